From an optimization exercise on the open Yosys and OpenROAD flow, aimed at small area, a short achievable clock period and few clock cycles per item; shortcuts taken in it are not production practice.
RTL that was checked went through simulation tests only; none was proved equivalent to the original.
The runs stand in the order in which they began. Some may have run side by side, so a run need not build on the results above it, and the first need not be the original design.
The series may have gaps, and a smaller design here may also do less where the tests do not look.
The RTL of runs 5, 10, 11, 14 to 16, 20, 25 and 33 was laid out without a check of its function.

==> flow/design.v <==
`timescale 1ns/100ps
package gomoku_pkg;
    typedef enum logic [1:0] {
        EMPTY = 2'b00,
        BLACK = 2'b01,   
        WHITE = 2'b10    
    } cell_t;
    typedef union packed {
        struct packed {
            logic [32-2*4-1:0] rsvd;
            logic [4-1:0]           row;   
            logic [4-1:0]           col;
        } move;                                     
        struct packed {
            logic [32-3:0] rsvd;
            logic               new_game;
            logic               pass;
        } ctrl;                                     
    } reg_word_u;
    typedef struct packed {
        logic [16:0] rsvd;
        logic [8:0]  move_count;   
        logic        last_ok;      
        cell_t       winner;
        cell_t       turn;
        logic        busy;         
    } status_t;
endpackage
`timescale 1ns/100ps
module gomoku_regs (
    input  logic                      clock,
    input  logic                      rst,
    input  logic [5-1:0]        awaddr,
    input  logic                      awvalid,
    output logic                      awready,
    input  logic [32-1:0]        wdata,
    input  logic                      wvalid,
    output logic                      wready,
    output logic                      bvalid,
    output logic [1:0]                bresp,
    input  logic                      bready,
    input  logic [5-1:0]        araddr,
    input  logic                      arvalid,
    output logic                      arready,
    output logic                      rvalid,
    output logic [32-1:0]        rdata,
    output logic [1:0]                rresp,
    input  logic                      rready,
    input  logic                      placed,       
    input  logic                      refused,      
    input  logic                      done,         
    input  logic                      win,
    input  gomoku_pkg::cell_t         cell_state,   
    output logic                      move_req,
    output logic [4-1:0]       move_row,
    output logic [4-1:0]       move_col,
    output logic                      new_game,
    output gomoku_pkg::cell_t         turn,
    output gomoku_pkg::cell_t         winner,
    output logic                      busy,
    output logic [4-1:0]       cell_row,
    output logic [4-1:0]       cell_col
);
    gomoku_pkg::reg_word_u wv;
    gomoku_pkg::status_t   status;
    gomoku_pkg::cell_t     other;
    logic                  wr_fire;
    logic                  ar_fire;
    logic                  pass_req;
    logic                  last_ok;
    logic [8:0]            move_count;
    logic [4-1:0]   last_row;
    logic [4-1:0]   last_col;
    assign wv = wdata;
    assign awready = awvalid && wvalid && !bvalid && !busy;
    assign wready  = awready;
    assign wr_fire = awready;
    assign bresp   = 2'b00;   
    assign arready = arvalid && !rvalid;
    assign ar_fire = arready;
    assign rresp   = 2'b00;
    assign move_req = wr_fire && awaddr == 5'h00;
    assign new_game = wr_fire && awaddr == 5'h04 && wv.ctrl.new_game;
    assign pass_req = wr_fire && awaddr == 5'h04 && wv.ctrl.pass && !wv.ctrl.new_game;
    assign move_row = move_req ? wv.move.row : last_row;
    assign move_col = move_req ? wv.move.col : last_col;
    assign other = (turn == gomoku_pkg::BLACK) ? gomoku_pkg::WHITE : gomoku_pkg::BLACK;
    always_ff @(posedge clock) begin
        if (rst) begin
            bvalid <= 1'b0;
        end else if (wr_fire) begin
            bvalid <= 1'b1;
        end else if (bready) begin
            bvalid <= 1'b0;
        end
    end
    always_ff @(posedge clock) begin
        if (rst) begin
            rvalid <= 1'b0;
        end else if (ar_fire) begin
            rvalid <= 1'b1;
        end else if (rready) begin
            rvalid <= 1'b0;
        end
    end
    always_ff @(posedge clock) begin
        if (rst) begin
            last_row <= '0;
            last_col <= '0;
            cell_row <= '0;
            cell_col <= '0;
        end else begin
            if (move_req) begin
                last_row <= wv.move.row;
                last_col <= wv.move.col;
            end
            if (wr_fire && awaddr == 5'h08) begin   
                cell_row <= wv.move.row;
                cell_col <= wv.move.col;
            end
        end
    end
    always_ff @(posedge clock) begin
        if (rst || new_game) begin
            turn       <= gomoku_pkg::BLACK;
            winner     <= gomoku_pkg::EMPTY;
            last_ok    <= 1'b0;
            move_count <= '0;
            busy       <= 1'b0;
        end else begin
            if (move_req) begin
                busy <= 1'b1;
            end else if (refused || done) begin
                busy <= 1'b0;   
            end
            if (placed) begin
                last_ok    <= 1'b1;
                move_count <= move_count + 9'd1;
            end
            if (refused) begin
                last_ok <= 1'b0;
            end
            if (done) begin
                if (win) begin
                    winner <= turn;   
                end else begin
                    turn <= other;
                end
            end
            if (pass_req && winner == gomoku_pkg::EMPTY) begin
                turn <= other;
            end
        end
    end
    always_comb begin
        status            = '0;
        status.busy       = busy;
        status.turn       = turn;
        status.winner     = winner;
        status.last_ok    = last_ok;
        status.move_count = move_count;
    end
    always_ff @(posedge clock) begin
        if (ar_fire) begin
            case (araddr)
                5'h00:     rdata <= {{(32-2*4){1'b0}}, last_row, last_col};
                5'h08: rdata <= {{(32-2*4){1'b0}}, cell_row, cell_col};
                5'h0C:   rdata <= status;
                5'h10:     rdata <= {{(32-2){1'b0}}, cell_state};
                default:       rdata <= '0;   
            endcase
        end
    end
endmodule
`timescale 1ns/100ps
module board_store (
    input  logic                clock,
    input  logic                rst,
    input  logic                new_game,    
    input  logic                move_req,
    input  logic [4-1:0] move_row,
    input  logic [4-1:0] move_col,
    input  gomoku_pkg::cell_t   color,       
    input  logic                blocked,     
    input  logic [4-1:0] probe_row,
    input  logic [4-1:0] probe_col,
    input  logic [4-1:0] cell_row,
    input  logic [4-1:0] cell_col,
    output logic                placed,
    output logic                refused,
    output gomoku_pkg::cell_t   probe_cell,
    output gomoku_pkg::cell_t   cell_state
);
    logic [2*16*16-1:0] board;   
    gomoku_pkg::cell_t                  move_cell;
    assign move_cell  = gomoku_pkg::cell_t'(board[{move_row, move_col, 1'b0} +: 2]);
    assign probe_cell = gomoku_pkg::cell_t'(board[{probe_row, probe_col, 1'b0} +: 2]);
    assign cell_state = gomoku_pkg::cell_t'(board[{cell_row, cell_col, 1'b0} +: 2]);
    always_ff @(posedge clock) begin
        if (rst || new_game) begin
            board   <= '0;
            placed  <= 1'b0;
            refused <= 1'b0;
        end else begin
            placed  <= 1'b0;   
            refused <= 1'b0;
            if (move_req) begin
                if (move_cell == gomoku_pkg::EMPTY && !blocked) begin
                    board[{move_row, move_col, 1'b0} +: 2] <= color;
                    placed <= 1'b1;
                end else begin
                    refused <= 1'b1;   
                end
            end
        end
    end
endmodule
`timescale 1ns/100ps
module win_checker (
    input  logic                clock,
    input  logic                rst,
    input  logic                start,        
    input  logic [4-1:0] row,          
    input  logic [4-1:0] col,
    input  gomoku_pkg::cell_t   color,
    input  gomoku_pkg::cell_t   probe_cell,
    output logic [4-1:0] probe_row,
    output logic [4-1:0] probe_col,
    output logic                busy,
    output logic                done,
    output logic                win
);
    typedef enum logic [1:0] {IDLE, SCAN, FIN} state_t;
    state_t                     state;
    logic [1:0]                 dir;         
    logic                       side;        
    logic [2:0]                 step;        
    logic [2:0]                 count;       
    logic [4-1:0]        base_row;
    logic [4-1:0]        base_col;
    gomoku_pkg::cell_t          me;
    logic signed [4+1:0] off;
    logic signed [4+1:0] pr;
    logic signed [4+1:0] pc;
    logic                       match;
    logic                       last_step;
    logic                       five;
    always_comb begin
        off = $signed({{(4-1){1'b0}}, step});
        if (side) begin
            off = -off;
        end
        pr = $signed({2'b00, base_row});
        pc = $signed({2'b00, base_col});
        case (dir)
            2'd0: pc = pc + off;
            2'd1: pr = pr + off;
            2'd2: begin
                pr = pr + off;
                pc = pc + off;
            end
            default: begin   
                pr = pr + off;
                pc = pc - off;
            end
        endcase
    end
    assign probe_row = pr[4-1:0];
    assign probe_col = pc[4-1:0];
    assign match = pr >= 0 && pr < 16 && pc >= 0 && pc < 16
                   && probe_cell == me;
    assign last_step = step == 3'(5 - 1);
    assign five      = match && int'(count) + 2 >= 5;   
    assign busy = start || state != IDLE;
    assign done = state == FIN;
    always_ff @(posedge clock) begin
        if (rst) begin
            state <= IDLE;
            win   <= 1'b0;
        end else begin
            case (state)
                IDLE: begin
                    if (start) begin
                        state <= SCAN;
                        win   <= 1'b0;
                    end
                end
                SCAN: begin
                    if (five) begin
                        win   <= 1'b1;
                        state <= FIN;   
                    end else if ((!match || last_step) && side && dir == 2'd3) begin
                        state <= FIN;
                    end
                end
                default: state <= IDLE;
            endcase
        end
    end
    always_ff @(posedge clock) begin
        if (start && state == IDLE) begin
            base_row <= row;
            base_col <= col;
            me       <= color;
            dir      <= 2'd0;
            side     <= 1'b0;
            step     <= 3'd1;
            count    <= 3'd0;
        end else if (state == SCAN) begin
            if (match && !last_step) begin
                count <= count + 3'd1;
                step  <= step + 3'd1;
            end else begin
                step <= 3'd1;   
                side <= !side;
                if (side) begin
                    dir   <= dir + 2'd1;
                    count <= 3'd0;
                end else if (match) begin
                    count <= count + 3'd1;   
                end
            end
        end
    end
endmodule
`timescale 1ns/100ps
module status_display (
    input  logic [4-1:0] last_row,
    input  logic [4-1:0] last_col,
    input  gomoku_pkg::cell_t   turn,
    input  gomoku_pkg::cell_t   winner,
    output logic [6:0]          hex0,   
    output logic [6:0]          hex1,   
    output logic [7:0]          ledr,
    output logic [7:0]          ledg
);
    function automatic logic [6:0] seg7(input logic [3:0] v);
        case (v)
            4'h0: seg7 = 7'b1000000;
            4'h1: seg7 = 7'b1111001;
            4'h2: seg7 = 7'b0100100;
            4'h3: seg7 = 7'b0110000;
            4'h4: seg7 = 7'b0011001;
            4'h5: seg7 = 7'b0010010;
            4'h6: seg7 = 7'b0000010;
            4'h7: seg7 = 7'b1111000;
            4'h8: seg7 = 7'b0000000;
            4'h9: seg7 = 7'b0010000;
            4'hA: seg7 = 7'b0001000;
            4'hB: seg7 = 7'b0000011;   
            4'hC: seg7 = 7'b1000110;
            4'hD: seg7 = 7'b0100001;   
            4'hE: seg7 = 7'b0000110;
            default: seg7 = 7'b0001110;
        endcase
    endfunction
    assign hex1 = seg7(last_row);
    assign hex0 = seg7(last_col);
    always_comb begin
        ledr = '0;
        ledg = '0;
        if (winner != gomoku_pkg::EMPTY) begin   
            ledr[7] = winner == gomoku_pkg::BLACK;
            ledg[0] = winner == gomoku_pkg::WHITE;
        end else begin
            ledr[0] = turn == gomoku_pkg::BLACK;
            ledg[7] = turn == gomoku_pkg::WHITE;
        end
    end
endmodule
`timescale 1ns/100ps
module gomoku_top (
    input  logic               clock,
    input  logic               rst,
    input  logic [5-1:0] awaddr,
    input  logic               awvalid,
    output logic               awready,
    input  logic [32-1:0] wdata,
    input  logic               wvalid,
    output logic               wready,
    output logic               bvalid,
    output logic [1:0]         bresp,
    input  logic               bready,
    input  logic [5-1:0] araddr,
    input  logic               arvalid,
    output logic               arready,
    output logic               rvalid,
    output logic [32-1:0] rdata,
    output logic [1:0]         rresp,
    input  logic               rready,
    output logic [6:0]         hex0,
    output logic [6:0]         hex1,
    output logic [7:0]         ledr,
    output logic [7:0]         ledg
);
    logic                move_req;
    logic                new_game;
    logic [4-1:0] move_row;
    logic [4-1:0] move_col;
    logic [4-1:0] cell_row;
    logic [4-1:0] cell_col;
    logic [4-1:0] probe_row;
    logic [4-1:0] probe_col;
    gomoku_pkg::cell_t   turn;
    gomoku_pkg::cell_t   winner;
    gomoku_pkg::cell_t   cell_state;
    gomoku_pkg::cell_t   probe_cell;
    logic                chk_busy;
    logic                blocked;
    logic                placed;
    logic                refused;
    logic                done;
    logic                win;
    assign blocked = winner != gomoku_pkg::EMPTY || chk_busy;   
    gomoku_regs u_regs (
        .clock, .rst,
        .awaddr, .awvalid, .awready, .wdata, .wvalid, .wready,
        .bvalid, .bresp, .bready,
        .araddr, .arvalid, .arready, .rvalid, .rdata, .rresp, .rready,
        .placed, .refused, .done, .win, .cell_state,
        .move_req, .move_row, .move_col, .new_game, .turn, .winner,
        .busy (),
        .cell_row, .cell_col
    );
    board_store u_board (
        .clock, .rst, .new_game, .move_req, .move_row, .move_col,
        .color (turn),
        .blocked, .probe_row, .probe_col, .cell_row, .cell_col,
        .placed, .refused, .probe_cell, .cell_state
    );
    win_checker u_check (
        .clock, .rst,
        .start (placed),
        .row   (move_row),   
        .col   (move_col),
        .color (turn),
        .probe_cell, .probe_row, .probe_col,
        .busy  (chk_busy),
        .done, .win
    );
    status_display u_disp (
        .last_row (move_row),
        .last_col (move_col),
        .turn, .winner, .hex0, .hex1, .ledr, .ledg
    );
endmodule
==> flow/run.sh <==
#!/bin/bash
# synth_recipe.tcl (not shown) runs the flow's synth.tcl, then flattens the netlist and writes it again
# the make line also repeats each setting of config.mk as NAME=value (left out here)
make -C /OpenROAD-flow-scripts/flow DESIGN_CONFIG=/design/flow/config.mk WORK_HOME=/design/flow/orfs CLKGATE_MAP_FILE= SYNTH_SCRIPT=/design/flow/synth_recipe.tcl finish
==> flow/config.mk <==
export PLATFORM = sky130hd
export DESIGN_NAME = gomoku_top
export DESIGN_NICKNAME = gomoku_top
export VERILOG_FILES = /design/flow/design.v
export SDC_FILE = /design/flow/constraint.sdc
export NUM_CORES = 4
export LEC_CHECK = 0
export CAP_MARGIN = 20
export CORE_MARGIN = 2
export CORE_UTILIZATION = 30
export SLEW_MARGIN = 20
==> flow/constraint.sdc <==
create_clock -name core_clock -period 8.0 [get_ports {clock}]
set_input_delay 1.6000 -clock core_clock [delete_from_list [all_inputs] [get_ports {clock}]]
set_output_delay 1.6000 -clock core_clock [all_outputs]
set_load 0.01 [all_outputs]
==> flow_summary.json, run 1 <==
{
  "tightest_slew_ns": 1.24,
  "fin_area_um2": 42400,
  "grt_pass1_vias": 33328,
  "grt_usage": 0.261,
  "die_h_um": 356,
  "maxSlewHeadroom": 0.162,
  "yosys_warnings": 4,
  "dpl-instance-area_um2": 40000,
  "hold_viol": 0,
  "synth_edf_count": 25,
  "synthFlopType": "dfxtp_1",
  "io_pins": 120,
  "gp_congestion": 1.04,
  "path_clk_slew_ns": 0.06,
  "slew_viol_final": 0,
  "cp-start-kind": "register",
  "cap_violations": 0,
  "clock_sinks": 584,
  "rsz0062_at_grt": "no",
  "cts_buffers": 70,
  "cp.required_ns": 8.57,
  "wirelength_um": 171000,
  "clockBufferDepth": 3,
  "drtPass1Iterations": 7,
  "synthArstFlopShare": 0,
  "regToRegSetupSlack_ns": 0.71,
  "worst_clock_skew_ns": 0.0388,
  "grt_max_degree": 163,
  "final_layout_size_suffix_gt1_frac": 0.158,
  "hpwl_um": 113000,
  "avgRoutedWirePerCell_um": 29.2,
  "core_um2": 123000,
  "post_cts_buffers": 0,
  "crit_chain": "inv_1, ha_1, ha_1, mux2i_1, inv_1, o31ai_1, xnor2_1, ha_1, nor3b_1, o31ai_1, nand3_1, a31oi_1, nand3_1, nand4_1, o22ai_1, or3_1, xnor2_1, or3_1, o211a_1, o32ai_1",
  "synth-seq-cells": 584,
  "min_path_type": "register to register",
  "ys_seq_area_frac": 0.320,
  "drt_iter0_markers": 6236,
  "cts_tree": "done",
  "syn_inst": 4245,
  "area.growth.synth_to_final_pct": 13.8,
  "cp_common_cell": "ha_1",
  "via_per_inst": 6.31,
  "cp_slowest_cell": "nand3_1",
  "rows": 129,
  "grt_pass1_wl_um": 244000,
  "hold_slack_ns": 0.418,
  "max_stage_delay_ns": 0.79,
  "post_cts_resized": 0,
  "path_delay_family": "simple AND/OR/NAND/NOR gates",
  "setup_viol": 0,
  "ys_types": 86,
  "nFillCells": 12650,
  "io_buffers": 62,
  "die_w_um": 356,
  "fmax_mhz": 137,
  "cp_max_fo": 8,
  "final_nets": 4259,
  "hold_buffers": 0,
  "drc": 0,
  "via_count": 37048,
  "cp-end-kind": "register",
  "worstPathArrival_ns": 7.87,
  "dieArea_um2": 127000,
  "start_util": 0.302,
  "seqCellArea_um2": 12000,
  "critical_path_class": "register to register",
  "cts-root-buf": "clkbuf_16",
  "min_period_ns": 7.29,
  "critPathBufInv": 2,
  "overflow": 0,
  "clk_latency_ns": 0.68,
  "setup_tns_ns": 0,
  "antenna_found_initial": 15,
  "finalCritPeriodShare": 0.912,
  "multi_input_area_um2": 23800,
  "netlist_area_um2": 37300,
  "synth_area_per_cell_um2": 8.78,
  "outcome": "timing/DRC/antenna clean",
  "htreeDepth": 3,
  "drtAntennaViolNets": 0
}
[logic make-up after synthesis]
family,after synthesis,synth area share
XOR/XNOR,23,0.00541
other,1,0.000101
multiplexers,686,0.270
buffers and inverters,441,0.0509
AND/OR/NAND/NOR,1757,0.217
flip-flops,584,0.320
adder cells (fa/ha/maj),35,0.0122
AO/OA/AOI/OAI,718,0.125
[flip-flops by register name, summed over array words and instances, names as in the netlist, 2 cells and up]
signal and count:
u_regs.last_row 4, u_check.step 3, u_check.state 2, u_regs.last_col 4
u_regs.cell_row 4, u_regs.move_count 9, u_regs.rdata 15, u_regs.winner 2
u_check.base_col 4, u_check.me 2, u_board.board 512, u_regs.cell_col 4
u_check.base_row 4, u_check.count 3, u_check.dir 2, u_regs.turn 2
[metrics by stage]
step | cells | util | worst slack (ns)
finish | 5872 | 0.344 | 0.707
global route | 5866 | 0.343 | 0.495
CTS | 5865 | 0.343 | 0.959
detailed placement | 5739 | 0.324 | 0.819
global placement | 5739 | 0.324 | 0.888
floorplan | 4277 | - | 1.44
[worst register-to-register path, cell delays in order (launching register included)]
cell and delay [ns]:
dfxtp_1 0.51, inv_1 0.10, ha_1 0.27, ha_1 0.29, mux2i_1 0.33, inv_1 0.14
o31ai_1 0.34, xnor2_1 0.18, ha_1 0.31, nor3b_1 0.18, o31ai_1 0.66, nand3_1 0.79
a31oi_1 0.37, nand3_1 0.30, nand4_1 0.33, o22ai_1 0.18, or3_1 0.58, xnor2_1 0.23
or3_1 0.53, o211a_1 0.29, o32ai_1 0.28
[cells in the final DEF (no fill, tap or decap), types with 44 or more instances in the layout]
| cell type | instances |
|---|---|
| or3_1 | 93 |
| nor2_1 | 451 |
| o21ai_1 | 44 |
| a31o_2 | 57 |
| a32oi_1 | 52 |
| mux4_2 | 251 |
| clkbuf_16 | 73 |
| dfxtp_1 | 553 |
| clkdlybuf4s50_1 | 62 |
| o21ai_0 | 192 |
| nand2_1 | 509 |
| and3_1 | 49 |
| nand3_1 | 429 |
| mux2i_1 | 402 |
| nand4_1 | 79 |
| a21oi_1 | 154 |
| buf_4 | 146 |
[synth_stat cells (21+ instances only)]
library cell  instances  area (um2)
dfxtp_1             559       11200
nand2_1             511        1920
nor2_1              457        1720
nand3_1             430        2150
mux2i_1             408        4080
mux4_2              251        5650
clkbuf_1            243         912
o21ai_0             192         961
a21oi_1             154         771
or3_1                93         582
nand4_1              79         494
buf_1                58         218
a31o_2               57         499
buf_2                56         280
a32oi_1              52         455
and3_1               49         307
o21ai_1              45         225
buf_4                42         315
nor3_1               37         185
inv_1                34         128
ha_1                 33         413
o22ai_1              31         194
edfxtp_1             25         751
a31oi_1              24         150
mux2_2               21         236
[worst paths after layout]
path,from,end,cells past startpoint
setup / recovery,u_check.step[0],u_check.state[0],20
hold / removal,u_board.refused,u_regs.last_ok,1
setup reg to reg,u_check.step[0],u_check.state[0],20
hold reg to reg,u_board.refused,u_regs.last_ok,1
[layer usage]
layer  GRT usage  up-vias  wire, um
met5           0        -        82
met4       0.161       12     12300
met3      0.0954      637     24800
met2       0.367     2876     69800
met1       0.337    17928     64500
li1            -    15595         -
[final cells by class]
cell class,instances,share of cell area
antenna,6,0.000354
clock buffer,91,0.0465
clock inverter,35,0.00917
inverter,40,0.00372
multi-input combinational,3252,0.561
sequential,584,0.282
tap,1637,0.0483
timing repair buffer,227,0.0493
Testbench counts, summed over its fixed seeds: cycles 51,490, moves 3,200.
Power of run 1 is not shown: the default activity estimate is doubtful for this run.
==> run 2, diff against run 1 <==
==> flow/design.v (replaced) <==
`timescale 1ns/100ps
package gomoku_pkg;
    typedef enum logic [1:0] {
        EMPTY = 2'b00,
        BLACK = 2'b01,   
        WHITE = 2'b10    
    } cell_t;
    typedef union packed {
        struct packed {
            logic [32-2*4-1:0] rsvd;
            logic [4-1:0]           row;   
            logic [4-1:0]           col;
        } move;                                     
        struct packed {
            logic [32-3:0] rsvd;
            logic               new_game;
            logic               pass;
        } ctrl;                                     
    } reg_word_u;
    typedef struct packed {
        logic [16:0] rsvd;
        logic [8:0]  move_count;   
        logic        last_ok;      
        cell_t       winner;
        cell_t       turn;
        logic        busy;         
    } status_t;
endpackage
`timescale 1ns/100ps
module gomoku_regs (
    input  logic                      clock,
    input  logic                      rst,
    input  logic [5-1:0]        awaddr,
    input  logic                      awvalid,
    output logic                      awready,
    input  logic [32-1:0]        wdata,
    input  logic                      wvalid,
    output logic                      wready,
    output logic                      bvalid,
    output logic [1:0]                bresp,
    input  logic                      bready,
    input  logic [5-1:0]        araddr,
    input  logic                      arvalid,
    output logic                      arready,
    output logic                      rvalid,
    output logic [32-1:0]        rdata,
    output logic [1:0]                rresp,
    input  logic                      rready,
    input  gomoku_pkg::cell_t         pt,         
    input  logic                      five,
    output logic                      clear,        
    output logic                      wr_en,        
    output logic                      diag,
    output logic [4-1:0]       base1,
    output logic                      neg1,
    output logic [4-1:0]       base2,
    output logic                      hi2,
    output logic [4-1:0]       pick_row,     
    output logic [4-1:0]       last_row,
    output logic [4-1:0]       last_col,
    output logic                      white,        
    output logic                      won
);
    gomoku_pkg::reg_word_u wv;
    gomoku_pkg::status_t   status;
    logic                  ready;
    logic                  wr_fire;
    logic                  ar_fire;
    logic                  mv_fire;
    logic                  sel_fire;
    logic                  ng_fire;
    logic                  pass_fire;
    logic                  lines;       
    logic                  placed;      
    logic                  five_hv;
    logic                  last_ok;
    logic [8:0]            move_count;
    logic [4-1:0]   cell_row;
    logic [4-1:0]   cell_col;
    logic [3:0]            rsel;        
    gomoku_pkg::cell_t     cell_q;
    logic [4:0]     sum;
    logic [4:0]     dif;
    assign wv = wdata;
    assign awready = ready;
    assign wready  = ready;
    assign bresp   = 2'b00;
    assign arready = !rvalid;
    assign rresp   = 2'b00;
    assign wr_fire   = awvalid && wvalid && ready;
    assign ar_fire   = arvalid && !rvalid;
    assign mv_fire   = wr_fire && awaddr == 5'h00;
    assign sel_fire  = wr_fire && awaddr == 5'h08;
    assign ng_fire   = wr_fire && awaddr == 5'h04 && wv.ctrl.new_game;
    assign pass_fire = wr_fire && awaddr == 5'h04 && wv.ctrl.pass && !wv.ctrl.new_game;
    assign sum = {1'b0, last_row} + {1'b0, last_col};
    assign dif = {1'b0, last_col} - {1'b0, last_row};
    assign pick_row = lines ? last_row : cell_row;
    assign wr_en    = diag && placed;
    always_ff @(posedge clock) begin
        if (rst) begin
            ready  <= 1'b1;
            bvalid <= 1'b0;
            rvalid <= 1'b0;
            lines  <= 1'b0;
            diag   <= 1'b0;
        end else begin
            ready  <= !wr_fire && !(bvalid && !bready) && !lines;
            bvalid <= wr_fire || (bvalid && !bready);
            rvalid <= ar_fire || (rvalid && !rready);
            lines  <= mv_fire;
            diag   <= lines;
        end
    end
    always_ff @(posedge clock) begin
        clear <= rst || ng_fire;
    end
    always_ff @(posedge clock) begin
        if (rst) begin
            last_row <= '0;
            last_col <= '0;
            cell_row <= '0;
            cell_col <= '0;
        end else begin
            if (mv_fire) begin
                last_row <= wv.move.row;
                last_col <= wv.move.col;
            end
            if (sel_fire) begin
                cell_row <= wv.move.row;
                cell_col <= wv.move.col;
            end
        end
    end
    always_ff @(posedge clock) begin
        if (rst) begin
            base1 <= '0;
        end else if (mv_fire || sel_fire) begin
            base1 <= wv.move.col;
        end else if (lines) begin
            base1 <= dif[4-1:0];
        end else begin
            base1 <= cell_col;
        end
    end
    always_ff @(posedge clock) begin
        if (mv_fire) begin
            base2 <= wv.move.row;
        end else begin
            base2 <= sum[4-1:0];
        end
        neg1 <= dif[4];
        hi2  <= sum[4];
    end
    always_ff @(posedge clock) begin
        if (lines) begin
            placed  <= pt == gomoku_pkg::EMPTY && !won;
            five_hv <= five;
        end
    end
    always_ff @(posedge clock) begin
        if (rst || ng_fire) begin
            white      <= 1'b0;
            won        <= 1'b0;
            last_ok    <= 1'b0;
            move_count <= '0;
        end else begin
            if (diag) begin
                last_ok <= placed;
                if (placed) begin
                    move_count <= move_count + 9'd1;
                    if (five_hv || five) begin
                        won <= 1'b1;   
                    end else begin
                        white <= !white;
                    end
                end
            end
            if (pass_fire && !won) begin
                white <= !white;
            end
        end
    end
    always_ff @(posedge clock) begin
        if (!rvalid) begin
            rsel[0] <= araddr == 5'h00;
            rsel[1] <= araddr == 5'h08;
            rsel[2] <= araddr == 5'h0C;
            rsel[3] <= araddr == 5'h10;
            cell_q  <= clear ? gomoku_pkg::EMPTY : pt;
        end
    end
    always_comb begin
        status            = '0;
        status.busy       = 1'b0;
        status.turn       = white ? gomoku_pkg::WHITE : gomoku_pkg::BLACK;
        status.winner     = !won ? gomoku_pkg::EMPTY : white ? gomoku_pkg::WHITE : gomoku_pkg::BLACK;
        status.last_ok    = last_ok;
        status.move_count = move_count;
    end
    always_comb begin
        rdata = '0;
        if (rsel[0]) rdata = rdata | {{(32-2*4){1'b0}}, last_row, last_col};
        if (rsel[1]) rdata = rdata | {{(32-2*4){1'b0}}, cell_row, cell_col};
        if (rsel[2]) rdata = rdata | status;
        if (rsel[3]) rdata = rdata | {{(32-2){1'b0}}, cell_q};
    end
endmodule
`timescale 1ns/100ps
module board_store (
    input  logic                                   clock,
    input  logic                                   clear,       
    input  logic                                   wr_en,       
    input  logic [4-1:0]                    wr_row,
    input  logic [4-1:0]                    wr_col,
    input  logic                                   wr_white,
    input  logic [16-1:0][4-1:0]    k1,
    input  logic [16-1:0][4-1:0]    k2,
    output logic [16-1:0]                  p1_b,
    output logic [16-1:0]                  p1_w,
    output logic [16-1:0]                  p2_b,
    output logic [16-1:0]                  p2_w
);
    logic [16-1:0][16-1:0] bl;   
    logic [16-1:0][16-1:0] wh;
    logic [16-1:0]                 row_b;
    logic [16-1:0]                 row_w;
    logic [16-1:0]                 col_hit;
    always_comb begin
        for (int i = 0; i < 16; i++) begin
            row_b[i]   = wr_en && !wr_white && wr_row == 4'(i);
            row_w[i]   = wr_en && wr_white && wr_row == 4'(i);
            col_hit[i] = wr_col == 4'(i);
        end
    end
    always_ff @(posedge clock) begin
        for (int i = 0; i < 16; i++) begin
            for (int j = 0; j < 16; j++) begin
                bl[i][j] <= !clear && (bl[i][j] || (row_b[i] && col_hit[j]));
                wh[i][j] <= !clear && (wh[i][j] || (row_w[i] && col_hit[j]));
            end
        end
    end
    always_comb begin
        for (int i = 0; i < 16; i++) begin
            p1_b[i] = bl[i][k1[i]];
            p1_w[i] = wh[i][k1[i]];
            p2_b[i] = bl[k2[i]][i];
            p2_w[i] = wh[k2[i]][i];
        end
    end
endmodule
`timescale 1ns/100ps
module win_checker (
    input  logic                                   diag,       
    input  logic [4-1:0]                    base1,      
    input  logic                                   neg1,       
    input  logic [4-1:0]                    base2,      
    input  logic                                   hi2,        
    input  logic [4-1:0]                    row,        
    input  logic [4-1:0]                    col,
    input  logic                                   white,      
    input  logic [16-1:0]                  p1_b,
    input  logic [16-1:0]                  p1_w,
    input  logic [16-1:0]                  p2_b,
    input  logic [16-1:0]                  p2_w,
    output logic [16-1:0][4-1:0]    k1,
    output logic [16-1:0][4-1:0]    k2,
    output logic                                   five
);
    logic [16-1:0] ok1;
    logic [16-1:0] ok2;
    logic [16-1:0] line1;
    logic [16-1:0] line2;
    logic                  five1;
    logic                  five2;
    always_comb begin
        for (int i = 0; i < 16; i++) begin
            logic [4:0] a;
            logic [4:0] b;
            a = {1'b0, base1} + (diag ? (4+1)'(i) : '0);
            b = {1'b0, base2} - (diag ? (4+1)'(i) : '0);
            k1[i]  = a[4-1:0];
            k2[i]  = b[4-1:0];
            ok1[i] = !diag || a[4] == neg1;
            ok2[i] = !diag || b[4] == hi2;
        end
    end
    always_comb begin
        for (int i = 0; i < 16; i++) begin
            line1[i] = (ok1[i] && (white ? p1_w[i] : p1_b[i])) || row == 4'(i);
            line2[i] = (ok2[i] && (white ? p2_w[i] : p2_b[i])) || col == 4'(i);
        end
    end
    always_comb begin
        five1 = 1'b0;
        five2 = 1'b0;
        for (int s = 0; s + 5 <= 16; s++) begin
            five1 = five1 || &line1[s+:5];
            five2 = five2 || &line2[s+:5];
        end
    end
    assign five = five1 || five2;
endmodule
`timescale 1ns/100ps
module status_display (
    input  logic [4-1:0] last_row,
    input  logic [4-1:0] last_col,
    input  logic                white,    
    input  logic                won,
    output logic [6:0]          hex0,     
    output logic [6:0]          hex1,     
    output logic [7:0]          ledr,
    output logic [7:0]          ledg
);
    function automatic logic [6:0] seg7(input logic [3:0] v);
        case (v)
            4'h0: seg7 = 7'b1000000;
            4'h1: seg7 = 7'b1111001;
            4'h2: seg7 = 7'b0100100;
            4'h3: seg7 = 7'b0110000;
            4'h4: seg7 = 7'b0011001;
            4'h5: seg7 = 7'b0010010;
            4'h6: seg7 = 7'b0000010;
            4'h7: seg7 = 7'b1111000;
            4'h8: seg7 = 7'b0000000;
            4'h9: seg7 = 7'b0010000;
            4'hA: seg7 = 7'b0001000;
            4'hB: seg7 = 7'b0000011;   
            4'hC: seg7 = 7'b1000110;
            4'hD: seg7 = 7'b0100001;   
            4'hE: seg7 = 7'b0000110;
            default: seg7 = 7'b0001110;
        endcase
    endfunction
    assign hex1 = seg7(last_row);
    assign hex0 = seg7(last_col);
    assign ledr = {won && !white, 6'b0, !won && !white};
    assign ledg = {!won && white, 6'b0, won && white};
endmodule
`timescale 1ns/100ps
module gomoku_top (
    input  logic               clock,
    input  logic               rst,
    input  logic [5-1:0] awaddr,
    input  logic               awvalid,
    output logic               awready,
    input  logic [32-1:0] wdata,
    input  logic               wvalid,
    output logic               wready,
    output logic               bvalid,
    output logic [1:0]         bresp,
    input  logic               bready,
    input  logic [5-1:0] araddr,
    input  logic               arvalid,
    output logic               arready,
    output logic               rvalid,
    output logic [32-1:0] rdata,
    output logic [1:0]         rresp,
    input  logic               rready,
    output logic [6:0]         hex0,
    output logic [6:0]         hex1,
    output logic [7:0]         ledr,
    output logic [7:0]         ledg
);
    logic                                 clear;
    logic                                 wr_en;
    logic                                 diag;
    logic [4-1:0]                  base1;
    logic                                 neg1;
    logic [4-1:0]                  base2;
    logic                                 hi2;
    logic [4-1:0]                  pick_row;
    logic [4-1:0]                  last_row;
    logic [4-1:0]                  last_col;
    logic                                 white;
    logic                                 won;
    logic                                 five;
    gomoku_pkg::cell_t                    pt;
    logic [16-1:0][4-1:0]  k1;
    logic [16-1:0][4-1:0]  k2;
    logic [16-1:0]                p1_b;
    logic [16-1:0]                p1_w;
    logic [16-1:0]                p2_b;
    logic [16-1:0]                p2_w;
    assign pt = gomoku_pkg::cell_t'({p1_w[pick_row], p1_b[pick_row]});
    gomoku_regs u_regs (
        .clock, .rst,
        .awaddr, .awvalid, .awready, .wdata, .wvalid, .wready,
        .bvalid, .bresp, .bready,
        .araddr, .arvalid, .arready, .rvalid, .rdata, .rresp, .rready,
        .pt, .five, .clear, .wr_en, .diag, .base1, .neg1, .base2, .hi2,
        .pick_row, .last_row, .last_col, .white, .won
    );
    board_store u_board (
        .clock, .clear, .wr_en,
        .wr_row (last_row),
        .wr_col (last_col),
        .wr_white (white),
        .k1, .k2, .p1_b, .p1_w, .p2_b, .p2_w
    );
    win_checker u_check (
        .diag, .base1, .neg1, .base2, .hi2,
        .row (last_row),
        .col (last_col),
        .white, .p1_b, .p1_w, .p2_b, .p2_w,
        .k1, .k2, .five
    );
    status_display u_disp (
        .last_row, .last_col, .white, .won, .hex0, .hex1, .ledr, .ledg
    );
endmodule
==> run 2 against run 1 <==
Against the previous run:
- critical path depth shrank 6
- still clean
- core utilization down 0.41 points
- global-route usage down 5.4 points
- flip-flop and latch count shrank 6
- clock skew fell by 0.0098 ns
- design area down 22%
- maximum frequency up 31%
- first-iteration DRC count shrank 47%
- via count fell by 34%
==> flow_summary.json, run 2 <==
{
  "post_cts_resized": 0,
  "gp_congestion": 0.977,
  "grt_max_degree": 214,
  "reg_top3": "u_board.bl x256, u_board.wh x256, u_regs.move_count x9",
  "max_stage_delay_ns": 1.07,
  "fmax_mhz": 180,
  "io_buffers": 62,
  "setup_tns_ns": 0,
  "yosys-top-cells-count": "nor2_1, dfxtp_1, a21oi_1, mux4_2, clkbuf_1",
  "nFillCells": 9866,
  "min_path_type": "register to register",
  "synthFlopType": "dfxtp_1",
  "maxSlewHeadroom": 0.204,
  "htreeDepth": 2,
  "min_period_ns": 5.57,
  "outcome": "timing/DRC/antenna clean",
  "grt_pass1_vias": 23212,
  "clockBufferDepth": 3,
  "final_nets": 3019,
  "synth_area_leaders": "dfxtp_1, mux4_2, a21oi_1",
  "wirelength_um": 108000,
  "final_layout_size_suffix_gt1_frac": 0.170,
  "crit_chain": "buf_4, clkinv_1, buf_4, ha_1, nor2b_1, nor4_1, nor2_1, mux4_2, o2111a_1, o21ai_0, o22a_1, o32ai_1, nor2_1, a211oi_1",
  "cp-start-kind": "register",
  "synth_top_area_frac": 0.386,
  "core_um2": 98000,
  "regToRegSetupSlack_ns": 2.43,
  "synth-seq-cells": 578,
  "top_usage_layer": "met2",
  "overflow": 0,
  "netlist_area_um2": 29600,
  "grt_usage": 0.207,
  "io_pins": 120,
  "post_cts_buffers": 0,
  "rows": 115,
  "drtPass1Iterations": 6,
  "synth_area_per_cell_um2": 9.92,
  "clock_sinks": 578,
  "synth_edf_count": 8,
  "tightest_slew_ns": 1.16,
  "drt_iter0_markers": 3302,
  "via_count": 24555,
  "ys_types": 77,
  "syn_inst": 2982,
  "finalCritPeriodShare": 0.696,
  "clk_latency_ns": 0.66,
  "area.growth.synth_to_final_pct": 12.4,
  "path_clk_slew_ns": 0.06,
  "grtUsageMet1": 0.282,
  "cp_slowest_cell": "ha_1",
  "yosysMostFrequentCell": "nor2_1",
  "cp-end-kind": "register",
  "drc": 0,
  "layout_commonest_cell": "nor2_1",
  "start_util": 0.302,
  "critical_path_class": "register to register",
  "seqCellArea_um2": 11700,
  "hpwl_um": 72200,
  "antenna_found_initial": 6,
  "die_h_um": 318,
  "die_w_um": 318,
  "cap_violations": 0,
  "cts_buffers": 59,
  "setup_viol": 0,
  "synthArstFlopShare": 0,
  "cp_max_fo": 35,
  "use_met2": 0.309,
  "min_path_cells": 2,
  "rsz0062_at_grt": "no",
  "cts-root-buf": "clkbuf_16",
  "slew_viol_final": 0,
  "worst_clock_skew_ns": 0.0290,
  "ys_seq_area_frac": 0.394,
  "mostFrequentLayoutCells": "nor2_1, a21oi_1, dfxtp_1",
  "drtAntennaViolNets": 0,
  "yosys_warnings": 4,
  "multi_input_area_um2": 16600,
  "avgRoutedWirePerCell_um": 25.3,
  "via_per_inst": 5.77,
  "hold_viol": 0,
  "hold_buffers": 0,
  "worstPathArrival_ns": 6.12,
  "dieArea_um2": 101000,
  "cts_tree": "done",
  "ff2ff_path_depth": 14,
  "synth_largest_area_cell": "dfxtp_1",
  "grt_use_met3": 0.0497,
  "cp.required_ns": 8.55,
  "grt_pass1_wl_um": 159000
}
[run 2: cell types whose count changed after synthesis, sizes merged, moves of 71 or more]
cell and change:
nor2 +176, nand2 -435, o21ai -212, a21oi +415, nand4 -71, nand3 -397
mux2i -344, or3 -86
[run 2: metal layers]
layer / up-vias / wire length (um)
met4: 8 / 5380
li1: 10626 / -
met1: 12203 / 43800
met2: 1458 / 46500
met5: - / 47
met3: 260 / 11800
[run 2: worst paths after layout]
kind                                      from             end
worst max-delay path               u_regs.diag      u_regs.won
worst min-delay path            u_board.bl[14]  u_board.bl[14]
worst max register to register     u_regs.diag      u_regs.won
worst min register to register  u_board.bl[14]  u_board.bl[14]
[run 2: through the flow]
stage	instances	worst slack, ns	utilization	instance area, um2	hold slack (ns)
global route	4254	2.28	0.339	33300	0.511
floorplan	3014	3.29	-	29700	0.442
finish	4255	2.43	0.339	33300	0.485
CTS	4254	2.62	0.339	33200	0.481
global placement	4149	2.71	0.319	31300	0.459
detailed placement	4150	2.65	0.319	31300	0.471
[run 2: cells by family after synthesis]
logic type	after synthesis	share of synthesized area
and+or+nand+nor	852	0.119
adders and majority gates	46	0.0215
AOI/OAI and AO/OA	719	0.134
xor gates and xnor gates	68	0.0201
muxes	382	0.258
DFF	578	0.394
other	1	0.000127
buffers and inverters	336	0.0532
[run 2: critical path: cells and delay by family, from the launching register on]
family                   cells  cell delay (ns)
AO/OA/AOI/OAI                5             1.59
AND/OR/NAND/NOR              4             1.11
adder cells (fa/ha/maj)      1             1.07
buffers and inverters        3             1.03
multiplexers                 1             0.33
flip-flops                   1             0.31
[run 2: area by class of cell]
type                    count  area share
diodes                      1   0.0000753
well taps                1287      0.0484
repair buffers            139      0.0369
multi-input cells        2100       0.499
clock inverters            15     0.00647
inverters                  46     0.00519
clock buffers              89      0.0526
flip-flops and latches    578       0.351
Testbench counts for the RTL of run 2, summed over its fixed seeds: cycles 17,312, moves 3,200.
Power of run 2 is not shown: the default activity estimate is doubtful for this run.
==> run 3, diff against run 2 <==
--- a/flow/config.mk
+++ b/flow/config.mk
@@ -5,7 +5,9 @@
 export SDC_FILE = /design/flow/constraint.sdc
 export NUM_CORES = 4
 export LEC_CHECK = 0
+export ABC_CLOCK_PERIOD_IN_PS = 3000
 export CAP_MARGIN = 20
 export CORE_MARGIN = 2
 export CORE_UTILIZATION = 30
+export SETUP_SLACK_MARGIN = 5
 export SLEW_MARGIN = 20
==> run 3 against run 2 <==
Against the previous run:
- core utilization up 2.2 points
- register-to-register slack better by 1.5 ns
- die area unchanged
- routed wire length up 6.5%
- sequential share of layout area down 2.1 points
- clock-buffer cell count up 5
- largest cell class unchanged
==> flow_summary.json, run 3 <==
{
  "outcome": "timing/DRC/antenna clean",
  "maxSlewHeadroom": 0.111,
  "io_pins": 120,
  "tightest_slew_ns": 1.33,
  "hold_viol": 0,
  "drc": 0,
  "synthXorXnorAreaFrac": 0.0201,
  "htreeDepth": 2,
  "cp_max_fo": 8,
  "via_per_inst": 5.81,
  "fmax_mhz": 246,
  "via_count": 25441,
  "nFillCells": 9584,
  "cts_buffers": 60,
  "synth-compound-area-share": 0.134,
  "drt_iter0_markers": 3306,
  "gp_congestion": 1.01,
  "dr.max_layer_used": "met5",
  "cp-start-kind": "register",
  "yosys-top-cells-count": "nor2_1, dfxtp_1, a21oi_1, mux4_2, clkbuf_1",
  "hpwl_um": 72300,
  "synth_area_per_cell_um2": 9.92,
  "mostFrequentLayoutCells": "nor2_1, a21oi_1, dfxtp_1",
  "r2r-start": "u_regs.diag",
  "synth_edf_count": 8,
  "cts_tree": "done",
  "crit_path_start": "u_regs.diag",
  "final_layout_size_suffix_gt1_frac": 0.250,
  "grt_pass1_wl_um": 166000,
  "setup_viol": 0,
  "cp.required_ns": 8.57,
  "hp-start": "u_board.bl[87]",
  "clk_latency_ns": 0.66,
  "die_h_um": 318,
  "synthFlopType": "dfxtp_1",
  "worst_clock_skew_ns": 0.0194,
  "critical_path_class": "register to register",
  "avgRoutedWirePerCell_um": 26.2,
  "start_util": 0.302,
  "synth_area_leaders": "dfxtp_1, mux4_2, a21oi_1",
  "synth_comb_area_leader": "multiplexers",
  "grt_usage": 0.219,
  "slew_viol_final": 0,
  "reg_top3": "u_board.bl x256, u_board.wh x256, u_regs.move_count x9",
  "cts-root-buf": "clkbuf_16",
  "ys_seq_area_frac": 0.394,
  "yosys-mux-area-fraction": 0.258,
  "layout_commonest_cell": "nor2_1",
  "clock_sinks": 578,
  "wl_met1_um": 46500,
  "drtPass1Iterations": 6,
  "antenna_found_initial": 3,
  "netlist_area_um2": 29600,
  "ys_types": 77,
  "yosysMostFrequentCell": "nor2_1",
  "yosys_warnings": 4,
  "synthArstFlopShare": 0,
  "worstPathArrival_ns": 4.63,
  "drtAntennaViolNets": 0,
  "hold_buffers": 0,
  "min_path_type": "register to register",
  "grt_pass1_vias": 23786,
  "path_clk_slew_ns": 0.06,
  "multi_input_area_um2": 17400,
  "synth-seq-cells": 578,
  "core_um2": 98000,
  "cp-end-kind": "register",
  "wl_met3_um": 12300,
  "wl_met2_um": 49100,
  "overflow": 0,
  "cap_violations": 0,
  "yosys.area_share.adder": 0.0215,
  "finalCritPeriodShare": 0.507,
  "final_nets": 3135,
  "die_w_um": 318,
  "min_period_ns": 4.06,
  "syn_inst": 2982,
  "seqCellArea_um2": 11700,
  "clockBufferDepth": 3,
  "grt_max_degree": 227,
  "rsz0062_at_grt": "yes",
  "synth_largest_area_cell": "dfxtp_1",
  "setup_tns_ns": 0,
  "rows": 115,
  "wirelength_um": 115000,
  "dieArea_um2": 101000,
  "io_buffers": 62,
  "synth_top_area_frac": 0.386,
  "synth-simple-area-share": 0.119,
  "area.growth.synth_to_final_pct": 19.7
}
run 3: cell counts after synthesis:
Identical to the previous run, type by type.
run 3: cell type report:
| cell class | instances | share of cell area |
|---|---|---|
| multi-input combinational | 2100 | 0.491 |
| sequential | 578 | 0.330 |
| timing repair buffer | 252 | 0.0707 |
| clock buffer | 94 | 0.0509 |
| tap | 1287 | 0.0455 |
| inverter | 46 | 0.00664 |
| clock inverter | 15 | 0.00463 |
| timing repair inverter | 2 | 0.000707 |
| antenna | 2 | 0.000141 |
run 3: worst paths after layout:
kind / end / slack, ns / cells past startpoint
max: u_regs.white / 3.94 / 14
min: u_board.bl[87] / 0.49 / 2
max reg2reg: u_regs.white / 3.94 / 14
min reg2reg: u_board.bl[87] / 0.49 / 2
run 3: repair_timing:
item,CTS,global route
pin swaps,45,20
setup endpoints to repair,74,48
setup buffers,102,13
cloned,3,1
gates resized for setup,275,49
run 3: through the flow:
stage | area [um2] | hold WS [ns] | instances | worst slack, ns | util
floorplan | 30000 | 0.445 | 3014 | 4.01 | -
global placement | 31400 | 0.460 | 4143 | 2.93 | 0.320
detailed placement | 31400 | 0.474 | 4145 | 2.86 | 0.321
CTS | 35100 | 0.487 | 4359 | 4.04 | 0.358
global route | 35400 | 0.514 | 4374 | 3.90 | 0.361
finish | 35400 | 0.487 | 4376 | 3.94 | 0.361
run 3: cells by family after synthesis:
| kind of cell | after synthesis |
|---|---|
| AND/OR/NAND/NOR | 852 |
| multiplexers | 382 |
| buffers and inverters | 336 |
| other | 1 |
| XOR/XNOR | 68 |
| AO/OA/AOI/OAI | 719 |
| flip-flops | 578 |
| adder cells (fa/ha/maj) | 46 |
run 3: critical path: stages (launching register included):
cell,delay (ns)
dfxtp_4,0.48
buf_12,0.15
clkinv_8,0.07
fa_4,0.87
buf_12,0.13
buf_12,0.15
mux4_2,0.32
mux4_2,0.55
mux2i_2,0.24
a221oi_2,0.12
a21o_1,0.18
o2111ai_2,0.08
o22ai_4,0.14
or3_4,0.39
o211ai_2,0.07
run 3: metal layers:
layer / track usage / up-vias
li1: - / 10850
met1: 0.299 / 12683
met2: 0.325 / 1599
met3: 0.0502 / 307
met4: 0.113 / 2
met5: 0 / -
Power of run 3 is not shown: the default activity estimate is doubtful for this run.
==> run 4, diff against run 3 <==
--- a/flow/config.mk
+++ b/flow/config.mk
@@ -5,9 +5,8 @@
 export SDC_FILE = /design/flow/constraint.sdc
 export NUM_CORES = 4
 export LEC_CHECK = 0
-export ABC_CLOCK_PERIOD_IN_PS = 3000
 export CAP_MARGIN = 20
 export CORE_MARGIN = 2
 export CORE_UTILIZATION = 30
-export SETUP_SLACK_MARGIN = 5
+export SETUP_SLACK_MARGIN = 3.5
 export SLEW_MARGIN = 20
==> run 4 against run 3 <==
Against the previous run:
- area after synthesis unchanged
- core utilization is 1.5 points lower
- register-to-register slack got worse by 0.45 ns
- global-route usage down 1.2 points
- critical endpoint is now u_regs.won
- still clean
- routed wire length is 5.0% lower
- setup slack lost 0.45 ns
- first-iteration DRC count grew 6.5%
- highest routed layer unchanged
==> flow_summary.json, run 4 <==
{
  "min_period_ns": 4.51,
  "final_layout_size_suffix_gt1_frac": 0.188,
  "via_per_inst": 5.78,
  "rows": 115,
  "yosysMostFrequentCell": "nor2_1",
  "clk_latency_ns": 0.66,
  "io_buffers": 62,
  "synthArstFlopShare": 0,
  "avgRoutedWirePerCell_um": 25.4,
  "rr_endpoint": "u_regs.won",
  "crit_chain": "buf_12, clkinv_4, ha_2, nor2b_1, nor4_1, nor2_1, mux4_2, o2111a_1, o21ai_0, o22a_1, o32ai_1, nor2_2, a211oi_1",
  "die_w_um": 318,
  "path_clk_slew_ns": 0.06,
  "drc": 0,
  "core_um2": 98000,
  "yosys-top-cells-count": "nor2_1, dfxtp_1, a21oi_1, mux4_2, clkbuf_1",
  "worstPathArrival_ns": 5.05,
  "synth_top_area_frac": 0.386,
  "cts_tree": "done",
  "ys_types": 77,
  "worst-path-stages": 13,
  "netlist_area_um2": 29600,
  "place_inst": 4148,
  "grt_pass1_wl_um": 158000,
  "r2r-start": "u_regs.diag",
  "worst_clock_skew_ns": 0.0307,
  "cts-root-buf": "clkbuf_16",
  "slew_viol_final": 0,
  "cp_max_fo": 15,
  "ys_seq_area_frac": 0.394,
  "cap_violations": 0,
  "start_util": 0.302,
  "synthFlopType": "dfxtp_1",
  "maxSlewHeadroom": 0.223,
  "cp-end-kind": "register",
  "nFillCells": 9784,
  "clock_sinks": 578,
  "layoutNonFillerInstCount": 4285,
  "crit_path_end": "u_regs.won",
  "antenna_found_initial": 3,
  "hpwl_um": 72800,
  "synth-seq-cells": 578,
  "setup_ws_ns": 3.49,
  "synth_area_per_cell_um2": 9.92,
  "layout_commonest_cell": "nor2_1",
  "dp_slack_ns": 2.34,
  "gp_congestion": 1.00,
  "cp.required_ns": 8.55,
  "grt_max_degree": 178,
  "syn_inst": 2982,
  "regToRegSetupSlack_ns": 3.49,
  "grt_pass1_vias": 22625,
  "drt_iter0_markers": 3522,
  "clockBufferDepth": 3,
  "path_delay_family": "compound AO/OA/AOI/OAI gates",
  "drtPass1Iterations": 7,
  "min_path_type": "register to register",
  "mostFrequentLayoutCells": "nor2_1, a21oi_1, dfxtp_1",
  "grt_usage": 0.208,
  "hold_slack_ns": 0.488,
  "critical_path_class": "register to register",
  "setup_tns_ns": 0,
  "wirelength_um": 109000,
  "critPathBufInv": 2,
  "die_h_um": 318,
  "ff2ff_path_depth": 13,
  "finalCritPeriodShare": 0.563,
  "htreeDepth": 2,
  "synth_edf_count": 8,
  "cp-start-kind": "register",
  "rsz0062_at_grt": "yes",
  "via_count": 24788,
  "setup_viol": 0,
  "cts_buffers": 61,
  "final_nets": 3043,
  "tightest_slew_ns": 1.16,
  "crit_path_start": "u_regs.diag",
  "hold_viol": 0,
  "yosys_warnings": 4,
  "outcome": "timing/DRC/antenna clean",
  "fmax_mhz": 222,
  "overflow": 0,
  "io_pins": 120,
  "synth_area_leaders": "dfxtp_1, mux4_2, a21oi_1",
  "max_stage_delay_ns": 0.77,
  "drtAntennaViolNets": 0,
  "hold_buffers": 0,
  "cp_slowest_cell": "ha_2",
  "area.growth.synth_to_final_pct": 14.7,
  "synth_largest_area_cell": "dfxtp_1",
  "dieArea_um2": 101000,
  "reg_top3": "u_board.bl x256, u_board.wh x256, u_regs.move_count x9"
}
-- run 4: cell types whose count changed in the layout (fill, tap and decap cells not counted), sizes merged --
cell / change
clkbuf: -7
dlygate4sd2: -20
buf: -117
bufinv: +5
clkinv: +7
inv: -2
diode: -1
clkdlybuf4s15: -1
clkdlybuf4s50: +45
-- run 4: layer usage --
layer  vias up  GRT usage  part of all wire
met2      1529      0.310              0.43
met1     12315      0.286              0.41
met3       251     0.0502              0.11
li1      10691          -                 -
met5         -          0           0.00012
met4         2     0.0912             0.050
-- run 4: tightest hold or removal path, cell delays in order (launching register included) --
cell and delay [ns]:
dfxtp_1 0.33, nand2_1 0.06, a21oi_1 0.05
-- run 4: area by class of cell --
cell class,instances,area (um2),area share
Antenna cell,1,2.50,0.0000737
Clock buffer,85,1770,0.0521
Clock inverter,27,349,0.0103
Inverter,46,184,0.00542
Multi-Input combinational cell,2100,16800,0.494
Sequential cell,578,11700,0.344
Tap cell,1287,1610,0.0475
Timing Repair Buffer,161,1570,0.0464
-- run 4: what timing repair did --
action,in CTS,in global routing
endpoints found under the setup margin,8,7
pin swaps,4,3
gates resized for setup,25,21
setup buffers,12,11
cloned,0,1
-- run 4: cell families (layout without fill, tap and decap cells) --
group                    count (synthesis)  count (layout)  synth area share
other                                    1              34          0.000127
AND/OR/NAND/NOR                        852             852             0.119
buffers and inverters                  336             319            0.0532
multiplexers                           382             382             0.258
flip-flops                             578             578             0.394
AO/OA/AOI/OAI                          719             719             0.134
XOR/XNOR                                68              68            0.0201
adder cells (fa/ha/maj)                 46              46            0.0215
-- run 4: stage by stage --
step | area [um2] | util
global placement | 31200 | 0.319
CTS | 33700 | 0.344
floorplan | 29700 | -
detailed placement | 31300 | 0.319
finish | 33900 | 0.346
global route | 33900 | 0.346
-- run 4: worst min path at each step --
stage | from | end | slack (ns) | cells after the start
after detailed placement | u_board.bl[173] | u_board.bl[173] | 0.47 | 2
after global placement | u_board.bl[58] | u_board.bl[58] | 0.46 | 2
after global routing | u_regs.cell_row[3] | u_regs.cell_row[3] | 0.51 | 2
after floorplan | u_board.bl[254] | u_board.bl[254] | 0.44 | 2
final | u_regs.cell_row[3] | u_regs.cell_row[3] | 0.49 | 2
after CTS | u_board.bl[248] | u_board.bl[248] | 0.49 | 2
Power of run 4 is not shown: the default activity estimate is doubtful for this run.
==> run 5, diff against run 4 <==
--- a/flow/design.v
+++ b/flow/design.v
@@ -52,8 +52,10 @@
     output logic                      wr_en,        
     output logic                      diag,
     output logic [4-1:0]       base1,
+    output logic [3:0][1:0]           lo1,
     output logic                      neg1,
     output logic [4-1:0]       base2,
+    output logic [3:0][1:0]           lo2,
     output logic                      hi2,
     output logic [4-1:0]       pick_row,     
     output logic [4-1:0]       last_row,
@@ -62,7 +64,6 @@
     output logic                      won
 );
     gomoku_pkg::reg_word_u wv;
-    gomoku_pkg::status_t   status;
     logic                  ready;
     logic                  wr_fire;
     logic                  ar_fire;
@@ -77,7 +78,9 @@
     logic [8:0]            move_count;
     logic [4-1:0]   cell_row;
     logic [4-1:0]   cell_col;
-    logic [3:0]            rsel;        
+    logic                  rsel_st;     
+    logic [14:0]           rd_q;
+    logic [8:0]            count_nx;
     gomoku_pkg::cell_t     cell_q;
     logic [4:0]     sum;
     logic [4:0]     dif;
@@ -96,7 +99,7 @@
     assign sum = {1'b0, last_row} + {1'b0, last_col};
     assign dif = {1'b0, last_col} - {1'b0, last_row};
     assign pick_row = lines ? last_row : cell_row;
-    assign wr_en    = diag && placed;
+    assign wr_en    = placed;
     always_ff @(posedge clock) begin
         if (rst) begin
             ready  <= 1'b1;
@@ -135,29 +138,40 @@
     always_ff @(posedge clock) begin
         if (rst) begin
             base1 <= '0;
+            lo1   <= '0;
         end else if (mv_fire || sel_fire) begin
             base1 <= wv.move.col;
+            for (int q = 0; q < 4; q++) lo1[q] <= wv.move.col[1:0];
         end else if (lines) begin
             base1 <= dif[4-1:0];
+            for (int q = 0; q < 4; q++) lo1[q] <= dif[1:0] + 2'(q);
         end else begin
             base1 <= cell_col;
+            for (int q = 0; q < 4; q++) lo1[q] <= cell_col[1:0];
         end
     end
     always_ff @(posedge clock) begin
         if (mv_fire) begin
             base2 <= wv.move.row;
+            for (int q = 0; q < 4; q++) lo2[q] <= wv.move.row[1:0];
         end else begin
             base2 <= sum[4-1:0];
+            for (int q = 0; q < 4; q++) lo2[q] <= sum[1:0] - 2'(q);
         end
         neg1 <= dif[4];
         hi2  <= sum[4];
     end
     always_ff @(posedge clock) begin
+        if (rst) begin
+            placed <= 1'b0;
+        end else begin
+            placed <= lines && pt == gomoku_pkg::EMPTY && !won;
+        end
         if (lines) begin
-            placed  <= pt == gomoku_pkg::EMPTY && !won;
             five_hv <= five;
         end
     end
+    assign count_nx = move_count + 9'(placed);
     always_ff @(posedge clock) begin
         if (rst || ng_fire) begin
             white      <= 1'b0;
@@ -167,13 +181,13 @@
         end else begin
             if (diag) begin
                 last_ok <= placed;
-                if (placed) begin
-                    move_count <= move_count + 9'd1;
-                    if (five_hv || five) begin
-                        won <= 1'b1;   
-                    end else begin
-                        white <= !white;
-                    end
+            end
+            move_count <= count_nx;
+            if (placed) begin
+                if (five_hv || five) begin
+                    won <= 1'b1;   
+                end else begin
+                    white <= !white;
                 end
             end
             if (pass_fire && !won) begin
@@ -182,29 +196,21 @@
         end
     end
     always_ff @(posedge clock) begin
+        cell_q <= (rst || clear) ? gomoku_pkg::EMPTY : pt;
         if (!rvalid) begin
-            rsel[0] <= araddr == 5'h00;
-            rsel[1] <= araddr == 5'h08;
-            rsel[2] <= araddr == 5'h0C;
-            rsel[3] <= araddr == 5'h10;
-            cell_q  <= clear ? gomoku_pkg::EMPTY : pt;
+            rsel_st <= araddr == 5'h0C;
+            case (araddr)
+                5'h00:     rd_q <= {7'b0, last_row, last_col};
+                5'h08: rd_q <= {7'b0, cell_row, cell_col};
+                5'h0C:   rd_q <= {count_nx, diag ? placed : last_ok, 5'b0};
+                5'h10:     rd_q <= {13'b0, cell_q};
+                default:       rd_q <= '0;
+            endcase
         end
     end
-    always_comb begin
-        status            = '0;
-        status.busy       = 1'b0;
-        status.turn       = white ? gomoku_pkg::WHITE : gomoku_pkg::BLACK;
-        status.winner     = !won ? gomoku_pkg::EMPTY : white ? gomoku_pkg::WHITE : gomoku_pkg::BLACK;
-        status.last_ok    = last_ok;
-        status.move_count = move_count;
-    end
-    always_comb begin
-        rdata = '0;
-        if (rsel[0]) rdata = rdata | {{(32-2*4){1'b0}}, last_row, last_col};
-        if (rsel[1]) rdata = rdata | {{(32-2*4){1'b0}}, cell_row, cell_col};
-        if (rsel[2]) rdata = rdata | status;
-        if (rsel[3]) rdata = rdata | {{(32-2){1'b0}}, cell_q};
-    end
+    assign rdata = {17'b0, rd_q[14:5],
+                    rd_q[4:1] | {4{rsel_st}} & {won && white, won && !white, white, !white},
+                    rd_q[0]};
 endmodule
 `timescale 1ns/100ps
 module board_store (
@@ -254,8 +260,10 @@
 module win_checker (
     input  logic                                   diag,       
     input  logic [4-1:0]                    base1,      
+    input  logic [3:0][1:0]                        lo1,        
     input  logic                                   neg1,       
     input  logic [4-1:0]                    base2,      
+    input  logic [3:0][1:0]                        lo2,        
     input  logic                                   hi2,        
     input  logic [4-1:0]                    row,        
     input  logic [4-1:0]                    col,
@@ -276,14 +284,18 @@
     logic                  five2;
     always_comb begin
         for (int i = 0; i < 16; i++) begin
-            logic [4:0] a;
-            logic [4:0] b;
-            a = {1'b0, base1} + (diag ? (4+1)'(i) : '0);
-            b = {1'b0, base2} - (diag ? (4+1)'(i) : '0);
-            k1[i]  = a[4-1:0];
-            k2[i]  = b[4-1:0];
-            ok1[i] = !diag || a[4] == neg1;
-            ok2[i] = !diag || b[4] == hi2;
+            logic [2:0] c1;
+            logic [2:0] c2;
+            logic [2:0] h1;
+            logic [2:0] h2;
+            c1 = {1'b0, base1[1:0]} + 3'(i % 4);
+            c2 = {1'b0, base2[1:0]} - 3'(i % 4);
+            h1 = {1'b0, base1[3:2]} + {2'b0, c1[2]} + 3'(i / 4);
+            h2 = {1'b0, base2[3:2]} - {2'b0, c2[2]} - 3'(i / 4);
+            k1[i]  = {diag ? h1[1:0] : base1[3:2], lo1[i % 4]};
+            k2[i]  = {diag ? h2[1:0] : base2[3:2], lo2[i % 4]};
+            ok1[i] = !diag || h1[2] == neg1;
+            ok2[i] = !diag || h2[2] == hi2;
         end
     end
     always_comb begin
@@ -367,6 +379,8 @@
     logic                                 wr_en;
     logic                                 diag;
     logic [4-1:0]                  base1;
+    logic [3:0][1:0]                      lo1;
+    logic [3:0][1:0]                      lo2;
     logic                                 neg1;
     logic [4-1:0]                  base2;
     logic                                 hi2;
@@ -389,7 +403,7 @@
         .awaddr, .awvalid, .awready, .wdata, .wvalid, .wready,
         .bvalid, .bresp, .bready,
         .araddr, .arvalid, .arready, .rvalid, .rdata, .rresp, .rready,
-        .pt, .five, .clear, .wr_en, .diag, .base1, .neg1, .base2, .hi2,
+        .pt, .five, .clear, .wr_en, .diag, .base1, .lo1, .neg1, .base2, .lo2, .hi2,
         .pick_row, .last_row, .last_col, .white, .won
     );
     board_store u_board (
@@ -400,7 +414,7 @@
         .k1, .k2, .p1_b, .p1_w, .p2_b, .p2_w
     );
     win_checker u_check (
-        .diag, .base1, .neg1, .base2, .hi2,
+        .diag, .base1, .lo1, .neg1, .base2, .lo2, .hi2,
         .row (last_row),
         .col (last_col),
         .white, .p1_b, .p1_w, .p2_b, .p2_w,
--- a/flow/config.mk
+++ b/flow/config.mk
@@ -5,8 +5,9 @@
 export SDC_FILE = /design/flow/constraint.sdc
 export NUM_CORES = 4
 export LEC_CHECK = 0
+export ABC_CLOCK_PERIOD_IN_PS = 3000
 export CAP_MARGIN = 20
 export CORE_MARGIN = 2
 export CORE_UTILIZATION = 30
-export SETUP_SLACK_MARGIN = 3.5
+export SETUP_SLACK_MARGIN = 5
 export SLEW_MARGIN = 20
==> run 5 against run 4 <==
Against the previous run:
- still clean on timing, DRC and antenna
- area after synthesis rose by 2.9%
- final cell count rose by 7.1%
- setup slack better by 0.75 ns
- design area is 8.7% higher
- worst hold slack got worse by 0.0096 ns
- flip-flop and latch count grew 20
- routed wire length rose by 4.9%
- clock skew shrank 0.017 ns
- maximum frequency is 20% higher
- core utilization is 2.1 points higher
- highest routed layer is now met4
==> flow_summary.json, run 5 <==
{
  "grt_usage": 0.213,
  "wirelength_um": 114000,
  "drtAntennaViolNets": 0,
  "synth_edf_count": 17,
  "outcome": "timing/DRC/antenna clean",
  "synth_area_leaders": "dfxtp_1, mux4_2, a21oi_1",
  "overflow": 0,
  "cp_common_cell": "inv_2",
  "dieArea_um2": 104000,
  "via_count": 26261,
  "yosys_warnings": 4,
  "synthFlopType": "dfxtp_1",
  "hold_slack_ns": 0.479,
  "worst_clock_skew_ns": 0.0138,
  "drc": 0,
  "hpwl_um": 72400,
  "worst-path-stages": 15,
  "cts-root-buf": "clkbuf_16",
  "die_w_um": 323,
  "cts_tree": "done",
  "start_util": 0.303,
  "min_period_ns": 3.75,
  "min_path_cells": 2,
  "cp_slowest_cell": "fa_1",
  "setup_tns_ns": 0,
  "ys_types": 78,
  "hold_viol": 0,
  "cts_buffers": 66,
  "critPathBufInv": 3,
  "avgRoutedWirePerCell_um": 24.9,
  "crit_chain": "nand2_1, ha_4, inv_2, fa_1, inv_2, o21ai_4, mux4_2, mux2_4, a21o_1, o211ai_1, a22oi_2, nor4_4, buf_6, a31oi_4, mux2i_1",
  "die_h_um": 323,
  "mostFrequentLayoutCells": "nor2_1, a21oi_1, dfxtp_1",
  "gp_congestion": 0.997,
  "cp.required_ns": 8.50,
  "hold_buffers": 0,
  "reg_top3": "u_board.bl x256, u_board.wh x256, u_regs.rd_q x15",
  "final_nets": 3285,
  "clk_latency_ns": 0.62,
  "yosysMostFrequentCell": "nor2_1",
  "worstPathArrival_ns": 4.26,
  "htreeDepth": 3,
  "synth_area_per_cell_um2": 9.80,
  "multi_input_area_um2": 17800,
  "fmax_mhz": 266,
  "synthArstFlopShare": 0,
  "setup_viol": 0,
  "yosys-top-cells-count": "nor2_1, dfxtp_1, a21oi_1, mux4_2, clkbuf_1",
  "syn_inst": 3106,
  "cp-end-kind": "register",
  "finalCritPeriodShare": 0.469,
  "seqCellArea_um2": 12200,
  "tightest_slew_ns": 1.07,
  "io_pins": 120,
  "min_path_type": "register to register",
  "via_per_inst": 5.72,
  "rows": 116,
  "clockBufferDepth": 3,
  "core_um2": 100000,
  "critical_path_class": "register to register",
  "layout_commonest_cell": "nor2_1",
  "path_clk_slew_ns": 0.06,
  "cap_violations": 0,
  "io_buffers": 62,
  "path_delay_family": "adder cells",
  "diodes": 0,
  "drtPass1Iterations": 6,
  "maxSlewHeadroom": 0.289,
  "ys_seq_area_frac": 0.399,
  "drt_iter0_markers": 3799,
  "grt_pass1_vias": 24329,
  "synth_largest_area_cell": "dfxtp_1",
  "grt_pass1_wl_um": 165000,
  "final_layout_size_suffix_gt1_frac": 0.265,
  "synth_top_area_frac": 0.382,
  "netlist_area_um2": 30400,
  "place_inst": 4326,
  "grt_max_degree": 205,
  "rsz0062_at_grt": "yes",
  "synth-seq-cells": 598,
  "max_stage_delay_ns": 0.56,
  "clock_sinks": 598,
  "cp-start-kind": "register",
  "cp_max_fo": 10,
  "layoutNonFillerInstCount": 4588,
  "slew_viol_final": 0,
  "antenna_found_initial": 0,
  "nFillCells": 9882,
  "ff2ff_path_depth": 15,
  "area.growth.synth_to_final_pct": 21.2
}
run 5: cell count changes in the layout (fill, tap and decap cells not counted), sizes merged, moves of 16 or more:
cell / before / now
buf: 97 / 218
clkdlybuf4s50: 62 / 17
dlygate4sd2: 0 / 31
mux2: 20 / 36
mux2i: 66 / 98
mux4: 296 / 278
nand2: 76 / 128
o21ai: 25 / 56
xor2: 38 / 22
run 5: logic make-up (layout without fill, tap and decap cells):
logic type | Yosys count | count (layout) | synth area share
simple gates | 890 | 890 | 0.120
fa+ha+maj | 59 | 59 | 0.0265
xor+xnor | 49 | 49 | 0.0146
other cells | 1 | 33 | 0.000123
buf+inv | 352 | 445 | 0.0544
compound gates | 745 | 745 | 0.134
mux | 412 | 412 | 0.251
flops | 598 | 598 | 0.399
run 5: worst paths after layout:
check,start,end,slack [ns]
setup / recovery,u_regs.lo2[4],u_regs.white,4.25
hold / removal,u_regs.cell_col[2],u_regs.cell_col[2],0.48
hold reg to reg,u_regs.cell_col[2],u_regs.cell_col[2],0.48
setup reg to reg,u_regs.lo2[4],u_regs.white,4.25
run 5: area by class of cell:
| class | count | share of cell area |
|---|---|---|
| clock inverters | 24 | 0.00858 |
| multi-input cells | 2188 | 0.484 |
| inverters | 52 | 0.00648 |
| well taps | 1357 | 0.0460 |
| repair buffers | 270 | 0.0700 |
| clock buffers | 98 | 0.0538 |
| repair inverters | 1 | 0.000237 |
| flip-flops and latches | 598 | 0.331 |
run 5: worst min-delay path, cell delays in order (launching register included):
cell and delay [ns]:
dfxtp_1 0.32, nand2_1 0.06, a21oi_1 0.05
run 5: what timing repair did:
item / 4_1_cts / 5_1_grt
endpoints found under the setup margin: 244 / 124
pin swaps: 44 / 43
cloned: 2 / 2
gates resized for setup: 236 / 76
setup buffers: 93 / 43
run 5: through the flow:
stage | util | cell area, um2 | setup slack (ns)
finish | 0.368 | 36900 | 4.25
global route | 0.368 | 36900 | 4.15
CTS | 0.360 | 36100 | 4.22
detailed placement | 0.323 | 32400 | 2.74
global placement | 0.323 | 32400 | 2.76
floorplan | - | 30900 | 4.04
run 5: layer usage:
metal	vias up	global-route usage	share of wire
met5	-	0	0
met4	0	0.0943	0.045
met3	288	0.0511	0.12
met2	1717	0.315	0.43
met1	13030	0.295	0.40
li1	11226	-	-
Power of run 5 is not shown: the default activity estimate is doubtful for this run.
==> run 6, diff against run 5 <==
--- a/flow/design.v
+++ b/flow/design.v
@@ -51,12 +51,12 @@
     output logic                      clear,        
     output logic                      wr_en,        
     output logic                      diag,
-    output logic [4-1:0]       base1,
-    output logic [3:0][1:0]           lo1,
+    output logic [3:0][4:0]    s1,
     output logic                      neg1,
-    output logic [4-1:0]       base2,
-    output logic [3:0][1:0]           lo2,
+    output logic [3:0][4:0]    s2,
     output logic                      hi2,
+    output logic [6:0]                hex0,
+    output logic [6:0]                hex1,
     output logic [4-1:0]       pick_row,     
     output logic [4-1:0]       last_row,
     output logic [4-1:0]       last_col,
@@ -84,6 +84,26 @@
     gomoku_pkg::cell_t     cell_q;
     logic [4:0]     sum;
     logic [4:0]     dif;
+    function automatic logic [6:0] seg7(input logic [3:0] v);
+        case (v)
+            4'h0: seg7 = 7'b1000000;
+            4'h1: seg7 = 7'b1111001;
+            4'h2: seg7 = 7'b0100100;
+            4'h3: seg7 = 7'b0110000;
+            4'h4: seg7 = 7'b0011001;
+            4'h5: seg7 = 7'b0010010;
+            4'h6: seg7 = 7'b0000010;
+            4'h7: seg7 = 7'b1111000;
+            4'h8: seg7 = 7'b0000000;
+            4'h9: seg7 = 7'b0010000;
+            4'hA: seg7 = 7'b0001000;
+            4'hB: seg7 = 7'b0000011;   
+            4'hC: seg7 = 7'b1000110;
+            4'hD: seg7 = 7'b0100001;   
+            4'hE: seg7 = 7'b0000110;
+            default: seg7 = 7'b0001110;
+        endcase
+    endfunction
     assign wv = wdata;
     assign awready = ready;
     assign wready  = ready;
@@ -136,30 +156,33 @@
         end
     end
     always_ff @(posedge clock) begin
-        if (rst) begin
-            base1 <= '0;
-            lo1   <= '0;
-        end else if (mv_fire || sel_fire) begin
-            base1 <= wv.move.col;
-            for (int q = 0; q < 4; q++) lo1[q] <= wv.move.col[1:0];
-        end else if (lines) begin
-            base1 <= dif[4-1:0];
-            for (int q = 0; q < 4; q++) lo1[q] <= dif[1:0] + 2'(q);
-        end else begin
-            base1 <= cell_col;
-            for (int q = 0; q < 4; q++) lo1[q] <= cell_col[1:0];
+        for (int q = 0; q < 4; q++) begin
+            if (rst) begin
+                s1[q] <= '0;
+            end else if (mv_fire || sel_fire) begin
+                s1[q] <= {1'b0, wv.move.col};
+            end else if (lines) begin
+                s1[q] <= {1'b0, dif[4-1:0]} + (4+1)'(q);
+            end else begin
+                s1[q] <= {1'b0, cell_col};
+            end
+            if (mv_fire) begin
+                s2[q] <= {1'b0, wv.move.row};
+            end else begin
+                s2[q] <= {1'b0, sum[4-1:0]} - (4+1)'(q);
+            end
         end
+        neg1 <= dif[4];
+        hi2  <= sum[4];
     end
     always_ff @(posedge clock) begin
-        if (mv_fire) begin
-            base2 <= wv.move.row;
-            for (int q = 0; q < 4; q++) lo2[q] <= wv.move.row[1:0];
-        end else begin
-            base2 <= sum[4-1:0];
-            for (int q = 0; q < 4; q++) lo2[q] <= sum[1:0] - 2'(q);
+        if (rst) begin
+            hex1 <= seg7('0);
+            hex0 <= seg7('0);
+        end else if (mv_fire) begin
+            hex1 <= seg7(wv.move.row);
+            hex0 <= seg7(wv.move.col);
         end
-        neg1 <= dif[4];
-        hi2  <= sum[4];
     end
     always_ff @(posedge clock) begin
         if (rst) begin
@@ -259,11 +282,9 @@
 `timescale 1ns/100ps
 module win_checker (
     input  logic                                   diag,       
-    input  logic [4-1:0]                    base1,      
-    input  logic [3:0][1:0]                        lo1,        
+    input  logic [3:0][4:0]                 s1,         
     input  logic                                   neg1,       
-    input  logic [4-1:0]                    base2,      
-    input  logic [3:0][1:0]                        lo2,        
+    input  logic [3:0][4:0]                 s2,         
     input  logic                                   hi2,        
     input  logic [4-1:0]                    row,        
     input  logic [4-1:0]                    col,
@@ -284,16 +305,12 @@
     logic                  five2;
     always_comb begin
         for (int i = 0; i < 16; i++) begin
-            logic [2:0] c1;
-            logic [2:0] c2;
             logic [2:0] h1;
             logic [2:0] h2;
-            c1 = {1'b0, base1[1:0]} + 3'(i % 4);
-            c2 = {1'b0, base2[1:0]} - 3'(i % 4);
-            h1 = {1'b0, base1[3:2]} + {2'b0, c1[2]} + 3'(i / 4);
-            h2 = {1'b0, base2[3:2]} - {2'b0, c2[2]} - 3'(i / 4);
-            k1[i]  = {diag ? h1[1:0] : base1[3:2], lo1[i % 4]};
-            k2[i]  = {diag ? h2[1:0] : base2[3:2], lo2[i % 4]};
+            h1 = s1[i % 4][4:2] + (diag ? 3'(i / 4) : 3'd0);
+            h2 = s2[i % 4][4:2] - (diag ? 3'(i / 4) : 3'd0);
+            k1[i]  = {h1[1:0], s1[i % 4][1:0]};
+            k2[i]  = {h2[1:0], s2[i % 4][1:0]};
             ok1[i] = !diag || h1[2] == neg1;
             ok2[i] = !diag || h2[2] == hi2;
         end
@@ -316,37 +333,11 @@
 endmodule
 `timescale 1ns/100ps
 module status_display (
-    input  logic [4-1:0] last_row,
-    input  logic [4-1:0] last_col,
     input  logic                white,    
     input  logic                won,
-    output logic [6:0]          hex0,     
-    output logic [6:0]          hex1,     
     output logic [7:0]          ledr,
     output logic [7:0]          ledg
 );
-    function automatic logic [6:0] seg7(input logic [3:0] v);
-        case (v)
-            4'h0: seg7 = 7'b1000000;
-            4'h1: seg7 = 7'b1111001;
-            4'h2: seg7 = 7'b0100100;
-            4'h3: seg7 = 7'b0110000;
-            4'h4: seg7 = 7'b0011001;
-            4'h5: seg7 = 7'b0010010;
-            4'h6: seg7 = 7'b0000010;
-            4'h7: seg7 = 7'b1111000;
-            4'h8: seg7 = 7'b0000000;
-            4'h9: seg7 = 7'b0010000;
-            4'hA: seg7 = 7'b0001000;
-            4'hB: seg7 = 7'b0000011;   
-            4'hC: seg7 = 7'b1000110;
-            4'hD: seg7 = 7'b0100001;   
-            4'hE: seg7 = 7'b0000110;
-            default: seg7 = 7'b0001110;
-        endcase
-    endfunction
-    assign hex1 = seg7(last_row);
-    assign hex0 = seg7(last_col);
     assign ledr = {won && !white, 6'b0, !won && !white};
     assign ledg = {!won && white, 6'b0, won && white};
 endmodule
@@ -378,11 +369,9 @@
     logic                                 clear;
     logic                                 wr_en;
     logic                                 diag;
-    logic [4-1:0]                  base1;
-    logic [3:0][1:0]                      lo1;
-    logic [3:0][1:0]                      lo2;
+    logic [3:0][4:0]               s1;
+    logic [3:0][4:0]               s2;
     logic                                 neg1;
-    logic [4-1:0]                  base2;
     logic                                 hi2;
     logic [4-1:0]                  pick_row;
     logic [4-1:0]                  last_row;
@@ -403,7 +392,7 @@
         .awaddr, .awvalid, .awready, .wdata, .wvalid, .wready,
         .bvalid, .bresp, .bready,
         .araddr, .arvalid, .arready, .rvalid, .rdata, .rresp, .rready,
-        .pt, .five, .clear, .wr_en, .diag, .base1, .lo1, .neg1, .base2, .lo2, .hi2,
+        .pt, .five, .clear, .wr_en, .diag, .s1, .neg1, .s2, .hi2, .hex0, .hex1,
         .pick_row, .last_row, .last_col, .white, .won
     );
     board_store u_board (
@@ -414,13 +403,13 @@
         .k1, .k2, .p1_b, .p1_w, .p2_b, .p2_w
     );
     win_checker u_check (
-        .diag, .base1, .lo1, .neg1, .base2, .lo2, .hi2,
+        .diag, .s1, .neg1, .s2, .hi2,
         .row (last_row),
         .col (last_col),
         .white, .p1_b, .p1_w, .p2_b, .p2_w,
         .k1, .k2, .five
     );
     status_display u_disp (
-        .last_row, .last_col, .white, .won, .hex0, .hex1, .ledr, .ledg
+        .white, .won, .ledr, .ledg
     );
 endmodule
==> run 6 against run 5 <==
Against the previous run:
- flip-flop and latch count grew 18
- critical endpoint is now u_regs.five_hv
- non-clock buffer count shrank 33
- first-iteration DRC count grew 11%
- die area grew 1.6%
- critical path type unchanged
- maximum frequency grew 9.3%
- worst hold slack lost 0.022 ns
- clock-buffer cell count shrank 1
- final cell count grew 0.50%
- via count grew 1.4%
- global-route usage grew 0.25 points
- clock skew grew 0.018 ns
- highest routed layer unchanged
- routed wire length grew 4.0%
==> flow_summary.json, run 6 <==
{
  "io_buffers": 62,
  "io_pins": 120,
  "yosysMostFrequentCell": "nor2_1",
  "dieArea_um2": 106000,
  "slew_viol_final": 0,
  "reg_top3": "u_board.bl x256, u_board.wh x256",
  "synthArstFlopShare": 0,
  "hold_buffers": 0,
  "path_clk_slew_ns": 0.06,
  "setup_tns_ns": 0,
  "overflow": 0,
  "layout_commonest_cell": "nor2_1",
  "seqCellArea_um2": 12600,
  "fmax_mhz": 291,
  "yosys-top-cells-count": "nor2_1, dfxtp_1, a21oi_1, mux4_2, clkbuf_1",
  "critical_path_class": "register to register",
  "hold_slack_ns": 0.457,
  "synth_edf_count": 17,
  "yosys.area_share.adder": 0.0307,
  "drtPass1Iterations": 6,
  "wirelength_um": 119000,
  "yosys_warnings": 3,
  "synth-seq-cells": 616,
  "synth_area_per_cell_um2": 9.79,
  "synth_comb_area_leader": "multiplexers",
  "min_period_ns": 3.43,
  "clk_latency_ns": 0.64,
  "synth_area_leaders": "dfxtp_1, mux4_2, a21oi_1",
  "worst_clock_skew_ns": 0.0317,
  "clock_sinks": 616,
  "core_um2": 102000,
  "ys_types": 77,
  "dp_slack_ns": 3.34,
  "cp-start-kind": "register",
  "via_per_inst": 5.78,
  "drt_iter0_markers": 4221,
  "min_path_type": "register to register",
  "cp-end-kind": "register",
  "grt_max_degree": 220,
  "avgRoutedWirePerCell_um": 25.8,
  "nFillCells": 10090,
  "die_w_um": 325,
  "htreeDepth": 3,
  "synth-simple-area-share": 0.119,
  "cp_max_fo": 7,
  "syn_inst": 3158,
  "grt_pass1_vias": 24955,
  "multi_input_area_um2": 17600,
  "via_count": 26635,
  "synthFlopType": "dfxtp_1",
  "synth-compound-area-share": 0.138,
  "yosys-mux-area-fraction": 0.238,
  "grt_usage": 0.216,
  "synth_top_area_frac": 0.388,
  "hpwl_um": 73800,
  "tightest_slew_ns": 1.25,
  "drc": 0,
  "setup_viol": 0,
  "finalCritPeriodShare": 0.429,
  "clockBufferDepth": 3,
  "mostFrequentLayoutCells": "nor2_1, a21oi_1, dfxtp_1",
  "cts_buffers": 70,
  "cap_violations": 0,
  "worstPathArrival_ns": 3.82,
  "gp_congestion": 1.02,
  "regToRegSetupSlack_ns": 4.57,
  "maxSlewHeadroom": 0.168,
  "synth_largest_area_cell": "dfxtp_1",
  "start_util": 0.303,
  "area.growth.synth_to_final_pct": 19.5,
  "netlist_area_um2": 30900,
  "cts_tree": "done",
  "cp.required_ns": 8.39,
  "synthXorXnorAreaFrac": 0.0154,
  "grt_pass1_wl_um": 171000,
  "setup_ws_ns": 4.57,
  "final_nets": 3308,
  "hold_viol": 0,
  "rsz0062_at_grt": "yes",
  "ys_seq_area_frac": 0.404,
  "cts-root-buf": "clkbuf_16",
  "outcome": "timing/DRC/antenna clean",
  "antenna_found_initial": 2,
  "die_h_um": 325,
  "rows": 117,
  "drtAntennaViolNets": 0,
  "final_layout_size_suffix_gt1_frac": 0.229
}
## run 6: cell type report
type                    count  share of cell area
flip-flops and latches    616               0.340
clock buffers              97              0.0542
diodes                      1           0.0000677
clock inverters            28              0.0108
multi-input cells        2219               0.476
well taps                1368              0.0463
repair buffers            237              0.0679
inverters                  45             0.00504
## run 6: what timing repair did
action	in CTS	in global routing
endpoints found under the setup margin	180	35
setup buffers	81	13
pin swaps	34	26
resized for setup	210	52
gates cloned	9	2
## run 6: kinds of logic after synthesis
logic type,after synthesis
buffers and inverters,357
AOI/OAI and AO/OA,766
xor gates and xnor gates,51
DFF,616
and+or+nand+nor,902
other,1
adders and majority gates,70
muxes,395
## run 6: final timing paths
kind                     to  cells after the start      startpoint
max          u_regs.five_hv                     12     u_regs.diag
min          u_regs.hex1[6]                      1  u_regs.hex1[6]
max reg2reg  u_regs.five_hv                     12     u_regs.diag
min reg2reg  u_regs.hex1[6]                      1  u_regs.hex1[6]
## run 6: routing by layer
metal  vias up  GRT usage  part of all wire
met5         -          0                 0
met4         0      0.115             0.059
met3       365     0.0534              0.12
met2      1768      0.322              0.44
met1     13162      0.286              0.38
li1      11340          -                 -
## run 6: worst max-delay path, stage by stage (launching register included)
cell and delay (ns):
dfxtp_4 0.40, buf_16 0.17, buf_12 0.14, ha_1 0.46
and2_1 0.24, a22oi_1 0.33, o211ai_1 0.33, a21boi_2 0.32
a32oi_1 0.13, o211ai_1 0.17, o21a_2 0.25, and3_4 0.21
inv_1 0.04
## run 6: through the flow
step,instances,instance area (um2),util
finish,4611,37000,0.362
global route,4610,37000,0.362
CTS,4595,36600,0.359
detailed placement,4380,32700,0.321
global placement,4380,32700,0.320
floorplan,3190,31300,-
Testbench counts for the RTL of run 6, summed over its fixed seeds: cycles 17,312, moves 3,200.
Power of run 6 is not shown: the default activity estimate is doubtful for this run.
==> run 7, diff against run 6 <==
--- a/flow/config.mk
+++ b/flow/config.mk
@@ -9,5 +9,6 @@
 export CAP_MARGIN = 20
 export CORE_MARGIN = 2
 export CORE_UTILIZATION = 30
+export CTS_BUF_LIST = sky130_fd_sc_hd__clkbuf_4 sky130_fd_sc_hd__clkbuf_8 sky130_fd_sc_hd__clkbuf_16
 export SETUP_SLACK_MARGIN = 5
 export SLEW_MARGIN = 20
==> run 7 against run 6 <==
Against the previous run:
- still clean
- final cell count hardly changed
- non-clock buffer count is 1 higher
- routed wire length is 0.15% higher
- area after synthesis stayed put
- first-iteration DRC count is 0.90% lower
- flip-flop and latch count stayed put
- core utilization is 0.054 points higher
- clock skew is 0.0032 ns lower
- setup slack worse by 0.020 ns
- sequential share of layout area hardly changed
- worst hold slack hardly changed
- critical path type unchanged
==> flow_summary.json, run 7 <==
{
  "rows": 117,
  "rsz0062_at_grt": "yes",
  "crit_chain": "buf_8, buf_12, buf_4, mux4_2, mux2i_1, mux4_2, a21oi_1, o32ai_1, o2111a_2, and3_4, inv_1",
  "worstPathArrival_ns": 3.84,
  "hp-start": "u_regs.hex1[6]",
  "grt_pass1_wl_um": 171000,
  "path_clk_slew_ns": 0.06,
  "synth_edf_count": 17,
  "core_um2": 102000,
  "cp_max_fo": 6,
  "drc": 0,
  "antenna_found_initial": 3,
  "synth-seq-cells": 616,
  "crit_path_start": "u_regs.s2[15]",
  "drt_iter0_markers": 4183,
  "synthArstFlopShare": 0,
  "syn_inst": 3158,
  "min_path_cells": 1,
  "dieArea_um2": 106000,
  "max_stage_delay_ns": 0.56,
  "regToRegSetupSlack_ns": 4.55,
  "tightest_slew_ns": 1.19,
  "clk_latency_ns": 0.64,
  "final_layout_size_suffix_gt1_frac": 0.233,
  "yosys_warnings": 3,
  "path_delay_family": "multiplexers",
  "yosys-top-cells-count": "nor2_1, dfxtp_1, a21oi_1, mux4_2, clkbuf_1",
  "gp_congestion": 1.02,
  "reg_top3": "u_board.bl x256, u_board.wh x256",
  "setup_tns_ns": 0,
  "synth_largest_area_cell": "dfxtp_1",
  "io_pins": 120,
  "worst_clock_skew_ns": 0.0285,
  "hpwl_um": 73800,
  "min_path_type": "register to register",
  "avgRoutedWirePerCell_um": 25.8,
  "ys_types": 77,
  "drtPass1Iterations": 6,
  "via_count": 26768,
  "cap_violations": 0,
  "die_h_um": 325,
  "ys_seq_area_frac": 0.404,
  "die_w_um": 325,
  "fmax_mhz": 290,
  "synth_area_per_cell_um2": 9.79,
  "netlist_area_um2": 30900,
  "r2r-start": "u_regs.s2[15]",
  "via_per_inst": 5.80,
  "min_period_ns": 3.45,
  "cp-start-kind": "register",
  "drtAntennaViolNets": 0,
  "hold_slack_ns": 0.457,
  "cts_tree": "done",
  "yosysMostFrequentCell": "nor2_1",
  "synthFlopType": "dfxtp_1",
  "synth_top_area_frac": 0.388,
  "area.growth.synth_to_final_pct": 19.7,
  "holdPathEnd": "u_regs.hex1[6]",
  "clock_sinks": 616,
  "cp-end-kind": "register",
  "fin_area_um2": 37000,
  "finish.utilization": 0.363,
  "final_nets": 3309,
  "slew_viol_final": 0,
  "outcome": "timing/DRC/antenna clean",
  "layout_commonest_cell": "nor2_1",
  "cp.required_ns": 8.39,
  "cp_slowest_cell": "mux4_2",
  "nFillCells": 10071,
  "cts_buffers": 70,
  "clockBufferDepth": 3,
  "grt_usage": 0.216,
  "rr_endpoint": "u_regs.five_hv",
  "start_util": 0.303,
  "ff2ff_path_depth": 11,
  "mostFrequentLayoutCells": "nor2_1, a21oi_1, dfxtp_1",
  "overflow": 0,
  "hold_viol": 0,
  "dpl-instance-area_um2": 32700,
  "finalCritPeriodShare": 0.432,
  "cp_common_cell": "mux4_2",
  "critical_path_class": "register to register",
  "setup_viol": 0,
  "io_buffers": 62,
  "cts-root-buf": "clkbuf_16",
  "wirelength_um": 119000,
  "grt_pass1_vias": 24932,
  "synth_area_leaders": "dfxtp_1, mux4_2, a21oi_1",
  "maxSlewHeadroom": 0.204,
  "grt_max_degree": 220,
  "critPathBufInv": 4,
  "htreeDepth": 3
}
[run 7: cell count changes in the layout (fill, tap and decap cells not counted), sizes merged]
cell and change:
buf +1
[run 7: metal layers]
layer  part of all wire  vias to the layer above  track usage
li1                   -                    11343            -
met1               0.39                    13202        0.286
met2               0.44                     1816        0.323
met3               0.12                      403       0.0533
met4              0.060                        4        0.114
met5            0.00024                        -            0
[run 7: logic make-up (layout without fill, tap and decap cells)]
| kind of cell | after synthesis | count (layout) | synth area share |
|---|---|---|---|
| fa+ha+maj | 70 | 70 | 0.0307 |
| flops | 616 | 616 | 0.404 |
| mux | 395 | 395 | 0.238 |
| compound gates | 766 | 766 | 0.138 |
| buf+inv | 357 | 408 | 0.0535 |
| simple gates | 902 | 904 | 0.119 |
| other cells | 1 | 34 | 0.000121 |
| xor+xnor | 51 | 51 | 0.0154 |
[run 7: area by class of cell]
cell class                      count  area [um2]  area share
Sequential cell                   616       12600       0.339
Tap cell                         1368        1710      0.0462
Inverter                           45         186     0.00504
Antenna cell                        1        2.50   0.0000676
Multi-Input combinational cell   2219       17600       0.475
Clock buffer                       97        2050      0.0555
Clock inverter                     28         400      0.0108
Timing Repair Buffer              238        2520      0.0680
[run 7: how the worst max path moves through the flow]
stage,end,slack (ns),cells after the start
3_5_place_dp,u_regs.five_hv,3.34,10
4_1_cts,u_regs.five_hv,4.67,12
2_1_floorplan,u_regs.white,4.86,8
5_1_grt,u_regs.placed,4.58,12
6_report,u_regs.five_hv,4.55,11
3_3_place_gp,u_regs.five_hv,3.33,10
[run 7: metrics by stage]
stage,std cells,worst slack (ns)
after floorplan,3190,4.86
after global placement,4380,3.33
after detailed placement,4380,3.34
after CTS,4595,4.67
after global routing,4611,4.58
final,4612,4.55
[run 7: timing repair]
action | CTS | global route
hold buffers | 0 | 0
pin swaps | 34 | 28
setup buffers | 81 | 14
endpoints found under the setup margin | 180 | 35
gates resized for setup | 210 | 52
gates cloned | 9 | 2
Power of run 7 is not shown: the default activity estimate is doubtful for this run.
==> run 8, diff against run 7 <==
--- a/flow/config.mk
+++ b/flow/config.mk
@@ -9,6 +9,8 @@
 export CAP_MARGIN = 20
 export CORE_MARGIN = 2
 export CORE_UTILIZATION = 30
-export CTS_BUF_LIST = sky130_fd_sc_hd__clkbuf_4 sky130_fd_sc_hd__clkbuf_8 sky130_fd_sc_hd__clkbuf_16
+export CTS_BUF_LIST = sky130_fd_sc_hd__clkbuf_8
+export CTS_CLUSTER_DIAMETER = 40
+export CTS_CLUSTER_SIZE = 10
 export SETUP_SLACK_MARGIN = 5
 export SLEW_MARGIN = 20
==> run 8 against run 7 <==
Against the previous run:
- synthesized cell count is the same
- maximum frequency grew 0.42%
- non-clock buffer count shrank 3
- core utilization shrank 0.16 points
- clock skew grew 0.024 ns
- die area is the same
==> flow_summary.json, run 8 <==
{
  "synth_largest_area_cell": "dfxtp_1",
  "reg_top3": "u_board.bl x256, u_board.wh x256",
  "regToRegSetupSlack_ns": 4.56,
  "io_buffers": 62,
  "hpwl_um": 73800,
  "cts_tree": "done",
  "synthFlopType": "dfxtp_1",
  "dieArea_um2": 106000,
  "outcome": "timing/DRC/antenna clean",
  "ys_types": 77,
  "tightest_slew_ns": 1.23,
  "r2r-start": "u_regs.white",
  "rsz0062_at_grt": "yes",
  "cts_buffers": 104,
  "yosys-top-cells-count": "nor2_1, dfxtp_1, a21oi_1, mux4_2, clkbuf_1",
  "synthArstFlopShare": 0,
  "netlist_area_um2": 30900,
  "final_layout_size_suffix_gt1_frac": 0.243,
  "layout_commonest_cell": "nor2_1",
  "clk_latency_ns": 0.74,
  "rr_endpoint": "u_regs.white",
  "yosys_warnings": 3,
  "min_path_cells": 1,
  "syn_inst": 3158,
  "nFillCells": 10151,
  "grt_pass1_wl_um": 172000,
  "via_per_inst": 5.73,
  "synth_area_leaders": "dfxtp_1, mux4_2, a21oi_1",
  "min_period_ns": 3.44,
  "cp_common_cell": "mux2i_1",
  "maxSlewHeadroom": 0.182,
  "mostFrequentLayoutCells": "nor2_1, dfxtp_1, a21oi_1",
  "cp-start-kind": "register",
  "crit_chain": "buf_4, bufbuf_16, mux4_2, mux2i_1, mux2i_1, o22ai_1, o211a_1, o22a_1, or3_4, and3_4, o211ai_1",
  "antenna_found_initial": 3,
  "cp_max_fo": 16,
  "htreeDepth": 3,
  "worstPathArrival_ns": 4.06,
  "grt_max_degree": 220,
  "ys_seq_area_frac": 0.404,
  "grt_pass1_vias": 25125,
  "min_path_type": "register to register",
  "synth_edf_count": 17,
  "drtAntennaViolNets": 0,
  "holdPathEnd": "u_regs.hex1[6]",
  "area.growth.synth_to_final_pct": 19.2,
  "hold_viol": 0,
  "drtPass1Iterations": 6,
  "worst_clock_skew_ns": 0.0521,
  "finalCritPeriodShare": 0.430,
  "hp-start": "u_regs.hex1[6]",
  "cts-root-buf": "clkbuf_8",
  "rows": 117,
  "grt_usage": 0.216,
  "yosysMostFrequentCell": "nor2_1",
  "synth_area_per_cell_um2": 9.79,
  "fmax_mhz": 291,
  "io_pins": 120,
  "drt_iter0_markers": 3993,
  "max_stage_delay_ns": 0.48,
  "ff2ff_path_depth": 11,
  "cp.required_ns": 8.62,
  "crit_path_start": "u_regs.white",
  "cp-end-kind": "register",
  "synth-seq-cells": 616,
  "drc": 0,
  "synth_top_area_frac": 0.388,
  "cp_slowest_cell": "mux2i_1",
  "clockBufferDepth": 3,
  "final_nets": 3340,
  "die_w_um": 325,
  "die_h_um": 325,
  "path_clk_slew_ns": 0.07,
  "clock_sinks": 616,
  "core_um2": 102000,
  "wirelength_um": 118000,
  "setup_tns_ns": 0,
  "gp_congestion": 1.02,
  "avgRoutedWirePerCell_um": 25.3,
  "setup_viol": 0,
  "overflow": 0,
  "critical_path_class": "register to register",
  "cap_violations": 0,
  "start_util": 0.303,
  "slew_viol_final": 0,
  "via_count": 26814
}
-- run 8: cell counts after synthesis --
No cell type changed its count.
-- run 8: area by class of cell --
| type | instances | area, um2 | area share |
|---|---|---|---|
| repair buffers | 235 | 2490 | 0.0677 |
| diodes | 2 | 5.00 | 0.000136 |
| flip-flops and latches | 616 | 12600 | 0.341 |
| well taps | 1368 | 1710 | 0.0464 |
| inverters | 45 | 186 | 0.00506 |
| multi-input cells | 2219 | 17600 | 0.478 |
| clock inverters | 77 | 712 | 0.0193 |
| clock buffers | 115 | 1580 | 0.0429 |
-- run 8: how the worst max path moves through the flow --
stage	end	slack, ns	cells after the start
floorplan	u_regs.white	4.86	8
global placement	u_regs.five_hv	3.33	10
detailed placement	u_regs.five_hv	3.34	10
CTS	u_regs.placed	4.67	12
global route	u_regs.placed	4.62	12
finish	u_regs.white	4.56	11
-- run 8: what timing repair did --
action,CTS,global route
hold buffers,0,0
pin swaps,32,32
setup buffers,64,29
cloned,10,0
resized for setup,203,58
endpoints found under the setup margin,147,118
-- run 8: logic make-up after synthesis --
kind of cell / count (synthesis) / synth area share
buffers and inverters: 357 / 0.0535
XOR/XNOR: 51 / 0.0154
AO/OA/AOI/OAI: 766 / 0.138
multiplexers: 395 / 0.238
AND/OR/NAND/NOR: 902 / 0.119
other: 1 / 0.000121
adder cells (fa/ha/maj): 70 / 0.0307
flip-flops: 616 / 0.404
-- run 8: metal layers --
metal	up-vias	GRT usage	wire length (um)
met1	13285	0.287	45900
met2	1724	0.322	51600
li1	11440	-	-
met3	365	0.0516	13900
met5	-	0	0
met4	0	0.121	7030
-- run 8: metrics by stage --
stage                     utilization  setup slack [ns]  cell area (um2)  instances  hold WS (ns)
final                           0.361              4.56            36900       4677         0.456
after global routing            0.361              4.62            36900       4676         0.498
after CTS                       0.356              4.67            36400       4646         0.457
after detailed placement        0.321              3.34            32700       4380         0.450
after global placement          0.320              3.33            32700       4380         0.447
after floorplan                     -              4.86            31300       3190         0.432
-- run 8: worst max-delay path, delay by kind of cell, from the launching register on --
family	cells	cell delay [ns]
and+or+nand+nor	2	0.59
buffers and inverters	2	0.59
muxes	3	0.90
DFF	1	0.39
AOI/OAI and AO/OA	4	0.86
Power of run 8 is not shown: the default activity estimate is doubtful for this run.
==> run 9, diff against run 8 <==
--- a/flow/design.v
+++ b/flow/design.v
@@ -190,9 +190,7 @@
         end else begin
             placed <= lines && pt == gomoku_pkg::EMPTY && !won;
         end
-        if (lines) begin
-            five_hv <= five;
-        end
+        five_hv <= five;   
     end
     assign count_nx = move_count + 9'(placed);
     always_ff @(posedge clock) begin
@@ -303,14 +301,30 @@
     logic [16-1:0] line2;
     logic                  five1;
     logic                  five2;
+    function automatic logic [2:0] add_m(input logic [2:0] t, input int m);
+        case (m)
+            0: add_m = {t[2], t[1], t[0]};
+            1: add_m = {t[2] || (t[1] && t[0]), t[1] ^ t[0], !t[0]};
+            2: add_m = {t[2] || t[1], !t[1], t[0]};
+            default: add_m = {t[2] || t[1] || t[0], !(t[1] ^ t[0]), !t[0]};
+        endcase
+    endfunction
+    function automatic logic [2:0] sub_m(input logic [2:0] t, input int m);
+        case (m)
+            0: sub_m = {t[2], t[1], t[0]};
+            1: sub_m = {t[2] || (!t[1] && !t[0]), !(t[1] ^ t[0]), !t[0]};
+            2: sub_m = {t[2] || !t[1], !t[1], t[0]};
+            default: sub_m = {t[2] || !(t[1] && t[0]), t[1] ^ t[0], !t[0]};
+        endcase
+    endfunction
     always_comb begin
         for (int i = 0; i < 16; i++) begin
             logic [2:0] h1;
             logic [2:0] h2;
-            h1 = s1[i % 4][4:2] + (diag ? 3'(i / 4) : 3'd0);
-            h2 = s2[i % 4][4:2] - (diag ? 3'(i / 4) : 3'd0);
-            k1[i]  = {h1[1:0], s1[i % 4][1:0]};
-            k2[i]  = {h2[1:0], s2[i % 4][1:0]};
+            h1 = add_m(s1[i % 4][4:2], i / 4);
+            h2 = sub_m(s2[i % 4][4:2], i / 4);
+            k1[i]  = {diag ? h1[1:0] : s1[i % 4][3:2], s1[i % 4][1:0]};
+            k2[i]  = {diag ? h2[1:0] : s2[i % 4][3:2], s2[i % 4][1:0]};
             ok1[i] = !diag || h1[2] == neg1;
             ok2[i] = !diag || h2[2] == hi2;
         end
--- a/flow/config.mk
+++ b/flow/config.mk
@@ -9,8 +9,5 @@
 export CAP_MARGIN = 20
 export CORE_MARGIN = 2
 export CORE_UTILIZATION = 30
-export CTS_BUF_LIST = sky130_fd_sc_hd__clkbuf_8
-export CTS_CLUSTER_DIAMETER = 40
-export CTS_CLUSTER_SIZE = 10
 export SETUP_SLACK_MARGIN = 5
 export SLEW_MARGIN = 20
==> run 9 against run 8 <==
Against the previous run:
- still clean on timing, DRC and antenna
- worst hold slack improved by 0.023 ns
- core utilization decreased by 0.17 points
- highest routed layer is now met5
- critical path depth increased by 2
==> flow_summary.json, run 9 <==
{
  "outcome": "timing/DRC/antenna clean",
  "diodes": 0,
  "gp_congestion": 1.03,
  "tightest_slew_ns": 1.25,
  "setup_viol": 0,
  "grtUsageMet1": 0.291,
  "dpl-instance-area_um2": 33000,
  "cts_buffers": 70,
  "avgRoutedWirePerCell_um": 25.5,
  "setup_tns_ns": 0,
  "layout_commonest_cell": "nor2_1",
  "maxSlewHeadroom": 0.164,
  "syn_inst": 3297,
  "die_w_um": 326,
  "yosys_warnings": 3,
  "multi_input_area_um2": 17600,
  "grt_usage": 0.217,
  "slew_viol_final": 0,
  "layoutNonFillerInstCount": 4772,
  "fmax_mhz": 280,
  "cts-root-buf": "clkbuf_16",
  "cap_violations": 0,
  "top_usage_layer": "met2",
  "via_per_inst": 5.80,
  "rsz0062_at_grt": "yes",
  "min_period_ns": 3.57,
  "dieArea_um2": 106000,
  "clockBufferDepth": 3,
  "cp-end-kind": "register",
  "seqCellArea_um2": 12500,
  "cts_tree": "done",
  "grt_pass1_vias": 25374,
  "synth_area_per_cell_um2": 9.44,
  "overflow": 0,
  "synth_edf_count": 16,
  "finalCritPeriodShare": 0.446,
  "synth_area_leaders": "dfxtp_1, mux4_2, a21oi_1",
  "synthArstFlopShare": 0,
  "cp-start-kind": "register",
  "netlist_area_um2": 31100,
  "final_nets": 3436,
  "cp_max_fo": 12,
  "yosysMostFrequentCell": "nor2_1",
  "synth_largest_area_cell": "dfxtp_1",
  "drt_iter0_markers": 3961,
  "io_buffers": 62,
  "drtPass1Iterations": 6,
  "synthFlopType": "dfxtp_1",
  "rows": 118,
  "core_um2": 103000,
  "reg_top3": "u_board.bl x256, u_board.wh x256",
  "hpwl_um": 77200,
  "final_layout_size_suffix_gt1_frac": 0.210,
  "mostFrequentLayoutCells": "nor2_1, dfxtp_1, a21oi_1",
  "yosys-top-cells-count": "nor2_1, dfxtp_1, a21oi_1, mux4_2, clkbuf_1",
  "ys_types": 79,
  "start_util": 0.301,
  "worstPathArrival_ns": 4.07,
  "nFillCells": 10283,
  "die_h_um": 326,
  "cp.required_ns": 8.50,
  "area.growth.synth_to_final_pct": 19.3,
  "drtAntennaViolNets": 0,
  "grt_use_met3": 0.0577,
  "clk_latency_ns": 0.64,
  "critical_path_class": "register to register",
  "via_count": 27692,
  "use_met2": 0.325,
  "wirelength_um": 122000,
  "path_clk_slew_ns": 0.06,
  "clock_sinks": 616,
  "synth_top_area_frac": 0.386,
  "place_inst": 4532,
  "grt_max_degree": 221,
  "ys_seq_area_frac": 0.401,
  "fin_area_um2": 37100,
  "worst_clock_skew_ns": 0.0385,
  "io_pins": 120,
  "min_path_type": "register to register",
  "hold_viol": 0,
  "grt_pass1_wl_um": 174000,
  "htreeDepth": 3,
  "antenna_found_initial": 4,
  "synth-seq-cells": 616,
  "drc": 0
}
-- run 9: cell count changes in the layout (fill, tap and decap cells not counted), sizes merged, moves of 14 or more --
cell	delta
buf	+20
clkinv	-20
ha	-15
mux2	-14
nand2	+22
nand3	+26
nor3	+25
-- run 9: metal layers --
| layer | up-vias | share of wire |
|---|---|---|
| met4 | 6 | 0.053 |
| li1 | 11885 | - |
| met1 | 13667 | 0.40 |
| met5 | - | 0.00026 |
| met3 | 341 | 0.12 |
| met2 | 1793 | 0.43 |
-- run 9: cell families after synthesis --
logic type,count (synthesis),share of synthesized area
multiplexers,373,0.225
AO/OA/AOI/OAI,805,0.146
adder cells (fa/ha/maj),47,0.0194
buffers and inverters,378,0.0531
XOR/XNOR,61,0.0172
other,1,0.000121
AND/OR/NAND/NOR,1016,0.138
flip-flops,616,0.401
-- run 9: layout make-up --
class / count / area share
multi-input combinational: 2338 / 0.474
tap: 1380 / 0.0465
clock buffer: 95 / 0.0545
timing repair buffer: 257 / 0.0716
sequential: 616 / 0.338
clock inverter: 29 / 0.00910
timing repair inverter: 1 / 0.000135
inverter: 56 / 0.00637
-- run 9: final timing paths --
kind,start,to,slack [ns],cells after the start
setup / recovery,u_regs.s1[10],u_regs.won,4.43,13
hold / removal,u_regs.hex1[6],u_regs.hex1[6],0.48,1
setup reg to reg,u_regs.s1[10],u_regs.won,4.43,13
hold reg to reg,u_regs.hex1[6],u_regs.hex1[6],0.48,1
-- run 9: timing repair --
item	in CTS	in global routing
gates resized for setup	144	88
pin swaps	13	11
gates cloned	6	5
endpoints found under the setup margin	102	55
hold buffers	0	0
setup buffers	48	55
-- run 9: critical path, cell delays in order, from the launching register on --
cell	delay, ns
dfxtp_4	0.46
buf_4	0.22
buf_16	0.20
buf_4	0.19
mux4_2	0.53
mux2i_1	0.17
mux2i_1	0.20
a32o_1	0.31
a31oi_1	0.32
nor4_1	0.13
a31oi_1	0.18
o21a_2	0.23
nand2_2	0.07
o31a_1	0.23
-- run 9: stage by stage --
| stage | util | hold slack, ns | worst slack, ns |
|---|---|---|---|
| final | 0.360 | 0.479 | 4.43 |
| after global routing | 0.360 | 0.505 | 4.41 |
| after CTS | 0.351 | 0.476 | 4.38 |
| after detailed placement | 0.320 | 0.467 | 3.25 |
| after global placement | 0.319 | 0.461 | 3.26 |
| after floorplan | - | 0.445 | 4.88 |
Testbench counts for the RTL of run 9, summed over its fixed seeds: cycles 17,312, moves 3,200.
Power of run 9 is not shown: the default activity estimate is doubtful for this run.
==> run 10, diff against run 9 <==
==> flow/design.v (replaced) <==
`timescale 1ns/100ps
package gomoku_pkg;
    typedef enum logic [1:0] {
        EMPTY = 2'b00,
        BLACK = 2'b01,   
        WHITE = 2'b10    
    } cell_t;
    typedef union packed {
        struct packed {
            logic [32-2*4-1:0] rsvd;
            logic [4-1:0]           row;   
            logic [4-1:0]           col;
        } move;                                     
        struct packed {
            logic [32-3:0] rsvd;
            logic               new_game;
            logic               pass;
        } ctrl;                                     
    } reg_word_u;
    typedef struct packed {
        logic [16:0] rsvd;
        logic [8:0]  move_count;   
        logic        last_ok;      
        cell_t       winner;
        cell_t       turn;
        logic        busy;         
    } status_t;
endpackage
`timescale 1ns/100ps
module gomoku_regs (
    input  logic                      clock,
    input  logic                      rst,
    input  logic [5-1:0]        awaddr,
    input  logic                      awvalid,
    output logic                      awready,
    input  logic [32-1:0]        wdata,
    input  logic                      wvalid,
    output logic                      wready,
    output logic                      bvalid,
    output logic [1:0]                bresp,
    input  logic                      bready,
    input  logic [5-1:0]        araddr,
    input  logic                      arvalid,
    output logic                      arready,
    output logic                      rvalid,
    output logic [32-1:0]        rdata,
    output logic [1:0]                rresp,
    input  logic                      rready,
    input  gomoku_pkg::cell_t         pt,           
    input  logic                      five,
    output logic                      clear,        
    output logic                      wr_en,        
    output logic [4-1:0]       kv,
    output logic [4-1:0]       kh,
    output logic [4-1:0]       kd,
    output logic [4-1:0]       ka,
    output logic [6:0]                hex0,
    output logic [6:0]                hex1,
    output logic [4-1:0]       pick_row,
    output logic [4-1:0]       last_row,
    output logic [4-1:0]       last_col,
    output logic                      white,        
    output logic                      won
);
    gomoku_pkg::reg_word_u wv;
    logic                  ready;
    logic                  wr_fire;
    logic                  ar_fire;
    logic                  mv_fire;
    logic                  sel_fire;
    logic                  ng_fire;
    logic                  pass_fire;
    logic                  lines;       
    logic                  settle;      
    logic                  placed;      
    logic                  five_q;
    logic                  last_ok;
    logic [8:0]            move_count;
    logic [4-1:0]   cell_row;
    logic [4-1:0]   cell_col;
    logic [14:0]           rd_q;
    logic                  rv_q;
    gomoku_pkg::cell_t     cell_q;
    logic                  white_nx;
    logic                  won_nx;
    logic                  last_ok_nx;
    logic [8:0]            count_nx;
    function automatic logic [6:0] seg7(input logic [3:0] v);
        case (v)
            4'h0: seg7 = 7'b1000000;
            4'h1: seg7 = 7'b1111001;
            4'h2: seg7 = 7'b0100100;
            4'h3: seg7 = 7'b0110000;
            4'h4: seg7 = 7'b0011001;
            4'h5: seg7 = 7'b0010010;
            4'h6: seg7 = 7'b0000010;
            4'h7: seg7 = 7'b1111000;
            4'h8: seg7 = 7'b0000000;
            4'h9: seg7 = 7'b0010000;
            4'hA: seg7 = 7'b0001000;
            4'hB: seg7 = 7'b0000011;   
            4'hC: seg7 = 7'b1000110;
            4'hD: seg7 = 7'b0100001;   
            4'hE: seg7 = 7'b0000110;
            default: seg7 = 7'b0001110;
        endcase
    endfunction
    assign wv = wdata;
    assign awready = ready;
    assign wready  = ready;
    assign bresp   = 2'b00;
    assign rresp   = 2'b00;
    assign rvalid  = rv_q;
    assign wr_fire   = awvalid && wvalid && ready;
    assign ar_fire   = arvalid && arready;
    assign mv_fire   = wr_fire && awaddr == 5'h00;
    assign sel_fire  = wr_fire && awaddr == 5'h08;
    assign ng_fire   = wr_fire && awaddr == 5'h04 && wv.ctrl.new_game;
    assign pass_fire = wr_fire && awaddr == 5'h04 && wv.ctrl.pass && !wv.ctrl.new_game;
    assign pick_row = lines ? last_row : cell_row;
    assign wr_en    = placed;
    always_ff @(posedge clock) begin
        if (rst) begin
            ready   <= 1'b1;
            bvalid  <= 1'b0;
            rv_q    <= 1'b0;
            arready <= 1'b1;
            lines   <= 1'b0;
            settle  <= 1'b0;
        end else begin
            ready   <= !wr_fire && !(bvalid && !bready) && !lines;
            bvalid  <= wr_fire || (bvalid && !bready);
            rv_q    <= ar_fire || (rv_q && !rready);
            arready <= !(ar_fire || (rv_q && !rready));
            lines   <= mv_fire;
            settle  <= lines;
        end
    end
    always_ff @(posedge clock) begin
        clear <= rst || ng_fire;
    end
    always_ff @(posedge clock) begin
        if (rst) begin
            last_row <= '0;
            last_col <= '0;
            cell_row <= '0;
            cell_col <= '0;
            hex1     <= seg7('0);
            hex0     <= seg7('0);
        end else begin
            if (mv_fire) begin
                last_row <= wv.move.row;
                last_col <= wv.move.col;
                hex1     <= seg7(wv.move.row);
                hex0     <= seg7(wv.move.col);
            end
            if (sel_fire) begin
                cell_row <= wv.move.row;
                cell_col <= wv.move.col;
            end
        end
    end
    always_ff @(posedge clock) begin
        if (rst) begin
            kv <= '0;
        end else if (mv_fire || sel_fire) begin
            kv <= wv.move.col;
        end else begin
            kv <= cell_col;
        end
        if (mv_fire) begin
            kh <= wv.move.row;
            kd <= wv.move.col - wv.move.row;
            ka <= wv.move.col + wv.move.row;
        end
    end
    always_ff @(posedge clock) begin
        if (rst) begin
            placed <= 1'b0;
        end else begin
            placed <= lines && pt == gomoku_pkg::EMPTY && !won;
        end
        five_q <= five;   
    end
    always_comb begin
        white_nx   = white;
        won_nx     = won;
        last_ok_nx = last_ok;
        count_nx   = move_count + 9'(placed);
        if (settle) begin
            last_ok_nx = placed;
        end
        if (placed) begin
            if (five_q) begin
                won_nx = 1'b1;   
            end else begin
                white_nx = !white;
            end
        end
        if (pass_fire && !won) begin
            white_nx = !white;
        end
    end
    always_ff @(posedge clock) begin
        if (rst || ng_fire) begin
            white      <= 1'b0;
            won        <= 1'b0;
            last_ok    <= 1'b0;
            move_count <= '0;
        end else begin
            white      <= white_nx;
            won        <= won_nx;
            last_ok    <= last_ok_nx;
            move_count <= count_nx;
        end
    end
    always_ff @(posedge clock) begin
        cell_q <= (rst || clear) ? gomoku_pkg::EMPTY : pt;
        if (!rv_q) begin
            case (araddr)
                5'h00:     rd_q <= {7'b0, last_row, last_col};
                5'h08: rd_q <= {7'b0, cell_row, cell_col};
                5'h0C:   rd_q <= {count_nx, last_ok_nx,
                                        won_nx && white_nx, won_nx && !white_nx,
                                        white_nx, !white_nx, 1'b0};
                5'h10:     rd_q <= {13'b0, cell_q};
                default:       rd_q <= '0;
            endcase
        end
    end
    assign rdata = {17'b0, rd_q};
endmodule
`timescale 1ns/100ps
module board_store (
    input  logic                    clock,
    input  logic                    clear,       
    input  logic                    wr_en,       
    input  logic [4-1:0]     wr_row,
    input  logic [4-1:0]     wr_col,
    input  logic                    wr_white,
    input  logic                    white,       
    input  logic [4-1:0]     kv,          
    input  logic [4-1:0]     kh,          
    input  logic [4-1:0]     kd,          
    input  logic [4-1:0]     ka,          
    output logic [16-1:0]   pv_b,        
    output logic [16-1:0]   pv_w,
    output logic [16-1:0]   ph,          
    output logic [16-1:0]   pd,          
    output logic [16-1:0]   pa           
);
    logic [16-1:0][16-1:0] bl;   
    logic [16-1:0][16-1:0] wh;
    logic [16-1:0][16-1:0] mine;
    logic [16-1:0][16-1:0] mine_d;   
    logic [16-1:0][16-1:0] mine_a;   
    logic [16-1:0]                 row_b;
    logic [16-1:0]                 row_w;
    logic [16-1:0]                 col_hit;
    always_comb begin
        for (int i = 0; i < 16; i++) begin
            row_b[i]   = wr_en && !wr_white && wr_row == 4'(i);
            row_w[i]   = wr_en && wr_white && wr_row == 4'(i);
            col_hit[i] = wr_col == 4'(i);
        end
    end
    always_ff @(posedge clock) begin
        for (int i = 0; i < 16; i++) begin
            for (int j = 0; j < 16; j++) begin
                bl[i][j] <= !clear && (bl[i][j] || (row_b[i] && col_hit[j]));
                wh[i][j] <= !clear && (wh[i][j] || (row_w[i] && col_hit[j]));
            end
        end
    end
    always_comb begin
        for (int i = 0; i < 16; i++) begin
            for (int j = 0; j < 16; j++) begin
                mine[i][j] = white ? wh[i][j] : bl[i][j];
            end
        end
        for (int i = 0; i < 16; i++) begin
            for (int j = 0; j < 16; j++) begin
                mine_d[i][j] = mine[i][(j + i) % 16];
                mine_a[i][j] = mine[i][(j + 16 - i) % 16];
            end
        end
    end
    always_comb begin
        for (int i = 0; i < 16; i++) begin
            pv_b[i] = bl[i][kv];
            pv_w[i] = wh[i][kv];
            ph[i]   = mine[kh][i];
            pd[i]   = mine_d[i][kd];
            pa[i]   = mine_a[i][ka];
        end
    end
endmodule
`timescale 1ns/100ps
module win_checker (
    input  logic [4-1:0]     row,        
    input  logic [4-1:0]     col,
    input  logic                    white,      
    input  logic [16-1:0]   pv_b,       
    input  logic [16-1:0]   pv_w,
    input  logic [16-1:0]   ph,         
    input  logic [16-1:0]   pd,         
    input  logic [16-1:0]   pa,         
    output logic                    five
);
    logic [16-1:0] lv;
    logic [16-1:0] lh;
    logic [16-1:0] ld;
    logic [16-1:0] la;
    always_comb begin
        for (int i = 0; i < 16; i++) begin
            int dc;
            int ac;
            dc = int'(col) - int'(row) + i;   
            ac = int'(col) + int'(row) - i;
            lv[i] = (white ? pv_w[i] : pv_b[i]) || row == 4'(i);
            lh[i] = ph[i] || col == 4'(i);
            ld[i] = (pd[i] && dc >= 0 && dc < 16) || row == 4'(i);
            la[i] = (pa[i] && ac >= 0 && ac < 16) || row == 4'(i);
        end
    end
    always_comb begin
        five = 1'b0;
        for (int s = 0; s + 5 <= 16; s++) begin
            five = five || &lv[s+:5] || &lh[s+:5]
                        || &ld[s+:5] || &la[s+:5];
        end
    end
endmodule
`timescale 1ns/100ps
module status_display (
    input  logic                white,    
    input  logic                won,
    output logic [7:0]          ledr,
    output logic [7:0]          ledg
);
    assign ledr = {won && !white, 6'b0, !won && !white};
    assign ledg = {!won && white, 6'b0, won && white};
endmodule
`timescale 1ns/100ps
module gomoku_top (
    input  logic               clock,
    input  logic               rst,
    input  logic [5-1:0] awaddr,
    input  logic               awvalid,
    output logic               awready,
    input  logic [32-1:0] wdata,
    input  logic               wvalid,
    output logic               wready,
    output logic               bvalid,
    output logic [1:0]         bresp,
    input  logic               bready,
    input  logic [5-1:0] araddr,
    input  logic               arvalid,
    output logic               arready,
    output logic               rvalid,
    output logic [32-1:0] rdata,
    output logic [1:0]         rresp,
    input  logic               rready,
    output logic [6:0]         hex0,
    output logic [6:0]         hex1,
    output logic [7:0]         ledr,
    output logic [7:0]         ledg
);
    logic                  clear;
    logic                  wr_en;
    logic [4-1:0]   kv;
    logic [4-1:0]   kh;
    logic [4-1:0]   kd;
    logic [4-1:0]   ka;
    logic [4-1:0]   pick_row;
    logic [4-1:0]   last_row;
    logic [4-1:0]   last_col;
    logic                  white;
    logic                  won;
    logic                  five;
    gomoku_pkg::cell_t     pt;
    logic [16-1:0] pv_b;
    logic [16-1:0] pv_w;
    logic [16-1:0] ph;
    logic [16-1:0] pd;
    logic [16-1:0] pa;
    assign pt = gomoku_pkg::cell_t'({pv_w[pick_row], pv_b[pick_row]});
    gomoku_regs u_regs (
        .clock, .rst,
        .awaddr, .awvalid, .awready, .wdata, .wvalid, .wready,
        .bvalid, .bresp, .bready,
        .araddr, .arvalid, .arready, .rvalid, .rdata, .rresp, .rready,
        .pt, .five, .clear, .wr_en, .kv, .kh, .kd, .ka, .hex0, .hex1,
        .pick_row, .last_row, .last_col, .white, .won
    );
    board_store u_board (
        .clock, .clear, .wr_en,
        .wr_row (last_row),
        .wr_col (last_col),
        .wr_white (white),
        .white, .kv, .kh, .kd, .ka, .pv_b, .pv_w, .ph, .pd, .pa
    );
    win_checker u_check (
        .row (last_row),
        .col (last_col),
        .white, .pv_b, .pv_w, .ph, .pd, .pa, .five
    );
    status_display u_disp (
        .white, .won, .ledr, .ledg
    );
endmodule
==> run 10 against run 9 <==
Against the previous run:
- non-clock buffer count down 16
- largest cell class unchanged
- flip-flop and latch count down 21
- global-route usage up 3.3 points
==> flow_summary.json, run 10 <==
{
  "rsz0062_at_grt": "yes",
  "setup_viol": 0,
  "drtAntennaViolNets": 0,
  "hold_viol": 0,
  "critPathBufInv": 2,
  "yosys.area_share.adder": 0.0448,
  "dp_slack_ns": 2.11,
  "min_period_ns": 4.38,
  "synth_largest_area_cell": "dfxtp_1",
  "avgRoutedWirePerCell_um": 30.0,
  "grt_usage": 0.250,
  "fmax_mhz": 228,
  "drc": 0,
  "overflow": 0,
  "min_path_type": "register to register",
  "clock_sinks": 595,
  "clockBufferDepth": 3,
  "synth_edf_count": 26,
  "core_um2": 133000,
  "mostFrequentLayoutCells": "nor2_1, a21oi_1, dfxtp_1",
  "area.growth.synth_to_final_pct": 15.2,
  "yosysMostFrequentCell": "nor2_1",
  "grt_pass1_wl_um": 252000,
  "drtPass1Iterations": 8,
  "hpwl_um": 117000,
  "die_w_um": 370,
  "cap_violations": 0,
  "dieArea_um2": 137000,
  "drt_iter0_markers": 6089,
  "path_delay_family": "simple AND/OR/NAND/NOR gates",
  "htreeDepth": 3,
  "r2r-start": "u_regs.last_col[1]",
  "yosys-top-cells-count": "nor2_1, a21oi_1, dfxtp_1, mux4_2, clkbuf_1",
  "antenna_found_initial": 10,
  "synthArstFlopShare": 0,
  "cp-start-kind": "register",
  "synthXorXnorAreaFrac": 0.00503,
  "path_clk_slew_ns": 0.06,
  "regToRegSetupSlack_ns": 3.62,
  "cts_buffers": 71,
  "synthFlopType": "dfxtp_1",
  "yosys_warnings": 3,
  "yosys-mux-area-fraction": 0.328,
  "via_per_inst": 6.30,
  "start_util": 0.301,
  "critical_path_class": "register to register",
  "hp-start": "u_regs.hex0[3]",
  "gp_congestion": 1.06,
  "maxSlewHeadroom": 0.232,
  "cp_slowest_cell": "nor2_1",
  "cp_max_fo": 24,
  "synth-seq-cells": 595,
  "rows": 134,
  "outcome": "timing/DRC/antenna clean",
  "grt_max_degree": 130,
  "layout_commonest_cell": "nor2_1",
  "cts_tree": "done",
  "finalCritPeriodShare": 0.548,
  "setup_tns_ns": 0,
  "crit_chain": "buf_6, ha_2, nor2b_4, o21ai_4, xnor2_2, buf_4, nor2_1, a21oi_1, ha_1, nor4bb_1, nand4b_1, nor2_1, o221ai_1, o21ai_0, a21boi_0, a21boi_0, a311oi_1, nand4_1",
  "worst_clock_skew_ns": 0.0392,
  "synth-compound-area-share": 0.136,
  "synth-simple-area-share": 0.129,
  "syn_inst": 4054,
  "clk_latency_ns": 0.66,
  "tightest_slew_ns": 1.15,
  "crit_path_start": "u_regs.last_col[1]",
  "synth_area_per_cell_um2": 9.89,
  "hold_buffers": 0,
  "setup_ws_ns": 3.62,
  "worstPathArrival_ns": 4.98,
  "synth_comb_area_leader": "multiplexers",
  "via_count": 36729,
  "wirelength_um": 175000,
  "cp.required_ns": 8.60,
  "io_pins": 120,
  "synth_area_leaders": "dfxtp_1, mux4_2, a21oi_1",
  "cts-root-buf": "clkbuf_16",
  "cp-end-kind": "register",
  "grt_pass1_vias": 34080,
  "netlist_area_um2": 40100,
  "ys_seq_area_frac": 0.304,
  "max_stage_delay_ns": 0.59,
  "final_nets": 4192,
  "slew_viol_final": 0,
  "io_buffers": 62,
  "reg_top3": "u_board.bl x256, u_board.wh x256, u_regs.rd_q x15",
  "final_layout_size_suffix_gt1_frac": 0.236,
  "ys_types": 82,
  "die_h_um": 370,
  "synth_top_area_frac": 0.284
}
[run 10: changes by cell type in the layout (fill, tap and decap cells not counted), sizes merged, moves of 17 or more]
cell | previous run | this run
dfxtp | 600 | 569
mux2i | 92 | 184
nand2b | 14 | 34
nand2 | 125 | 192
o21ai | 54 | 86
o22ai | 5 | 22
xor2 | 35 | 11
ha | 45 | 137
a21oi | 581 | 615
mux4 | 259 | 481
mux2 | 22 | 39
a22oi | 12 | 48
nor2 | 672 | 696
[run 10: worst reg2reg max path, cell delays in order, from the launching register on]
cell and delay (ns):
dfxtp_4 0.36, buf_6 0.12, ha_2 0.35, nor2b_4 0.20
o21ai_4 0.12, xnor2_2 0.16, buf_4 0.23, nor2_1 0.60
a21oi_1 0.16, ha_1 0.21, nor4bb_1 0.28, nand4b_1 0.12
nor2_1 0.17, o221ai_1 0.20, o21ai_0 0.29, a21boi_0 0.32
a21boi_0 0.24, a311oi_1 0.12, nand4_1 0.12
[run 10: through the flow]
| stage | instances | hold slack (ns) | instance area, um2 | utilization |
|---|---|---|---|---|
| 6_report | 5831 | 0.451 | 46200 | 0.347 |
| 3_5_place_dp | 5612 | 0.447 | 42200 | 0.317 |
| 5_1_grt | 5827 | 0.473 | 46100 | 0.347 |
| 2_1_floorplan | 4086 | 0.446 | 40500 | - |
| 4_1_cts | 5824 | 0.452 | 46000 | 0.346 |
| 3_3_place_gp | 5610 | 0.446 | 42200 | 0.317 |
[run 10: path summary, 6_finish.rpt]
| path | endpoint | depth (start not counted) |
|---|---|---|
| setup reg to reg | u_regs.five_q | 18 |
| setup / recovery | u_regs.five_q | 18 |
| hold / removal | u_regs.hex0[3] | 2 |
| hold reg to reg | u_regs.hex0[3] | 2 |
[run 10: cell type report]
cell class                      instances  area, um2
Fill cell                           13359      86800
Timing Repair Buffer                  241       2400
Timing Repair inverter                  2       17.5
Tap cell                             1768       2210
Clock inverter                         30        407
Inverter                               57        254
Antenna cell                            4       10.0
Sequential cell                       595      12200
Multi-Input combinational cell       3034      26600
Clock buffer                          100       2060
[run 10: per-layer routing]
layer | vias to the layer above | global-route usage | part of all wire
met5 | - | 0 | 0.00018
met4 | 4 | 0.142 | 0.067
met3 | 531 | 0.0752 | 0.13
met2 | 2830 | 0.356 | 0.42
met1 | 18275 | 0.335 | 0.38
li1 | 15089 | - | -
[run 10: cells by family after synthesis]
logic type	count (synthesis)
multiplexers	704
AND/OR/NAND/NOR	1185
XOR/XNOR	23
adder cells (fa/ha/maj)	141
buffers and inverters	457
flip-flops	595
other	1
AO/OA/AOI/OAI	948
[run 10: what timing repair did]
action                                  4_1_cts  5_1_grt
setup buffers                                74        2
pin swaps                                    31        7
endpoints found under the setup margin      347       89
cloned                                        8        1
resized for setup                           210       17
Power of run 10 is not shown: the default activity estimate is doubtful for this run.
==> run 11, diff against run 10 <==
--- a/flow/design.v
+++ b/flow/design.v
@@ -54,6 +54,8 @@
     output logic [4-1:0]       kh,
     output logic [4-1:0]       kd,
     output logic [4-1:0]       ka,
+    output logic                      negd,
+    output logic                      hia,
     output logic [6:0]                hex0,
     output logic [6:0]                hex1,
     output logic [4-1:0]       pick_row,
@@ -170,8 +172,8 @@
         end
         if (mv_fire) begin
             kh <= wv.move.row;
-            kd <= wv.move.col - wv.move.row;
-            ka <= wv.move.col + wv.move.row;
+            {negd, kd} <= {1'b0, wv.move.col} - {1'b0, wv.move.row};
+            {hia, ka}  <= {1'b0, wv.move.col} + {1'b0, wv.move.row};
         end
     end
     always_ff @(posedge clock) begin
@@ -299,6 +301,10 @@
 module win_checker (
     input  logic [4-1:0]     row,        
     input  logic [4-1:0]     col,
+    input  logic [4-1:0]     kd,         
+    input  logic                    negd,       
+    input  logic [4-1:0]     ka,         
+    input  logic                    hia,        
     input  logic                    white,      
     input  logic [16-1:0]   pv_b,       
     input  logic [16-1:0]   pv_w,
@@ -311,16 +317,16 @@
     logic [16-1:0] lh;
     logic [16-1:0] ld;
     logic [16-1:0] la;
+    logic [16-1:0] le_d;   
+    logic [16-1:0] le_a;   
+    assign le_d = ~(16'hFFFE << ~kd);
+    assign le_a = ~(16'hFFFE << ka);
     always_comb begin
         for (int i = 0; i < 16; i++) begin
-            int dc;
-            int ac;
-            dc = int'(col) - int'(row) + i;   
-            ac = int'(col) + int'(row) - i;
             lv[i] = (white ? pv_w[i] : pv_b[i]) || row == 4'(i);
             lh[i] = ph[i] || col == 4'(i);
-            ld[i] = (pd[i] && dc >= 0 && dc < 16) || row == 4'(i);
-            la[i] = (pa[i] && ac >= 0 && ac < 16) || row == 4'(i);
+            ld[i] = (pd[i] && (le_d[i] ^ negd)) || row == 4'(i);
+            la[i] = (pa[i] && (le_a[i] ^ hia)) || row == 4'(i);
         end
     end
     always_comb begin
@@ -372,6 +378,8 @@
     logic [4-1:0]   kh;
     logic [4-1:0]   kd;
     logic [4-1:0]   ka;
+    logic                  negd;
+    logic                  hia;
     logic [4-1:0]   pick_row;
     logic [4-1:0]   last_row;
     logic [4-1:0]   last_col;
@@ -390,7 +398,7 @@
         .awaddr, .awvalid, .awready, .wdata, .wvalid, .wready,
         .bvalid, .bresp, .bready,
         .araddr, .arvalid, .arready, .rvalid, .rdata, .rresp, .rready,
-        .pt, .five, .clear, .wr_en, .kv, .kh, .kd, .ka, .hex0, .hex1,
+        .pt, .five, .clear, .wr_en, .kv, .kh, .kd, .ka, .negd, .hia, .hex0, .hex1,
         .pick_row, .last_row, .last_col, .white, .won
     );
     board_store u_board (
@@ -403,6 +411,7 @@
     win_checker u_check (
         .row (last_row),
         .col (last_col),
+        .kd, .negd, .ka, .hia,
         .white, .pv_b, .pv_w, .ph, .pd, .pa, .five
     );
     status_display u_disp (
==> run 11 against run 10 <==
Against the previous run:
- synthesized cell count is 6.4% lower
- maximum frequency grew 24%
- clock-buffer cell count fell by 11
- first-iteration DRC count down 6.5%
- routed wire length shrank 6.4%
- highest routed layer unchanged
==> flow_summary.json, run 11 <==
{
  "cp-end-kind": "register",
  "yosys-mux-area-fraction": 0.327,
  "clockBufferDepth": 3,
  "cp_max_fo": 6,
  "cts_tree": "done",
  "via_per_inst": 6.32,
  "finalCritPeriodShare": 0.441,
  "drt_iter0_markers": 5691,
  "io_buffers": 62,
  "cp.required_ns": 8.52,
  "layoutNonFillerInstCount": 5441,
  "via_count": 34409,
  "wirelength_um": 164000,
  "min_period_ns": 3.53,
  "synth-compound-area-share": 0.151,
  "overflow": 0,
  "grt_usage": 0.248,
  "synth_edf_count": 28,
  "synth-seq-cells": 597,
  "final_nets": 3833,
  "final_layout_size_suffix_gt1_frac": 0.231,
  "core_um2": 122000,
  "mostFrequentLayoutCells": "nor2_1, a21oi_1, dfxtp_1",
  "synth_area_per_cell_um2": 9.76,
  "synthArstFlopShare": 0,
  "netlist_area_um2": 37000,
  "hold_viol": 0,
  "rsz0062_at_grt": "yes",
  "cap_violations": 0,
  "htreeDepth": 3,
  "die_h_um": 355,
  "synthXorXnorAreaFrac": 0.00591,
  "drtPass1Iterations": 8,
  "synth_top_area_frac": 0.308,
  "cts_buffers": 66,
  "syn_inst": 3793,
  "ys_seq_area_frac": 0.330,
  "cp-start-kind": "register",
  "io_pins": 120,
  "drc": 0,
  "fin_area_um2": 43400,
  "synth_area_leaders": "dfxtp_1, mux4_2, a21oi_1",
  "grt_pass1_vias": 31401,
  "drtAntennaViolNets": 0,
  "synth-simple-area-share": 0.121,
  "synth_comb_area_leader": "multiplexers",
  "dpl-instance-area_um2": 38800,
  "path_clk_slew_ns": 0.07,
  "cts-root-buf": "clkbuf_16",
  "clock_sinks": 597,
  "setup_viol": 0,
  "fmax_mhz": 284,
  "gp_congestion": 1.05,
  "slew_viol_final": 0,
  "start_util": 0.303,
  "antenna_found_initial": 13,
  "yosys-top-cells-count": "nor2_1, a21oi_1, dfxtp_1, mux4_2, mux2i_1",
  "grt_max_degree": 227,
  "maxSlewHeadroom": 0.161,
  "yosys.area_share.adder": 0.00851,
  "die_w_um": 355,
  "yosysMostFrequentCell": "nor2_1",
  "outcome": "timing/DRC/antenna clean",
  "grt_pass1_wl_um": 231000,
  "worstPathArrival_ns": 4.05,
  "critical_path_class": "register to register",
  "clk_latency_ns": 0.66,
  "ys_types": 87,
  "worst_clock_skew_ns": 0.0402,
  "layout_commonest_cell": "nor2_1",
  "place_inst": 5203,
  "hpwl_um": 103000,
  "synth_largest_area_cell": "dfxtp_1",
  "dieArea_um2": 126000,
  "min_path_type": "register to register",
  "reg_top3": "u_board.bl x256, u_board.wh x256, u_regs.rd_q x15",
  "synthFlopType": "dfxtp_1",
  "avgRoutedWirePerCell_um": 30.1,
  "tightest_slew_ns": 1.26,
  "setup_tns_ns": 0,
  "area.growth.synth_to_final_pct": 17.3,
  "rows": 128,
  "yosys_warnings": 3
}
==> run 11: changes by cell type in the layout (fill, tap and decap cells not counted), sizes merged, moves of 11 or more <==
cell | previous run | this run
o21ai | 86 | 71
nor2 | 696 | 675
inv | 55 | 37
ha | 137 | 22
nand2 | 192 | 173
a22oi | 48 | 75
nor3 | 55 | 32
mux2i | 184 | 265
nand2b | 34 | 23
a21oi | 615 | 591
a221oi | 3 | 14
mux4 | 481 | 393
a22o | 8 | 24
==> run 11: timing repair <==
action | in CTS | in global routing
hold buffers | 0 | 0
setup buffers | 61 | 21
setup endpoints to repair | 130 | 73
pin swaps | 17 | 10
resized for setup | 228 | 51
cloned | 25 | 4
==> run 11: worst paths after layout <==
kind                        from              to  slack, ns  cells after the start
setup / recovery    u_regs.ka[0]   u_regs.five_q       4.47                     12
hold / removal    u_regs.hex0[3]  u_regs.hex0[3]       0.46                      2
setup reg to reg    u_regs.ka[0]   u_regs.five_q       4.47                     12
hold reg to reg   u_regs.hex0[3]  u_regs.hex0[3]       0.46                      2
==> run 11: layout make-up <==
| type | instances | area [um2] |
|---|---|---|
| Clock inverter | 31 | 369 |
| Timing Repair inverter | 1 | 20.0 |
| Inverter | 33 | 163 |
| Tap cell | 1625 | 2030 |
| Fill cell | 12145 | 78800 |
| Multi-Input combinational cell | 2797 | 23400 |
| Clock buffer | 89 | 1840 |
| Timing Repair Buffer | 264 | 3320 |
| Sequential cell | 597 | 12300 |
| Antenna cell | 4 | 10.0 |
==> run 11: logic make-up after synthesis <==
kind of cell | count (synthesis)
multiplexers | 707
AND/OR/NAND/NOR | 1064
AO/OA/AOI/OAI | 944
flip-flops | 597
adder cells (fa/ha/maj) | 24
XOR/XNOR | 25
other | 1
buffers and inverters | 431
==> run 11: stage by stage <==
stage	setup slack (ns)	hold WS, ns	util
finish	4.47	0.460	0.355
global route	4.41	0.481	0.355
CTS	4.61	0.462	0.351
detailed placement	3.71	0.455	0.317
global placement	3.72	0.453	0.317
floorplan	4.74	0.446	-
==> run 11: worst max-delay path: stages (launching register included) <==
cell	delay (ns)
edfxtp_1	0.37
buf_4	0.17
buf_16	0.17
bufbuf_16	0.30
mux4_2	0.53
mux2i_2	0.25
mux2i_1	0.13
a211oi_2	0.35
a211o_1	0.25
a21oi_1	0.10
nor4_2	0.36
nor4b_2	0.25
nand4_1	0.16
==> run 11: per-layer routing <==
layer / vias up / wire, um / GRT usage
met5: - / 61 / 0
met4: 10 / 11500 / 0.152
met3: 620 / 21800 / 0.0724
met2: 2938 / 69800 / 0.363
met1: 16791 / 60700 / 0.322
li1: 14050 / - / -
Power of run 11 is not shown: the default activity estimate is doubtful for this run.
==> run 12, diff against run 11 <==
==> flow/design.v: back to that of run 9 <==
--- a/flow/config.mk
+++ b/flow/config.mk
@@ -8,6 +8,10 @@
 export ABC_CLOCK_PERIOD_IN_PS = 3000
 export CAP_MARGIN = 20
 export CORE_MARGIN = 2
-export CORE_UTILIZATION = 30
+export CORE_UTILIZATION = 45
+export CTS_BUF_LIST = sky130_fd_sc_hd__clkbuf_8
+export CTS_CLUSTER_DIAMETER = 40
+export CTS_CLUSTER_SIZE = 10
+export PLACE_DENSITY = 0.6
 export SETUP_SLACK_MARGIN = 5
 export SLEW_MARGIN = 20
==> run 12 against run 11 <==
Against the previous run:
- clock skew is 0.016 ns lower
- first-iteration DRC count is 30% lower
- design area is 15% lower
- clock-buffer cell count is 31 higher
- highest routed layer unchanged
- synthesized cell count is 13% lower
- still clean on timing, DRC and antenna
- core utilization is 18 points higher
- via count is 18% lower
- critical endpoint is now u_regs.won
- non-clock buffer count is 16 higher
- final cell count is 20% lower
- critical path depth is 1 lower
- register-to-register slack worse by 0.11 ns
==> flow_summary.json, run 12 <==
{
  "cp_common_cell": "mux4_2",
  "cp.required_ns": 8.61,
  "die_w_um": 267,
  "grt_pass1_vias": 25749,
  "clk_latency_ns": 0.74,
  "fmax_mhz": 275,
  "multi_input_area_um2": 17700,
  "grt_usage": 0.337,
  "ff2ff_path_depth": 11,
  "cp_max_fo": 24,
  "tightest_slew_ns": 1.13,
  "seqCellArea_um2": 12500,
  "hold_buffers": 0,
  "synth-seq-cells": 616,
  "yosys-top-cells-count": "nor2_1, dfxtp_1, a21oi_1, mux4_2, clkbuf_1",
  "clock_sinks": 616,
  "dieArea_um2": 71300,
  "critPathBufInv": 2,
  "hold_viol": 0,
  "rr_endpoint": "u_regs.won",
  "core_um2": 68500,
  "regToRegSetupSlack_ns": 4.36,
  "setup_viol": 0,
  "grt_pass1_wl_um": 176000,
  "synth_area_per_cell_um2": 9.44,
  "grt_max_degree": 219,
  "start_util": 0.454,
  "max_stage_delay_ns": 0.64,
  "synthArstFlopShare": 0,
  "cts_tree": "done",
  "path_clk_slew_ns": 0.07,
  "setup_tns_ns": 0,
  "reg_top3": "u_board.bl x256, u_board.wh x256",
  "layout_commonest_cell": "nor2_1",
  "maxSlewHeadroom": 0.246,
  "min_period_ns": 3.64,
  "cp-start-kind": "register",
  "worst-path-stages": 11,
  "holdPathEnd": "u_regs.hex1[6]",
  "worstPathArrival_ns": 4.24,
  "yosysMostFrequentCell": "nor2_1",
  "mostFrequentLayoutCells": "nor2_1, dfxtp_1, a21oi_1",
  "finalCritPeriodShare": 0.454,
  "rsz0062_at_grt": "yes",
  "min_path_cells": 1,
  "r2r-start": "u_regs.s2[1]",
  "cts-root-buf": "clkbuf_8",
  "synth_largest_area_cell": "dfxtp_1",
  "wirelength_um": 123000,
  "nFillCells": 6050,
  "min_path_type": "register to register",
  "drc": 0,
  "use_met2": 0.488,
  "cap_violations": 0,
  "dpl-instance-area_um2": 32400,
  "cp_slowest_cell": "mux4_2",
  "ys_seq_area_frac": 0.401,
  "path_delay_family": "multiplexers",
  "area.growth.synth_to_final_pct": 18.2,
  "cts_buffers": 98,
  "slew_viol_final": 0,
  "hpwl_um": 78800,
  "hp-start": "u_regs.hex1[6]",
  "synth_area_leaders": "dfxtp_1, mux4_2, a21oi_1",
  "via_count": 28237,
  "io_buffers": 62,
  "grt_use_met3": 0.0832,
  "fin_area_um2": 36800,
  "drt_iter0_markers": 3989,
  "rows": 96,
  "clockBufferDepth": 3,
  "outcome": "timing/DRC/antenna clean",
  "top_usage_layer": "met2",
  "synthFlopType": "dfxtp_1",
  "drtPass1Iterations": 7,
  "synth_edf_count": 16,
  "yosys_warnings": 3,
  "overflow": 0,
  "final_layout_size_suffix_gt1_frac": 0.232,
  "avgRoutedWirePerCell_um": 28.4,
  "antenna_found_initial": 5,
  "io_pins": 120,
  "cp-end-kind": "register",
  "crit_chain": "clkbuf_8, mux4_2, mux4_2, a2111oi_4, a311oi_2, nor2_1, a211oi_2, nor4_4, buf_6, nand2_2, o31a_1",
  "syn_inst": 3297,
  "netlist_area_um2": 31100,
  "gp_congestion": 1.02,
  "grtUsageMet1": 0.466,
  "htreeDepth": 3,
  "ys_types": 79,
  "critical_path_class": "register to register",
  "worst_clock_skew_ns": 0.0238,
  "final_nets": 3485,
  "synth_top_area_frac": 0.386,
  "die_h_um": 267,
  "via_per_inst": 6.49,
  "drtAntennaViolNets": 0
}
run 12: kinds of logic (layout without fill, tap and decap cells):
family	after synthesis	in the layout	synth area share
mux	373	373	0.225
fa+ha+maj	47	47	0.0194
other cells	1	38	0.000121
simple gates	1016	1018	0.138
compound gates	805	805	0.146
xor+xnor	61	61	0.0172
flops	616	616	0.401
buf+inv	378	513	0.0531
run 12: how the worst max path moves through the flow:
stage	startpoint	endpoint
after floorplan	awaddr[1]	u_regs.hex0[6]
after global placement	u_regs.diag	u_regs.won
after detailed placement	u_regs.diag	u_regs.won
after CTS	u_regs.s1[10]	u_regs.won
after global routing	u_regs.s2[10]	u_regs.won
final	u_regs.s2[1]	u_regs.won
run 12: worst reg2reg max path, cell delays in order (launching register included):
cell and delay [ns]:
dfxtp_1 0.32, clkbuf_8 0.37, mux4_2 0.67, mux4_2 0.59, a2111oi_4 0.44, a311oi_2 0.14
nor2_1 0.15, a211oi_2 0.09, nor4_4 0.29, buf_6 0.17, nand2_2 0.06, o31a_1 0.23
run 12: what timing repair did:
| item | 4_1_cts | 5_1_grt |
|---|---|---|
| setup buffers | 42 | 83 |
| gates resized for setup | 138 | 133 |
| endpoints found under the setup margin | 210 | 55 |
| gates cloned | 4 | 7 |
| pin swaps | 5 | 15 |
run 12: per-stage QoR:
stage	hold slack (ns)	setup WS (ns)	util	cells
finish	0.459	4.36	0.537	4353
global route	0.491	4.27	0.537	4350
CTS	0.460	4.35	0.516	4258
detailed placement	0.448	3.32	0.473	4035
global placement	0.452	3.34	0.472	4032
floorplan	0.445	4.88	-	3329
run 12: area by class of cell:
type,count,share of cell area
diodes,5,0.000340
clock buffers,120,0.0449
clock inverters,57,0.0156
inverters,56,0.00647
multi-input cells,2337,0.482
flip-flops and latches,616,0.341
well taps,882,0.0300
repair buffers,280,0.0799
run 12: routing by layer:
layer | share of wire | wire length, um | vias to the layer above
met5 | 0.00011 | 13 | -
met4 | 0.051 | 6300 | 2
met3 | 0.13 | 15600 | 331
met2 | 0.43 | 53400 | 2005
met1 | 0.39 | 48100 | 13906
li1 | - | - | 11993
Testbench counts for the RTL of run 12, summed over its fixed seeds: cycles 17,312, moves 3,200.
Power of run 12 is not shown: the default activity estimate is doubtful for this run.
==> run 13, diff against run 12 <==
==> flow/config.mk (replaced) <==
export PLATFORM = sky130hd
export DESIGN_NAME = gomoku_top
export DESIGN_NICKNAME = gomoku_top
export VERILOG_FILES = /design/flow/design.v
export SDC_FILE = /design/flow/constraint.sdc
export NUM_CORES = 4
export LEC_CHECK = 0
export ABC_CLOCK_PERIOD_IN_PS = 2500
export CAP_MARGIN = 20
export CORE_MARGIN = 2
export CORE_UTILIZATION = 30
export SETUP_SLACK_MARGIN = 4.5
export SLEW_MARGIN = 20
==> run 13 against run 12 <==
Against the previous run:
- register-to-register slack gained 0.06 ns
- via count shrank 2.2%
- clock skew grew 0.010 ns
- area after synthesis is the same
- routed wire length shrank 1.0%
- final cell count grew 8.4%
- critical path type unchanged
- maximum frequency grew 1.6%
- still clean on timing, DRC and antenna
- highest routed layer unchanged
- global-route usage shrank 12 points
- first-iteration DRC count grew 4.6%
- flip-flop and latch count is the same
- largest cell class unchanged
==> flow_summary.json, run 13 <==
{
  "outcome": "timing/DRC/antenna clean",
  "synth_area_leaders": "dfxtp_1, mux4_2, a21oi_1",
  "ff2ff_path_depth": 12,
  "synth-seq-cells": 616,
  "setup_tns_ns": 0,
  "netlist_area_um2": 31100,
  "cp_max_fo": 8,
  "regToRegSetupSlack_ns": 4.42,
  "reg_top3": "u_board.bl x256, u_board.wh x256",
  "drtPass1Iterations": 6,
  "r2r-start": "u_regs.s1[3]",
  "worst_clock_skew_ns": 0.0343,
  "rsz0062_at_grt": "yes",
  "syn_inst": 3297,
  "final_nets": 3381,
  "place_inst": 4533,
  "maxSlewHeadroom": 0.205,
  "ys_types": 79,
  "hold_buffers": 0,
  "via_count": 27610,
  "drtAntennaViolNets": 0,
  "cap_violations": 0,
  "yosys_warnings": 3,
  "area.growth.synth_to_final_pct": 17.6,
  "grt_max_degree": 188,
  "clk_latency_ns": 0.65,
  "synth_edf_count": 16,
  "finalCritPeriodShare": 0.447,
  "dieArea_um2": 106000,
  "hpwl_um": 76300,
  "drc": 0,
  "rows": 118,
  "synth_area_per_cell_um2": 9.44,
  "ys_seq_area_frac": 0.401,
  "layoutNonFillerInstCount": 4719,
  "crit_path_start": "u_regs.s1[3]",
  "cts_buffers": 68,
  "io_pins": 120,
  "wirelength_um": 122000,
  "min_period_ns": 3.58,
  "cp.required_ns": 8.51,
  "layout_commonest_cell": "nor2_1",
  "grt_pass1_vias": 25129,
  "cts_tree": "done",
  "yosysMostFrequentCell": "nor2_1",
  "cts-root-buf": "clkbuf_16",
  "drt_iter0_markers": 4174,
  "synthArstFlopShare": 0,
  "hp-start": "u_regs.hex1[6]",
  "cp-start-kind": "register",
  "mostFrequentLayoutCells": "nor2_1, dfxtp_1, a21oi_1",
  "hold_viol": 0,
  "crit_path_end": "u_regs.placed",
  "die_h_um": 326,
  "htreeDepth": 3,
  "die_w_um": 326,
  "synthFlopType": "dfxtp_1",
  "clockBufferDepth": 3,
  "critical_path_class": "register to register",
  "setup_viol": 0,
  "synth_largest_area_cell": "dfxtp_1",
  "fmax_mhz": 279,
  "synth_top_area_frac": 0.386,
  "worstPathArrival_ns": 4.09,
  "slew_viol_final": 0,
  "antenna_found_initial": 3,
  "tightest_slew_ns": 1.19,
  "hold_slack_ns": 0.465,
  "core_um2": 103000,
  "clock_sinks": 616,
  "overflow": 0,
  "gp_congestion": 1.00,
  "cp-end-kind": "register",
  "grt_usage": 0.218,
  "final_layout_size_suffix_gt1_frac": 0.185,
  "avgRoutedWirePerCell_um": 25.9,
  "via_per_inst": 5.85,
  "grt_pass1_wl_um": 173000,
  "yosys-top-cells-count": "nor2_1, dfxtp_1, a21oi_1, mux4_2, clkbuf_1",
  "rr_endpoint": "u_regs.placed",
  "io_buffers": 62,
  "start_util": 0.301,
  "setup_ws_ns": 4.42,
  "path_clk_slew_ns": 0.06,
  "min_path_type": "register to register",
  "dp_slack_ns": 3.47
}
## run 13: cell counts after synthesis
No cell type changed its count.
## run 13: final cells by class
type / instances / area [um2]
sequential: 616 / 12500
antenna: 2 / 5.00
clock buffer: 99 / 1970
clock inverter: 23 / 394
fill: 10391 / 66600
multi-input combinational: 2335 / 17400
inverter: 56 / 220
tap: 1380 / 1730
timing repair buffer: 208 / 2340
## run 13: what timing repair did
item | 4_1_cts | 5_1_grt
resized for setup | 50 | 42
gates cloned | 4 | 7
endpoints found under the setup margin | 58 | 14
pin swaps | 2 | 6
setup buffers | 37 | 14
## run 13: logic make-up (layout without fill, tap and decap cells)
logic type | after synthesis | in the layout | synth area share
xor+xnor | 61 | 61 | 0.0172
compound gates | 805 | 805 | 0.146
simple gates | 1016 | 1016 | 0.138
other cells | 1 | 35 | 0.000121
flops | 616 | 616 | 0.401
fa+ha+maj | 47 | 47 | 0.0194
buf+inv | 378 | 386 | 0.0531
mux | 373 | 373 | 0.225
## run 13: how the worst min path moves through the flow
| stage | end | slack [ns] | cells past startpoint |
|---|---|---|---|
| final | u_regs.hex1[6] | 0.47 | 1 |
| after global placement | u_regs.hex1[6] | 0.45 | 1 |
| after floorplan | u_board.bl[225] | 0.44 | 2 |
| after detailed placement | u_regs.hex1[6] | 0.45 | 1 |
| after CTS | u_regs.hex1[6] | 0.47 | 1 |
| after global routing | u_regs.hex1[6] | 0.49 | 1 |
## run 13: per-layer routing
metal | up-vias | GRT usage | routed length, um
met5 | - | 0 | 41
met4 | 6 | 0.112 | 6510
met3 | 336 | 0.0538 | 14700
met2 | 1798 | 0.325 | 53500
met1 | 13688 | 0.291 | 47400
li1 | 11782 | - | -
## run 13: metrics by stage
stage | util | instance area [um2]
floorplan | - | 31200
global placement | 0.319 | 32900
detailed placement | 0.319 | 33000
CTS | 0.350 | 36100
global route | 0.354 | 36600
finish | 0.355 | 36600
## run 13: critical path, cell delays in order, from the launching register on
cell and delay (ns):
dfxtp_1 0.31, buf_4 0.26, inv_2 0.21, ha_1 0.33, nand2_1 0.18, a21boi_1 0.37
nor3_1 0.10, nor4_1 0.40, mux2i_1 0.24, a21oi_1 0.39, mux2_2 0.23, mux2i_1 0.14
and4b_1 0.27
Power of run 13 is not shown: the default activity estimate is doubtful for this run.
==> run 14, diff against run 13 <==
--- a/flow/design.v
+++ b/flow/design.v
@@ -55,8 +55,6 @@
     output logic                      neg1,
     output logic [3:0][4:0]    s2,
     output logic                      hi2,
-    output logic [6:0]                hex0,
-    output logic [6:0]                hex1,
     output logic [4-1:0]       pick_row,     
     output logic [4-1:0]       last_row,
     output logic [4-1:0]       last_col,
@@ -78,32 +76,11 @@
     logic [8:0]            move_count;
     logic [4-1:0]   cell_row;
     logic [4-1:0]   cell_col;
-    logic                  rsel_st;     
-    logic [14:0]           rd_q;
+    logic [3:0]            rsel;        
     logic [8:0]            count_nx;
     gomoku_pkg::cell_t     cell_q;
     logic [4:0]     sum;
     logic [4:0]     dif;
-    function automatic logic [6:0] seg7(input logic [3:0] v);
-        case (v)
-            4'h0: seg7 = 7'b1000000;
-            4'h1: seg7 = 7'b1111001;
-            4'h2: seg7 = 7'b0100100;
-            4'h3: seg7 = 7'b0110000;
-            4'h4: seg7 = 7'b0011001;
-            4'h5: seg7 = 7'b0010010;
-            4'h6: seg7 = 7'b0000010;
-            4'h7: seg7 = 7'b1111000;
-            4'h8: seg7 = 7'b0000000;
-            4'h9: seg7 = 7'b0010000;
-            4'hA: seg7 = 7'b0001000;
-            4'hB: seg7 = 7'b0000011;   
-            4'hC: seg7 = 7'b1000110;
-            4'hD: seg7 = 7'b0100001;   
-            4'hE: seg7 = 7'b0000110;
-            default: seg7 = 7'b0001110;
-        endcase
-    endfunction
     assign wv = wdata;
     assign awready = ready;
     assign wready  = ready;
@@ -177,15 +154,6 @@
     end
     always_ff @(posedge clock) begin
         if (rst) begin
-            hex1 <= seg7('0);
-            hex0 <= seg7('0);
-        end else if (mv_fire) begin
-            hex1 <= seg7(wv.move.row);
-            hex0 <= seg7(wv.move.col);
-        end
-    end
-    always_ff @(posedge clock) begin
-        if (rst) begin
             placed <= 1'b0;
         end else begin
             placed <= lines && pt == gomoku_pkg::EMPTY && !won;
@@ -219,19 +187,20 @@
     always_ff @(posedge clock) begin
         cell_q <= (rst || clear) ? gomoku_pkg::EMPTY : pt;
         if (!rvalid) begin
-            rsel_st <= araddr == 5'h0C;
-            case (araddr)
-                5'h00:     rd_q <= {7'b0, last_row, last_col};
-                5'h08: rd_q <= {7'b0, cell_row, cell_col};
-                5'h0C:   rd_q <= {count_nx, diag ? placed : last_ok, 5'b0};
-                5'h10:     rd_q <= {13'b0, cell_q};
-                default:       rd_q <= '0;
-            endcase
+            rsel[0] <= araddr == 5'h00;
+            rsel[1] <= araddr == 5'h08;
+            rsel[2] <= araddr == 5'h0C;
+            rsel[3] <= araddr == 5'h10;
         end
     end
-    assign rdata = {17'b0, rd_q[14:5],
-                    rd_q[4:1] | {4{rsel_st}} & {won && white, won && !white, white, !white},
-                    rd_q[0]};
+    always_comb begin
+        rdata = '0;
+        if (rsel[0]) rdata[7:0] = rdata[7:0] | {last_row, last_col};
+        if (rsel[1]) rdata[7:0] = rdata[7:0] | {cell_row, cell_col};
+        if (rsel[2]) rdata[14:0] = rdata[14:0] | {move_count, last_ok, won && white, won && !white,
+                                                  white, !white, 1'b0};
+        if (rsel[3]) rdata[1:0] = rdata[1:0] | cell_q;
+    end
 endmodule
 `timescale 1ns/100ps
 module board_store (
@@ -347,11 +316,22 @@
 endmodule
 `timescale 1ns/100ps
 module status_display (
+    input  logic [4-1:0] last_row,
+    input  logic [4-1:0] last_col,
     input  logic                white,    
     input  logic                won,
+    output logic [6:0]          hex0,     
+    output logic [6:0]          hex1,     
     output logic [7:0]          ledr,
     output logic [7:0]          ledg
 );
+    localparam logic [16*7-1:0] SEGS = {
+        7'b0001110, 7'b0000110, 7'b0100001, 7'b1000110,    
+        7'b0000011, 7'b0001000, 7'b0010000, 7'b0000000,    
+        7'b1111000, 7'b0000010, 7'b0010010, 7'b0011001,    
+        7'b0110000, 7'b0100100, 7'b1111001, 7'b1000000};   
+    assign hex1 = SEGS[7*last_row +: 7];
+    assign hex0 = SEGS[7*last_col +: 7];
     assign ledr = {won && !white, 6'b0, !won && !white};
     assign ledg = {!won && white, 6'b0, won && white};
 endmodule
@@ -406,7 +386,7 @@
         .awaddr, .awvalid, .awready, .wdata, .wvalid, .wready,
         .bvalid, .bresp, .bready,
         .araddr, .arvalid, .arready, .rvalid, .rdata, .rresp, .rready,
-        .pt, .five, .clear, .wr_en, .diag, .s1, .neg1, .s2, .hi2, .hex0, .hex1,
+        .pt, .five, .clear, .wr_en, .diag, .s1, .neg1, .s2, .hi2,
         .pick_row, .last_row, .last_col, .white, .won
     );
     board_store u_board (
@@ -424,6 +404,6 @@
         .k1, .k2, .five
     );
     status_display u_disp (
-        .white, .won, .ledr, .ledg
+        .last_row, .last_col, .white, .won, .hex0, .hex1, .ledr, .ledg
     );
 endmodule
--- a/flow/config.mk
+++ b/flow/config.mk
@@ -5,9 +5,9 @@
 export SDC_FILE = /design/flow/constraint.sdc
 export NUM_CORES = 4
 export LEC_CHECK = 0
-export ABC_CLOCK_PERIOD_IN_PS = 2500
+export ABC_CLOCK_PERIOD_IN_PS = 3000
 export CAP_MARGIN = 20
 export CORE_MARGIN = 2
 export CORE_UTILIZATION = 30
-export SETUP_SLACK_MARGIN = 4.5
+export SETUP_SLACK_MARGIN = 5
 export SLEW_MARGIN = 20
==> run 14 against run 13 <==
Against the previous run:
- critical path depth fell by 7
- sequential share of layout area fell by 1.5 points
- worst hold slack improved by 0.025 ns
- critical endpoint is now hex0[0]
- largest cell class unchanged
- critical path type is now register to output port
- setup slack got worse by 0.23 ns
- non-clock buffer count rose by 92
- final cell count fell by 3.6%
- routed wire length barely moved
- design area fell by 0.45%
- global-route usage rose by 1.1 points
==> flow_summary.json, run 14 <==
{
  "synth_edf_count": 4,
  "setup_viol": 0,
  "avgRoutedWirePerCell_um": 26.8,
  "slew_viol_final": 0,
  "clk_latency_ns": 0.65,
  "critPathBufInv": 2,
  "start_util": 0.301,
  "cp.required_ns": 6.40,
  "grt_max_degree": 230,
  "ys_seq_area_frac": 0.395,
  "htreeDepth": 2,
  "synth_largest_area_cell": "dfxtp_1",
  "max_stage_delay_ns": 0.52,
  "hpwl_um": 71600,
  "dpl-instance-area_um2": 31600,
  "grt_pass1_wl_um": 174000,
  "synth_area_leaders": "dfxtp_1, mux4_2, a21oi_1",
  "setup_tns_ns": 0,
  "drt_iter0_markers": 4146,
  "crit_chain": "nor2b_1, and2_4, buf_12, or4_4, buf_6",
  "io_buffers": 62,
  "area.growth.synth_to_final_pct": 21.3,
  "yosys-top-cells-count": "nor2_1, a21oi_1, dfxtp_1, mux4_2, clkbuf_1",
  "tightest_slew_ns": 1.21,
  "yosys_warnings": 3,
  "synthArstFlopShare": 0,
  "io_pins": 120,
  "synth_top_area_frac": 0.391,
  "maxSlewHeadroom": 0.190,
  "antenna_found_initial": 8,
  "overflow": 0,
  "layout_commonest_cell": "nor2_1",
  "cts-root-buf": "clkbuf_16",
  "die_w_um": 320,
  "grt_pass1_vias": 24413,
  "fmax_mhz": 263,
  "cts_buffers": 61,
  "die_h_um": 320,
  "hold_viol": 0,
  "via_per_inst": 5.89,
  "cts_tree": "done",
  "cp_max_fo": 12,
  "clock_sinks": 590,
  "place_inst": 4268,
  "ys_types": 77,
  "wirelength_um": 122000,
  "min_path_type": "register to register",
  "grt_usage": 0.228,
  "gp_congestion": 1.05,
  "clockBufferDepth": 3,
  "mostFrequentLayoutCells": "nor2_1, a21oi_1, dfxtp_1",
  "final_layout_size_suffix_gt1_frac": 0.252,
  "drc": 0,
  "cp-start-kind": "register",
  "yosysMostFrequentCell": "nor2_1",
  "min_period_ns": 3.80,
  "synth-seq-cells": 590,
  "rsz0062_at_grt": "yes",
  "worst_clock_skew_ns": 0.0176,
  "finalCritPeriodShare": 0.476,
  "core_um2": 99700,
  "fin_area_um2": 36400,
  "layoutNonFillerInstCount": 4550,
  "cp_slowest_cell": "or4_4",
  "via_count": 26822,
  "worstPathArrival_ns": 2.20,
  "nFillCells": 9815,
  "synth_area_per_cell_um2": 9.64,
  "hold_slack_ns": 0.490,
  "drtPass1Iterations": 7,
  "outcome": "timing/DRC/antenna clean",
  "synthFlopType": "dfxtp_1",
  "critical_path_class": "register to output port",
  "netlist_area_um2": 30000,
  "drtAntennaViolNets": 0,
  "rows": 116,
  "cap_violations": 0,
  "final_nets": 3297,
  "cp-end-kind": "output port",
  "dieArea_um2": 103000,
  "syn_inst": 3115,
  "path_delay_family": "simple AND/OR/NAND/NOR gates",
  "reg_top3": "u_board.bl x256, u_board.wh x256",
  "path_clk_slew_ns": 0.06
}
[run 14: cell types whose count changed in the layout (fill, tap and decap cells not counted), moves of 20 or more]
| cell | before | now |
|---|---|---|
| buf_12 | 10 | 30 |
| buf_2 | 1 | 24 |
| buf_4 | 99 | 157 |
| buf_6 | 11 | 39 |
| clkdlybuf4s50_1 | 59 | 21 |
| dfxtp_1 | 584 | 559 |
| nand3_1 | 61 | 26 |
| nor2_1 | 652 | 617 |
| nor3_1 | 41 | 14 |
[run 14: timing repair]
item,4_1_cts,5_1_grt
resized for setup,345,65
pin swaps,32,28
hold buffers,0,0
endpoints found under the setup margin,115,67
cloned,13,2
setup buffers,110,43
[run 14: final timing paths]
check                          start             end  slack, ns  cells after the start
hold / removal        u_board.wh[46]  u_board.wh[46]       0.49                      2
setup / recovery  u_regs.last_col[3]         hex0[0]       4.20                      5
setup reg to reg       u_regs.s2[10]    u_regs.white       4.50                     14
hold reg to reg       u_board.wh[46]  u_board.wh[46]       0.49                      2
[run 14: cell type report]
type	instances	area (um2)	share of cell area
antenna	1	2.50	0.0000687
tap	1298	1620	0.0446
multi-input combinational	2205	17400	0.479
clock buffer	88	1770	0.0486
inverter	43	193	0.00529
timing repair buffer	300	3180	0.0874
sequential	590	11900	0.327
clock inverter	25	295	0.00811
[run 14: layer usage]
layer / share of wire / vias up / wire [um] / GRT usage
met3: 0.13 / 382 / 15900 / 0.0558
met5: 0.00036 / - / 44 / 0
li1: - / 11294 / - / -
met4: 0.063 / 6 / 7660 / 0.118
met1: 0.38 / 13197 / 46600 / 0.311
met2: 0.42 / 1943 / 51800 / 0.334
[run 14: logic make-up after synthesis]
group,synth area share
AO/OA/AOI/OAI,0.140
flip-flops,0.395
XOR/XNOR,0.0170
buffers and inverters,0.0535
multiplexers,0.249
other,0.000125
AND/OR/NAND/NOR,0.125
adder cells (fa/ha/maj),0.0201
[run 14: stage by stage]
step	worst slack, ns	util
detailed placement	3.00	0.317
finish	4.20	0.365
global route	4.17	0.365
CTS	4.21	0.358
floorplan	4.91	-
global placement	3.03	0.317
[run 14: tightest hold or removal path, cell delays in order, from the launching register on]
cell and delay, ns:
dfxtp_1 0.34, a21oi_1 0.04, nor2_1 0.07
Power of run 14 is not shown: the default activity estimate is doubtful for this run.
==> run 15, diff against run 14 <==
--- a/flow/design.v
+++ b/flow/design.v
@@ -54,7 +54,9 @@
     output logic [3:0][4:0]    s1,
     output logic                      neg1,
     output logic [3:0][4:0]    s2,
-    output logic                      hi2,
+    output logic [15:0][1:0]          lo1,
+    output logic [15:0][1:0]          lo2,
+    output logic                      top2,
     output logic [4-1:0]       pick_row,     
     output logic [4-1:0]       last_row,
     output logic [4-1:0]       last_col,
@@ -150,7 +152,25 @@
             end
         end
         neg1 <= dif[4];
-        hi2  <= sum[4];
+    end
+    always_ff @(posedge clock) begin
+        for (int i = 0; i < 16; i++) begin
+            if (rst) begin
+                lo1[i] <= 2'(i / 4);
+            end else if (mv_fire || sel_fire) begin
+                lo1[i] <= wv.move.col[1:0] ^ 2'(i / 4);
+            end else if (lines) begin
+                lo1[i] <= (dif[1:0] + 2'(i % 4)) ^ 2'(i / 4);
+            end else begin
+                lo1[i] <= cell_col[1:0] ^ 2'(i / 4);
+            end
+            if (mv_fire) begin
+                lo2[i] <= wv.move.row[1:0] ^ 2'(i / 4);
+            end else begin
+                lo2[i] <= (sum[1:0] - 2'(i % 4)) ^ 2'(i / 4);
+            end
+        end
+        top2 <= sum[4];
     end
     always_ff @(posedge clock) begin
         if (rst) begin
@@ -210,8 +230,10 @@
     input  logic [4-1:0]                    wr_row,
     input  logic [4-1:0]                    wr_col,
     input  logic                                   wr_white,
-    input  logic [16-1:0][4-1:0]    k1,
-    input  logic [16-1:0][4-1:0]    k2,
+    input  logic [16-1:0][1:0]             lo1,    
+    input  logic [16-1:0][1:0]             hi1,
+    input  logic [16-1:0][1:0]             lo2,    
+    input  logic [16-1:0][1:0]             hi2,
     output logic [16-1:0]                  p1_b,
     output logic [16-1:0]                  p1_w,
     output logic [16-1:0]                  p2_b,
@@ -237,13 +259,22 @@
             end
         end
     end
-    always_comb begin
-        for (int i = 0; i < 16; i++) begin
-            p1_b[i] = bl[i][k1[i]];
-            p1_w[i] = wh[i][k1[i]];
-            p2_b[i] = bl[k2[i]][i];
-            p2_w[i] = wh[k2[i]][i];
-        end
+    logic [16-1:0][16-1:0] r1b;
+    logic [16-1:0][16-1:0] r1w;
+    logic [16-1:0][16-1:0] r2b;
+    logic [16-1:0][16-1:0] r2w;
+    for (genvar i = 0; i < 16; i++) begin : g_port
+        for (genvar x = 0; x < 16; x++) begin : g_in
+            localparam int Y = (x / 4) * 4 + ((x % 4) ^ (i / 4));
+            assign r1b[i][x] = bl[i][Y];
+            assign r1w[i][x] = wh[i][Y];
+            assign r2b[i][x] = bl[Y][i];
+            assign r2w[i][x] = wh[Y][i];
+        end
+        assign p1_b[i] = r1b[i][{hi1[i], lo1[i]}];
+        assign p1_w[i] = r1w[i][{hi1[i], lo1[i]}];
+        assign p2_b[i] = r2b[i][{hi2[i], lo2[i]}];
+        assign p2_w[i] = r2w[i][{hi2[i], lo2[i]}];
     end
 endmodule
 `timescale 1ns/100ps
@@ -252,7 +283,7 @@
     input  logic [3:0][4:0]                 s1,         
     input  logic                                   neg1,       
     input  logic [3:0][4:0]                 s2,         
-    input  logic                                   hi2,        
+    input  logic                                   top2,       
     input  logic [4-1:0]                    row,        
     input  logic [4-1:0]                    col,
     input  logic                                   white,      
@@ -260,8 +291,8 @@
     input  logic [16-1:0]                  p1_w,
     input  logic [16-1:0]                  p2_b,
     input  logic [16-1:0]                  p2_w,
-    output logic [16-1:0][4-1:0]    k1,
-    output logic [16-1:0][4-1:0]    k2,
+    output logic [16-1:0][1:0]             hi1,
+    output logic [16-1:0][1:0]             hi2,
     output logic                                   five
 );
     logic [16-1:0] ok1;
@@ -292,10 +323,10 @@
             logic [2:0] h2;
             h1 = add_m(s1[i % 4][4:2], i / 4);
             h2 = sub_m(s2[i % 4][4:2], i / 4);
-            k1[i]  = {diag ? h1[1:0] : s1[i % 4][3:2], s1[i % 4][1:0]};
-            k2[i]  = {diag ? h2[1:0] : s2[i % 4][3:2], s2[i % 4][1:0]};
+            hi1[i] = diag ? h1[1:0] : s1[i % 4][3:2];
+            hi2[i] = diag ? h2[1:0] : s2[i % 4][3:2];
             ok1[i] = !diag || h1[2] == neg1;
-            ok2[i] = !diag || h2[2] == hi2;
+            ok2[i] = !diag || h2[2] == top2;
         end
     end
     always_comb begin
@@ -366,7 +397,7 @@
     logic [3:0][4:0]               s1;
     logic [3:0][4:0]               s2;
     logic                                 neg1;
-    logic                                 hi2;
+    logic                                 top2;
     logic [4-1:0]                  pick_row;
     logic [4-1:0]                  last_row;
     logic [4-1:0]                  last_col;
@@ -374,8 +405,10 @@
     logic                                 won;
     logic                                 five;
     gomoku_pkg::cell_t                    pt;
-    logic [16-1:0][4-1:0]  k1;
-    logic [16-1:0][4-1:0]  k2;
+    logic [16-1:0][1:0]           lo1;
+    logic [16-1:0][1:0]           lo2;
+    logic [16-1:0][1:0]           hi1;
+    logic [16-1:0][1:0]           hi2;
     logic [16-1:0]                p1_b;
     logic [16-1:0]                p1_w;
     logic [16-1:0]                p2_b;
@@ -386,7 +419,7 @@
         .awaddr, .awvalid, .awready, .wdata, .wvalid, .wready,
         .bvalid, .bresp, .bready,
         .araddr, .arvalid, .arready, .rvalid, .rdata, .rresp, .rready,
-        .pt, .five, .clear, .wr_en, .diag, .s1, .neg1, .s2, .hi2,
+        .pt, .five, .clear, .wr_en, .diag, .s1, .neg1, .s2, .top2, .lo1, .lo2,
         .pick_row, .last_row, .last_col, .white, .won
     );
     board_store u_board (
@@ -394,14 +427,14 @@
         .wr_row (last_row),
         .wr_col (last_col),
         .wr_white (white),
-        .k1, .k2, .p1_b, .p1_w, .p2_b, .p2_w
+        .lo1, .hi1, .lo2, .hi2, .p1_b, .p1_w, .p2_b, .p2_w
     );
     win_checker u_check (
-        .diag, .s1, .neg1, .s2, .hi2,
+        .diag, .s1, .neg1, .s2, .top2,
         .row (last_row),
         .col (last_col),
         .white, .p1_b, .p1_w, .p2_b, .p2_w,
-        .k1, .k2, .five
+        .hi1, .hi2, .five
     );
     status_display u_disp (
         .last_row, .last_col, .white, .won, .hex0, .hex1, .ledr, .ledg
==> run 15 against run 14 <==
Against the previous run:
- still clean on timing, DRC and antenna
- synthesized cell count grew 2.4%
- first-iteration DRC count grew 0.29%
- non-clock buffer count grew 4
- area after synthesis grew 1.2%
- worst hold slack gained 0.0010 ns
- flip-flop and latch count grew 12
- setup slack gained 0.067 ns
- die area grew 1.2%
- highest routed layer unchanged
==> flow_summary.json, run 15 <==
{
  "min_period_ns": 3.74,
  "hold_buffers": 0,
  "clock_sinks": 602,
  "cts_buffers": 67,
  "synth-seq-cells": 602,
  "drtAntennaViolNets": 0,
  "avgRoutedWirePerCell_um": 25.4,
  "rsz0062_at_grt": "yes",
  "cts-root-buf": "clkbuf_16",
  "antenna_found_initial": 3,
  "worstPathArrival_ns": 2.14,
  "worst-path-stages": 6,
  "critical_path_class": "register to output port",
  "min_path_type": "register to register",
  "core_um2": 100000,
  "finalCritPeriodShare": 0.467,
  "synth_area_per_cell_um2": 9.53,
  "synthArstFlopShare": 0,
  "yosys-top-cells-count": "nor2_1, dfxtp_1, a21oi_1, mux4_2, clkbuf_1",
  "layoutNonFillerInstCount": 4699,
  "path_clk_slew_ns": 0.06,
  "clockBufferDepth": 3,
  "yosys_warnings": 3,
  "synth_top_area_frac": 0.394,
  "cp_common_cell": "buf_6",
  "setup_tns_ns": 0,
  "critPathBufInv": 3,
  "hpwl_um": 73700,
  "overflow": 0,
  "grt_pass1_wl_um": 172000,
  "min_path_cells": 2,
  "mostFrequentLayoutCells": "nor2_1, a21oi_1, dfxtp_1",
  "ff2ff_path_depth": 13,
  "grt_pass1_vias": 25091,
  "maxSlewHeadroom": 0.185,
  "drtPass1Iterations": 6,
  "cp.required_ns": 6.40,
  "setup_viol": 0,
  "yosysMostFrequentCell": "nor2_1",
  "hold_viol": 0,
  "cp_max_fo": 4,
  "synthFlopType": "dfxtp_1",
  "fmax_mhz": 268,
  "max_stage_delay_ns": 0.43,
  "drt_iter0_markers": 4158,
  "grt_usage": 0.224,
  "htreeDepth": 3,
  "via_count": 26891,
  "area.growth.synth_to_final_pct": 23.1,
  "layout_commonest_cell": "nor2_1",
  "dp_slack_ns": 3.59,
  "synth_area_leaders": "dfxtp_1, mux4_2, a21oi_1",
  "grt_max_degree": 234,
  "cp-start-kind": "register",
  "worst_clock_skew_ns": 0.0168,
  "wirelength_um": 119000,
  "path_delay_family": "simple AND/OR/NAND/NOR gates",
  "start_util": 0.303,
  "synth_largest_area_cell": "dfxtp_1",
  "final_nets": 3384,
  "drc": 0,
  "synth_edf_count": 4,
  "cp_slowest_cell": "or4_4",
  "slew_viol_final": 0,
  "die_w_um": 322,
  "cts_tree": "done",
  "netlist_area_um2": 30400,
  "clk_latency_ns": 0.61,
  "dieArea_um2": 104000,
  "cap_violations": 0,
  "gp_congestion": 0.996,
  "ys_seq_area_frac": 0.398,
  "final_layout_size_suffix_gt1_frac": 0.247,
  "syn_inst": 3190,
  "place_inst": 4417,
  "die_h_um": 322,
  "io_buffers": 62,
  "outcome": "timing/DRC/antenna clean",
  "setup_ws_ns": 4.26,
  "io_pins": 120,
  "tightest_slew_ns": 1.22,
  "cp-end-kind": "output port",
  "reg_top3": "u_board.bl x256, u_board.wh x256",
  "ys_types": 68,
  "rows": 116,
  "crit_chain": "buf_4, buf_6, ha_4, and2_2, or4_4, buf_6",
  "via_per_inst": 5.72
}
## run 15: cell types whose count changed after synthesis, sizes merged, moves of 6 or more
cell,previous run,this run
dfxtp,586,598
inv,38,61
mux2i,106,161
mux4,274,250
nand2,117,104
nand2b,8,14
nand3,30,44
nand3b,1,8
nor2,627,635
o21ai,57,42
or3,6,12
xnor2,19,33
xor2,36,27
## run 15: layout make-up
type,count,area (um2)
Inverter,63,275
Fill cell,9746,62900
Multi-Input combinational cell,2250,17700
Timing Repair Buffer,304,3330
Sequential cell,602,12200
Clock inverter,15,206
Timing Repair inverter,1,8.76
Tap cell,1357,1700
Clock buffer,103,2060
Antenna cell,4,10.0
## run 15: logic make-up after synthesis
kind of cell,Yosys count,synth area share
AO/OA/AOI/OAI,758,0.137
XOR/XNOR,60,0.0175
adder cells (fa/ha/maj),46,0.0194
buffers and inverters,370,0.0537
flip-flops,602,0.398
multiplexers,433,0.246
other,1,0.000123
AND/OR/NAND/NOR,920,0.128
## run 15: worst paths after layout
| path | endpoint | from | slack (ns) |
|---|---|---|---|
| hold / removal | u_board.bl[45] | u_board.bl[45] | 0.49 |
| setup reg to reg | u_regs.won | u_regs.white | 4.43 |
| hold reg to reg | u_board.bl[45] | u_board.bl[45] | 0.49 |
| setup / recovery | hex0[0] | u_regs.last_col[1] | 4.26 |
## run 15: per-layer routing
| metal | GRT usage | up-vias | share of wire |
|---|---|---|---|
| met5 | 0 | - | 0.00011 |
| met4 | 0.119 | 2 | 0.058 |
| met3 | 0.0539 | 337 | 0.12 |
| met2 | 0.339 | 1716 | 0.44 |
| met1 | 0.294 | 13281 | 0.39 |
| li1 | - | 11555 | - |
## run 15: per-stage QoR
step / instance area (um2) / utilization / hold slack [ns]
2_1_floorplan: 30800 / - / 0.444
3_3_place_gp: 32300 / 0.322 / 0.463
3_5_place_dp: 32300 / 0.322 / 0.474
4_1_cts: 36600 / 0.365 / 0.488
5_1_grt: 37400 / 0.373 / 0.511
6_report: 37400 / 0.373 / 0.491
## run 15: repair_timing
item                       CTS  global route
cloned                      11             5
setup buffers              111            32
gates resized for setup    369            93
pin swaps                   38            30
setup endpoints to repair   95            73
## run 15: worst reg2reg max path, delay by kind of cell (launching register included)
kind / cells / cell delay (ns)
AO/OA/AOI/OAI: 4 / 1.07
AND/OR/NAND/NOR: 2 / 0.44
flip-flops: 1 / 0.35
buffers and inverters: 5 / 0.69
multiplexers: 2 / 0.92
Power of run 15 is not shown: the default activity estimate is doubtful for this run.
==> run 16, diff against run 15 <==
==> flow/design.v: back to that of run 14 <==
--- a/flow/config.mk
+++ b/flow/config.mk
@@ -9,5 +9,8 @@
 export CAP_MARGIN = 20
 export CORE_MARGIN = 2
 export CORE_UTILIZATION = 30
+export CTS_BUF_LIST = sky130_fd_sc_hd__clkbuf_16
+export CTS_CLUSTER_DIAMETER = 80
+export CTS_CLUSTER_SIZE = 25
 export SETUP_SLACK_MARGIN = 5
 export SLEW_MARGIN = 20
==> run 16 against run 15 <==
Against the previous run:
- non-clock buffer count down 3
- critical path depth stayed put
- routed wire length up 1.2%
- critical path type unchanged
- still clean
- highest routed layer unchanged
==> flow_summary.json, run 16 <==
{
  "htreeDepth": 1,
  "tightest_slew_ns": 1.27,
  "core_um2": 99700,
  "mostFrequentLayoutCells": "nor2_1, a21oi_1, dfxtp_1",
  "dp_slack_ns": 3.00,
  "path_clk_slew_ns": 0.10,
  "min_period_ns": 3.83,
  "overflow": 0,
  "finish.utilization": 0.354,
  "drtPass1Iterations": 6,
  "finalCritPeriodShare": 0.478,
  "gp_congestion": 1.05,
  "hold_buffers": 0,
  "synth_area_per_cell_um2": 9.64,
  "rsz0062_at_grt": "yes",
  "outcome": "timing/DRC/antenna clean",
  "min_path_type": "register to register",
  "grt_pass1_wl_um": 172000,
  "cp-end-kind": "output port",
  "setup_ws_ns": 4.17,
  "cp-start-kind": "register",
  "wirelength_um": 121000,
  "maxSlewHeadroom": 0.152,
  "dieArea_um2": 103000,
  "hp-start": "u_regs.bvalid",
  "synth_largest_area_cell": "dfxtp_1",
  "grt_max_degree": 230,
  "antenna_found_initial": 8,
  "rows": 116,
  "yosys_warnings": 3,
  "grt_use_met3": 0.0429,
  "worstPathArrival_ns": 2.23,
  "yosysMostFrequentCell": "nor2_1",
  "final_nets": 3267,
  "ys_seq_area_frac": 0.395,
  "use_met2": 0.335,
  "regToRegSetupSlack_ns": 4.56,
  "hold_slack_ns": 0.497,
  "synth-seq-cells": 590,
  "synth_top_area_frac": 0.391,
  "ff2ff_path_depth": 13,
  "synthFlopType": "dfxtp_1",
  "reg_top3": "u_board.bl x256, u_board.wh x256",
  "crit_path_start": "u_regs.last_col[1]",
  "setup_viol": 0,
  "synth_area_leaders": "dfxtp_1, mux4_2, a21oi_1",
  "grt_usage": 0.225,
  "diodes": 0,
  "ys_types": 77,
  "clockBufferDepth": 3,
  "cts-root-buf": "clkbuf_16",
  "final_layout_size_suffix_gt1_frac": 0.241,
  "nFillCells": 9906,
  "cts_buffers": 30,
  "slew_viol_final": 0,
  "io_buffers": 62,
  "io_pins": 120,
  "clock_sinks": 590,
  "syn_inst": 3115,
  "drtAntennaViolNets": 0,
  "start_util": 0.301,
  "grtUsageMet1": 0.315,
  "yosys-top-cells-count": "nor2_1, a21oi_1, dfxtp_1, mux4_2, clkbuf_1",
  "rr_endpoint": "u_regs.white",
  "top_usage_layer": "met2",
  "cp.required_ns": 6.40,
  "holdPathEnd": "u_regs.bvalid",
  "die_h_um": 320,
  "hold_viol": 0,
  "fmax_mhz": 261,
  "drt_iter0_markers": 4325,
  "setup_tns_ns": 0,
  "cts_tree": "done",
  "cap_violations": 0,
  "min_path_cells": 2,
  "cp_max_fo": 5,
  "avgRoutedWirePerCell_um": 27.0,
  "via_per_inst": 5.92,
  "drc": 0,
  "layout_commonest_cell": "nor2_1",
  "critical_path_class": "register to output port",
  "grt_pass1_vias": 23879,
  "synthArstFlopShare": 0,
  "worst_clock_skew_ns": 0.0304,
  "hpwl_um": 71600,
  "netlist_area_um2": 30000,
  "synth_edf_count": 4,
  "via_count": 26542,
  "area.growth.synth_to_final_pct": 17.4,
  "die_w_um": 320,
  "clk_latency_ns": 0.66,
  "r2r-start": "u_regs.s2[15]"
}
## run 16: worst max-delay path by stage
| stage | endpoint |
|---|---|
| after floorplan | rdata[3] |
| after global placement | u_regs.white |
| after detailed placement | u_regs.white |
| after CTS | hex0[0] |
| after global routing | hex0[0] |
| final | hex0[0] |
## run 16: what timing repair did
action	in CTS	in global routing
resized for setup	333	88
pin swaps	33	38
endpoints found under the setup margin	112	61
setup buffers	110	47
gates cloned	11	1
## run 16: kinds of logic after synthesis
logic type | Yosys count | share of synthesized area
multiplexers | 402 | 0.249
adder cells (fa/ha/maj) | 47 | 0.0201
other | 1 | 0.000125
XOR/XNOR | 55 | 0.0170
flip-flops | 590 | 0.395
AND/OR/NAND/NOR | 900 | 0.125
buffers and inverters | 354 | 0.0535
AO/OA/AOI/OAI | 766 | 0.140
## run 16: routing by layer
layer / part of all wire / up-vias
met5: 0.00041 / -
met4: 0.052 / 8
met3: 0.13 / 282
met2: 0.43 / 1871
li1: - / 11203
met1: 0.39 / 13178
## run 16: area by class of cell
cell class	instances	area, um2	share of cell area
Tap cell	1298	1620	0.0461
Sequential cell	590	11900	0.338
Inverter	43	188	0.00532
Clock inverter	13	120	0.00341
Clock buffer	31	776	0.0220
Multi-Input combinational cell	2205	17400	0.495
Timing Repair Buffer	301	3170	0.0900
## run 16: worst max-delay path, stage by stage, from the launching register on
cell	delay [ns]
dfxtp_4	0.41
inv_4	0.06
ha_4	0.17
and2_4	0.15
buf_12	0.12
or4_4	0.52
buf_6	0.14
## run 16: metrics by stage
step                area, um2  instances
CTS                     34500       4433
floorplan               30300       3147
global route            35300       4481
global placement        31600       4268
detailed placement      31600       4268
finish                  35300       4481
Power of run 16 is not shown: the default activity estimate is doubtful for this run.
==> run 17, diff against run 16 <==
--- a/flow/design.v
+++ b/flow/design.v
@@ -76,7 +76,8 @@
     logic [8:0]            move_count;
     logic [4-1:0]   cell_row;
     logic [4-1:0]   cell_col;
-    logic [3:0]            rsel;        
+    logic                  rsel_st;     
+    logic [14:0]           rd_q;
     logic [8:0]            count_nx;
     gomoku_pkg::cell_t     cell_q;
     logic [4:0]     sum;
@@ -187,20 +188,19 @@
     always_ff @(posedge clock) begin
         cell_q <= (rst || clear) ? gomoku_pkg::EMPTY : pt;
         if (!rvalid) begin
-            rsel[0] <= araddr == 5'h00;
-            rsel[1] <= araddr == 5'h08;
-            rsel[2] <= araddr == 5'h0C;
-            rsel[3] <= araddr == 5'h10;
+            rsel_st <= araddr == 5'h0C;
+            case (araddr)
+                5'h00:     rd_q <= {7'b0, last_row, last_col};
+                5'h08: rd_q <= {7'b0, cell_row, cell_col};
+                5'h0C:   rd_q <= {count_nx, diag ? placed : last_ok, 5'b0};
+                5'h10:     rd_q <= {13'b0, cell_q};
+                default:       rd_q <= '0;
+            endcase
         end
     end
-    always_comb begin
-        rdata = '0;
-        if (rsel[0]) rdata[7:0] = rdata[7:0] | {last_row, last_col};
-        if (rsel[1]) rdata[7:0] = rdata[7:0] | {cell_row, cell_col};
-        if (rsel[2]) rdata[14:0] = rdata[14:0] | {move_count, last_ok, won && white, won && !white,
-                                                  white, !white, 1'b0};
-        if (rsel[3]) rdata[1:0] = rdata[1:0] | cell_q;
-    end
+    assign rdata = {17'b0, rd_q[14:5],
+                    rd_q[4:1] | {4{rsel_st}} & {won && white, won && !white, white, !white},
+                    rd_q[0]};
 endmodule
 `timescale 1ns/100ps
 module board_store (
@@ -316,6 +316,8 @@
 endmodule
 `timescale 1ns/100ps
 module status_display (
+    input  logic                clock,
+    input  logic                rst,
     input  logic [4-1:0] last_row,
     input  logic [4-1:0] last_col,
     input  logic                white,    
@@ -330,8 +332,15 @@
         7'b0000011, 7'b0001000, 7'b0010000, 7'b0000000,    
         7'b1111000, 7'b0000010, 7'b0010010, 7'b0011001,    
         7'b0110000, 7'b0100100, 7'b1111001, 7'b1000000};   
-    assign hex1 = SEGS[7*last_row +: 7];
-    assign hex0 = SEGS[7*last_col +: 7];
+    always_ff @(posedge clock) begin
+        if (rst) begin
+            hex1 <= SEGS[6:0];
+            hex0 <= SEGS[6:0];
+        end else begin
+            hex1 <= SEGS[7*last_row +: 7];
+            hex0 <= SEGS[7*last_col +: 7];
+        end
+    end
     assign ledr = {won && !white, 6'b0, !won && !white};
     assign ledg = {!won && white, 6'b0, won && white};
 endmodule
@@ -404,6 +413,7 @@
         .k1, .k2, .five
     );
     status_display u_disp (
+        .clock, .rst,
         .last_row, .last_col, .white, .won, .hex0, .hex1, .ledr, .ledg
     );
 endmodule
--- a/flow/config.mk
+++ b/flow/config.mk
@@ -9,8 +9,5 @@
 export CAP_MARGIN = 20
 export CORE_MARGIN = 2
 export CORE_UTILIZATION = 30
-export CTS_BUF_LIST = sky130_fd_sc_hd__clkbuf_16
-export CTS_CLUSTER_DIAMETER = 80
-export CTS_CLUSTER_SIZE = 25
 export SETUP_SLACK_MARGIN = 5
 export SLEW_MARGIN = 20
==> run 17 against run 16 <==
Against the previous run:
- worst hold slack got worse by 0.010 ns
- routed wire length fell by 1.4%
- die area rose by 2.9%
- critical path depth rose by 7
- via count rose by 0.99%
- design area rose by 5.6%
- global-route usage fell by 0.86 points
- clock skew fell by 0.0040 ns
- highest routed layer unchanged
==> flow_summary.json, run 17 <==
{
  "outcome": "timing/DRC/antenna clean",
  "grt_pass1_wl_um": 170000,
  "slew_viol_final": 0,
  "synth_top_area_frac": 0.389,
  "wl_met3_um": 15300,
  "drc": 0,
  "grt_max_degree": 224,
  "rows": 117,
  "critical_path_class": "register to register",
  "cts_tree": "done",
  "place_inst": 4396,
  "overflow": 0,
  "clock_sinks": 616,
  "yosys-top-cells-count": "nor2_1, dfxtp_1, a21oi_1, mux4_2, clkbuf_1",
  "finalCritPeriodShare": 0.429,
  "ys_seq_area_frac": 0.404,
  "diodes": 0,
  "die_w_um": 325,
  "netlist_area_um2": 30900,
  "cts_buffers": 68,
  "io_buffers": 62,
  "layoutNonFillerInstCount": 4643,
  "grt_usage": 0.217,
  "cp.required_ns": 8.50,
  "ys_types": 88,
  "final_nets": 3320,
  "io_pins": 120,
  "gp_congestion": 0.981,
  "dr.max_layer_used": "met5",
  "synth_edf_count": 16,
  "start_util": 0.303,
  "min_path_type": "register to register",
  "hp-start": "u_board.wh[78]",
  "clockBufferDepth": 3,
  "syn_inst": 3183,
  "maxSlewHeadroom": 0.145,
  "dpl-instance-area_um2": 32400,
  "synth_area_per_cell_um2": 9.71,
  "rsz0062_at_grt": "yes",
  "dieArea_um2": 106000,
  "hold_viol": 0,
  "htreeDepth": 3,
  "mostFrequentLayoutCells": "nor2_1, a21oi_1, dfxtp_1",
  "cp_max_fo": 13,
  "yosys_warnings": 4,
  "wirelength_um": 119000,
  "setup_tns_ns": 0,
  "avgRoutedWirePerCell_um": 25.7,
  "clk_latency_ns": 0.63,
  "cts-root-buf": "clkbuf_16",
  "setup_viol": 0,
  "regToRegSetupSlack_ns": 4.57,
  "reg_top3": "u_board.bl x256, u_board.wh x256",
  "antenna_found_initial": 3,
  "setup_ws_ns": 4.57,
  "synth-seq-cells": 616,
  "cp-end-kind": "register",
  "yosysMostFrequentCell": "nor2_1",
  "grt_pass1_vias": 24604,
  "worst_clock_skew_ns": 0.0264,
  "synthArstFlopShare": 0,
  "final_layout_size_suffix_gt1_frac": 0.230,
  "via_count": 26805,
  "drtAntennaViolNets": 0,
  "area.growth.synth_to_final_pct": 20.5,
  "wl_met1_um": 46300,
  "min_path_cells": 2,
  "hpwl_um": 72300,
  "synth_largest_area_cell": "dfxtp_1",
  "min_period_ns": 3.43,
  "r2r-start": "u_regs.white",
  "core_um2": 102000,
  "worstPathArrival_ns": 3.93,
  "rr_endpoint": "u_regs.won",
  "via_per_inst": 5.77,
  "fmax_mhz": 292,
  "synthFlopType": "dfxtp_1",
  "path_clk_slew_ns": 0.06,
  "nFillCells": 10093,
  "synth_area_leaders": "dfxtp_1, mux4_2, a21oi_1",
  "cap_violations": 0,
  "wl_met2_um": 49800,
  "ff2ff_path_depth": 13,
  "die_h_um": 325,
  "fin_area_um2": 37200,
  "drtPass1Iterations": 9,
  "cp-start-kind": "register",
  "tightest_slew_ns": 1.25,
  "holdPathEnd": "u_board.wh[78]",
  "dp_slack_ns": 3.67,
  "layout_commonest_cell": "nor2_1",
  "drt_iter0_markers": 3913
}
run 17: changes by cell type after synthesis, sizes merged, moves of 6 or more:
cell and delta:
a211oi +8, a21oi +10, a222oi -6, a22oi -7
and2 -15, buf +14, dfxtp +14, edfxtp +12
nand2 -8, nor2 +39, o21ai -10, o22ai +7
xnor2 +9
run 17: cell families after synthesis:
| group | share of synthesized area |
|---|---|
| flops | 0.404 |
| xor+xnor | 0.0180 |
| compound gates | 0.139 |
| other cells | 0.000121 |
| fa+ha+maj | 0.0191 |
| mux | 0.240 |
| simple gates | 0.123 |
| buf+inv | 0.0573 |
run 17: per-layer routing:
metal,track usage,vias up
li1,-,11416
met1,0.286,13117
met2,0.312,1852
met3,0.0691,412
met4,0.121,8
met5,0,-
run 17: area by class of cell:
| type | instances | area (um2) | area share |
|---|---|---|---|
| Tap cell | 1368 | 1710 | 0.0460 |
| Timing Repair inverter | 1 | 8.76 | 0.000235 |
| Clock inverter | 20 | 234 | 0.00628 |
| Timing Repair Buffer | 265 | 3110 | 0.0834 |
| Multi-Input combinational cell | 2234 | 17400 | 0.467 |
| Sequential cell | 616 | 12600 | 0.337 |
| Clock buffer | 100 | 2050 | 0.0549 |
| Inverter | 39 | 188 | 0.00504 |
run 17: timing repair:
action / 4_1_cts / 5_1_grt
gates cloned: 16 / 0
setup buffers: 71 / 40
resized for setup: 209 / 77
endpoints found under the setup margin: 117 / 49
pin swaps: 13 / 13
hold buffers: 0 / 0
run 17: through the flow:
step	hold slack, ns	utilization
2_1_floorplan	0.445	-
3_3_place_gp	0.460	0.318
3_5_place_dp	0.472	0.318
4_1_cts	0.487	0.358
5_1_grt	0.503	0.365
6_report	0.486	0.365
run 17: worst max path at each step:
stage | depth (start not counted) | end | slack (ns) | from
2_1_floorplan | 13 | u_regs.white | 4.94 | u_regs.s1[3]
3_3_place_gp | 11 | u_regs.won | 3.65 | u_regs.white
3_5_place_dp | 10 | u_regs.won | 3.67 | u_regs.s2[15]
4_1_cts | 5 | rdata[3] | 4.63 | u_regs.white
5_1_grt | 11 | u_regs.won | 4.53 | u_regs.s1[18]
6_report | 13 | u_regs.won | 4.57 | u_regs.white
run 17: critical path: stages, from the launching register on:
cell	delay [ns]
dfxtp_4	0.46
buf_12	0.14
buf_16	0.13
buf_12	0.17
mux4_2	0.37
mux4_2	0.57
nor2_1	0.16
a2111oi_2	0.07
nor2_2	0.18
o21a_1	0.17
a221oi_2	0.04
a32o_2	0.28
nand4b_1	0.27
o31a_1	0.29
Testbench counts for the RTL of run 17, summed over its fixed seeds: cycles 17,312, moves 3,200.
Power of run 17 is not shown: the default activity estimate is doubtful for this run.
==> run 18, diff against run 17 <==
--- a/flow/config.mk
+++ b/flow/config.mk
@@ -5,9 +5,12 @@
 export SDC_FILE = /design/flow/constraint.sdc
 export NUM_CORES = 4
 export LEC_CHECK = 0
-export ABC_CLOCK_PERIOD_IN_PS = 3000
+export ABC_CLOCK_PERIOD_IN_PS = 2000
 export CAP_MARGIN = 20
 export CORE_MARGIN = 2
 export CORE_UTILIZATION = 30
+export CTS_BUF_LIST = sky130_fd_sc_hd__clkbuf_16
+export CTS_CLUSTER_DIAMETER = 100
+export CTS_CLUSTER_SIZE = 30
 export SETUP_SLACK_MARGIN = 5
 export SLEW_MARGIN = 20
==> run 18 against run 17 <==
Against the previous run:
- still clean
- clock-buffer cell count fell by 73
- register-to-register slack got worse by 0.05 ns
- non-clock buffer count rose by 13
- setup slack got worse by 0.046 ns
- clock skew fell by 0.0032 ns
- area after synthesis did not move
- maximum frequency fell by 1.3%
- core utilization fell by 1.3 points
- largest cell class unchanged
==> flow_summary.json, run 18 <==
{
  "synthArstFlopShare": 0,
  "htreeDepth": 1,
  "reg_top3": "u_board.bl x256, u_board.wh x256",
  "io_buffers": 62,
  "synth-simple-area-share": 0.123,
  "cap_violations": 0,
  "layout_commonest_cell": "nor2_1",
  "setup_ws_ns": 4.53,
  "cp_slowest_cell": "mux2i_1",
  "finalCritPeriodShare": 0.434,
  "cts_tree": "done",
  "drc": 0,
  "yosys.area_share.adder": 0.0191,
  "yosys-mux-area-fraction": 0.240,
  "dp_slack_ns": 3.67,
  "ys_types": 88,
  "diodes": 0,
  "cp-end-kind": "register",
  "synth_largest_area_cell": "dfxtp_1",
  "slew_viol_final": 0,
  "ys_seq_area_frac": 0.404,
  "drt_iter0_markers": 3879,
  "clk_latency_ns": 0.64,
  "place_inst": 4396,
  "grt_max_degree": 224,
  "hpwl_um": 72300,
  "avgRoutedWirePerCell_um": 25.8,
  "netlist_area_um2": 30900,
  "synth_edf_count": 16,
  "worstPathArrival_ns": 3.99,
  "cp.required_ns": 8.52,
  "yosys_warnings": 4,
  "synth_top_area_frac": 0.389,
  "regToRegSetupSlack_ns": 4.53,
  "grt_usage": 0.212,
  "tightest_slew_ns": 1.27,
  "drtAntennaViolNets": 0,
  "core_um2": 102000,
  "synth-seq-cells": 616,
  "max_stage_delay_ns": 0.49,
  "synthFlopType": "dfxtp_1",
  "rows": 117,
  "worst_clock_skew_ns": 0.0232,
  "overflow": 0,
  "grt_pass1_vias": 23922,
  "critical_path_class": "register to register",
  "final_layout_size_suffix_gt1_frac": 0.219,
  "clock_sinks": 616,
  "die_w_um": 325,
  "syn_inst": 3183,
  "dieArea_um2": 106000,
  "final_nets": 3291,
  "synth_area_per_cell_um2": 9.71,
  "setup_viol": 0,
  "wirelength_um": 118000,
  "min_period_ns": 3.47,
  "synth_comb_area_leader": "multiplexers",
  "start_util": 0.303,
  "layoutNonFillerInstCount": 4578,
  "via_per_inst": 5.77,
  "grt_pass1_wl_um": 168000,
  "mostFrequentLayoutCells": "nor2_1, a21oi_1, dfxtp_1",
  "yosys-top-cells-count": "nor2_1, dfxtp_1, a21oi_1, mux4_2, clkbuf_1",
  "cp-start-kind": "register",
  "gp_congestion": 0.981,
  "hold_slack_ns": 0.489,
  "hold_viol": 0,
  "min_path_type": "register to register",
  "nFillCells": 10194,
  "fmax_mhz": 288,
  "hold_buffers": 0,
  "drtPass1Iterations": 8,
  "yosysMostFrequentCell": "nor2_1",
  "crit_chain": "buf_4, buf_12, buf_16, buf_12, mux4_2, mux2i_1, a32o_1, o31a_1, o21a_1, a221oi_2, a32o_2, nand4b_1, o31a_1",
  "clockBufferDepth": 3,
  "synth-compound-area-share": 0.139,
  "cts_buffers": 26,
  "rsz0062_at_grt": "yes",
  "cp_max_fo": 12,
  "antenna_found_initial": 1,
  "outcome": "timing/DRC/antenna clean",
  "die_h_um": 325,
  "maxSlewHeadroom": 0.156,
  "area.growth.synth_to_final_pct": 16.1,
  "setup_tns_ns": 0,
  "via_count": 26420,
  "path_clk_slew_ns": 0.12,
  "cts-root-buf": "clkbuf_16",
  "synth_area_leaders": "dfxtp_1, mux4_2, a21oi_1",
  "synthXorXnorAreaFrac": 0.0180,
  "io_pins": 120
}
## run 18: worst max-delay path: cells and delay by family (launching register included)
family | cells | cell delay (ns)
buffers and inverters | 4 | 0.56
flip-flops | 1 | 0.45
multiplexers | 2 | 0.85
AO/OA/AOI/OAI | 6 | 1.19
AND/OR/NAND/NOR | 1 | 0.27
## run 18: kinds of logic after synthesis
logic type / count (synthesis)
other: 1
AND/OR/NAND/NOR: 919
adder cells (fa/ha/maj): 46
AO/OA/AOI/OAI: 778
flip-flops: 616
buffers and inverters: 365
multiplexers: 397
XOR/XNOR: 61
## run 18: path summary, 6_finish.rpt
| check | depth (start not counted) | startpoint | end |
|---|---|---|---|
| worst max register to register | 13 | u_regs.white | u_regs.won |
| worst min-delay path | 1 | u_regs.five_hv | u_regs.won |
| worst min register to register | 1 | u_regs.five_hv | u_regs.won |
| worst max-delay path | 13 | u_regs.white | u_regs.won |
## run 18: timing repair
| action | 4_1_cts | 5_1_grt |
|---|---|---|
| pin swaps | 9 | 25 |
| setup buffers | 64 | 62 |
| resized for setup | 190 | 112 |
| endpoints found under the setup margin | 103 | 46 |
| cloned | 12 | 2 |
## run 18: per-stage QoR
stage               instance area [um2]   util
CTS                               34800  0.341
floorplan                         31100      -
global placement                  32400  0.318
detailed placement                32400  0.318
global route                      35900  0.352
finish                            35900  0.352
## run 18: layout make-up
cell class / count / area (um2) / area share
clock inverter: 15 / 188 / 0.00523
timing repair inverter: 1 / 8.76 / 0.000244
timing repair buffer: 278 / 3150 / 0.0876
multi-input combinational: 2234 / 17400 / 0.485
inverter: 39 / 184 / 0.00512
clock buffer: 27 / 676 / 0.0188
tap: 1368 / 1710 / 0.0477
sequential: 616 / 12600 / 0.350
## run 18: metal layers
metal,vias up,track usage,wire (um)
met5,-,0,13
met4,2,0.109,6580
met2,1782,0.311,50400
li1,11312,-,-
met3,323,0.0507,15100
met1,13001,0.288,45900
Power of run 18 is not shown: the default activity estimate is doubtful for this run.
==> run 19, diff against run 18 <==
==> flow/config.mk (replaced) <==
export PLATFORM = sky130hd
export DESIGN_NAME = gomoku_top
export DESIGN_NICKNAME = gomoku_top
export VERILOG_FILES = /design/flow/design.v
export SDC_FILE = /design/flow/constraint.sdc
export NUM_CORES = 4
export LEC_CHECK = 0
export ABC_CLOCK_PERIOD_IN_PS = 3000
export CAP_MARGIN = 20
export CORE_MARGIN = 2
export CORE_UTILIZATION = 30
export CTS_BUF_LIST = sky130_fd_sc_hd__clkbuf_16
export CTS_CLUSTER_DIAMETER = 80
export CTS_CLUSTER_SIZE = 25
export SETUP_SLACK_MARGIN = 5
export SLEW_MARGIN = 20
==> run 19 against run 18 <==
Against the previous run:
- design area up 0.27%
- non-clock buffer count is 11 lower
- clock-buffer cell count increased by 11
- die area unchanged
- critical path depth is the same
- area after synthesis unchanged
- worst hold slack got worse by 0.0015 ns
- setup slack lost 0.020 ns
- via count down 0.39%
- critical endpoint is now u_regs.white
- largest cell class unchanged
- highest routed layer unchanged
==> flow_summary.json, run 19 <==
{
  "cap_violations": 0,
  "grt_usage": 0.213,
  "min_path_type": "register to register",
  "synthXorXnorAreaFrac": 0.0180,
  "r2r-start": "u_regs.s2[15]",
  "diodes": 0,
  "gp_congestion": 0.981,
  "yosys-top-cells-count": "nor2_1, dfxtp_1, a21oi_1, mux4_2, clkbuf_1",
  "worst_clock_skew_ns": 0.0243,
  "start_util": 0.303,
  "cp-end-kind": "register",
  "fmax_mhz": 286,
  "ys_seq_area_frac": 0.404,
  "synth_top_area_frac": 0.389,
  "finalCritPeriodShare": 0.437,
  "core_um2": 102000,
  "final_layout_size_suffix_gt1_frac": 0.215,
  "cts_buffers": 34,
  "setup_viol": 0,
  "synth_area_leaders": "dfxtp_1, mux4_2, a21oi_1",
  "synth-simple-area-share": 0.123,
  "cp-start-kind": "register",
  "synth_largest_area_cell": "dfxtp_1",
  "drt_iter0_markers": 4029,
  "critical_path_class": "register to register",
  "grt_max_degree": 224,
  "cts_tree": "done",
  "area.growth.synth_to_final_pct": 16.5,
  "cp.required_ns": 8.51,
  "synth_comb_area_leader": "multiplexers",
  "cts-root-buf": "clkbuf_16",
  "finish.utilization": 0.353,
  "min_period_ns": 3.49,
  "dieArea_um2": 106000,
  "slew_viol_final": 0,
  "io_pins": 120,
  "ys_types": 88,
  "clk_latency_ns": 0.60,
  "yosys_warnings": 4,
  "synth-compound-area-share": 0.139,
  "drc": 0,
  "via_per_inst": 5.75,
  "die_w_um": 325,
  "overflow": 0,
  "synth-seq-cells": 616,
  "hpwl_um": 72300,
  "synthArstFlopShare": 0,
  "rsz0062_at_grt": "yes",
  "hold_buffers": 0,
  "hp-start": "u_regs.cell_row[3]",
  "antenna_found_initial": 1,
  "reg_top3": "u_board.bl x256, u_board.wh x256",
  "avgRoutedWirePerCell_um": 25.8,
  "wirelength_um": 118000,
  "htreeDepth": 2,
  "via_count": 26317,
  "yosys.area_share.adder": 0.0191,
  "drtAntennaViolNets": 0,
  "path_clk_slew_ns": 0.09,
  "netlist_area_um2": 30900,
  "yosys-mux-area-fraction": 0.240,
  "synth_area_per_cell_um2": 9.71,
  "maxSlewHeadroom": 0.104,
  "yosysMostFrequentCell": "nor2_1",
  "drtPass1Iterations": 7,
  "setup_tns_ns": 0,
  "clock_sinks": 616,
  "outcome": "timing/DRC/antenna clean",
  "die_h_um": 325,
  "layout_commonest_cell": "nor2_1",
  "clockBufferDepth": 3,
  "mostFrequentLayoutCells": "nor2_1, a21oi_1, dfxtp_1",
  "worstPathArrival_ns": 4.01,
  "synth_edf_count": 16,
  "crit_path_start": "u_regs.s2[15]",
  "synthFlopType": "dfxtp_1",
  "hold_viol": 0,
  "syn_inst": 3183,
  "rows": 117,
  "grt_pass1_wl_um": 169000,
  "tightest_slew_ns": 1.34,
  "cp_max_fo": 18,
  "grt_pass1_vias": 24125,
  "io_buffers": 62,
  "final_nets": 3288
}
==> run 19: layer usage <==
metal  GRT usage  up-vias  share of wire
li1            -    11317              -
met1       0.289    12834           0.40
met2       0.312     1814           0.42
met3      0.0549      350           0.12
met4       0.112        2          0.057
met5           0        -        0.00012
==> run 19: metrics by stage <==
stage               cell area (um2)  setup slack [ns]  hold slack (ns)  std cells
CTS                           35300              4.66            0.482       4537
finish                        36000              4.51            0.487       4579
detailed placement            32400              3.67            0.472       4396
global placement              32400              3.65            0.460       4396
global route                  36000              4.55            0.509       4579
floorplan                     31100              4.94            0.445       3215
==> run 19: cell families (layout without fill, tap and decap cells) <==
logic type      Yosys count  after routing
buf+inv                 365            361
fa+ha+maj                46             46
simple gates            919            919
mux                     397            397
compound gates          778            778
xor+xnor                 61             61
other cells               1             33
flops                   616            616
==> run 19: timing repair <==
item | in CTS | in global routing
setup buffers | 74 | 41
setup endpoints to repair | 119 | 53
gates cloned | 13 | 1
gates resized for setup | 206 | 75
pin swaps | 19 | 22
==> run 19: worst paths after layout <==
path,to,slack (ns),cells past startpoint
worst min register to register,u_regs.cell_row[3],0.49,2
worst max register to register,u_regs.white,4.51,13
worst min-delay path,u_regs.cell_row[3],0.49,2
worst max-delay path,u_regs.white,4.51,13
==> run 19: critical path, cell delays in order (launching register included) <==
cell and delay (ns):
dfxtp_4 0.44, buf_16 0.21, buf_4 0.15, mux4_2 0.54, mux2i_1 0.52, a32o_1 0.26, o31a_1 0.16, o21bai_1 0.19
a211oi_2 0.14, o22ai_2 0.18, buf_4 0.15, nand4_2 0.09, o21ai_2 0.17, mux2i_1 0.19
==> run 19: layout make-up <==
type,instances,area (um2)
Clock buffer,38,951
Clock inverter,16,179
Fill cell,10183,66000
Inverter,39,188
Multi-Input combinational cell,2234,17400
Sequential cell,616,12600
Tap cell,1368,1710
Timing Repair Buffer,267,3040
Timing Repair inverter,1,8.76
Power of run 19 is not shown: the default activity estimate is doubtful for this run.
==> run 20, diff against run 19 <==
--- a/flow/design.v
+++ b/flow/design.v
@@ -51,10 +51,11 @@
     output logic                      clear,        
     output logic                      wr_en,        
     output logic                      diag,
+    output logic                      lines,      
     output logic [3:0][4:0]    s1,
     output logic                      neg1,
     output logic [3:0][4:0]    s2,
-    output logic                      hi2,
+    output logic                      top2,
     output logic [4-1:0]       pick_row,     
     output logic [4-1:0]       last_row,
     output logic [4-1:0]       last_col,
@@ -69,7 +70,6 @@
     logic                  sel_fire;
     logic                  ng_fire;
     logic                  pass_fire;
-    logic                  lines;       
     logic                  placed;      
     logic                  five_hv;
     logic                  last_ok;
@@ -94,8 +94,8 @@
     assign sel_fire  = wr_fire && awaddr == 5'h08;
     assign ng_fire   = wr_fire && awaddr == 5'h04 && wv.ctrl.new_game;
     assign pass_fire = wr_fire && awaddr == 5'h04 && wv.ctrl.pass && !wv.ctrl.new_game;
-    assign sum = {1'b0, last_row} + {1'b0, last_col};
-    assign dif = {1'b0, last_col} - {1'b0, last_row};
+    assign sum = {1'b0, wv.move.row} + {1'b0, wv.move.col};
+    assign dif = {1'b0, wv.move.col} - {1'b0, wv.move.row};
     assign pick_row = lines ? last_row : cell_row;
     assign wr_en    = placed;
     always_ff @(posedge clock) begin
@@ -137,21 +137,25 @@
         for (int q = 0; q < 4; q++) begin
             if (rst) begin
                 s1[q] <= '0;
-            end else if (mv_fire || sel_fire) begin
+            end else if (mv_fire) begin
+                s1[q] <= {1'b0, dif[4-1:0]} + (4+1)'(q);
+            end else if (sel_fire) begin
                 s1[q] <= {1'b0, wv.move.col};
             end else if (lines) begin
-                s1[q] <= {1'b0, dif[4-1:0]} + (4+1)'(q);
+                s1[q] <= {1'b0, last_col};
             end else begin
                 s1[q] <= {1'b0, cell_col};
             end
             if (mv_fire) begin
-                s2[q] <= {1'b0, wv.move.row};
-            end else begin
                 s2[q] <= {1'b0, sum[4-1:0]} - (4+1)'(q);
+            end else begin
+                s2[q] <= {1'b0, last_row};
             end
         end
-        neg1 <= dif[4];
-        hi2  <= sum[4];
+        if (mv_fire) begin
+            neg1 <= dif[4];
+            top2 <= sum[4];
+        end
     end
     always_ff @(posedge clock) begin
         if (rst) begin
@@ -252,7 +256,7 @@
     input  logic [3:0][4:0]                 s1,         
     input  logic                                   neg1,       
     input  logic [3:0][4:0]                 s2,         
-    input  logic                                   hi2,        
+    input  logic                                   top2,       
     input  logic [4-1:0]                    row,        
     input  logic [4-1:0]                    col,
     input  logic                                   white,      
@@ -295,7 +299,7 @@
             k1[i]  = {diag ? h1[1:0] : s1[i % 4][3:2], s1[i % 4][1:0]};
             k2[i]  = {diag ? h2[1:0] : s2[i % 4][3:2], s2[i % 4][1:0]};
             ok1[i] = !diag || h1[2] == neg1;
-            ok2[i] = !diag || h2[2] == hi2;
+            ok2[i] = !diag || h2[2] == top2;
         end
     end
     always_comb begin
@@ -375,7 +379,8 @@
     logic [3:0][4:0]               s1;
     logic [3:0][4:0]               s2;
     logic                                 neg1;
-    logic                                 hi2;
+    logic                                 top2;
+    logic                                 lines;
     logic [4-1:0]                  pick_row;
     logic [4-1:0]                  last_row;
     logic [4-1:0]                  last_col;
@@ -395,7 +400,7 @@
         .awaddr, .awvalid, .awready, .wdata, .wvalid, .wready,
         .bvalid, .bresp, .bready,
         .araddr, .arvalid, .arready, .rvalid, .rdata, .rresp, .rready,
-        .pt, .five, .clear, .wr_en, .diag, .s1, .neg1, .s2, .hi2,
+        .pt, .five, .clear, .wr_en, .diag, .s1, .neg1, .s2, .top2, .lines,
         .pick_row, .last_row, .last_col, .white, .won
     );
     board_store u_board (
@@ -406,7 +411,7 @@
         .k1, .k2, .p1_b, .p1_w, .p2_b, .p2_w
     );
     win_checker u_check (
-        .diag, .s1, .neg1, .s2, .hi2,
+        .diag (lines), .s1, .neg1, .s2, .top2,
         .row (last_row),
         .col (last_col),
         .white, .p1_b, .p1_w, .p2_b, .p2_w,
==> run 20 against run 19 <==
Against the previous run:
- register-to-register slack lost 0.19 ns
- critical path type unchanged
- design area barely moved
- non-clock buffer count shrank 8
- sequential share of layout area barely moved
- area after synthesis about the same
- core utilization about the same
- first-iteration DRC count is 8.1% higher
- global-route usage up 0.43 points
- synthesized cell count is 0.75% lower
==> flow_summary.json, run 20 <==
{
  "dp_slack_ns": 3.41,
  "synthArstFlopShare": 0,
  "synth_edf_count": 18,
  "min_path_type": "register to register",
  "slew_viol_final": 0,
  "wirelength_um": 119000,
  "finalCritPeriodShare": 0.461,
  "clk_latency_ns": 0.60,
  "rows": 117,
  "via_count": 26344,
  "drt_iter0_markers": 4354,
  "die_h_um": 325,
  "layout_commonest_cell": "nor2_1",
  "drtAntennaViolNets": 0,
  "clock_sinks": 616,
  "drtPass1Iterations": 8,
  "synth_largest_area_cell": "dfxtp_1",
  "tightest_slew_ns": 1.14,
  "use_met2": 0.324,
  "cts_buffers": 35,
  "cp.required_ns": 8.48,
  "mostFrequentLayoutCells": "nor2_1, dfxtp_1, a21oi_1",
  "gp_congestion": 1.00,
  "grt_usage": 0.218,
  "min_period_ns": 3.69,
  "io_pins": 120,
  "outcome": "timing/DRC/antenna clean",
  "synth_area_per_cell_um2": 9.79,
  "synthFlopType": "dfxtp_1",
  "hp-start": "u_regs.bvalid",
  "synth_top_area_frac": 0.387,
  "clockBufferDepth": 3,
  "drc": 0,
  "grt_pass1_vias": 24293,
  "yosysMostFrequentCell": "nor2_1",
  "dieArea_um2": 106000,
  "fmax_mhz": 271,
  "synth_area_leaders": "dfxtp_1, mux4_2, a21oi_1",
  "final_nets": 3268,
  "setup_ws_ns": 4.31,
  "grt_pass1_wl_um": 172000,
  "ys_types": 89,
  "holdPathEnd": "u_regs.bvalid",
  "netlist_area_um2": 30900,
  "maxSlewHeadroom": 0.237,
  "yosys_warnings": 4,
  "setup_tns_ns": 0,
  "setup_viol": 0,
  "cp_max_fo": 6,
  "grt_use_met3": 0.0412,
  "synth-seq-cells": 616,
  "r2r-start": "u_regs.s2[10]",
  "cp-start-kind": "register",
  "die_w_um": 325,
  "worstPathArrival_ns": 4.17,
  "htreeDepth": 2,
  "grt_max_degree": 220,
  "start_util": 0.303,
  "ff2ff_path_depth": 12,
  "area.growth.synth_to_final_pct": 16.4,
  "cts_tree": "done",
  "avgRoutedWirePerCell_um": 26.1,
  "cap_violations": 0,
  "syn_inst": 3159,
  "io_buffers": 62,
  "yosys-top-cells-count": "nor2_1, dfxtp_1, a21oi_1, mux4_2, clkbuf_1",
  "cts-root-buf": "clkbuf_16",
  "cp-end-kind": "register",
  "reg_top3": "u_board.bl x256, u_board.wh x256",
  "via_per_inst": 5.78,
  "core_um2": 102000,
  "grtUsageMet1": 0.301,
  "regToRegSetupSlack_ns": 4.31,
  "rsz0062_at_grt": "yes",
  "rr_endpoint": "u_regs.white",
  "hold_viol": 0,
  "final_layout_size_suffix_gt1_frac": 0.214,
  "antenna_found_initial": 4,
  "ys_seq_area_frac": 0.405,
  "overflow": 0,
  "nFillCells": 10217,
  "path_clk_slew_ns": 0.10,
  "hold_slack_ns": 0.493,
  "min_path_cells": 2,
  "top_usage_layer": "met2",
  "critical_path_class": "register to register",
  "finish.utilization": 0.353,
  "worst_clock_skew_ns": 0.0326,
  "hpwl_um": 73700
}
[run 20: cell count changes in the layout (fill, tap and decap cells not counted), sizes merged, moves of 5 or more]
cell	before	now
o211ai	6	13
dlygate4sd2	30	35
mux2i	102	136
clkdlybuf4s50	19	13
o311ai	2	7
and3	11	6
o21ai	47	57
a21oi	599	572
or3	4	9
nor2	666	650
mux4	269	262
buf	205	196
[run 20: critical path, cell delays in order, from the launching register on]
cell	delay, ns
dfxtp_4	0.47
buf_12	0.18
buf_8	0.13
mux4_2	0.60
mux4_2	0.51
or3_4	0.35
o311ai_4	0.12
a211oi_2	0.08
a21oi_1	0.22
nor4_2	0.10
or4b_1	0.47
o21a_1	0.22
mux2i_1	0.12
[run 20: final cells by class]
| class | count | area [um2] | area share |
|---|---|---|---|
| clock inverters | 19 | 255 | 0.00709 |
| diodes | 1 | 2.50 | 0.0000696 |
| clock buffers | 37 | 926 | 0.0257 |
| repair buffers | 259 | 2900 | 0.0807 |
| flip-flops and latches | 616 | 12600 | 0.349 |
| multi-input cells | 2218 | 17400 | 0.484 |
| repair inverters | 1 | 6.26 | 0.000174 |
| well taps | 1368 | 1710 | 0.0476 |
| inverters | 42 | 191 | 0.00532 |
[run 20: per-layer routing]
metal  wire length, um  part of all wire  vias to the layer above
met2             51600              0.43                     1731
met4              6240             0.052                        6
li1                  -                 -                    11259
met3             12800              0.11                      293
met5                40           0.00034                        -
met1             48400              0.41                    13055
[run 20: logic make-up (layout without fill, tap and decap cells)]
family	after synthesis	after routing	synth area share
other	1	34	0.000121
AOI/OAI and AO/OA	756	756	0.135
adders and majority gates	46	46	0.0191
DFF	616	616	0.405
xor gates and xnor gates	60	60	0.0185
muxes	424	424	0.246
and+or+nand+nor	897	899	0.120
buffers and inverters	359	358	0.0566
[run 20: how the worst max path moves through the flow]
stage | start | to | slack, ns
2_1_floorplan | wdata[0] | u_regs.s1[8] | 4.84
3_3_place_gp | u_regs.s2[10] | u_regs.white | 3.45
3_5_place_dp | u_regs.s2[10] | u_regs.white | 3.41
4_1_cts | u_regs.s2[10] | u_regs.white | 4.40
5_1_grt | u_regs.lines | u_regs.won | 4.29
6_report | u_regs.s2[10] | u_regs.white | 4.31
[run 20: what timing repair did]
item | CTS | global route
endpoints found under the setup margin | 168 | 40
pin swaps | 15 | 13
resized for setup | 221 | 51
cloned | 13 | 1
hold buffers | 0 | 0
setup buffers | 78 | 25
[run 20: through the flow]
| step | std cells | area, um2 |
|---|---|---|
| floorplan | 3191 | 31400 |
| global placement | 4387 | 32700 |
| detailed placement | 4387 | 32700 |
| CTS | 4534 | 35500 |
| global route | 4560 | 36000 |
| finish | 4561 | 36000 |
Power of run 20 is not shown: the default activity estimate is doubtful for this run.
==> run 21, diff against run 20 <==
==> flow/design.v: back to that of run 17 <==
--- a/flow/config.mk
+++ b/flow/config.mk
@@ -14,3 +14,4 @@
 export CTS_CLUSTER_SIZE = 25
 export SETUP_SLACK_MARGIN = 5
 export SLEW_MARGIN = 20
+export TNS_END_PERCENT = 12
==> run 21 against run 20 <==
Against the previous run:
- still clean
- highest routed layer unchanged
- register-to-register slack improved by 0.28 ns
- clock-buffer cell count fell by 6
- critical path type unchanged
- core utilization fell by 0.32 points
- largest cell class unchanged
- setup slack improved by 0.28 ns
- first-iteration DRC count fell by 3.9%
- area after synthesis barely moved
- worst hold slack improved by 0.00060 ns
- clock skew fell by 0.0022 ns
- non-clock buffer count rose by 4
- synthesized cell count rose by 0.76%
==> flow_summary.json, run 21 <==
{
  "outcome": "timing/DRC/antenna clean",
  "avgRoutedWirePerCell_um": 25.5,
  "synth-seq-cells": 616,
  "layout_commonest_cell": "nor2_1",
  "worstPathArrival_ns": 3.96,
  "r2r-start": "u_regs.white",
  "grt_usage": 0.211,
  "drtAntennaViolNets": 0,
  "htreeDepth": 1,
  "cp.required_ns": 8.55,
  "critical_path_class": "register to register",
  "worst_clock_skew_ns": 0.0304,
  "synthArstFlopShare": 0,
  "hp-start": "u_board.wh[142]",
  "setup_tns_ns": 0,
  "gp_congestion": 0.988,
  "maxSlewHeadroom": 0.236,
  "area.growth.synth_to_final_pct": 15.4,
  "io_pins": 120,
  "mostFrequentLayoutCells": "nor2_1, a21oi_1, dfxtp_1",
  "max_stage_delay_ns": 0.60,
  "rr_endpoint": "u_regs.won",
  "hpwl_um": 73000,
  "drt_iter0_markers": 4186,
  "grt_pass1_wl_um": 168000,
  "crit_chain": "buf_16, buf_4, buf_4, mux4_2, mux4_2, a211oi_1, a21oi_1, a21oi_2, a211oi_1, o22ai_2, nand4b_1, o31a_1",
  "dieArea_um2": 106000,
  "cts_buffers": 31,
  "via_per_inst": 5.76,
  "slew_viol_final": 0,
  "grt_max_degree": 209,
  "grt_pass1_vias": 24234,
  "hold_slack_ns": 0.493,
  "ys_seq_area_frac": 0.404,
  "cp-start-kind": "register",
  "min_path_cells": 2,
  "synth_area_leaders": "dfxtp_1, mux4_2, a21oi_1",
  "holdPathEnd": "u_board.wh[142]",
  "regToRegSetupSlack_ns": 4.60,
  "hold_buffers": 0,
  "hold_viol": 0,
  "ys_types": 88,
  "overflow": 0,
  "io_buffers": 62,
  "clk_latency_ns": 0.67,
  "syn_inst": 3183,
  "min_path_type": "register to register",
  "antenna_found_initial": 3,
  "rsz0062_at_grt": "yes",
  "die_h_um": 325,
  "drc": 0,
  "path_clk_slew_ns": 0.10,
  "core_um2": 102000,
  "cts_tree": "done",
  "yosysMostFrequentCell": "nor2_1",
  "rows": 117,
  "ff2ff_path_depth": 12,
  "synth_edf_count": 16,
  "clock_sinks": 616,
  "synth_area_per_cell_um2": 9.71,
  "via_count": 26337,
  "cp_max_fo": 6,
  "finalCritPeriodShare": 0.425,
  "synth_top_area_frac": 0.389,
  "yosys_warnings": 4,
  "final_layout_size_suffix_gt1_frac": 0.209,
  "cts-root-buf": "clkbuf_16",
  "drtPass1Iterations": 7,
  "cp_slowest_cell": "mux4_2",
  "cap_violations": 0,
  "synth_largest_area_cell": "dfxtp_1",
  "setup_viol": 0,
  "final_nets": 3282,
  "reg_top3": "u_board.bl x256, u_board.wh x256",
  "tightest_slew_ns": 1.14,
  "netlist_area_um2": 30900,
  "clockBufferDepth": 3,
  "wirelength_um": 117000,
  "cp-end-kind": "register",
  "start_util": 0.303,
  "fmax_mhz": 294,
  "yosys-top-cells-count": "nor2_1, dfxtp_1, a21oi_1, mux4_2, clkbuf_1",
  "synthFlopType": "dfxtp_1",
  "min_period_ns": 3.40,
  "die_w_um": 325
}
[run 21: worst max-delay path by stage]
stage | start | endpoint | slack (ns) | cells after the start
final | u_regs.white | u_regs.won | 4.60 | 12
after CTS | u_regs.white | rdata[3] | 4.61 | 4
after detailed placement | u_regs.white | u_regs.won | 3.35 | 12
after global placement | u_regs.white | u_regs.won | 3.41 | 12
after floorplan | u_regs.white | rdata[4] | 4.86 | 6
after global routing | u_regs.white | u_regs.won | 4.60 | 14
[run 21: cell families (layout without fill, tap and decap cells)]
logic type / count (synthesis) / after routing / synth area share
other: 1 / 34 / 0.000121
flip-flops: 616 / 616 / 0.404
AND/OR/NAND/NOR: 919 / 920 / 0.123
adder cells (fa/ha/maj): 46 / 46 / 0.0191
XOR/XNOR: 61 / 61 / 0.0180
AO/OA/AOI/OAI: 778 / 778 / 0.139
multiplexers: 397 / 397 / 0.240
buffers and inverters: 365 / 350 / 0.0573
[run 21: through the flow]
| stage | cells | utilization | setup slack, ns | area, um2 |
|---|---|---|---|---|
| floorplan | 3215 | - | 4.86 | 31100 |
| finish | 4570 | 0.349 | 4.60 | 35700 |
| CTS | 4516 | 0.342 | 4.61 | 34900 |
| detailed placement | 4397 | 0.318 | 3.35 | 32400 |
| global route | 4569 | 0.349 | 4.60 | 35700 |
| global placement | 4397 | 0.317 | 3.41 | 32400 |
[run 21: timing repair]
action,CTS,global route
setup buffers,63,49
pin swaps,12,13
hold endpoints to repair,0,0
gates cloned,9,4
gates resized for setup,186,60
endpoints found under the setup margin,589,162
[run 21: per-layer routing]
layer	global-route usage	routed length, um
met1	0.290	46100
met2	0.316	50400
met3	0.0445	13500
met4	0.0993	6510
met5	0	23
[run 21: area by class of cell]
| class | instances | area (um2) |
|---|---|---|
| clock inverter | 16 | 133 |
| antenna | 1 | 2.50 |
| tap | 1368 | 1710 |
| inverter | 39 | 181 |
| timing repair inverter | 1 | 8.76 |
| fill | 10256 | 66400 |
| multi-input combinational | 2235 | 17300 |
| clock buffer | 31 | 776 |
| sequential | 616 | 12500 |
| timing repair buffer | 263 | 2980 |
[run 21: critical path: cells and delay by family (launching register included)]
kind            cells  cell delay [ns]
simple gates        1             0.19
mux                 2             0.95
buf+inv             3             0.53
flops               1             0.47
compound gates      6             1.14
Testbench counts for the RTL of run 21, summed over its fixed seeds: cycles 17,312, moves 3,200.
Power of run 21 is not shown: the default activity estimate is doubtful for this run.
==> run 22, diff against run 21 <==
--- a/flow/config.mk
+++ b/flow/config.mk
@@ -6,12 +6,12 @@
 export NUM_CORES = 4
 export LEC_CHECK = 0
 export ABC_CLOCK_PERIOD_IN_PS = 3000
-export CAP_MARGIN = 20
+export CAP_MARGIN = 35
 export CORE_MARGIN = 2
 export CORE_UTILIZATION = 30
 export CTS_BUF_LIST = sky130_fd_sc_hd__clkbuf_16
 export CTS_CLUSTER_DIAMETER = 80
 export CTS_CLUSTER_SIZE = 25
 export SETUP_SLACK_MARGIN = 5
-export SLEW_MARGIN = 20
-export TNS_END_PERCENT = 12
+export SLEW_MARGIN = 35
+export TNS_END_PERCENT = 5
==> run 22 against run 21 <==
Against the previous run:
- now fails the layout checks on capacitance limit, slew limit
- maximum frequency rose by 1.4%
- routed wire length decreased by 0.53%
- sequential share of layout area up 0.57 points
- design area is 1.5% lower
- synthesized cell count stayed put
- via count fell by 0.17%
- clock skew decreased by 0.0037 ns
- register-to-register slack gained 0.05 ns
- flip-flop and latch count did not move
- setup slack better by 0.048 ns
- first-iteration DRC count fell by 4.8%
- clock-buffer cell count stayed put
- critical endpoint unchanged
- largest cell class unchanged
==> flow_summary.json, run 22 <==
{
  "synth-seq-cells": 616,
  "cp.required_ns": 8.53,
  "fmax_mhz": 298,
  "antenna_found_initial": 6,
  "grt_usage": 0.210,
  "start_util": 0.303,
  "grt_pass1_wl_um": 168000,
  "dieArea_um2": 106000,
  "synth_area_per_cell_um2": 9.71,
  "cts-root-buf": "clkbuf_16",
  "drt_iter0_markers": 3987,
  "outcome": "complete, but fails checks",
  "drtPass1Iterations": 5,
  "synth_area_leaders": "dfxtp_1, mux4_2, a21oi_1",
  "gp_congestion": 1.01,
  "wirelength_um": 116000,
  "cap_violations": 1,
  "setup_ws_ns": 4.64,
  "nFillCells": 10258,
  "critPathBufInv": 3,
  "syn_inst": 3183,
  "path_clk_slew_ns": 0.10,
  "clockBufferDepth": 3,
  "synth_edf_count": 16,
  "io_pins": 120,
  "crit_chain": "buf_8, buf_12, buf_16, mux4_2, mux4_2, nor2_2, a2111oi_2, nor2_2, o32ai_2, a32o_2, nand4b_1, o31a_1",
  "synthArstFlopShare": 0,
  "die_h_um": 325,
  "hpwl_um": 73000,
  "ys_seq_area_frac": 0.404,
  "setup_tns_ns": 0,
  "min_path_type": "register to register",
  "worst_clock_skew_ns": 0.0267,
  "hold_buffers": 0,
  "synth_top_area_frac": 0.389,
  "netlist_area_um2": 30900,
  "layout_commonest_cell": "nor2_1",
  "reg_top3": "u_board.bl x256, u_board.wh x256",
  "path_delay_family": "multiplexers",
  "cp_max_fo": 6,
  "cts_tree": "done",
  "worstPathArrival_ns": 3.89,
  "clock_sinks": 616,
  "grt_pass1_vias": 23910,
  "avgRoutedWirePerCell_um": 25.6,
  "min_period_ns": 3.36,
  "cp-end-kind": "register",
  "yosys-top-cells-count": "nor2_1, dfxtp_1, a21oi_1, mux4_2, clkbuf_1",
  "overflow": 0,
  "slew_viol_final": 19,
  "setup_viol": 0,
  "htreeDepth": 1,
  "via_count": 26291,
  "hold_viol": 0,
  "critical_path_class": "register to register",
  "rows": 117,
  "drtAntennaViolNets": 0,
  "finalCritPeriodShare": 0.419,
  "area.growth.synth_to_final_pct": 13.7,
  "yosys_warnings": 4,
  "clk_latency_ns": 0.65,
  "seqCellArea_um2": 12600,
  "final_layout_size_suffix_gt1_frac": 0.196,
  "grt_max_degree": 212,
  "cts_buffers": 30,
  "cp_slowest_cell": "mux4_2",
  "maxSlewHeadroom": -0.0132,
  "ys_types": 88,
  "synthFlopType": "dfxtp_1",
  "dp_slack_ns": 3.64,
  "multi_input_area_um2": 17300,
  "yosysMostFrequentCell": "nor2_1",
  "via_per_inst": 5.80,
  "mostFrequentLayoutCells": "nor2_1, a21oi_1, dfxtp_1",
  "final_nets": 3245,
  "so.violations": "capacitance limit, slew limit",
  "rsz0062_at_grt": "yes",
  "max_stage_delay_ns": 0.57,
  "cp-start-kind": "register",
  "die_w_um": 325,
  "io_buffers": 62,
  "tightest_slew_ns": 1.52,
  "synth_largest_area_cell": "dfxtp_1",
  "core_um2": 102000,
  "drc": 0
}
run 22: area by class of cell:
| class | instances | share of cell area |
|---|---|---|
| multi-input combinational | 2235 | 0.492 |
| sequential | 616 | 0.358 |
| timing repair buffer | 228 | 0.0709 |
| tap | 1368 | 0.0487 |
| clock buffer | 31 | 0.0221 |
| inverter | 39 | 0.00477 |
| clock inverter | 14 | 0.00399 |
| antenna | 2 | 0.000142 |
run 22: kinds of logic (layout without fill, tap and decap cells):
group	after synthesis	count (layout)	synth area share
AOI/OAI and AO/OA	778	778	0.139
muxes	397	397	0.240
xor gates and xnor gates	61	61	0.0180
and+or+nand+nor	919	920	0.123
buffers and inverters	365	312	0.0573
DFF	616	616	0.404
adders and majority gates	46	46	0.0191
other	1	35	0.000121
run 22: worst paths after layout:
check                                         from                  to  slack (ns)  cells after the start
worst max-delay path                 u_regs.s2[15]          u_regs.won        4.64                     12
worst min-delay path            u_regs.cell_row[3]  u_regs.cell_row[3]        0.49                      2
worst max register to register       u_regs.s2[15]          u_regs.won        4.64                     12
worst min register to register  u_regs.cell_row[3]  u_regs.cell_row[3]        0.49                      2
run 22: worst reg2reg max path, cell delays in order (launching register included):
cell	delay, ns
dfxtp_4	0.38
buf_8	0.14
buf_12	0.19
buf_16	0.18
mux4_2	0.57
mux4_2	0.54
nor2_2	0.14
a2111oi_2	0.05
nor2_2	0.18
o32ai_2	0.11
a32o_2	0.29
nand4b_1	0.22
o31a_1	0.26
run 22: timing repair:
action | 4_1_cts | 5_1_grt
pin swaps | 12 | 18
setup endpoints to repair | 71 | 100
setup buffers | 60 | 19
resized for setup | 125 | 56
cloned | 6 | 2
run 22: per-stage QoR:
stage | util | cell area [um2] | hold WS (ns) | cells
3_3_place_gp | 0.318 | 32400 | 0.460 | 4397
6_report | 0.344 | 35100 | 0.490 | 4533
4_1_cts | 0.340 | 34700 | 0.490 | 4509
3_5_place_dp | 0.318 | 32500 | 0.471 | 4398
5_1_grt | 0.344 | 35100 | 0.511 | 4532
2_1_floorplan | - | 31100 | 0.445 | 3215
run 22: per-layer routing:
| metal | GRT usage | share of wire | routed length, um | vias to the layer above |
|---|---|---|---|---|
| li1 | - | - | - | 11229 |
| met1 | 0.291 | 0.39 | 45500 | 12936 |
| met2 | 0.312 | 0.43 | 50100 | 1833 |
| met3 | 0.0463 | 0.12 | 14200 | 285 |
| met4 | 0.0971 | 0.052 | 6080 | 8 |
| met5 | 0 | 0.00033 | 38 | - |
Power of run 22 is not shown: the default activity estimate is doubtful for this run.
==> run 23, diff against run 22 <==
--- a/flow/design.v
+++ b/flow/design.v
@@ -54,7 +54,9 @@
     output logic [3:0][4:0]    s1,
     output logic                      neg1,
     output logic [3:0][4:0]    s2,
-    output logic                      hi2,
+    output logic [15:0][1:0]          lo1,
+    output logic [15:0][1:0]          lo2,
+    output logic                      top2,
     output logic [4-1:0]       pick_row,     
     output logic [4-1:0]       last_row,
     output logic [4-1:0]       last_col,
@@ -151,7 +153,25 @@
             end
         end
         neg1 <= dif[4];
-        hi2  <= sum[4];
+    end
+    always_ff @(posedge clock) begin
+        for (int i = 0; i < 16; i++) begin
+            if (rst) begin
+                lo1[i] <= 2'(i / 4);
+            end else if (mv_fire || sel_fire) begin
+                lo1[i] <= wv.move.col[1:0] ^ 2'(i / 4);
+            end else if (lines) begin
+                lo1[i] <= (dif[1:0] + 2'(i % 4)) ^ 2'(i / 4);
+            end else begin
+                lo1[i] <= cell_col[1:0] ^ 2'(i / 4);
+            end
+            if (mv_fire) begin
+                lo2[i] <= wv.move.row[1:0] ^ 2'(i / 4);
+            end else begin
+                lo2[i] <= (sum[1:0] - 2'(i % 4)) ^ 2'(i / 4);
+            end
+        end
+        top2 <= sum[4];
     end
     always_ff @(posedge clock) begin
         if (rst) begin
@@ -210,8 +230,10 @@
     input  logic [4-1:0]                    wr_row,
     input  logic [4-1:0]                    wr_col,
     input  logic                                   wr_white,
-    input  logic [16-1:0][4-1:0]    k1,
-    input  logic [16-1:0][4-1:0]    k2,
+    input  logic [16-1:0][1:0]             lo1,    
+    input  logic [16-1:0][1:0]             hi1,
+    input  logic [16-1:0][1:0]             lo2,    
+    input  logic [16-1:0][1:0]             hi2,
     output logic [16-1:0]                  p1_b,
     output logic [16-1:0]                  p1_w,
     output logic [16-1:0]                  p2_b,
@@ -237,13 +259,22 @@
             end
         end
     end
-    always_comb begin
-        for (int i = 0; i < 16; i++) begin
-            p1_b[i] = bl[i][k1[i]];
-            p1_w[i] = wh[i][k1[i]];
-            p2_b[i] = bl[k2[i]][i];
-            p2_w[i] = wh[k2[i]][i];
-        end
+    logic [16-1:0][16-1:0] r1b;
+    logic [16-1:0][16-1:0] r1w;
+    logic [16-1:0][16-1:0] r2b;
+    logic [16-1:0][16-1:0] r2w;
+    for (genvar i = 0; i < 16; i++) begin : g_port
+        for (genvar x = 0; x < 16; x++) begin : g_in
+            localparam int Y = (x / 4) * 4 + ((x % 4) ^ (i / 4));
+            assign r1b[i][x] = bl[i][Y];
+            assign r1w[i][x] = wh[i][Y];
+            assign r2b[i][x] = bl[Y][i];
+            assign r2w[i][x] = wh[Y][i];
+        end
+        assign p1_b[i] = r1b[i][{hi1[i], lo1[i]}];
+        assign p1_w[i] = r1w[i][{hi1[i], lo1[i]}];
+        assign p2_b[i] = r2b[i][{hi2[i], lo2[i]}];
+        assign p2_w[i] = r2w[i][{hi2[i], lo2[i]}];
     end
 endmodule
 `timescale 1ns/100ps
@@ -252,7 +283,7 @@
     input  logic [3:0][4:0]                 s1,         
     input  logic                                   neg1,       
     input  logic [3:0][4:0]                 s2,         
-    input  logic                                   hi2,        
+    input  logic                                   top2,       
     input  logic [4-1:0]                    row,        
     input  logic [4-1:0]                    col,
     input  logic                                   white,      
@@ -260,16 +291,12 @@
     input  logic [16-1:0]                  p1_w,
     input  logic [16-1:0]                  p2_b,
     input  logic [16-1:0]                  p2_w,
-    output logic [16-1:0][4-1:0]    k1,
-    output logic [16-1:0][4-1:0]    k2,
+    output logic [16-1:0][1:0]             hi1,
+    output logic [16-1:0][1:0]             hi2,
     output logic                                   five
 );
     logic [16-1:0] ok1;
     logic [16-1:0] ok2;
-    logic [16-1:0] line1;
-    logic [16-1:0] line2;
-    logic                  five1;
-    logic                  five2;
     function automatic logic [2:0] add_m(input logic [2:0] t, input int m);
         case (m)
             0: add_m = {t[2], t[1], t[0]};
@@ -292,27 +319,35 @@
             logic [2:0] h2;
             h1 = add_m(s1[i % 4][4:2], i / 4);
             h2 = sub_m(s2[i % 4][4:2], i / 4);
-            k1[i]  = {diag ? h1[1:0] : s1[i % 4][3:2], s1[i % 4][1:0]};
-            k2[i]  = {diag ? h2[1:0] : s2[i % 4][3:2], s2[i % 4][1:0]};
+            hi1[i] = diag ? h1[1:0] : s1[i % 4][3:2];
+            hi2[i] = diag ? h2[1:0] : s2[i % 4][3:2];
             ok1[i] = !diag || h1[2] == neg1;
-            ok2[i] = !diag || h2[2] == hi2;
+            ok2[i] = !diag || h2[2] == top2;
         end
     end
+    logic [16-1:0] line1_b;
+    logic [16-1:0] line1_w;
+    logic [16-1:0] line2_b;
+    logic [16-1:0] line2_w;
+    logic                  five_b;
+    logic                  five_w;
     always_comb begin
         for (int i = 0; i < 16; i++) begin
-            line1[i] = (ok1[i] && (white ? p1_w[i] : p1_b[i])) || row == 4'(i);
-            line2[i] = (ok2[i] && (white ? p2_w[i] : p2_b[i])) || col == 4'(i);
+            line1_b[i] = (ok1[i] && p1_b[i]) || row == 4'(i);
+            line1_w[i] = (ok1[i] && p1_w[i]) || row == 4'(i);
+            line2_b[i] = (ok2[i] && p2_b[i]) || col == 4'(i);
+            line2_w[i] = (ok2[i] && p2_w[i]) || col == 4'(i);
         end
     end
     always_comb begin
-        five1 = 1'b0;
-        five2 = 1'b0;
+        five_b = 1'b0;
+        five_w = 1'b0;
         for (int s = 0; s + 5 <= 16; s++) begin
-            five1 = five1 || &line1[s+:5];
-            five2 = five2 || &line2[s+:5];
+            five_b = five_b || &line1_b[s+:5] || &line2_b[s+:5];
+            five_w = five_w || &line1_w[s+:5] || &line2_w[s+:5];
         end
     end
-    assign five = five1 || five2;
+    assign five = white ? five_w : five_b;
 endmodule
 `timescale 1ns/100ps
 module status_display (
@@ -375,7 +410,7 @@
     logic [3:0][4:0]               s1;
     logic [3:0][4:0]               s2;
     logic                                 neg1;
-    logic                                 hi2;
+    logic                                 top2;
     logic [4-1:0]                  pick_row;
     logic [4-1:0]                  last_row;
     logic [4-1:0]                  last_col;
@@ -383,8 +418,10 @@
     logic                                 won;
     logic                                 five;
     gomoku_pkg::cell_t                    pt;
-    logic [16-1:0][4-1:0]  k1;
-    logic [16-1:0][4-1:0]  k2;
+    logic [16-1:0][1:0]           lo1;
+    logic [16-1:0][1:0]           lo2;
+    logic [16-1:0][1:0]           hi1;
+    logic [16-1:0][1:0]           hi2;
     logic [16-1:0]                p1_b;
     logic [16-1:0]                p1_w;
     logic [16-1:0]                p2_b;
@@ -395,7 +432,7 @@
         .awaddr, .awvalid, .awready, .wdata, .wvalid, .wready,
         .bvalid, .bresp, .bready,
         .araddr, .arvalid, .arready, .rvalid, .rdata, .rresp, .rready,
-        .pt, .five, .clear, .wr_en, .diag, .s1, .neg1, .s2, .hi2,
+        .pt, .five, .clear, .wr_en, .diag, .s1, .neg1, .s2, .top2, .lo1, .lo2,
         .pick_row, .last_row, .last_col, .white, .won
     );
     board_store u_board (
@@ -403,14 +440,14 @@
         .wr_row (last_row),
         .wr_col (last_col),
         .wr_white (white),
-        .k1, .k2, .p1_b, .p1_w, .p2_b, .p2_w
+        .lo1, .hi1, .lo2, .hi2, .p1_b, .p1_w, .p2_b, .p2_w
     );
     win_checker u_check (
-        .diag, .s1, .neg1, .s2, .hi2,
+        .diag, .s1, .neg1, .s2, .top2,
         .row (last_row),
         .col (last_col),
         .white, .p1_b, .p1_w, .p2_b, .p2_w,
-        .k1, .k2, .five
+        .hi1, .hi2, .five
     );
     status_display u_disp (
         .clock, .rst,
--- a/flow/config.mk
+++ b/flow/config.mk
@@ -6,12 +6,12 @@
 export NUM_CORES = 4
 export LEC_CHECK = 0
 export ABC_CLOCK_PERIOD_IN_PS = 3000
-export CAP_MARGIN = 35
+export CAP_MARGIN = 20
 export CORE_MARGIN = 2
 export CORE_UTILIZATION = 30
 export CTS_BUF_LIST = sky130_fd_sc_hd__clkbuf_16
 export CTS_CLUSTER_DIAMETER = 80
 export CTS_CLUSTER_SIZE = 25
 export SETUP_SLACK_MARGIN = 5
-export SLEW_MARGIN = 35
-export TNS_END_PERCENT = 5
+export SLEW_MARGIN = 20
+export TNS_END_PERCENT = 25
==> run 23 against run 22 <==
Against the previous run:
- now clean on timing, DRC and antenna
- synthesized cell count up 3.5%
- sequential share of layout area rose by 0.089 points
- via count grew 3.7%
- critical path depth shrank 1
- non-clock buffer count shrank 16
- flip-flop and latch count is 12 higher
- first-iteration DRC count down 3.9%
- core utilization increased by 0.076 points
- clock-buffer cell count increased by 5
- setup slack better by 0.021 ns
- worst hold slack better by 0.0052 ns
- design area increased by 1.9%
- critical path type unchanged
- largest cell class unchanged
==> flow_summary.json, run 23 <==
{
  "outcome": "timing/DRC/antenna clean",
  "synth-seq-cells": 628,
  "hold_viol": 0,
  "rsz0062_at_grt": "yes",
  "min_path_type": "register to register",
  "netlist_area_um2": 31500,
  "cts_tree": "done",
  "cp-end-kind": "register",
  "rows": 118,
  "multi_input_area_um2": 17700,
  "cap_violations": 0,
  "tightest_slew_ns": 1.12,
  "grt_pass1_wl_um": 180000,
  "mostFrequentLayoutCells": "nor2_1, a21oi_1, dfxtp_1",
  "synth_edf_count": 16,
  "via_count": 27256,
  "via_per_inst": 5.86,
  "drc": 0,
  "setup_tns_ns": 0,
  "syn_inst": 3295,
  "finalCritPeriodShare": 0.417,
  "drtPass1Iterations": 5,
  "setup_viol": 0,
  "fin_area_um2": 35800,
  "dpl-instance-area_um2": 33200,
  "htreeDepth": 2,
  "max_stage_delay_ns": 0.49,
  "crit_chain": "inv_1, ha_1, nand3_2, o221ai_2, o21ai_1, nor4b_1, o221ai_1, nand4_1, and4b_4, nor3_1, nand3b_1",
  "synth_top_area_frac": 0.389,
  "worst_clock_skew_ns": 0.0197,
  "worstPathArrival_ns": 3.86,
  "hold_buffers": 0,
  "synth_area_per_cell_um2": 9.56,
  "overflow": 0,
  "grt_pass1_vias": 24747,
  "critical_path_class": "register to register",
  "clock_sinks": 628,
  "seqCellArea_um2": 12800,
  "synth_largest_area_cell": "dfxtp_1",
  "start_util": 0.303,
  "slew_viol_final": 0,
  "wirelength_um": 127000,
  "die_h_um": 328,
  "antenna_found_initial": 1,
  "min_period_ns": 3.33,
  "core_um2": 104000,
  "cts_buffers": 34,
  "yosys-top-cells-count": "nor2_1, dfxtp_1, a21oi_1, mux4_2, clkbuf_1",
  "drt_iter0_markers": 3833,
  "grt_max_degree": 228,
  "cp.required_ns": 8.53,
  "cts-root-buf": "clkbuf_16",
  "io_pins": 120,
  "fmax_mhz": 300,
  "finish.utilization": 0.345,
  "clk_latency_ns": 0.60,
  "final_nets": 3353,
  "cp_max_fo": 10,
  "clockBufferDepth": 3,
  "reg_top3": "u_board.bl x256, u_board.wh x256, u_regs.rd_q x15",
  "maxSlewHeadroom": 0.257,
  "path_delay_family": "simple AND/OR/NAND/NOR gates",
  "ys_types": 80,
  "critPathBufInv": 1,
  "area.growth.synth_to_final_pct": 13.8,
  "diodes": 0,
  "ys_seq_area_frac": 0.404,
  "grt_usage": 0.228,
  "layout_commonest_cell": "nor2_1",
  "hold_slack_ns": 0.495,
  "synthArstFlopShare": 0,
  "path_clk_slew_ns": 0.10,
  "dieArea_um2": 108000,
  "avgRoutedWirePerCell_um": 27.3,
  "cp_slowest_cell": "ha_1",
  "yosysMostFrequentCell": "nor2_1",
  "cp-start-kind": "register",
  "final_layout_size_suffix_gt1_frac": 0.197,
  "synthFlopType": "dfxtp_1",
  "die_w_um": 328,
  "nFillCells": 10504,
  "hpwl_um": 85300,
  "synth_area_leaders": "dfxtp_1, mux4_2, a21oi_1",
  "drtAntennaViolNets": 0,
  "yosys_warnings": 4,
  "io_buffers": 62,
  "gp_congestion": 1.08
}
run 23: cell count changes after synthesis, moves of 8 or more:
cell	delta
o22ai_1	-8
dfxtp_1	+12
nand3_1	+18
nand2_1	+78
and2_1	+8
clkbuf_1	+13
nor2_1	-28
a2111oi_0	-8
buf_6	-10
o211ai_1	+10
run 23: layout make-up:
type	instances	area share
Sequential cell	628	0.359
Multi-Input combinational cell	2334	0.495
Clock buffer	36	0.0252
Tap cell	1380	0.0482
Timing Repair Buffer	212	0.0627
Clock inverter	16	0.00534
Inverter	47	0.00538
run 23: per-layer routing:
| layer | part of all wire | wire, um | vias up | track usage |
|---|---|---|---|---|
| met3 | 0.11 | 14400 | 335 | 0.0427 |
| met1 | 0.40 | 50900 | 13468 | 0.316 |
| met2 | 0.42 | 52900 | 1884 | 0.331 |
| li1 | - | - | 11569 | - |
| met4 | 0.069 | 8800 | 0 | 0.131 |
| met5 | 0 | 0 | - | 0 |
run 23: tightest hold or removal path, delay by kind of cell, from the launching register on:
kind	cells	cell delay (ns)
AOI/OAI and AO/OA	1	0.07
and+or+nand+nor	1	0.06
DFF	1	0.32
run 23: final timing paths:
| path | depth (start not counted) | start | to | slack (ns) |
|---|---|---|---|---|
| min | 2 | u_regs.bvalid | u_regs.bvalid | 0.49 |
| min reg2reg | 2 | u_regs.bvalid | u_regs.bvalid | 0.49 |
| max reg2reg | 11 | u_regs.last_row[1] | u_regs.white | 4.67 |
| max | 11 | u_regs.last_row[1] | u_regs.white | 4.67 |
run 23: cell families after synthesis:
| group | after synthesis | share of synthesized area |
|---|---|---|
| and+or+nand+nor | 1016 | 0.135 |
| AOI/OAI and AO/OA | 784 | 0.137 |
| DFF | 628 | 0.404 |
| muxes | 395 | 0.233 |
| buffers and inverters | 366 | 0.0524 |
| xor gates and xnor gates | 58 | 0.0188 |
| adders and majority gates | 47 | 0.0192 |
| other | 1 | 0.000119 |
run 23: what timing repair did:
| action | 4_1_cts | 5_1_grt |
|---|---|---|
| pin swaps | 12 | 8 |
| setup endpoints to repair | 90 | 83 |
| gates cloned | 5 | 2 |
| gates resized for setup | 213 | 39 |
| setup buffers | 56 | 5 |
run 23: metrics by stage:
| stage | setup WS, ns | cells |
|---|---|---|
| 2_1_floorplan | 5.00 | 3327 |
| 3_3_place_gp | 3.54 | 4533 |
| 3_5_place_dp | 3.46 | 4533 |
| 4_1_cts | 4.78 | 4646 |
| 5_1_grt | 4.65 | 4653 |
| 6_report | 4.67 | 4653 |
Testbench counts for the RTL of run 23, summed over its fixed seeds: cycles 17,312, moves 3,200.
Power of run 23 is not shown: the default activity estimate is doubtful for this run.
==> run 24, diff against run 23 <==
==> flow/design.v: back to that of run 17 <==
==> run 24 against run 23 <==
Against the previous run:
- synthesized cell count down 3.4%
- non-clock buffer count is 46 higher
- critical path depth increased by 3
- area after synthesis decreased by 1.8%
- routed wire length is 8.3% lower
==> flow_summary.json, run 24 <==
{
  "worstPathArrival_ns": 3.96,
  "cp-start-kind": "register",
  "slew_viol_final": 0,
  "layout_commonest_cell": "nor2_1",
  "setup_tns_ns": 0,
  "yosys-mux-area-fraction": 0.240,
  "die_w_um": 325,
  "start_util": 0.303,
  "die_h_um": 325,
  "synthXorXnorAreaFrac": 0.0180,
  "yosys_warnings": 4,
  "worst_clock_skew_ns": 0.0360,
  "finalCritPeriodShare": 0.426,
  "yosysMostFrequentCell": "nor2_1",
  "synth_area_leaders": "dfxtp_1, mux4_2, a21oi_1",
  "synth-compound-area-share": 0.139,
  "rows": 117,
  "regToRegSetupSlack_ns": 4.59,
  "max_stage_delay_ns": 0.57,
  "clock_sinks": 616,
  "netlist_area_um2": 30900,
  "path_delay_family": "multiplexers",
  "synthArstFlopShare": 0,
  "ys_seq_area_frac": 0.404,
  "hold_buffers": 0,
  "cp-end-kind": "register",
  "seqCellArea_um2": 12600,
  "grt_usage": 0.211,
  "syn_inst": 3183,
  "maxSlewHeadroom": 0.221,
  "setup_viol": 0,
  "synth_top_area_frac": 0.389,
  "ys_types": 88,
  "avgRoutedWirePerCell_um": 25.5,
  "hp-start": "u_board.wh[142]",
  "holdPathEnd": "u_board.wh[142]",
  "crit_path_start": "u_regs.white",
  "drt_iter0_markers": 4305,
  "grt_pass1_wl_um": 168000,
  "gp_congestion": 0.988,
  "grt_pass1_vias": 24234,
  "synth_edf_count": 16,
  "htreeDepth": 1,
  "ff2ff_path_depth": 14,
  "cap_violations": 0,
  "critPathBufInv": 4,
  "rr_endpoint": "u_regs.won",
  "synth-seq-cells": 616,
  "overflow": 0,
  "drtPass1Iterations": 6,
  "synth_comb_area_leader": "multiplexers",
  "grt_max_degree": 209,
  "r2r-start": "u_regs.white",
  "area.growth.synth_to_final_pct": 15.4,
  "critical_path_class": "register to register",
  "reg_top3": "u_board.bl x256, u_board.wh x256",
  "yosys-top-cells-count": "nor2_1, dfxtp_1, a21oi_1, mux4_2, clkbuf_1",
  "io_buffers": 62,
  "cp_max_fo": 4,
  "mostFrequentLayoutCells": "nor2_1, a21oi_1, dfxtp_1",
  "final_layout_size_suffix_gt1_frac": 0.211,
  "final_nets": 3277,
  "cts_buffers": 31,
  "tightest_slew_ns": 1.17,
  "io_pins": 120,
  "dieArea_um2": 106000,
  "hpwl_um": 73000,
  "min_path_type": "register to register",
  "multi_input_area_um2": 17400,
  "clk_latency_ns": 0.67,
  "synth_area_per_cell_um2": 9.71,
  "rsz0062_at_grt": "yes",
  "synth-simple-area-share": 0.123,
  "cts-root-buf": "clkbuf_16",
  "cp_slowest_cell": "mux4_2",
  "outcome": "timing/DRC/antenna clean",
  "synth_largest_area_cell": "dfxtp_1",
  "hold_viol": 0,
  "min_period_ns": 3.41,
  "crit_chain": "buf_16, buf_12, buf_16, buf_4, mux4_2, mux4_2, nor2_2, a2111oi_2, nor2_2, o21a_1, a221oi_2, a32o_2, nand4b_1, o31a_1",
  "min_path_cells": 2,
  "via_count": 26338,
  "path_clk_slew_ns": 0.10,
  "drc": 0,
  "synthFlopType": "dfxtp_1",
  "cp.required_ns": 8.55,
  "antenna_found_initial": 3,
  "wirelength_um": 116000,
  "yosys.area_share.adder": 0.0191,
  "nFillCells": 10252,
  "cts_tree": "done",
  "via_per_inst": 5.77,
  "core_um2": 102000,
  "fmax_mhz": 294,
  "drtAntennaViolNets": 0,
  "clockBufferDepth": 3
}
run 24: cell types whose count changed after synthesis, sizes merged, moves of 10 or more:
cell,change
nand2,-78
nor2,+27
clkbuf,-11
o211ai,-10
nand3,-18
dfxtp,-12
buf,+18
run 24: cells by family (layout without fill, tap and decap cells):
kind of cell | Yosys count | count (layout)
other cells | 1 | 34
simple gates | 919 | 920
fa+ha+maj | 46 | 46
flops | 616 | 616
xor+xnor | 61 | 61
mux | 397 | 397
buf+inv | 365 | 345
compound gates | 778 | 778
run 24: metrics by stage:
step / std cells / util / instance area [um2] / setup WS, ns / hold WS (ns)
global placement: 4397 / 0.317 / 32400 / 3.41 / 0.455
detailed placement: 4397 / 0.318 / 32400 / 3.35 / 0.468
floorplan: 3215 / - / 31100 / 4.86 / 0.445
global route: 4564 / 0.350 / 35700 / 4.59 / 0.502
CTS: 4516 / 0.342 / 34900 / 4.61 / 0.494
finish: 4565 / 0.350 / 35700 / 4.59 / 0.494
run 24: final cells by class:
type,count,share of cell area
Antenna cell,1,0.0000702
Clock buffer,31,0.0217
Clock inverter,16,0.00372
Inverter,39,0.00509
Multi-Input combinational cell,2235,0.487
Sequential cell,616,0.352
Tap cell,1368,0.0480
Timing Repair Buffer,258,0.0826
Timing Repair inverter,1,0.000246
run 24: metal layers:
layer | vias up | GRT usage | routed length (um)
li1 | 11289 | - | -
met1 | 12962 | 0.290 | 45800
met2 | 1759 | 0.316 | 50300
met3 | 324 | 0.0445 | 14000
met4 | 4 | 0.0993 | 6430
met5 | - | 0 | 24
run 24: worst max path at each step:
stage	endpoint	cells after the start
4_1_cts	rdata[3]	4
2_1_floorplan	rdata[4]	6
3_3_place_gp	u_regs.won	12
6_report	u_regs.won	14
5_1_grt	u_regs.won	14
3_5_place_dp	u_regs.won	12
run 24: worst register-to-register path: stages (launching register included):
cell	delay, ns
dfxtp_4	0.46
buf_16	0.14
buf_12	0.14
buf_16	0.14
buf_4	0.11
mux4_2	0.34
mux4_2	0.57
nor2_2	0.13
a2111oi_2	0.05
nor2_2	0.21
o21a_1	0.15
a221oi_2	0.04
a32o_2	0.26
nand4b_1	0.23
o31a_1	0.32
run 24: what timing repair did:
| item | CTS | global route |
|---|---|---|
| pin swaps | 12 | 12 |
| cloned | 9 | 4 |
| setup buffers | 63 | 44 |
| setup endpoints to repair | 589 | 158 |
| resized for setup | 190 | 71 |
Testbench counts for the RTL of run 24, summed over its fixed seeds: cycles 17,312, moves 3,200.
Power of run 24 is not shown: the default activity estimate is doubtful for this run.
==> run 25, diff against run 24 <==
--- a/flow/design.v
+++ b/flow/design.v
@@ -54,7 +54,9 @@
     output logic [3:0][4:0]    s1,
     output logic                      neg1,
     output logic [3:0][4:0]    s2,
-    output logic                      hi2,
+    output logic [15:0][1:0]          lo1,
+    output logic [15:0][1:0]          lo2,
+    output logic                      top2,
     output logic [4-1:0]       pick_row,     
     output logic [4-1:0]       last_row,
     output logic [4-1:0]       last_col,
@@ -94,8 +96,12 @@
     assign sel_fire  = wr_fire && awaddr == 5'h08;
     assign ng_fire   = wr_fire && awaddr == 5'h04 && wv.ctrl.new_game;
     assign pass_fire = wr_fire && awaddr == 5'h04 && wv.ctrl.pass && !wv.ctrl.new_game;
-    assign sum = {1'b0, last_row} + {1'b0, last_col};
-    assign dif = {1'b0, last_col} - {1'b0, last_row};
+    always_ff @(posedge clock) begin
+        if (mv_fire) begin
+            sum <= {1'b0, wv.move.row} + {1'b0, wv.move.col};
+            dif <= {1'b0, wv.move.col} - {1'b0, wv.move.row};
+        end
+    end
     assign pick_row = lines ? last_row : cell_row;
     assign wr_en    = placed;
     always_ff @(posedge clock) begin
@@ -151,7 +157,25 @@
             end
         end
         neg1 <= dif[4];
-        hi2  <= sum[4];
+    end
+    always_ff @(posedge clock) begin
+        for (int i = 0; i < 16; i++) begin
+            if (rst) begin
+                lo1[i] <= 2'(i / 4);
+            end else if (mv_fire || sel_fire) begin
+                lo1[i] <= wv.move.col[1:0] ^ 2'(i / 4);
+            end else if (lines) begin
+                lo1[i] <= (dif[1:0] + 2'(i % 4)) ^ 2'(i / 4);
+            end else begin
+                lo1[i] <= cell_col[1:0] ^ 2'(i / 4);
+            end
+            if (mv_fire) begin
+                lo2[i] <= wv.move.row[1:0] ^ 2'(i / 4);
+            end else begin
+                lo2[i] <= (sum[1:0] - 2'(i % 4)) ^ 2'(i / 4);
+            end
+        end
+        top2 <= sum[4];
     end
     always_ff @(posedge clock) begin
         if (rst) begin
@@ -210,8 +234,10 @@
     input  logic [4-1:0]                    wr_row,
     input  logic [4-1:0]                    wr_col,
     input  logic                                   wr_white,
-    input  logic [16-1:0][4-1:0]    k1,
-    input  logic [16-1:0][4-1:0]    k2,
+    input  logic [16-1:0][1:0]             lo1,    
+    input  logic [16-1:0][1:0]             hi1,
+    input  logic [16-1:0][1:0]             lo2,    
+    input  logic [16-1:0][1:0]             hi2,
     output logic [16-1:0]                  p1_b,
     output logic [16-1:0]                  p1_w,
     output logic [16-1:0]                  p2_b,
@@ -237,13 +263,22 @@
             end
         end
     end
-    always_comb begin
-        for (int i = 0; i < 16; i++) begin
-            p1_b[i] = bl[i][k1[i]];
-            p1_w[i] = wh[i][k1[i]];
-            p2_b[i] = bl[k2[i]][i];
-            p2_w[i] = wh[k2[i]][i];
-        end
+    logic [16-1:0][16-1:0] r1b;
+    logic [16-1:0][16-1:0] r1w;
+    logic [16-1:0][16-1:0] r2b;
+    logic [16-1:0][16-1:0] r2w;
+    for (genvar i = 0; i < 16; i++) begin : g_port
+        for (genvar x = 0; x < 16; x++) begin : g_in
+            localparam int Y = (x / 4) * 4 + ((x % 4) ^ (i / 4));
+            assign r1b[i][x] = bl[i][Y];
+            assign r1w[i][x] = wh[i][Y];
+            assign r2b[i][x] = bl[Y][i];
+            assign r2w[i][x] = wh[Y][i];
+        end
+        assign p1_b[i] = r1b[i][{hi1[i], lo1[i]}];
+        assign p1_w[i] = r1w[i][{hi1[i], lo1[i]}];
+        assign p2_b[i] = r2b[i][{hi2[i], lo2[i]}];
+        assign p2_w[i] = r2w[i][{hi2[i], lo2[i]}];
     end
 endmodule
 `timescale 1ns/100ps
@@ -252,7 +287,7 @@
     input  logic [3:0][4:0]                 s1,         
     input  logic                                   neg1,       
     input  logic [3:0][4:0]                 s2,         
-    input  logic                                   hi2,        
+    input  logic                                   top2,       
     input  logic [4-1:0]                    row,        
     input  logic [4-1:0]                    col,
     input  logic                                   white,      
@@ -260,16 +295,12 @@
     input  logic [16-1:0]                  p1_w,
     input  logic [16-1:0]                  p2_b,
     input  logic [16-1:0]                  p2_w,
-    output logic [16-1:0][4-1:0]    k1,
-    output logic [16-1:0][4-1:0]    k2,
+    output logic [16-1:0][1:0]             hi1,
+    output logic [16-1:0][1:0]             hi2,
     output logic                                   five
 );
     logic [16-1:0] ok1;
     logic [16-1:0] ok2;
-    logic [16-1:0] line1;
-    logic [16-1:0] line2;
-    logic                  five1;
-    logic                  five2;
     function automatic logic [2:0] add_m(input logic [2:0] t, input int m);
         case (m)
             0: add_m = {t[2], t[1], t[0]};
@@ -292,27 +323,35 @@
             logic [2:0] h2;
             h1 = add_m(s1[i % 4][4:2], i / 4);
             h2 = sub_m(s2[i % 4][4:2], i / 4);
-            k1[i]  = {diag ? h1[1:0] : s1[i % 4][3:2], s1[i % 4][1:0]};
-            k2[i]  = {diag ? h2[1:0] : s2[i % 4][3:2], s2[i % 4][1:0]};
+            hi1[i] = diag ? h1[1:0] : s1[i % 4][3:2];
+            hi2[i] = diag ? h2[1:0] : s2[i % 4][3:2];
             ok1[i] = !diag || h1[2] == neg1;
-            ok2[i] = !diag || h2[2] == hi2;
+            ok2[i] = !diag || h2[2] == top2;
         end
     end
+    logic [16-1:0] line1_b;
+    logic [16-1:0] line1_w;
+    logic [16-1:0] line2_b;
+    logic [16-1:0] line2_w;
+    logic                  five_b;
+    logic                  five_w;
     always_comb begin
         for (int i = 0; i < 16; i++) begin
-            line1[i] = (ok1[i] && (white ? p1_w[i] : p1_b[i])) || row == 4'(i);
-            line2[i] = (ok2[i] && (white ? p2_w[i] : p2_b[i])) || col == 4'(i);
+            line1_b[i] = (ok1[i] && p1_b[i]) || row == 4'(i);
+            line1_w[i] = (ok1[i] && p1_w[i]) || row == 4'(i);
+            line2_b[i] = (ok2[i] && p2_b[i]) || col == 4'(i);
+            line2_w[i] = (ok2[i] && p2_w[i]) || col == 4'(i);
         end
     end
     always_comb begin
-        five1 = 1'b0;
-        five2 = 1'b0;
+        five_b = 1'b0;
+        five_w = 1'b0;
         for (int s = 0; s + 5 <= 16; s++) begin
-            five1 = five1 || &line1[s+:5];
-            five2 = five2 || &line2[s+:5];
+            five_b = five_b || &line1_b[s+:5] || &line2_b[s+:5];
+            five_w = five_w || &line1_w[s+:5] || &line2_w[s+:5];
         end
     end
-    assign five = five1 || five2;
+    assign five = white ? five_w : five_b;
 endmodule
 `timescale 1ns/100ps
 module status_display (
@@ -375,7 +414,7 @@
     logic [3:0][4:0]               s1;
     logic [3:0][4:0]               s2;
     logic                                 neg1;
-    logic                                 hi2;
+    logic                                 top2;
     logic [4-1:0]                  pick_row;
     logic [4-1:0]                  last_row;
     logic [4-1:0]                  last_col;
@@ -383,8 +422,10 @@
     logic                                 won;
     logic                                 five;
     gomoku_pkg::cell_t                    pt;
-    logic [16-1:0][4-1:0]  k1;
-    logic [16-1:0][4-1:0]  k2;
+    logic [16-1:0][1:0]           lo1;
+    logic [16-1:0][1:0]           lo2;
+    logic [16-1:0][1:0]           hi1;
+    logic [16-1:0][1:0]           hi2;
     logic [16-1:0]                p1_b;
     logic [16-1:0]                p1_w;
     logic [16-1:0]                p2_b;
@@ -395,7 +436,7 @@
         .awaddr, .awvalid, .awready, .wdata, .wvalid, .wready,
         .bvalid, .bresp, .bready,
         .araddr, .arvalid, .arready, .rvalid, .rdata, .rresp, .rready,
-        .pt, .five, .clear, .wr_en, .diag, .s1, .neg1, .s2, .hi2,
+        .pt, .five, .clear, .wr_en, .diag, .s1, .neg1, .s2, .top2, .lo1, .lo2,
         .pick_row, .last_row, .last_col, .white, .won
     );
     board_store u_board (
@@ -403,14 +444,14 @@
         .wr_row (last_row),
         .wr_col (last_col),
         .wr_white (white),
-        .k1, .k2, .p1_b, .p1_w, .p2_b, .p2_w
+        .lo1, .hi1, .lo2, .hi2, .p1_b, .p1_w, .p2_b, .p2_w
     );
     win_checker u_check (
-        .diag, .s1, .neg1, .s2, .hi2,
+        .diag, .s1, .neg1, .s2, .top2,
         .row (last_row),
         .col (last_col),
         .white, .p1_b, .p1_w, .p2_b, .p2_w,
-        .k1, .k2, .five
+        .hi1, .hi2, .five
     );
     status_display u_disp (
         .clock, .rst,
==> run 25 against run 24 <==
Against the previous run:
- non-clock buffer count is 8 lower
- maximum frequency is 1.4% lower
- flip-flop and latch count is 21 higher
- first-iteration DRC count is 6.4% lower
- critical path type unchanged
==> flow_summary.json, run 25 <==
{
  "ff2ff_path_depth": 13,
  "gp_congestion": 1.04,
  "max_stage_delay_ns": 0.62,
  "cts-root-buf": "clkbuf_16",
  "grtUsageMet1": 0.328,
  "cp_max_fo": 13,
  "synth_top_area_frac": 0.383,
  "drc": 0,
  "tightest_slew_ns": 1.13,
  "finalCritPeriodShare": 0.432,
  "htreeDepth": 2,
  "reg_top3": "u_board.bl x256, u_board.wh x256, u_regs.rd_q x15",
  "setup_ws_ns": 4.55,
  "synthArstFlopShare": 0,
  "area.growth.synth_to_final_pct": 15.2,
  "cp-end-kind": "register",
  "clk_latency_ns": 0.59,
  "cts_buffers": 35,
  "ys_seq_area_frac": 0.407,
  "fmax_mhz": 289,
  "overflow": 0,
  "avgRoutedWirePerCell_um": 28.7,
  "maxSlewHeadroom": 0.244,
  "final_nets": 3396,
  "fin_area_um2": 36800,
  "die_h_um": 330,
  "synth-seq-cells": 637,
  "use_met2": 0.361,
  "critical_path_class": "register to register",
  "min_path_type": "register to register",
  "slew_viol_final": 0,
  "setup_viol": 0,
  "start_util": 0.303,
  "core_um2": 105000,
  "hpwl_um": 90700,
  "synth_edf_count": 25,
  "cp-start-kind": "register",
  "outcome": "timing/DRC/antenna clean",
  "via_count": 27919,
  "wirelength_um": 135000,
  "clock_sinks": 637,
  "hold_viol": 0,
  "yosys_warnings": 4,
  "netlist_area_um2": 32000,
  "layout_commonest_cell": "nor2_1",
  "ys_types": 76,
  "hold_buffers": 0,
  "io_pins": 120,
  "clockBufferDepth": 3,
  "final_layout_size_suffix_gt1_frac": 0.214,
  "setup_tns_ns": 0,
  "grt_usage": 0.242,
  "cp.required_ns": 8.52,
  "path_clk_slew_ns": 0.10,
  "min_period_ns": 3.45,
  "drt_iter0_markers": 4028,
  "crit_path_start": "u_regs.lo2[11]",
  "cp_slowest_cell": "a2111oi_0",
  "dpl-instance-area_um2": 33700,
  "dieArea_um2": 109000,
  "worst_clock_skew_ns": 0.0193,
  "grt_pass1_wl_um": 190000,
  "antenna_found_initial": 14,
  "cap_violations": 0,
  "syn_inst": 3304,
  "dp_slack_ns": 3.58,
  "via_per_inst": 5.92,
  "synth_area_leaders": "dfxtp_1, mux4_2, a21oi_1",
  "rsz0062_at_grt": "yes",
  "rows": 119,
  "worstPathArrival_ns": 3.97,
  "r2r-start": "u_regs.lo2[11]",
  "io_buffers": 62,
  "synth_largest_area_cell": "dfxtp_1",
  "synth_area_per_cell_um2": 9.67,
  "mostFrequentLayoutCells": "nor2_1, a21oi_1, dfxtp_1",
  "synthFlopType": "dfxtp_1",
  "grt_max_degree": 224,
  "crit_path_end": "u_regs.won",
  "crit_chain": "buf_8, mux2i_1, and3_1, a2111oi_0, a31oi_1, o21ai_0, o41ai_1, a211o_1, nand4_1, buf_6, and2_1, o21ai_2, a21oi_1",
  "grt_pass1_vias": 25696,
  "cts_tree": "done",
  "rr_endpoint": "u_regs.won",
  "grt_use_met3": 0.0658,
  "yosysMostFrequentCell": "nor2_1",
  "regToRegSetupSlack_ns": 4.55,
  "drtAntennaViolNets": 0,
  "drtPass1Iterations": 19,
  "top_usage_layer": "met2",
  "die_w_um": 330,
  "yosys-top-cells-count": "nor2_1, dfxtp_1, a21oi_1, mux4_2, clkbuf_1"
}
[run 25: cell count changes after synthesis, moves of 9 or more]
| cell | previous run | this run |
|---|---|---|
| buf_6 | 12 | 3 |
| nor2_1 | 666 | 638 |
| o21ai_0 | 41 | 63 |
| o211ai_1 | 6 | 22 |
| nand3_1 | 31 | 43 |
| edfxtp_1 | 16 | 25 |
| nand2b_1 | 10 | 21 |
| nand2_1 | 109 | 125 |
| mux2i_1 | 101 | 89 |
| dfxtp_1 | 600 | 612 |
| inv_1 | 36 | 65 |
[run 25: stage by stage]
| step | instances | hold slack (ns) | util |
|---|---|---|---|
| finish | 4714 | 0.372 | 0.349 |
| global route | 4711 | 0.386 | 0.349 |
| CTS | 4708 | 0.378 | 0.348 |
| detailed placement | 4552 | 0.337 | 0.319 |
| global placement | 4551 | 0.346 | 0.319 |
| floorplan | 3336 | 0.323 | - |
[run 25: layer usage]
layer / wire length, um / up-vias
li1: - / 11757
met1: 53300 / 13902
met2: 57800 / 1916
met3: 17200 / 334
met4: 6840 / 10
met5: 68 / -
[run 25: cell type report]
cell class,instances,area (um2)
Clock buffer,37,926
Timing Repair Buffer,250,2630
Fill cell,10715,68600
Clock inverter,19,200
Timing Repair inverter,2,12.5
Inverter,68,280
Tap cell,1391,1740
Antenna cell,3,7.51
Sequential cell,637,13100
Multi-Input combinational cell,2307,17900
[run 25: worst max-delay path: cells and delay by family, from the launching register on]
family / cells / cell delay [ns]
flip-flops: 1 / 0.58
multiplexers: 1 / 0.22
buffers and inverters: 2 / 0.41
AO/OA/AOI/OAI: 7 / 1.61
AND/OR/NAND/NOR: 3 / 0.53
[run 25: cell families after synthesis]
family / Yosys count / share of synthesized area
XOR/XNOR: 56 / 0.0163
flip-flops: 637 / 0.407
buffers and inverters: 395 / 0.0555
other: 1 / 0.000117
AND/OR/NAND/NOR: 946 / 0.124
multiplexers: 396 / 0.235
adder cells (fa/ha/maj): 46 / 0.0185
AO/OA/AOI/OAI: 827 / 0.144
[run 25: how the worst min path moves through the flow]
stage	from	end	depth (start not counted)
after floorplan	u_regs.dif[4]	u_regs.neg1	0
after global placement	u_regs.dif[4]	u_regs.neg1	0
after detailed placement	u_regs.dif[4]	u_regs.neg1	0
after CTS	u_regs.dif[4]	u_regs.neg1	0
after global routing	u_regs.dif[4]	u_regs.neg1	0
final	u_regs.dif[4]	u_regs.neg1	0
[run 25: repair_timing]
item / 4_1_cts / 5_1_grt
setup buffers: 89 / 3
pin swaps: 35 / 15
resized for setup: 256 / 36
setup endpoints to repair: 127 / 97
cloned: 11 / 0
Power of run 25 is not shown: the default activity estimate is doubtful for this run.
==> run 26, diff against run 25 <==
--- a/flow/design.v
+++ b/flow/design.v
@@ -96,12 +96,8 @@
     assign sel_fire  = wr_fire && awaddr == 5'h08;
     assign ng_fire   = wr_fire && awaddr == 5'h04 && wv.ctrl.new_game;
     assign pass_fire = wr_fire && awaddr == 5'h04 && wv.ctrl.pass && !wv.ctrl.new_game;
-    always_ff @(posedge clock) begin
-        if (mv_fire) begin
-            sum <= {1'b0, wv.move.row} + {1'b0, wv.move.col};
-            dif <= {1'b0, wv.move.col} - {1'b0, wv.move.row};
-        end
-    end
+    assign sum = {1'b0, last_row} + {1'b0, last_col};
+    assign dif = {1'b0, last_col} - {1'b0, last_row};
     assign pick_row = lines ? last_row : cell_row;
     assign wr_en    = placed;
     always_ff @(posedge clock) begin
--- a/flow/config.mk
+++ b/flow/config.mk
@@ -12,6 +12,7 @@
 export CTS_BUF_LIST = sky130_fd_sc_hd__clkbuf_16
 export CTS_CLUSTER_DIAMETER = 80
 export CTS_CLUSTER_SIZE = 25
+export PLACE_DENSITY = 0.8
 export SETUP_SLACK_MARGIN = 5
 export SLEW_MARGIN = 20
 export TNS_END_PERCENT = 25
==> run 26 against run 25 <==
Against the previous run:
- setup slack better by 0.18 ns
- register-to-register slack better by 0.18 ns
- via count is 2.0% higher
- worst hold slack better by 0.13 ns
- routed wire length is 7.3% lower
- non-clock buffer count down 11
- critical path type unchanged
- area after synthesis fell by 1.5%
==> flow_summary.json, run 26 <==
{
  "grt_pass1_wl_um": 177000,
  "start_util": 0.303,
  "via_count": 28471,
  "rsz0062_at_grt": "yes",
  "fmax_mhz": 306,
  "cp_slowest_cell": "dfxtp_4",
  "rows": 118,
  "syn_inst": 3295,
  "yosys-top-cells-count": "nor2_1, dfxtp_1, a21oi_1, mux4_2, clkbuf_1",
  "die_h_um": 328,
  "synth_area_leaders": "dfxtp_1, mux4_2, a21oi_1",
  "synthFlopType": "dfxtp_1",
  "ys_seq_area_frac": 0.404,
  "drtPass1Iterations": 15,
  "clock_sinks": 628,
  "core_um2": 104000,
  "grt_max_degree": 109,
  "min_period_ns": 3.27,
  "outcome": "timing/DRC/antenna clean",
  "hpwl_um": 81400,
  "cp-end-kind": "register",
  "tightest_slew_ns": 1.15,
  "cts-root-buf": "clkbuf_16",
  "area.growth.synth_to_final_pct": 15.3,
  "synth_edf_count": 16,
  "ys_types": 80,
  "setup_tns_ns": 0,
  "reg_top3": "u_board.bl x256, u_board.wh x256, u_regs.rd_q x15",
  "cp_max_fo": 9,
  "antenna_found_initial": 6,
  "drtAntennaViolNets": 0,
  "synthArstFlopShare": 0,
  "final_layout_size_suffix_gt1_frac": 0.210,
  "maxSlewHeadroom": 0.228,
  "min_path_type": "register to register",
  "mostFrequentLayoutCells": "nor2_1, a21oi_1, dfxtp_1",
  "clockBufferDepth": 3,
  "avgRoutedWirePerCell_um": 26.8,
  "cp-start-kind": "register",
  "overflow": 0,
  "finalCritPeriodShare": 0.409,
  "hold_buffers": 0,
  "synth-seq-cells": 628,
  "cts_buffers": 31,
  "grt_usage": 0.221,
  "gp_congestion": 1.05,
  "max_stage_delay_ns": 0.52,
  "path_clk_slew_ns": 0.10,
  "clk_latency_ns": 0.66,
  "slew_viol_final": 0,
  "netlist_area_um2": 31500,
  "grt_pass1_vias": 25884,
  "layout_commonest_cell": "nor2_1",
  "hold_viol": 0,
  "dieArea_um2": 108000,
  "synth_top_area_frac": 0.389,
  "via_per_inst": 6.09,
  "drc": 0,
  "setup_viol": 0,
  "worst_clock_skew_ns": 0.0304,
  "synth_area_per_cell_um2": 9.56,
  "drt_iter0_markers": 5645,
  "cap_violations": 0,
  "io_pins": 120,
  "io_buffers": 62,
  "critical_path_class": "register to register",
  "die_w_um": 328,
  "crit_chain": "buf_4, mux4_2, mux2i_1, o32ai_1, a311oi_2, a211oi_2, a31oi_4, nand4_1, and4b_4, nor2_2, o31a_1",
  "htreeDepth": 1,
  "wirelength_um": 125000,
  "cts_tree": "done",
  "yosysMostFrequentCell": "nor2_1",
  "final_nets": 3376,
  "synth_largest_area_cell": "dfxtp_1",
  "worstPathArrival_ns": 3.82,
  "yosys_warnings": 4,
  "cp.required_ns": 8.55
}
==> run 26: cell type report <==
class	instances	area, um2
Sequential cell	628	12900
Clock buffer	31	776
Multi-Input combinational cell	2333	18000
Fill cell	10139	67500
Inverter	47	201
Timing Repair Buffer	239	2620
Antenna cell	3	7.51
Tap cell	1380	1730
Clock inverter	11	126
==> run 26: through the flow <==
| step | hold slack [ns] | worst slack, ns | instances | util | instance area, um2 |
|---|---|---|---|---|---|
| 2_1_floorplan | 0.448 | 5.00 | 3327 | - | 31700 |
| 3_3_place_gp | 0.461 | 3.75 | 4515 | 0.318 | 33000 |
| 3_5_place_dp | 0.472 | 3.75 | 4517 | 0.318 | 33000 |
| 4_1_cts | 0.497 | 4.82 | 4634 | 0.343 | 35600 |
| 5_1_grt | 0.514 | 4.72 | 4669 | 0.350 | 36300 |
| 6_report | 0.501 | 4.73 | 4672 | 0.350 | 36300 |
==> run 26: timing repair <==
action | 4_1_cts | 5_1_grt
resized for setup | 236 | 83
setup buffers | 69 | 32
setup endpoints to repair | 174 | 165
cloned | 6 | 2
pin swaps | 18 | 17
==> run 26: logic make-up (layout without fill, tap and decap cells) <==
| kind of cell | Yosys count | in the layout | share of synthesized area |
|---|---|---|---|
| muxes | 395 | 395 | 0.233 |
| xor gates and xnor gates | 58 | 58 | 0.0188 |
| adders and majority gates | 47 | 47 | 0.0192 |
| DFF | 628 | 628 | 0.404 |
| and+or+nand+nor | 1016 | 1016 | 0.135 |
| buffers and inverters | 366 | 328 | 0.0524 |
| AOI/OAI and AO/OA | 784 | 784 | 0.137 |
| other | 1 | 36 | 0.000119 |
==> run 26: final timing paths <==
| kind | cells after the start | to | from | slack (ns) |
|---|---|---|---|---|
| max | 11 | u_regs.won | u_regs.lo2[23] | 4.73 |
| min reg2reg | 2 | u_board.bl[161] | u_board.bl[161] | 0.50 |
| max reg2reg | 11 | u_regs.won | u_regs.lo2[23] | 4.73 |
| min | 2 | u_board.bl[161] | u_board.bl[161] | 0.50 |
==> run 26: per-layer routing <==
metal | vias to the layer above | track usage | share of wire
met5 | - | 0 | 0.00035
met4 | 6 | 0.143 | 0.086
met3 | 603 | 0.0731 | 0.16
met2 | 2617 | 0.321 | 0.41
met1 | 13633 | 0.280 | 0.35
li1 | 11612 | - | -
==> run 26: critical path: cells and delay by family, from the launching register on <==
family / cells / cell delay [ns]
compound gates: 5 / 1.04
buf+inv: 1 / 0.33
flops: 1 / 0.52
simple gates: 3 / 0.55
mux: 2 / 0.69
Testbench counts for the RTL of run 26, summed over its fixed seeds: cycles 17,312, moves 3,200.
Power of run 26 is not shown: the default activity estimate is doubtful for this run.
==> run 27, diff against run 26 <==
--- a/flow/config.mk
+++ b/flow/config.mk
@@ -13,6 +13,6 @@
 export CTS_CLUSTER_DIAMETER = 80
 export CTS_CLUSTER_SIZE = 25
 export PLACE_DENSITY = 0.8
-export SETUP_SLACK_MARGIN = 5
+export SETUP_SLACK_MARGIN = 4.7
 export SLEW_MARGIN = 20
 export TNS_END_PERCENT = 25
==> run 27 against run 26 <==
Against the previous run:
- clock skew down 0.010 ns
- worst hold slack worse by 0.0041 ns
- core utilization is 1.1 points lower
- sequential share of layout area is 1.1 points higher
- flip-flop and latch count unchanged
- routed wire length is 5.0% lower
- area after synthesis did not move
- synthesized cell count is the same
- clock-buffer cell count stayed put
==> flow_summary.json, run 27 <==
{
  "outcome": "timing/DRC/antenna clean",
  "die_h_um": 328,
  "synthFlopType": "dfxtp_1",
  "mostFrequentLayoutCells": "nor2_1, a21oi_1, dfxtp_1",
  "ys_seq_area_frac": 0.404,
  "rows": 118,
  "grt_pass1_wl_um": 169000,
  "hold_viol": 0,
  "multi_input_area_um2": 17600,
  "reg_top3": "u_board.bl x256, u_board.wh x256, u_regs.rd_q x15",
  "path_delay_family": "buffers and inverters",
  "crit_chain": "buf_4, nor2b_1, clkdlybuf4s50_1",
  "critical_path_class": "register to output port",
  "dieArea_um2": 108000,
  "worst_clock_skew_ns": 0.0201,
  "ys_types": 80,
  "min_path_cells": 2,
  "synth-seq-cells": 628,
  "overflow": 0,
  "hpwl_um": 80100,
  "min_path_type": "register to register",
  "critPathBufInv": 2,
  "area.growth.synth_to_final_pct": 11.6,
  "synth_area_leaders": "dfxtp_1, mux4_2, a21oi_1",
  "cts_tree": "done",
  "cp-end-kind": "output port",
  "avgRoutedWirePerCell_um": 25.8,
  "seqCellArea_um2": 12800,
  "netlist_area_um2": 31500,
  "hold_slack_ns": 0.497,
  "via_count": 27966,
  "synth_edf_count": 16,
  "yosysMostFrequentCell": "nor2_1",
  "cap_violations": 0,
  "synth_top_area_frac": 0.389,
  "cp_slowest_cell": "clkdlybuf4s50_1",
  "die_w_um": 328,
  "dpl-instance-area_um2": 33100,
  "cts-root-buf": "clkbuf_16",
  "layout_commonest_cell": "nor2_1",
  "drtAntennaViolNets": 0,
  "yosys_warnings": 4,
  "io_buffers": 62,
  "cp.required_ns": 6.40,
  "cp-start-kind": "register",
  "cp_max_fo": 5,
  "io_pins": 120,
  "htreeDepth": 1,
  "min_period_ns": 3.40,
  "nFillCells": 10225,
  "drt_iter0_markers": 5107,
  "wirelength_um": 119000,
  "syn_inst": 3295,
  "worstPathArrival_ns": 1.80,
  "final_nets": 3320,
  "final_layout_size_suffix_gt1_frac": 0.179,
  "grt_usage": 0.209,
  "clk_latency_ns": 0.65,
  "ff2ff_path_depth": 11,
  "core_um2": 104000,
  "drc": 0,
  "path_clk_slew_ns": 0.10,
  "fin_area_um2": 35100,
  "clockBufferDepth": 3,
  "hp-start": "u_regs.cell_row[2]",
  "clock_sinks": 628,
  "finalCritPeriodShare": 0.425,
  "cts_buffers": 30,
  "setup_tns_ns": 0,
  "grt_max_degree": 235,
  "maxSlewHeadroom": 0.221,
  "r2r-start": "u_regs.lo1[9]",
  "holdPathEnd": "u_regs.cell_row[2]",
  "antenna_found_initial": 10,
  "via_per_inst": 6.06,
  "synth_area_per_cell_um2": 9.56,
  "grt_pass1_vias": 25276,
  "fmax_mhz": 294,
  "start_util": 0.303,
  "rr_endpoint": "u_regs.won",
  "synthArstFlopShare": 0,
  "max_stage_delay_ns": 0.55,
  "tightest_slew_ns": 1.17,
  "yosys-top-cells-count": "nor2_1, dfxtp_1, a21oi_1, mux4_2, clkbuf_1",
  "synth_largest_area_cell": "dfxtp_1",
  "regToRegSetupSlack_ns": 4.63,
  "drtPass1Iterations": 8,
  "slew_viol_final": 0,
  "rsz0062_at_grt": "yes",
  "gp_congestion": 1.06,
  "setup_viol": 0,
  "hold_buffers": 0
}
==> run 27: cell counts after synthesis <==
No cell type changed its count.
==> run 27: how the worst max path moves through the flow <==
stage	slack [ns]	from	depth (start not counted)	end
finish	4.60	u_regs.white	3	ledr[7]
global route	4.55	u_regs.white	3	ledr[7]
CTS	4.56	u_regs.rsel_st	2	rdata[4]
detailed placement	3.66	awvalid	7	u_regs.s2[2]
global placement	3.75	awvalid	7	u_regs.last_row[2]
floorplan	4.79	awaddr[1]	6	u_regs.last_col[1]
==> run 27: layer usage <==
metal | vias up | part of all wire | track usage
li1 | 11522 | - | -
met5 | - | 0.00085 | 0
met1 | 13348 | 0.34 | 0.262
met4 | 16 | 0.085 | 0.145
met3 | 589 | 0.15 | 0.0663
met2 | 2491 | 0.42 | 0.307
==> run 27: metrics by stage <==
step / worst slack (ns) / util / instances
final: 4.60 / 0.338 / 4613
after global routing: 4.55 / 0.338 / 4611
after CTS: 4.56 / 0.333 / 4584
after detailed placement: 3.66 / 0.318 / 4518
after global placement: 3.75 / 0.318 / 4515
after floorplan: 4.79 / - / 3327
==> run 27: cell families after synthesis <==
family,after synthesis,share of synthesized area
muxes,395,0.233
adders and majority gates,47,0.0192
DFF,628,0.404
and+or+nand+nor,1016,0.135
AOI/OAI and AO/OA,784,0.137
xor gates and xnor gates,58,0.0188
buffers and inverters,366,0.0524
other,1,0.000119
==> run 27: worst min-delay path: cells and delay by family, from the launching register on <==
kind            cells  cell delay, ns
flops               1            0.34
simple gates        1            0.06
compound gates      1            0.05
==> run 27: layout make-up <==
type	count	area share
multi-input cells	2334	0.502
clock buffers	31	0.0221
well taps	1380	0.0492
clock inverters	8	0.00189
flip-flops and latches	628	0.366
repair buffers	183	0.0534
inverters	47	0.00520
diodes	2	0.000142
==> run 27: timing repair <==
item,4_1_cts,5_1_grt
pin swaps,5,8
gates resized for setup,101,64
setup buffers,26,24
setup endpoints to repair,35,35
cloned,1,3
Power of run 27 is not shown: the default activity estimate is doubtful for this run.
==> run 28, diff against run 27 <==
--- a/flow/config.mk
+++ b/flow/config.mk
@@ -13,6 +13,6 @@
 export CTS_CLUSTER_DIAMETER = 80
 export CTS_CLUSTER_SIZE = 25
 export PLACE_DENSITY = 0.8
-export SETUP_SLACK_MARGIN = 4.7
+export SETUP_SLACK_MARGIN = 4.4
 export SLEW_MARGIN = 20
 export TNS_END_PERCENT = 25
==> run 28 against run 27 <==
Against the previous run:
- via count decreased by 2.0%
- still clean on timing, DRC and antenna
- maximum frequency is 5.6% lower
- clock skew up 0.0076 ns
- routed wire length decreased by 2.5%
- non-clock buffer count decreased by 34
- first-iteration DRC count decreased by 5.5%
- core utilization is 0.77 points lower
- highest routed layer unchanged
- area after synthesis stayed put
- critical path depth rose by 8
- global-route usage is 0.32 points lower
- final cell count is 0.72% lower
- flip-flop and latch count unchanged
==> flow_summary.json, run 28 <==
{
  "outcome": "timing/DRC/antenna clean",
  "cp.required_ns": 8.58,
  "area.growth.synth_to_final_pct": 9.01,
  "cap_violations": 0,
  "synth_area_per_cell_um2": 9.56,
  "grt_max_degree": 235,
  "layout_commonest_cell": "nor2_1",
  "start_util": 0.303,
  "netlist_area_um2": 31500,
  "cp_max_fo": 7,
  "synth-seq-cells": 628,
  "clock_sinks": 628,
  "setup_ws_ns": 4.40,
  "via_per_inst": 5.99,
  "avgRoutedWirePerCell_um": 25.4,
  "synth_edf_count": 16,
  "io_buffers": 62,
  "dieArea_um2": 108000,
  "wirelength_um": 116000,
  "io_pins": 120,
  "hpwl_um": 80100,
  "slew_viol_final": 0,
  "fin_area_um2": 34300,
  "nFillCells": 10364,
  "cts_buffers": 30,
  "rows": 118,
  "top_usage_layer": "met2",
  "yosysMostFrequentCell": "nor2_1",
  "reg_top3": "u_board.bl x256, u_board.wh x256, u_regs.rd_q x15",
  "max_stage_delay_ns": 0.54,
  "ys_seq_area_frac": 0.404,
  "grt_usage": 0.206,
  "clk_latency_ns": 0.65,
  "worstPathArrival_ns": 4.18,
  "drc": 0,
  "critical_path_class": "register to register",
  "drt_iter0_markers": 4825,
  "overflow": 0,
  "cp-end-kind": "register",
  "rsz0062_at_grt": "yes",
  "synth_area_leaders": "dfxtp_1, mux4_2, a21oi_1",
  "worst_clock_skew_ns": 0.0277,
  "synthArstFlopShare": 0,
  "die_h_um": 328,
  "tightest_slew_ns": 1.20,
  "cts_tree": "done",
  "final_nets": 3285,
  "grt_use_met3": 0.0632,
  "dp_slack_ns": 3.66,
  "syn_inst": 3295,
  "synth_top_area_frac": 0.389,
  "grtUsageMet1": 0.259,
  "cp-start-kind": "register",
  "multi_input_area_um2": 17400,
  "ys_types": 80,
  "use_met2": 0.305,
  "synth_largest_area_cell": "dfxtp_1",
  "drtPass1Iterations": 8,
  "mostFrequentLayoutCells": "nor2_1, a21oi_1, dfxtp_1",
  "path_clk_slew_ns": 0.10,
  "finalCritPeriodShare": 0.451,
  "setup_viol": 0,
  "cp_slowest_cell": "or4_1",
  "hp-start": "u_board.wh[103]",
  "min_path_type": "register to register",
  "dpl-instance-area_um2": 33100,
  "crit_path_start": "u_regs.s2[7]",
  "crit_chain": "clkinv_2, ha_1, mux2i_4, mux2i_1, o221ai_1, nor2b_1, a21boi_0, or4_1, and4_2, nor3_1, nand3b_1",
  "grt_pass1_wl_um": 167000,
  "synthFlopType": "dfxtp_1",
  "fmax_mhz": 277,
  "clockBufferDepth": 3,
  "r2r-start": "u_regs.s2[7]",
  "final_layout_size_suffix_gt1_frac": 0.156,
  "drtAntennaViolNets": 0,
  "yosys-top-cells-count": "nor2_1, dfxtp_1, a21oi_1, mux4_2, clkbuf_1",
  "yosys_warnings": 4,
  "gp_congestion": 1.06,
  "finish.utilization": 0.331,
  "cts-root-buf": "clkbuf_16",
  "seqCellArea_um2": 12800,
  "die_w_um": 328,
  "grt_pass1_vias": 25139,
  "maxSlewHeadroom": 0.198,
  "via_count": 27418,
  "setup_tns_ns": 0,
  "htreeDepth": 1,
  "min_period_ns": 3.60,
  "hold_viol": 0,
  "core_um2": 104000,
  "antenna_found_initial": 12
}
-- run 28: cell counts after synthesis --
Identical to the previous run, type by type.
-- run 28: cell families (layout without fill, tap and decap cells) --
family | count (synthesis) | after routing | share of synthesized area
compound gates | 784 | 784 | 0.137
mux | 395 | 395 | 0.233
fa+ha+maj | 47 | 47 | 0.0192
flops | 628 | 628 | 0.404
other cells | 1 | 37 | 0.000119
simple gates | 1016 | 1016 | 0.135
buf+inv | 366 | 235 | 0.0524
xor+xnor | 58 | 58 | 0.0188
-- run 28: final cells by class --
class	instances	area share
clock inverters	8	0.00193
repair buffers	149	0.0406
clock buffers	31	0.0226
well taps	1380	0.0503
flip-flops and latches	628	0.372
inverters	47	0.00521
diodes	4	0.000292
multi-input cells	2333	0.507
-- run 28: repair_timing --
| action | CTS | global route |
|---|---|---|
| pin swaps | 2 | 2 |
| hold buffers | 0 | 0 |
| cloned | 0 | 0 |
| gates resized for setup | 30 | 33 |
| setup buffers | 5 | 14 |
| endpoints found under the setup margin | 17 | 28 |
-- run 28: routing by layer --
metal / vias to the layer above / part of all wire
li1: 11433 / -
met1: 13149 / 0.35
met2: 2304 / 0.42
met3: 516 / 0.14
met4: 16 / 0.080
met5: - / 0.00089
-- run 28: through the flow --
stage,instances,hold WS (ns)
3_5_place_dp,4518,0.472
6_report,4580,0.497
2_1_floorplan,3327,0.448
5_1_grt,4577,0.516
4_1_cts,4562,0.496
3_3_place_gp,4515,0.460
-- run 28: final timing paths --
path	depth (start not counted)	slack [ns]	to
setup / recovery	11	4.40	u_regs.white
hold / removal	2	0.50	u_board.wh[103]
setup reg to reg	11	4.40	u_regs.white
hold reg to reg	2	0.50	u_board.wh[103]
-- run 28: worst max-delay path, delay by kind of cell (launching register included) --
family	cells	cell delay, ns
flip-flops	1	0.48
adder cells (fa/ha/maj)	1	0.38
AND/OR/NAND/NOR	5	1.41
buffers and inverters	1	0.19
AO/OA/AOI/OAI	2	0.50
multiplexers	2	0.55
Power of run 28 is not shown: the default activity estimate is doubtful for this run.
==> run 29, diff against run 28 <==
--- a/flow/config.mk
+++ b/flow/config.mk
@@ -13,6 +13,6 @@
 export CTS_CLUSTER_DIAMETER = 80
 export CTS_CLUSTER_SIZE = 25
 export PLACE_DENSITY = 0.8
-export SETUP_SLACK_MARGIN = 4.4
+export SETUP_SLACK_MARGIN = 4.0
 export SLEW_MARGIN = 20
 export TNS_END_PERCENT = 25
==> run 29 against run 28 <==
Against the previous run:
- via count fell by 0.74%
- global-route usage fell by 0.078 points
- register-to-register slack got worse by 0.39 ns
- flip-flop and latch count did not move
- largest cell class unchanged
==> flow_summary.json, run 29 <==
{
  "outcome": "timing/DRC/antenna clean",
  "cp-end-kind": "register",
  "drtAntennaViolNets": 0,
  "cp.required_ns": 8.56,
  "drt_iter0_markers": 4630,
  "final_nets": 3267,
  "slew_viol_final": 0,
  "yosysMostFrequentCell": "nor2_1",
  "synth_top_area_frac": 0.389,
  "grt_pass1_wl_um": 166000,
  "overflow": 0,
  "grt_max_degree": 235,
  "hp-start": "u_regs.cell_row[2]",
  "yosys_warnings": 4,
  "finish.utilization": 0.328,
  "grt_pass1_vias": 25061,
  "setup_tns_ns": 0,
  "ff2ff_path_depth": 12,
  "min_path_cells": 2,
  "grt_usage": 0.205,
  "synthFlopType": "dfxtp_1",
  "hpwl_um": 80100,
  "drtPass1Iterations": 6,
  "rr_endpoint": "u_regs.won",
  "gp_congestion": 1.06,
  "reg_top3": "u_board.bl x256, u_board.wh x256, u_regs.rd_q x15",
  "cp_max_fo": 11,
  "io_pins": 120,
  "clockBufferDepth": 3,
  "wl_met2_um": 48100,
  "wirelength_um": 115000,
  "min_period_ns": 3.99,
  "dieArea_um2": 108000,
  "die_h_um": 328,
  "rsz0062_at_grt": "yes",
  "drc": 0,
  "synthArstFlopShare": 0,
  "synth_area_per_cell_um2": 9.56,
  "cts-root-buf": "clkbuf_16",
  "rows": 118,
  "r2r-start": "u_regs.s2[13]",
  "syn_inst": 3295,
  "clk_latency_ns": 0.65,
  "clock_sinks": 628,
  "layout_commonest_cell": "nor2_1",
  "yosys-top-cells-count": "nor2_1, dfxtp_1, a21oi_1, mux4_2, clkbuf_1",
  "max_stage_delay_ns": 0.71,
  "final_layout_size_suffix_gt1_frac": 0.143,
  "cp_slowest_cell": "dfxtp_1",
  "netlist_area_um2": 31500,
  "wl_met3_um": 16400,
  "finalCritPeriodShare": 0.499,
  "cp_common_cell": "a21oi_1",
  "regToRegSetupSlack_ns": 4.01,
  "min_path_type": "register to register",
  "cts_buffers": 30,
  "cp-start-kind": "register",
  "setup_viol": 0,
  "synth_area_leaders": "dfxtp_1, mux4_2, a21oi_1",
  "crit_chain": "inv_1, ha_1, and2_1, a21oi_1, mux2i_1, a21oi_1, or3_1, a31oi_1, nand4_1, and4b_4, nor2_2, o31a_1",
  "worstPathArrival_ns": 4.55,
  "ys_types": 80,
  "wl_met1_um": 41000,
  "hold_buffers": 0,
  "synth_largest_area_cell": "dfxtp_1",
  "io_buffers": 62,
  "critical_path_class": "register to register",
  "antenna_found_initial": 8,
  "hold_viol": 0,
  "die_w_um": 328,
  "mostFrequentLayoutCells": "nor2_1, a21oi_1, dfxtp_1",
  "synth-seq-cells": 628,
  "via_count": 27216,
  "maxSlewHeadroom": 0.178,
  "cap_violations": 0,
  "start_util": 0.303,
  "via_per_inst": 5.97,
  "core_um2": 104000,
  "area.growth.synth_to_final_pct": 8.04,
  "holdPathEnd": "u_regs.cell_row[2]",
  "nFillCells": 10398,
  "dr.max_layer_used": "met5",
  "synth_edf_count": 16,
  "worst_clock_skew_ns": 0.0293,
  "htreeDepth": 1,
  "cts_tree": "done",
  "tightest_slew_ns": 1.23,
  "ys_seq_area_frac": 0.404,
  "avgRoutedWirePerCell_um": 25.3,
  "fmax_mhz": 251,
  "path_clk_slew_ns": 0.11
}
[run 29: cell counts after synthesis]
Identical to the previous run, type by type.
[run 29: final cells by class]
cell class / instances / area [um2] / area share
Tap cell: 1380 / 1730 / 0.0508
Clock inverter: 8 / 66.3 / 0.00195
Multi-Input combinational cell: 2333 / 17300 / 0.509
Sequential cell: 628 / 12800 / 0.375
Clock buffer: 31 / 776 / 0.0228
Timing Repair Buffer: 131 / 1180 / 0.0347
Antenna cell: 1 / 2.50 / 0.0000736
Inverter: 47 / 180 / 0.00530
[run 29: how the worst max path moves through the flow]
stage	startpoint	to	slack (ns)	cells after the start
floorplan	awaddr[1]	u_regs.last_col[1]	4.79	6
global placement	awvalid	u_regs.last_row[2]	3.75	7
detailed placement	awvalid	u_regs.s2[2]	3.66	7
CTS	u_regs.white	rdata[3]	4.04	3
global route	u_regs.s1[12]	u_regs.won	3.98	11
finish	u_regs.s2[13]	u_regs.won	4.01	12
[run 29: critical path: cells and delay by family, from the launching register on]
| family | cells | cell delay, ns |
|---|---|---|
| AO/OA/AOI/OAI | 4 | 1.14 |
| AND/OR/NAND/NOR | 5 | 1.12 |
| flip-flops | 1 | 0.71 |
| adder cells (fa/ha/maj) | 1 | 0.36 |
| multiplexers | 1 | 0.33 |
| buffers and inverters | 1 | 0.27 |
[run 29: logic make-up after synthesis]
| logic type | after synthesis | share of synthesized area |
|---|---|---|
| compound gates | 784 | 0.137 |
| xor+xnor | 58 | 0.0188 |
| fa+ha+maj | 47 | 0.0192 |
| buf+inv | 366 | 0.0524 |
| flops | 628 | 0.404 |
| mux | 395 | 0.233 |
| other cells | 1 | 0.000119 |
| simple gates | 1016 | 0.135 |
[run 29: metrics by stage]
stage	setup slack [ns]	instances	hold slack (ns)	cell area (um2)
floorplan	4.79	3327	0.448	31600
global placement	3.75	4515	0.460	33000
detailed placement	3.66	4518	0.472	33100
CTS	4.04	4557	0.496	33900
global route	3.98	4558	0.516	34000
finish	4.01	4559	0.500	34000
[run 29: metal layers]
layer	vias up	GRT usage
li1	11388	-
met5	-	0
met4	10	0.139
met3	546	0.0624
met2	2287	0.302
met1	12985	0.259
[run 29: repair_timing]
item,4_1_cts,5_1_grt
pin swaps,0,1
resized for setup,4,10
setup buffers,0,1
endpoints found under the setup margin,3,6
Power of run 29 is not shown: the default activity estimate is doubtful for this run.
==> run 30, diff against run 29 <==
--- a/flow/config.mk
+++ b/flow/config.mk
@@ -13,6 +13,6 @@
 export CTS_CLUSTER_DIAMETER = 80
 export CTS_CLUSTER_SIZE = 25
 export PLACE_DENSITY = 0.8
-export SETUP_SLACK_MARGIN = 4.0
+export SETUP_SLACK_MARGIN = 4.6
 export SLEW_MARGIN = 20
 export TNS_END_PERCENT = 25
==> run 30 against run 29 <==
Against the previous run:
- highest routed layer unchanged
- register-to-register slack improved by 0.56 ns
- die area unchanged
- setup slack better by 0.55 ns
- synthesized cell count stayed put
- worst hold slack got worse by 0.0032 ns
- non-clock buffer count grew 20
- global-route usage rose by 0.16 points
- maximum frequency grew 16%
- area after synthesis unchanged
==> flow_summary.json, run 30 <==
{
  "worstPathArrival_ns": 1.84,
  "htreeDepth": 1,
  "final_layout_size_suffix_gt1_frac": 0.164,
  "die_h_um": 328,
  "drtAntennaViolNets": 0,
  "cp-end-kind": "output port",
  "min_path_type": "register to register",
  "grt_use_met3": 0.0628,
  "via_per_inst": 6.01,
  "grt_pass1_wl_um": 168000,
  "area.growth.synth_to_final_pct": 9.90,
  "hold_slack_ns": 0.497,
  "setup_viol": 0,
  "ys_seq_area_frac": 0.404,
  "synth_top_area_frac": 0.389,
  "tightest_slew_ns": 1.18,
  "overflow": 0,
  "syn_inst": 3295,
  "yosys_warnings": 4,
  "setup_tns_ns": 0,
  "layout_commonest_cell": "nor2_1",
  "cp_max_fo": 4,
  "fmax_mhz": 291,
  "outcome": "timing/DRC/antenna clean",
  "min_period_ns": 3.44,
  "rsz0062_at_grt": "yes",
  "clk_latency_ns": 0.65,
  "die_w_um": 328,
  "yosysMostFrequentCell": "nor2_1",
  "gp_congestion": 1.06,
  "multi_input_area_um2": 17500,
  "via_count": 27542,
  "seqCellArea_um2": 12800,
  "reg_top3": "u_board.bl x256, u_board.wh x256, u_regs.rd_q x15",
  "mostFrequentLayoutCells": "nor2_1, a21oi_1, dfxtp_1",
  "cp.required_ns": 6.40,
  "io_pins": 120,
  "synth_area_per_cell_um2": 9.56,
  "yosys-top-cells-count": "nor2_1, dfxtp_1, a21oi_1, mux4_2, clkbuf_1",
  "cap_violations": 0,
  "top_usage_layer": "met2",
  "clockBufferDepth": 3,
  "drtPass1Iterations": 7,
  "maxSlewHeadroom": 0.213,
  "use_met2": 0.307,
  "grt_pass1_vias": 25276,
  "drc": 0,
  "hold_viol": 0,
  "cts-root-buf": "clkbuf_16",
  "cts_buffers": 30,
  "hold_buffers": 0,
  "rows": 118,
  "io_buffers": 62,
  "setup_ws_ns": 4.56,
  "finalCritPeriodShare": 0.430,
  "slew_viol_final": 0,
  "start_util": 0.303,
  "crit_path_start": "u_regs.rsel_st",
  "r2r-start": "u_regs.diag",
  "synthArstFlopShare": 0,
  "hp-start": "u_board.bl[70]",
  "antenna_found_initial": 7,
  "synth_largest_area_cell": "dfxtp_1",
  "path_clk_slew_ns": 0.11,
  "synth_edf_count": 16,
  "dieArea_um2": 108000,
  "ys_types": 80,
  "hpwl_um": 80100,
  "wirelength_um": 117000,
  "drt_iter0_markers": 4931,
  "worst_clock_skew_ns": 0.0251,
  "grt_max_degree": 235,
  "dp_slack_ns": 3.66,
  "grt_usage": 0.207,
  "synth-seq-cells": 628,
  "final_nets": 3287,
  "synthFlopType": "dfxtp_1",
  "critical_path_class": "register to output port",
  "grtUsageMet1": 0.260,
  "cts_tree": "done",
  "synth_area_leaders": "dfxtp_1, mux4_2, a21oi_1",
  "cp-start-kind": "register",
  "avgRoutedWirePerCell_um": 25.6,
  "core_um2": 104000,
  "clock_sinks": 628,
  "netlist_area_um2": 31500,
  "nFillCells": 10327
}
run 30: critical path, cell delays in order, from the launching register on:
cell,delay [ns]
edfxtp_1,0.45
a31o_2,0.28
clkdlybuf4s50_1,0.47
run 30: timing repair:
action | CTS | global route
gates cloned | 0 | 1
pin swaps | 3 | 4
setup buffers | 14 | 6
resized for setup | 68 | 51
endpoints found under the hold margin | 0 | 0
endpoints found under the setup margin | 35 | 28
run 30: through the flow:
step	cells	cell area, um2	utilization
finish	4581	34600	0.333
global route	4578	34600	0.333
CTS	4571	34300	0.330
detailed placement	4518	33100	0.318
global placement	4515	33000	0.318
floorplan	3327	31600	-
run 30: worst paths after layout:
| kind | slack (ns) | endpoint | cells after the start |
|---|---|---|---|
| worst max-delay path | 4.56 | rdata[4] | 2 |
| worst min-delay path | 0.50 | u_board.bl[70] | 2 |
| worst max register to register | 4.57 | u_regs.placed | 10 |
| worst min register to register | 0.50 | u_board.bl[70] | 2 |
run 30: area by class of cell:
class / instances / area share
multi-input combinational: 2333 / 0.506
sequential: 628 / 0.370
tap: 1380 / 0.0499
timing repair buffer: 151 / 0.0437
clock buffer: 31 / 0.0224
inverter: 47 / 0.00517
clock inverter: 8 / 0.00192
antenna: 3 / 0.000217
run 30: cell families after synthesis:
family / share of synthesized area
AND/OR/NAND/NOR: 0.135
XOR/XNOR: 0.0188
buffers and inverters: 0.0524
AO/OA/AOI/OAI: 0.137
flip-flops: 0.404
adder cells (fa/ha/maj): 0.0192
multiplexers: 0.233
other: 0.000119
run 30: metal layers:
metal / vias up / part of all wire
li1: 11436 / -
met1: 13294 / 0.35
met2: 2279 / 0.42
met3: 523 / 0.15
met4: 10 / 0.078
met5: - / 0.00085
Power of run 30 is not shown: the default activity estimate is doubtful for this run.
==> run 31, diff against run 30 <==
--- a/flow/config.mk
+++ b/flow/config.mk
@@ -13,6 +13,6 @@
 export CTS_CLUSTER_DIAMETER = 80
 export CTS_CLUSTER_SIZE = 25
 export PLACE_DENSITY = 0.8
-export SETUP_SLACK_MARGIN = 4.6
+export SETUP_SLACK_MARGIN = 4.8
 export SLEW_MARGIN = 20
 export TNS_END_PERCENT = 25
==> run 31 against run 30 <==
Against the previous run:
- critical path depth up 7
- core utilization increased by 0.37 points
- largest cell class unchanged
- design area increased by 1.1%
- flip-flop and latch count unchanged
- routed wire length decreased by 0.45%
- die area unchanged
- critical endpoint is now u_regs.won
- clock-buffer cell count is the same
- still clean
==> flow_summary.json, run 31 <==
{
  "drtPass1Iterations": 7,
  "worstPathArrival_ns": 3.92,
  "synth_top_area_frac": 0.389,
  "cts_tree": "done",
  "synthArstFlopShare": 0,
  "top_usage_layer": "met2",
  "cp.required_ns": 8.56,
  "cts_buffers": 31,
  "htreeDepth": 1,
  "io_pins": 120,
  "layout_commonest_cell": "nor2_1",
  "grt_max_degree": 205,
  "core_um2": 104000,
  "start_util": 0.303,
  "grt_use_met3": 0.0661,
  "final_nets": 3298,
  "min_path_type": "register to register",
  "regToRegSetupSlack_ns": 4.64,
  "via_count": 27194,
  "yosysMostFrequentCell": "nor2_1",
  "io_buffers": 62,
  "die_h_um": 328,
  "grt_pass1_vias": 25227,
  "synth-seq-cells": 628,
  "via_per_inst": 5.92,
  "cp-end-kind": "register",
  "fmax_mhz": 298,
  "min_period_ns": 3.36,
  "ys_types": 80,
  "netlist_area_um2": 31500,
  "grt_usage": 0.209,
  "rows": 118,
  "synth_area_per_cell_um2": 9.56,
  "ys_seq_area_frac": 0.404,
  "hold_viol": 0,
  "overflow": 0,
  "synthFlopType": "dfxtp_1",
  "grt_pass1_wl_um": 169000,
  "yosys-top-cells-count": "nor2_1, dfxtp_1, a21oi_1, mux4_2, clkbuf_1",
  "rsz0062_at_grt": "yes",
  "maxSlewHeadroom": 0.159,
  "gp_congestion": 1.06,
  "mostFrequentLayoutCells": "nor2_1, a21oi_1, dfxtp_1",
  "finalCritPeriodShare": 0.420,
  "setup_viol": 0,
  "drt_iter0_markers": 4722,
  "hold_buffers": 0,
  "hpwl_um": 79400,
  "drc": 0,
  "die_w_um": 328,
  "clk_latency_ns": 0.66,
  "reg_top3": "u_board.bl x256, u_board.wh x256, u_regs.rd_q x15",
  "antenna_found_initial": 11,
  "slew_viol_final": 0,
  "worst_clock_skew_ns": 0.0296,
  "area.growth.synth_to_final_pct": 11.1,
  "avgRoutedWirePerCell_um": 25.4,
  "critical_path_class": "register to register",
  "cap_violations": 0,
  "cts-root-buf": "clkbuf_16",
  "clockBufferDepth": 3,
  "path_clk_slew_ns": 0.10,
  "synth_area_leaders": "dfxtp_1, mux4_2, a21oi_1",
  "grtUsageMet1": 0.260,
  "yosys_warnings": 4,
  "dieArea_um2": 108000,
  "synth_largest_area_cell": "dfxtp_1",
  "synth_edf_count": 16,
  "use_met2": 0.305,
  "final_layout_size_suffix_gt1_frac": 0.177,
  "syn_inst": 3295,
  "cp-start-kind": "register",
  "outcome": "timing/DRC/antenna clean",
  "nFillCells": 10199,
  "clock_sinks": 628,
  "wirelength_um": 117000,
  "cp_max_fo": 16,
  "drtAntennaViolNets": 0,
  "tightest_slew_ns": 1.23,
  "setup_tns_ns": 0
}
-- run 31: path summary, 6_finish.rpt --
kind	start	endpoint	cells after the start
hold / removal	u_board.bl[142]	u_board.bl[142]	2
setup / recovery	u_regs.lo2[29]	u_regs.won	9
hold reg to reg	u_board.bl[142]	u_board.bl[142]	2
setup reg to reg	u_regs.lo2[29]	u_regs.won	9
-- run 31: layout make-up --
cell class / instances / area, um2 / area share
Multi-Input combinational cell: 2333 / 17700 / 0.506
Sequential cell: 628 / 12800 / 0.367
Tap cell: 1380 / 1730 / 0.0494
Timing Repair Buffer: 161 / 1650 / 0.0472
Clock buffer: 31 / 776 / 0.0222
Inverter: 47 / 191 / 0.00547
Clock inverter: 10 / 121 / 0.00347
Antenna cell: 1 / 2.50 / 0.0000715
-- run 31: what timing repair did --
item	CTS	global route
setup buffers	37	4
pin swaps	7	2
resized for setup	142	30
endpoints found under the setup margin	65	51
-- run 31: worst max-delay path, cell delays in order, from the launching register on --
cell and delay (ns):
dfxtp_2 0.93, mux4_2 0.44, mux2i_1 0.33, nor2_1 0.08
nor3_1 0.46, a311oi_1 0.23, a31oi_1 0.19, and4_4 0.29
nor2_2 0.05, o31a_1 0.23
-- run 31: metrics by stage --
stage	instances	hold WS [ns]	cell area (um2)	worst slack [ns]	utilization
after floorplan	3327	0.448	31600	4.79	-
after detailed placement	4508	0.473	33000	3.56	0.318
after CTS	4586	0.496	34800	4.59	0.335
after global placement	4507	0.460	32900	3.64	0.317
final	4591	0.494	35000	4.64	0.337
after global routing	4590	0.511	35000	4.63	0.337
-- run 31: logic make-up (layout without fill, tap and decap cells) --
logic type / after synthesis / in the layout / share of synthesized area
compound gates: 784 / 784 / 0.137
mux: 395 / 395 / 0.233
xor+xnor: 58 / 58 / 0.0188
flops: 628 / 628 / 0.404
fa+ha+maj: 47 / 47 / 0.0192
other cells: 1 / 34 / 0.000119
simple gates: 1016 / 1016 / 0.135
buf+inv: 366 / 249 / 0.0524
-- run 31: metal layers --
layer  up-vias  wire, um
li1      11471         -
met1     13015     40800
met2      2197     48500
met5         -       127
met4        22     10200
met3       489     17100
Power of run 31 is not shown: the default activity estimate is doubtful for this run.
==> run 32, diff against run 31 <==
--- a/flow/config.mk
+++ b/flow/config.mk
@@ -11,7 +11,7 @@
 export CORE_UTILIZATION = 30
 export CTS_BUF_LIST = sky130_fd_sc_hd__clkbuf_16
 export CTS_CLUSTER_DIAMETER = 80
-export CTS_CLUSTER_SIZE = 25
+export CTS_CLUSTER_SIZE = 20
 export PLACE_DENSITY = 0.8
 export SETUP_SLACK_MARGIN = 4.8
 export SLEW_MARGIN = 20
==> run 32 against run 31 <==
Against the previous run:
- still clean on timing, DRC and antenna
- via count increased by 2.9%
- area after synthesis is the same
- critical path depth down 6
- worst hold slack gained 0.0018 ns
- flip-flop and latch count stayed put
- die area is the same
- final cell count rose by 1.4%
- clock skew shrank 0.0082 ns
- design area grew 2.5%
- setup slack improved by 0.015 ns
==> flow_summary.json, run 32 <==
{
  "yosys-top-cells-count": "nor2_1, dfxtp_1, a21oi_1, mux4_2, clkbuf_1",
  "cap_violations": 0,
  "synth-seq-cells": 628,
  "worstPathArrival_ns": 1.74,
  "ys_types": 80,
  "area.growth.synth_to_final_pct": 13.8,
  "hold_viol": 0,
  "grt_pass1_wl_um": 169000,
  "core_um2": 104000,
  "wirelength_um": 121000,
  "yosys.area_share.adder": 0.0192,
  "clockBufferDepth": 3,
  "htreeDepth": 2,
  "crit_path_start": "u_regs.white",
  "min_path_type": "register to register",
  "wl_met3_um": 18900,
  "reg_top3": "u_board.bl x256, u_board.wh x256, u_regs.rd_q x15",
  "fmax_mhz": 299,
  "overflow": 0,
  "crit_chain": "buf_4, nor2b_1, clkdlybuf4s50_1",
  "synth-compound-area-share": 0.137,
  "avgRoutedWirePerCell_um": 26.1,
  "wl_met2_um": 50200,
  "tightest_slew_ns": 1.20,
  "synth_comb_area_leader": "multiplexers",
  "cp.required_ns": 6.40,
  "synth_top_area_frac": 0.389,
  "cp_slowest_cell": "clkdlybuf4s50_1",
  "rows": 118,
  "min_period_ns": 3.34,
  "grt_pass1_vias": 25215,
  "cts_tree": "done",
  "ys_seq_area_frac": 0.404,
  "clk_latency_ns": 0.61,
  "cts_buffers": 38,
  "min_path_cells": 2,
  "drtPass1Iterations": 7,
  "synthXorXnorAreaFrac": 0.0188,
  "synthFlopType": "dfxtp_1",
  "hpwl_um": 79400,
  "layout_commonest_cell": "nor2_1",
  "cp_max_fo": 5,
  "final_nets": 3361,
  "via_count": 27970,
  "multi_input_area_um2": 17800,
  "path_delay_family": "buffers and inverters",
  "rr_endpoint": "u_regs.placed",
  "grt_usage": 0.210,
  "holdPathEnd": "u_board.bl[142]",
  "drtAntennaViolNets": 0,
  "mostFrequentLayoutCells": "nor2_1, a21oi_1, dfxtp_1",
  "rsz0062_at_grt": "yes",
  "netlist_area_um2": 31500,
  "drc": 0,
  "cp-start-kind": "register",
  "outcome": "timing/DRC/antenna clean",
  "ff2ff_path_depth": 11,
  "dr.max_layer_used": "met5",
  "maxSlewHeadroom": 0.198,
  "synth_area_per_cell_um2": 9.56,
  "max_stage_delay_ns": 0.53,
  "synthArstFlopShare": 0,
  "die_h_um": 328,
  "cp-end-kind": "output port",
  "start_util": 0.303,
  "final_layout_size_suffix_gt1_frac": 0.200,
  "critical_path_class": "register to output port",
  "drt_iter0_markers": 5209,
  "syn_inst": 3295,
  "synth_area_leaders": "dfxtp_1, mux4_2, a21oi_1",
  "synth_largest_area_cell": "dfxtp_1",
  "slew_viol_final": 0,
  "yosys-mux-area-fraction": 0.233,
  "clock_sinks": 628,
  "gp_congestion": 1.06,
  "synth-simple-area-share": 0.135,
  "dieArea_um2": 108000,
  "hp-start": "u_board.bl[142]",
  "io_pins": 120,
  "grt_max_degree": 205,
  "seqCellArea_um2": 12800,
  "setup_viol": 0,
  "worst_clock_skew_ns": 0.0214,
  "critPathBufInv": 2,
  "finalCritPeriodShare": 0.418,
  "yosysMostFrequentCell": "nor2_1",
  "cts-root-buf": "clkbuf_16",
  "antenna_found_initial": 11,
  "io_buffers": 62,
  "setup_tns_ns": 0,
  "die_w_um": 328,
  "yosys_warnings": 4,
  "nFillCells": 10100,
  "path_clk_slew_ns": 0.09,
  "regToRegSetupSlack_ns": 4.67,
  "r2r-start": "u_regs.s1[2]",
  "wl_met1_um": 41600,
  "via_per_inst": 6.01,
  "synth_edf_count": 16
}
[run 32: timing repair]
| action | CTS | global route |
|---|---|---|
| hold buffers | 0 | 0 |
| pin swaps | 6 | 16 |
| gates cloned | 0 | 5 |
| setup buffers | 31 | 61 |
| resized for setup | 137 | 73 |
| setup endpoints to repair | 61 | 54 |
[run 32: stage by stage]
step / setup slack, ns / hold slack [ns] / instance area, um2 / util / std cells
3_5_place_dp: 3.56 / 0.473 / 33000 / 0.318 / 4508
3_3_place_gp: 3.64 / 0.460 / 32900 / 0.317 / 4507
4_1_cts: 4.65 / 0.493 / 34900 / 0.336 / 4587
5_1_grt: 4.61 / 0.507 / 35800 / 0.345 / 4653
2_1_floorplan: 4.79 / 0.448 / 31600 / - / 3327
6_report: 4.66 / 0.496 / 35800 / 0.345 / 4654
[run 32: worst max-delay path by stage]
stage,end,cells past startpoint,slack [ns]
after global routing,ledr[7],2,4.61
final,ledr[7],3,4.66
after CTS,ledr[7],3,4.65
after global placement,u_regs.last_row[2],7,3.64
after detailed placement,u_regs.last_row[2],7,3.56
after floorplan,u_regs.won,7,4.79
[run 32: layer usage]
layer  vias up  track usage
li1      11593            -
met1     13330        0.263
met2      2485        0.310
met3       546       0.0654
met4        16        0.142
met5         -            0
[run 32: cells by family after synthesis]
logic type / after synthesis
and+or+nand+nor: 1016
AOI/OAI and AO/OA: 784
DFF: 628
muxes: 395
buffers and inverters: 366
xor gates and xnor gates: 58
adders and majority gates: 47
other: 1
[run 32: layout make-up]
class,instances,area share
sequential,628,0.358
timing repair buffer,217,0.0614
clock buffer,39,0.0272
multi-input combinational,2333,0.498
inverter,47,0.00552
antenna,1,0.0000698
tap,1380,0.0482
clock inverter,9,0.00175
[run 32: worst reg2reg max path, stage by stage (launching register included)]
cell      delay (ns)
dfxtp_1         0.37
buf_12          0.18
xor2_4          0.20
buf_12          0.16
mux4_2          0.31
mux2i_1         0.54
a21oi_1         0.16
a211oi_1        0.20
a31oi_1         0.12
mux2_2          0.31
o21ai_0         0.47
and4b_1         0.26
Power of run 32 is not shown: the default activity estimate is doubtful for this run.
==> run 33, diff against run 32 <==
--- a/flow/design.v
+++ b/flow/design.v
@@ -51,6 +51,7 @@
     output logic                      clear,        
     output logic                      wr_en,        
     output logic                      diag,
+    output logic                      placed,       
     output logic [3:0][4:0]    s1,
     output logic                      neg1,
     output logic [3:0][4:0]    s2,
@@ -72,7 +73,6 @@
     logic                  ng_fire;
     logic                  pass_fire;
     logic                  lines;       
-    logic                  placed;      
     logic                  five_hv;
     logic                  last_ok;
     logic [8:0]            move_count;
@@ -193,12 +193,11 @@
                 last_ok <= placed;
             end
             move_count <= count_nx;
-            if (placed) begin
-                if (five_hv || five) begin
-                    won <= 1'b1;   
-                end else begin
-                    white <= !white;
-                end
+            if (diag && (five || (placed && five_hv))) begin
+                won <= 1'b1;   
+            end
+            if (placed && !five_hv && !five) begin
+                white <= !white;
             end
             if (pass_fire && !won) begin
                 white <= !white;
@@ -287,6 +286,7 @@
     input  logic [4-1:0]                    row,        
     input  logic [4-1:0]                    col,
     input  logic                                   white,      
+    input  logic                                   placed,     
     input  logic [16-1:0]                  p1_b,
     input  logic [16-1:0]                  p1_w,
     input  logic [16-1:0]                  p2_b,
@@ -325,6 +325,8 @@
             ok2[i] = !diag || h2[2] == top2;
         end
     end
+    logic ctr;
+    assign ctr = !diag || placed;
     logic [16-1:0] line1_b;
     logic [16-1:0] line1_w;
     logic [16-1:0] line2_b;
@@ -333,10 +335,10 @@
     logic                  five_w;
     always_comb begin
         for (int i = 0; i < 16; i++) begin
-            line1_b[i] = (ok1[i] && p1_b[i]) || row == 4'(i);
-            line1_w[i] = (ok1[i] && p1_w[i]) || row == 4'(i);
-            line2_b[i] = (ok2[i] && p2_b[i]) || col == 4'(i);
-            line2_w[i] = (ok2[i] && p2_w[i]) || col == 4'(i);
+            line1_b[i] = (ok1[i] && p1_b[i]) || (ctr && row == 4'(i));
+            line1_w[i] = (ok1[i] && p1_w[i]) || (ctr && row == 4'(i));
+            line2_b[i] = (ok2[i] && p2_b[i]) || (ctr && col == 4'(i));
+            line2_w[i] = (ok2[i] && p2_w[i]) || (ctr && col == 4'(i));
         end
     end
     always_comb begin
@@ -407,6 +409,7 @@
     logic                                 clear;
     logic                                 wr_en;
     logic                                 diag;
+    logic                                 placed;
     logic [3:0][4:0]               s1;
     logic [3:0][4:0]               s2;
     logic                                 neg1;
@@ -432,7 +435,7 @@
         .awaddr, .awvalid, .awready, .wdata, .wvalid, .wready,
         .bvalid, .bresp, .bready,
         .araddr, .arvalid, .arready, .rvalid, .rdata, .rresp, .rready,
-        .pt, .five, .clear, .wr_en, .diag, .s1, .neg1, .s2, .top2, .lo1, .lo2,
+        .pt, .five, .clear, .wr_en, .diag, .placed, .s1, .neg1, .s2, .top2, .lo1, .lo2,
         .pick_row, .last_row, .last_col, .white, .won
     );
     board_store u_board (
@@ -446,7 +449,7 @@
         .diag, .s1, .neg1, .s2, .top2,
         .row (last_row),
         .col (last_col),
-        .white, .p1_b, .p1_w, .p2_b, .p2_w,
+        .white, .placed, .p1_b, .p1_w, .p2_b, .p2_w,
         .hi1, .hi2, .five
     );
     status_display u_disp (
--- a/flow/config.mk
+++ b/flow/config.mk
@@ -11,7 +11,7 @@
 export CORE_UTILIZATION = 30
 export CTS_BUF_LIST = sky130_fd_sc_hd__clkbuf_16
 export CTS_CLUSTER_DIAMETER = 80
-export CTS_CLUSTER_SIZE = 20
+export CTS_CLUSTER_SIZE = 25
 export PLACE_DENSITY = 0.8
 export SETUP_SLACK_MARGIN = 4.8
 export SLEW_MARGIN = 20
==> run 33 against run 32 <==
Against the previous run:
- still clean
- routed wire length is 1.6% higher
- non-clock buffer count shrank 19
- design area decreased by 0.29%
- setup slack lost 0.13 ns
- synthesized cell count is 0.30% higher
- clock-buffer cell count decreased by 7
==> flow_summary.json, run 33 <==
{
  "ys_seq_area_frac": 0.401,
  "cp_slowest_cell": "dfxtp_4",
  "path_clk_slew_ns": 0.10,
  "drt_iter0_markers": 5140,
  "io_buffers": 62,
  "critPathBufInv": 2,
  "io_pins": 120,
  "rows": 119,
  "hold_viol": 0,
  "worstPathArrival_ns": 4.02,
  "drtAntennaViolNets": 0,
  "netlist_area_um2": 31800,
  "rr_endpoint": "u_regs.white",
  "cp_max_fo": 11,
  "core_um2": 105000,
  "yosysMostFrequentCell": "nor2_1",
  "synthFlopType": "dfxtp_1",
  "start_util": 0.302,
  "wl_met2_um": 50900,
  "slew_viol_final": 0,
  "cts-root-buf": "clkbuf_16",
  "antenna_found_initial": 8,
  "reg_top3": "u_board.bl x256, u_board.wh x256, u_regs.rd_q x15",
  "fmax_mhz": 288,
  "synth_edf_count": 16,
  "ff2ff_path_depth": 13,
  "syn_inst": 3305,
  "outcome": "timing/DRC/antenna clean",
  "synth_comb_area_leader": "multiplexers",
  "clockBufferDepth": 3,
  "hold_buffers": 0,
  "final_layout_size_suffix_gt1_frac": 0.189,
  "critical_path_class": "register to register",
  "yosys-mux-area-fraction": 0.239,
  "drtPass1Iterations": 7,
  "wl_met1_um": 43400,
  "die_w_um": 329,
  "worst_clock_skew_ns": 0.0359,
  "synth_largest_area_cell": "dfxtp_1",
  "grt_pass1_wl_um": 176000,
  "overflow": 0,
  "drc": 0,
  "path_delay_family": "simple AND/OR/NAND/NOR gates",
  "yosys.area_share.adder": 0.0186,
  "grt_max_degree": 241,
  "synth_area_per_cell_um2": 9.62,
  "die_h_um": 329,
  "synth-compound-area-share": 0.142,
  "hp-start": "u_board.bl[159]",
  "clock_sinks": 628,
  "tightest_slew_ns": 1.23,
  "cp-start-kind": "register",
  "synth-seq-cells": 628,
  "cts_tree": "done",
  "cp-end-kind": "register",
  "via_count": 28169,
  "synth_area_leaders": "dfxtp_1, mux4_2, a21oi_1",
  "yosys_warnings": 4,
  "via_per_inst": 6.06,
  "htreeDepth": 1,
  "mostFrequentLayoutCells": "nor2_1, a21oi_1, dfxtp_1",
  "rsz0062_at_grt": "yes",
  "grt_usage": 0.218,
  "synthXorXnorAreaFrac": 0.0167,
  "yosys-top-cells-count": "nor2_1, dfxtp_1, a21oi_1, mux4_2, clkbuf_1",
  "r2r-start": "u_regs.diag",
  "cp.required_ns": 8.54,
  "cts_buffers": 31,
  "clk_latency_ns": 0.67,
  "final_nets": 3340,
  "finalCritPeriodShare": 0.435,
  "cap_violations": 0,
  "dieArea_um2": 109000,
  "crit_chain": "buf_12, xor2_2, buf_4, mux4_2, mux2i_2, o211ai_1, o2111ai_1, nor2_2, nor4b_4, nand3_2, a21oi_2, or3_1, a21oi_1",
  "min_period_ns": 3.48,
  "avgRoutedWirePerCell_um": 26.5,
  "nFillCells": 10457,
  "min_path_cells": 2,
  "setup_viol": 0,
  "wl_met3_um": 18500,
  "synth-simple-area-share": 0.128,
  "fin_area_um2": 35700,
  "ys_types": 84,
  "dpl-instance-area_um2": 33300,
  "synthArstFlopShare": 0,
  "synth_top_area_frac": 0.386,
  "min_path_type": "register to register",
  "area.growth.synth_to_final_pct": 12.5,
  "gp_congestion": 1.11,
  "hpwl_um": 83000,
  "maxSlewHeadroom": 0.183,
  "wirelength_um": 123000,
  "setup_tns_ns": 0,
  "max_stage_delay_ns": 0.44,
  "layout_commonest_cell": "nor2_1",
  "holdPathEnd": "u_board.bl[159]",
  "regToRegSetupSlack_ns": 4.52,
  "dr.max_layer_used": "met5",
  "grt_pass1_vias": 25892,
  "worst-path-stages": 13
}
-- run 33: cell types whose count changed in the layout (fill, tap and decap cells not counted), sizes merged, moves of 8 or more --
cell	change
o21ai	+15
o31ai	+9
buf	-15
nand3	-10
nor2b	+8
inv	+8
nor3	-8
mux2i	+19
clkbuf	-13
nand2	-51
mux2	+12
-- run 33: layout make-up --
| cell class | instances | area, um2 | share of cell area |
|---|---|---|---|
| Tap cell | 1391 | 1740 | 0.0487 |
| Antenna cell | 5 | 12.5 | 0.000350 |
| Inverter | 54 | 215 | 0.00602 |
| Clock inverter | 9 | 95.1 | 0.00266 |
| Multi-Input combinational cell | 2332 | 17900 | 0.501 |
| Clock buffer | 32 | 801 | 0.0224 |
| Timing Repair Buffer | 198 | 2150 | 0.0603 |
| Sequential cell | 628 | 12800 | 0.359 |
-- run 33: cells by family (layout without fill, tap and decap cells) --
| kind of cell | count (synthesis) | count (layout) |
|---|---|---|
| and+or+nand+nor | 966 | 966 |
| AOI/OAI and AO/OA | 811 | 811 |
| DFF | 628 | 628 |
| muxes | 423 | 423 |
| buffers and inverters | 377 | 293 |
| xor gates and xnor gates | 53 | 53 |
| adders and majority gates | 46 | 46 |
| other | 1 | 38 |
-- run 33: how the worst max path moves through the flow --
stage	start	endpoint	slack, ns
5_1_grt	u_regs.diag	u_regs.white	4.50
6_report	u_regs.diag	u_regs.white	4.52
3_5_place_dp	u_regs.diag	u_regs.white	3.43
2_1_floorplan	u_regs.s2[7]	u_regs.white	4.83
3_3_place_gp	u_regs.diag	u_regs.white	3.47
4_1_cts	u_regs.rsel_st	rdata[4]	4.57
-- run 33: metrics by stage --
stage               setup WS (ns)  utilization  std cells  hold slack (ns)
floorplan                    4.83            -       3337            0.445
global placement             3.47        0.316       4534            0.460
detailed placement           3.43        0.317       4536            0.473
CTS                          4.57        0.337       4625            0.498
global route                 4.50        0.340       4644            0.523
finish                       4.52        0.340       4649            0.500
-- run 33: worst reg2reg max path: cells and delay by family, from the launching register on --
kind            cells  cell delay [ns]
xor+xnor            1             0.15
compound gates      4             0.75
buf+inv             2             0.48
mux                 2             0.76
simple gates        4             0.79
flops               1             0.44
-- run 33: layer usage --
layer	vias up	track usage
li1	11588	-
met1	13567	0.277
met2	2456	0.318
met3	554	0.0700
met4	4	0.144
met5	-	0
-- run 33: repair_timing --
| item | 4_1_cts | 5_1_grt |
|---|---|---|
| endpoints found under the hold margin | 0 | 0 |
| resized for setup | 162 | 37 |
| gates cloned | 5 | 1 |
| setup endpoints to repair | 52 | 54 |
| setup buffers | 43 | 18 |
| pin swaps | 13 | 7 |
Power of run 33 is not shown: the default activity estimate is doubtful for this run.
==> run 34, diff against run 33 <==
==> flow/design.v: back to that of run 23 <==
--- a/flow/config.mk
+++ b/flow/config.mk
@@ -5,7 +5,7 @@
 export SDC_FILE = /design/flow/constraint.sdc
 export NUM_CORES = 4
 export LEC_CHECK = 0
-export ABC_CLOCK_PERIOD_IN_PS = 3000
+export ABC_CLOCK_PERIOD_IN_PS = 2500
 export CAP_MARGIN = 20
 export CORE_MARGIN = 2
 export CORE_UTILIZATION = 30
==> run 34 against run 33 <==
Against the previous run:
- still clean on timing, DRC and antenna
- area after synthesis decreased by 0.93%
- worst hold slack lost 0.0054 ns
- setup slack improved by 0.12 ns
- clock skew decreased by 0.0064 ns
- clock-buffer cell count fell by 1
- core utilization shrank 0.30 points
- final cell count shrank 1.2%
- first-iteration DRC count is 8.1% lower
- critical endpoint is now u_regs.won
==> flow_summary.json, run 34 <==
{
  "outcome": "timing/DRC/antenna clean",
  "gp_congestion": 1.06,
  "finalCritPeriodShare": 0.420,
  "synth-simple-area-share": 0.135,
  "syn_inst": 3295,
  "min_period_ns": 3.36,
  "cts-root-buf": "clkbuf_16",
  "path_clk_slew_ns": 0.10,
  "cp_slowest_cell": "dfxtp_2",
  "fmax_mhz": 298,
  "drc": 0,
  "grt_pass1_vias": 25227,
  "die_h_um": 328,
  "grt_usage": 0.209,
  "clockBufferDepth": 3,
  "clock_sinks": 628,
  "yosys-mux-area-fraction": 0.233,
  "crit_chain": "mux4_2, mux2i_1, nor2_1, nor3_1, a311oi_1, a31oi_1, and4_4, nor2_2, o31a_1",
  "fin_area_um2": 35000,
  "worst_clock_skew_ns": 0.0296,
  "cp-start-kind": "register",
  "netlist_area_um2": 31500,
  "synth_top_area_frac": 0.389,
  "slew_viol_final": 0,
  "setup_tns_ns": 0,
  "yosys-top-cells-count": "nor2_1, dfxtp_1, a21oi_1, mux4_2, clkbuf_1",
  "max_stage_delay_ns": 0.93,
  "final_layout_size_suffix_gt1_frac": 0.177,
  "final_nets": 3298,
  "rows": 118,
  "path_delay_family": "flip-flops",
  "layout_commonest_cell": "nor2_1",
  "avgRoutedWirePerCell_um": 25.4,
  "synthArstFlopShare": 0,
  "grt_max_degree": 205,
  "via_per_inst": 5.92,
  "nFillCells": 10199,
  "critPathBufInv": 0,
  "hold_buffers": 0,
  "synth_edf_count": 16,
  "tightest_slew_ns": 1.23,
  "ys_types": 80,
  "yosys.area_share.adder": 0.0192,
  "yosysMostFrequentCell": "nor2_1",
  "die_w_um": 328,
  "layoutNonFillerInstCount": 4591,
  "hpwl_um": 79400,
  "io_buffers": 62,
  "critical_path_class": "register to register",
  "cts_buffers": 31,
  "synthXorXnorAreaFrac": 0.0188,
  "synth_area_leaders": "dfxtp_1, mux4_2, a21oi_1",
  "cts_tree": "done",
  "mostFrequentLayoutCells": "nor2_1, a21oi_1, dfxtp_1",
  "synth_comb_area_leader": "multiplexers",
  "cp.required_ns": 8.56,
  "drtPass1Iterations": 7,
  "via_count": 27194,
  "maxSlewHeadroom": 0.159,
  "drt_iter0_markers": 4722,
  "synth-compound-area-share": 0.137,
  "start_util": 0.303,
  "synth-seq-cells": 628,
  "wirelength_um": 117000,
  "synth_largest_area_cell": "dfxtp_1",
  "yosys_warnings": 4,
  "reg_top3": "u_board.bl x256, u_board.wh x256, u_regs.rd_q x15",
  "synth_area_per_cell_um2": 9.56,
  "antenna_found_initial": 11,
  "synthFlopType": "dfxtp_1",
  "ys_seq_area_frac": 0.404,
  "dieArea_um2": 108000,
  "drtAntennaViolNets": 0,
  "cp_max_fo": 16,
  "hold_viol": 0,
  "area.growth.synth_to_final_pct": 11.1,
  "min_path_type": "register to register",
  "htreeDepth": 1,
  "place_inst": 4508,
  "cp-end-kind": "register",
  "grt_pass1_wl_um": 169000,
  "core_um2": 104000,
  "setup_viol": 0,
  "rsz0062_at_grt": "yes",
  "io_pins": 120,
  "worstPathArrival_ns": 3.92,
  "clk_latency_ns": 0.66,
  "overflow": 0,
  "cap_violations": 0,
  "dpl-instance-area_um2": 33000
}
run 34: cell count changes in the layout (fill, tap and decap cells not counted), sizes merged, moves of 7 or more:
cell   before  now
nand2     136  187
buf       135  101
mux2i     125  106
o21ai      62   47
mux2       33   21
nand3      39   49
o31ai      11    2
inv        57   49
nor2b      28   20
nor3       16   24
a22oi      13    6
nor2      646  639
run 34: cells by family after synthesis:
| logic type | Yosys count |
|---|---|
| mux | 395 |
| compound gates | 784 |
| xor+xnor | 58 |
| buf+inv | 366 |
| other cells | 1 |
| fa+ha+maj | 47 |
| simple gates | 1016 |
| flops | 628 |
run 34: final cells by class:
cell class              count  area (um2)  area share
well taps                1380        1730      0.0494
repair buffers            161        1650      0.0472
clock buffers              31         776      0.0222
inverters                  47         191     0.00547
multi-input cells        2333       17700       0.506
clock inverters            10         121     0.00347
flip-flops and latches    628       12800       0.367
diodes                      1        2.50   0.0000715
run 34: through the flow:
step	util	hold WS, ns	setup slack, ns
after floorplan	-	0.448	4.79
after global placement	0.317	0.460	3.64
after detailed placement	0.318	0.473	3.56
after CTS	0.335	0.496	4.59
after global routing	0.337	0.511	4.63
final	0.337	0.494	4.64
run 34: repair_timing:
| item | CTS | global route |
|---|---|---|
| setup buffers | 37 | 4 |
| pin swaps | 7 | 2 |
| resized for setup | 142 | 30 |
| endpoints found under the setup margin | 65 | 51 |
run 34: per-layer routing:
metal / share of wire / GRT usage
met2: 0.42 / 0.305
met3: 0.15 / 0.0661
met4: 0.087 / 0.149
met5: 0.0011 / 0
met1: 0.35 / 0.260
run 34: path summary, 6_finish.rpt:
path | startpoint | endpoint | slack (ns) | cells past startpoint
setup / recovery | u_regs.lo2[29] | u_regs.won | 4.64 | 9
hold / removal | u_board.bl[142] | u_board.bl[142] | 0.49 | 2
setup reg to reg | u_regs.lo2[29] | u_regs.won | 4.64 | 9
hold reg to reg | u_board.bl[142] | u_board.bl[142] | 0.49 | 2
run 34: tightest hold or removal path: stages (launching register included):
cell and delay (ns):
dfxtp_1 0.35, a21oi_1 0.05, nor2_1 0.07
Testbench counts for the RTL of run 34, summed over its fixed seeds: cycles 17,312, moves 3,200.
Power of run 34 is not shown: the default activity estimate is doubtful for this run.
==> run 35, diff against run 34 <==
--- a/flow/config.mk
+++ b/flow/config.mk
@@ -5,7 +5,7 @@
 export SDC_FILE = /design/flow/constraint.sdc
 export NUM_CORES = 4
 export LEC_CHECK = 0
-export ABC_CLOCK_PERIOD_IN_PS = 2500
+export ABC_CLOCK_PERIOD_IN_PS = 3000
 export CAP_MARGIN = 20
 export CORE_MARGIN = 2
 export CORE_UTILIZATION = 30
@@ -15,4 +15,4 @@
 export PLACE_DENSITY = 0.8
 export SETUP_SLACK_MARGIN = 4.8
 export SLEW_MARGIN = 20
-export TNS_END_PERCENT = 25
+export TNS_END_PERCENT = 35
==> run 35 against run 34 <==
Against the previous run:
- flip-flop and latch count unchanged
- still clean on timing, DRC and antenna
- critical path type unchanged
- die area stayed put
- critical endpoint unchanged
- clock-buffer cell count did not move
- worst hold slack hardly changed
- core utilization barely moved
- largest cell class unchanged
==> flow_summary.json, run 35 <==
{
  "outcome": "timing/DRC/antenna clean",
  "hold_buffers": 0,
  "yosys-top-cells-count": "nor2_1, dfxtp_1, a21oi_1, mux4_2, clkbuf_1",
  "htreeDepth": 1,
  "ys_seq_area_frac": 0.404,
  "synth_edf_count": 16,
  "maxSlewHeadroom": 0.179,
  "gp_congestion": 1.06,
  "drtPass1Iterations": 9,
  "rr_endpoint": "u_regs.won",
  "tightest_slew_ns": 1.20,
  "layout_commonest_cell": "nor2_1",
  "wirelength_um": 117000,
  "synth_area_leaders": "dfxtp_1, mux4_2, a21oi_1",
  "die_w_um": 328,
  "slew_viol_final": 0,
  "antenna_found_initial": 11,
  "setup_viol": 0,
  "hpwl_um": 79400,
  "worst_clock_skew_ns": 0.0311,
  "netlist_area_um2": 31500,
  "fmax_mhz": 298,
  "cp.required_ns": 8.56,
  "grt_pass1_wl_um": 169000,
  "worstPathArrival_ns": 3.92,
  "clockBufferDepth": 3,
  "hp-start": "u_board.bl[142]",
  "reg_top3": "u_board.bl x256, u_board.wh x256, u_regs.rd_q x15",
  "synth-seq-cells": 628,
  "overflow": 0,
  "synth_area_per_cell_um2": 9.56,
  "cp-start-kind": "register",
  "mostFrequentLayoutCells": "nor2_1, a21oi_1, dfxtp_1",
  "synthArstFlopShare": 0,
  "via_count": 27271,
  "cts_tree": "done",
  "min_path_type": "register to register",
  "seqCellArea_um2": 12800,
  "hold_viol": 0,
  "finalCritPeriodShare": 0.420,
  "cp_max_fo": 24,
  "via_per_inst": 5.94,
  "ys_types": 80,
  "cts_buffers": 31,
  "rows": 118,
  "fin_area_um2": 35000,
  "area.growth.synth_to_final_pct": 11.1,
  "r2r-start": "u_regs.s1[12]",
  "finish.utilization": 0.337,
  "drtAntennaViolNets": 0,
  "min_period_ns": 3.36,
  "start_util": 0.303,
  "core_um2": 104000,
  "nFillCells": 10200,
  "cap_violations": 0,
  "final_layout_size_suffix_gt1_frac": 0.177,
  "grt_pass1_vias": 25227,
  "clock_sinks": 628,
  "final_nets": 3298,
  "setup_tns_ns": 0,
  "yosys_warnings": 4,
  "clk_latency_ns": 0.66,
  "yosysMostFrequentCell": "nor2_1",
  "multi_input_area_um2": 17700,
  "crit_path_end": "u_regs.won",
  "synthFlopType": "dfxtp_1",
  "cts-root-buf": "clkbuf_16",
  "ff2ff_path_depth": 12,
  "avgRoutedWirePerCell_um": 25.5,
  "rsz0062_at_grt": "yes",
  "io_buffers": 62,
  "critical_path_class": "register to register",
  "dieArea_um2": 108000,
  "cp-end-kind": "register",
  "drt_iter0_markers": 4727,
  "synth_largest_area_cell": "dfxtp_1",
  "syn_inst": 3295,
  "synth_top_area_frac": 0.389,
  "grt_usage": 0.209,
  "dpl-instance-area_um2": 33000,
  "grt_max_degree": 205,
  "hold_slack_ns": 0.494,
  "crit_path_start": "u_regs.s1[12]",
  "die_h_um": 328,
  "drc": 0,
  "regToRegSetupSlack_ns": 4.64,
  "io_pins": 120,
  "path_clk_slew_ns": 0.10
}
run 35: cell count changes in the layout (fill, tap and decap cells not counted), sizes merged:
cell         delta
dlygate4sd2     -1
clkbuf          +1
run 35: metal layers:
layer,share of wire,vias up,track usage
met2,0.42,2226,0.305
met1,0.35,13071,0.260
met5,0.0011,-,0
met3,0.15,485,0.0661
li1,-,11467,-
met4,0.087,22,0.149
run 35: layout make-up:
| class | instances | share of cell area |
|---|---|---|
| multi-input combinational | 2333 | 0.506 |
| sequential | 628 | 0.367 |
| tap | 1380 | 0.0494 |
| timing repair buffer | 161 | 0.0471 |
| clock buffer | 31 | 0.0222 |
| inverter | 47 | 0.00547 |
| clock inverter | 10 | 0.00347 |
| antenna | 1 | 0.0000715 |
run 35: timing repair:
action	CTS	global route
setup buffers	37	4
pin swaps	7	2
endpoints found under the hold margin	0	0
gates resized for setup	142	33
endpoints found under the setup margin	65	51
run 35: worst min-delay path by stage:
stage	endpoint	slack, ns	cells past startpoint
2_1_floorplan	u_board.bl[161]	0.45	2
3_3_place_gp	u_board.bl[239]	0.46	2
3_5_place_dp	u_board.bl[91]	0.47	2
4_1_cts	u_board.bl[142]	0.50	2
5_1_grt	u_board.wh[176]	0.51	2
6_report	u_board.bl[142]	0.49	2
run 35: per-stage QoR:
stage          worst slack (ns)  cells
4_1_cts                    4.59   4586
3_3_place_gp               3.64   4507
5_1_grt                    4.63   4590
6_report                   4.64   4591
2_1_floorplan              4.79   3327
3_5_place_dp               3.56   4508
run 35: worst max-delay path: stages (launching register included):
cell and delay, ns:
dfxtp_1 0.37, buf_8 0.26, xor2_4 0.19, buf_12 0.15, buf_4 0.21, mux2i_2 0.38
o221ai_1 0.33, a222oi_1 0.43, a311oi_2 0.12, a31oi_1 0.19, and4_4 0.29, nor2_2 0.05
o31a_1 0.23
run 35: cell families after synthesis:
| family | after synthesis | synth area share |
|---|---|---|
| AND/OR/NAND/NOR | 1016 | 0.135 |
| AO/OA/AOI/OAI | 784 | 0.137 |
| flip-flops | 628 | 0.404 |
| multiplexers | 395 | 0.233 |
| buffers and inverters | 366 | 0.0524 |
| XOR/XNOR | 58 | 0.0188 |
| adder cells (fa/ha/maj) | 47 | 0.0192 |
| other | 1 | 0.000119 |
Power of run 35 is not shown: the default activity estimate is doubtful for this run.

port drivers added, routing unchanged:
Ports are ideal in the flow. The routed layouts listed here were re-timed in OpenROAD. Step 1 sets driving cells, clkbuf_16 on the clock port and buf_2 on the other inputs (assumed; they add their load-dependent delay and slew). Step 2 adds t to the input delays and takes it off the output delays; t is the mean of the earliest and latest rising clock arrival at the registers after step 1. Input paths then give back, and output paths get back, about the clock's delay inside the block. Slacks: ideal / step 1 / step 2; pairs: ideal / step 1.
run	t, ns	setup WS [ns]	worst hold slack (ns)	latest minus earliest clock arrival (ns)	worst data-port slew with drivers (ns)
run 1	0.728	0.707 / 0.707 / 0.471	0.418 / 0.418 / 0.418	0.039 / 0.039	0.05
run 2	0.708	2.430 / 2.430 / 2.430	0.485 / 0.485 / 0.485	0.031 / 0.031	0.05
run 3	0.718	3.941 / 3.941 / 3.941	0.487 / 0.487 / 0.487	0.021 / 0.021	0.05
run 4	0.712	3.494 / 3.494 / 3.132	0.488 / 0.488 / 0.488	0.031 / 0.031	0.04
run 5	0.690	4.247 / 4.247 / 3.905	0.479 / 0.479 / 0.479	0.020 / 0.019	0.08
run 6	0.695	4.567 / 4.567 / 4.379	0.457 / 0.457 / 0.457	0.032 / 0.032	0.04
run 7	0.695	4.547 / 4.547 / 4.373	0.457 / 0.457 / 0.457	0.029 / 0.029	0.04
run 8	0.782	4.561 / 4.561 / 4.302	0.456 / 0.456 / 0.456	0.055 / 0.055	0.04
run 9	0.687	4.428 / 4.428 / 4.300	0.479 / 0.479 / 0.479	0.041 / 0.042	0.04
run 10	0.714	3.619 / 3.619 / 3.619	0.451 / 0.451 / 0.451	0.040 / 0.040	0.04
run 11	0.715	4.475 / 4.475 / 4.379	0.460 / 0.460 / 0.460	0.041 / 0.042	0.04
run 12	0.780	4.364 / 4.364 / 4.303	0.459 / 0.459 / 0.459	0.032 / 0.033	0.04
run 13	0.695	4.421 / 4.421 / 3.923	0.465 / 0.465 / 0.465	0.036 / 0.036	0.03
run 14	0.703	4.195 / 4.131 / 4.393	0.490 / 0.490 / 0.490	0.018 / 0.018	0.04
run 15	0.676	4.262 / 4.190 / 4.244	0.491 / 0.491 / 0.491	0.020 / 0.020	0.06
run 16	0.708	4.175 / 4.110 / 4.396	0.497 / 0.497 / 0.497	0.032 / 0.032	0.04
run 17	0.693	4.571 / 4.541 / 4.344	0.486 / 0.486 / 0.486	0.029 / 0.029	0.05
run 18	0.698	4.525 / 4.479 / 4.369	0.489 / 0.489 / 0.489	0.025 / 0.025	0.04
run 19	0.663	4.505 / 4.505 / 4.423	0.487 / 0.487 / 0.487	0.026 / 0.025	0.05
run 20	0.657	4.313 / 4.313 / 4.313	0.493 / 0.493 / 0.493	0.039 / 0.039	0.05
run 21	0.721	4.596 / 4.556 / 4.121	0.493 / 0.493 / 0.493	0.031 / 0.032	0.04
run 22	0.708	4.645 / 4.609 / 4.257	0.490 / 0.490 / 0.490	0.028 / 0.027	0.04
run 23	0.659	4.666 / 4.666 / 4.339	0.495 / 0.495 / 0.495	0.020 / 0.021	0.04
run 24	0.720	4.595 / 4.570 / 4.122	0.494 / 0.494 / 0.494	0.037 / 0.038	0.04
run 25	0.649	4.545 / 4.545 / 4.219	0.372 / 0.372 / 0.372	0.029 / 0.029	0.04
run 26	0.713	4.728 / 4.728 / 4.203	0.501 / 0.501 / 0.501	0.034 / 0.034	0.04
run 27	0.704	4.597 / 4.531 / 4.075	0.497 / 0.497 / 0.497	0.025 / 0.025	0.04
run 28	0.702	4.396 / 4.364 / 3.903	0.497 / 0.497 / 0.497	0.029 / 0.029	0.04
run 29	0.706	4.008 / 4.008 / 3.551	0.500 / 0.500 / 0.500	0.031 / 0.031	0.04
run 30	0.700	4.561 / 4.493 / 4.051	0.497 / 0.497 / 0.497	0.025 / 0.025	0.04
run 31	0.714	4.643 / 4.620 / 4.068	0.494 / 0.494 / 0.494	0.033 / 0.033	0.04
run 32	0.659	4.659 / 4.592 / 4.197	0.496 / 0.496 / 0.496	0.031 / 0.031	0.04
run 33	0.715	4.524 / 4.524 / 3.975	0.500 / 0.500 / 0.500	0.036 / 0.036	0.06
run 34	0.714	4.643 / 4.620 / 4.068	0.494 / 0.494 / 0.494	0.033 / 0.033	0.04
run 35	0.714	4.641 / 4.618 / 4.098	0.494 / 0.494 / 0.494	0.033 / 0.033	0.04
